What follows belongs to an exercise in optimizing a design on an open flow for small area; a production flow would make more cautious choices. RTL that was checked went through simulation tests only; none was proved equivalent to the original. Order is by start time. A run may have started before the one above it ended, and the first run may already hold edits. Some runs may be left out. An edit can pass the tests and still lose a function that they never use. No functional check of the RTL was part of runs 6 to 10. Power is estimated from default activity; no workload was simulated.

### run.sh
#!/bin/bash
# synth_recipe.tcl (not shown) runs the flow's synth.tcl, then flattens the netlist and writes it again
# the make line also repeats each setting of config.mk as NAME=value (left out here)
make -C /OpenROAD-flow-scripts/flow DESIGN_CONFIG=/design/flow/config.mk WORK_HOME=/design/flow/orfs CLKGATE_MAP_FILE= SYNTH_SCRIPT=/design/flow/synth_recipe.tcl finish
### config.mk
export PLATFORM = sky130hd
export DESIGN_NAME = conv1_top
export DESIGN_NICKNAME = conv1_top
export VERILOG_FILES = /design/flow/design.v
export SDC_FILE = /design/flow/constraint.sdc
export NUM_CORES = 4
export LEC_CHECK = 0
export CAP_MARGIN = 20
export CORE_MARGIN = 2
export CORE_UTILIZATION = 40
export SLEW_MARGIN = 20
### constraint.sdc
create_clock -name core_clock -period 6.5 [get_ports {clk_i}]
set_input_delay 1.3000 -clock core_clock [delete_from_list [all_inputs] [get_ports {clk_i}]]
set_output_delay 1.3000 -clock core_clock [all_outputs]
set_load 0.01 [all_outputs]
### design.v
`default_nettype none
package conv1_pkg;
    localparam int FRAME_W = 8;
    localparam int FRAME_H = 8;
    localparam int KERNEL   = 3;
    localparam int NUM_TAPS = KERNEL * KERNEL;
    localparam int NUM_FILT = 2;
    localparam int CONV_W = FRAME_W - KERNEL + 1;
    localparam int POOL_W = CONV_W / 2;
    localparam int PIXEL_W  = 8;
    localparam int WEIGHT_W = 8;
    localparam int ADDR_W   = 5;
    localparam int COORD_W  = 3;
    localparam int SUM_W    = 21;
    localparam int ACT_W    = SUM_W - 1;
    typedef logic [PIXEL_W-1:0] pixel_t;
    typedef logic signed [WEIGHT_W-1:0] weight_t;
    typedef logic [ADDR_W-1:0] wght_addr_t;
    typedef logic [COORD_W-1:0] coord_t;
    typedef logic signed [SUM_W-1:0] sum_t;
    typedef logic [ACT_W-1:0] act_t;
endpackage
`default_nettype wire
`default_nettype none
module conv1_weight_regs (
    input  logic                                        clk_i,
    input  logic                                        reset_i,
    input  logic                                        wght_we_i,
    input  conv1_pkg::wght_addr_t                       wght_addr_i,
    input  conv1_pkg::weight_t                          wght_data_i,
    output conv1_pkg::weight_t [conv1_pkg::NUM_FILT-1:0][conv1_pkg::NUM_TAPS-1:0] weights_o
);
    logic [conv1_pkg::NUM_FILT-1:0][conv1_pkg::NUM_TAPS-1:0] hit_c;
    always_comb begin
        for (int f = 0; f < conv1_pkg::NUM_FILT; f++) begin
            for (int t = 0; t < conv1_pkg::NUM_TAPS; t++) begin
                hit_c[f][t] = wght_we_i &&
                    (wght_addr_i == conv1_pkg::wght_addr_t'(f * conv1_pkg::NUM_TAPS + t));
            end
        end
    end
    always_ff @(posedge clk_i) begin
        if (reset_i) begin
            weights_o <= '0;
        end else begin
            for (int f = 0; f < conv1_pkg::NUM_FILT; f++) begin
                for (int t = 0; t < conv1_pkg::NUM_TAPS; t++) begin
                    if (hit_c[f][t]) begin
                        weights_o[f][t] <= wght_data_i;
                    end
                end
            end
        end
    end
endmodule
`default_nettype wire
`default_nettype none
module conv1_line_buffer (
    input  logic                clk_i,
    input  logic                reset_i,
    input  logic                pixel_valid_i,
    input  conv1_pkg::pixel_t   pixel_i,
    input  logic                sof_i,
    output logic                                        win_valid_o,
    output conv1_pkg::pixel_t [conv1_pkg::NUM_TAPS-1:0] win_pixels_o,
    output conv1_pkg::coord_t                           win_row_o,
    output conv1_pkg::coord_t                           win_col_o
);
    conv1_pkg::coord_t row_q;
    conv1_pkg::coord_t col_q;
    conv1_pkg::coord_t row_c;
    conv1_pkg::coord_t col_c;
    logic              full_c;
    conv1_pkg::pixel_t line1_q [conv1_pkg::FRAME_W];
    conv1_pkg::pixel_t line2_q [conv1_pkg::FRAME_W];
    always_comb begin
        row_c  = sof_i ? '0 : row_q;
        col_c  = sof_i ? '0 : col_q;
        full_c = (row_c >= conv1_pkg::coord_t'(conv1_pkg::KERNEL - 1)) &&
                 (col_c >= conv1_pkg::coord_t'(conv1_pkg::KERNEL - 1));
    end
    always_ff @(posedge clk_i) begin
        if (reset_i) begin
            row_q         <= '0;
            col_q         <= '0;
            win_valid_o <= 1'b0;
        end else begin
            win_valid_o <= pixel_valid_i && full_c;
            if (pixel_valid_i) begin
                if (col_c == conv1_pkg::coord_t'(conv1_pkg::FRAME_W - 1)) begin
                    col_q <= '0;
                    if (row_c == conv1_pkg::coord_t'(conv1_pkg::FRAME_H - 1)) begin
                        row_q <= '0;
                    end else begin
                        row_q <= row_c + 1'b1;
                    end
                end else begin
                    col_q <= col_c + 1'b1;
                    row_q <= row_c;
                end
            end
        end
    end
    always_ff @(posedge clk_i) begin
        if (pixel_valid_i) begin
            line1_q[0] <= pixel_i;
            line2_q[0] <= line1_q[conv1_pkg::FRAME_W-1];
            for (int i = 1; i < conv1_pkg::FRAME_W; i++) begin
                line1_q[i] <= line1_q[i-1];
                line2_q[i] <= line2_q[i-1];
            end
            for (int r = 0; r < conv1_pkg::KERNEL; r++) begin
                for (int c = 0; c < conv1_pkg::KERNEL - 1; c++) begin
                    win_pixels_o[r*conv1_pkg::KERNEL+c] <=
                        win_pixels_o[r*conv1_pkg::KERNEL+c+1];
                end
            end
            win_pixels_o[conv1_pkg::KERNEL-1]   <= line2_q[conv1_pkg::FRAME_W-1];
            win_pixels_o[2*conv1_pkg::KERNEL-1] <= line1_q[conv1_pkg::FRAME_W-1];
            win_pixels_o[conv1_pkg::NUM_TAPS-1] <= pixel_i;
            win_row_o <= row_c - conv1_pkg::coord_t'(conv1_pkg::KERNEL - 1);
            win_col_o <= col_c - conv1_pkg::coord_t'(conv1_pkg::KERNEL - 1);
        end
    end
endmodule
`default_nettype wire
`default_nettype none
module conv1_filter_array (
    input  logic                clk_i,
    input  logic                reset_i,
    input  conv1_pkg::weight_t [conv1_pkg::NUM_FILT-1:0][conv1_pkg::NUM_TAPS-1:0] weights_i,
    input  logic                                        win_valid_i,
    input  conv1_pkg::pixel_t [conv1_pkg::NUM_TAPS-1:0] win_pixels_i,
    input  conv1_pkg::coord_t                           win_row_i,
    input  conv1_pkg::coord_t                           win_col_i,
    output logic                                        act_valid_o,
    output conv1_pkg::act_t [conv1_pkg::NUM_FILT-1:0]   act_data_o,
    output conv1_pkg::coord_t                           act_row_o,
    output conv1_pkg::coord_t                           act_col_o
);
    conv1_pkg::sum_t [conv1_pkg::NUM_FILT-1:0][conv1_pkg::NUM_TAPS-1:0] prod_q;
    logic                                                               valid_q;
    conv1_pkg::coord_t                                                  row_q;
    conv1_pkg::coord_t                                                  col_q;
    conv1_pkg::sum_t [conv1_pkg::NUM_FILT-1:0]                          sum_c;
    always_ff @(posedge clk_i) begin
        if (reset_i) begin
            valid_q <= 1'b0;
        end else begin
            valid_q <= win_valid_i;
        end
    end
    always_ff @(posedge clk_i) begin
        if (win_valid_i) begin
            for (int f = 0; f < conv1_pkg::NUM_FILT; f++) begin
                for (int t = 0; t < conv1_pkg::NUM_TAPS; t++) begin
                    prod_q[f][t] <= $signed({1'b0, win_pixels_i[t]}) *
                                    $signed(weights_i[f][t]);
                end
            end
            row_q <= win_row_i;
            col_q <= win_col_i;
        end
    end
    always_comb begin
        for (int f = 0; f < conv1_pkg::NUM_FILT; f++) begin
            sum_c[f] = '0;
            for (int t = 0; t < conv1_pkg::NUM_TAPS; t++) begin
                sum_c[f] = sum_c[f] + prod_q[f][t];
            end
        end
    end
    always_ff @(posedge clk_i) begin
        if (reset_i) begin
            act_valid_o <= 1'b0;
        end else begin
            act_valid_o <= valid_q;
        end
    end
    always_ff @(posedge clk_i) begin
        if (valid_q) begin
            for (int f = 0; f < conv1_pkg::NUM_FILT; f++) begin
                if ($signed(sum_c[f]) < 0) begin
                    act_data_o[f] <= '0;
                end else begin
                    act_data_o[f] <= conv1_pkg::act_t'(sum_c[f]);
                end
            end
            act_row_o <= row_q;
            act_col_o <= col_q;
        end
    end
endmodule
`default_nettype wire
`default_nettype none
module conv1_max_pool (
    input  logic                                        clk_i,
    input  logic                                        reset_i,
    input  logic                                        act_valid_i,
    input  conv1_pkg::act_t [conv1_pkg::NUM_FILT-1:0]   act_data_i,
    input  conv1_pkg::coord_t                           act_row_i,
    input  conv1_pkg::coord_t                           act_col_i,
    output logic                                        pool_valid_o,
    output conv1_pkg::act_t [conv1_pkg::NUM_FILT-1:0]   pool_data_o
);
    conv1_pkg::act_t [conv1_pkg::NUM_FILT-1:0]  pair_q;
    conv1_pkg::act_t [conv1_pkg::NUM_FILT-1:0]  half_q [conv1_pkg::POOL_W];
    logic [conv1_pkg::COORD_W-2:0]       slot_c;
    logic                                       odd_row_c;
    logic                                       odd_col_c;
    function automatic logic [conv1_pkg::ACT_W-1:0] max2(
        input logic [conv1_pkg::ACT_W-1:0] a,
        input logic [conv1_pkg::ACT_W-1:0] b
    );
        max2 = (a > b) ? a : b;
    endfunction
    always_comb begin
        slot_c    = act_col_i[conv1_pkg::COORD_W-1:1];
        odd_row_c = act_row_i[0];
        odd_col_c = act_col_i[0];
    end
    always_ff @(posedge clk_i) begin
        if (reset_i) begin
            pool_valid_o <= 1'b0;
        end else begin
            pool_valid_o <= act_valid_i && odd_row_c && odd_col_c;
        end
    end
    always_ff @(posedge clk_i) begin
        if (act_valid_i) begin
            for (int f = 0; f < conv1_pkg::NUM_FILT; f++) begin
                if (!odd_col_c) begin
                    if (odd_row_c) begin
                        pair_q[f] <= max2(half_q[slot_c][f], act_data_i[f]);
                    end else begin
                        pair_q[f] <= act_data_i[f];
                    end
                end else if (!odd_row_c) begin
                    half_q[slot_c][f] <= max2(pair_q[f], act_data_i[f]);
                end else begin
                    pool_data_o[f] <= max2(pair_q[f], act_data_i[f]);
                end
            end
        end
    end
endmodule
`default_nettype wire
`default_nettype none
module conv1_top (
    input  logic                                        clk_i,
    input  logic                                        reset_i,
    input  logic                                        pixel_valid_i,
    input  conv1_pkg::pixel_t                           pixel_i,
    input  logic                                        sof_i,
    input  logic                                        wght_we_i,
    input  conv1_pkg::wght_addr_t                       wght_addr_i,
    input  conv1_pkg::weight_t                          wght_data_i,
    output logic                                        pool_valid_o,
    output conv1_pkg::act_t [conv1_pkg::NUM_FILT-1:0]   pool_data_o
);
    conv1_pkg::weight_t [conv1_pkg::NUM_FILT-1:0][conv1_pkg::NUM_TAPS-1:0] weights;
    logic                                               win_valid;
    conv1_pkg::pixel_t [conv1_pkg::NUM_TAPS-1:0]        win_pixels;
    conv1_pkg::coord_t                                  win_row;
    conv1_pkg::coord_t                                  win_col;
    logic                                               act_valid;
    conv1_pkg::act_t [conv1_pkg::NUM_FILT-1:0]          act_data;
    conv1_pkg::coord_t                                  act_row;
    conv1_pkg::coord_t                                  act_col;
    conv1_weight_regs conv1_weight_regs_inst (
        .clk_i          (clk_i),
        .reset_i        (reset_i),
        .wght_we_i      (wght_we_i),
        .wght_addr_i    (wght_addr_i),
        .wght_data_i    (wght_data_i),
        .weights_o      (weights)
    );
    conv1_line_buffer conv1_line_buffer_inst (
        .clk_i          (clk_i),
        .reset_i        (reset_i),
        .pixel_valid_i  (pixel_valid_i),
        .pixel_i        (pixel_i),
        .sof_i          (sof_i),
        .win_valid_o    (win_valid),
        .win_pixels_o   (win_pixels),
        .win_row_o      (win_row),
        .win_col_o      (win_col)
    );
    conv1_filter_array conv1_filter_array_inst (
        .clk_i          (clk_i),
        .reset_i        (reset_i),
        .weights_i      (weights),
        .win_valid_i    (win_valid),
        .win_pixels_i   (win_pixels),
        .win_row_i      (win_row),
        .win_col_i      (win_col),
        .act_valid_o    (act_valid),
        .act_data_o     (act_data),
        .act_row_o      (act_row),
        .act_col_o      (act_col)
    );
    conv1_max_pool conv1_max_pool_inst (
        .clk_i          (clk_i),
        .reset_i        (reset_i),
        .act_valid_i    (act_valid),
        .act_data_i     (act_data),
        .act_row_i      (act_row),
        .act_col_i      (act_col),
        .pool_valid_o   (pool_valid_o),
        .pool_data_o    (pool_data_o)
    );
endmodule
`default_nettype wire
==> impl_metrics.ini, run 1 <==
[power_and_ir_drop]
p_int_mw = 9.377
p_sw_share_pct = 23.62
combPwrFrac_pct = 3.4
switching_power_mw = 2.899
power_leakage_nw = 41.29
ir_drop_uv = 216.9
power.clock.fraction_pct = 46.2
pwr-share-seq_pct = 50.4
powerDensity_nw_per_um2 = 142.9

[detailed_routing]
routed-via-count = 51670
ant_nets = 0
wl_met3_mm = 10.23
dr.pass1.iters = 5
wire_per_inst_um = 19.48
routed_wl_mm = 199.2
wl_met2_mm = 92.89
viasPerCell = 5.053
wirelength_met1_mm = 89.52
highest_layer = met4
first_iter_violations = 3331
drc = 0

[clocking]
post_cts_buffers = 0
numCtsBuffers = 101
clk_pin_slew_ns = 0.06
clock_sinks = 866
cts_tree = done
insertion_delay_ns = 0.77
htree_levels = 3
cts-resized-gates = 0
cts_buffer_depth = 3
cts_root_buf = clkbuf_16
holdBufCountCts = 0

[timing]
clock_skew_ns = 0.03205
timing.final.hold_violations = 0
timing.fmax_mhz = 182.5
finalSetupViolations = 0
timing.setup.tns_ns = 0
rsz0062_at_grt = false
worstMarginPinSlew_ns = 1.166
drv_slew = 0
min_period_ns = 5.480
max-slew-margin-rel_pct = 22.13
period_share_pct = 84.31

[finish]
most-common-layout-cells = 1491 x inv_1, 910 x fa_1, 902 x ha_1, 710 x edfxtp_1, 605 x and2_1
drive_above_1_share_pct = 4.379
area_growth_pct = 8.795
layout_commonest_cell = inv_1
final_cells = 10230
final_util_pct = 43.66
nets = 9337
fill_cells = 18530

[yosys]
yosysTopAreaCell = edfxtp_1
postSynthCellCount = 7475
ys.flop_type = edfxtp_1
avgSynthCellArea_sq_um = 10.57
async_flop_share_pct = 0
synthDistinctLibCells = 77
synth.top_cell.area_share_pct = 26.99
synth-edff-count = 710
yosys-top-cells-area = edfxtp_1 27%, fa_1 23%, ha_1 14%, inv_1 7.1%, and2_1 4.8%
synth_seq_cells = 866
synth_area_sq_um = 78990
ys_seq_area_share_pct = 30.95
yosys_warnings = 6

[critical_path]
cp.required_ns = 7.00
crit_path_start_kind = flip-flop
crit_path_end_kind = flip-flop
critPathKind = flip-flop to flip-flop
cp_max_fo = 11
critPathArrivalTime_ns = 5.98
rrSetupSlack_ns = 1.02

[placed_design]
port_buffers = 66
hpwl_mm = 156.0
dp_cells = 10040
routabilityCongestion = 0.9231

[global_routing]
grt_overflow = 0
grt_pass1_vias = 52930
antenna_found_initial = 9
grt_pass1_wl_mm = 309.9
grt_max_degree = 130
grt_use_total_pct = 20.16

[floorplanning]
rows = 163
dieWidth_um = 448.4
initial_core_util_pct = 40.13
io_pins = 67
core-area_sq_um = 196800
die_area_sq_um = 201000
dieHeight_um = 448.4

[job]
cap_violations = 0

[hold_path]
hold_class = flip-flop to flip-flop

[status]
status = no timing/DRC/antenna violations
[cells by family after synthesis]
group | Yosys count | synth area share (%)
mux | 228 | 3.013
simple gates | 1965 | 12.43
fa+ha+maj | 1812 | 37.35
buf+inv | 1694 | 8.123
flops | 866 | 30.95
compound gates | 737 | 6.221
xor+xnor | 173 | 1.918
[worst max-delay path, cell delays in order (launching register included)]
cell and delay (ns):
edfxtp_1 0.39, fa_1 0.58, fa_1 0.46, fa_1 0.54
inv_1 0.05, fa_1 0.48, inv_1 0.04, ha_1 0.22
fa_1 0.48, a211oi_1 0.27, nor2_1 0.14, o221a_2 0.27
nand2b_1 0.23, a211oi_2 0.57, buf_4 0.29, and3b_1 0.20
[cell usage after synthesis (18+ instances only)]
master,n
a211oi_1,31
a21o_1,90
a21oi_1,198
and2_1,605
and3_1,34
and4_1,18
clkbuf_1,175
dfxtp_1,156
edfxtp_1,710
fa_1,910
ha_1,902
inv_1,1491
mux2_2,77
mux2i_1,150
nand2_1,587
nand2b_1,99
nand3_1,74
nand4_1,36
nor2_1,371
nor2b_1,40
nor3_1,64
o211ai_1,54
o21a_1,66
o21ai_0,121
o31a_1,20
o31ai_1,18
xnor2_1,128
xor2_1,45
[per-stage QoR]
step	hold slack [ns]	setup slack, ns	area (sq um)	total power [mW]
finish	0.4103	1.020	85930	12.28
global route	0.4141	0.5995	85920	12.66
CTS	0.4081	0.9951	85890	12.42
detailed placement	0.4045	1.031	82660	6.723
global placement	0.4025	1.090	82660	6.716
floorplan	0.4003	1.259	78990	6.448
[power groups by stage]
| stage | Sequential, mW | Combinational (mW) | Clock, mW |
|---|---|---|---|
| finish | 6.19 | 0.412 | 5.67 |
| global route | 6.20 | 0.455 | 6.00 |
| CTS | 6.19 | 0.416 | 5.81 |
| detailed placement | 6.31 | 0.414 | 0 |
| global placement | 6.31 | 0.409 | 0 |
| floorplan | 6.17 | 0.275 | 0 |
[cell type report]
cell class | count | area, sq um | area share, %
clock inverters | 59 | 538.0 | 0.6261
flip-flops and latches | 866 | 24450 | 28.46
multi-input cells | 4915 | 48190 | 56.07
well taps | 2640 | 3303 | 3.844
diodes | 4 | 10.01 | 0.01165
repair buffers | 124 | 1154 | 1.342
inverters | 1491 | 5597 | 6.513
clock buffers | 126 | 2693 | 3.133
[registers in the layout, indices dropped and copies added, names as in the netlist, 3 cells and up, named ones only]
signal	count
conv1_line_buffer_inst.win_col_o	3
conv1_max_pool_inst.half_q	120
conv1_filter_array_inst.col_q	3
conv1_filter_array_inst.act_col_o	3
conv1_filter_array_inst.act_data_o	40
conv1_line_buffer_inst.line2_q	61
conv1_line_buffer_inst.row_q	3
conv1_line_buffer_inst.col_q	3
conv1_line_buffer_inst.line1_q	62
conv1_max_pool_inst.pair_q	40
conv1_line_buffer_inst.win_pixels_o	29
conv1_filter_array_inst.prod_q	306
conv1_max_pool_inst.pool_data_o	40
conv1_weight_regs_inst.weights_o	144
[per-layer routing]
layer  vias to the layer above  GRT usage, %
met5                         -             0
met4                         0         6.900
met3                       240         2.492
met2                      1197         32.81
met1                     25970         27.77
li1                      24260             -
[final timing paths]
path | end | startpoint | cells past startpoint
max | conv1_filter_array_inst.act_data_o[14] | conv1_filter_array_inst.prod_q[128] | 15
min | conv1_line_buffer_inst.line2_q[0][5] | conv1_line_buffer_inst.line1_q[7][5] | 0
max reg2reg | conv1_filter_array_inst.act_data_o[14] | conv1_filter_array_inst.prod_q[128] | 15
min reg2reg | conv1_line_buffer_inst.line2_q[0][5] | conv1_line_buffer_inst.line1_q[7][5] | 0
## Run 2: large edit since run 1, in outline
design.v: 313 -> 3560 lines; modules unchanged: 0
  conv1_weight_regs: edited, 31 -> 18 lines
  conv1_line_buffer: edited, 68 -> 33 lines
  conv1_filter_array: edited, 66 -> 3366 lines, shown in part
  conv1_fa: new, 10 lines
  conv1_max_pool: edited, 51 -> 47 lines
  conv1_top: edited, 64 -> 60 lines
  code outside the modules changed too, not shown
==> module conv1_weight_regs as of run 2 <==
module conv1_weight_regs (
    input  logic        clk_i,
    input  logic        reset_i,
    input  logic        wght_we_i,
    input  logic [4:0]  wght_addr_i,
    input  logic [7:0]  wght_data_i,
    output logic [143:0] weights_o
);
    logic [7:0] wdata_c;
    assign wdata_c = wght_data_i & {8{~reset_i}};
    always_ff @(posedge clk_i) begin
        for (int t = 0; t < 18; t++) begin
            if (reset_i || (wght_we_i && wght_addr_i == 5'(t))) begin
                weights_o[8*t +: 8] <= wdata_c;
            end
        end
    end
endmodule
==> module conv1_line_buffer as of run 2 <==
module conv1_line_buffer (
    input  logic         clk_i,
    input  logic         reset_i,
    input  logic         pixel_valid_i,
    input  logic [7:0]   pixel_i,
    input  logic         sof_i,
    output logic [151:0] sr_o,
    output logic         win_valid_o,
    output logic         win_rodd_o,
    output logic         win_codd_o
);
    logic [5:0] pos_q;
    logic [5:0] pos_c;
    assign pos_c = sof_i ? 6'd0 : pos_q;
    always_ff @(posedge clk_i) begin
        if (reset_i) begin
            pos_q       <= '0;
            win_valid_o <= 1'b0;
        end else begin
            win_valid_o <= pixel_valid_i && (pos_c[5:4] != 2'b00) && (pos_c[2:1] != 2'b00);
            if (pixel_valid_i) begin
                pos_q <= pos_c + 6'd1;
            end
        end
    end
    always_ff @(posedge clk_i) begin
        if (pixel_valid_i) begin
            sr_o       <= {sr_o[143:0], pixel_i};
            win_rodd_o <= pos_c[3];
            win_codd_o <= pos_c[0];
        end
    end
endmodule
==> module conv1_filter_array, changes in run 2, first 40 of 3422 lines <==
@@ -1,24 +1,3359 @@
 module conv1_filter_array (
-    input  logic                clk_i,
-    input  logic                reset_i,
-    input  conv1_pkg::weight_t [conv1_pkg::NUM_FILT-1:0][conv1_pkg::NUM_TAPS-1:0] weights_i,
-    input  logic                                        win_valid_i,
-    input  conv1_pkg::pixel_t [conv1_pkg::NUM_TAPS-1:0] win_pixels_i,
-    input  conv1_pkg::coord_t                           win_row_i,
-    input  conv1_pkg::coord_t                           win_col_i,
-    output logic                                        act_valid_o,
-    output conv1_pkg::act_t [conv1_pkg::NUM_FILT-1:0]   act_data_o,
-    output conv1_pkg::coord_t                           act_row_o,
-    output conv1_pkg::coord_t                           act_col_o
+    input  logic         clk_i,
+    input  logic         reset_i,
+    input  logic [143:0] weights_i,
+    input  logic [151:0] sr_i,
+    input  logic         win_valid_i,
+    input  logic         win_rodd_i,
+    input  logic         win_codd_i,
+    output logic         sum_valid_o,
+    output logic         sum_rodd_o,
+    output logic         sum_codd_o,
+    output logic [39:0]  sum_o
 );
-    conv1_pkg::sum_t [conv1_pkg::NUM_FILT-1:0][conv1_pkg::NUM_TAPS-1:0] prod_q;
-    logic                                                               valid_q;
-    conv1_pkg::coord_t                                                  row_q;
-    conv1_pkg::coord_t                                                  col_q;
-    conv1_pkg::sum_t [conv1_pkg::NUM_FILT-1:0]                          sum_c;
+    logic [19:0] row_a [2];
+    logic [19:0] row_b [2];
+    logic f0_n1;
+    logic f0_n2;
+    logic f0_n3;
+    logic f0_n4;
+    logic f0_n5;
+    logic f0_n6;
+    logic f0_n7;
+    logic f0_n8;
==> module conv1_fa as of run 2 <==
module conv1_fa (
    input  logic a_i,
    input  logic b_i,
    input  logic c_i,
    output logic s_o,
    output logic c_o
);
    assign s_o = a_i ^ b_i ^ c_i;
    assign c_o = (a_i & b_i) | (a_i & c_i) | (b_i & c_i);
endmodule
==> module conv1_max_pool as of run 2 <==
module conv1_max_pool (
    input  logic         clk_i,
    input  logic         reset_i,
    input  logic         sum_valid_i,
    input  logic         sum_rodd_i,
    input  logic         sum_codd_i,
    input  logic [39:0]  sum_i,
    output logic         pool_valid_o,
    output logic [39:0]  pool_data_o
);
    logic [18:0] q0_q [2];
    logic [18:0] q1_q [2];
    logic [18:0] q2_q [2];
    logic [18:0] max_c [2];
    always_comb begin
        for (int f = 0; f < 2; f++) begin
            logic [18:0] other;
            logic [19:0] s;
            s = sum_i[20*f +: 20];
            if (sum_codd_i) begin
                other = q0_q[f];
            end else if (sum_rodd_i) begin
                other = q2_q[f];
            end else begin
                other = '0;
            end
            if (!s[19] && s[18:0] > other) begin
                max_c[f] = s[18:0];
            end else begin
                max_c[f] = other;
            end
            pool_data_o[20*f +: 20] = {1'b0, max_c[f]};
        end
    end
    assign pool_valid_o = sum_valid_i && sum_rodd_i && sum_codd_i;
    always_ff @(posedge clk_i) begin
        if (sum_valid_i) begin
            for (int f = 0; f < 2; f++) begin
                q0_q[f] <= max_c[f];
                if (!sum_codd_i) begin
                    q1_q[f] <= q0_q[f];
                    q2_q[f] <= q1_q[f];
                end
            end
        end
    end
endmodule
==> module conv1_top as of run 2 <==
module conv1_top (
    input  logic         clk_i,
    input  logic         reset_i,
    input  logic         pixel_valid_i,
    input  logic [7:0]   pixel_i,
    input  logic         sof_i,
    input  logic         wght_we_i,
    input  logic [4:0]   wght_addr_i,
    input  logic [7:0]   wght_data_i,
    output logic         pool_valid_o,
    output logic [39:0]  pool_data_o
);
    logic [143:0] weights;
    logic [151:0] sr;
    logic         win_valid, win_rodd, win_codd;
    logic         sum_valid, sum_rodd, sum_codd;
    logic [39:0]  sum;
    conv1_weight_regs conv1_weight_regs_inst (
        .clk_i       (clk_i),
        .reset_i     (reset_i),
        .wght_we_i   (wght_we_i),
        .wght_addr_i (wght_addr_i),
        .wght_data_i (wght_data_i),
        .weights_o   (weights)
    );
    conv1_line_buffer conv1_line_buffer_inst (
        .clk_i         (clk_i),
        .reset_i       (reset_i),
        .pixel_valid_i (pixel_valid_i),
        .pixel_i       (pixel_i),
        .sof_i         (sof_i),
        .sr_o          (sr),
        .win_valid_o   (win_valid),
        .win_rodd_o    (win_rodd),
        .win_codd_o    (win_codd)
    );
    conv1_filter_array conv1_filter_array_inst (
        .clk_i       (clk_i),
        .reset_i     (reset_i),
        .weights_i   (weights),
        .sr_i        (sr),
        .win_valid_i (win_valid),
        .win_rodd_i  (win_rodd),
        .win_codd_i  (win_codd),
        .sum_valid_o (sum_valid),
        .sum_rodd_o  (sum_rodd),
        .sum_codd_o  (sum_codd),
        .sum_o       (sum)
    );
    conv1_max_pool conv1_max_pool_inst (
        .clk_i        (clk_i),
        .reset_i      (reset_i),
        .sum_valid_i  (sum_valid),
        .sum_rodd_i   (sum_rodd),
        .sum_codd_i   (sum_codd),
        .sum_i        (sum),
        .pool_valid_o (pool_valid_o),
        .pool_data_o  (pool_data_o)
    );
endmodule
--- a/config.mk
+++ b/config.mk
@@ -11 +11,3 @@
 export SLEW_MARGIN = 20
+export SYNTH_HIERARCHICAL = 1
+export SYNTH_MINIMUM_KEEP_SIZE = 0
==> impl_metrics.ini, run 2 <==
[status]
status = finished with violations
so_faults = setup timing

[finish]
reg.largest.list = conv1_line_buffer_inst.sr_o x152, conv1_weight_regs_inst.weights_o x144, conv1_filter_array_inst.sum_o x40
fin_area_sq_um = 55390
largest_reg_flops = 152
final_cells = 5374
layout_commonest_cell = and2_1
top_register = conv1_line_buffer_inst.sr_o
fill_cells = 10060
nets = 5002
final_util_pct = 48.51
area_growth_pct = 20.53
most-common-layout-cells = 983 x and2_1, 833 x fa_1, 471 x buf_4, 412 x edfxtp_1, 265 x fa_2
drive_above_1_share_pct = 24.85

[detailed_routing]
viasPerCell = 5.324
ant_nets = 0
wirelength_met1_mm = 63.54
drc = 0
first_iter_violations = 2767
wl_met3_mm = 14.12
routed-via-count = 28610
wl_met2_mm = 70.08
routed_wl_mm = 154.9
dr.pass1.iters = 5
highest_layer = met5
wire_per_inst_um = 28.82

[critical_path]
cp.required_ns = 7.03
rrSetupSlack_ns = -0.48
critPathKind = flip-flop to flip-flop
crit_path_start_kind = flip-flop
path_cells = and2_1 > fa_1 > fa_2 > fa_2 > fa_2 > fa_2 > fa_2 > fa_1 > fa_2 > fa_2 > fa_2 > fa_2 > ha_4 > and3_4 > nand3_4 > or3b_4 > nand3_2 > a31oi_2
cp_max_fo = 8
crit_path_end_kind = flip-flop
r2r_cells = 18
critPathArrivalTime_ns = 7.51
max_stage_delay_ns = 0.59
reg2reg_from = conv1_weight_regs_inst.weights_o[68]
critical_path.most_common_cell = fa_2
reg2reg_to = conv1_filter_array_inst.sum_o[19]
slowest_stage = edfxtp_1

[yosys]
yosys_warnings = 16
avgSynthCellArea_sq_um = 14.07
synth.top_cell.area_share_pct = 47.83
synthDistinctLibCells = 67
synth_area_sq_um = 45960
yosysMostFrequentCell = fa_1
synth-edff-count = 412
ys.flop_type = edfxtp_1
ys_seq_area_share_pct = 29.10
yosysTopAreaCell = fa_1
synth_seq_cells = 462
async_flop_share_pct = 0
postSynthCellCount = 3267
ys_top_cells_by_count = 1098 x fa_1, 1001 x and2_1, 412 x edfxtp_1
yosys-top-cells-area = fa_1 48%, edfxtp_1 27%, and2_1 14%, dfxtp_1 2.2%, ha_1 1.8%

[hold_path]
min_from = conv1_line_buffer_inst.win_codd_o
hold_class = flip-flop to flip-flop
min_path_cells = 0
worstHoldEndpoint = conv1_filter_array_inst.sum_codd_o

[clocking]
clock_sinks = 462
cts_root_buf = clkbuf_16
numCtsBuffers = 56
cts_tree = done
holdBufCountCts = 0
clk_pin_slew_ns = 0.06
cts_buffer_depth = 3
htree_levels = 2
insertion_delay_ns = 0.67

[placed_design]
dp_cells = 5143
port_buffers = 64
routabilityCongestion = 1.009
place_area_sq_um = 51530
hpwl_mm = 129.7

[global_routing]
grt_use_total_pct = 27.29
antenna_found_initial = 3
grt_pass1_vias = 31840
grt_pass1_wl_mm = 226.2
grt_max_degree = 62
grt_overflow = 0

[job]
cap_violations = 0

[timing]
timing.final.hold_violations = 0
period_share_pct = 107.4
drv_slew = 0
worstMarginPinSlew_ns = 0.9893
clock_skew_ns = 0.02467
finalSetupViolations = 15
max-slew-margin-rel_pct = 34.05
finalWorstSetupSlack_ns = -0.4809
min_period_ns = 6.981
timing.fmax_mhz = 143.2
rsz0062_at_grt = true

[floorplanning]
dieHeight_um = 343.0
core-area_sq_um = 114200
initial_core_util_pct = 40.25
rows = 124
dieWidth_um = 343.0
io_pins = 67
die_area_sq_um = 117600
## run 2: changes by cell type in the layout (fill, tap and decap cells not counted), moves of 113 or more
| cell | delta |
|---|---|
| nand2_1 | -414 |
| ha_1 | -841 |
| and2_1 | +378 |
| mux2i_1 | -114 |
| edfxtp_1 | -298 |
| buf_4 | +417 |
| inv_1 | -1424 |
| fa_2 | +265 |
| nor2_1 | -356 |
| o21ai_0 | -113 |
| a21oi_1 | -175 |
## run 2: kinds of logic after synthesis
kind of cell,after synthesis,share of synthesized area (%)
XOR/XNOR,32,0.6098
flip-flops,462,29.10
adder cells (fa/ha/maj),1164,49.63
buffers and inverters,177,1.555
other,1,0.008160
AND/OR/NAND/NOR,1262,16.28
AO/OA/AOI/OAI,131,1.982
multiplexers,38,0.8412
## run 2: worst max path at each step
stage / from / endpoint / slack (ns)
floorplan: conv1_line_buffer_inst.sr_o[138] / conv1_filter_array_inst.sum_o[17] / -0.27
global placement: conv1_line_buffer_inst.sr_o[66] / conv1_filter_array_inst.sum_o[38] / -0.70
detailed placement: conv1_line_buffer_inst.sr_o[66] / conv1_filter_array_inst.sum_o[38] / -0.77
CTS: conv1_line_buffer_inst.sr_o[68] / conv1_filter_array_inst.sum_o[17] / -0.46
global route: conv1_line_buffer_inst.sr_o[68] / conv1_filter_array_inst.sum_o[19] / -0.58
finish: conv1_weight_regs_inst.weights_o[68] / conv1_filter_array_inst.sum_o[19] / -0.48
## run 2: worst max-delay path, delay by kind of cell (launching register included)
| family | cells | cell delay, ns |
|---|---|---|
| AOI/OAI and AO/OA | 1 | 0.12 |
| and+or+nand+nor | 5 | 1.10 |
| DFF | 1 | 0.59 |
| adders and majority gates | 12 | 5.03 |
## run 2: Yosys stat by module, one instance, submodules excluded, excerpt
module	area [sq um]	cells inside	times used
conv1_fa	20.02	1	1098
conv1_filter_array	9169	1442	1
conv1_line_buffer	4961	193	1
conv1_max_pool	5182	346	1
conv1_weight_regs	4664	188	1
## run 2: layout make-up
cell class                      count  area [sq um]  area share, %
Sequential cell                   462         13380          24.15
Multi-Input combinational cell   2629         32840          59.29
Antenna cell                        3         7.507        0.01355
Inverter                           67         251.5         0.4540
Tap cell                         1512          1892          3.415
Clock inverter                     33         404.1         0.7296
Timing Repair Buffer              596          5099          9.205
Clock buffer                       72          1521          2.747
## run 2: per-stage QoR
step                hold slack, ns  setup WS [ns]  setup TNS (ns)
floorplan                   0.3233        -0.2684          -1.146
global placement            0.3253        -0.6995          -8.259
detailed placement          0.3334        -0.7650          -9.770
CTS                         0.3480        -0.4609          -5.041
global route                0.3568        -0.5846          -6.795
finish                      0.3440        -0.4809          -4.829
## run 2: routing by layer
metal / GRT usage [%] / up-vias
li1: - / 11630
met1: 37.83 / 15320
met2: 41.85 / 1410
met3: 6.405 / 252
met4: 10.52 / 2
met5: 0 / -
## run 2: repair_timing
action                                  in CTS  in global routing
pin swaps                                  135                 75
gates resized for setup                    210                 88
endpoints found under the setup margin      17                 18
gates cloned                                 1                  0
setup buffers                              109                 15
Power of run 2 is not shown: default switching activity piles up to over one toggle a cycle in this logic, so the estimate is an artifact.
==> run 3: too many edits to list; what changed since run 2 <==
design.v: 3560 -> 3589 lines; modules unchanged: 1
  conv1_weight_regs: edited, 18 -> 18 lines
  conv1_line_buffer: edited, 33 -> 41 lines
  conv1_filter_array: edited, 3366 -> 3332 lines, shown in part
  conv1_sum_rows: new, 33 lines
  conv1_max_pool: edited, 47 -> 58 lines
  conv1_top: edited, 60 -> 69 lines
  code outside the modules changed too, not shown
==> module conv1_weight_regs, changes in run 3 <==
@@ -9,3 +9,3 @@
     logic [7:0] wdata_c;
-    assign wdata_c = wght_data_i & {8{~reset_i}};
+    assign wdata_c = {wght_data_i[7] & ~reset_i, ~wght_data_i[6:0] | {7{reset_i}}};
     always_ff @(posedge clk_i) begin
==> module conv1_line_buffer, changes in run 3 <==
@@ -7,2 +7,3 @@
     output logic [151:0] sr_o,
+    output logic [71:0]  tapn_o,
     output logic         win_valid_o,
@@ -14,2 +15,9 @@
     assign pos_c = sof_i ? 6'd0 : pos_q;
+    always_comb begin
+        for (int kr = 0; kr < 3; kr++) begin
+            for (int kc = 0; kc < 3; kc++) begin
+                tapn_o[8*(3*kr+kc) +: 8] = ~sr_o[8*((2-kr)*8 + 2 - kc) +: 8];
+            end
+        end
+    end
     always_ff @(posedge clk_i) begin
==> module conv1_filter_array, changes in run 3, first 39 of 2290 lines <==
@@ -5,2 +5,3 @@
     input  logic [151:0] sr_i,
+    input  logic [71:0]  tapn_i,
     input  logic         win_valid_i,
@@ -11,6 +12,9 @@
     output logic         sum_codd_o,
-    output logic [39:0]  sum_o
+    output logic [39:0]  sum_a_o,
+    output logic [39:0]  sum_b_o,
+    output logic [39:0]  sum_c_o
 );
-    logic [19:0] row_a [2];
-    logic [19:0] row_b [2];
+    logic [39:0] row_a_c;
+    logic [39:0] row_b_c;
+    logic [39:0] row_c_c;
     logic f0_n1;
@@ -1109,577 +1113,557 @@
     logic f0_n1094;
-    logic f0_n1095;
-    logic f0_n1096;
-    logic f0_n1097;
-    logic f0_n1098;
-    logic f0_n1099;
-    logic f0_n1100;
-    logic f0_n1101;
-    logic f0_n1102;
-    logic f0_n1103;
-    logic f0_n1104;
-    logic f0_n1105;
-    logic f0_n1106;
-    logic f0_n1107;
-    logic f0_n1108;
-    conv1_fa fa_0_2 (.a_i((sr_i[144] & weights_i[0])), .b_i((sr_i[136] & weights_i[8])), .c_i((sr_i[128] & weights_i[16])), .s_o(f0_n1), .c_o(f0_n2));
-    conv1_fa fa_0_4 (.a_i((sr_i[80] & weights_i[24])), .b_i((sr_i[72] & weights_i[32])), .c_i((sr_i[64] & weights_i[40])), .s_o(f0_n3), .c_o(f0_n4));
-    conv1_fa fa_0_6 (.a_i((sr_i[16] & weights_i[48])), .b_i((sr_i[8] & weights_i[56])), .c_i((sr_i[0] & weights_i[64])), .s_o(f0_n5), .c_o(f0_n6));
-    conv1_fa fa_0_8 (.a_i(f0_n1), .b_i(f0_n3), .c_i(f0_n5), .s_o(f0_n7), .c_o(f0_n8));
-    conv1_fa fa_0_10 (.a_i((sr_i[145] & weights_i[0])), .b_i((sr_i[144] & weights_i[1])), .c_i((sr_i[137] & weights_i[8])), .s_o(f0_n9), .c_o(f0_n10));
-    conv1_fa fa_0_12 (.a_i((sr_i[136] & weights_i[9])), .b_i((sr_i[129] & weights_i[16])), .c_i((sr_i[128] & weights_i[17])), .s_o(f0_n11), .c_o(f0_n12));
==> module conv1_sum_rows as of run 3 <==
module conv1_sum_rows (
    input  logic [19:0] a_i,
    input  logic [19:0] b_i,
    input  logic [19:0] c_i,
    output logic [19:0] sum_o
);
    logic s2_s10_0;
    logic s2_c10_0;
    logic s2_s11_0;
    logic s2_c11_0;
    logic s2_s12_0;
    logic s2_c12_0;
    logic s2_s13_0;
    logic s2_c13_0;
    logic s2_s15_0;
    logic s2_c15_0;
    logic s2_s16_0;
    logic s2_c16_0;
    logic s2_s17_0;
    logic s2_c17_0;
    conv1_fa fa2_10_0 (.a_i(a_i[10]), .b_i(b_i[10]), .c_i(c_i[10]), .s_o(s2_s10_0), .c_o(s2_c10_0));
    conv1_fa fa2_11_0 (.a_i(a_i[11]), .b_i(b_i[11]), .c_i(s2_c10_0), .s_o(s2_s11_0), .c_o(s2_c11_0));
    conv1_fa fa2_12_0 (.a_i(a_i[12]), .b_i(b_i[12]), .c_i(c_i[12]), .s_o(s2_s12_0), .c_o(s2_c12_0));
    conv1_fa fa2_13_0 (.a_i(a_i[13]), .b_i(b_i[13]), .c_i(c_i[13]), .s_o(s2_s13_0), .c_o(s2_c13_0));
    conv1_fa fa2_15_0 (.a_i(a_i[15]), .b_i(b_i[15]), .c_i(c_i[15]), .s_o(s2_s15_0), .c_o(s2_c15_0));
    conv1_fa fa2_16_0 (.a_i(a_i[16]), .b_i(b_i[16]), .c_i(s2_c15_0), .s_o(s2_s16_0), .c_o(s2_c16_0));
    conv1_fa fa2_17_0 (.a_i(a_i[17]), .b_i(b_i[17]), .c_i(s2_c16_0), .s_o(s2_s17_0), .c_o(s2_c17_0));
    logic [19:0] x_c;
    logic [19:0] y_c;
    assign x_c = {a_i[19], a_i[18], s2_s17_0, s2_s16_0, s2_s15_0, a_i[14], s2_c12_0, s2_c11_0, s2_s11_0, s2_s10_0, a_i[9], a_i[8], a_i[7], a_i[6], a_i[5], a_i[4], a_i[3], a_i[2], a_i[1], a_i[0]};
    assign y_c = {1'b0, s2_c17_0, 1'b0, 1'b0, 1'b0, s2_c13_0, s2_s13_0, s2_s12_0, 1'b0, 1'b0, b_i[9], 1'b0, b_i[7], 1'b0, 1'b0, 1'b0, b_i[3], 1'b0, b_i[1], 1'b0};
    assign sum_o = x_c + y_c;
endmodule
==> module conv1_max_pool, changes in run 3 <==
@@ -6,3 +6,5 @@
     input  logic         sum_codd_i,
-    input  logic [39:0]  sum_i,
+    input  logic [39:0]  sum_a_i,
+    input  logic [39:0]  sum_b_i,
+    input  logic [39:0]  sum_c_i,
     output logic         pool_valid_o,
@@ -14,2 +16,11 @@
     logic [18:0] max_c [2];
+    logic [19:0] sum_c [2];
+    for (genvar f = 0; f < 2; f++) begin : g_sum
+        conv1_sum_rows sum_rows_inst (
+            .a_i   (sum_a_i[20*f +: 20]),
+            .b_i   (sum_b_i[20*f +: 20]),
+            .c_i   (sum_c_i[20*f +: 20]),
+            .sum_o (sum_c[f])
+        );
+    end
     always_comb begin
@@ -18,3 +29,3 @@
             logic [19:0] s;
-            s = sum_i[20*f +: 20];
+            s = sum_c[f];
             if (sum_codd_i) begin
==> module conv1_top, changes in run 3 <==
@@ -14,5 +14,8 @@
     logic [151:0] sr;
+    logic [71:0]  tapn;
     logic         win_valid, win_rodd, win_codd;
     logic         sum_valid, sum_rodd, sum_codd;
-    logic [39:0]  sum;
+    logic [39:0]  sum_a;
+    logic [39:0]  sum_b;
+    logic [39:0]  sum_c;
     conv1_weight_regs conv1_weight_regs_inst (
@@ -32,2 +35,3 @@
         .sr_o          (sr),
+        .tapn_o        (tapn),
         .win_valid_o   (win_valid),
@@ -41,2 +45,3 @@
         .sr_i        (sr),
+        .tapn_i      (tapn),
         .win_valid_i (win_valid),
@@ -47,3 +52,5 @@
         .sum_codd_o  (sum_codd),
-        .sum_o       (sum)
+        .sum_a_o     (sum_a),
+        .sum_b_o     (sum_b),
+        .sum_c_o     (sum_c)
     );
@@ -55,3 +62,5 @@
         .sum_codd_i   (sum_codd),
-        .sum_i        (sum),
+        .sum_a_i      (sum_a),
+        .sum_b_i      (sum_b),
+        .sum_c_i      (sum_c),
         .pool_valid_o (pool_valid_o),
==> impl_metrics.ini, run 3 <==
[status]
status = no timing/DRC/antenna violations

[detailed_routing]
wire_per_inst_um = 28.61
drc = 0
viasPerCell = 5.577
routed-via-count = 28200
ant_nets = 0
dr.pass1.iters = 5
first_iter_violations = 3303
routed_wl_mm = 144.7

[finish]
reg.largest.list = conv1_line_buffer_inst.sr_o x152, conv1_weight_regs_inst.weights_o x144
largest_reg_flops = 152
drive_above_1_share_pct = 7.145
layout_commonest_cell = fa_1
most-common-layout-cells = 1096 x fa_1, 1017 x nor2_1, 412 x edfxtp_1, 161 x nand2_1, 140 x inv_1
fin_area_sq_um = 49630
nets = 4697
fill_cells = 10170
area_growth_pct = 8.821
top_register = conv1_line_buffer_inst.sr_o

[critical_path]
critical_path.most_common_cell = fa_1
crit_path_end_kind = output pin
crit_path_start_kind = flip-flop
reg2reg_from = conv1_line_buffer_inst.sr_o[2]
cp_max_fo = 11
critPathArrivalTime_ns = 5.02
slowest_stage = fa_2
reg2reg_to = conv1_filter_array_inst.sum_b_o[11]
crit_family = adder cells
path_cells = fa_1 > fa_1 > fa_2 > and3_1 > a21boi_2 > xor2_1 > ha_1 > and4_1 > nand4_1 > a211o_1 > o22ai_2 > buf_12 > buf_4 > mux2i_1 > dlygate4sd2_1
rrSetupSlack_ns = 0.55
max_stage_delay_ns = 0.61
crit_path_start = conv1_filter_array_inst.sum_a_o[35]
worst-path-buf-inv = 3
cp.required_ns = 5.20
r2r_cells = 11
critPathKind = flip-flop to output pin
worst-path-stages = 15

[yosys]
synth_area_sq_um = 45600
avgSynthCellArea_sq_um = 13.01
postSynthCellCount = 3504
yosys_warnings = 19

[placed_design]
hpwl_mm = 119.7
port_buffers = 64
place_area_sq_um = 47300
pre_cts_ws_ns = 0.2494
routabilityCongestion = 1.009

[global_routing]
top_usage_layer = met2
use_met3_pct = 6.622
grtUsageMet2_pct = 37.43
grt_max_degree = 58
grt_overflow = 0
grt_use_total_pct = 25.60
grt_pass1_vias = 30830
grt_pass1_wl_mm = 213.0
antenna_found_initial = 4
grtUsageMet1_pct = 36.46

[timing]
drv_slew = 0
timing.setup.tns_ns = 0
finalWorstSetupSlack_ns = 0.1818
max-slew-margin-rel_pct = 23.54
clock_skew_ns = 0.05910
timing.final.hold_violations = 0
worstMarginPinSlew_ns = 1.145
timing.fmax_mhz = 158.3
finalSetupViolations = 0
period_share_pct = 97.20
min_period_ns = 6.318

[floorplanning]
die_area_sq_um = 116700
initial_core_util_pct = 40.43
rows = 123
core-area_sq_um = 112800
io_pins = 67
dieWidth_um = 341.7
dieHeight_um = 341.7

[clocking]
holdBufCountCts = 0
numCtsBuffers = 57
cts_buffer_depth = 3
clock_sinks = 490
cts_root_buf = clkbuf_16
insertion_delay_ns = 0.71
htree_levels = 2
cts_tree = done
clk_pin_slew_ns = 0.07

[job]
cap_violations = 0

[hold_path]
worstHoldEndpoint = conv1_filter_array_inst.sum_rodd_o
min_from = conv1_line_buffer_inst.win_rodd_o
min_path_cells = 0
hold_class = flip-flop to flip-flop
==> run 3: cell type report <==
type	instances	area, sq um	share of cell area [%]
antenna	1	2.502	0.005042
clock buffer	74	1520	3.063
multi-input combinational	2635	29640	59.73
tap	1500	1877	3.782
sequential	490	13940	28.08
clock inverter	33	541.8	1.092
inverter	140	525.5	1.059
timing repair buffer	183	1583	3.189
==> run 3: worst max-delay path by stage <==
| stage | endpoint | slack [ns] |
|---|---|---|
| finish | pool_data_o[33] | 0.18 |
| global route | pool_data_o[37] | -0.01 |
| CTS | pool_data_o[32] | 0.006 |
| detailed placement | pool_data_o[7] | 0.25 |
| global placement | pool_data_o[2] | 0.27 |
| floorplan | pool_data_o[28] | 1.27 |
==> run 3: through the flow <==
stage	std cells	utilization, %	hold WS [ns]
after global placement	4931	41.93	0.3251
after floorplan	3506	-	0.3233
final	5056	43.99	0.3460
after CTS	5043	43.81	0.3518
after detailed placement	4931	41.93	0.3320
after global routing	5055	43.99	0.3625
==> run 3: per-layer routing <==
metal / part of all wire, % / vias to the layer above
met5: 0.0083 / -
met4: 4.8 / 2
met3: 12 / 305
met2: 43 / 1886
met1: 40 / 14990
li1: - / 11020
==> run 3: repair_timing <==
action,in CTS,in global routing
setup buffers,5,11
pin swaps,3,7
setup endpoints to repair,38,28
resized for setup,42,26
Power of run 3 is left out for the same reason.
==> run 4, diff against run 3 <==
--- a/design.v
+++ b/design.v
@@ -70,7 +70,9 @@
         if (pixel_valid_i) begin
-            sr_o       <= {sr_o[143:0], pixel_i};
-            win_rodd_o <= pos_c[3];
-            win_codd_o <= pos_c[0];
+            sr_o <= {sr_o[143:0], pixel_i};
         end
     end
+    always_ff @(posedge clk_i) begin
+        win_rodd_o <= pos_c[3];
+        win_codd_o <= pos_c[0];
+    end
 endmodule
@@ -3489,3 +3491,3 @@
             s = sum_c[f];
-            if (sum_codd_i) begin
+            if (sum_codd_i || !sum_valid_i) begin
                 other = q0_q[f];
@@ -3496,3 +3498,3 @@
             end
-            if (!s[19] && s[18:0] > other) begin
+            if (sum_valid_i && !s[19] && s[18:0] > other) begin
                 max_c[f] = s[18:0];
@@ -3501,14 +3503,18 @@
             end
-            pool_data_o[20*f +: 20] = {1'b0, max_c[f]};
         end
     end
-    assign pool_valid_o = sum_valid_i && sum_rodd_i && sum_codd_i;
     always_ff @(posedge clk_i) begin
-        if (sum_valid_i) begin
-            for (int f = 0; f < 2; f++) begin
-                q0_q[f] <= max_c[f];
-                if (!sum_codd_i) begin
-                    q1_q[f] <= q0_q[f];
-                    q2_q[f] <= q1_q[f];
-                end
+        if (reset_i) begin
+            pool_valid_o <= 1'b0;
+        end else begin
+            pool_valid_o <= sum_valid_i && sum_rodd_i && sum_codd_i;
+        end
+    end
+    assign pool_data_o = {1'b0, q0_q[1], 1'b0, q0_q[0]};
+    always_ff @(posedge clk_i) begin
+        for (int f = 0; f < 2; f++) begin
+            q0_q[f] <= max_c[f];
+            if (sum_valid_i && !sum_codd_i) begin
+                q1_q[f] <= q0_q[f];
+                q2_q[f] <= q1_q[f];
             end
==> impl_metrics.ini, run 4 <==
[status]
status = no timing/DRC/antenna violations

[timing]
timing.fmax_mhz = 168.9
timing.final.hold_violations = 0
rsz0062_at_grt = false
drv_slew = 0
clock_skew_ns = 0.04998
timing.setup.tns_ns = 0
min_period_ns = 5.920
finalSetupViolations = 0
max-slew-margin-rel_pct = 22.41
worstMarginPinSlew_ns = 1.164
period_share_pct = 91.08

[finish]
antenna_cells = 0
most-common-layout-cells = 1098 x fa_1, 1020 x nor2_1, 372 x edfxtp_1, 172 x nand2_1, 136 x inv_1
drive_above_1_share_pct = 6.144
top_register = conv1_line_buffer_inst.sr_o
nets = 4725
reg.largest.list = conv1_line_buffer_inst.sr_o x152, conv1_weight_regs_inst.weights_o x144
layout_commonest_cell = fa_1
largest_reg_flops = 152
area_growth_pct = 7.976

[detailed_routing]
routed_wl_mm = 147.8
first_iter_violations = 3199
wire_per_inst_um = 29.09
dr.pass1.iters = 6
ant_nets = 0
routed-via-count = 28500
viasPerCell = 5.608
drc = 0

[critical_path]
crit_family = adder cells
slowest_stage = inv_1
critical_path.most_common_cell = fa_1
critPathArrivalTime_ns = 6.46
worst-path-buf-inv = 2
cp.required_ns = 7.04
crit_path_start_kind = flip-flop
reg2reg_from = conv1_line_buffer_inst.sr_o[19]
path_cells = inv_1 > buf_4 > nor2_1 > fa_1 > fa_1 > fa_1 > fa_1 > fa_1 > fa_1 > fa_1 > fa_1 > fa_1
max_stage_delay_ns = 0.66
critPathKind = flip-flop to flip-flop
crit_path_end_kind = flip-flop
crit_path_start = conv1_line_buffer_inst.sr_o[19]
cp_max_fo = 8

[clocking]
numCtsBuffers = 57
holdBufCountCts = 0
cts_tree = done
clock_sinks = 491
insertion_delay_ns = 0.69
post_cts_buffers = 0
cts-resized-gates = 0
cts_root_buf = clkbuf_16
clk_pin_slew_ns = 0.07
cts_buffer_depth = 3
htree_levels = 2

[floorplanning]
io_pins = 67
dieHeight_um = 341.2
dieWidth_um = 341.2
rows = 123
initial_core_util_pct = 40.37
die_area_sq_um = 116400
core-area_sq_um = 112700

[yosys]
yosys_warnings = 19
avgSynthCellArea_sq_um = 12.77
synth_area_sq_um = 45470
postSynthCellCount = 3560

[job]
cap_violations = 0

[global_routing]
grt_pass1_vias = 31320
antenna_found_initial = 1
grt_pass1_wl_mm = 216.5
grt_use_total_pct = 26.12
grt_overflow = 0
grt_max_degree = 106

[hold_path]
hold_class = flip-flop to flip-flop
min_from = conv1_line_buffer_inst.win_codd_o

[placed_design]
routabilityCongestion = 0.9951
port_buffers = 64
hpwl_mm = 120.5
## run 4: path summary, 6_finish.rpt
kind,end,slack (ns),cells after the start
setup / recovery,conv1_filter_array_inst.sum_b_o[31],0.58,12
hold / removal,conv1_filter_array_inst.sum_codd_o,0.33,0
setup reg to reg,conv1_filter_array_inst.sum_b_o[31],0.58,12
hold reg to reg,conv1_filter_array_inst.sum_codd_o,0.33,0
## run 4: metal layers
metal	up-vias	share of wire, %	GRT usage [%]
li1	11110	-	-
met1	15130	38	35.84
met4	2	5.1	11.12
met5	-	0.0095	0
met2	1974	44	38.45
met3	289	13	8.194
## run 4: layout make-up
| class | count | area, sq um |
|---|---|---|
| clock buffer | 72 | 1513 |
| inverter | 137 | 515.5 |
| timing repair buffer | 156 | 1353 |
| clock inverter | 35 | 526.8 |
| tap | 1500 | 1877 |
| fill | 10400 | 63550 |
| sequential | 491 | 13550 |
| multi-input combinational | 2690 | 29760 |
## run 4: stage by stage
| stage | hold slack [ns] | utilization [%] | cell area [sq um] | instances | setup slack, ns |
|---|---|---|---|---|---|
| floorplan | 0.3096 | - | 45480 | 3562 | 1.481 |
| global placement | 0.3109 | 41.77 | 47060 | 4974 | 0.7379 |
| detailed placement | 0.3171 | 41.77 | 47060 | 4974 | 0.7060 |
| CTS | 0.3333 | 43.58 | 49100 | 5081 | 0.6465 |
| global route | 0.3345 | 43.59 | 49100 | 5081 | 0.4766 |
| finish | 0.3286 | 43.59 | 49100 | 5081 | 0.5798 |
Power of run 4 is not shown: the default activity estimate is doubtful for this run.
==> run 5, diff against run 4 <==
--- a/config.mk
+++ b/config.mk
@@ -9,3 +9,4 @@
 export CORE_MARGIN = 2
-export CORE_UTILIZATION = 40
+export CORE_UTILIZATION = 55
+export CTS_BUF_LIST = sky130_fd_sc_hd__clkbuf_8
 export SLEW_MARGIN = 20
==> impl_metrics.ini, run 5 <==
[status]
status = no timing/DRC/antenna violations

[detailed_routing]
viasPerCell = 6.144
drc = 0
dr.pass1.iters = 7
ant_nets = 0
routed_wl_mm = 153.3
first_iter_violations = 3635
routed-via-count = 28970
wire_per_inst_um = 32.51

[critical_path]
critical_path.most_common_cell = fa_1
cp.required_ns = 7.13
critPathArrivalTime_ns = 6.72
max_stage_delay_ns = 0.67
critPathKind = flip-flop to flip-flop
path_cells = inv_1 > buf_4 > nor2_1 > fa_1 > fa_1 > fa_1 > fa_1 > fa_1 > fa_1 > fa_1 > fa_1 > fa_1
slowest_stage = inv_1
crit_path_start_kind = flip-flop
r2r_cells = 12
cp_max_fo = 11
crit_path_end_kind = flip-flop

[global_routing]
grt_overflow = 0
top_usage_layer = met2
grt_use_total_pct = 37.59
grt_pass1_vias = 32380
antenna_found_initial = 2
grtUsageMet2_pct = 55.98
grt_max_degree = 121
grtUsageMet1_pct = 48.92
use_met3_pct = 12.18
grt_pass1_wl_mm = 221.9

[timing]
timing.setup.tns_ns = 0
timing.fmax_mhz = 164.0
timing.final.hold_violations = 0
clock_skew_ns = 0.07523
drv_slew = 0
worstMarginPinSlew_ns = 1.062
rsz0062_at_grt = false
period_share_pct = 93.78
finalSetupViolations = 0
max-slew-margin-rel_pct = 29.20
min_period_ns = 6.096
finalWorstSetupSlack_ns = 0.4042

[clocking]
post_cts_buffers = 0
cts_root_buf = clkbuf_8
clk_pin_slew_ns = 0.06
cts_buffer_depth = 3
numCtsBuffers = 88
cts_tree = done
clock_sinks = 491
htree_levels = 3
holdBufCountCts = 0
insertion_delay_ns = 0.80
cts-resized-gates = 0

[placed_design]
place_area_sq_um = 46550
hpwl_mm = 125.9
dp_cells = 4548
routabilityCongestion = 0.9992
pre_cts_ws_ns = 0.5590
port_buffers = 64

[floorplanning]
core-area_sq_um = 81980
dieWidth_um = 291.5
initial_core_util_pct = 55.47
rows = 105
io_pins = 67
die_area_sq_um = 85000
dieHeight_um = 291.5

[yosys]
avgSynthCellArea_sq_um = 12.77
yosys_warnings = 19
synth_area_sq_um = 45470
postSynthCellCount = 3560

[finish]
drive_above_1_share_pct = 7.000
final_cells = 4715
top_register = conv1_line_buffer_inst.sr_o
fin_area_sq_um = 48320
largest_reg_flops = 152
most-common-layout-cells = 1098 x fa_1, 1020 x nor2_1, 372 x edfxtp_1, 172 x nand2_1, 165 x inv_1
layout_commonest_cell = fa_1
area_growth_pct = 6.248
reg.largest.list = conv1_line_buffer_inst.sr_o x152, conv1_weight_regs_inst.weights_o x144
nets = 4760

[hold_path]
min_path_cells = 0
hold_class = flip-flop to flip-flop

[job]
cap_violations = 0
-- run 5: changes by cell type in the layout (fill, tap and decap cells not counted), moves of 5 or more --
cell       delta
buf_4         +5
bufinv_16     -6
clkbuf_1     -12
clkbuf_16    -57
clkbuf_8     +93
clkinv_1      +9
clkinv_2      +9
inv_1        +29
inv_6         -5
-- run 5: cell type report --
type | instances | area, sq um
Sequential cell | 491 | 13550
Inverter | 137 | 515.5
Tap cell | 1070 | 1339
Clock buffer | 96 | 1321
Timing Repair Buffer | 160 | 1375
Fill cell | 6675 | 33660
Clock inverter | 69 | 444.2
Antenna cell | 2 | 5.005
Multi-Input combinational cell | 2690 | 29760
-- run 5: final timing paths --
| check | from | endpoint | slack, ns |
|---|---|---|---|
| setup / recovery | conv1_line_buffer_inst.sr_o[82] | conv1_filter_array_inst.sum_a_o[28] | 0.40 |
| hold / removal | conv1_line_buffer_inst.win_rodd_o | conv1_filter_array_inst.sum_rodd_o | 0.32 |
| hold reg to reg | conv1_line_buffer_inst.win_rodd_o | conv1_filter_array_inst.sum_rodd_o | 0.32 |
| setup reg to reg | conv1_line_buffer_inst.sr_o[82] | conv1_filter_array_inst.sum_a_o[28] | 0.40 |
-- run 5: critical path, delay by kind of cell (launching register included) --
kind,cells,cell delay [ns]
DFF,1,0.63
buffers and inverters,2,0.93
adders and majority gates,9,4.28
and+or+nand+nor,1,0.07
-- run 5: stage by stage --
stage,hold WS [ns],utilization (%)
after global placement,0.3131,56.77
final,0.3249,58.94
after floorplan,0.3096,-
after global routing,0.3251,58.94
after detailed placement,0.3178,56.78
after CTS,0.3262,58.93
-- run 5: layer usage --
metal	wire length [um]	part of all wire, %
met2	68240	45
met1	55400	36
met4	10860	7.1
met5	9	0.0059
met3	18780	12
Power of run 5 is not shown: the default activity estimate is doubtful for this run.
==> run 6, diff against run 5 <==
--- a/design.v
+++ b/design.v
@@ -41,3 +41,3 @@
     input  logic         sof_i,
-    output logic [151:0] sr_o,
+    output logic [71:0]  tap_o,
     output logic [71:0]  tapn_o,
@@ -50,2 +50,3 @@
     assign pos_c = sof_i ? 6'd0 : pos_q;
+    logic [151:0] srn_q;
     always_comb begin
@@ -53,3 +54,4 @@
             for (int kc = 0; kc < 3; kc++) begin
-                tapn_o[8*(3*kr+kc) +: 8] = ~sr_o[8*((2-kr)*8 + 2 - kc) +: 8];
+                tapn_o[8*(3*kr+kc) +: 8] = srn_q[8*((2-kr)*8 + 2 - kc) +: 8];
+                tap_o[8*(3*kr+kc) +: 8]  = ~srn_q[8*((2-kr)*8 + 2 - kc) +: 8];
             end
@@ -70,3 +72,3 @@
         if (pixel_valid_i) begin
-            sr_o <= {sr_o[143:0], pixel_i};
+            srn_q <= {srn_q[143:0], ~pixel_i};
         end
@@ -84,3 +86,3 @@
     input  logic [143:0] weights_i,
-    input  logic [151:0] sr_i,
+    input  logic [71:0]  tap_i,
     input  logic [71:0]  tapn_i,
@@ -1386,25 +1388,25 @@
     conv1_fa fa_0_190 (.a_i(~(tapn_i[5] | weights_i[2])), .b_i(~(tapn_i[4] | weights_i[3])), .c_i(~(tapn_i[3] | weights_i[4])), .s_o(f0_n383), .c_o(f0_n384));
-    conv1_fa fa_0_191 (.a_i(~(tapn_i[2] | weights_i[5])), .b_i(~(tapn_i[1] | weights_i[6])), .c_i(~(sr_i[144] & weights_i[7])), .s_o(f0_n385), .c_o(f0_n386));
+    conv1_fa fa_0_191 (.a_i(~(tapn_i[2] | weights_i[5])), .b_i(~(tapn_i[1] | weights_i[6])), .c_i(~(tap_i[0] & weights_i[7])), .s_o(f0_n385), .c_o(f0_n386));
     conv1_fa fa_0_192 (.a_i(~(tapn_i[15] | weights_i[8])), .b_i(~(tapn_i[14] | weights_i[9])), .c_i(~(tapn_i[13] | weights_i[10])), .s_o(f0_n387), .c_o(f0_n388));
     conv1_fa fa_0_193 (.a_i(~(tapn_i[12] | weights_i[11])), .b_i(~(tapn_i[11] | weights_i[12])), .c_i(~(tapn_i[10] | weights_i[13])), .s_o(f0_n389), .c_o(f0_n390));
-    conv1_fa fa_0_194 (.a_i(~(tapn_i[9] | weights_i[14])), .b_i(~(sr_i[136] & weights_i[15])), .c_i(~(tapn_i[23] | weights_i[16])), .s_o(f0_n391), .c_o(f0_n392));
+    conv1_fa fa_0_194 (.a_i(~(tapn_i[9] | weights_i[14])), .b_i(~(tap_i[8] & weights_i[15])), .c_i(~(tapn_i[23] | weights_i[16])), .s_o(f0_n391), .c_o(f0_n392));
     conv1_fa fa_0_195 (.a_i(~(tapn_i[22] | weights_i[17])), .b_i(~(tapn_i[21] | weights_i[18])), .c_i(~(tapn_i[20] | weights_i[19])), .s_o(f0_n393), .c_o(f0_n394));
     conv1_fa fa_0_196 (.a_i(~(tapn_i[19] | weights_i[20])), .b_i(~(tapn_i[18] | weights_i[21])), .c_i(~(tapn_i[17] | weights_i[22])), .s_o(f0_n395), .c_o(f0_n396));
-    conv1_fa fa_0_197 (.a_i(~(sr_i[128] & weights_i[23])), .b_i(~(tapn_i[31] | weights_i[24])), .c_i(~(tapn_i[30] | weights_i[25])), .s_o(f0_n397), .c_o(f0_n398));
+    conv1_fa fa_0_197 (.a_i(~(tap_i[16] & weights_i[23])), .b_i(~(tapn_i[31] | weights_i[24])), .c_i(~(tapn_i[30] | weights_i[25])), .s_o(f0_n397), .c_o(f0_n398));
     conv1_fa fa_0_198 (.a_i(~(tapn_i[29] | weights_i[26])), .b_i(~(tapn_i[28] | weights_i[27])), .c_i(~(tapn_i[27] | weights_i[28])), .s_o(f0_n399), .c_o(f0_n400));
-    conv1_fa fa_0_199 (.a_i(~(tapn_i[26] | weights_i[29])), .b_i(~(tapn_i[25] | weights_i[30])), .c_i(~(sr_i[80] & weights_i[31])), .s_o(f0_n401), .c_o(f0_n402));
+    conv1_fa fa_0_199 (.a_i(~(tapn_i[26] | weights_i[29])), .b_i(~(tapn_i[25] | weights_i[30])), .c_i(~(tap_i[24] & weights_i[31])), .s_o(f0_n401), .c_o(f0_n402));
     conv1_fa fa_0_200 (.a_i(~(tapn_i[39] | weights_i[32])), .b_i(~(tapn_i[38] | weights_i[33])), .c_i(~(tapn_i[37] | weights_i[34])), .s_o(f0_n403), .c_o(f0_n404));
     conv1_fa fa_0_201 (.a_i(~(tapn_i[36] | weights_i[35])), .b_i(~(tapn_i[35] | weights_i[36])), .c_i(~(tapn_i[34] | weights_i[37])), .s_o(f0_n405), .c_o(f0_n406));
-    conv1_fa fa_0_202 (.a_i(~(tapn_i[33] | weights_i[38])), .b_i(~(sr_i[72] & weights_i[39])), .c_i(~(tapn_i[47] | weights_i[40])), .s_o(f0_n407), .c_o(f0_n408));
+    conv1_fa fa_0_202 (.a_i(~(tapn_i[33] | weights_i[38])), .b_i(~(tap_i[32] & weights_i[39])), .c_i(~(tapn_i[47] | weights_i[40])), .s_o(f0_n407), .c_o(f0_n408));
     conv1_fa fa_0_203 (.a_i(~(tapn_i[46] | weights_i[41])), .b_i(~(tapn_i[45] | weights_i[42])), .c_i(~(tapn_i[44] | weights_i[43])), .s_o(f0_n409), .c_o(f0_n410));
     conv1_fa fa_0_204 (.a_i(~(tapn_i[43] | weights_i[44])), .b_i(~(tapn_i[42] | weights_i[45])), .c_i(~(tapn_i[41] | weights_i[46])), .s_o(f0_n411), .c_o(f0_n412));
-    conv1_fa fa_0_205 (.a_i(~(sr_i[64] & weights_i[47])), .b_i(~(tapn_i[55] | weights_i[48])), .c_i(~(tapn_i[54] | weights_i[49])), .s_o(f0_n413), .c_o(f0_n414));
+    conv1_fa fa_0_205 (.a_i(~(tap_i[40] & weights_i[47])), .b_i(~(tapn_i[55] | weights_i[48])), .c_i(~(tapn_i[54] | weights_i[49])), .s_o(f0_n413), .c_o(f0_n414));
     conv1_fa fa_0_206 (.a_i(~(tapn_i[53] | weights_i[50])), .b_i(~(tapn_i[52] | weights_i[51])), .c_i(~(tapn_i[51] | weights_i[52])), .s_o(f0_n415), .c_o(f0_n416));
-    conv1_fa fa_0_207 (.a_i(~(tapn_i[50] | weights_i[53])), .b_i(~(tapn_i[49] | weights_i[54])), .c_i(~(sr_i[16] & weights_i[55])), .s_o(f0_n417), .c_o(f0_n418));
+    conv1_fa fa_0_207 (.a_i(~(tapn_i[50] | weights_i[53])), .b_i(~(tapn_i[49] | weights_i[54])), .c_i(~(tap_i[48] & weights_i[55])), .s_o(f0_n417), .c_o(f0_n418));
     conv1_fa fa_0_208 (.a_i(~(tapn_i[63] | weights_i[56])), .b_i(~(tapn_i[62] | weights_i[57])), .c_i(~(tapn_i[61] | weights_i[58])), .s_o(f0_n419), .c_o(f0_n420));
     conv1_fa fa_0_209 (.a_i(~(tapn_i[60] | weights_i[59])), .b_i(~(tapn_i[59] | weights_i[60])), .c_i(~(tapn_i[58] | weights_i[61])), .s_o(f0_n421), .c_o(f0_n422));
-    conv1_fa fa_0_210 (.a_i(~(tapn_i[57] | weights_i[62])), .b_i(~(sr_i[8] & weights_i[63])), .c_i(~(tapn_i[71] | weights_i[64])), .s_o(f0_n423), .c_o(f0_n424));
+    conv1_fa fa_0_210 (.a_i(~(tapn_i[57] | weights_i[62])), .b_i(~(tap_i[56] & weights_i[63])), .c_i(~(tapn_i[71] | weights_i[64])), .s_o(f0_n423), .c_o(f0_n424));
     conv1_fa fa_0_211 (.a_i(~(tapn_i[70] | weights_i[65])), .b_i(~(tapn_i[69] | weights_i[66])), .c_i(~(tapn_i[68] | weights_i[67])), .s_o(f0_n425), .c_o(f0_n426));
     conv1_fa fa_0_212 (.a_i(~(tapn_i[67] | weights_i[68])), .b_i(~(tapn_i[66] | weights_i[69])), .c_i(~(tapn_i[65] | weights_i[70])), .s_o(f0_n427), .c_o(f0_n428));
-    conv1_fa fa_0_213 (.a_i(~(sr_i[0] & weights_i[71])), .b_i(f0_n276), .c_i(f0_n278), .s_o(f0_n429), .c_o(f0_n430));
+    conv1_fa fa_0_213 (.a_i(~(tap_i[64] & weights_i[71])), .b_i(f0_n276), .c_i(f0_n278), .s_o(f0_n429), .c_o(f0_n430));
     conv1_fa fa_0_214 (.a_i(f0_n280), .b_i(f0_n282), .c_i(f0_n284), .s_o(f0_n431), .c_o(f0_n432));
@@ -1448,21 +1450,21 @@
     conv1_fa fa_0_252 (.a_i(~(tapn_i[4] | weights_i[4])), .b_i(~(tapn_i[3] | weights_i[5])), .c_i(~(tapn_i[2] | weights_i[6])), .s_o(f0_n507), .c_o(f0_n508));
-    conv1_fa fa_0_253 (.a_i(~(sr_i[145] & weights_i[7])), .b_i(~(tapn_i[15] | weights_i[9])), .c_i(~(tapn_i[14] | weights_i[10])), .s_o(f0_n509), .c_o(f0_n510));
+    conv1_fa fa_0_253 (.a_i(~(tap_i[1] & weights_i[7])), .b_i(~(tapn_i[15] | weights_i[9])), .c_i(~(tapn_i[14] | weights_i[10])), .s_o(f0_n509), .c_o(f0_n510));
     conv1_fa fa_0_254 (.a_i(~(tapn_i[13] | weights_i[11])), .b_i(~(tapn_i[12] | weights_i[12])), .c_i(~(tapn_i[11] | weights_i[13])), .s_o(f0_n511), .c_o(f0_n512));
-    conv1_fa fa_0_255 (.a_i(~(tapn_i[10] | weights_i[14])), .b_i(~(sr_i[137] & weights_i[15])), .c_i(~(tapn_i[23] | weights_i[17])), .s_o(f0_n513), .c_o(f0_n514));
+    conv1_fa fa_0_255 (.a_i(~(tapn_i[10] | weights_i[14])), .b_i(~(tap_i[9] & weights_i[15])), .c_i(~(tapn_i[23] | weights_i[17])), .s_o(f0_n513), .c_o(f0_n514));
     conv1_fa fa_0_256 (.a_i(~(tapn_i[22] | weights_i[18])), .b_i(~(tapn_i[21] | weights_i[19])), .c_i(~(tapn_i[20] | weights_i[20])), .s_o(f0_n515), .c_o(f0_n516));
-    conv1_fa fa_0_257 (.a_i(~(tapn_i[19] | weights_i[21])), .b_i(~(tapn_i[18] | weights_i[22])), .c_i(~(sr_i[129] & weights_i[23])), .s_o(f0_n517), .c_o(f0_n518));
+    conv1_fa fa_0_257 (.a_i(~(tapn_i[19] | weights_i[21])), .b_i(~(tapn_i[18] | weights_i[22])), .c_i(~(tap_i[17] & weights_i[23])), .s_o(f0_n517), .c_o(f0_n518));
     conv1_fa fa_0_258 (.a_i(~(tapn_i[31] | weights_i[25])), .b_i(~(tapn_i[30] | weights_i[26])), .c_i(~(tapn_i[29] | weights_i[27])), .s_o(f0_n519), .c_o(f0_n520));
     conv1_fa fa_0_259 (.a_i(~(tapn_i[28] | weights_i[28])), .b_i(~(tapn_i[27] | weights_i[29])), .c_i(~(tapn_i[26] | weights_i[30])), .s_o(f0_n521), .c_o(f0_n522));
-    conv1_fa fa_0_260 (.a_i(~(sr_i[81] & weights_i[31])), .b_i(~(tapn_i[39] | weights_i[33])), .c_i(~(tapn_i[38] | weights_i[34])), .s_o(f0_n523), .c_o(f0_n524));
+    conv1_fa fa_0_260 (.a_i(~(tap_i[25] & weights_i[31])), .b_i(~(tapn_i[39] | weights_i[33])), .c_i(~(tapn_i[38] | weights_i[34])), .s_o(f0_n523), .c_o(f0_n524));
     conv1_fa fa_0_261 (.a_i(~(tapn_i[37] | weights_i[35])), .b_i(~(tapn_i[36] | weights_i[36])), .c_i(~(tapn_i[35] | weights_i[37])), .s_o(f0_n525), .c_o(f0_n526));
-    conv1_fa fa_0_262 (.a_i(~(tapn_i[34] | weights_i[38])), .b_i(~(sr_i[73] & weights_i[39])), .c_i(~(tapn_i[47] | weights_i[41])), .s_o(f0_n527), .c_o(f0_n528));
+    conv1_fa fa_0_262 (.a_i(~(tapn_i[34] | weights_i[38])), .b_i(~(tap_i[33] & weights_i[39])), .c_i(~(tapn_i[47] | weights_i[41])), .s_o(f0_n527), .c_o(f0_n528));
     conv1_fa fa_0_263 (.a_i(~(tapn_i[46] | weights_i[42])), .b_i(~(tapn_i[45] | weights_i[43])), .c_i(~(tapn_i[44] | weights_i[44])), .s_o(f0_n529), .c_o(f0_n530));
-    conv1_fa fa_0_264 (.a_i(~(tapn_i[43] | weights_i[45])), .b_i(~(tapn_i[42] | weights_i[46])), .c_i(~(sr_i[65] & weights_i[47])), .s_o(f0_n531), .c_o(f0_n532));
+    conv1_fa fa_0_264 (.a_i(~(tapn_i[43] | weights_i[45])), .b_i(~(tapn_i[42] | weights_i[46])), .c_i(~(tap_i[41] & weights_i[47])), .s_o(f0_n531), .c_o(f0_n532));
     conv1_fa fa_0_265 (.a_i(~(tapn_i[55] | weights_i[49])), .b_i(~(tapn_i[54] | weights_i[50])), .c_i(~(tapn_i[53] | weights_i[51])), .s_o(f0_n533), .c_o(f0_n534));
     conv1_fa fa_0_266 (.a_i(~(tapn_i[52] | weights_i[52])), .b_i(~(tapn_i[51] | weights_i[53])), .c_i(~(tapn_i[50] | weights_i[54])), .s_o(f0_n535), .c_o(f0_n536));
-    conv1_fa fa_0_267 (.a_i(~(sr_i[17] & weights_i[55])), .b_i(~(tapn_i[63] | weights_i[57])), .c_i(~(tapn_i[62] | weights_i[58])), .s_o(f0_n537), .c_o(f0_n538));
+    conv1_fa fa_0_267 (.a_i(~(tap_i[49] & weights_i[55])), .b_i(~(tapn_i[63] | weights_i[57])), .c_i(~(tapn_i[62] | weights_i[58])), .s_o(f0_n537), .c_o(f0_n538));
     conv1_fa fa_0_268 (.a_i(~(tapn_i[61] | weights_i[59])), .b_i(~(tapn_i[60] | weights_i[60])), .c_i(~(tapn_i[59] | weights_i[61])), .s_o(f0_n539), .c_o(f0_n540));
-    conv1_fa fa_0_269 (.a_i(~(tapn_i[58] | weights_i[62])), .b_i(~(sr_i[9] & weights_i[63])), .c_i(~(tapn_i[71] | weights_i[65])), .s_o(f0_n541), .c_o(f0_n542));
+    conv1_fa fa_0_269 (.a_i(~(tapn_i[58] | weights_i[62])), .b_i(~(tap_i[57] & weights_i[63])), .c_i(~(tapn_i[71] | weights_i[65])), .s_o(f0_n541), .c_o(f0_n542));
     conv1_fa fa_0_270 (.a_i(~(tapn_i[70] | weights_i[66])), .b_i(~(tapn_i[69] | weights_i[67])), .c_i(~(tapn_i[68] | weights_i[68])), .s_o(f0_n543), .c_o(f0_n544));
-    conv1_fa fa_0_271 (.a_i(~(tapn_i[67] | weights_i[69])), .b_i(~(tapn_i[66] | weights_i[70])), .c_i(~(sr_i[1] & weights_i[71])), .s_o(f0_n545), .c_o(f0_n546));
+    conv1_fa fa_0_271 (.a_i(~(tapn_i[67] | weights_i[69])), .b_i(~(tapn_i[66] | weights_i[70])), .c_i(~(tap_i[65] & weights_i[71])), .s_o(f0_n545), .c_o(f0_n546));
     conv1_fa fa_0_272 (.a_i(f0_n382), .b_i(f0_n384), .c_i(f0_n386), .s_o(f0_n547), .c_o(f0_n548));
@@ -1509,19 +1511,19 @@
     conv1_fa fa_0_313 (.a_i(~(tapn_i[7] | weights_i[2])), .b_i(~(tapn_i[6] | weights_i[3])), .c_i(~(tapn_i[5] | weights_i[4])), .s_o(f0_n629), .c_o(f0_n630));
-    conv1_fa fa_0_314 (.a_i(~(tapn_i[4] | weights_i[5])), .b_i(~(tapn_i[3] | weights_i[6])), .c_i(~(sr_i[146] & weights_i[7])), .s_o(f0_n631), .c_o(f0_n632));
+    conv1_fa fa_0_314 (.a_i(~(tapn_i[4] | weights_i[5])), .b_i(~(tapn_i[3] | weights_i[6])), .c_i(~(tap_i[2] & weights_i[7])), .s_o(f0_n631), .c_o(f0_n632));
     conv1_fa fa_0_315 (.a_i(~(tapn_i[15] | weights_i[10])), .b_i(~(tapn_i[14] | weights_i[11])), .c_i(~(tapn_i[13] | weights_i[12])), .s_o(f0_n633), .c_o(f0_n634));
-    conv1_fa fa_0_316 (.a_i(~(tapn_i[12] | weights_i[13])), .b_i(~(tapn_i[11] | weights_i[14])), .c_i(~(sr_i[138] & weights_i[15])), .s_o(f0_n635), .c_o(f0_n636));
+    conv1_fa fa_0_316 (.a_i(~(tapn_i[12] | weights_i[13])), .b_i(~(tapn_i[11] | weights_i[14])), .c_i(~(tap_i[10] & weights_i[15])), .s_o(f0_n635), .c_o(f0_n636));
     conv1_fa fa_0_317 (.a_i(~(tapn_i[23] | weights_i[18])), .b_i(~(tapn_i[22] | weights_i[19])), .c_i(~(tapn_i[21] | weights_i[20])), .s_o(f0_n637), .c_o(f0_n638));
-    conv1_fa fa_0_318 (.a_i(~(tapn_i[20] | weights_i[21])), .b_i(~(tapn_i[19] | weights_i[22])), .c_i(~(sr_i[130] & weights_i[23])), .s_o(f0_n639), .c_o(f0_n640));
+    conv1_fa fa_0_318 (.a_i(~(tapn_i[20] | weights_i[21])), .b_i(~(tapn_i[19] | weights_i[22])), .c_i(~(tap_i[18] & weights_i[23])), .s_o(f0_n639), .c_o(f0_n640));
     conv1_fa fa_0_319 (.a_i(~(tapn_i[31] | weights_i[26])), .b_i(~(tapn_i[30] | weights_i[27])), .c_i(~(tapn_i[29] | weights_i[28])), .s_o(f0_n641), .c_o(f0_n642));
-    conv1_fa fa_0_320 (.a_i(~(tapn_i[28] | weights_i[29])), .b_i(~(tapn_i[27] | weights_i[30])), .c_i(~(sr_i[82] & weights_i[31])), .s_o(f0_n643), .c_o(f0_n644));
+    conv1_fa fa_0_320 (.a_i(~(tapn_i[28] | weights_i[29])), .b_i(~(tapn_i[27] | weights_i[30])), .c_i(~(tap_i[26] & weights_i[31])), .s_o(f0_n643), .c_o(f0_n644));
     conv1_fa fa_0_321 (.a_i(~(tapn_i[39] | weights_i[34])), .b_i(~(tapn_i[38] | weights_i[35])), .c_i(~(tapn_i[37] | weights_i[36])), .s_o(f0_n645), .c_o(f0_n646));
-    conv1_fa fa_0_322 (.a_i(~(tapn_i[36] | weights_i[37])), .b_i(~(tapn_i[35] | weights_i[38])), .c_i(~(sr_i[74] & weights_i[39])), .s_o(f0_n647), .c_o(f0_n648));
+    conv1_fa fa_0_322 (.a_i(~(tapn_i[36] | weights_i[37])), .b_i(~(tapn_i[35] | weights_i[38])), .c_i(~(tap_i[34] & weights_i[39])), .s_o(f0_n647), .c_o(f0_n648));
     conv1_fa fa_0_323 (.a_i(~(tapn_i[47] | weights_i[42])), .b_i(~(tapn_i[46] | weights_i[43])), .c_i(~(tapn_i[45] | weights_i[44])), .s_o(f0_n649), .c_o(f0_n650));
-    conv1_fa fa_0_324 (.a_i(~(tapn_i[44] | weights_i[45])), .b_i(~(tapn_i[43] | weights_i[46])), .c_i(~(sr_i[66] & weights_i[47])), .s_o(f0_n651), .c_o(f0_n652));
+    conv1_fa fa_0_324 (.a_i(~(tapn_i[44] | weights_i[45])), .b_i(~(tapn_i[43] | weights_i[46])), .c_i(~(tap_i[42] & weights_i[47])), .s_o(f0_n651), .c_o(f0_n652));
     conv1_fa fa_0_325 (.a_i(~(tapn_i[55] | weights_i[50])), .b_i(~(tapn_i[54] | weights_i[51])), .c_i(~(tapn_i[53] | weights_i[52])), .s_o(f0_n653), .c_o(f0_n654));
-    conv1_fa fa_0_326 (.a_i(~(tapn_i[52] | weights_i[53])), .b_i(~(tapn_i[51] | weights_i[54])), .c_i(~(sr_i[18] & weights_i[55])), .s_o(f0_n655), .c_o(f0_n656));
+    conv1_fa fa_0_326 (.a_i(~(tapn_i[52] | weights_i[53])), .b_i(~(tapn_i[51] | weights_i[54])), .c_i(~(tap_i[50] & weights_i[55])), .s_o(f0_n655), .c_o(f0_n656));
     conv1_fa fa_0_327 (.a_i(~(tapn_i[63] | weights_i[58])), .b_i(~(tapn_i[62] | weights_i[59])), .c_i(~(tapn_i[61] | weights_i[60])), .s_o(f0_n657), .c_o(f0_n658));
-    conv1_fa fa_0_328 (.a_i(~(tapn_i[60] | weights_i[61])), .b_i(~(tapn_i[59] | weights_i[62])), .c_i(~(sr_i[10] & weights_i[63])), .s_o(f0_n659), .c_o(f0_n660));
+    conv1_fa fa_0_328 (.a_i(~(tapn_i[60] | weights_i[61])), .b_i(~(tapn_i[59] | weights_i[62])), .c_i(~(tap_i[58] & weights_i[63])), .s_o(f0_n659), .c_o(f0_n660));
     conv1_fa fa_0_329 (.a_i(~(tapn_i[71] | weights_i[66])), .b_i(~(tapn_i[70] | weights_i[67])), .c_i(~(tapn_i[69] | weights_i[68])), .s_o(f0_n661), .c_o(f0_n662));
-    conv1_fa fa_0_330 (.a_i(~(tapn_i[68] | weights_i[69])), .b_i(~(tapn_i[67] | weights_i[70])), .c_i(~(sr_i[2] & weights_i[71])), .s_o(f0_n663), .c_o(f0_n664));
+    conv1_fa fa_0_330 (.a_i(~(tapn_i[68] | weights_i[69])), .b_i(~(tapn_i[67] | weights_i[70])), .c_i(~(tap_i[66] & weights_i[71])), .s_o(f0_n663), .c_o(f0_n664));
     conv1_fa fa_0_331 (.a_i(f0_n506), .b_i(f0_n508), .c_i(f0_n510), .s_o(f0_n665), .c_o(f0_n666));
@@ -1567,17 +1569,17 @@
     assign f0_n744 = ~(tapn_i[7] | weights_i[3]) | ~(tapn_i[6] | weights_i[4]);
-    conv1_fa fa_0_370 (.a_i(~(tapn_i[5] | weights_i[5])), .b_i(~(tapn_i[4] | weights_i[6])), .c_i(~(sr_i[147] & weights_i[7])), .s_o(f0_n745), .c_o(f0_n746));
+    conv1_fa fa_0_370 (.a_i(~(tapn_i[5] | weights_i[5])), .b_i(~(tapn_i[4] | weights_i[6])), .c_i(~(tap_i[3] & weights_i[7])), .s_o(f0_n745), .c_o(f0_n746));
     conv1_fa fa_0_371 (.a_i(~(tapn_i[15] | weights_i[11])), .b_i(~(tapn_i[14] | weights_i[12])), .c_i(~(tapn_i[13] | weights_i[13])), .s_o(f0_n747), .c_o(f0_n748));
-    conv1_fa fa_0_372 (.a_i(~(tapn_i[12] | weights_i[14])), .b_i(~(sr_i[139] & weights_i[15])), .c_i(~(tapn_i[23] | weights_i[19])), .s_o(f0_n749), .c_o(f0_n750));
+    conv1_fa fa_0_372 (.a_i(~(tapn_i[12] | weights_i[14])), .b_i(~(tap_i[11] & weights_i[15])), .c_i(~(tapn_i[23] | weights_i[19])), .s_o(f0_n749), .c_o(f0_n750));
     conv1_fa fa_0_373 (.a_i(~(tapn_i[22] | weights_i[20])), .b_i(~(tapn_i[21] | weights_i[21])), .c_i(~(tapn_i[20] | weights_i[22])), .s_o(f0_n751), .c_o(f0_n752));
-    conv1_fa fa_0_374 (.a_i(~(sr_i[131] & weights_i[23])), .b_i(~(tapn_i[31] | weights_i[27])), .c_i(~(tapn_i[30] | weights_i[28])), .s_o(f0_n753), .c_o(f0_n754));
-    conv1_fa fa_0_375 (.a_i(~(tapn_i[29] | weights_i[29])), .b_i(~(tapn_i[28] | weights_i[30])), .c_i(~(sr_i[83] & weights_i[31])), .s_o(f0_n755), .c_o(f0_n756));
+    conv1_fa fa_0_374 (.a_i(~(tap_i[19] & weights_i[23])), .b_i(~(tapn_i[31] | weights_i[27])), .c_i(~(tapn_i[30] | weights_i[28])), .s_o(f0_n753), .c_o(f0_n754));
+    conv1_fa fa_0_375 (.a_i(~(tapn_i[29] | weights_i[29])), .b_i(~(tapn_i[28] | weights_i[30])), .c_i(~(tap_i[27] & weights_i[31])), .s_o(f0_n755), .c_o(f0_n756));
     conv1_fa fa_0_376 (.a_i(~(tapn_i[39] | weights_i[35])), .b_i(~(tapn_i[38] | weights_i[36])), .c_i(~(tapn_i[37] | weights_i[37])), .s_o(f0_n757), .c_o(f0_n758));
-    conv1_fa fa_0_377 (.a_i(~(tapn_i[36] | weights_i[38])), .b_i(~(sr_i[75] & weights_i[39])), .c_i(~(tapn_i[47] | weights_i[43])), .s_o(f0_n759), .c_o(f0_n760));
+    conv1_fa fa_0_377 (.a_i(~(tapn_i[36] | weights_i[38])), .b_i(~(tap_i[35] & weights_i[39])), .c_i(~(tapn_i[47] | weights_i[43])), .s_o(f0_n759), .c_o(f0_n760));
     conv1_fa fa_0_378 (.a_i(~(tapn_i[46] | weights_i[44])), .b_i(~(tapn_i[45] | weights_i[45])), .c_i(~(tapn_i[44] | weights_i[46])), .s_o(f0_n761), .c_o(f0_n762));
-    conv1_fa fa_0_379 (.a_i(~(sr_i[67] & weights_i[47])), .b_i(~(tapn_i[55] | weights_i[51])), .c_i(~(tapn_i[54] | weights_i[52])), .s_o(f0_n763), .c_o(f0_n764));
-    conv1_fa fa_0_380 (.a_i(~(tapn_i[53] | weights_i[53])), .b_i(~(tapn_i[52] | weights_i[54])), .c_i(~(sr_i[19] & weights_i[55])), .s_o(f0_n765), .c_o(f0_n766));
+    conv1_fa fa_0_379 (.a_i(~(tap_i[43] & weights_i[47])), .b_i(~(tapn_i[55] | weights_i[51])), .c_i(~(tapn_i[54] | weights_i[52])), .s_o(f0_n763), .c_o(f0_n764));
+    conv1_fa fa_0_380 (.a_i(~(tapn_i[53] | weights_i[53])), .b_i(~(tapn_i[52] | weights_i[54])), .c_i(~(tap_i[51] & weights_i[55])), .s_o(f0_n765), .c_o(f0_n766));
     conv1_fa fa_0_381 (.a_i(~(tapn_i[63] | weights_i[59])), .b_i(~(tapn_i[62] | weights_i[60])), .c_i(~(tapn_i[61] | weights_i[61])), .s_o(f0_n767), .c_o(f0_n768));
-    conv1_fa fa_0_382 (.a_i(~(tapn_i[60] | weights_i[62])), .b_i(~(sr_i[11] & weights_i[63])), .c_i(~(tapn_i[71] | weights_i[67])), .s_o(f0_n769), .c_o(f0_n770));
+    conv1_fa fa_0_382 (.a_i(~(tapn_i[60] | weights_i[62])), .b_i(~(tap_i[59] & weights_i[63])), .c_i(~(tapn_i[71] | weights_i[67])), .s_o(f0_n769), .c_o(f0_n770));
     conv1_fa fa_0_383 (.a_i(~(tapn_i[70] | weights_i[68])), .b_i(~(tapn_i[69] | weights_i[69])), .c_i(~(tapn_i[68] | weights_i[70])), .s_o(f0_n771), .c_o(f0_n772));
-    conv1_fa fa_0_384 (.a_i(~(sr_i[3] & weights_i[71])), .b_i(f0_n630), .c_i(f0_n632), .s_o(f0_n773), .c_o(f0_n774));
+    conv1_fa fa_0_384 (.a_i(~(tap_i[67] & weights_i[71])), .b_i(f0_n630), .c_i(f0_n632), .s_o(f0_n773), .c_o(f0_n774));
     conv1_fa fa_0_385 (.a_i(f0_n634), .b_i(f0_n636), .c_i(f0_n638), .s_o(f0_n775), .c_o(f0_n776));
@@ -1617,13 +1619,13 @@
     conv1_fa fa_0_419 (.a_i(~(tapn_i[7] | weights_i[4])), .b_i(~(tapn_i[6] | weights_i[5])), .c_i(~(tapn_i[5] | weights_i[6])), .s_o(f0_n843), .c_o(f0_n844));
-    conv1_fa fa_0_420 (.a_i(~(sr_i[148] & weights_i[7])), .b_i(~(tapn_i[15] | weights_i[12])), .c_i(~(tapn_i[14] | weights_i[13])), .s_o(f0_n845), .c_o(f0_n846));
-    conv1_fa fa_0_421 (.a_i(~(tapn_i[13] | weights_i[14])), .b_i(~(sr_i[140] & weights_i[15])), .c_i(~(tapn_i[23] | weights_i[20])), .s_o(f0_n847), .c_o(f0_n848));
-    conv1_fa fa_0_422 (.a_i(~(tapn_i[22] | weights_i[21])), .b_i(~(tapn_i[21] | weights_i[22])), .c_i(~(sr_i[132] & weights_i[23])), .s_o(f0_n849), .c_o(f0_n850));
+    conv1_fa fa_0_420 (.a_i(~(tap_i[4] & weights_i[7])), .b_i(~(tapn_i[15] | weights_i[12])), .c_i(~(tapn_i[14] | weights_i[13])), .s_o(f0_n845), .c_o(f0_n846));
+    conv1_fa fa_0_421 (.a_i(~(tapn_i[13] | weights_i[14])), .b_i(~(tap_i[12] & weights_i[15])), .c_i(~(tapn_i[23] | weights_i[20])), .s_o(f0_n847), .c_o(f0_n848));
+    conv1_fa fa_0_422 (.a_i(~(tapn_i[22] | weights_i[21])), .b_i(~(tapn_i[21] | weights_i[22])), .c_i(~(tap_i[20] & weights_i[23])), .s_o(f0_n849), .c_o(f0_n850));
     conv1_fa fa_0_423 (.a_i(~(tapn_i[31] | weights_i[28])), .b_i(~(tapn_i[30] | weights_i[29])), .c_i(~(tapn_i[29] | weights_i[30])), .s_o(f0_n851), .c_o(f0_n852));
-    conv1_fa fa_0_424 (.a_i(~(sr_i[84] & weights_i[31])), .b_i(~(tapn_i[39] | weights_i[36])), .c_i(~(tapn_i[38] | weights_i[37])), .s_o(f0_n853), .c_o(f0_n854));
-    conv1_fa fa_0_425 (.a_i(~(tapn_i[37] | weights_i[38])), .b_i(~(sr_i[76] & weights_i[39])), .c_i(~(tapn_i[47] | weights_i[44])), .s_o(f0_n855), .c_o(f0_n856));
-    conv1_fa fa_0_426 (.a_i(~(tapn_i[46] | weights_i[45])), .b_i(~(tapn_i[45] | weights_i[46])), .c_i(~(sr_i[68] & weights_i[47])), .s_o(f0_n857), .c_o(f0_n858));
+    conv1_fa fa_0_424 (.a_i(~(tap_i[28] & weights_i[31])), .b_i(~(tapn_i[39] | weights_i[36])), .c_i(~(tapn_i[38] | weights_i[37])), .s_o(f0_n853), .c_o(f0_n854));
+    conv1_fa fa_0_425 (.a_i(~(tapn_i[37] | weights_i[38])), .b_i(~(tap_i[36] & weights_i[39])), .c_i(~(tapn_i[47] | weights_i[44])), .s_o(f0_n855), .c_o(f0_n856));
+    conv1_fa fa_0_426 (.a_i(~(tapn_i[46] | weights_i[45])), .b_i(~(tapn_i[45] | weights_i[46])), .c_i(~(tap_i[44] & weights_i[47])), .s_o(f0_n857), .c_o(f0_n858));
     conv1_fa fa_0_427 (.a_i(~(tapn_i[55] | weights_i[52])), .b_i(~(tapn_i[54] | weights_i[53])), .c_i(~(tapn_i[53] | weights_i[54])), .s_o(f0_n859), .c_o(f0_n860));
-    conv1_fa fa_0_428 (.a_i(~(sr_i[20] & weights_i[55])), .b_i(~(tapn_i[63] | weights_i[60])), .c_i(~(tapn_i[62] | weights_i[61])), .s_o(f0_n861), .c_o(f0_n862));
-    conv1_fa fa_0_429 (.a_i(~(tapn_i[61] | weights_i[62])), .b_i(~(sr_i[12] & weights_i[63])), .c_i(~(tapn_i[71] | weights_i[68])), .s_o(f0_n863), .c_o(f0_n864));
-    conv1_fa fa_0_430 (.a_i(~(tapn_i[70] | weights_i[69])), .b_i(~(tapn_i[69] | weights_i[70])), .c_i(~(sr_i[4] & weights_i[71])), .s_o(f0_n865), .c_o(f0_n866));
+    conv1_fa fa_0_428 (.a_i(~(tap_i[52] & weights_i[55])), .b_i(~(tapn_i[63] | weights_i[60])), .c_i(~(tapn_i[62] | weights_i[61])), .s_o(f0_n861), .c_o(f0_n862));
+    conv1_fa fa_0_429 (.a_i(~(tapn_i[61] | weights_i[62])), .b_i(~(tap_i[60] & weights_i[63])), .c_i(~(tapn_i[71] | weights_i[68])), .s_o(f0_n863), .c_o(f0_n864));
+    conv1_fa fa_0_430 (.a_i(~(tapn_i[70] | weights_i[69])), .b_i(~(tapn_i[69] | weights_i[70])), .c_i(~(tap_i[68] & weights_i[71])), .s_o(f0_n865), .c_o(f0_n866));
     conv1_fa fa_0_431 (.a_i(f0_n744), .b_i(f0_n746), .c_i(f0_n748), .s_o(f0_n867), .c_o(f0_n868));
@@ -1658,11 +1660,11 @@
     conv1_fa fa_0_460 (.a_i(f0_n921), .b_i(f0_n840), .c_i(f0_n923), .s_o(f0_n925), .c_o(f0_n926));
-    conv1_fa fa_0_461 (.a_i(~(tapn_i[7] | weights_i[5])), .b_i(~(tapn_i[6] | weights_i[6])), .c_i(~(sr_i[149] & weights_i[7])), .s_o(f0_n927), .c_o(f0_n928));
-    conv1_fa fa_0_462 (.a_i(~(tapn_i[15] | weights_i[13])), .b_i(~(tapn_i[14] | weights_i[14])), .c_i(~(sr_i[141] & weights_i[15])), .s_o(f0_n929), .c_o(f0_n930));
-    conv1_fa fa_0_463 (.a_i(~(tapn_i[23] | weights_i[21])), .b_i(~(tapn_i[22] | weights_i[22])), .c_i(~(sr_i[133] & weights_i[23])), .s_o(f0_n931), .c_o(f0_n932));
-    conv1_fa fa_0_464 (.a_i(~(tapn_i[31] | weights_i[29])), .b_i(~(tapn_i[30] | weights_i[30])), .c_i(~(sr_i[85] & weights_i[31])), .s_o(f0_n933), .c_o(f0_n934));
-    conv1_fa fa_0_465 (.a_i(~(tapn_i[39] | weights_i[37])), .b_i(~(tapn_i[38] | weights_i[38])), .c_i(~(sr_i[77] & weights_i[39])), .s_o(f0_n935), .c_o(f0_n936));
-    conv1_fa fa_0_466 (.a_i(~(tapn_i[47] | weights_i[45])), .b_i(~(tapn_i[46] | weights_i[46])), .c_i(~(sr_i[69] & weights_i[47])), .s_o(f0_n937), .c_o(f0_n938));
-    conv1_fa fa_0_467 (.a_i(~(tapn_i[55] | weights_i[53])), .b_i(~(tapn_i[54] | weights_i[54])), .c_i(~(sr_i[21] & weights_i[55])), .s_o(f0_n939), .c_o(f0_n940));
-    conv1_fa fa_0_468 (.a_i(~(tapn_i[63] | weights_i[61])), .b_i(~(tapn_i[62] | weights_i[62])), .c_i(~(sr_i[13] & weights_i[63])), .s_o(f0_n941), .c_o(f0_n942));
-    conv1_fa fa_0_469 (.a_i(~(tapn_i[71] | weights_i[69])), .b_i(~(tapn_i[70] | weights_i[70])), .c_i(~(sr_i[5] & weights_i[71])), .s_o(f0_n943), .c_o(f0_n944));
+    conv1_fa fa_0_461 (.a_i(~(tapn_i[7] | weights_i[5])), .b_i(~(tapn_i[6] | weights_i[6])), .c_i(~(tap_i[5] & weights_i[7])), .s_o(f0_n927), .c_o(f0_n928));
+    conv1_fa fa_0_462 (.a_i(~(tapn_i[15] | weights_i[13])), .b_i(~(tapn_i[14] | weights_i[14])), .c_i(~(tap_i[13] & weights_i[15])), .s_o(f0_n929), .c_o(f0_n930));
+    conv1_fa fa_0_463 (.a_i(~(tapn_i[23] | weights_i[21])), .b_i(~(tapn_i[22] | weights_i[22])), .c_i(~(tap_i[21] & weights_i[23])), .s_o(f0_n931), .c_o(f0_n932));
+    conv1_fa fa_0_464 (.a_i(~(tapn_i[31] | weights_i[29])), .b_i(~(tapn_i[30] | weights_i[30])), .c_i(~(tap_i[29] & weights_i[31])), .s_o(f0_n933), .c_o(f0_n934));
+    conv1_fa fa_0_465 (.a_i(~(tapn_i[39] | weights_i[37])), .b_i(~(tapn_i[38] | weights_i[38])), .c_i(~(tap_i[37] & weights_i[39])), .s_o(f0_n935), .c_o(f0_n936));
+    conv1_fa fa_0_466 (.a_i(~(tapn_i[47] | weights_i[45])), .b_i(~(tapn_i[46] | weights_i[46])), .c_i(~(tap_i[45] & weights_i[47])), .s_o(f0_n937), .c_o(f0_n938));
+    conv1_fa fa_0_467 (.a_i(~(tapn_i[55] | weights_i[53])), .b_i(~(tapn_i[54] | weights_i[54])), .c_i(~(tap_i[53] & weights_i[55])), .s_o(f0_n939), .c_o(f0_n940));
+    conv1_fa fa_0_468 (.a_i(~(tapn_i[63] | weights_i[61])), .b_i(~(tapn_i[62] | weights_i[62])), .c_i(~(tap_i[61] & weights_i[63])), .s_o(f0_n941), .c_o(f0_n942));
+    conv1_fa fa_0_469 (.a_i(~(tapn_i[71] | weights_i[69])), .b_i(~(tapn_i[70] | weights_i[70])), .c_i(~(tap_i[69] & weights_i[71])), .s_o(f0_n943), .c_o(f0_n944));
     conv1_fa fa_0_470 (.a_i(f0_n844), .b_i(f0_n846), .c_i(f0_n848), .s_o(f0_n945), .c_o(f0_n946));
@@ -1691,8 +1693,8 @@
     conv1_fa fa_0_493 (.a_i(f0_n922), .b_i(f0_n987), .c_i(f0_n924), .s_o(f0_n991), .c_o(f0_n992));
-    conv1_fa fa_0_494 (.a_i(~(tapn_i[7] | weights_i[6])), .b_i(~(sr_i[150] & weights_i[7])), .c_i(~(tapn_i[15] | weights_i[14])), .s_o(f0_n993), .c_o(f0_n994));
-    conv1_fa fa_0_495 (.a_i(~(sr_i[142] & weights_i[15])), .b_i(~(tapn_i[23] | weights_i[22])), .c_i(~(sr_i[134] & weights_i[23])), .s_o(f0_n995), .c_o(f0_n996));
-    conv1_fa fa_0_496 (.a_i(~(tapn_i[31] | weights_i[30])), .b_i(~(sr_i[86] & weights_i[31])), .c_i(~(tapn_i[39] | weights_i[38])), .s_o(f0_n997), .c_o(f0_n998));
-    conv1_fa fa_0_497 (.a_i(~(sr_i[78] & weights_i[39])), .b_i(~(tapn_i[47] | weights_i[46])), .c_i(~(sr_i[70] & weights_i[47])), .s_o(f0_n999), .c_o(f0_n1000));
-    conv1_fa fa_0_498 (.a_i(~(tapn_i[55] | weights_i[54])), .b_i(~(sr_i[22] & weights_i[55])), .c_i(~(tapn_i[63] | weights_i[62])), .s_o(f0_n1001), .c_o(f0_n1002));
-    conv1_fa fa_0_499 (.a_i(~(sr_i[14] & weights_i[63])), .b_i(~(tapn_i[71] | weights_i[70])), .c_i(~(sr_i[6] & weights_i[71])), .s_o(f0_n1003), .c_o(f0_n1004));
+    conv1_fa fa_0_494 (.a_i(~(tapn_i[7] | weights_i[6])), .b_i(~(tap_i[6] & weights_i[7])), .c_i(~(tapn_i[15] | weights_i[14])), .s_o(f0_n993), .c_o(f0_n994));
+    conv1_fa fa_0_495 (.a_i(~(tap_i[14] & weights_i[15])), .b_i(~(tapn_i[23] | weights_i[22])), .c_i(~(tap_i[22] & weights_i[23])), .s_o(f0_n995), .c_o(f0_n996));
+    conv1_fa fa_0_496 (.a_i(~(tapn_i[31] | weights_i[30])), .b_i(~(tap_i[30] & weights_i[31])), .c_i(~(tapn_i[39] | weights_i[38])), .s_o(f0_n997), .c_o(f0_n998));
+    conv1_fa fa_0_497 (.a_i(~(tap_i[38] & weights_i[39])), .b_i(~(tapn_i[47] | weights_i[46])), .c_i(~(tap_i[46] & weights_i[47])), .s_o(f0_n999), .c_o(f0_n1000));
+    conv1_fa fa_0_498 (.a_i(~(tapn_i[55] | weights_i[54])), .b_i(~(tap_i[54] & weights_i[55])), .c_i(~(tapn_i[63] | weights_i[62])), .s_o(f0_n1001), .c_o(f0_n1002));
+    conv1_fa fa_0_499 (.a_i(~(tap_i[62] & weights_i[63])), .b_i(~(tapn_i[71] | weights_i[70])), .c_i(~(tap_i[70] & weights_i[71])), .s_o(f0_n1003), .c_o(f0_n1004));
     conv1_fa fa_0_500 (.a_i(f0_n928), .b_i(f0_n930), .c_i(f0_n932), .s_o(f0_n1005), .c_o(f0_n1006));
@@ -1715,5 +1717,5 @@
     conv1_fa fa_0_517 (.a_i(f0_n1035), .b_i(f0_n988), .c_i(f0_n1037), .s_o(f0_n1039), .c_o(f0_n1040));
-    conv1_fa fa_0_518 (.a_i(~(sr_i[151] & weights_i[7])), .b_i(~(sr_i[143] & weights_i[15])), .c_i(~(sr_i[135] & weights_i[23])), .s_o(f0_n1041), .c_o(f0_n1042));
-    conv1_fa fa_0_519 (.a_i(~(sr_i[87] & weights_i[31])), .b_i(~(sr_i[79] & weights_i[39])), .c_i(~(sr_i[71] & weights_i[47])), .s_o(f0_n1043), .c_o(f0_n1044));
-    conv1_fa fa_0_520 (.a_i(~(sr_i[23] & weights_i[55])), .b_i(~(sr_i[15] & weights_i[63])), .c_i(~(sr_i[7] & weights_i[71])), .s_o(f0_n1045), .c_o(f0_n1046));
+    conv1_fa fa_0_518 (.a_i(~(tap_i[7] & weights_i[7])), .b_i(~(tap_i[15] & weights_i[15])), .c_i(~(tap_i[23] & weights_i[23])), .s_o(f0_n1041), .c_o(f0_n1042));
+    conv1_fa fa_0_519 (.a_i(~(tap_i[31] & weights_i[31])), .b_i(~(tap_i[39] & weights_i[39])), .c_i(~(tap_i[47] & weights_i[47])), .s_o(f0_n1043), .c_o(f0_n1044));
+    conv1_fa fa_0_520 (.a_i(~(tap_i[55] & weights_i[55])), .b_i(~(tap_i[63] & weights_i[63])), .c_i(~(tap_i[71] & weights_i[71])), .s_o(f0_n1045), .c_o(f0_n1046));
     conv1_fa fa_0_521 (.a_i(f0_n994), .b_i(f0_n996), .c_i(f0_n998), .s_o(f0_n1047), .c_o(f0_n1048));
@@ -3035,25 +3037,25 @@
     conv1_fa fa_1_190 (.a_i(~(tapn_i[5] | weights_i[74])), .b_i(~(tapn_i[4] | weights_i[75])), .c_i(~(tapn_i[3] | weights_i[76])), .s_o(f1_n383), .c_o(f1_n384));
-    conv1_fa fa_1_191 (.a_i(~(tapn_i[2] | weights_i[77])), .b_i(~(tapn_i[1] | weights_i[78])), .c_i(~(sr_i[144] & weights_i[79])), .s_o(f1_n385), .c_o(f1_n386));
+    conv1_fa fa_1_191 (.a_i(~(tapn_i[2] | weights_i[77])), .b_i(~(tapn_i[1] | weights_i[78])), .c_i(~(tap_i[0] & weights_i[79])), .s_o(f1_n385), .c_o(f1_n386));
     conv1_fa fa_1_192 (.a_i(~(tapn_i[15] | weights_i[80])), .b_i(~(tapn_i[14] | weights_i[81])), .c_i(~(tapn_i[13] | weights_i[82])), .s_o(f1_n387), .c_o(f1_n388));
     conv1_fa fa_1_193 (.a_i(~(tapn_i[12] | weights_i[83])), .b_i(~(tapn_i[11] | weights_i[84])), .c_i(~(tapn_i[10] | weights_i[85])), .s_o(f1_n389), .c_o(f1_n390));
-    conv1_fa fa_1_194 (.a_i(~(tapn_i[9] | weights_i[86])), .b_i(~(sr_i[136] & weights_i[87])), .c_i(~(tapn_i[23] | weights_i[88])), .s_o(f1_n391), .c_o(f1_n392));
+    conv1_fa fa_1_194 (.a_i(~(tapn_i[9] | weights_i[86])), .b_i(~(tap_i[8] & weights_i[87])), .c_i(~(tapn_i[23] | weights_i[88])), .s_o(f1_n391), .c_o(f1_n392));
     conv1_fa fa_1_195 (.a_i(~(tapn_i[22] | weights_i[89])), .b_i(~(tapn_i[21] | weights_i[90])), .c_i(~(tapn_i[20] | weights_i[91])), .s_o(f1_n393), .c_o(f1_n394));
     conv1_fa fa_1_196 (.a_i(~(tapn_i[19] | weights_i[92])), .b_i(~(tapn_i[18] | weights_i[93])), .c_i(~(tapn_i[17] | weights_i[94])), .s_o(f1_n395), .c_o(f1_n396));
-    conv1_fa fa_1_197 (.a_i(~(sr_i[128] & weights_i[95])), .b_i(~(tapn_i[31] | weights_i[96])), .c_i(~(tapn_i[30] | weights_i[97])), .s_o(f1_n397), .c_o(f1_n398));
+    conv1_fa fa_1_197 (.a_i(~(tap_i[16] & weights_i[95])), .b_i(~(tapn_i[31] | weights_i[96])), .c_i(~(tapn_i[30] | weights_i[97])), .s_o(f1_n397), .c_o(f1_n398));
     conv1_fa fa_1_198 (.a_i(~(tapn_i[29] | weights_i[98])), .b_i(~(tapn_i[28] | weights_i[99])), .c_i(~(tapn_i[27] | weights_i[100])), .s_o(f1_n399), .c_o(f1_n400));
-    conv1_fa fa_1_199 (.a_i(~(tapn_i[26] | weights_i[101])), .b_i(~(tapn_i[25] | weights_i[102])), .c_i(~(sr_i[80] & weights_i[103])), .s_o(f1_n401), .c_o(f1_n402));
+    conv1_fa fa_1_199 (.a_i(~(tapn_i[26] | weights_i[101])), .b_i(~(tapn_i[25] | weights_i[102])), .c_i(~(tap_i[24] & weights_i[103])), .s_o(f1_n401), .c_o(f1_n402));
     conv1_fa fa_1_200 (.a_i(~(tapn_i[39] | weights_i[104])), .b_i(~(tapn_i[38] | weights_i[105])), .c_i(~(tapn_i[37] | weights_i[106])), .s_o(f1_n403), .c_o(f1_n404));
     conv1_fa fa_1_201 (.a_i(~(tapn_i[36] | weights_i[107])), .b_i(~(tapn_i[35] | weights_i[108])), .c_i(~(tapn_i[34] | weights_i[109])), .s_o(f1_n405), .c_o(f1_n406));
-    conv1_fa fa_1_202 (.a_i(~(tapn_i[33] | weights_i[110])), .b_i(~(sr_i[72] & weights_i[111])), .c_i(~(tapn_i[47] | weights_i[112])), .s_o(f1_n407), .c_o(f1_n408));
+    conv1_fa fa_1_202 (.a_i(~(tapn_i[33] | weights_i[110])), .b_i(~(tap_i[32] & weights_i[111])), .c_i(~(tapn_i[47] | weights_i[112])), .s_o(f1_n407), .c_o(f1_n408));
     conv1_fa fa_1_203 (.a_i(~(tapn_i[46] | weights_i[113])), .b_i(~(tapn_i[45] | weights_i[114])), .c_i(~(tapn_i[44] | weights_i[115])), .s_o(f1_n409), .c_o(f1_n410));
     conv1_fa fa_1_204 (.a_i(~(tapn_i[43] | weights_i[116])), .b_i(~(tapn_i[42] | weights_i[117])), .c_i(~(tapn_i[41] | weights_i[118])), .s_o(f1_n411), .c_o(f1_n412));
-    conv1_fa fa_1_205 (.a_i(~(sr_i[64] & weights_i[119])), .b_i(~(tapn_i[55] | weights_i[120])), .c_i(~(tapn_i[54] | weights_i[121])), .s_o(f1_n413), .c_o(f1_n414));
+    conv1_fa fa_1_205 (.a_i(~(tap_i[40] & weights_i[119])), .b_i(~(tapn_i[55] | weights_i[120])), .c_i(~(tapn_i[54] | weights_i[121])), .s_o(f1_n413), .c_o(f1_n414));
     conv1_fa fa_1_206 (.a_i(~(tapn_i[53] | weights_i[122])), .b_i(~(tapn_i[52] | weights_i[123])), .c_i(~(tapn_i[51] | weights_i[124])), .s_o(f1_n415), .c_o(f1_n416));
-    conv1_fa fa_1_207 (.a_i(~(tapn_i[50] | weights_i[125])), .b_i(~(tapn_i[49] | weights_i[126])), .c_i(~(sr_i[16] & weights_i[127])), .s_o(f1_n417), .c_o(f1_n418));
+    conv1_fa fa_1_207 (.a_i(~(tapn_i[50] | weights_i[125])), .b_i(~(tapn_i[49] | weights_i[126])), .c_i(~(tap_i[48] & weights_i[127])), .s_o(f1_n417), .c_o(f1_n418));
     conv1_fa fa_1_208 (.a_i(~(tapn_i[63] | weights_i[128])), .b_i(~(tapn_i[62] | weights_i[129])), .c_i(~(tapn_i[61] | weights_i[130])), .s_o(f1_n419), .c_o(f1_n420));
     conv1_fa fa_1_209 (.a_i(~(tapn_i[60] | weights_i[131])), .b_i(~(tapn_i[59] | weights_i[132])), .c_i(~(tapn_i[58] | weights_i[133])), .s_o(f1_n421), .c_o(f1_n422));
-    conv1_fa fa_1_210 (.a_i(~(tapn_i[57] | weights_i[134])), .b_i(~(sr_i[8] & weights_i[135])), .c_i(~(tapn_i[71] | weights_i[136])), .s_o(f1_n423), .c_o(f1_n424));
+    conv1_fa fa_1_210 (.a_i(~(tapn_i[57] | weights_i[134])), .b_i(~(tap_i[56] & weights_i[135])), .c_i(~(tapn_i[71] | weights_i[136])), .s_o(f1_n423), .c_o(f1_n424));
     conv1_fa fa_1_211 (.a_i(~(tapn_i[70] | weights_i[137])), .b_i(~(tapn_i[69] | weights_i[138])), .c_i(~(tapn_i[68] | weights_i[139])), .s_o(f1_n425), .c_o(f1_n426));
     conv1_fa fa_1_212 (.a_i(~(tapn_i[67] | weights_i[140])), .b_i(~(tapn_i[66] | weights_i[141])), .c_i(~(tapn_i[65] | weights_i[142])), .s_o(f1_n427), .c_o(f1_n428));
-    conv1_fa fa_1_213 (.a_i(~(sr_i[0] & weights_i[143])), .b_i(f1_n276), .c_i(f1_n278), .s_o(f1_n429), .c_o(f1_n430));
+    conv1_fa fa_1_213 (.a_i(~(tap_i[64] & weights_i[143])), .b_i(f1_n276), .c_i(f1_n278), .s_o(f1_n429), .c_o(f1_n430));
     conv1_fa fa_1_214 (.a_i(f1_n280), .b_i(f1_n282), .c_i(f1_n284), .s_o(f1_n431), .c_o(f1_n432));
@@ -3097,21 +3099,21 @@
     conv1_fa fa_1_252 (.a_i(~(tapn_i[4] | weights_i[76])), .b_i(~(tapn_i[3] | weights_i[77])), .c_i(~(tapn_i[2] | weights_i[78])), .s_o(f1_n507), .c_o(f1_n508));
-    conv1_fa fa_1_253 (.a_i(~(sr_i[145] & weights_i[79])), .b_i(~(tapn_i[15] | weights_i[81])), .c_i(~(tapn_i[14] | weights_i[82])), .s_o(f1_n509), .c_o(f1_n510));
+    conv1_fa fa_1_253 (.a_i(~(tap_i[1] & weights_i[79])), .b_i(~(tapn_i[15] | weights_i[81])), .c_i(~(tapn_i[14] | weights_i[82])), .s_o(f1_n509), .c_o(f1_n510));
     conv1_fa fa_1_254 (.a_i(~(tapn_i[13] | weights_i[83])), .b_i(~(tapn_i[12] | weights_i[84])), .c_i(~(tapn_i[11] | weights_i[85])), .s_o(f1_n511), .c_o(f1_n512));
-    conv1_fa fa_1_255 (.a_i(~(tapn_i[10] | weights_i[86])), .b_i(~(sr_i[137] & weights_i[87])), .c_i(~(tapn_i[23] | weights_i[89])), .s_o(f1_n513), .c_o(f1_n514));
+    conv1_fa fa_1_255 (.a_i(~(tapn_i[10] | weights_i[86])), .b_i(~(tap_i[9] & weights_i[87])), .c_i(~(tapn_i[23] | weights_i[89])), .s_o(f1_n513), .c_o(f1_n514));
     conv1_fa fa_1_256 (.a_i(~(tapn_i[22] | weights_i[90])), .b_i(~(tapn_i[21] | weights_i[91])), .c_i(~(tapn_i[20] | weights_i[92])), .s_o(f1_n515), .c_o(f1_n516));
-    conv1_fa fa_1_257 (.a_i(~(tapn_i[19] | weights_i[93])), .b_i(~(tapn_i[18] | weights_i[94])), .c_i(~(sr_i[129] & weights_i[95])), .s_o(f1_n517), .c_o(f1_n518));
+    conv1_fa fa_1_257 (.a_i(~(tapn_i[19] | weights_i[93])), .b_i(~(tapn_i[18] | weights_i[94])), .c_i(~(tap_i[17] & weights_i[95])), .s_o(f1_n517), .c_o(f1_n518));
     conv1_fa fa_1_258 (.a_i(~(tapn_i[31] | weights_i[97])), .b_i(~(tapn_i[30] | weights_i[98])), .c_i(~(tapn_i[29] | weights_i[99])), .s_o(f1_n519), .c_o(f1_n520));
     conv1_fa fa_1_259 (.a_i(~(tapn_i[28] | weights_i[100])), .b_i(~(tapn_i[27] | weights_i[101])), .c_i(~(tapn_i[26] | weights_i[102])), .s_o(f1_n521), .c_o(f1_n522));
-    conv1_fa fa_1_260 (.a_i(~(sr_i[81] & weights_i[103])), .b_i(~(tapn_i[39] | weights_i[105])), .c_i(~(tapn_i[38] | weights_i[106])), .s_o(f1_n523), .c_o(f1_n524));
+    conv1_fa fa_1_260 (.a_i(~(tap_i[25] & weights_i[103])), .b_i(~(tapn_i[39] | weights_i[105])), .c_i(~(tapn_i[38] | weights_i[106])), .s_o(f1_n523), .c_o(f1_n524));
     conv1_fa fa_1_261 (.a_i(~(tapn_i[37] | weights_i[107])), .b_i(~(tapn_i[36] | weights_i[108])), .c_i(~(tapn_i[35] | weights_i[109])), .s_o(f1_n525), .c_o(f1_n526));
-    conv1_fa fa_1_262 (.a_i(~(tapn_i[34] | weights_i[110])), .b_i(~(sr_i[73] & weights_i[111])), .c_i(~(tapn_i[47] | weights_i[113])), .s_o(f1_n527), .c_o(f1_n528));
+    conv1_fa fa_1_262 (.a_i(~(tapn_i[34] | weights_i[110])), .b_i(~(tap_i[33] & weights_i[111])), .c_i(~(tapn_i[47] | weights_i[113])), .s_o(f1_n527), .c_o(f1_n528));
     conv1_fa fa_1_263 (.a_i(~(tapn_i[46] | weights_i[114])), .b_i(~(tapn_i[45] | weights_i[115])), .c_i(~(tapn_i[44] | weights_i[116])), .s_o(f1_n529), .c_o(f1_n530));
-    conv1_fa fa_1_264 (.a_i(~(tapn_i[43] | weights_i[117])), .b_i(~(tapn_i[42] | weights_i[118])), .c_i(~(sr_i[65] & weights_i[119])), .s_o(f1_n531), .c_o(f1_n532));
+    conv1_fa fa_1_264 (.a_i(~(tapn_i[43] | weights_i[117])), .b_i(~(tapn_i[42] | weights_i[118])), .c_i(~(tap_i[41] & weights_i[119])), .s_o(f1_n531), .c_o(f1_n532));
     conv1_fa fa_1_265 (.a_i(~(tapn_i[55] | weights_i[121])), .b_i(~(tapn_i[54] | weights_i[122])), .c_i(~(tapn_i[53] | weights_i[123])), .s_o(f1_n533), .c_o(f1_n534));
     conv1_fa fa_1_266 (.a_i(~(tapn_i[52] | weights_i[124])), .b_i(~(tapn_i[51] | weights_i[125])), .c_i(~(tapn_i[50] | weights_i[126])), .s_o(f1_n535), .c_o(f1_n536));
-    conv1_fa fa_1_267 (.a_i(~(sr_i[17] & weights_i[127])), .b_i(~(tapn_i[63] | weights_i[129])), .c_i(~(tapn_i[62] | weights_i[130])), .s_o(f1_n537), .c_o(f1_n538));
+    conv1_fa fa_1_267 (.a_i(~(tap_i[49] & weights_i[127])), .b_i(~(tapn_i[63] | weights_i[129])), .c_i(~(tapn_i[62] | weights_i[130])), .s_o(f1_n537), .c_o(f1_n538));
     conv1_fa fa_1_268 (.a_i(~(tapn_i[61] | weights_i[131])), .b_i(~(tapn_i[60] | weights_i[132])), .c_i(~(tapn_i[59] | weights_i[133])), .s_o(f1_n539), .c_o(f1_n540));
-    conv1_fa fa_1_269 (.a_i(~(tapn_i[58] | weights_i[134])), .b_i(~(sr_i[9] & weights_i[135])), .c_i(~(tapn_i[71] | weights_i[137])), .s_o(f1_n541), .c_o(f1_n542));
+    conv1_fa fa_1_269 (.a_i(~(tapn_i[58] | weights_i[134])), .b_i(~(tap_i[57] & weights_i[135])), .c_i(~(tapn_i[71] | weights_i[137])), .s_o(f1_n541), .c_o(f1_n542));
     conv1_fa fa_1_270 (.a_i(~(tapn_i[70] | weights_i[138])), .b_i(~(tapn_i[69] | weights_i[139])), .c_i(~(tapn_i[68] | weights_i[140])), .s_o(f1_n543), .c_o(f1_n544));
-    conv1_fa fa_1_271 (.a_i(~(tapn_i[67] | weights_i[141])), .b_i(~(tapn_i[66] | weights_i[142])), .c_i(~(sr_i[1] & weights_i[143])), .s_o(f1_n545), .c_o(f1_n546));
+    conv1_fa fa_1_271 (.a_i(~(tapn_i[67] | weights_i[141])), .b_i(~(tapn_i[66] | weights_i[142])), .c_i(~(tap_i[65] & weights_i[143])), .s_o(f1_n545), .c_o(f1_n546));
     conv1_fa fa_1_272 (.a_i(f1_n382), .b_i(f1_n384), .c_i(f1_n386), .s_o(f1_n547), .c_o(f1_n548));
@@ -3158,19 +3160,19 @@
     conv1_fa fa_1_313 (.a_i(~(tapn_i[7] | weights_i[74])), .b_i(~(tapn_i[6] | weights_i[75])), .c_i(~(tapn_i[5] | weights_i[76])), .s_o(f1_n629), .c_o(f1_n630));
-    conv1_fa fa_1_314 (.a_i(~(tapn_i[4] | weights_i[77])), .b_i(~(tapn_i[3] | weights_i[78])), .c_i(~(sr_i[146] & weights_i[79])), .s_o(f1_n631), .c_o(f1_n632));
+    conv1_fa fa_1_314 (.a_i(~(tapn_i[4] | weights_i[77])), .b_i(~(tapn_i[3] | weights_i[78])), .c_i(~(tap_i[2] & weights_i[79])), .s_o(f1_n631), .c_o(f1_n632));
     conv1_fa fa_1_315 (.a_i(~(tapn_i[15] | weights_i[82])), .b_i(~(tapn_i[14] | weights_i[83])), .c_i(~(tapn_i[13] | weights_i[84])), .s_o(f1_n633), .c_o(f1_n634));
-    conv1_fa fa_1_316 (.a_i(~(tapn_i[12] | weights_i[85])), .b_i(~(tapn_i[11] | weights_i[86])), .c_i(~(sr_i[138] & weights_i[87])), .s_o(f1_n635), .c_o(f1_n636));
+    conv1_fa fa_1_316 (.a_i(~(tapn_i[12] | weights_i[85])), .b_i(~(tapn_i[11] | weights_i[86])), .c_i(~(tap_i[10] & weights_i[87])), .s_o(f1_n635), .c_o(f1_n636));
     conv1_fa fa_1_317 (.a_i(~(tapn_i[23] | weights_i[90])), .b_i(~(tapn_i[22] | weights_i[91])), .c_i(~(tapn_i[21] | weights_i[92])), .s_o(f1_n637), .c_o(f1_n638));
-    conv1_fa fa_1_318 (.a_i(~(tapn_i[20] | weights_i[93])), .b_i(~(tapn_i[19] | weights_i[94])), .c_i(~(sr_i[130] & weights_i[95])), .s_o(f1_n639), .c_o(f1_n640));
+    conv1_fa fa_1_318 (.a_i(~(tapn_i[20] | weights_i[93])), .b_i(~(tapn_i[19] | weights_i[94])), .c_i(~(tap_i[18] & weights_i[95])), .s_o(f1_n639), .c_o(f1_n640));
     conv1_fa fa_1_319 (.a_i(~(tapn_i[31] | weights_i[98])), .b_i(~(tapn_i[30] | weights_i[99])), .c_i(~(tapn_i[29] | weights_i[100])), .s_o(f1_n641), .c_o(f1_n642));
-    conv1_fa fa_1_320 (.a_i(~(tapn_i[28] | weights_i[101])), .b_i(~(tapn_i[27] | weights_i[102])), .c_i(~(sr_i[82] & weights_i[103])), .s_o(f1_n643), .c_o(f1_n644));
+    conv1_fa fa_1_320 (.a_i(~(tapn_i[28] | weights_i[101])), .b_i(~(tapn_i[27] | weights_i[102])), .c_i(~(tap_i[26] & weights_i[103])), .s_o(f1_n643), .c_o(f1_n644));
     conv1_fa fa_1_321 (.a_i(~(tapn_i[39] | weights_i[106])), .b_i(~(tapn_i[38] | weights_i[107])), .c_i(~(tapn_i[37] | weights_i[108])), .s_o(f1_n645), .c_o(f1_n646));
-    conv1_fa fa_1_322 (.a_i(~(tapn_i[36] | weights_i[109])), .b_i(~(tapn_i[35] | weights_i[110])), .c_i(~(sr_i[74] & weights_i[111])), .s_o(f1_n647), .c_o(f1_n648));
+    conv1_fa fa_1_322 (.a_i(~(tapn_i[36] | weights_i[109])), .b_i(~(tapn_i[35] | weights_i[110])), .c_i(~(tap_i[34] & weights_i[111])), .s_o(f1_n647), .c_o(f1_n648));
     conv1_fa fa_1_323 (.a_i(~(tapn_i[47] | weights_i[114])), .b_i(~(tapn_i[46] | weights_i[115])), .c_i(~(tapn_i[45] | weights_i[116])), .s_o(f1_n649), .c_o(f1_n650));
-    conv1_fa fa_1_324 (.a_i(~(tapn_i[44] | weights_i[117])), .b_i(~(tapn_i[43] | weights_i[118])), .c_i(~(sr_i[66] & weights_i[119])), .s_o(f1_n651), .c_o(f1_n652));
+    conv1_fa fa_1_324 (.a_i(~(tapn_i[44] | weights_i[117])), .b_i(~(tapn_i[43] | weights_i[118])), .c_i(~(tap_i[42] & weights_i[119])), .s_o(f1_n651), .c_o(f1_n652));
     conv1_fa fa_1_325 (.a_i(~(tapn_i[55] | weights_i[122])), .b_i(~(tapn_i[54] | weights_i[123])), .c_i(~(tapn_i[53] | weights_i[124])), .s_o(f1_n653), .c_o(f1_n654));
-    conv1_fa fa_1_326 (.a_i(~(tapn_i[52] | weights_i[125])), .b_i(~(tapn_i[51] | weights_i[126])), .c_i(~(sr_i[18] & weights_i[127])), .s_o(f1_n655), .c_o(f1_n656));
+    conv1_fa fa_1_326 (.a_i(~(tapn_i[52] | weights_i[125])), .b_i(~(tapn_i[51] | weights_i[126])), .c_i(~(tap_i[50] & weights_i[127])), .s_o(f1_n655), .c_o(f1_n656));
     conv1_fa fa_1_327 (.a_i(~(tapn_i[63] | weights_i[130])), .b_i(~(tapn_i[62] | weights_i[131])), .c_i(~(tapn_i[61] | weights_i[132])), .s_o(f1_n657), .c_o(f1_n658));
-    conv1_fa fa_1_328 (.a_i(~(tapn_i[60] | weights_i[133])), .b_i(~(tapn_i[59] | weights_i[134])), .c_i(~(sr_i[10] & weights_i[135])), .s_o(f1_n659), .c_o(f1_n660));
+    conv1_fa fa_1_328 (.a_i(~(tapn_i[60] | weights_i[133])), .b_i(~(tapn_i[59] | weights_i[134])), .c_i(~(tap_i[58] & weights_i[135])), .s_o(f1_n659), .c_o(f1_n660));
     conv1_fa fa_1_329 (.a_i(~(tapn_i[71] | weights_i[138])), .b_i(~(tapn_i[70] | weights_i[139])), .c_i(~(tapn_i[69] | weights_i[140])), .s_o(f1_n661), .c_o(f1_n662));
-    conv1_fa fa_1_330 (.a_i(~(tapn_i[68] | weights_i[141])), .b_i(~(tapn_i[67] | weights_i[142])), .c_i(~(sr_i[2] & weights_i[143])), .s_o(f1_n663), .c_o(f1_n664));
+    conv1_fa fa_1_330 (.a_i(~(tapn_i[68] | weights_i[141])), .b_i(~(tapn_i[67] | weights_i[142])), .c_i(~(tap_i[66] & weights_i[143])), .s_o(f1_n663), .c_o(f1_n664));
     conv1_fa fa_1_331 (.a_i(f1_n506), .b_i(f1_n508), .c_i(f1_n510), .s_o(f1_n665), .c_o(f1_n666));
@@ -3216,17 +3218,17 @@
     assign f1_n744 = ~(tapn_i[7] | weights_i[75]) | ~(tapn_i[6] | weights_i[76]);
-    conv1_fa fa_1_370 (.a_i(~(tapn_i[5] | weights_i[77])), .b_i(~(tapn_i[4] | weights_i[78])), .c_i(~(sr_i[147] & weights_i[79])), .s_o(f1_n745), .c_o(f1_n746));
+    conv1_fa fa_1_370 (.a_i(~(tapn_i[5] | weights_i[77])), .b_i(~(tapn_i[4] | weights_i[78])), .c_i(~(tap_i[3] & weights_i[79])), .s_o(f1_n745), .c_o(f1_n746));
     conv1_fa fa_1_371 (.a_i(~(tapn_i[15] | weights_i[83])), .b_i(~(tapn_i[14] | weights_i[84])), .c_i(~(tapn_i[13] | weights_i[85])), .s_o(f1_n747), .c_o(f1_n748));
-    conv1_fa fa_1_372 (.a_i(~(tapn_i[12] | weights_i[86])), .b_i(~(sr_i[139] & weights_i[87])), .c_i(~(tapn_i[23] | weights_i[91])), .s_o(f1_n749), .c_o(f1_n750));
+    conv1_fa fa_1_372 (.a_i(~(tapn_i[12] | weights_i[86])), .b_i(~(tap_i[11] & weights_i[87])), .c_i(~(tapn_i[23] | weights_i[91])), .s_o(f1_n749), .c_o(f1_n750));
     conv1_fa fa_1_373 (.a_i(~(tapn_i[22] | weights_i[92])), .b_i(~(tapn_i[21] | weights_i[93])), .c_i(~(tapn_i[20] | weights_i[94])), .s_o(f1_n751), .c_o(f1_n752));
-    conv1_fa fa_1_374 (.a_i(~(sr_i[131] & weights_i[95])), .b_i(~(tapn_i[31] | weights_i[99])), .c_i(~(tapn_i[30] | weights_i[100])), .s_o(f1_n753), .c_o(f1_n754));
-    conv1_fa fa_1_375 (.a_i(~(tapn_i[29] | weights_i[101])), .b_i(~(tapn_i[28] | weights_i[102])), .c_i(~(sr_i[83] & weights_i[103])), .s_o(f1_n755), .c_o(f1_n756));
+    conv1_fa fa_1_374 (.a_i(~(tap_i[19] & weights_i[95])), .b_i(~(tapn_i[31] | weights_i[99])), .c_i(~(tapn_i[30] | weights_i[100])), .s_o(f1_n753), .c_o(f1_n754));
+    conv1_fa fa_1_375 (.a_i(~(tapn_i[29] | weights_i[101])), .b_i(~(tapn_i[28] | weights_i[102])), .c_i(~(tap_i[27] & weights_i[103])), .s_o(f1_n755), .c_o(f1_n756));
     conv1_fa fa_1_376 (.a_i(~(tapn_i[39] | weights_i[107])), .b_i(~(tapn_i[38] | weights_i[108])), .c_i(~(tapn_i[37] | weights_i[109])), .s_o(f1_n757), .c_o(f1_n758));
-    conv1_fa fa_1_377 (.a_i(~(tapn_i[36] | weights_i[110])), .b_i(~(sr_i[75] & weights_i[111])), .c_i(~(tapn_i[47] | weights_i[115])), .s_o(f1_n759), .c_o(f1_n760));
+    conv1_fa fa_1_377 (.a_i(~(tapn_i[36] | weights_i[110])), .b_i(~(tap_i[35] & weights_i[111])), .c_i(~(tapn_i[47] | weights_i[115])), .s_o(f1_n759), .c_o(f1_n760));
     conv1_fa fa_1_378 (.a_i(~(tapn_i[46] | weights_i[116])), .b_i(~(tapn_i[45] | weights_i[117])), .c_i(~(tapn_i[44] | weights_i[118])), .s_o(f1_n761), .c_o(f1_n762));
-    conv1_fa fa_1_379 (.a_i(~(sr_i[67] & weights_i[119])), .b_i(~(tapn_i[55] | weights_i[123])), .c_i(~(tapn_i[54] | weights_i[124])), .s_o(f1_n763), .c_o(f1_n764));
-    conv1_fa fa_1_380 (.a_i(~(tapn_i[53] | weights_i[125])), .b_i(~(tapn_i[52] | weights_i[126])), .c_i(~(sr_i[19] & weights_i[127])), .s_o(f1_n765), .c_o(f1_n766));
+    conv1_fa fa_1_379 (.a_i(~(tap_i[43] & weights_i[119])), .b_i(~(tapn_i[55] | weights_i[123])), .c_i(~(tapn_i[54] | weights_i[124])), .s_o(f1_n763), .c_o(f1_n764));
+    conv1_fa fa_1_380 (.a_i(~(tapn_i[53] | weights_i[125])), .b_i(~(tapn_i[52] | weights_i[126])), .c_i(~(tap_i[51] & weights_i[127])), .s_o(f1_n765), .c_o(f1_n766));
     conv1_fa fa_1_381 (.a_i(~(tapn_i[63] | weights_i[131])), .b_i(~(tapn_i[62] | weights_i[132])), .c_i(~(tapn_i[61] | weights_i[133])), .s_o(f1_n767), .c_o(f1_n768));
-    conv1_fa fa_1_382 (.a_i(~(tapn_i[60] | weights_i[134])), .b_i(~(sr_i[11] & weights_i[135])), .c_i(~(tapn_i[71] | weights_i[139])), .s_o(f1_n769), .c_o(f1_n770));
+    conv1_fa fa_1_382 (.a_i(~(tapn_i[60] | weights_i[134])), .b_i(~(tap_i[59] & weights_i[135])), .c_i(~(tapn_i[71] | weights_i[139])), .s_o(f1_n769), .c_o(f1_n770));
     conv1_fa fa_1_383 (.a_i(~(tapn_i[70] | weights_i[140])), .b_i(~(tapn_i[69] | weights_i[141])), .c_i(~(tapn_i[68] | weights_i[142])), .s_o(f1_n771), .c_o(f1_n772));
-    conv1_fa fa_1_384 (.a_i(~(sr_i[3] & weights_i[143])), .b_i(f1_n630), .c_i(f1_n632), .s_o(f1_n773), .c_o(f1_n774));
+    conv1_fa fa_1_384 (.a_i(~(tap_i[67] & weights_i[143])), .b_i(f1_n630), .c_i(f1_n632), .s_o(f1_n773), .c_o(f1_n774));
     conv1_fa fa_1_385 (.a_i(f1_n634), .b_i(f1_n636), .c_i(f1_n638), .s_o(f1_n775), .c_o(f1_n776));
@@ -3266,13 +3268,13 @@
     conv1_fa fa_1_419 (.a_i(~(tapn_i[7] | weights_i[76])), .b_i(~(tapn_i[6] | weights_i[77])), .c_i(~(tapn_i[5] | weights_i[78])), .s_o(f1_n843), .c_o(f1_n844));
-    conv1_fa fa_1_420 (.a_i(~(sr_i[148] & weights_i[79])), .b_i(~(tapn_i[15] | weights_i[84])), .c_i(~(tapn_i[14] | weights_i[85])), .s_o(f1_n845), .c_o(f1_n846));
-    conv1_fa fa_1_421 (.a_i(~(tapn_i[13] | weights_i[86])), .b_i(~(sr_i[140] & weights_i[87])), .c_i(~(tapn_i[23] | weights_i[92])), .s_o(f1_n847), .c_o(f1_n848));
-    conv1_fa fa_1_422 (.a_i(~(tapn_i[22] | weights_i[93])), .b_i(~(tapn_i[21] | weights_i[94])), .c_i(~(sr_i[132] & weights_i[95])), .s_o(f1_n849), .c_o(f1_n850));
+    conv1_fa fa_1_420 (.a_i(~(tap_i[4] & weights_i[79])), .b_i(~(tapn_i[15] | weights_i[84])), .c_i(~(tapn_i[14] | weights_i[85])), .s_o(f1_n845), .c_o(f1_n846));
+    conv1_fa fa_1_421 (.a_i(~(tapn_i[13] | weights_i[86])), .b_i(~(tap_i[12] & weights_i[87])), .c_i(~(tapn_i[23] | weights_i[92])), .s_o(f1_n847), .c_o(f1_n848));
+    conv1_fa fa_1_422 (.a_i(~(tapn_i[22] | weights_i[93])), .b_i(~(tapn_i[21] | weights_i[94])), .c_i(~(tap_i[20] & weights_i[95])), .s_o(f1_n849), .c_o(f1_n850));
     conv1_fa fa_1_423 (.a_i(~(tapn_i[31] | weights_i[100])), .b_i(~(tapn_i[30] | weights_i[101])), .c_i(~(tapn_i[29] | weights_i[102])), .s_o(f1_n851), .c_o(f1_n852));
-    conv1_fa fa_1_424 (.a_i(~(sr_i[84] & weights_i[103])), .b_i(~(tapn_i[39] | weights_i[108])), .c_i(~(tapn_i[38] | weights_i[109])), .s_o(f1_n853), .c_o(f1_n854));
-    conv1_fa fa_1_425 (.a_i(~(tapn_i[37] | weights_i[110])), .b_i(~(sr_i[76] & weights_i[111])), .c_i(~(tapn_i[47] | weights_i[116])), .s_o(f1_n855), .c_o(f1_n856));
-    conv1_fa fa_1_426 (.a_i(~(tapn_i[46] | weights_i[117])), .b_i(~(tapn_i[45] | weights_i[118])), .c_i(~(sr_i[68] & weights_i[119])), .s_o(f1_n857), .c_o(f1_n858));
+    conv1_fa fa_1_424 (.a_i(~(tap_i[28] & weights_i[103])), .b_i(~(tapn_i[39] | weights_i[108])), .c_i(~(tapn_i[38] | weights_i[109])), .s_o(f1_n853), .c_o(f1_n854));
+    conv1_fa fa_1_425 (.a_i(~(tapn_i[37] | weights_i[110])), .b_i(~(tap_i[36] & weights_i[111])), .c_i(~(tapn_i[47] | weights_i[116])), .s_o(f1_n855), .c_o(f1_n856));
+    conv1_fa fa_1_426 (.a_i(~(tapn_i[46] | weights_i[117])), .b_i(~(tapn_i[45] | weights_i[118])), .c_i(~(tap_i[44] & weights_i[119])), .s_o(f1_n857), .c_o(f1_n858));
     conv1_fa fa_1_427 (.a_i(~(tapn_i[55] | weights_i[124])), .b_i(~(tapn_i[54] | weights_i[125])), .c_i(~(tapn_i[53] | weights_i[126])), .s_o(f1_n859), .c_o(f1_n860));
-    conv1_fa fa_1_428 (.a_i(~(sr_i[20] & weights_i[127])), .b_i(~(tapn_i[63] | weights_i[132])), .c_i(~(tapn_i[62] | weights_i[133])), .s_o(f1_n861), .c_o(f1_n862));
-    conv1_fa fa_1_429 (.a_i(~(tapn_i[61] | weights_i[134])), .b_i(~(sr_i[12] & weights_i[135])), .c_i(~(tapn_i[71] | weights_i[140])), .s_o(f1_n863), .c_o(f1_n864));
-    conv1_fa fa_1_430 (.a_i(~(tapn_i[70] | weights_i[141])), .b_i(~(tapn_i[69] | weights_i[142])), .c_i(~(sr_i[4] & weights_i[143])), .s_o(f1_n865), .c_o(f1_n866));
+    conv1_fa fa_1_428 (.a_i(~(tap_i[52] & weights_i[127])), .b_i(~(tapn_i[63] | weights_i[132])), .c_i(~(tapn_i[62] | weights_i[133])), .s_o(f1_n861), .c_o(f1_n862));
+    conv1_fa fa_1_429 (.a_i(~(tapn_i[61] | weights_i[134])), .b_i(~(tap_i[60] & weights_i[135])), .c_i(~(tapn_i[71] | weights_i[140])), .s_o(f1_n863), .c_o(f1_n864));
+    conv1_fa fa_1_430 (.a_i(~(tapn_i[70] | weights_i[141])), .b_i(~(tapn_i[69] | weights_i[142])), .c_i(~(tap_i[68] & weights_i[143])), .s_o(f1_n865), .c_o(f1_n866));
     conv1_fa fa_1_431 (.a_i(f1_n744), .b_i(f1_n746), .c_i(f1_n748), .s_o(f1_n867), .c_o(f1_n868));
@@ -3307,11 +3309,11 @@
     conv1_fa fa_1_460 (.a_i(f1_n921), .b_i(f1_n840), .c_i(f1_n923), .s_o(f1_n925), .c_o(f1_n926));
-    conv1_fa fa_1_461 (.a_i(~(tapn_i[7] | weights_i[77])), .b_i(~(tapn_i[6] | weights_i[78])), .c_i(~(sr_i[149] & weights_i[79])), .s_o(f1_n927), .c_o(f1_n928));
-    conv1_fa fa_1_462 (.a_i(~(tapn_i[15] | weights_i[85])), .b_i(~(tapn_i[14] | weights_i[86])), .c_i(~(sr_i[141] & weights_i[87])), .s_o(f1_n929), .c_o(f1_n930));
-    conv1_fa fa_1_463 (.a_i(~(tapn_i[23] | weights_i[93])), .b_i(~(tapn_i[22] | weights_i[94])), .c_i(~(sr_i[133] & weights_i[95])), .s_o(f1_n931), .c_o(f1_n932));
-    conv1_fa fa_1_464 (.a_i(~(tapn_i[31] | weights_i[101])), .b_i(~(tapn_i[30] | weights_i[102])), .c_i(~(sr_i[85] & weights_i[103])), .s_o(f1_n933), .c_o(f1_n934));
-    conv1_fa fa_1_465 (.a_i(~(tapn_i[39] | weights_i[109])), .b_i(~(tapn_i[38] | weights_i[110])), .c_i(~(sr_i[77] & weights_i[111])), .s_o(f1_n935), .c_o(f1_n936));
-    conv1_fa fa_1_466 (.a_i(~(tapn_i[47] | weights_i[117])), .b_i(~(tapn_i[46] | weights_i[118])), .c_i(~(sr_i[69] & weights_i[119])), .s_o(f1_n937), .c_o(f1_n938));
-    conv1_fa fa_1_467 (.a_i(~(tapn_i[55] | weights_i[125])), .b_i(~(tapn_i[54] | weights_i[126])), .c_i(~(sr_i[21] & weights_i[127])), .s_o(f1_n939), .c_o(f1_n940));
-    conv1_fa fa_1_468 (.a_i(~(tapn_i[63] | weights_i[133])), .b_i(~(tapn_i[62] | weights_i[134])), .c_i(~(sr_i[13] & weights_i[135])), .s_o(f1_n941), .c_o(f1_n942));
-    conv1_fa fa_1_469 (.a_i(~(tapn_i[71] | weights_i[141])), .b_i(~(tapn_i[70] | weights_i[142])), .c_i(~(sr_i[5] & weights_i[143])), .s_o(f1_n943), .c_o(f1_n944));
+    conv1_fa fa_1_461 (.a_i(~(tapn_i[7] | weights_i[77])), .b_i(~(tapn_i[6] | weights_i[78])), .c_i(~(tap_i[5] & weights_i[79])), .s_o(f1_n927), .c_o(f1_n928));
+    conv1_fa fa_1_462 (.a_i(~(tapn_i[15] | weights_i[85])), .b_i(~(tapn_i[14] | weights_i[86])), .c_i(~(tap_i[13] & weights_i[87])), .s_o(f1_n929), .c_o(f1_n930));
+    conv1_fa fa_1_463 (.a_i(~(tapn_i[23] | weights_i[93])), .b_i(~(tapn_i[22] | weights_i[94])), .c_i(~(tap_i[21] & weights_i[95])), .s_o(f1_n931), .c_o(f1_n932));
+    conv1_fa fa_1_464 (.a_i(~(tapn_i[31] | weights_i[101])), .b_i(~(tapn_i[30] | weights_i[102])), .c_i(~(tap_i[29] & weights_i[103])), .s_o(f1_n933), .c_o(f1_n934));
+    conv1_fa fa_1_465 (.a_i(~(tapn_i[39] | weights_i[109])), .b_i(~(tapn_i[38] | weights_i[110])), .c_i(~(tap_i[37] & weights_i[111])), .s_o(f1_n935), .c_o(f1_n936));
+    conv1_fa fa_1_466 (.a_i(~(tapn_i[47] | weights_i[117])), .b_i(~(tapn_i[46] | weights_i[118])), .c_i(~(tap_i[45] & weights_i[119])), .s_o(f1_n937), .c_o(f1_n938));
+    conv1_fa fa_1_467 (.a_i(~(tapn_i[55] | weights_i[125])), .b_i(~(tapn_i[54] | weights_i[126])), .c_i(~(tap_i[53] & weights_i[127])), .s_o(f1_n939), .c_o(f1_n940));
+    conv1_fa fa_1_468 (.a_i(~(tapn_i[63] | weights_i[133])), .b_i(~(tapn_i[62] | weights_i[134])), .c_i(~(tap_i[61] & weights_i[135])), .s_o(f1_n941), .c_o(f1_n942));
+    conv1_fa fa_1_469 (.a_i(~(tapn_i[71] | weights_i[141])), .b_i(~(tapn_i[70] | weights_i[142])), .c_i(~(tap_i[69] & weights_i[143])), .s_o(f1_n943), .c_o(f1_n944));
     conv1_fa fa_1_470 (.a_i(f1_n844), .b_i(f1_n846), .c_i(f1_n848), .s_o(f1_n945), .c_o(f1_n946));
@@ -3340,8 +3342,8 @@
     conv1_fa fa_1_493 (.a_i(f1_n922), .b_i(f1_n987), .c_i(f1_n924), .s_o(f1_n991), .c_o(f1_n992));
-    conv1_fa fa_1_494 (.a_i(~(tapn_i[7] | weights_i[78])), .b_i(~(sr_i[150] & weights_i[79])), .c_i(~(tapn_i[15] | weights_i[86])), .s_o(f1_n993), .c_o(f1_n994));
-    conv1_fa fa_1_495 (.a_i(~(sr_i[142] & weights_i[87])), .b_i(~(tapn_i[23] | weights_i[94])), .c_i(~(sr_i[134] & weights_i[95])), .s_o(f1_n995), .c_o(f1_n996));
-    conv1_fa fa_1_496 (.a_i(~(tapn_i[31] | weights_i[102])), .b_i(~(sr_i[86] & weights_i[103])), .c_i(~(tapn_i[39] | weights_i[110])), .s_o(f1_n997), .c_o(f1_n998));
-    conv1_fa fa_1_497 (.a_i(~(sr_i[78] & weights_i[111])), .b_i(~(tapn_i[47] | weights_i[118])), .c_i(~(sr_i[70] & weights_i[119])), .s_o(f1_n999), .c_o(f1_n1000));
-    conv1_fa fa_1_498 (.a_i(~(tapn_i[55] | weights_i[126])), .b_i(~(sr_i[22] & weights_i[127])), .c_i(~(tapn_i[63] | weights_i[134])), .s_o(f1_n1001), .c_o(f1_n1002));
-    conv1_fa fa_1_499 (.a_i(~(sr_i[14] & weights_i[135])), .b_i(~(tapn_i[71] | weights_i[142])), .c_i(~(sr_i[6] & weights_i[143])), .s_o(f1_n1003), .c_o(f1_n1004));
+    conv1_fa fa_1_494 (.a_i(~(tapn_i[7] | weights_i[78])), .b_i(~(tap_i[6] & weights_i[79])), .c_i(~(tapn_i[15] | weights_i[86])), .s_o(f1_n993), .c_o(f1_n994));
+    conv1_fa fa_1_495 (.a_i(~(tap_i[14] & weights_i[87])), .b_i(~(tapn_i[23] | weights_i[94])), .c_i(~(tap_i[22] & weights_i[95])), .s_o(f1_n995), .c_o(f1_n996));
+    conv1_fa fa_1_496 (.a_i(~(tapn_i[31] | weights_i[102])), .b_i(~(tap_i[30] & weights_i[103])), .c_i(~(tapn_i[39] | weights_i[110])), .s_o(f1_n997), .c_o(f1_n998));
+    conv1_fa fa_1_497 (.a_i(~(tap_i[38] & weights_i[111])), .b_i(~(tapn_i[47] | weights_i[118])), .c_i(~(tap_i[46] & weights_i[119])), .s_o(f1_n999), .c_o(f1_n1000));
+    conv1_fa fa_1_498 (.a_i(~(tapn_i[55] | weights_i[126])), .b_i(~(tap_i[54] & weights_i[127])), .c_i(~(tapn_i[63] | weights_i[134])), .s_o(f1_n1001), .c_o(f1_n1002));
+    conv1_fa fa_1_499 (.a_i(~(tap_i[62] & weights_i[135])), .b_i(~(tapn_i[71] | weights_i[142])), .c_i(~(tap_i[70] & weights_i[143])), .s_o(f1_n1003), .c_o(f1_n1004));
     conv1_fa fa_1_500 (.a_i(f1_n928), .b_i(f1_n930), .c_i(f1_n932), .s_o(f1_n1005), .c_o(f1_n1006));
@@ -3364,5 +3366,5 @@
     conv1_fa fa_1_517 (.a_i(f1_n1035), .b_i(f1_n988), .c_i(f1_n1037), .s_o(f1_n1039), .c_o(f1_n1040));
-    conv1_fa fa_1_518 (.a_i(~(sr_i[151] & weights_i[79])), .b_i(~(sr_i[143] & weights_i[87])), .c_i(~(sr_i[135] & weights_i[95])), .s_o(f1_n1041), .c_o(f1_n1042));
-    conv1_fa fa_1_519 (.a_i(~(sr_i[87] & weights_i[103])), .b_i(~(sr_i[79] & weights_i[111])), .c_i(~(sr_i[71] & weights_i[119])), .s_o(f1_n1043), .c_o(f1_n1044));
-    conv1_fa fa_1_520 (.a_i(~(sr_i[23] & weights_i[127])), .b_i(~(sr_i[15] & weights_i[135])), .c_i(~(sr_i[7] & weights_i[143])), .s_o(f1_n1045), .c_o(f1_n1046));
+    conv1_fa fa_1_518 (.a_i(~(tap_i[7] & weights_i[79])), .b_i(~(tap_i[15] & weights_i[87])), .c_i(~(tap_i[23] & weights_i[95])), .s_o(f1_n1041), .c_o(f1_n1042));
+    conv1_fa fa_1_519 (.a_i(~(tap_i[31] & weights_i[103])), .b_i(~(tap_i[39] & weights_i[111])), .c_i(~(tap_i[47] & weights_i[119])), .s_o(f1_n1043), .c_o(f1_n1044));
+    conv1_fa fa_1_520 (.a_i(~(tap_i[55] & weights_i[127])), .b_i(~(tap_i[63] & weights_i[135])), .c_i(~(tap_i[71] & weights_i[143])), .s_o(f1_n1045), .c_o(f1_n1046));
     conv1_fa fa_1_521 (.a_i(f1_n994), .b_i(f1_n996), .c_i(f1_n998), .s_o(f1_n1047), .c_o(f1_n1048));
@@ -3538,3 +3540,3 @@
     logic [143:0] weights;
-    logic [151:0] sr;
+    logic [71:0]  tap;
     logic [71:0]  tapn;
@@ -3559,3 +3561,3 @@
         .sof_i         (sof_i),
-        .sr_o          (sr),
+        .tap_o         (tap),
         .tapn_o        (tapn),
@@ -3569,3 +3571,3 @@
         .weights_i   (weights),
-        .sr_i        (sr),
+        .tap_i       (tap),
         .tapn_i      (tapn),
--- a/config.mk
+++ b/config.mk
@@ -9,4 +9,3 @@
 export CORE_MARGIN = 2
-export CORE_UTILIZATION = 55
-export CTS_BUF_LIST = sky130_fd_sc_hd__clkbuf_8
+export CORE_UTILIZATION = 40
 export SLEW_MARGIN = 20
==> impl_metrics.ini, run 6 <==
[timing]
timing.fmax_mhz = 175.7
worstMarginPinSlew_ns = 1.116
timing.setup.tns_ns = 0
rsz0062_at_grt = false
timing.final.hold_violations = 0
finalSetupViolations = 0
min_period_ns = 5.692
clock_skew_ns = 0.02751
max-slew-margin-rel_pct = 25.60
drv_slew = 0
period_share_pct = 87.57

[clocking]
htree_levels = 2
holdBufCountCts = 0
clk_pin_slew_ns = 0.07
cts_root_buf = clkbuf_16
clock_sinks = 491
cts-resized-gates = 0
insertion_delay_ns = 0.65
numCtsBuffers = 54
post_cts_buffers = 0
cts_buffer_depth = 3
cts_tree = done

[yosys]
yosys_warnings = 19
avgSynthCellArea_sq_um = 12.65
synth_area_sq_um = 46050
postSynthCellCount = 3640

[critical_path]
critPathKind = flip-flop to flip-flop
critPathArrivalTime_ns = 6.20
cp_max_fo = 16
r2r_cells = 11
crit_path_end_kind = flip-flop
crit_path_start_kind = flip-flop
cp.required_ns = 7.01

[floorplanning]
io_pins = 67
die_area_sq_um = 117800
dieWidth_um = 343.3
initial_core_util_pct = 40.32
rows = 124
dieHeight_um = 343.3
core-area_sq_um = 114200

[finish]
top_register = conv1_line_buffer_inst.srn_q
largest_reg_flops = 152
layout_commonest_cell = fa_1
most-common-layout-cells = 1098 x fa_1, 1020 x nor2_1, 372 x edfxtp_1, 172 x nand2_1, 144 x inv_1
reg.largest.list = conv1_line_buffer_inst.srn_q x152, conv1_weight_regs_inst.weights_o x144
nets = 4740
drive_above_1_share_pct = 6.374
fill_cells = 10630
area_growth_pct = 6.552

[detailed_routing]
dr.pass1.iters = 5
first_iter_violations = 3197
drc = 0
viasPerCell = 5.535
ant_nets = 0
routed-via-count = 28260
routed_wl_mm = 146.6
wire_per_inst_um = 28.71

[global_routing]
antenna_found_initial = 2
grt_use_total_pct = 25.88
grt_pass1_wl_mm = 215.6
grt_overflow = 0
grt_pass1_vias = 31550
grt_max_degree = 58

[hold_path]
hold_class = flip-flop to flip-flop
min_path_cells = 0

[job]
cap_violations = 0

[placed_design]
hpwl_mm = 119.5
routabilityCongestion = 0.9706
port_buffers = 64

[status]
status = no timing/DRC/antenna violations
-- run 6: final cells by class --
| cell class | count | area (sq um) | area share, % |
|---|---|---|---|
| Antenna cell | 1 | 2.502 | 0.005100 |
| Clock buffer | 59 | 1401 | 2.856 |
| Clock inverter | 42 | 467.9 | 0.9538 |
| Inverter | 145 | 545.5 | 1.112 |
| Multi-Input combinational cell | 2690 | 29770 | 60.67 |
| Sequential cell | 491 | 13550 | 27.62 |
| Tap cell | 1512 | 1892 | 3.856 |
| Timing Repair Buffer | 166 | 1433 | 2.920 |
-- run 6: worst paths after layout --
| check | from | end | slack (ns) |
|---|---|---|---|
| setup / recovery | conv1_line_buffer_inst.srn_q[131] | conv1_filter_array_inst.sum_a_o[14] | 0.81 |
| hold / removal | conv1_line_buffer_inst.win_codd_o | conv1_filter_array_inst.sum_codd_o | 0.33 |
| setup reg to reg | conv1_line_buffer_inst.srn_q[131] | conv1_filter_array_inst.sum_a_o[14] | 0.81 |
| hold reg to reg | conv1_line_buffer_inst.win_codd_o | conv1_filter_array_inst.sum_codd_o | 0.33 |
-- run 6: per-layer routing --
layer	part of all wire [%]	GRT usage, %	vias up
met5	0	0	-
met4	5.3	11.66	0
met3	13	9.041	291
met2	43	37.55	1891
met1	39	35.11	14950
li1	-	-	11130
-- run 6: worst max-delay path, cell delays in order, from the launching register on --
cell      delay, ns
edfxtp_1       0.94
inv_1          0.21
nand2_1        0.18
fa_1           0.44
fa_1           0.62
fa_1           0.45
fa_1           0.41
fa_1           0.48
fa_1           0.43
fa_1           0.43
fa_1           0.52
fa_1           0.43
-- run 6: metrics by stage --
stage / setup slack [ns] / utilization, % / cells / hold WS [ns] / cell area [sq um]
floorplan: 1.466 / - / 3642 / 0.3096 / 46050
global placement: 0.9118 / 41.32 / 5004 / 0.3098 / 47180
detailed placement: 0.8657 / 41.33 / 5004 / 0.3157 / 47190
CTS: 0.8585 / 42.96 / 5105 / 0.3321 / 49060
global route: 0.6623 / 42.96 / 5105 / 0.3534 / 49060
finish: 0.8076 / 42.97 / 5106 / 0.3285 / 49060
Power of run 6 is not shown: the default activity estimate is doubtful for this run.
==> run 7, diff against run 6 <==
--- a/config.mk
+++ b/config.mk
@@ -9,3 +9,5 @@
 export CORE_MARGIN = 2
-export CORE_UTILIZATION = 40
+export CORE_UTILIZATION = 55
+export CTS_BUF_LIST = sky130_fd_sc_hd__clkbuf_8
+export GPL_TIMING_DRIVEN = 0
 export SLEW_MARGIN = 20
==> impl_metrics.ini, run 7 <==
[yosys]
yosys_warnings = 19
synth_area_sq_um = 46050
avgSynthCellArea_sq_um = 12.65
postSynthCellCount = 3640

[clocking]
holdBufCountCts = 0
clock_sinks = 491
htree_levels = 3
post_cts_buffers = 0
cts-resized-gates = 0
cts_root_buf = clkbuf_8
numCtsBuffers = 89
cts_tree = done
cts_buffer_depth = 3
insertion_delay_ns = 0.78
clk_pin_slew_ns = 0.06

[timing]
worstMarginPinSlew_ns = 1.064
timing.fmax_mhz = 169.3
whs_ns = 0.3247
min_period_ns = 5.908
finalSetupViolations = 0
clock_skew_ns = 0.05753
timing.final.hold_violations = 0
finalWorstSetupSlack_ns = 0.5922
period_share_pct = 90.89
rsz0062_at_grt = false
timing.setup.tns_ns = 0
max-slew-margin-rel_pct = 29.07
drv_slew = 0

[placed_design]
hpwl_mm = 129.0
routabilityCongestion = 0.9745
pre_cts_ws_ns = 0.6697
port_buffers = 62

[detailed_routing]
routed_wl_mm = 156.4
ant_nets = 0
drc = 0
dr.pass1.iters = 5
viasPerCell = 5.930
routed-via-count = 29410
first_iter_violations = 3396
wire_per_inst_um = 31.54

[floorplanning]
io_pins = 67
die_area_sq_um = 86050
dieHeight_um = 293.3
core-area_sq_um = 83290
initial_core_util_pct = 55.28
dieWidth_um = 293.3
rows = 106

[global_routing]
antenna_found_initial = 5
grt_pass1_vias = 33390
grtUsageMet1_pct = 50.43
grtUsageMet2_pct = 55.94
use_met3_pct = 12.35
top_usage_layer = met2
grt_pass1_wl_mm = 224.9
grt_use_total_pct = 37.98
grt_overflow = 0
grt_max_degree = 105

[finish]
top_register = conv1_line_buffer_inst.srn_q
layout_commonest_cell = fa_1
most-common-layout-cells = 1098 x fa_1, 1020 x nor2_1, 372 x edfxtp_1, 178 x inv_1, 172 x nand2_1
final_util_pct = 59.96
nets = 4991
fill_cells = 6735
area_growth_pct = 8.464
largest_reg_flops = 152
drive_above_1_share_pct = 10.06
reg.largest.list = conv1_line_buffer_inst.srn_q x152, conv1_weight_regs_inst.weights_o x144

[critical_path]
critPathKind = flip-flop to flip-flop
critPathArrivalTime_ns = 6.48
crit_path_start_kind = flip-flop
cp.required_ns = 7.07
cp_max_fo = 10
crit_path_end_kind = flip-flop

[job]
cap_violations = 0

[status]
status = no timing/DRC/antenna violations

[hold_path]
hold_class = flip-flop to flip-flop
## run 7: layer usage
| layer | up-vias | routed length, um |
|---|---|---|
| li1 | 11680 | - |
| met1 | 15440 | 59060 |
| met2 | 1906 | 68700 |
| met3 | 385 | 18040 |
| met4 | 4 | 10600 |
| met5 | - | 21 |
## run 7: layout make-up
cell class	count	area, sq um	area share (%)
antenna	4	10.01	0.02004
buffer	316	2207	4.419
clock buffer	97	1335	2.673
clock inverter	70	449.2	0.8994
inverter	145	544.3	1.090
multi-input combinational	2690	29780	59.63
sequential	491	13550	27.14
tap	1080	1351	2.706
timing repair buffer	66	711.9	1.425
## run 7: critical path: stages (launching register included)
cell	delay [ns]
edfxtp_1	0.67
buf_4	0.25
buf_6	0.20
nor2_1	0.09
fa_1	0.50
fa_1	0.49
fa_1	0.51
fa_1	0.49
fa_1	0.53
fa_1	0.46
fa_1	0.47
fa_1	0.56
fa_1	0.51
## run 7: path summary, 6_finish.rpt
| path | from | endpoint | slack [ns] | cells past startpoint |
|---|---|---|---|---|
| worst max-delay path | conv1_line_buffer_inst.srn_q[128] | conv1_filter_array_inst.sum_b_o[11] | 0.59 | 12 |
| worst min-delay path | conv1_line_buffer_inst.win_codd_o | conv1_filter_array_inst.sum_codd_o | 0.32 | 0 |
| worst max register to register | conv1_line_buffer_inst.srn_q[128] | conv1_filter_array_inst.sum_b_o[11] | 0.59 | 12 |
| worst min register to register | conv1_line_buffer_inst.win_codd_o | conv1_filter_array_inst.sum_codd_o | 0.32 | 0 |
## run 7: through the flow
stage                     instances  cell area [sq um]
after floorplan                3642              46050
after global placement         4784              48020
after detailed placement       4788              48150
after CTS                      4955              49930
after global routing           4958              49940
final                          4959              49940
Power of run 7 is not shown: the default activity estimate is doubtful for this run.
==> run 8, diff against run 7 <==
--- a/config.mk
+++ b/config.mk
@@ -7,3 +7,3 @@
 export LEC_CHECK = 0
-export CAP_MARGIN = 20
+export CAP_MARGIN = 5
 export CORE_MARGIN = 2
@@ -11,4 +11,3 @@
 export CTS_BUF_LIST = sky130_fd_sc_hd__clkbuf_8
-export GPL_TIMING_DRIVEN = 0
-export SLEW_MARGIN = 20
+export SLEW_MARGIN = 5
 export SYNTH_HIERARCHICAL = 1
==> impl_metrics.ini, run 8 <==
[timing]
drv_slew = 18
clock_skew_ns = 0.03995
max-slew-margin-rel_pct = -0.1071
rsz0062_at_grt = false
worstMarginPinSlew_ns = 1.502
timing.fmax_mhz = 174.4
min_period_ns = 5.734
period_share_pct = 88.21
finalSetupViolations = 0
timing.final.hold_violations = 0
timing.setup.tns_ns = 0

[clocking]
post_cts_buffers = 0
clk_pin_slew_ns = 0.06
holdBufCountCts = 0
clock_sinks = 491
numCtsBuffers = 89
cts-resized-gates = 0
htree_levels = 3
insertion_delay_ns = 0.76
cts_root_buf = clkbuf_8
cts_buffer_depth = 3
cts_tree = done

[finish]
most-common-layout-cells = 1098 x fa_1, 1020 x nor2_1, 372 x edfxtp_1, 172 x nand2_1, 170 x inv_1
final_util_pct = 58.33
final_cells = 4747
drive_above_1_share_pct = 7.480
fill_cells = 6820
nets = 4780
area_growth_pct = 5.505
largest_reg_flops = 152
layout_commonest_cell = fa_1
reg.largest.list = conv1_line_buffer_inst.srn_q x152, conv1_weight_regs_inst.weights_o x144
top_register = conv1_line_buffer_inst.srn_q

[global_routing]
grt_use_total_pct = 38.43
grt_pass1_vias = 32540
antenna_found_initial = 2
grt_overflow = 0
grt_max_degree = 58
grt_pass1_wl_mm = 228.1

[floorplanning]
io_pins = 67
dieWidth_um = 293.3
core-area_sq_um = 83290
rows = 106
die_area_sq_um = 86050
dieHeight_um = 293.3
initial_core_util_pct = 55.28

[critical_path]
max_stage_delay_ns = 0.89
slowest_stage = edfxtp_1
worst-path-buf-inv = 1
critPathArrivalTime_ns = 6.35
r2r_cells = 11
cp.required_ns = 7.11
rrSetupSlack_ns = 0.77
critPathKind = flip-flop to flip-flop
critical_path.most_common_cell = fa_1
path_cells = buf_4 > nor2_1 > fa_1 > fa_1 > fa_1 > fa_1 > fa_1 > fa_1 > fa_1 > fa_1 > fa_1
crit_family = adder cells
crit_path_end_kind = flip-flop
cp_max_fo = 9
crit_path_start_kind = flip-flop
reg2reg_from = conv1_line_buffer_inst.srn_q[83]
reg2reg_to = conv1_filter_array_inst.sum_b_o[31]

[status]
status = finished with violations
so_faults = capacitance limit, slew limit

[detailed_routing]
routed-via-count = 29240
wire_per_inst_um = 33.26
dr.pass1.iters = 6
drc = 0
viasPerCell = 6.159
routed_wl_mm = 157.9
first_iter_violations = 3068
ant_nets = 0

[placed_design]
dp_cells = 4577
hpwl_mm = 127.2
routabilityCongestion = 1.007
port_buffers = 64

[yosys]
postSynthCellCount = 3640
yosys_warnings = 19
avgSynthCellArea_sq_um = 12.65
synth_area_sq_um = 46050

[hold_path]
min_path_cells = 0
hold_class = flip-flop to flip-flop
min_from = conv1_line_buffer_inst.win_rodd_o
worstHoldEndpoint = conv1_filter_array_inst.sum_rodd_o

[job]
cap_violations = 1
run 8: cell types whose count changed in the layout (fill, tap and decap cells not counted), moves of 8 or more:
cell      change
buf_6        -81
clkbuf_1     -68
buf_1        -25
inv_1         -8
buf_2        -55
buf_4        +22
run 8: worst max path at each step:
| stage | startpoint | endpoint | slack (ns) | cells after the start |
|---|---|---|---|---|
| finish | conv1_line_buffer_inst.srn_q[83] | conv1_filter_array_inst.sum_b_o[31] | 0.77 | 11 |
| global route | conv1_line_buffer_inst.srn_q[83] | conv1_filter_array_inst.sum_b_o[31] | 0.58 | 11 |
| CTS | conv1_line_buffer_inst.srn_q[83] | conv1_filter_array_inst.sum_b_o[31] | 0.77 | 11 |
| detailed placement | conv1_line_buffer_inst.srn_q[83] | conv1_filter_array_inst.sum_b_o[31] | 0.79 | 11 |
| global placement | conv1_line_buffer_inst.srn_q[83] | conv1_filter_array_inst.sum_b_o[31] | 0.81 | 11 |
| floorplan | conv1_line_buffer_inst.srn_q[129] | conv1_filter_array_inst.sum_b_o[11] | 1.47 | 12 |
run 8: routing by layer:
| metal | up-vias | share of wire (%) | GRT usage, % |
|---|---|---|---|
| met2 | 2130 | 43 | 55.32 |
| met5 | - | 0 | 0.7374 |
| li1 | 11230 | - | - |
| met1 | 15450 | 37 | 51.82 |
| met4 | 0 | 6.9 | 22.41 |
| met3 | 425 | 12 | 12.00 |
run 8: area by class of cell:
class                   count  area (sq um)  share of cell area (%)
diodes                      4         10.01                 0.02060
repair buffers            171          1495                   3.078
clock inverters            65         462.9                  0.9529
well taps                1080          1351                   2.782
inverters                 145         545.5                   1.123
flip-flops and latches    491         13550                   27.90
multi-input cells        2690         29770                   61.28
clock buffers             101          1390                   2.861
run 8: through the flow:
stage | cell area (sq um) | setup slack [ns] | hold WS [ns]
final | 48580 | 0.7664 | 0.3252
after global routing | 48580 | 0.5787 | 0.3288
after CTS | 48570 | 0.7670 | 0.3259
after detailed placement | 46720 | 0.7945 | 0.3121
after global placement | 46720 | 0.8136 | 0.3107
after floorplan | 46050 | 1.466 | 0.3096
Power of run 8 is not shown: the default activity estimate is doubtful for this run.
==> run 9, diff against run 8 <==
--- a/config.mk
+++ b/config.mk
@@ -7,3 +7,3 @@
 export LEC_CHECK = 0
-export CAP_MARGIN = 5
+export CAP_MARGIN = 20
 export CORE_MARGIN = 2
@@ -11,3 +11,3 @@
 export CTS_BUF_LIST = sky130_fd_sc_hd__clkbuf_8
-export SLEW_MARGIN = 5
+export SLEW_MARGIN = 20
 export SYNTH_HIERARCHICAL = 1
==> impl_metrics.ini, run 9 <==
[yosys]
synth_area_sq_um = 46050
avgSynthCellArea_sq_um = 12.65
yosys_warnings = 19
postSynthCellCount = 3640

[clocking]
post_cts_buffers = 0
cts-resized-gates = 0
insertion_delay_ns = 0.78
clock_sinks = 491
clk_pin_slew_ns = 0.06
cts_tree = done
cts_buffer_depth = 3
htree_levels = 3
cts_root_buf = clkbuf_8
holdBufCountCts = 0
numCtsBuffers = 89

[timing]
timing.setup.tns_ns = 0
clock_skew_ns = 0.05843
max-slew-margin-rel_pct = 17.06
finalWorstSetupSlack_ns = 0.7208
worstMarginPinSlew_ns = 1.243
whs_ns = 0.3249
timing.fmax_mhz = 173.0
drv_slew = 0
min_period_ns = 5.779
rsz0062_at_grt = false
period_share_pct = 88.91
finalSetupViolations = 0
timing.final.hold_violations = 0

[placed_design]
routabilityCongestion = 1.007
hpwl_mm = 127.1
place_area_sq_um = 46720
pre_cts_ws_ns = 0.7960
port_buffers = 64

[finish]
drive_above_1_share_pct = 7.398
layout_commonest_cell = fa_1
top_register = conv1_line_buffer_inst.srn_q
fill_cells = 6780
reg.largest.list = conv1_line_buffer_inst.srn_q x152, conv1_weight_regs_inst.weights_o x144
largest_reg_flops = 152
fin_area_sq_um = 48570
nets = 4780
most-common-layout-cells = 1098 x fa_1, 1020 x nor2_1, 372 x edfxtp_1, 172 x nand2_1, 164 x inv_1
area_growth_pct = 5.483

[status]
status = no timing/DRC/antenna violations

[floorplanning]
initial_core_util_pct = 55.28
rows = 106
die_area_sq_um = 86050
dieHeight_um = 293.3
dieWidth_um = 293.3
io_pins = 67
core-area_sq_um = 83290

[detailed_routing]
first_iter_violations = 3235
wirelength_met1_mm = 58.65
highest_layer = met4
wl_met2_mm = 69.10
routed_wl_mm = 158.1
routed-via-count = 29270
ant_nets = 0
wire_per_inst_um = 33.27
drc = 0
viasPerCell = 6.161
wl_met3_mm = 19.94
dr.pass1.iters = 5

[hold_path]
hold_class = flip-flop to flip-flop

[critical_path]
cp.required_ns = 7.11
cp_max_fo = 9
critical_path.most_common_cell = fa_1
crit_path_start_kind = flip-flop
slowest_stage = edfxtp_1
path_cells = buf_4 > nor2_1 > fa_1 > fa_1 > fa_1 > fa_1 > fa_1 > fa_1 > fa_1 > fa_1 > fa_1
max_stage_delay_ns = 0.90
crit_path_end_kind = flip-flop
critPathKind = flip-flop to flip-flop
crit_family = adder cells
worst-path-buf-inv = 1
critPathArrivalTime_ns = 6.39

[global_routing]
antenna_found_initial = 3
grt_overflow = 0
grt_pass1_vias = 32410
grt_pass1_wl_mm = 228.3
grt_use_total_pct = 38.44
grt_max_degree = 58

[job]
cap_violations = 0
==> run 9: changes by cell type in the layout (fill, tap and decap cells not counted), sizes merged <==
cell / previous run / this run
clkinv: 30 / 40
clkbuf: 101 / 93
bufinv: 5 / 7
clkinvlp: 0 / 2
diode: 4 / 8
inv: 175 / 169
==> run 9: final cells by class <==
cell class	count	area, sq um	share of cell area (%)
multi-input combinational	2690	29770	61.30
sequential	491	13550	27.91
timing repair buffer	171	1495	3.078
tap	1080	1351	2.782
clock buffer	93	1280	2.635
clock inverter	73	550.5	1.133
inverter	145	545.5	1.123
antenna	8	20.02	0.04122
==> run 9: through the flow <==
stage	instances	utilization [%]
after floorplan	3642	-
after global placement	4577	56.09
after detailed placement	4577	56.09
after CTS	4743	58.29
after global routing	4747	58.30
final	4751	58.31
==> run 9: layer usage <==
layer	vias up	GRT usage [%]
li1	11240	-
met5	-	0.1702
met4	0	20.71
met2	2150	55.84
met1	15460	51.97
met3	430	12.26
==> run 9: worst paths after layout <==
| check | start | end | slack (ns) | cells past startpoint |
|---|---|---|---|---|
| max | conv1_line_buffer_inst.srn_q[83] | conv1_filter_array_inst.sum_b_o[31] | 0.72 | 11 |
| min | conv1_line_buffer_inst.win_rodd_o | conv1_filter_array_inst.sum_rodd_o | 0.32 | 0 |
| max reg2reg | conv1_line_buffer_inst.srn_q[83] | conv1_filter_array_inst.sum_b_o[31] | 0.72 | 11 |
| min reg2reg | conv1_line_buffer_inst.win_rodd_o | conv1_filter_array_inst.sum_rodd_o | 0.32 | 0 |
==> run 9: worst register-to-register path, delay by kind of cell (launching register included) <==
kind                       cells  cell delay, ns
and+or+nand+nor                1            0.10
DFF                            1            0.90
buffers and inverters          1            0.34
adders and majority gates      9            4.31
Power of run 9 is not shown: the default activity estimate is doubtful for this run.
==> run 10, diff against run 9 <==
--- a/config.mk
+++ b/config.mk
@@ -10,3 +10,3 @@
 export CORE_UTILIZATION = 55
-export CTS_BUF_LIST = sky130_fd_sc_hd__clkbuf_8
+export CTS_BUF_LIST = sky130_fd_sc_hd__clkbuf_4
 export SLEW_MARGIN = 20
==> impl_metrics.ini, run 10 <==
[critical_path]
critical_path.most_common_cell = fa_1
max_stage_delay_ns = 0.90
worst-path-buf-inv = 1
crit_path_end_kind = flip-flop
critPathKind = flip-flop to flip-flop
slowest_stage = edfxtp_1
cp.required_ns = 7.46
crit_path_start_kind = flip-flop
crit_path_start = conv1_line_buffer_inst.srn_q[83]
reg2reg_from = conv1_line_buffer_inst.srn_q[83]
path_cells = buf_4 > nor2_1 > fa_1 > fa_1 > fa_1 > fa_1 > fa_1 > fa_1 > fa_1 > fa_1 > fa_1
crit_family = adder cells
cp_max_fo = 9
critPathArrivalTime_ns = 6.76

[clocking]
cts_buffer_depth = 3
numCtsBuffers = 146
holdBufCountCts = 0
clk_pin_slew_ns = 0.07
htree_levels = 4
post_cts_buffers = 0
cts_tree = done
cts-resized-gates = 0
cts_root_buf = clkbuf_4
clock_sinks = 491
insertion_delay_ns = 1.11

[finish]
final_cells = 4851
most-common-layout-cells = 1098 x fa_1, 1020 x nor2_1, 372 x edfxtp_1, 215 x clkbuf_4, 172 x nand2_1
nets = 4837
top_register = conv1_line_buffer_inst.srn_q
drive_above_1_share_pct = 10.12
largest_reg_flops = 152
reg.largest.list = conv1_line_buffer_inst.srn_q x152, conv1_weight_regs_inst.weights_o x144
area_growth_pct = 5.704
layout_commonest_cell = fa_1

[hold_path]
min_from = conv1_line_buffer_inst.win_rodd_o
hold_class = flip-flop to flip-flop

[placed_design]
hpwl_mm = 127.1
routabilityCongestion = 1.007
pre_cts_ws_ns = 0.7960
dp_cells = 4577
port_buffers = 64

[yosys]
yosys_warnings = 19
avgSynthCellArea_sq_um = 12.65
synth_area_sq_um = 46050
postSynthCellCount = 3640

[global_routing]
grt_max_degree = 58
grt_overflow = 0
grt_use_total_pct = 38.80
grt_pass1_wl_mm = 229.7
antenna_found_initial = 3
grt_pass1_vias = 32950

[detailed_routing]
dr.pass1.iters = 5
ant_nets = 0
first_iter_violations = 3071
wire_per_inst_um = 32.78
routed_wl_mm = 159.0
viasPerCell = 6.112
routed-via-count = 29650
drc = 0

[timing]
timing.setup.tns_ns = 0
max-slew-margin-rel_pct = 25.10
timing.final.hold_violations = 0
clock_skew_ns = 0.07929
whs_ns = 0.3251
worstMarginPinSlew_ns = 1.124
rsz0062_at_grt = false
finalWorstSetupSlack_ns = 0.7054
timing.fmax_mhz = 172.6
min_period_ns = 5.795
drv_slew = 0
period_share_pct = 89.15
finalSetupViolations = 0

[floorplanning]
die_area_sq_um = 86050
dieHeight_um = 293.3
rows = 106
dieWidth_um = 293.3
io_pins = 67
core-area_sq_um = 83290
initial_core_util_pct = 55.28

[job]
cap_violations = 0

[status]
status = no timing/DRC/antenna violations
==> run 10: layout make-up <==
type,instances,area (sq um)
clock inverters,53,315.3
clock buffers,215,1614
fillers,6824,34620
multi-input cells,2690,29780
repair buffers,171,1495
well taps,1080,1351
diodes,6,15.01
flip-flops and latches,491,13550
inverters,145,545.5
==> run 10: worst reg2reg max path, stage by stage (launching register included) <==
cell and delay [ns]:
edfxtp_1 0.90, buf_4 0.34, nor2_1 0.10, fa_1 0.50
fa_1 0.62, fa_1 0.47, fa_1 0.47, fa_1 0.45
fa_1 0.43, fa_1 0.43, fa_1 0.53, fa_1 0.41
==> run 10: path summary, 6_finish.rpt <==
kind                                              end  slack (ns)  cells after the start
setup / recovery  conv1_filter_array_inst.sum_b_o[31]        0.71                     11
hold reg to reg    conv1_filter_array_inst.sum_rodd_o        0.33                      0
hold / removal     conv1_filter_array_inst.sum_rodd_o        0.33                      0
setup reg to reg  conv1_filter_array_inst.sum_b_o[31]        0.71                     11
==> run 10: metrics by stage <==
| stage | utilization, % | instance area [sq um] |
|---|---|---|
| 3_3_place_gp | 56.09 | 46720 |
| 4_1_cts | 58.41 | 48650 |
| 3_5_place_dp | 56.09 | 46720 |
| 5_1_grt | 58.43 | 48670 |
| 2_1_floorplan | - | 46050 |
| 6_report | 58.44 | 48670 |
==> run 10: layer usage <==
layer / GRT usage, % / routed length (um) / up-vias
li1: - / - / 11420
met4: 22.16 / 10680 / 0
met3: 13.17 / 20430 / 443
met1: 51.60 / 58720 / 15580
met2: 56.11 / 69200 / 2206
met5: 0 / 0 / -
Power of run 10 is not shown: the default activity estimate is doubtful for this run.
--- run 11: outline of the changes from run 10 ---
design.v: 3597 -> 3613 lines; modules unchanged: 4
  conv1_line_buffer: edited, 45 -> 49 lines
  conv1_inv8: new, 6 lines
  conv1_filter_array: edited, 3332 -> 3333 lines, shown in part
  conv1_top: edited, 69 -> 72 lines
  code outside the modules changed too, not shown
==> module conv1_line_buffer as of run 11 <==
module conv1_line_buffer (
    input  logic         clk_i,
    input  logic         reset_i,
    input  logic         pixel_valid_i,
    input  logic [7:0]   pixel_i,
    input  logic         sof_i,
    output logic [151:0] sr_o,
    output logic [71:0]  tapn0_o,
    output logic [71:0]  tapn1_o,
    output logic         win_valid_o,
    output logic         win_rodd_o,
    output logic         win_codd_o
);
    logic [5:0] pos_q;
    logic [5:0] pos_c;
    assign pos_c = sof_i ? 6'd0 : pos_q;
    for (genvar kr = 0; kr < 3; kr++) begin : g_row
        for (genvar kc = 0; kc < 3; kc++) begin : g_col
            conv1_inv8 inv0_inst (
                .a_i (sr_o[8*((2-kr)*8 + 2 - kc) +: 8]),
                .y_o (tapn0_o[8*(3*kr+kc) +: 8])
            );
            conv1_inv8 inv1_inst (
                .a_i (sr_o[8*((2-kr)*8 + 2 - kc) +: 8]),
                .y_o (tapn1_o[8*(3*kr+kc) +: 8])
            );
        end
    end
    always_ff @(posedge clk_i) begin
        if (reset_i) begin
            pos_q       <= '0;
            win_valid_o <= 1'b0;
        end else begin
            win_valid_o <= pixel_valid_i && (pos_c[5:4] != 2'b00) && (pos_c[2:1] != 2'b00);
            if (pixel_valid_i) begin
                pos_q <= pos_c + 6'd1;
            end
        end
    end
    always_ff @(posedge clk_i) begin
        if (pixel_valid_i) begin
            sr_o <= {sr_o[143:0], pixel_i};
        end
    end
    always_ff @(posedge clk_i) begin
        win_rodd_o <= pos_c[3];
        win_codd_o <= pos_c[0];
    end
endmodule
==> module conv1_inv8 as of run 11 <==
module conv1_inv8 (
    input  logic [7:0] a_i,
    output logic [7:0] y_o
);
    assign y_o = ~a_i;
endmodule
==> module conv1_filter_array, changes in run 11, first 19 of 878 lines <==
@@ -4,4 +4,5 @@
     input  logic [143:0] weights_i,
-    input  logic [71:0]  tap_i,
-    input  logic [71:0]  tapn_i,
+    input  logic [151:0] sr_i,
+    input  logic [71:0]  tapn0_i,
+    input  logic [71:0]  tapn1_i,
     input  logic         win_valid_i,
@@ -1113,12 +1114,12 @@
     logic f0_n1094;
-    conv1_fa fa_0_0 (.a_i(~(tapn_i[0] | weights_i[0])), .b_i(~(tapn_i[8] | weights_i[8])), .c_i(~(tapn_i[16] | weights_i[16])), .s_o(f0_n1), .c_o(f0_n2));
-    conv1_fa fa_0_1 (.a_i(~(tapn_i[24] | weights_i[24])), .b_i(~(tapn_i[32] | weights_i[32])), .c_i(~(tapn_i[40] | weights_i[40])), .s_o(f0_n3), .c_o(f0_n4));
-    conv1_fa fa_0_2 (.a_i(~(tapn_i[48] | weights_i[48])), .b_i(~(tapn_i[56] | weights_i[56])), .c_i(~(tapn_i[64] | weights_i[64])), .s_o(f0_n5), .c_o(f0_n6));
+    conv1_fa fa_0_0 (.a_i(~(tapn0_i[0] | weights_i[0])), .b_i(~(tapn0_i[8] | weights_i[8])), .c_i(~(tapn0_i[16] | weights_i[16])), .s_o(f0_n1), .c_o(f0_n2));
+    conv1_fa fa_0_1 (.a_i(~(tapn0_i[24] | weights_i[24])), .b_i(~(tapn0_i[32] | weights_i[32])), .c_i(~(tapn0_i[40] | weights_i[40])), .s_o(f0_n3), .c_o(f0_n4));
+    conv1_fa fa_0_2 (.a_i(~(tapn0_i[48] | weights_i[48])), .b_i(~(tapn0_i[56] | weights_i[56])), .c_i(~(tapn0_i[64] | weights_i[64])), .s_o(f0_n5), .c_o(f0_n6));
     conv1_fa fa_0_3 (.a_i(f0_n1), .b_i(f0_n3), .c_i(f0_n5), .s_o(f0_n7), .c_o(f0_n8));
-    conv1_fa fa_0_4 (.a_i(~(tapn_i[1] | weights_i[0])), .b_i(~(tapn_i[0] | weights_i[1])), .c_i(~(tapn_i[9] | weights_i[8])), .s_o(f0_n9), .c_o(f0_n10));
-    conv1_fa fa_0_5 (.a_i(~(tapn_i[8] | weights_i[9])), .b_i(~(tapn_i[17] | weights_i[16])), .c_i(~(tapn_i[16] | weights_i[17])), .s_o(f0_n11), .c_o(f0_n12));
==> module conv1_top, changes in run 11 <==
@@ -13,4 +13,5 @@
     logic [143:0] weights;
-    logic [71:0]  tap;
-    logic [71:0]  tapn;
+    logic [151:0] sr;
+    logic [71:0]  tapn0;
+    logic [71:0]  tapn1;
     logic         win_valid, win_rodd, win_codd;
@@ -34,4 +35,5 @@
         .sof_i         (sof_i),
-        .tap_o         (tap),
-        .tapn_o        (tapn),
+        .sr_o          (sr),
+        .tapn0_o       (tapn0),
+        .tapn1_o       (tapn1),
         .win_valid_o   (win_valid),
@@ -44,4 +46,5 @@
         .weights_i   (weights),
-        .tap_i       (tap),
-        .tapn_i      (tapn),
+        .sr_i        (sr),
+        .tapn0_i     (tapn0),
+        .tapn1_i     (tapn1),
         .win_valid_i (win_valid),
--- a/config.mk
+++ b/config.mk
@@ -9,4 +9,3 @@
 export CORE_MARGIN = 2
-export CORE_UTILIZATION = 55
-export CTS_BUF_LIST = sky130_fd_sc_hd__clkbuf_4
+export CORE_UTILIZATION = 40
 export SLEW_MARGIN = 20
==> impl_metrics.ini, run 11 <==
[status]
status = no timing/DRC/antenna violations

[clocking]
numCtsBuffers = 54
cts_tree = done
clock_sinks = 491
cts_root_buf = clkbuf_16
holdBufCountCts = 0
cts-resized-gates = 0
post_cts_buffers = 0
cts_buffer_depth = 3
clk_pin_slew_ns = 0.06
htree_levels = 2
insertion_delay_ns = 0.68

[job]
cap_violations = 0

[detailed_routing]
routed_wl_mm = 141.8
ant_nets = 0
dr.pass1.iters = 6
routed-via-count = 27830
drc = 0
first_iter_violations = 3141
wire_per_inst_um = 27.91
viasPerCell = 5.480

[finish]
area_growth_pct = 7.725
register_area_sq_um = 13550
fill_cells = 10370
drive_above_1_share_pct = 3.746
most-common-layout-cells = 1098 x fa_1, 1020 x nor2_1, 372 x edfxtp_1, 208 x inv_1, 172 x nand2_1
top_register = conv1_line_buffer_inst.sr_o
final_util_pct = 43.31
largest_reg_flops = 152
reg.largest.list = conv1_line_buffer_inst.sr_o x152, conv1_weight_regs_inst.weights_o x144
nets = 4725
layout_commonest_cell = fa_1
multi_input_area_sq_um = 29760

[global_routing]
antenna_found_initial = 2
grt_use_total_pct = 25.34
grt_pass1_wl_mm = 209.6
grt_max_degree = 92
grt_pass1_vias = 30640
grt_overflow = 0

[critical_path]
r2r_cells = 11
worst-path-stages = 11
crit_path_start_kind = flip-flop
reg2reg_from = conv1_line_buffer_inst.sr_o[1]
rrSetupSlack_ns = 0.67
crit_path_start = conv1_line_buffer_inst.sr_o[1]
cp_max_fo = 7
path_cells = inv_1 > nor2_1 > fa_1 > fa_1 > fa_1 > fa_1 > fa_1 > fa_1 > fa_1 > fa_1 > fa_1
critPathArrivalTime_ns = 6.37
critPathKind = flip-flop to flip-flop
cp.required_ns = 7.04
crit_family = adder cells
slowest_stage = edfxtp_1
reg2reg_to = conv1_filter_array_inst.sum_a_o[28]
max_stage_delay_ns = 0.96
worst-path-buf-inv = 1
critical_path.most_common_cell = fa_1
crit_path_end_kind = flip-flop

[floorplanning]
die_area_sq_um = 115300
io_pins = 67
dieWidth_um = 339.6
dieHeight_um = 339.6
core-area_sq_um = 112000
initial_core_util_pct = 40.20
rows = 123

[timing]
max-slew-margin-rel_pct = 22.52
clock_skew_ns = 0.03096
period_share_pct = 89.70
min_period_ns = 5.831
drv_slew = 0
whs_ns = 0.3301
worstMarginPinSlew_ns = 1.162
finalWorstSetupSlack_ns = 0.6695
finalSetupViolations = 0
timing.setup.tns_ns = 0
timing.fmax_mhz = 171.5
rsz0062_at_grt = false
timing.final.hold_violations = 0

[yosys]
synth_area_sq_um = 45040
postSynthCellCount = 3560
avgSynthCellArea_sq_um = 12.65
yosys_warnings = 19

[placed_design]
pre_cts_ws_ns = 0.7241
hpwl_mm = 121.5
routabilityCongestion = 1.015
port_buffers = 64

[hold_path]
hold_class = flip-flop to flip-flop
worstHoldEndpoint = conv1_filter_array_inst.sum_rodd_o
min_path_cells = 0
min_from = conv1_line_buffer_inst.win_rodd_o
-- run 11: metrics by stage --
step / cell area [sq um] / instances
final: 48520 / 5079
after global routing: 48520 / 5077
after CTS: 48510 / 5076
after detailed placement: 46780 / 4976
after global placement: 46780 / 4976
after floorplan: 45050 / 3562
-- run 11: worst reg2reg max path, stage by stage (launching register included) --
cell and delay [ns]:
edfxtp_1 0.96, inv_1 0.39, nor2_1 0.23, fa_1 0.46, fa_1 0.41, fa_1 0.46
fa_1 0.44, fa_1 0.46, fa_1 0.58, fa_1 0.44, fa_1 0.41, fa_1 0.48
-- run 11: layout make-up --
type | count | share of cell area [%]
Clock inverter | 32 | 0.6446
Timing Repair Buffer | 87 | 1.679
Sequential cell | 491 | 27.93
Inverter | 209 | 1.619
Multi-Input combinational cell | 2690 | 61.33
Clock buffer | 68 | 2.914
Antenna cell | 2 | 0.01031
Tap cell | 1500 | 3.868
-- run 11: how the worst max path moves through the flow --
stage | endpoint
after global routing | conv1_filter_array_inst.sum_b_o[9]
final | conv1_filter_array_inst.sum_a_o[28]
after detailed placement | conv1_filter_array_inst.sum_a_o[28]
after floorplan | conv1_max_pool_inst.q0_q[0][0]
after CTS | conv1_filter_array_inst.sum_b_o[9]
after global placement | conv1_filter_array_inst.sum_b_o[9]
-- run 11: metal layers --
layer / global-route usage (%) / vias up / share of wire (%)
met5: 0 / - / 0
met4: 8.499 / 0 / 3.7
met3: 7.023 / 208 / 12
met2: 36.87 / 1748 / 43
met1: 36.70 / 14770 / 41
li1: - / 11100 / -
Power of run 11 is not shown: the default activity estimate is doubtful for this run.
==> run 12, diff against run 11 <==
--- a/config.mk
+++ b/config.mk
@@ -9,3 +9,4 @@
 export CORE_MARGIN = 2
-export CORE_UTILIZATION = 40
+export CORE_UTILIZATION = 55
+export CTS_BUF_LIST = sky130_fd_sc_hd__clkbuf_8
 export SLEW_MARGIN = 20
==> impl_metrics.ini, run 12 <==
[yosys]
avgSynthCellArea_sq_um = 12.65
yosys_warnings = 19
postSynthCellCount = 3560
synth_area_sq_um = 45040

[clocking]
holdBufCountCts = 0
cts_buffer_depth = 3
htree_levels = 3
clk_pin_slew_ns = 0.06
cts_root_buf = clkbuf_8
cts_tree = done
post_cts_buffers = 0
clock_sinks = 491
cts-resized-gates = 0
numCtsBuffers = 85
insertion_delay_ns = 0.75

[timing]
min_period_ns = 5.743
clock_skew_ns = 0.05392
drv_slew = 0
timing.fmax_mhz = 174.1
rsz0062_at_grt = false
finalSetupViolations = 0
timing.final.hold_violations = 0
worstMarginPinSlew_ns = 1.151
timing.setup.tns_ns = 0
max-slew-margin-rel_pct = 23.28
period_share_pct = 88.35

[finish]
reg.largest.list = conv1_line_buffer_inst.sr_o x152, conv1_weight_regs_inst.weights_o x144
drive_above_1_share_pct = 4.550
top_register = conv1_line_buffer_inst.sr_o
largest_reg_flops = 152
area_growth_pct = 6.336
most-common-layout-cells = 1098 x fa_1, 1020 x nor2_1, 372 x edfxtp_1, 239 x inv_1, 172 x nand2_1
layout_commonest_cell = fa_1
fill_cells = 6388
nets = 4749

[placed_design]
routabilityCongestion = 1.026
port_buffers = 64
hpwl_mm = 129.8

[global_routing]
grt_pass1_vias = 31120
antenna_found_initial = 4
grt_max_degree = 63
grt_overflow = 0
grt_use_total_pct = 38.24
grt_pass1_wl_mm = 224.7

[critical_path]
max_stage_delay_ns = 0.61
crit_family = adder cells
endpoint = conv1_filter_array_inst.sum_b_o[31]
critical_path.most_common_cell = fa_1
worst-path-stages = 11
cp.required_ns = 7.11
cp_max_fo = 7
crit_path_end_kind = flip-flop
reg2reg_from = conv1_line_buffer_inst.sr_o[2]
crit_path_start_kind = flip-flop
crit_path_start = conv1_line_buffer_inst.sr_o[2]
rrSetupSlack_ns = 0.76
critPathKind = flip-flop to flip-flop
reg2reg_to = conv1_filter_array_inst.sum_b_o[31]
slowest_stage = fa_1
worst-path-buf-inv = 1
path_cells = inv_1 > nor2_1 > fa_1 > fa_1 > fa_1 > fa_1 > fa_1 > fa_1 > fa_1 > fa_1 > fa_1
r2r_cells = 11
critPathArrivalTime_ns = 6.35

[floorplanning]
initial_core_util_pct = 55.74
rows = 104
io_pins = 67
core-area_sq_um = 80810
die_area_sq_um = 84200
dieWidth_um = 290.2
dieHeight_um = 290.2

[job]
cap_violations = 0

[detailed_routing]
drc = 0
viasPerCell = 6.138
dr.pass1.iters = 6
ant_nets = 0
routed-via-count = 28770
routed_wl_mm = 154.5
first_iter_violations = 3711
wire_per_inst_um = 32.96

[hold_path]
hold_class = flip-flop to flip-flop
min_from = conv1_line_buffer_inst.win_rodd_o

[status]
status = no timing/DRC/antenna violations
run 12: metal layers:
layer	track usage, %	vias to the layer above	share of wire (%)
met2	52.36	2037	42
met3	19.36	228	16
met4	8.918	2	2.6
met1	54.70	15330	40
li1	-	11170	-
met5	0	-	0.0091
run 12: worst register-to-register path, cell delays in order, from the launching register on:
cell and delay [ns]:
edfxtp_1 0.56, inv_1 0.36, nor2_1 0.13, fa_1 0.61
fa_1 0.57, fa_1 0.57, fa_1 0.54, fa_1 0.43
fa_1 0.45, fa_1 0.46, fa_1 0.55, fa_1 0.42
run 12: per-stage QoR:
stage	worst slack, ns	cells	area (sq um)	hold slack, ns	utilization, %
after floorplan	1.492	3562	45050	0.3096	-
after global placement	0.8026	4530	46200	0.3119	57.17
after detailed placement	0.7597	4530	46200	0.3150	57.17
after CTS	0.7744	4686	47890	0.3292	59.27
after global routing	0.5951	4687	47900	0.3254	59.27
final	0.7571	4687	47900	0.3278	59.27
run 12: worst min path at each step:
stage	slack, ns	end	cells after the start
after CTS	0.33	conv1_filter_array_inst.sum_rodd_o	0
after global routing	0.33	conv1_filter_array_inst.sum_codd_o	0
after global placement	0.31	conv1_filter_array_inst.sum_rodd_o	0
final	0.33	conv1_filter_array_inst.sum_rodd_o	0
after floorplan	0.31	conv1_filter_array_inst.sum_codd_o	0
after detailed placement	0.31	conv1_filter_array_inst.sum_rodd_o	0
run 12: area by class of cell:
cell class / instances / area (sq um) / share of cell area (%)
multi-input combinational: 2690 / 29770 / 62.16
tap: 1060 / 1326 / 2.769
timing repair buffer: 80 / 762.0 / 1.591
sequential: 491 / 13550 / 28.30
inverter: 209 / 785.8 / 1.641
antenna: 1 / 2.502 / 0.005225
clock buffer: 91 / 1252 / 2.615
clock inverter: 65 / 442.9 / 0.9247
Power of run 12 is not shown: default switching activity piles up to over one toggle a cycle in this logic, so the estimate is an artifact.
==> run 13, diff against run 12 <==
==> flow/run.sh (new file) <==
#!/bin/bash
# The standard layout (standard.sh) with two changes to its arguments:
#  - the buffer on each input and output port is the smallest buffer, buf_1;
#  - clock tree synthesis adds no dummy loads (otherwise the same arguments).
# All of standard.sh's output goes to standard.log in the work folder; ORFS keeps
# each step's own log under orfs/logs/.
set -euo pipefail
export BUFFER_PORTS_ARGS="-buffer_cell sky130_fd_sc_hd__buf_1"
export CTS_ARGS="-sink_clustering_enable -repair_clock_nets -dont_use_dummy_load -buf_list sky130_fd_sc_hd__clkbuf_8"
bash standard.sh "BUFFER_PORTS_ARGS=$BUFFER_PORTS_ARGS" "CTS_ARGS=$CTS_ARGS" finish > standard.log 2>&1
==> standard.sh (new file) <==
#!/bin/bash
# synth_recipe.tcl (not shown) runs the flow's synth.tcl, then flattens the netlist and writes it again
# the make line also repeats each setting of config.mk as NAME=value (left out here)
make -C /OpenROAD-flow-scripts/flow DESIGN_CONFIG=/design/flow/config.mk WORK_HOME=/design/flow/orfs CLKGATE_MAP_FILE= SYNTH_SCRIPT=/design/flow/synth_recipe.tcl "${@:-finish}"
removed: run.sh
==> impl_metrics.ini, run 13 <==
[critical_path]
worst-path-buf-inv = 1
max_stage_delay_ns = 0.74
critPathArrivalTime_ns = 6.38
crit_path_start_kind = flip-flop
crit_path_end_kind = flip-flop
critical_path.most_common_cell = fa_1
r2r_cells = 11
rrSetupSlack_ns = 0.66
reg2reg_to = conv1_filter_array_inst.sum_b_o[11]
critPathKind = flip-flop to flip-flop
cp.required_ns = 7.04
crit_family = adder cells
slowest_stage = edfxtp_1
reg2reg_from = conv1_line_buffer_inst.sr_o[64]
cp_max_fo = 7
path_cells = inv_1 > nor2_1 > fa_1 > fa_1 > fa_1 > fa_1 > fa_1 > fa_1 > fa_1 > fa_1 > fa_1

[status]
status = no timing/DRC/antenna violations

[finish]
reg.largest.list = conv1_line_buffer_inst.sr_o x152, conv1_weight_regs_inst.weights_o x144
area_growth_pct = 4.383
layout_commonest_cell = fa_1
most-common-layout-cells = 1098 x fa_1, 1020 x nor2_1, 372 x edfxtp_1, 208 x inv_1, 172 x nand2_1
drive_above_1_share_pct = 4.018
nets = 4753
top_register = conv1_line_buffer_inst.sr_o
largest_reg_flops = 152
fill_cells = 6402

[floorplanning]
dieWidth_um = 290.2
initial_core_util_pct = 55.74
io_pins = 67
rows = 104
die_area_sq_um = 84200
dieHeight_um = 290.2
core-area_sq_um = 80810

[detailed_routing]
drc = 0
routed_wl_mm = 155.0
viasPerCell = 6.217
ant_nets = 0
wire_per_inst_um = 33.53
dr.pass1.iters = 6
routed-via-count = 28750
first_iter_violations = 3600

[placed_design]
hpwl_mm = 130.9
port_buffers = 64
routabilityCongestion = 1.040

[clocking]
holdBufCountCts = 0
insertion_delay_ns = 0.74
clk_pin_slew_ns = 0.05
cts_tree = done
clock_sinks = 491
htree_levels = 3
cts-resized-gates = 0
numCtsBuffers = 86
cts_buffer_depth = 3
cts_root_buf = clkbuf_8
post_cts_buffers = 0

[global_routing]
grt_pass1_vias = 31340
grt_use_total_pct = 38.38
grt_pass1_wl_mm = 225.5
grt_overflow = 0
antenna_found_initial = 6
grt_max_degree = 58

[yosys]
postSynthCellCount = 3560
yosys_warnings = 19
synth_area_sq_um = 45040
avgSynthCellArea_sq_um = 12.65

[timing]
timing.setup.tns_ns = 0
worstMarginPinSlew_ns = 0.9077
max-slew-margin-rel_pct = 39.49
timing.fmax_mhz = 171.3
period_share_pct = 89.83
min_period_ns = 5.839
drv_slew = 0
clock_skew_ns = 0.1206
finalSetupViolations = 0
rsz0062_at_grt = false
timing.final.hold_violations = 0

[job]
cap_violations = 0

[hold_path]
worstHoldEndpoint = conv1_filter_array_inst.sum_codd_o
hold_class = flip-flop to flip-flop
min_path_cells = 0
min_from = conv1_line_buffer_inst.win_codd_o
==> run 13: cell types whose count changed in the layout (fill, tap and decap cells not counted), moves of 2 or more <==
cell / before / now
inv_12: 2 / 0
diode_2: 1 / 5
clkinv_2: 9 / 1
inv_1: 239 / 208
buf_1: 0 / 63
buf_4: 16 / 19
clkbuf_8: 91 / 86
inv_8: 2 / 0
bufinv_16: 5 / 0
clkdlybuf4s50_1: 63 / 0
clkinv_1: 15 / 0
==> run 13: cell type report <==
| class | instances | area [sq um] | area share, % |
|---|---|---|---|
| multi-input cells | 2690 | 29770 | 63.31 |
| flip-flops and latches | 491 | 13550 | 28.83 |
| well taps | 1060 | 1326 | 2.821 |
| clock buffers | 86 | 1184 | 2.517 |
| inverters | 209 | 785.8 | 1.671 |
| repair buffers | 83 | 386.6 | 0.8223 |
| diodes | 5 | 12.51 | 0.02661 |
==> run 13: through the flow <==
stage / hold slack, ns / instance area (sq um) / utilization [%] / cells / setup slack [ns]
6_report: 0.3229 / 47020 / 58.18 / 4624 / 0.6613
2_1_floorplan: 0.3096 / 45050 / - / 3562 / 1.492
4_1_cts: 0.3243 / 47000 / 58.17 / 4619 / 0.7172
3_3_place_gp: 0.3107 / 45820 / 56.70 / 4533 / 0.7980
5_1_grt: 0.3290 / 47020 / 58.18 / 4624 / 0.5380
3_5_place_dp: 0.3132 / 45820 / 56.70 / 4533 / 0.7697
==> run 13: worst max-delay path by stage <==
stage / endpoint / cells past startpoint / start / slack (ns)
after CTS: conv1_filter_array_inst.sum_b_o[11] / 11 / conv1_line_buffer_inst.sr_o[64] / 0.72
after floorplan: conv1_max_pool_inst.q0_q[0][0] / 13 / conv1_filter_array_inst.sum_codd_o / 1.49
after global placement: conv1_filter_array_inst.sum_b_o[11] / 11 / conv1_line_buffer_inst.sr_o[18] / 0.80
final: conv1_filter_array_inst.sum_b_o[11] / 11 / conv1_line_buffer_inst.sr_o[64] / 0.66
after global routing: conv1_filter_array_inst.sum_b_o[11] / 11 / conv1_line_buffer_inst.sr_o[64] / 0.54
after detailed placement: conv1_filter_array_inst.sum_b_o[11] / 11 / conv1_line_buffer_inst.sr_o[64] / 0.77
==> run 13: metal layers <==
layer / GRT usage, % / wire [um] / part of all wire (%)
met5: 0 / 46 / 0.030
met1: 54.74 / 60580 / 39
met2: 52.64 / 64280 / 41
met4: 9.121 / 4129 / 2.7
met3: 19.46 / 25980 / 17
==> run 13: worst register-to-register path, delay by kind of cell, from the launching register on <==
family | cells | cell delay, ns
adders and majority gates | 9 | 4.34
buffers and inverters | 1 | 0.35
DFF | 1 | 0.74
and+or+nand+nor | 1 | 0.26
Power of run 13 is left out for the same reason.
==> run 14, diff against run 13 <==
==> flow/run.sh (replaced) <==
#!/bin/bash
# The standard layout (standard.sh) with two changes to its arguments:
#  - the buffer on each input and output port is the smallest buffer, buf_1;
#  - clock tree synthesis adds no dummy loads and clusters up to 16 sinks
#    within 80 um per leaf buffer.
# All of standard.sh's output goes to standard.log in the work folder; ORFS keeps
# each step's own log under orfs/logs/.
set -euo pipefail
export BUFFER_PORTS_ARGS="-buffer_cell sky130_fd_sc_hd__buf_1"
export CTS_ARGS="-sink_clustering_enable -repair_clock_nets -dont_use_dummy_load -sink_clustering_size 16 -sink_clustering_max_diameter 80 -buf_list sky130_fd_sc_hd__clkbuf_8"
bash standard.sh "BUFFER_PORTS_ARGS=$BUFFER_PORTS_ARGS" "CTS_ARGS=$CTS_ARGS" finish > standard.log 2>&1
==> impl_metrics.ini, run 14 <==
[status]
status = no timing/DRC/antenna violations

[critical_path]
reg2reg_from = conv1_line_buffer_inst.sr_o[64]
critPathArrivalTime_ns = 6.33
crit_family = adder cells
crit_path_end_kind = flip-flop
cp.required_ns = 7.01
reg2reg_to = conv1_filter_array_inst.sum_b_o[11]
cp_max_fo = 7
critical_path.most_common_cell = fa_1
slowest_stage = edfxtp_1
crit_path_start_kind = flip-flop
critPathKind = flip-flop to flip-flop
worst-path-buf-inv = 1
rrSetupSlack_ns = 0.68
path_cells = inv_1 > nor2_1 > fa_1 > fa_1 > fa_1 > fa_1 > fa_1 > fa_1 > fa_1 > fa_1 > fa_1
max_stage_delay_ns = 0.74
r2r_cells = 11

[global_routing]
grt_max_degree = 58
grt_pass1_wl_mm = 224.1
antenna_found_initial = 5
grt_pass1_vias = 31020
grt_use_total_pct = 37.99
grt_overflow = 0

[detailed_routing]
first_iter_violations = 3467
viasPerCell = 6.193
drc = 0
wire_per_inst_um = 33.55
dr.pass1.iters = 5
routed_wl_mm = 153.5
routed-via-count = 28340
ant_nets = 0

[clocking]
numCtsBuffers = 40
cts-resized-gates = 0
holdBufCountCts = 0
htree_levels = 2
clk_pin_slew_ns = 0.10
cts_tree = done
clock_sinks = 491
post_cts_buffers = 0
cts_root_buf = clkbuf_8
cts_buffer_depth = 3
insertion_delay_ns = 0.71

[finish]
final_cells = 4576
reg.largest.list = conv1_line_buffer_inst.sr_o x152, conv1_weight_regs_inst.weights_o x144
layout_commonest_cell = fa_1
largest_reg_flops = 152
drive_above_1_share_pct = 2.761
most-common-layout-cells = 1098 x fa_1, 1020 x nor2_1, 372 x edfxtp_1, 208 x inv_1, 172 x nand2_1
top_register = conv1_line_buffer_inst.sr_o
nets = 4707
area_growth_pct = 2.967

[timing]
clock_skew_ns = 0.1356
finalSetupViolations = 0
period_share_pct = 89.60
max-slew-margin-rel_pct = 38.41
timing.fmax_mhz = 171.7
timing.setup.tns_ns = 0
drv_slew = 0
whs_ns = 0.3339
timing.final.hold_violations = 0
worstMarginPinSlew_ns = 0.9239
min_period_ns = 5.824
rsz0062_at_grt = false

[hold_path]
min_path_cells = 0
min_from = conv1_line_buffer_inst.win_rodd_o
hold_class = flip-flop to flip-flop
worstHoldEndpoint = conv1_filter_array_inst.sum_rodd_o

[floorplanning]
die_area_sq_um = 84200
dieHeight_um = 290.2
io_pins = 67
initial_core_util_pct = 55.74
core-area_sq_um = 80810
dieWidth_um = 290.2
rows = 104

[placed_design]
hpwl_mm = 130.9
routabilityCongestion = 1.040
dp_cells = 4533
port_buffers = 64

[yosys]
avgSynthCellArea_sq_um = 12.65
synth_area_sq_um = 45040
yosys_warnings = 19
postSynthCellCount = 3560

[job]
cap_violations = 0
## run 14: changes by cell type in the layout (fill, tap and decap cells not counted), sizes merged
cell    delta
diode      -2
clkbuf    -46
## run 14: worst register-to-register path: cells and delay by family, from the launching register on
family,cells,cell delay [ns]
flip-flops,1,0.74
adder cells (fa/ha/maj),9,4.34
AND/OR/NAND/NOR,1,0.26
buffers and inverters,1,0.34
## run 14: worst max-delay path by stage
stage,from,endpoint,slack [ns],depth (start not counted)
global route,conv1_line_buffer_inst.sr_o[64],conv1_filter_array_inst.sum_b_o[11],0.55,11
global placement,conv1_line_buffer_inst.sr_o[18],conv1_filter_array_inst.sum_b_o[11],0.80,11
finish,conv1_line_buffer_inst.sr_o[64],conv1_filter_array_inst.sum_b_o[11],0.68,11
detailed placement,conv1_line_buffer_inst.sr_o[64],conv1_filter_array_inst.sum_b_o[11],0.77,11
CTS,conv1_line_buffer_inst.sr_o[64],conv1_filter_array_inst.sum_b_o[11],0.73,11
floorplan,conv1_filter_array_inst.sum_codd_o,conv1_max_pool_inst.q0_q[0][0],1.49,13
## run 14: per-stage QoR
step           area [sq um]  utilization [%]  setup WS [ns]
5_1_grt               46370            57.39         0.5550
3_5_place_dp          45820            56.70         0.7697
2_1_floorplan         45050                -          1.492
4_1_cts               46370            57.38         0.7312
3_3_place_gp          45820            56.70         0.7980
6_report              46380            57.39         0.6761
## run 14: final cells by class
class	instances	area, sq um
well taps	1060	1326
clock buffers	40	550.5
diodes	3	7.507
flip-flops and latches	491	13550
repair buffers	83	386.6
inverters	209	785.8
fillers	6467	34430
multi-input cells	2690	29770
## run 14: per-layer routing
metal	track usage [%]	share of wire, %
met5	0	0.015
met4	8.232	2.6
met3	18.94	16
met2	52.40	41
met1	54.45	39
Power of run 14 is left out for the same reason.
==> run 15, diff against run 14 <==
==> flow/run.sh (replaced) <==
#!/bin/bash
# The standard layout (standard.sh) with two changes to its arguments:
#  - the buffer on each input and output port is the smallest buffer, buf_1;
#  - clock tree synthesis adds no dummy loads and clusters up to 12 sinks
#    within 70 um per leaf buffer.
# All of standard.sh's output goes to standard.log in the work folder; ORFS keeps
# each step's own log under orfs/logs/.
set -euo pipefail
export BUFFER_PORTS_ARGS="-buffer_cell sky130_fd_sc_hd__buf_1"
export CTS_ARGS="-sink_clustering_enable -repair_clock_nets -dont_use_dummy_load -sink_clustering_size 12 -sink_clustering_max_diameter 70 -buf_list sky130_fd_sc_hd__clkbuf_8"
bash standard.sh "BUFFER_PORTS_ARGS=$BUFFER_PORTS_ARGS" "CTS_ARGS=$CTS_ARGS" finish > standard.log 2>&1
==> impl_metrics.ini, run 15 <==
[critical_path]
crit_path_start_kind = flip-flop
cp_max_fo = 7
critPathArrivalTime_ns = 6.36
cp.required_ns = 7.00
crit_path_end_kind = flip-flop
critPathKind = flip-flop to flip-flop

[finish]
area_growth_pct = 3.353
most-common-layout-cells = 1098 x fa_1, 1020 x nor2_1, 372 x edfxtp_1, 208 x inv_1, 172 x nand2_1
largest_reg_flops = 152
reg.largest.list = conv1_line_buffer_inst.sr_o x152, conv1_weight_regs_inst.weights_o x144
nets = 4720
top_register = conv1_line_buffer_inst.sr_o
layout_commonest_cell = fa_1
drive_above_1_share_pct = 3.120

[timing]
drv_slew = 0
worstMarginPinSlew_ns = 0.9294
timing.setup.tns_ns = 0
min_period_ns = 5.857
timing.final.hold_violations = 0
rsz0062_at_grt = false
period_share_pct = 90.11
finalSetupViolations = 0
clock_skew_ns = 0.1233
timing.fmax_mhz = 170.7
max-slew-margin-rel_pct = 38.04

[floorplanning]
die_area_sq_um = 84200
dieWidth_um = 290.2
io_pins = 67
initial_core_util_pct = 55.74
dieHeight_um = 290.2
rows = 104
core-area_sq_um = 80810

[clocking]
cts_buffer_depth = 3
cts-resized-gates = 0
clk_pin_slew_ns = 0.08
insertion_delay_ns = 0.73
htree_levels = 2
holdBufCountCts = 0
numCtsBuffers = 53
post_cts_buffers = 0
clock_sinks = 491
cts_root_buf = clkbuf_8
cts_tree = done

[placed_design]
hpwl_mm = 130.9
routabilityCongestion = 1.040
port_buffers = 64

[status]
status = no timing/DRC/antenna violations

[detailed_routing]
routed-via-count = 28530
first_iter_violations = 3698
viasPerCell = 6.219
ant_nets = 0
wire_per_inst_um = 33.60
dr.pass1.iters = 8
drc = 0
routed_wl_mm = 154.1

[job]
cap_violations = 0

[yosys]
postSynthCellCount = 3560
avgSynthCellArea_sq_um = 12.65
yosys_warnings = 19
synth_area_sq_um = 45040

[global_routing]
grt_max_degree = 58
grt_use_total_pct = 38.05
grt_overflow = 0
grt_pass1_vias = 31080
grt_pass1_wl_mm = 224.3
antenna_found_initial = 3

[hold_path]
hold_class = flip-flop to flip-flop
==> run 15: metal layers <==
metal  vias up  global-route usage [%]  wire length, um
met2      2025                   52.21            63470
met5         -                       0               13
met4         2                   8.803             4421
met3       278                   18.56            25480
li1      11030                       -                -
met1     15190                   54.84            60760
==> run 15: worst paths after layout <==
path | startpoint | endpoint | slack [ns] | cells after the start
hold reg to reg | conv1_line_buffer_inst.win_rodd_o | conv1_filter_array_inst.sum_rodd_o | 0.33 | 0
setup reg to reg | conv1_line_buffer_inst.sr_o[64] | conv1_filter_array_inst.sum_b_o[11] | 0.64 | 11
setup / recovery | conv1_line_buffer_inst.sr_o[64] | conv1_filter_array_inst.sum_b_o[11] | 0.64 | 11
hold / removal | conv1_line_buffer_inst.win_rodd_o | conv1_filter_array_inst.sum_rodd_o | 0.33 | 0
==> run 15: through the flow <==
| step | instance area, sq um | hold slack [ns] | worst slack [ns] | cells | util, % |
|---|---|---|---|---|---|
| floorplan | 45050 | 0.3096 | 1.492 | 3562 | - |
| global placement | 45820 | 0.3107 | 0.7980 | 4533 | 56.70 |
| detailed placement | 45820 | 0.3132 | 0.7697 | 4533 | 56.70 |
| CTS | 46550 | 0.3345 | 0.6989 | 4586 | 57.61 |
| global route | 46550 | 0.3414 | 0.5207 | 4587 | 57.61 |
| finish | 46550 | 0.3329 | 0.6428 | 4587 | 57.61 |
==> run 15: area by class of cell <==
cell class | count | area, sq um
sequential | 491 | 13550
timing repair buffer | 83 | 386.6
inverter | 209 | 785.8
fill | 6453 | 34250
tap | 1060 | 1326
antenna | 1 | 2.502
clock buffer | 53 | 729.5
multi-input combinational | 2690 | 29770
==> run 15: critical path, cell delays in order (launching register included) <==
cell and delay (ns):
edfxtp_1 0.75, inv_1 0.34, nor2_1 0.25, fa_1 0.47, fa_1 0.50, fa_1 0.44, fa_1 0.46, fa_1 0.57
fa_1 0.51, fa_1 0.45, fa_1 0.54, fa_1 0.40
Power of run 15 is left out for the same reason.
==> run 16, diff against run 15 <==
--- a/design.v
+++ b/design.v
@@ -1208,2 +1208,10 @@
     logic f0_n1094;
+    logic f0_n1095;
+    logic f0_n1096;
+    logic f0_n1097;
+    logic f0_n1098;
+    logic f0_n1099;
+    logic f0_n1100;
+    logic f0_n1101;
+    logic f0_n1102;
     conv1_fa fa_0_0 (.a_i(~(tapn0_i[0] | weights_i[0])), .b_i(~(tapn0_i[8] | weights_i[8])), .c_i(~(tapn0_i[16] | weights_i[16])), .s_o(f0_n1), .c_o(f0_n2));
@@ -1631,134 +1639,138 @@
     conv1_fa fa_0_418 (.a_i(f0_n738), .b_i(f0_n837), .c_i(f0_n839), .s_o(f0_n841), .c_o(f0_n842));
-    conv1_fa fa_0_419 (.a_i(~(tapn0_i[7] | weights_i[4])), .b_i(~(tapn0_i[6] | weights_i[5])), .c_i(~(tapn0_i[5] | weights_i[6])), .s_o(f0_n843), .c_o(f0_n844));
-    conv1_fa fa_0_420 (.a_i(~(sr_i[148] & weights_i[7])), .b_i(~(tapn0_i[15] | weights_i[12])), .c_i(~(tapn0_i[14] | weights_i[13])), .s_o(f0_n845), .c_o(f0_n846));
-    conv1_fa fa_0_421 (.a_i(~(tapn0_i[13] | weights_i[14])), .b_i(~(sr_i[140] & weights_i[15])), .c_i(~(tapn0_i[23] | weights_i[20])), .s_o(f0_n847), .c_o(f0_n848));
-    conv1_fa fa_0_422 (.a_i(~(tapn0_i[22] | weights_i[21])), .b_i(~(tapn0_i[21] | weights_i[22])), .c_i(~(sr_i[132] & weights_i[23])), .s_o(f0_n849), .c_o(f0_n850));
-    conv1_fa fa_0_423 (.a_i(~(tapn0_i[31] | weights_i[28])), .b_i(~(tapn0_i[30] | weights_i[29])), .c_i(~(tapn0_i[29] | weights_i[30])), .s_o(f0_n851), .c_o(f0_n852));
-    conv1_fa fa_0_424 (.a_i(~(sr_i[84] & weights_i[31])), .b_i(~(tapn0_i[39] | weights_i[36])), .c_i(~(tapn0_i[38] | weights_i[37])), .s_o(f0_n853), .c_o(f0_n854));
-    conv1_fa fa_0_425 (.a_i(~(tapn0_i[37] | weights_i[38])), .b_i(~(sr_i[76] & weights_i[39])), .c_i(~(tapn0_i[47] | weights_i[44])), .s_o(f0_n855), .c_o(f0_n856));
-    conv1_fa fa_0_426 (.a_i(~(tapn0_i[46] | weights_i[45])), .b_i(~(tapn0_i[45] | weights_i[46])), .c_i(~(sr_i[68] & weights_i[47])), .s_o(f0_n857), .c_o(f0_n858));
-    conv1_fa fa_0_427 (.a_i(~(tapn0_i[55] | weights_i[52])), .b_i(~(tapn0_i[54] | weights_i[53])), .c_i(~(tapn0_i[53] | weights_i[54])), .s_o(f0_n859), .c_o(f0_n860));
-    conv1_fa fa_0_428 (.a_i(~(sr_i[20] & weights_i[55])), .b_i(~(tapn0_i[63] | weights_i[60])), .c_i(~(tapn0_i[62] | weights_i[61])), .s_o(f0_n861), .c_o(f0_n862));
-    conv1_fa fa_0_429 (.a_i(~(tapn0_i[61] | weights_i[62])), .b_i(~(sr_i[12] & weights_i[63])), .c_i(~(tapn0_i[71] | weights_i[68])), .s_o(f0_n863), .c_o(f0_n864));
-    conv1_fa fa_0_430 (.a_i(~(tapn0_i[70] | weights_i[69])), .b_i(~(tapn0_i[69] | weights_i[70])), .c_i(~(sr_i[4] & weights_i[71])), .s_o(f0_n865), .c_o(f0_n866));
-    conv1_fa fa_0_431 (.a_i(f0_n744), .b_i(f0_n746), .c_i(f0_n748), .s_o(f0_n867), .c_o(f0_n868));
-    conv1_fa fa_0_432 (.a_i(f0_n750), .b_i(f0_n752), .c_i(f0_n754), .s_o(f0_n869), .c_o(f0_n870));
-    conv1_fa fa_0_433 (.a_i(f0_n756), .b_i(f0_n758), .c_i(f0_n760), .s_o(f0_n871), .c_o(f0_n872));
-    conv1_fa fa_0_434 (.a_i(f0_n762), .b_i(f0_n764), .c_i(f0_n766), .s_o(f0_n873), .c_o(f0_n874));
-    conv1_fa fa_0_435 (.a_i(f0_n768), .b_i(f0_n770), .c_i(f0_n772), .s_o(f0_n875), .c_o(f0_n876));
-    conv1_fa fa_0_436 (.a_i(f0_n843), .b_i(f0_n845), .c_i(f0_n847), .s_o(f0_n877), .c_o(f0_n878));
-    conv1_fa fa_0_437 (.a_i(f0_n849), .b_i(f0_n851), .c_i(f0_n853), .s_o(f0_n879), .c_o(f0_n880));
-    conv1_fa fa_0_438 (.a_i(f0_n855), .b_i(f0_n857), .c_i(f0_n859), .s_o(f0_n881), .c_o(f0_n882));
-    conv1_fa fa_0_439 (.a_i(f0_n861), .b_i(f0_n863), .c_i(f0_n865), .s_o(f0_n883), .c_o(f0_n884));
-    conv1_fa fa_0_440 (.a_i(f0_n774), .b_i(f0_n776), .c_i(f0_n778), .s_o(f0_n885), .c_o(f0_n886));
-    conv1_fa fa_0_441 (.a_i(f0_n780), .b_i(f0_n782), .c_i(f0_n784), .s_o(f0_n887), .c_o(f0_n888));
-    conv1_fa fa_0_442 (.a_i(f0_n786), .b_i(f0_n788), .c_i(f0_n790), .s_o(f0_n889), .c_o(f0_n890));
-    conv1_fa fa_0_443 (.a_i(f0_n792), .b_i(f0_n794), .c_i(f0_n867), .s_o(f0_n891), .c_o(f0_n892));
-    conv1_fa fa_0_444 (.a_i(f0_n869), .b_i(f0_n871), .c_i(f0_n873), .s_o(f0_n893), .c_o(f0_n894));
-    conv1_fa fa_0_445 (.a_i(f0_n875), .b_i(f0_n877), .c_i(f0_n879), .s_o(f0_n895), .c_o(f0_n896));
-    conv1_fa fa_0_446 (.a_i(f0_n881), .b_i(f0_n883), .c_i(f0_n796), .s_o(f0_n897), .c_o(f0_n898));
-    conv1_fa fa_0_447 (.a_i(f0_n798), .b_i(f0_n800), .c_i(f0_n802), .s_o(f0_n899), .c_o(f0_n900));
-    conv1_fa fa_0_448 (.a_i(f0_n804), .b_i(f0_n806), .c_i(f0_n885), .s_o(f0_n901), .c_o(f0_n902));
-    conv1_fa fa_0_449 (.a_i(f0_n887), .b_i(f0_n808), .c_i(f0_n810), .s_o(f0_n903), .c_o(f0_n904));
-    conv1_fa fa_0_450 (.a_i(f0_n889), .b_i(f0_n891), .c_i(f0_n893), .s_o(f0_n905), .c_o(f0_n906));
-    conv1_fa fa_0_451 (.a_i(f0_n895), .b_i(f0_n812), .c_i(f0_n814), .s_o(f0_n907), .c_o(f0_n908));
-    conv1_fa fa_0_452 (.a_i(f0_n816), .b_i(f0_n897), .c_i(f0_n818), .s_o(f0_n909), .c_o(f0_n910));
-    conv1_fa fa_0_453 (.a_i(f0_n820), .b_i(f0_n899), .c_i(f0_n901), .s_o(f0_n911), .c_o(f0_n912));
-    conv1_fa fa_0_454 (.a_i(f0_n822), .b_i(f0_n903), .c_i(f0_n905), .s_o(f0_n913), .c_o(f0_n914));
-    conv1_fa fa_0_455 (.a_i(f0_n824), .b_i(f0_n826), .c_i(f0_n828), .s_o(f0_n915), .c_o(f0_n916));
-    conv1_fa fa_0_456 (.a_i(f0_n907), .b_i(f0_n909), .c_i(f0_n911), .s_o(f0_n917), .c_o(f0_n918));
-    conv1_fa fa_0_457 (.a_i(f0_n913), .b_i(f0_n830), .c_i(f0_n832), .s_o(f0_n919), .c_o(f0_n920));
-    conv1_fa fa_0_458 (.a_i(f0_n834), .b_i(f0_n915), .c_i(f0_n917), .s_o(f0_n921), .c_o(f0_n922));
-    conv1_fa fa_0_459 (.a_i(f0_n836), .b_i(f0_n838), .c_i(f0_n919), .s_o(f0_n923), .c_o(f0_n924));
-    conv1_fa fa_0_460 (.a_i(f0_n921), .b_i(f0_n840), .c_i(f0_n923), .s_o(f0_n925), .c_o(f0_n926));
-    conv1_fa fa_0_461 (.a_i(~(tapn0_i[7] | weights_i[5])), .b_i(~(tapn0_i[6] | weights_i[6])), .c_i(~(sr_i[149] & weights_i[7])), .s_o(f0_n927), .c_o(f0_n928));
-    conv1_fa fa_0_462 (.a_i(~(tapn0_i[15] | weights_i[13])), .b_i(~(tapn0_i[14] | weights_i[14])), .c_i(~(sr_i[141] & weights_i[15])), .s_o(f0_n929), .c_o(f0_n930));
-    conv1_fa fa_0_463 (.a_i(~(tapn0_i[23] | weights_i[21])), .b_i(~(tapn0_i[22] | weights_i[22])), .c_i(~(sr_i[133] & weights_i[23])), .s_o(f0_n931), .c_o(f0_n932));
-    conv1_fa fa_0_464 (.a_i(~(tapn0_i[31] | weights_i[29])), .b_i(~(tapn0_i[30] | weights_i[30])), .c_i(~(sr_i[85] & weights_i[31])), .s_o(f0_n933), .c_o(f0_n934));
-    conv1_fa fa_0_465 (.a_i(~(tapn0_i[39] | weights_i[37])), .b_i(~(tapn0_i[38] | weights_i[38])), .c_i(~(sr_i[77] & weights_i[39])), .s_o(f0_n935), .c_o(f0_n936));
-    conv1_fa fa_0_466 (.a_i(~(tapn0_i[47] | weights_i[45])), .b_i(~(tapn0_i[46] | weights_i[46])), .c_i(~(sr_i[69] & weights_i[47])), .s_o(f0_n937), .c_o(f0_n938));
-    conv1_fa fa_0_467 (.a_i(~(tapn0_i[55] | weights_i[53])), .b_i(~(tapn0_i[54] | weights_i[54])), .c_i(~(sr_i[21] & weights_i[55])), .s_o(f0_n939), .c_o(f0_n940));
-    conv1_fa fa_0_468 (.a_i(~(tapn0_i[63] | weights_i[61])), .b_i(~(tapn0_i[62] | weights_i[62])), .c_i(~(sr_i[13] & weights_i[63])), .s_o(f0_n941), .c_o(f0_n942));
-    conv1_fa fa_0_469 (.a_i(~(tapn0_i[71] | weights_i[69])), .b_i(~(tapn0_i[70] | weights_i[70])), .c_i(~(sr_i[5] & weights_i[71])), .s_o(f0_n943), .c_o(f0_n944));
-    conv1_fa fa_0_470 (.a_i(f0_n844), .b_i(f0_n846), .c_i(f0_n848), .s_o(f0_n945), .c_o(f0_n946));
-    conv1_fa fa_0_471 (.a_i(f0_n850), .b_i(f0_n852), .c_i(f0_n854), .s_o(f0_n947), .c_o(f0_n948));
-    conv1_fa fa_0_472 (.a_i(f0_n856), .b_i(f0_n858), .c_i(f0_n860), .s_o(f0_n949), .c_o(f0_n950));
-    conv1_fa fa_0_473 (.a_i(f0_n862), .b_i(f0_n864), .c_i(f0_n866), .s_o(f0_n951), .c_o(f0_n952));
-    conv1_fa fa_0_474 (.a_i(f0_n927), .b_i(f0_n929), .c_i(f0_n931), .s_o(f0_n953), .c_o(f0_n954));
-    conv1_fa fa_0_475 (.a_i(f0_n933), .b_i(f0_n935), .c_i(f0_n937), .s_o(f0_n955), .c_o(f0_n956));
-    conv1_fa fa_0_476 (.a_i(f0_n939), .b_i(f0_n941), .c_i(f0_n943), .s_o(f0_n957), .c_o(f0_n958));
-    conv1_fa fa_0_477 (.a_i(f0_n868), .b_i(f0_n870), .c_i(f0_n872), .s_o(f0_n959), .c_o(f0_n960));
-    conv1_fa fa_0_478 (.a_i(f0_n874), .b_i(f0_n876), .c_i(f0_n878), .s_o(f0_n961), .c_o(f0_n962));
-    conv1_fa fa_0_479 (.a_i(f0_n880), .b_i(f0_n882), .c_i(f0_n884), .s_o(f0_n963), .c_o(f0_n964));
-    conv1_fa fa_0_480 (.a_i(f0_n945), .b_i(f0_n947), .c_i(f0_n949), .s_o(f0_n965), .c_o(f0_n966));
-    conv1_fa fa_0_481 (.a_i(f0_n951), .b_i(f0_n953), .c_i(f0_n955), .s_o(f0_n967), .c_o(f0_n968));
-    conv1_fa fa_0_482 (.a_i(f0_n957), .b_i(f0_n886), .c_i(f0_n888), .s_o(f0_n969), .c_o(f0_n970));
-    conv1_fa fa_0_483 (.a_i(f0_n890), .b_i(f0_n892), .c_i(f0_n894), .s_o(f0_n971), .c_o(f0_n972));
-    conv1_fa fa_0_484 (.a_i(f0_n959), .b_i(f0_n896), .c_i(f0_n961), .s_o(f0_n973), .c_o(f0_n974));
-    conv1_fa fa_0_485 (.a_i(f0_n963), .b_i(f0_n965), .c_i(f0_n967), .s_o(f0_n975), .c_o(f0_n976));
-    conv1_fa fa_0_486 (.a_i(f0_n898), .b_i(f0_n900), .c_i(f0_n902), .s_o(f0_n977), .c_o(f0_n978));
-    conv1_fa fa_0_487 (.a_i(f0_n969), .b_i(f0_n904), .c_i(f0_n906), .s_o(f0_n979), .c_o(f0_n980));
-    conv1_fa fa_0_488 (.a_i(f0_n971), .b_i(f0_n973), .c_i(f0_n975), .s_o(f0_n981), .c_o(f0_n982));
-    conv1_fa fa_0_489 (.a_i(f0_n908), .b_i(f0_n910), .c_i(f0_n912), .s_o(f0_n983), .c_o(f0_n984));
-    conv1_fa fa_0_490 (.a_i(f0_n977), .b_i(f0_n914), .c_i(f0_n979), .s_o(f0_n985), .c_o(f0_n986));
-    conv1_fa fa_0_491 (.a_i(f0_n981), .b_i(f0_n916), .c_i(f0_n918), .s_o(f0_n987), .c_o(f0_n988));
-    conv1_fa fa_0_492 (.a_i(f0_n983), .b_i(f0_n985), .c_i(f0_n920), .s_o(f0_n989), .c_o(f0_n990));
-    conv1_fa fa_0_493 (.a_i(f0_n922), .b_i(f0_n987), .c_i(f0_n924), .s_o(f0_n991), .c_o(f0_n992));
-    conv1_fa fa_0_494 (.a_i(~(tapn0_i[7] | weights_i[6])), .b_i(~(sr_i[150] & weights_i[7])), .c_i(~(tapn0_i[15] | weights_i[14])), .s_o(f0_n993), .c_o(f0_n994));
-    conv1_fa fa_0_495 (.a_i(~(sr_i[142] & weights_i[15])), .b_i(~(tapn0_i[23] | weights_i[22])), .c_i(~(sr_i[134] & weights_i[23])), .s_o(f0_n995), .c_o(f0_n996));
-    conv1_fa fa_0_496 (.a_i(~(tapn0_i[31] | weights_i[30])), .b_i(~(sr_i[86] & weights_i[31])), .c_i(~(tapn0_i[39] | weights_i[38])), .s_o(f0_n997), .c_o(f0_n998));
-    conv1_fa fa_0_497 (.a_i(~(sr_i[78] & weights_i[39])), .b_i(~(tapn0_i[47] | weights_i[46])), .c_i(~(sr_i[70] & weights_i[47])), .s_o(f0_n999), .c_o(f0_n1000));
-    conv1_fa fa_0_498 (.a_i(~(tapn0_i[55] | weights_i[54])), .b_i(~(sr_i[22] & weights_i[55])), .c_i(~(tapn0_i[63] | weights_i[62])), .s_o(f0_n1001), .c_o(f0_n1002));
-    conv1_fa fa_0_499 (.a_i(~(sr_i[14] & weights_i[63])), .b_i(~(tapn0_i[71] | weights_i[70])), .c_i(~(sr_i[6] & weights_i[71])), .s_o(f0_n1003), .c_o(f0_n1004));
-    conv1_fa fa_0_500 (.a_i(f0_n928), .b_i(f0_n930), .c_i(f0_n932), .s_o(f0_n1005), .c_o(f0_n1006));
-    conv1_fa fa_0_501 (.a_i(f0_n934), .b_i(f0_n936), .c_i(f0_n938), .s_o(f0_n1007), .c_o(f0_n1008));
-    conv1_fa fa_0_502 (.a_i(f0_n940), .b_i(f0_n942), .c_i(f0_n944), .s_o(f0_n1009), .c_o(f0_n1010));
-    conv1_fa fa_0_503 (.a_i(f0_n993), .b_i(f0_n995), .c_i(f0_n997), .s_o(f0_n1011), .c_o(f0_n1012));
-    conv1_fa fa_0_504 (.a_i(f0_n999), .b_i(f0_n1001), .c_i(f0_n1003), .s_o(f0_n1013), .c_o(f0_n1014));
-    conv1_fa fa_0_505 (.a_i(f0_n946), .b_i(f0_n948), .c_i(f0_n950), .s_o(f0_n1015), .c_o(f0_n1016));
-    conv1_fa fa_0_506 (.a_i(f0_n952), .b_i(f0_n954), .c_i(f0_n956), .s_o(f0_n1017), .c_o(f0_n1018));
-    conv1_fa fa_0_507 (.a_i(f0_n958), .b_i(f0_n1005), .c_i(f0_n1007), .s_o(f0_n1019), .c_o(f0_n1020));
-    conv1_fa fa_0_508 (.a_i(f0_n1009), .b_i(f0_n1011), .c_i(f0_n1013), .s_o(f0_n1021), .c_o(f0_n1022));
-    conv1_fa fa_0_509 (.a_i(f0_n960), .b_i(f0_n962), .c_i(f0_n964), .s_o(f0_n1023), .c_o(f0_n1024));
-    conv1_fa fa_0_510 (.a_i(f0_n966), .b_i(f0_n1015), .c_i(f0_n968), .s_o(f0_n1025), .c_o(f0_n1026));
-    conv1_fa fa_0_511 (.a_i(f0_n1017), .b_i(f0_n1019), .c_i(f0_n1021), .s_o(f0_n1027), .c_o(f0_n1028));
-    conv1_fa fa_0_512 (.a_i(f0_n970), .b_i(f0_n972), .c_i(f0_n974), .s_o(f0_n1029), .c_o(f0_n1030));
-    conv1_fa fa_0_513 (.a_i(f0_n1023), .b_i(f0_n976), .c_i(f0_n1025), .s_o(f0_n1031), .c_o(f0_n1032));
-    conv1_fa fa_0_514 (.a_i(f0_n1027), .b_i(f0_n978), .c_i(f0_n980), .s_o(f0_n1033), .c_o(f0_n1034));
-    conv1_fa fa_0_515 (.a_i(f0_n1029), .b_i(f0_n1031), .c_i(f0_n982), .s_o(f0_n1035), .c_o(f0_n1036));
-    conv1_fa fa_0_516 (.a_i(f0_n984), .b_i(f0_n986), .c_i(f0_n1033), .s_o(f0_n1037), .c_o(f0_n1038));
-    conv1_fa fa_0_517 (.a_i(f0_n1035), .b_i(f0_n988), .c_i(f0_n1037), .s_o(f0_n1039), .c_o(f0_n1040));
-    conv1_fa fa_0_518 (.a_i(~(sr_i[151] & weights_i[7])), .b_i(~(sr_i[143] & weights_i[15])), .c_i(~(sr_i[135] & weights_i[23])), .s_o(f0_n1041), .c_o(f0_n1042));
-    conv1_fa fa_0_519 (.a_i(~(sr_i[87] & weights_i[31])), .b_i(~(sr_i[79] & weights_i[39])), .c_i(~(sr_i[71] & weights_i[47])), .s_o(f0_n1043), .c_o(f0_n1044));
-    conv1_fa fa_0_520 (.a_i(~(sr_i[23] & weights_i[55])), .b_i(~(sr_i[15] & weights_i[63])), .c_i(~(sr_i[7] & weights_i[71])), .s_o(f0_n1045), .c_o(f0_n1046));
-    conv1_fa fa_0_521 (.a_i(f0_n994), .b_i(f0_n996), .c_i(f0_n998), .s_o(f0_n1047), .c_o(f0_n1048));
-    conv1_fa fa_0_522 (.a_i(f0_n1000), .b_i(f0_n1002), .c_i(f0_n1004), .s_o(f0_n1049), .c_o(f0_n1050));
-    conv1_fa fa_0_523 (.a_i(f0_n1041), .b_i(f0_n1043), .c_i(f0_n1045), .s_o(f0_n1051), .c_o(f0_n1052));
-    conv1_fa fa_0_524 (.a_i(f0_n1006), .b_i(f0_n1008), .c_i(f0_n1010), .s_o(f0_n1053), .c_o(f0_n1054));
-    conv1_fa fa_0_525 (.a_i(f0_n1012), .b_i(f0_n1014), .c_i(f0_n1047), .s_o(f0_n1055), .c_o(f0_n1056));
-    conv1_fa fa_0_526 (.a_i(f0_n1049), .b_i(f0_n1051), .c_i(f0_n1016), .s_o(f0_n1057), .c_o(f0_n1058));
-    conv1_fa fa_0_527 (.a_i(f0_n1018), .b_i(f0_n1020), .c_i(f0_n1053), .s_o(f0_n1059), .c_o(f0_n1060));
-    conv1_fa fa_0_528 (.a_i(f0_n1022), .b_i(f0_n1055), .c_i(f0_n1024), .s_o(f0_n1061), .c_o(f0_n1062));
-    conv1_fa fa_0_529 (.a_i(f0_n1057), .b_i(f0_n1026), .c_i(f0_n1059), .s_o(f0_n1063), .c_o(f0_n1064));
-    conv1_fa fa_0_530 (.a_i(f0_n1028), .b_i(f0_n1030), .c_i(f0_n1061), .s_o(f0_n1065), .c_o(f0_n1066));
-    conv1_fa fa_0_531 (.a_i(f0_n1032), .b_i(f0_n1063), .c_i(f0_n1034), .s_o(f0_n1067), .c_o(f0_n1068));
-    conv1_fa fa_0_532 (.a_i(f0_n1065), .b_i(f0_n1036), .c_i(f0_n1038), .s_o(f0_n1069), .c_o(f0_n1070));
-    conv1_fa fa_0_533 (.a_i(f0_n1067), .b_i(f0_n1040), .c_i(f0_n1069), .s_o(f0_n1071), .c_o(f0_n1072));
-    assign f0_n1073 = ~(f0_n1042 ^ f0_n1044);
-    assign f0_n1074 = f0_n1042 | f0_n1044;
-    conv1_fa fa_0_534 (.a_i(f0_n1046), .b_i(f0_n1048), .c_i(f0_n1050), .s_o(f0_n1075), .c_o(f0_n1076));
-    conv1_fa fa_0_535 (.a_i(f0_n1052), .b_i(f0_n1073), .c_i(f0_n1054), .s_o(f0_n1077), .c_o(f0_n1078));
-    conv1_fa fa_0_536 (.a_i(f0_n1056), .b_i(f0_n1075), .c_i(f0_n1058), .s_o(f0_n1079), .c_o(f0_n1080));
-    conv1_fa fa_0_537 (.a_i(f0_n1060), .b_i(f0_n1077), .c_i(f0_n1062), .s_o(f0_n1081), .c_o(f0_n1082));
-    conv1_fa fa_0_538 (.a_i(f0_n1079), .b_i(f0_n1064), .c_i(f0_n1081), .s_o(f0_n1083), .c_o(f0_n1084));
-    conv1_fa fa_0_539 (.a_i(f0_n1066), .b_i(f0_n1068), .c_i(f0_n1083), .s_o(f0_n1085), .c_o(f0_n1086));
-    assign f0_n1087 = ~(f0_n1074 ^ f0_n1076);
-    assign f0_n1088 = f0_n1074 | f0_n1076;
-    conv1_fa fa_0_540 (.a_i(f0_n1078), .b_i(f0_n1087), .c_i(f0_n1080), .s_o(f0_n1089), .c_o(f0_n1090));
-    conv1_fa fa_0_541 (.a_i(f0_n1082), .b_i(f0_n1089), .c_i(f0_n1084), .s_o(f0_n1091), .c_o(f0_n1092));
-    assign f0_n1093 = ~(f0_n1088 ^ f0_n1090);
-    assign f0_n1094 = f0_n1088 | f0_n1090;
-    assign row_a_c[19:0] = {1'b1, f0_n1094, f0_n1092, f0_n1086, f0_n1070, f0_n1071, f0_n990, f0_n989, f0_n842, f0_n740, f0_n628, f0_n627, f0_n380, f0_n379, f0_n273, f0_n185, f0_n64, f0_n63, f0_n25, f0_n7};
-    assign row_b_c[19:0] = {1'b0, 1'b0, f0_n1093, f0_n1091, f0_n1085, 1'b0, f0_n1039, f0_n926, f0_n925, f0_n841, f0_n741, 1'b0, f0_n503, 1'b0, 1'b0, 1'b0, f0_n115, 1'b0, f0_n27, 1'b0};
-    assign row_c_c[19:0] = {1'b0, 1'b0, 1'b0, 1'b0, f0_n1072, 1'b0, f0_n992, f0_n991, 1'b0, f0_n742, 1'b0, 1'b0, 1'b0, 1'b0, 1'b0, 1'b0, 1'b0, 1'b0, 1'b0, 1'b0};
+    conv1_fa fa_0_419 (.a_i(f0_n740), .b_i(f0_n841), .c_i(f0_n742), .s_o(f0_n843), .c_o(f0_n844));
+    conv1_fa fa_0_420 (.a_i(~(tapn0_i[7] | weights_i[4])), .b_i(~(tapn0_i[6] | weights_i[5])), .c_i(~(tapn0_i[5] | weights_i[6])), .s_o(f0_n845), .c_o(f0_n846));
+    conv1_fa fa_0_421 (.a_i(~(sr_i[148] & weights_i[7])), .b_i(~(tapn0_i[15] | weights_i[12])), .c_i(~(tapn0_i[14] | weights_i[13])), .s_o(f0_n847), .c_o(f0_n848));
+    conv1_fa fa_0_422 (.a_i(~(tapn0_i[13] | weights_i[14])), .b_i(~(sr_i[140] & weights_i[15])), .c_i(~(tapn0_i[23] | weights_i[20])), .s_o(f0_n849), .c_o(f0_n850));
+    conv1_fa fa_0_423 (.a_i(~(tapn0_i[22] | weights_i[21])), .b_i(~(tapn0_i[21] | weights_i[22])), .c_i(~(sr_i[132] & weights_i[23])), .s_o(f0_n851), .c_o(f0_n852));
+    conv1_fa fa_0_424 (.a_i(~(tapn0_i[31] | weights_i[28])), .b_i(~(tapn0_i[30] | weights_i[29])), .c_i(~(tapn0_i[29] | weights_i[30])), .s_o(f0_n853), .c_o(f0_n854));
+    conv1_fa fa_0_425 (.a_i(~(sr_i[84] & weights_i[31])), .b_i(~(tapn0_i[39] | weights_i[36])), .c_i(~(tapn0_i[38] | weights_i[37])), .s_o(f0_n855), .c_o(f0_n856));
+    conv1_fa fa_0_426 (.a_i(~(tapn0_i[37] | weights_i[38])), .b_i(~(sr_i[76] & weights_i[39])), .c_i(~(tapn0_i[47] | weights_i[44])), .s_o(f0_n857), .c_o(f0_n858));
+    conv1_fa fa_0_427 (.a_i(~(tapn0_i[46] | weights_i[45])), .b_i(~(tapn0_i[45] | weights_i[46])), .c_i(~(sr_i[68] & weights_i[47])), .s_o(f0_n859), .c_o(f0_n860));
+    conv1_fa fa_0_428 (.a_i(~(tapn0_i[55] | weights_i[52])), .b_i(~(tapn0_i[54] | weights_i[53])), .c_i(~(tapn0_i[53] | weights_i[54])), .s_o(f0_n861), .c_o(f0_n862));
+    conv1_fa fa_0_429 (.a_i(~(sr_i[20] & weights_i[55])), .b_i(~(tapn0_i[63] | weights_i[60])), .c_i(~(tapn0_i[62] | weights_i[61])), .s_o(f0_n863), .c_o(f0_n864));
+    conv1_fa fa_0_430 (.a_i(~(tapn0_i[61] | weights_i[62])), .b_i(~(sr_i[12] & weights_i[63])), .c_i(~(tapn0_i[71] | weights_i[68])), .s_o(f0_n865), .c_o(f0_n866));
+    conv1_fa fa_0_431 (.a_i(~(tapn0_i[70] | weights_i[69])), .b_i(~(tapn0_i[69] | weights_i[70])), .c_i(~(sr_i[4] & weights_i[71])), .s_o(f0_n867), .c_o(f0_n868));
+    conv1_fa fa_0_432 (.a_i(f0_n744), .b_i(f0_n746), .c_i(f0_n748), .s_o(f0_n869), .c_o(f0_n870));
+    conv1_fa fa_0_433 (.a_i(f0_n750), .b_i(f0_n752), .c_i(f0_n754), .s_o(f0_n871), .c_o(f0_n872));
+    conv1_fa fa_0_434 (.a_i(f0_n756), .b_i(f0_n758), .c_i(f0_n760), .s_o(f0_n873), .c_o(f0_n874));
+    conv1_fa fa_0_435 (.a_i(f0_n762), .b_i(f0_n764), .c_i(f0_n766), .s_o(f0_n875), .c_o(f0_n876));
+    conv1_fa fa_0_436 (.a_i(f0_n768), .b_i(f0_n770), .c_i(f0_n772), .s_o(f0_n877), .c_o(f0_n878));
+    conv1_fa fa_0_437 (.a_i(f0_n845), .b_i(f0_n847), .c_i(f0_n849), .s_o(f0_n879), .c_o(f0_n880));
+    conv1_fa fa_0_438 (.a_i(f0_n851), .b_i(f0_n853), .c_i(f0_n855), .s_o(f0_n881), .c_o(f0_n882));
+    conv1_fa fa_0_439 (.a_i(f0_n857), .b_i(f0_n859), .c_i(f0_n861), .s_o(f0_n883), .c_o(f0_n884));
+    conv1_fa fa_0_440 (.a_i(f0_n863), .b_i(f0_n865), .c_i(f0_n867), .s_o(f0_n885), .c_o(f0_n886));
+    conv1_fa fa_0_441 (.a_i(f0_n774), .b_i(f0_n776), .c_i(f0_n778), .s_o(f0_n887), .c_o(f0_n888));
+    conv1_fa fa_0_442 (.a_i(f0_n780), .b_i(f0_n782), .c_i(f0_n784), .s_o(f0_n889), .c_o(f0_n890));
+    conv1_fa fa_0_443 (.a_i(f0_n786), .b_i(f0_n788), .c_i(f0_n790), .s_o(f0_n891), .c_o(f0_n892));
+    conv1_fa fa_0_444 (.a_i(f0_n792), .b_i(f0_n794), .c_i(f0_n869), .s_o(f0_n893), .c_o(f0_n894));
+    conv1_fa fa_0_445 (.a_i(f0_n871), .b_i(f0_n873), .c_i(f0_n875), .s_o(f0_n895), .c_o(f0_n896));
+    conv1_fa fa_0_446 (.a_i(f0_n877), .b_i(f0_n879), .c_i(f0_n881), .s_o(f0_n897), .c_o(f0_n898));
+    conv1_fa fa_0_447 (.a_i(f0_n883), .b_i(f0_n885), .c_i(f0_n796), .s_o(f0_n899), .c_o(f0_n900));
+    conv1_fa fa_0_448 (.a_i(f0_n798), .b_i(f0_n800), .c_i(f0_n802), .s_o(f0_n901), .c_o(f0_n902));
+    conv1_fa fa_0_449 (.a_i(f0_n804), .b_i(f0_n806), .c_i(f0_n887), .s_o(f0_n903), .c_o(f0_n904));
+    conv1_fa fa_0_450 (.a_i(f0_n889), .b_i(f0_n808), .c_i(f0_n810), .s_o(f0_n905), .c_o(f0_n906));
+    conv1_fa fa_0_451 (.a_i(f0_n891), .b_i(f0_n893), .c_i(f0_n895), .s_o(f0_n907), .c_o(f0_n908));
+    conv1_fa fa_0_452 (.a_i(f0_n897), .b_i(f0_n812), .c_i(f0_n814), .s_o(f0_n909), .c_o(f0_n910));
+    conv1_fa fa_0_453 (.a_i(f0_n816), .b_i(f0_n899), .c_i(f0_n818), .s_o(f0_n911), .c_o(f0_n912));
+    conv1_fa fa_0_454 (.a_i(f0_n820), .b_i(f0_n901), .c_i(f0_n903), .s_o(f0_n913), .c_o(f0_n914));
+    conv1_fa fa_0_455 (.a_i(f0_n822), .b_i(f0_n905), .c_i(f0_n907), .s_o(f0_n915), .c_o(f0_n916));
+    conv1_fa fa_0_456 (.a_i(f0_n824), .b_i(f0_n826), .c_i(f0_n828), .s_o(f0_n917), .c_o(f0_n918));
+    conv1_fa fa_0_457 (.a_i(f0_n909), .b_i(f0_n911), .c_i(f0_n913), .s_o(f0_n919), .c_o(f0_n920));
+    conv1_fa fa_0_458 (.a_i(f0_n915), .b_i(f0_n830), .c_i(f0_n832), .s_o(f0_n921), .c_o(f0_n922));
+    conv1_fa fa_0_459 (.a_i(f0_n834), .b_i(f0_n917), .c_i(f0_n919), .s_o(f0_n923), .c_o(f0_n924));
+    conv1_fa fa_0_460 (.a_i(f0_n836), .b_i(f0_n838), .c_i(f0_n921), .s_o(f0_n925), .c_o(f0_n926));
+    conv1_fa fa_0_461 (.a_i(f0_n923), .b_i(f0_n840), .c_i(f0_n925), .s_o(f0_n927), .c_o(f0_n928));
+    conv1_fa fa_0_462 (.a_i(~(tapn0_i[7] | weights_i[5])), .b_i(~(tapn0_i[6] | weights_i[6])), .c_i(~(sr_i[149] & weights_i[7])), .s_o(f0_n929), .c_o(f0_n930));
+    conv1_fa fa_0_463 (.a_i(~(tapn0_i[15] | weights_i[13])), .b_i(~(tapn0_i[14] | weights_i[14])), .c_i(~(sr_i[141] & weights_i[15])), .s_o(f0_n931), .c_o(f0_n932));
+    conv1_fa fa_0_464 (.a_i(~(tapn0_i[23] | weights_i[21])), .b_i(~(tapn0_i[22] | weights_i[22])), .c_i(~(sr_i[133] & weights_i[23])), .s_o(f0_n933), .c_o(f0_n934));
+    conv1_fa fa_0_465 (.a_i(~(tapn0_i[31] | weights_i[29])), .b_i(~(tapn0_i[30] | weights_i[30])), .c_i(~(sr_i[85] & weights_i[31])), .s_o(f0_n935), .c_o(f0_n936));
+    conv1_fa fa_0_466 (.a_i(~(tapn0_i[39] | weights_i[37])), .b_i(~(tapn0_i[38] | weights_i[38])), .c_i(~(sr_i[77] & weights_i[39])), .s_o(f0_n937), .c_o(f0_n938));
+    conv1_fa fa_0_467 (.a_i(~(tapn0_i[47] | weights_i[45])), .b_i(~(tapn0_i[46] | weights_i[46])), .c_i(~(sr_i[69] & weights_i[47])), .s_o(f0_n939), .c_o(f0_n940));
+    conv1_fa fa_0_468 (.a_i(~(tapn0_i[55] | weights_i[53])), .b_i(~(tapn0_i[54] | weights_i[54])), .c_i(~(sr_i[21] & weights_i[55])), .s_o(f0_n941), .c_o(f0_n942));
+    conv1_fa fa_0_469 (.a_i(~(tapn0_i[63] | weights_i[61])), .b_i(~(tapn0_i[62] | weights_i[62])), .c_i(~(sr_i[13] & weights_i[63])), .s_o(f0_n943), .c_o(f0_n944));
+    conv1_fa fa_0_470 (.a_i(~(tapn0_i[71] | weights_i[69])), .b_i(~(tapn0_i[70] | weights_i[70])), .c_i(~(sr_i[5] & weights_i[71])), .s_o(f0_n945), .c_o(f0_n946));
+    conv1_fa fa_0_471 (.a_i(f0_n846), .b_i(f0_n848), .c_i(f0_n850), .s_o(f0_n947), .c_o(f0_n948));
+    conv1_fa fa_0_472 (.a_i(f0_n852), .b_i(f0_n854), .c_i(f0_n856), .s_o(f0_n949), .c_o(f0_n950));
+    conv1_fa fa_0_473 (.a_i(f0_n858), .b_i(f0_n860), .c_i(f0_n862), .s_o(f0_n951), .c_o(f0_n952));
+    conv1_fa fa_0_474 (.a_i(f0_n864), .b_i(f0_n866), .c_i(f0_n868), .s_o(f0_n953), .c_o(f0_n954));
+    conv1_fa fa_0_475 (.a_i(f0_n929), .b_i(f0_n931), .c_i(f0_n933), .s_o(f0_n955), .c_o(f0_n956));
+    conv1_fa fa_0_476 (.a_i(f0_n935), .b_i(f0_n937), .c_i(f0_n939), .s_o(f0_n957), .c_o(f0_n958));
+    conv1_fa fa_0_477 (.a_i(f0_n941), .b_i(f0_n943), .c_i(f0_n945), .s_o(f0_n959), .c_o(f0_n960));
+    conv1_fa fa_0_478 (.a_i(f0_n870), .b_i(f0_n872), .c_i(f0_n874), .s_o(f0_n961), .c_o(f0_n962));
+    conv1_fa fa_0_479 (.a_i(f0_n876), .b_i(f0_n878), .c_i(f0_n880), .s_o(f0_n963), .c_o(f0_n964));
+    conv1_fa fa_0_480 (.a_i(f0_n882), .b_i(f0_n884), .c_i(f0_n886), .s_o(f0_n965), .c_o(f0_n966));
+    conv1_fa fa_0_481 (.a_i(f0_n947), .b_i(f0_n949), .c_i(f0_n951), .s_o(f0_n967), .c_o(f0_n968));
+    conv1_fa fa_0_482 (.a_i(f0_n953), .b_i(f0_n955), .c_i(f0_n957), .s_o(f0_n969), .c_o(f0_n970));
+    conv1_fa fa_0_483 (.a_i(f0_n959), .b_i(f0_n888), .c_i(f0_n890), .s_o(f0_n971), .c_o(f0_n972));
+    conv1_fa fa_0_484 (.a_i(f0_n892), .b_i(f0_n894), .c_i(f0_n896), .s_o(f0_n973), .c_o(f0_n974));
+    conv1_fa fa_0_485 (.a_i(f0_n961), .b_i(f0_n898), .c_i(f0_n963), .s_o(f0_n975), .c_o(f0_n976));
+    conv1_fa fa_0_486 (.a_i(f0_n965), .b_i(f0_n967), .c_i(f0_n969), .s_o(f0_n977), .c_o(f0_n978));
+    conv1_fa fa_0_487 (.a_i(f0_n900), .b_i(f0_n902), .c_i(f0_n904), .s_o(f0_n979), .c_o(f0_n980));
+    conv1_fa fa_0_488 (.a_i(f0_n971), .b_i(f0_n906), .c_i(f0_n908), .s_o(f0_n981), .c_o(f0_n982));
+    conv1_fa fa_0_489 (.a_i(f0_n973), .b_i(f0_n975), .c_i(f0_n977), .s_o(f0_n983), .c_o(f0_n984));
+    conv1_fa fa_0_490 (.a_i(f0_n910), .b_i(f0_n912), .c_i(f0_n914), .s_o(f0_n985), .c_o(f0_n986));
+    conv1_fa fa_0_491 (.a_i(f0_n979), .b_i(f0_n916), .c_i(f0_n981), .s_o(f0_n987), .c_o(f0_n988));
+    conv1_fa fa_0_492 (.a_i(f0_n983), .b_i(f0_n918), .c_i(f0_n920), .s_o(f0_n989), .c_o(f0_n990));
+    conv1_fa fa_0_493 (.a_i(f0_n985), .b_i(f0_n987), .c_i(f0_n922), .s_o(f0_n991), .c_o(f0_n992));
+    conv1_fa fa_0_494 (.a_i(f0_n924), .b_i(f0_n989), .c_i(f0_n926), .s_o(f0_n993), .c_o(f0_n994));
+    conv1_fa fa_0_495 (.a_i(f0_n991), .b_i(f0_n928), .c_i(f0_n993), .s_o(f0_n995), .c_o(f0_n996));
+    conv1_fa fa_0_496 (.a_i(~(tapn0_i[7] | weights_i[6])), .b_i(~(sr_i[150] & weights_i[7])), .c_i(~(tapn0_i[15] | weights_i[14])), .s_o(f0_n997), .c_o(f0_n998));
+    conv1_fa fa_0_497 (.a_i(~(sr_i[142] & weights_i[15])), .b_i(~(tapn0_i[23] | weights_i[22])), .c_i(~(sr_i[134] & weights_i[23])), .s_o(f0_n999), .c_o(f0_n1000));
+    conv1_fa fa_0_498 (.a_i(~(tapn0_i[31] | weights_i[30])), .b_i(~(sr_i[86] & weights_i[31])), .c_i(~(tapn0_i[39] | weights_i[38])), .s_o(f0_n1001), .c_o(f0_n1002));
+    conv1_fa fa_0_499 (.a_i(~(sr_i[78] & weights_i[39])), .b_i(~(tapn0_i[47] | weights_i[46])), .c_i(~(sr_i[70] & weights_i[47])), .s_o(f0_n1003), .c_o(f0_n1004));
+    conv1_fa fa_0_500 (.a_i(~(tapn0_i[55] | weights_i[54])), .b_i(~(sr_i[22] & weights_i[55])), .c_i(~(tapn0_i[63] | weights_i[62])), .s_o(f0_n1005), .c_o(f0_n1006));
+    conv1_fa fa_0_501 (.a_i(~(sr_i[14] & weights_i[63])), .b_i(~(tapn0_i[71] | weights_i[70])), .c_i(~(sr_i[6] & weights_i[71])), .s_o(f0_n1007), .c_o(f0_n1008));
+    conv1_fa fa_0_502 (.a_i(f0_n930), .b_i(f0_n932), .c_i(f0_n934), .s_o(f0_n1009), .c_o(f0_n1010));
+    conv1_fa fa_0_503 (.a_i(f0_n936), .b_i(f0_n938), .c_i(f0_n940), .s_o(f0_n1011), .c_o(f0_n1012));
+    conv1_fa fa_0_504 (.a_i(f0_n942), .b_i(f0_n944), .c_i(f0_n946), .s_o(f0_n1013), .c_o(f0_n1014));
+    conv1_fa fa_0_505 (.a_i(f0_n997), .b_i(f0_n999), .c_i(f0_n1001), .s_o(f0_n1015), .c_o(f0_n1016));
+    conv1_fa fa_0_506 (.a_i(f0_n1003), .b_i(f0_n1005), .c_i(f0_n1007), .s_o(f0_n1017), .c_o(f0_n1018));
+    conv1_fa fa_0_507 (.a_i(f0_n948), .b_i(f0_n950), .c_i(f0_n952), .s_o(f0_n1019), .c_o(f0_n1020));
+    conv1_fa fa_0_508 (.a_i(f0_n954), .b_i(f0_n956), .c_i(f0_n958), .s_o(f0_n1021), .c_o(f0_n1022));
+    conv1_fa fa_0_509 (.a_i(f0_n960), .b_i(f0_n1009), .c_i(f0_n1011), .s_o(f0_n1023), .c_o(f0_n1024));
+    conv1_fa fa_0_510 (.a_i(f0_n1013), .b_i(f0_n1015), .c_i(f0_n1017), .s_o(f0_n1025), .c_o(f0_n1026));
+    conv1_fa fa_0_511 (.a_i(f0_n962), .b_i(f0_n964), .c_i(f0_n966), .s_o(f0_n1027), .c_o(f0_n1028));
+    conv1_fa fa_0_512 (.a_i(f0_n968), .b_i(f0_n1019), .c_i(f0_n970), .s_o(f0_n1029), .c_o(f0_n1030));
+    conv1_fa fa_0_513 (.a_i(f0_n1021), .b_i(f0_n1023), .c_i(f0_n1025), .s_o(f0_n1031), .c_o(f0_n1032));
+    conv1_fa fa_0_514 (.a_i(f0_n972), .b_i(f0_n974), .c_i(f0_n976), .s_o(f0_n1033), .c_o(f0_n1034));
+    conv1_fa fa_0_515 (.a_i(f0_n1027), .b_i(f0_n978), .c_i(f0_n1029), .s_o(f0_n1035), .c_o(f0_n1036));
+    conv1_fa fa_0_516 (.a_i(f0_n1031), .b_i(f0_n980), .c_i(f0_n982), .s_o(f0_n1037), .c_o(f0_n1038));
+    conv1_fa fa_0_517 (.a_i(f0_n1033), .b_i(f0_n1035), .c_i(f0_n984), .s_o(f0_n1039), .c_o(f0_n1040));
+    conv1_fa fa_0_518 (.a_i(f0_n986), .b_i(f0_n988), .c_i(f0_n1037), .s_o(f0_n1041), .c_o(f0_n1042));
+    conv1_fa fa_0_519 (.a_i(f0_n1039), .b_i(f0_n990), .c_i(f0_n1041), .s_o(f0_n1043), .c_o(f0_n1044));
+    conv1_fa fa_0_520 (.a_i(f0_n992), .b_i(f0_n1043), .c_i(f0_n994), .s_o(f0_n1045), .c_o(f0_n1046));
+    conv1_fa fa_0_521 (.a_i(~(sr_i[151] & weights_i[7])), .b_i(~(sr_i[143] & weights_i[15])), .c_i(~(sr_i[135] & weights_i[23])), .s_o(f0_n1047), .c_o(f0_n1048));
+    conv1_fa fa_0_522 (.a_i(~(sr_i[87] & weights_i[31])), .b_i(~(sr_i[79] & weights_i[39])), .c_i(~(sr_i[71] & weights_i[47])), .s_o(f0_n1049), .c_o(f0_n1050));
+    conv1_fa fa_0_523 (.a_i(~(sr_i[23] & weights_i[55])), .b_i(~(sr_i[15] & weights_i[63])), .c_i(~(sr_i[7] & weights_i[71])), .s_o(f0_n1051), .c_o(f0_n1052));
+    conv1_fa fa_0_524 (.a_i(f0_n998), .b_i(f0_n1000), .c_i(f0_n1002), .s_o(f0_n1053), .c_o(f0_n1054));
+    conv1_fa fa_0_525 (.a_i(f0_n1004), .b_i(f0_n1006), .c_i(f0_n1008), .s_o(f0_n1055), .c_o(f0_n1056));
+    conv1_fa fa_0_526 (.a_i(f0_n1047), .b_i(f0_n1049), .c_i(f0_n1051), .s_o(f0_n1057), .c_o(f0_n1058));
+    conv1_fa fa_0_527 (.a_i(f0_n1010), .b_i(f0_n1012), .c_i(f0_n1014), .s_o(f0_n1059), .c_o(f0_n1060));
+    conv1_fa fa_0_528 (.a_i(f0_n1016), .b_i(f0_n1018), .c_i(f0_n1053), .s_o(f0_n1061), .c_o(f0_n1062));
+    conv1_fa fa_0_529 (.a_i(f0_n1055), .b_i(f0_n1057), .c_i(f0_n1020), .s_o(f0_n1063), .c_o(f0_n1064));
+    conv1_fa fa_0_530 (.a_i(f0_n1022), .b_i(f0_n1024), .c_i(f0_n1059), .s_o(f0_n1065), .c_o(f0_n1066));
+    conv1_fa fa_0_531 (.a_i(f0_n1026), .b_i(f0_n1061), .c_i(f0_n1028), .s_o(f0_n1067), .c_o(f0_n1068));
+    conv1_fa fa_0_532 (.a_i(f0_n1063), .b_i(f0_n1030), .c_i(f0_n1065), .s_o(f0_n1069), .c_o(f0_n1070));
+    conv1_fa fa_0_533 (.a_i(f0_n1032), .b_i(f0_n1034), .c_i(f0_n1067), .s_o(f0_n1071), .c_o(f0_n1072));
+    conv1_fa fa_0_534 (.a_i(f0_n1036), .b_i(f0_n1069), .c_i(f0_n1038), .s_o(f0_n1073), .c_o(f0_n1074));
+    conv1_fa fa_0_535 (.a_i(f0_n1071), .b_i(f0_n1040), .c_i(f0_n1042), .s_o(f0_n1075), .c_o(f0_n1076));
+    conv1_fa fa_0_536 (.a_i(f0_n1073), .b_i(f0_n1044), .c_i(f0_n1075), .s_o(f0_n1077), .c_o(f0_n1078));
+    assign f0_n1079 = ~(f0_n1048 ^ f0_n1050);
+    assign f0_n1080 = f0_n1048 | f0_n1050;
+    conv1_fa fa_0_537 (.a_i(f0_n1052), .b_i(f0_n1054), .c_i(f0_n1056), .s_o(f0_n1081), .c_o(f0_n1082));
+    conv1_fa fa_0_538 (.a_i(f0_n1058), .b_i(f0_n1079), .c_i(f0_n1060), .s_o(f0_n1083), .c_o(f0_n1084));
+    conv1_fa fa_0_539 (.a_i(f0_n1062), .b_i(f0_n1081), .c_i(f0_n1064), .s_o(f0_n1085), .c_o(f0_n1086));
+    conv1_fa fa_0_540 (.a_i(f0_n1066), .b_i(f0_n1083), .c_i(f0_n1068), .s_o(f0_n1087), .c_o(f0_n1088));
+    conv1_fa fa_0_541 (.a_i(f0_n1085), .b_i(f0_n1070), .c_i(f0_n1087), .s_o(f0_n1089), .c_o(f0_n1090));
+    conv1_fa fa_0_542 (.a_i(f0_n1072), .b_i(f0_n1074), .c_i(f0_n1089), .s_o(f0_n1091), .c_o(f0_n1092));
+    conv1_fa fa_0_543 (.a_i(f0_n1076), .b_i(f0_n1091), .c_i(f0_n1078), .s_o(f0_n1093), .c_o(f0_n1094));
+    assign f0_n1095 = ~(f0_n1080 ^ f0_n1082);
+    assign f0_n1096 = f0_n1080 | f0_n1082;
+    conv1_fa fa_0_544 (.a_i(f0_n1084), .b_i(f0_n1095), .c_i(f0_n1086), .s_o(f0_n1097), .c_o(f0_n1098));
+    conv1_fa fa_0_545 (.a_i(f0_n1088), .b_i(f0_n1097), .c_i(f0_n1090), .s_o(f0_n1099), .c_o(f0_n1100));
+    assign f0_n1101 = ~(f0_n1096 ^ f0_n1098);
+    assign f0_n1102 = f0_n1096 | f0_n1098;
+    assign row_a_c[19:0] = {1'b1, f0_n1102, f0_n1100, f0_n1092, f0_n1093, f0_n1046, f0_n996, f0_n995, f0_n842, f0_n843, f0_n628, f0_n627, f0_n380, f0_n379, f0_n273, f0_n185, f0_n64, f0_n63, f0_n25, f0_n7};
+    assign row_b_c[19:0] = {1'b0, 1'b0, f0_n1101, f0_n1099, 1'b0, f0_n1077, f0_n1045, 1'b0, f0_n927, 1'b0, f0_n741, 1'b0, f0_n503, 1'b0, 1'b0, 1'b0, f0_n115, 1'b0, f0_n27, 1'b0};
+    assign row_c_c[19:0] = {1'b0, 1'b0, 1'b0, f0_n1094, 1'b0, 1'b0, 1'b0, 1'b0, f0_n844, 1'b0, 1'b0, 1'b0, 1'b0, 1'b0, 1'b0, 1'b0, 1'b0, 1'b0, 1'b0, 1'b0};
     logic f1_n1;
@@ -2857,2 +2869,10 @@
     logic f1_n1094;
+    logic f1_n1095;
+    logic f1_n1096;
+    logic f1_n1097;
+    logic f1_n1098;
+    logic f1_n1099;
+    logic f1_n1100;
+    logic f1_n1101;
+    logic f1_n1102;
     conv1_fa fa_1_0 (.a_i(~(tapn1_i[0] | weights_i[72])), .b_i(~(tapn1_i[8] | weights_i[80])), .c_i(~(tapn1_i[16] | weights_i[88])), .s_o(f1_n1), .c_o(f1_n2));
@@ -3280,134 +3300,138 @@
     conv1_fa fa_1_418 (.a_i(f1_n738), .b_i(f1_n837), .c_i(f1_n839), .s_o(f1_n841), .c_o(f1_n842));
-    conv1_fa fa_1_419 (.a_i(~(tapn1_i[7] | weights_i[76])), .b_i(~(tapn1_i[6] | weights_i[77])), .c_i(~(tapn1_i[5] | weights_i[78])), .s_o(f1_n843), .c_o(f1_n844));
-    conv1_fa fa_1_420 (.a_i(~(sr_i[148] & weights_i[79])), .b_i(~(tapn1_i[15] | weights_i[84])), .c_i(~(tapn1_i[14] | weights_i[85])), .s_o(f1_n845), .c_o(f1_n846));
-    conv1_fa fa_1_421 (.a_i(~(tapn1_i[13] | weights_i[86])), .b_i(~(sr_i[140] & weights_i[87])), .c_i(~(tapn1_i[23] | weights_i[92])), .s_o(f1_n847), .c_o(f1_n848));
-    conv1_fa fa_1_422 (.a_i(~(tapn1_i[22] | weights_i[93])), .b_i(~(tapn1_i[21] | weights_i[94])), .c_i(~(sr_i[132] & weights_i[95])), .s_o(f1_n849), .c_o(f1_n850));
-    conv1_fa fa_1_423 (.a_i(~(tapn1_i[31] | weights_i[100])), .b_i(~(tapn1_i[30] | weights_i[101])), .c_i(~(tapn1_i[29] | weights_i[102])), .s_o(f1_n851), .c_o(f1_n852));
-    conv1_fa fa_1_424 (.a_i(~(sr_i[84] & weights_i[103])), .b_i(~(tapn1_i[39] | weights_i[108])), .c_i(~(tapn1_i[38] | weights_i[109])), .s_o(f1_n853), .c_o(f1_n854));
-    conv1_fa fa_1_425 (.a_i(~(tapn1_i[37] | weights_i[110])), .b_i(~(sr_i[76] & weights_i[111])), .c_i(~(tapn1_i[47] | weights_i[116])), .s_o(f1_n855), .c_o(f1_n856));
-    conv1_fa fa_1_426 (.a_i(~(tapn1_i[46] | weights_i[117])), .b_i(~(tapn1_i[45] | weights_i[118])), .c_i(~(sr_i[68] & weights_i[119])), .s_o(f1_n857), .c_o(f1_n858));
-    conv1_fa fa_1_427 (.a_i(~(tapn1_i[55] | weights_i[124])), .b_i(~(tapn1_i[54] | weights_i[125])), .c_i(~(tapn1_i[53] | weights_i[126])), .s_o(f1_n859), .c_o(f1_n860));
-    conv1_fa fa_1_428 (.a_i(~(sr_i[20] & weights_i[127])), .b_i(~(tapn1_i[63] | weights_i[132])), .c_i(~(tapn1_i[62] | weights_i[133])), .s_o(f1_n861), .c_o(f1_n862));
-    conv1_fa fa_1_429 (.a_i(~(tapn1_i[61] | weights_i[134])), .b_i(~(sr_i[12] & weights_i[135])), .c_i(~(tapn1_i[71] | weights_i[140])), .s_o(f1_n863), .c_o(f1_n864));
-    conv1_fa fa_1_430 (.a_i(~(tapn1_i[70] | weights_i[141])), .b_i(~(tapn1_i[69] | weights_i[142])), .c_i(~(sr_i[4] & weights_i[143])), .s_o(f1_n865), .c_o(f1_n866));
-    conv1_fa fa_1_431 (.a_i(f1_n744), .b_i(f1_n746), .c_i(f1_n748), .s_o(f1_n867), .c_o(f1_n868));
-    conv1_fa fa_1_432 (.a_i(f1_n750), .b_i(f1_n752), .c_i(f1_n754), .s_o(f1_n869), .c_o(f1_n870));
-    conv1_fa fa_1_433 (.a_i(f1_n756), .b_i(f1_n758), .c_i(f1_n760), .s_o(f1_n871), .c_o(f1_n872));
-    conv1_fa fa_1_434 (.a_i(f1_n762), .b_i(f1_n764), .c_i(f1_n766), .s_o(f1_n873), .c_o(f1_n874));
-    conv1_fa fa_1_435 (.a_i(f1_n768), .b_i(f1_n770), .c_i(f1_n772), .s_o(f1_n875), .c_o(f1_n876));
-    conv1_fa fa_1_436 (.a_i(f1_n843), .b_i(f1_n845), .c_i(f1_n847), .s_o(f1_n877), .c_o(f1_n878));
-    conv1_fa fa_1_437 (.a_i(f1_n849), .b_i(f1_n851), .c_i(f1_n853), .s_o(f1_n879), .c_o(f1_n880));
-    conv1_fa fa_1_438 (.a_i(f1_n855), .b_i(f1_n857), .c_i(f1_n859), .s_o(f1_n881), .c_o(f1_n882));
-    conv1_fa fa_1_439 (.a_i(f1_n861), .b_i(f1_n863), .c_i(f1_n865), .s_o(f1_n883), .c_o(f1_n884));
-    conv1_fa fa_1_440 (.a_i(f1_n774), .b_i(f1_n776), .c_i(f1_n778), .s_o(f1_n885), .c_o(f1_n886));
-    conv1_fa fa_1_441 (.a_i(f1_n780), .b_i(f1_n782), .c_i(f1_n784), .s_o(f1_n887), .c_o(f1_n888));
-    conv1_fa fa_1_442 (.a_i(f1_n786), .b_i(f1_n788), .c_i(f1_n790), .s_o(f1_n889), .c_o(f1_n890));
-    conv1_fa fa_1_443 (.a_i(f1_n792), .b_i(f1_n794), .c_i(f1_n867), .s_o(f1_n891), .c_o(f1_n892));
-    conv1_fa fa_1_444 (.a_i(f1_n869), .b_i(f1_n871), .c_i(f1_n873), .s_o(f1_n893), .c_o(f1_n894));
-    conv1_fa fa_1_445 (.a_i(f1_n875), .b_i(f1_n877), .c_i(f1_n879), .s_o(f1_n895), .c_o(f1_n896));
-    conv1_fa fa_1_446 (.a_i(f1_n881), .b_i(f1_n883), .c_i(f1_n796), .s_o(f1_n897), .c_o(f1_n898));
-    conv1_fa fa_1_447 (.a_i(f1_n798), .b_i(f1_n800), .c_i(f1_n802), .s_o(f1_n899), .c_o(f1_n900));
-    conv1_fa fa_1_448 (.a_i(f1_n804), .b_i(f1_n806), .c_i(f1_n885), .s_o(f1_n901), .c_o(f1_n902));
-    conv1_fa fa_1_449 (.a_i(f1_n887), .b_i(f1_n808), .c_i(f1_n810), .s_o(f1_n903), .c_o(f1_n904));
-    conv1_fa fa_1_450 (.a_i(f1_n889), .b_i(f1_n891), .c_i(f1_n893), .s_o(f1_n905), .c_o(f1_n906));
-    conv1_fa fa_1_451 (.a_i(f1_n895), .b_i(f1_n812), .c_i(f1_n814), .s_o(f1_n907), .c_o(f1_n908));
-    conv1_fa fa_1_452 (.a_i(f1_n816), .b_i(f1_n897), .c_i(f1_n818), .s_o(f1_n909), .c_o(f1_n910));
-    conv1_fa fa_1_453 (.a_i(f1_n820), .b_i(f1_n899), .c_i(f1_n901), .s_o(f1_n911), .c_o(f1_n912));
-    conv1_fa fa_1_454 (.a_i(f1_n822), .b_i(f1_n903), .c_i(f1_n905), .s_o(f1_n913), .c_o(f1_n914));
-    conv1_fa fa_1_455 (.a_i(f1_n824), .b_i(f1_n826), .c_i(f1_n828), .s_o(f1_n915), .c_o(f1_n916));
-    conv1_fa fa_1_456 (.a_i(f1_n907), .b_i(f1_n909), .c_i(f1_n911), .s_o(f1_n917), .c_o(f1_n918));
-    conv1_fa fa_1_457 (.a_i(f1_n913), .b_i(f1_n830), .c_i(f1_n832), .s_o(f1_n919), .c_o(f1_n920));
-    conv1_fa fa_1_458 (.a_i(f1_n834), .b_i(f1_n915), .c_i(f1_n917), .s_o(f1_n921), .c_o(f1_n922));
-    conv1_fa fa_1_459 (.a_i(f1_n836), .b_i(f1_n838), .c_i(f1_n919), .s_o(f1_n923), .c_o(f1_n924));
-    conv1_fa fa_1_460 (.a_i(f1_n921), .b_i(f1_n840), .c_i(f1_n923), .s_o(f1_n925), .c_o(f1_n926));
-    conv1_fa fa_1_461 (.a_i(~(tapn1_i[7] | weights_i[77])), .b_i(~(tapn1_i[6] | weights_i[78])), .c_i(~(sr_i[149] & weights_i[79])), .s_o(f1_n927), .c_o(f1_n928));
-    conv1_fa fa_1_462 (.a_i(~(tapn1_i[15] | weights_i[85])), .b_i(~(tapn1_i[14] | weights_i[86])), .c_i(~(sr_i[141] & weights_i[87])), .s_o(f1_n929), .c_o(f1_n930));
-    conv1_fa fa_1_463 (.a_i(~(tapn1_i[23] | weights_i[93])), .b_i(~(tapn1_i[22] | weights_i[94])), .c_i(~(sr_i[133] & weights_i[95])), .s_o(f1_n931), .c_o(f1_n932));
-    conv1_fa fa_1_464 (.a_i(~(tapn1_i[31] | weights_i[101])), .b_i(~(tapn1_i[30] | weights_i[102])), .c_i(~(sr_i[85] & weights_i[103])), .s_o(f1_n933), .c_o(f1_n934));
-    conv1_fa fa_1_465 (.a_i(~(tapn1_i[39] | weights_i[109])), .b_i(~(tapn1_i[38] | weights_i[110])), .c_i(~(sr_i[77] & weights_i[111])), .s_o(f1_n935), .c_o(f1_n936));
-    conv1_fa fa_1_466 (.a_i(~(tapn1_i[47] | weights_i[117])), .b_i(~(tapn1_i[46] | weights_i[118])), .c_i(~(sr_i[69] & weights_i[119])), .s_o(f1_n937), .c_o(f1_n938));
-    conv1_fa fa_1_467 (.a_i(~(tapn1_i[55] | weights_i[125])), .b_i(~(tapn1_i[54] | weights_i[126])), .c_i(~(sr_i[21] & weights_i[127])), .s_o(f1_n939), .c_o(f1_n940));
-    conv1_fa fa_1_468 (.a_i(~(tapn1_i[63] | weights_i[133])), .b_i(~(tapn1_i[62] | weights_i[134])), .c_i(~(sr_i[13] & weights_i[135])), .s_o(f1_n941), .c_o(f1_n942));
-    conv1_fa fa_1_469 (.a_i(~(tapn1_i[71] | weights_i[141])), .b_i(~(tapn1_i[70] | weights_i[142])), .c_i(~(sr_i[5] & weights_i[143])), .s_o(f1_n943), .c_o(f1_n944));
-    conv1_fa fa_1_470 (.a_i(f1_n844), .b_i(f1_n846), .c_i(f1_n848), .s_o(f1_n945), .c_o(f1_n946));
-    conv1_fa fa_1_471 (.a_i(f1_n850), .b_i(f1_n852), .c_i(f1_n854), .s_o(f1_n947), .c_o(f1_n948));
-    conv1_fa fa_1_472 (.a_i(f1_n856), .b_i(f1_n858), .c_i(f1_n860), .s_o(f1_n949), .c_o(f1_n950));
-    conv1_fa fa_1_473 (.a_i(f1_n862), .b_i(f1_n864), .c_i(f1_n866), .s_o(f1_n951), .c_o(f1_n952));
-    conv1_fa fa_1_474 (.a_i(f1_n927), .b_i(f1_n929), .c_i(f1_n931), .s_o(f1_n953), .c_o(f1_n954));
-    conv1_fa fa_1_475 (.a_i(f1_n933), .b_i(f1_n935), .c_i(f1_n937), .s_o(f1_n955), .c_o(f1_n956));
-    conv1_fa fa_1_476 (.a_i(f1_n939), .b_i(f1_n941), .c_i(f1_n943), .s_o(f1_n957), .c_o(f1_n958));
-    conv1_fa fa_1_477 (.a_i(f1_n868), .b_i(f1_n870), .c_i(f1_n872), .s_o(f1_n959), .c_o(f1_n960));
-    conv1_fa fa_1_478 (.a_i(f1_n874), .b_i(f1_n876), .c_i(f1_n878), .s_o(f1_n961), .c_o(f1_n962));
-    conv1_fa fa_1_479 (.a_i(f1_n880), .b_i(f1_n882), .c_i(f1_n884), .s_o(f1_n963), .c_o(f1_n964));
-    conv1_fa fa_1_480 (.a_i(f1_n945), .b_i(f1_n947), .c_i(f1_n949), .s_o(f1_n965), .c_o(f1_n966));
-    conv1_fa fa_1_481 (.a_i(f1_n951), .b_i(f1_n953), .c_i(f1_n955), .s_o(f1_n967), .c_o(f1_n968));
-    conv1_fa fa_1_482 (.a_i(f1_n957), .b_i(f1_n886), .c_i(f1_n888), .s_o(f1_n969), .c_o(f1_n970));
-    conv1_fa fa_1_483 (.a_i(f1_n890), .b_i(f1_n892), .c_i(f1_n894), .s_o(f1_n971), .c_o(f1_n972));
-    conv1_fa fa_1_484 (.a_i(f1_n959), .b_i(f1_n896), .c_i(f1_n961), .s_o(f1_n973), .c_o(f1_n974));
-    conv1_fa fa_1_485 (.a_i(f1_n963), .b_i(f1_n965), .c_i(f1_n967), .s_o(f1_n975), .c_o(f1_n976));
-    conv1_fa fa_1_486 (.a_i(f1_n898), .b_i(f1_n900), .c_i(f1_n902), .s_o(f1_n977), .c_o(f1_n978));
-    conv1_fa fa_1_487 (.a_i(f1_n969), .b_i(f1_n904), .c_i(f1_n906), .s_o(f1_n979), .c_o(f1_n980));
-    conv1_fa fa_1_488 (.a_i(f1_n971), .b_i(f1_n973), .c_i(f1_n975), .s_o(f1_n981), .c_o(f1_n982));
-    conv1_fa fa_1_489 (.a_i(f1_n908), .b_i(f1_n910), .c_i(f1_n912), .s_o(f1_n983), .c_o(f1_n984));
-    conv1_fa fa_1_490 (.a_i(f1_n977), .b_i(f1_n914), .c_i(f1_n979), .s_o(f1_n985), .c_o(f1_n986));
-    conv1_fa fa_1_491 (.a_i(f1_n981), .b_i(f1_n916), .c_i(f1_n918), .s_o(f1_n987), .c_o(f1_n988));
-    conv1_fa fa_1_492 (.a_i(f1_n983), .b_i(f1_n985), .c_i(f1_n920), .s_o(f1_n989), .c_o(f1_n990));
-    conv1_fa fa_1_493 (.a_i(f1_n922), .b_i(f1_n987), .c_i(f1_n924), .s_o(f1_n991), .c_o(f1_n992));
-    conv1_fa fa_1_494 (.a_i(~(tapn1_i[7] | weights_i[78])), .b_i(~(sr_i[150] & weights_i[79])), .c_i(~(tapn1_i[15] | weights_i[86])), .s_o(f1_n993), .c_o(f1_n994));
-    conv1_fa fa_1_495 (.a_i(~(sr_i[142] & weights_i[87])), .b_i(~(tapn1_i[23] | weights_i[94])), .c_i(~(sr_i[134] & weights_i[95])), .s_o(f1_n995), .c_o(f1_n996));
-    conv1_fa fa_1_496 (.a_i(~(tapn1_i[31] | weights_i[102])), .b_i(~(sr_i[86] & weights_i[103])), .c_i(~(tapn1_i[39] | weights_i[110])), .s_o(f1_n997), .c_o(f1_n998));
-    conv1_fa fa_1_497 (.a_i(~(sr_i[78] & weights_i[111])), .b_i(~(tapn1_i[47] | weights_i[118])), .c_i(~(sr_i[70] & weights_i[119])), .s_o(f1_n999), .c_o(f1_n1000));
-    conv1_fa fa_1_498 (.a_i(~(tapn1_i[55] | weights_i[126])), .b_i(~(sr_i[22] & weights_i[127])), .c_i(~(tapn1_i[63] | weights_i[134])), .s_o(f1_n1001), .c_o(f1_n1002));
-    conv1_fa fa_1_499 (.a_i(~(sr_i[14] & weights_i[135])), .b_i(~(tapn1_i[71] | weights_i[142])), .c_i(~(sr_i[6] & weights_i[143])), .s_o(f1_n1003), .c_o(f1_n1004));
-    conv1_fa fa_1_500 (.a_i(f1_n928), .b_i(f1_n930), .c_i(f1_n932), .s_o(f1_n1005), .c_o(f1_n1006));
-    conv1_fa fa_1_501 (.a_i(f1_n934), .b_i(f1_n936), .c_i(f1_n938), .s_o(f1_n1007), .c_o(f1_n1008));
-    conv1_fa fa_1_502 (.a_i(f1_n940), .b_i(f1_n942), .c_i(f1_n944), .s_o(f1_n1009), .c_o(f1_n1010));
-    conv1_fa fa_1_503 (.a_i(f1_n993), .b_i(f1_n995), .c_i(f1_n997), .s_o(f1_n1011), .c_o(f1_n1012));
-    conv1_fa fa_1_504 (.a_i(f1_n999), .b_i(f1_n1001), .c_i(f1_n1003), .s_o(f1_n1013), .c_o(f1_n1014));
-    conv1_fa fa_1_505 (.a_i(f1_n946), .b_i(f1_n948), .c_i(f1_n950), .s_o(f1_n1015), .c_o(f1_n1016));
-    conv1_fa fa_1_506 (.a_i(f1_n952), .b_i(f1_n954), .c_i(f1_n956), .s_o(f1_n1017), .c_o(f1_n1018));
-    conv1_fa fa_1_507 (.a_i(f1_n958), .b_i(f1_n1005), .c_i(f1_n1007), .s_o(f1_n1019), .c_o(f1_n1020));
-    conv1_fa fa_1_508 (.a_i(f1_n1009), .b_i(f1_n1011), .c_i(f1_n1013), .s_o(f1_n1021), .c_o(f1_n1022));
-    conv1_fa fa_1_509 (.a_i(f1_n960), .b_i(f1_n962), .c_i(f1_n964), .s_o(f1_n1023), .c_o(f1_n1024));
-    conv1_fa fa_1_510 (.a_i(f1_n966), .b_i(f1_n1015), .c_i(f1_n968), .s_o(f1_n1025), .c_o(f1_n1026));
-    conv1_fa fa_1_511 (.a_i(f1_n1017), .b_i(f1_n1019), .c_i(f1_n1021), .s_o(f1_n1027), .c_o(f1_n1028));
-    conv1_fa fa_1_512 (.a_i(f1_n970), .b_i(f1_n972), .c_i(f1_n974), .s_o(f1_n1029), .c_o(f1_n1030));
-    conv1_fa fa_1_513 (.a_i(f1_n1023), .b_i(f1_n976), .c_i(f1_n1025), .s_o(f1_n1031), .c_o(f1_n1032));
-    conv1_fa fa_1_514 (.a_i(f1_n1027), .b_i(f1_n978), .c_i(f1_n980), .s_o(f1_n1033), .c_o(f1_n1034));
-    conv1_fa fa_1_515 (.a_i(f1_n1029), .b_i(f1_n1031), .c_i(f1_n982), .s_o(f1_n1035), .c_o(f1_n1036));
-    conv1_fa fa_1_516 (.a_i(f1_n984), .b_i(f1_n986), .c_i(f1_n1033), .s_o(f1_n1037), .c_o(f1_n1038));
-    conv1_fa fa_1_517 (.a_i(f1_n1035), .b_i(f1_n988), .c_i(f1_n1037), .s_o(f1_n1039), .c_o(f1_n1040));
-    conv1_fa fa_1_518 (.a_i(~(sr_i[151] & weights_i[79])), .b_i(~(sr_i[143] & weights_i[87])), .c_i(~(sr_i[135] & weights_i[95])), .s_o(f1_n1041), .c_o(f1_n1042));
-    conv1_fa fa_1_519 (.a_i(~(sr_i[87] & weights_i[103])), .b_i(~(sr_i[79] & weights_i[111])), .c_i(~(sr_i[71] & weights_i[119])), .s_o(f1_n1043), .c_o(f1_n1044));
-    conv1_fa fa_1_520 (.a_i(~(sr_i[23] & weights_i[127])), .b_i(~(sr_i[15] & weights_i[135])), .c_i(~(sr_i[7] & weights_i[143])), .s_o(f1_n1045), .c_o(f1_n1046));
-    conv1_fa fa_1_521 (.a_i(f1_n994), .b_i(f1_n996), .c_i(f1_n998), .s_o(f1_n1047), .c_o(f1_n1048));
-    conv1_fa fa_1_522 (.a_i(f1_n1000), .b_i(f1_n1002), .c_i(f1_n1004), .s_o(f1_n1049), .c_o(f1_n1050));
-    conv1_fa fa_1_523 (.a_i(f1_n1041), .b_i(f1_n1043), .c_i(f1_n1045), .s_o(f1_n1051), .c_o(f1_n1052));
-    conv1_fa fa_1_524 (.a_i(f1_n1006), .b_i(f1_n1008), .c_i(f1_n1010), .s_o(f1_n1053), .c_o(f1_n1054));
-    conv1_fa fa_1_525 (.a_i(f1_n1012), .b_i(f1_n1014), .c_i(f1_n1047), .s_o(f1_n1055), .c_o(f1_n1056));
-    conv1_fa fa_1_526 (.a_i(f1_n1049), .b_i(f1_n1051), .c_i(f1_n1016), .s_o(f1_n1057), .c_o(f1_n1058));
-    conv1_fa fa_1_527 (.a_i(f1_n1018), .b_i(f1_n1020), .c_i(f1_n1053), .s_o(f1_n1059), .c_o(f1_n1060));
-    conv1_fa fa_1_528 (.a_i(f1_n1022), .b_i(f1_n1055), .c_i(f1_n1024), .s_o(f1_n1061), .c_o(f1_n1062));
-    conv1_fa fa_1_529 (.a_i(f1_n1057), .b_i(f1_n1026), .c_i(f1_n1059), .s_o(f1_n1063), .c_o(f1_n1064));
-    conv1_fa fa_1_530 (.a_i(f1_n1028), .b_i(f1_n1030), .c_i(f1_n1061), .s_o(f1_n1065), .c_o(f1_n1066));
-    conv1_fa fa_1_531 (.a_i(f1_n1032), .b_i(f1_n1063), .c_i(f1_n1034), .s_o(f1_n1067), .c_o(f1_n1068));
-    conv1_fa fa_1_532 (.a_i(f1_n1065), .b_i(f1_n1036), .c_i(f1_n1038), .s_o(f1_n1069), .c_o(f1_n1070));
-    conv1_fa fa_1_533 (.a_i(f1_n1067), .b_i(f1_n1040), .c_i(f1_n1069), .s_o(f1_n1071), .c_o(f1_n1072));
-    assign f1_n1073 = ~(f1_n1042 ^ f1_n1044);
-    assign f1_n1074 = f1_n1042 | f1_n1044;
-    conv1_fa fa_1_534 (.a_i(f1_n1046), .b_i(f1_n1048), .c_i(f1_n1050), .s_o(f1_n1075), .c_o(f1_n1076));
-    conv1_fa fa_1_535 (.a_i(f1_n1052), .b_i(f1_n1073), .c_i(f1_n1054), .s_o(f1_n1077), .c_o(f1_n1078));
-    conv1_fa fa_1_536 (.a_i(f1_n1056), .b_i(f1_n1075), .c_i(f1_n1058), .s_o(f1_n1079), .c_o(f1_n1080));
-    conv1_fa fa_1_537 (.a_i(f1_n1060), .b_i(f1_n1077), .c_i(f1_n1062), .s_o(f1_n1081), .c_o(f1_n1082));
-    conv1_fa fa_1_538 (.a_i(f1_n1079), .b_i(f1_n1064), .c_i(f1_n1081), .s_o(f1_n1083), .c_o(f1_n1084));
-    conv1_fa fa_1_539 (.a_i(f1_n1066), .b_i(f1_n1068), .c_i(f1_n1083), .s_o(f1_n1085), .c_o(f1_n1086));
-    assign f1_n1087 = ~(f1_n1074 ^ f1_n1076);
-    assign f1_n1088 = f1_n1074 | f1_n1076;
-    conv1_fa fa_1_540 (.a_i(f1_n1078), .b_i(f1_n1087), .c_i(f1_n1080), .s_o(f1_n1089), .c_o(f1_n1090));
-    conv1_fa fa_1_541 (.a_i(f1_n1082), .b_i(f1_n1089), .c_i(f1_n1084), .s_o(f1_n1091), .c_o(f1_n1092));
-    assign f1_n1093 = ~(f1_n1088 ^ f1_n1090);
-    assign f1_n1094 = f1_n1088 | f1_n1090;
-    assign row_a_c[39:20] = {1'b1, f1_n1094, f1_n1092, f1_n1086, f1_n1070, f1_n1071, f1_n990, f1_n989, f1_n842, f1_n740, f1_n628, f1_n627, f1_n380, f1_n379, f1_n273, f1_n185, f1_n64, f1_n63, f1_n25, f1_n7};
-    assign row_b_c[39:20] = {1'b0, 1'b0, f1_n1093, f1_n1091, f1_n1085, 1'b0, f1_n1039, f1_n926, f1_n925, f1_n841, f1_n741, 1'b0, f1_n503, 1'b0, 1'b0, 1'b0, f1_n115, 1'b0, f1_n27, 1'b0};
-    assign row_c_c[39:20] = {1'b0, 1'b0, 1'b0, 1'b0, f1_n1072, 1'b0, f1_n992, f1_n991, 1'b0, f1_n742, 1'b0, 1'b0, 1'b0, 1'b0, 1'b0, 1'b0, 1'b0, 1'b0, 1'b0, 1'b0};
+    conv1_fa fa_1_419 (.a_i(f1_n740), .b_i(f1_n841), .c_i(f1_n742), .s_o(f1_n843), .c_o(f1_n844));
+    conv1_fa fa_1_420 (.a_i(~(tapn1_i[7] | weights_i[76])), .b_i(~(tapn1_i[6] | weights_i[77])), .c_i(~(tapn1_i[5] | weights_i[78])), .s_o(f1_n845), .c_o(f1_n846));
+    conv1_fa fa_1_421 (.a_i(~(sr_i[148] & weights_i[79])), .b_i(~(tapn1_i[15] | weights_i[84])), .c_i(~(tapn1_i[14] | weights_i[85])), .s_o(f1_n847), .c_o(f1_n848));
+    conv1_fa fa_1_422 (.a_i(~(tapn1_i[13] | weights_i[86])), .b_i(~(sr_i[140] & weights_i[87])), .c_i(~(tapn1_i[23] | weights_i[92])), .s_o(f1_n849), .c_o(f1_n850));
+    conv1_fa fa_1_423 (.a_i(~(tapn1_i[22] | weights_i[93])), .b_i(~(tapn1_i[21] | weights_i[94])), .c_i(~(sr_i[132] & weights_i[95])), .s_o(f1_n851), .c_o(f1_n852));
+    conv1_fa fa_1_424 (.a_i(~(tapn1_i[31] | weights_i[100])), .b_i(~(tapn1_i[30] | weights_i[101])), .c_i(~(tapn1_i[29] | weights_i[102])), .s_o(f1_n853), .c_o(f1_n854));
+    conv1_fa fa_1_425 (.a_i(~(sr_i[84] & weights_i[103])), .b_i(~(tapn1_i[39] | weights_i[108])), .c_i(~(tapn1_i[38] | weights_i[109])), .s_o(f1_n855), .c_o(f1_n856));
+    conv1_fa fa_1_426 (.a_i(~(tapn1_i[37] | weights_i[110])), .b_i(~(sr_i[76] & weights_i[111])), .c_i(~(tapn1_i[47] | weights_i[116])), .s_o(f1_n857), .c_o(f1_n858));
+    conv1_fa fa_1_427 (.a_i(~(tapn1_i[46] | weights_i[117])), .b_i(~(tapn1_i[45] | weights_i[118])), .c_i(~(sr_i[68] & weights_i[119])), .s_o(f1_n859), .c_o(f1_n860));
+    conv1_fa fa_1_428 (.a_i(~(tapn1_i[55] | weights_i[124])), .b_i(~(tapn1_i[54] | weights_i[125])), .c_i(~(tapn1_i[53] | weights_i[126])), .s_o(f1_n861), .c_o(f1_n862));
+    conv1_fa fa_1_429 (.a_i(~(sr_i[20] & weights_i[127])), .b_i(~(tapn1_i[63] | weights_i[132])), .c_i(~(tapn1_i[62] | weights_i[133])), .s_o(f1_n863), .c_o(f1_n864));
+    conv1_fa fa_1_430 (.a_i(~(tapn1_i[61] | weights_i[134])), .b_i(~(sr_i[12] & weights_i[135])), .c_i(~(tapn1_i[71] | weights_i[140])), .s_o(f1_n865), .c_o(f1_n866));
+    conv1_fa fa_1_431 (.a_i(~(tapn1_i[70] | weights_i[141])), .b_i(~(tapn1_i[69] | weights_i[142])), .c_i(~(sr_i[4] & weights_i[143])), .s_o(f1_n867), .c_o(f1_n868));
+    conv1_fa fa_1_432 (.a_i(f1_n744), .b_i(f1_n746), .c_i(f1_n748), .s_o(f1_n869), .c_o(f1_n870));
+    conv1_fa fa_1_433 (.a_i(f1_n750), .b_i(f1_n752), .c_i(f1_n754), .s_o(f1_n871), .c_o(f1_n872));
+    conv1_fa fa_1_434 (.a_i(f1_n756), .b_i(f1_n758), .c_i(f1_n760), .s_o(f1_n873), .c_o(f1_n874));
+    conv1_fa fa_1_435 (.a_i(f1_n762), .b_i(f1_n764), .c_i(f1_n766), .s_o(f1_n875), .c_o(f1_n876));
+    conv1_fa fa_1_436 (.a_i(f1_n768), .b_i(f1_n770), .c_i(f1_n772), .s_o(f1_n877), .c_o(f1_n878));
+    conv1_fa fa_1_437 (.a_i(f1_n845), .b_i(f1_n847), .c_i(f1_n849), .s_o(f1_n879), .c_o(f1_n880));
+    conv1_fa fa_1_438 (.a_i(f1_n851), .b_i(f1_n853), .c_i(f1_n855), .s_o(f1_n881), .c_o(f1_n882));
+    conv1_fa fa_1_439 (.a_i(f1_n857), .b_i(f1_n859), .c_i(f1_n861), .s_o(f1_n883), .c_o(f1_n884));
+    conv1_fa fa_1_440 (.a_i(f1_n863), .b_i(f1_n865), .c_i(f1_n867), .s_o(f1_n885), .c_o(f1_n886));
+    conv1_fa fa_1_441 (.a_i(f1_n774), .b_i(f1_n776), .c_i(f1_n778), .s_o(f1_n887), .c_o(f1_n888));
+    conv1_fa fa_1_442 (.a_i(f1_n780), .b_i(f1_n782), .c_i(f1_n784), .s_o(f1_n889), .c_o(f1_n890));
+    conv1_fa fa_1_443 (.a_i(f1_n786), .b_i(f1_n788), .c_i(f1_n790), .s_o(f1_n891), .c_o(f1_n892));
+    conv1_fa fa_1_444 (.a_i(f1_n792), .b_i(f1_n794), .c_i(f1_n869), .s_o(f1_n893), .c_o(f1_n894));
+    conv1_fa fa_1_445 (.a_i(f1_n871), .b_i(f1_n873), .c_i(f1_n875), .s_o(f1_n895), .c_o(f1_n896));
+    conv1_fa fa_1_446 (.a_i(f1_n877), .b_i(f1_n879), .c_i(f1_n881), .s_o(f1_n897), .c_o(f1_n898));
+    conv1_fa fa_1_447 (.a_i(f1_n883), .b_i(f1_n885), .c_i(f1_n796), .s_o(f1_n899), .c_o(f1_n900));
+    conv1_fa fa_1_448 (.a_i(f1_n798), .b_i(f1_n800), .c_i(f1_n802), .s_o(f1_n901), .c_o(f1_n902));
+    conv1_fa fa_1_449 (.a_i(f1_n804), .b_i(f1_n806), .c_i(f1_n887), .s_o(f1_n903), .c_o(f1_n904));
+    conv1_fa fa_1_450 (.a_i(f1_n889), .b_i(f1_n808), .c_i(f1_n810), .s_o(f1_n905), .c_o(f1_n906));
+    conv1_fa fa_1_451 (.a_i(f1_n891), .b_i(f1_n893), .c_i(f1_n895), .s_o(f1_n907), .c_o(f1_n908));
+    conv1_fa fa_1_452 (.a_i(f1_n897), .b_i(f1_n812), .c_i(f1_n814), .s_o(f1_n909), .c_o(f1_n910));
+    conv1_fa fa_1_453 (.a_i(f1_n816), .b_i(f1_n899), .c_i(f1_n818), .s_o(f1_n911), .c_o(f1_n912));
+    conv1_fa fa_1_454 (.a_i(f1_n820), .b_i(f1_n901), .c_i(f1_n903), .s_o(f1_n913), .c_o(f1_n914));
+    conv1_fa fa_1_455 (.a_i(f1_n822), .b_i(f1_n905), .c_i(f1_n907), .s_o(f1_n915), .c_o(f1_n916));
+    conv1_fa fa_1_456 (.a_i(f1_n824), .b_i(f1_n826), .c_i(f1_n828), .s_o(f1_n917), .c_o(f1_n918));
+    conv1_fa fa_1_457 (.a_i(f1_n909), .b_i(f1_n911), .c_i(f1_n913), .s_o(f1_n919), .c_o(f1_n920));
+    conv1_fa fa_1_458 (.a_i(f1_n915), .b_i(f1_n830), .c_i(f1_n832), .s_o(f1_n921), .c_o(f1_n922));
+    conv1_fa fa_1_459 (.a_i(f1_n834), .b_i(f1_n917), .c_i(f1_n919), .s_o(f1_n923), .c_o(f1_n924));
+    conv1_fa fa_1_460 (.a_i(f1_n836), .b_i(f1_n838), .c_i(f1_n921), .s_o(f1_n925), .c_o(f1_n926));
+    conv1_fa fa_1_461 (.a_i(f1_n923), .b_i(f1_n840), .c_i(f1_n925), .s_o(f1_n927), .c_o(f1_n928));
+    conv1_fa fa_1_462 (.a_i(~(tapn1_i[7] | weights_i[77])), .b_i(~(tapn1_i[6] | weights_i[78])), .c_i(~(sr_i[149] & weights_i[79])), .s_o(f1_n929), .c_o(f1_n930));
+    conv1_fa fa_1_463 (.a_i(~(tapn1_i[15] | weights_i[85])), .b_i(~(tapn1_i[14] | weights_i[86])), .c_i(~(sr_i[141] & weights_i[87])), .s_o(f1_n931), .c_o(f1_n932));
+    conv1_fa fa_1_464 (.a_i(~(tapn1_i[23] | weights_i[93])), .b_i(~(tapn1_i[22] | weights_i[94])), .c_i(~(sr_i[133] & weights_i[95])), .s_o(f1_n933), .c_o(f1_n934));
+    conv1_fa fa_1_465 (.a_i(~(tapn1_i[31] | weights_i[101])), .b_i(~(tapn1_i[30] | weights_i[102])), .c_i(~(sr_i[85] & weights_i[103])), .s_o(f1_n935), .c_o(f1_n936));
+    conv1_fa fa_1_466 (.a_i(~(tapn1_i[39] | weights_i[109])), .b_i(~(tapn1_i[38] | weights_i[110])), .c_i(~(sr_i[77] & weights_i[111])), .s_o(f1_n937), .c_o(f1_n938));
+    conv1_fa fa_1_467 (.a_i(~(tapn1_i[47] | weights_i[117])), .b_i(~(tapn1_i[46] | weights_i[118])), .c_i(~(sr_i[69] & weights_i[119])), .s_o(f1_n939), .c_o(f1_n940));
+    conv1_fa fa_1_468 (.a_i(~(tapn1_i[55] | weights_i[125])), .b_i(~(tapn1_i[54] | weights_i[126])), .c_i(~(sr_i[21] & weights_i[127])), .s_o(f1_n941), .c_o(f1_n942));
+    conv1_fa fa_1_469 (.a_i(~(tapn1_i[63] | weights_i[133])), .b_i(~(tapn1_i[62] | weights_i[134])), .c_i(~(sr_i[13] & weights_i[135])), .s_o(f1_n943), .c_o(f1_n944));
+    conv1_fa fa_1_470 (.a_i(~(tapn1_i[71] | weights_i[141])), .b_i(~(tapn1_i[70] | weights_i[142])), .c_i(~(sr_i[5] & weights_i[143])), .s_o(f1_n945), .c_o(f1_n946));
+    conv1_fa fa_1_471 (.a_i(f1_n846), .b_i(f1_n848), .c_i(f1_n850), .s_o(f1_n947), .c_o(f1_n948));
+    conv1_fa fa_1_472 (.a_i(f1_n852), .b_i(f1_n854), .c_i(f1_n856), .s_o(f1_n949), .c_o(f1_n950));
+    conv1_fa fa_1_473 (.a_i(f1_n858), .b_i(f1_n860), .c_i(f1_n862), .s_o(f1_n951), .c_o(f1_n952));
+    conv1_fa fa_1_474 (.a_i(f1_n864), .b_i(f1_n866), .c_i(f1_n868), .s_o(f1_n953), .c_o(f1_n954));
+    conv1_fa fa_1_475 (.a_i(f1_n929), .b_i(f1_n931), .c_i(f1_n933), .s_o(f1_n955), .c_o(f1_n956));
+    conv1_fa fa_1_476 (.a_i(f1_n935), .b_i(f1_n937), .c_i(f1_n939), .s_o(f1_n957), .c_o(f1_n958));
+    conv1_fa fa_1_477 (.a_i(f1_n941), .b_i(f1_n943), .c_i(f1_n945), .s_o(f1_n959), .c_o(f1_n960));
+    conv1_fa fa_1_478 (.a_i(f1_n870), .b_i(f1_n872), .c_i(f1_n874), .s_o(f1_n961), .c_o(f1_n962));
+    conv1_fa fa_1_479 (.a_i(f1_n876), .b_i(f1_n878), .c_i(f1_n880), .s_o(f1_n963), .c_o(f1_n964));
+    conv1_fa fa_1_480 (.a_i(f1_n882), .b_i(f1_n884), .c_i(f1_n886), .s_o(f1_n965), .c_o(f1_n966));
+    conv1_fa fa_1_481 (.a_i(f1_n947), .b_i(f1_n949), .c_i(f1_n951), .s_o(f1_n967), .c_o(f1_n968));
+    conv1_fa fa_1_482 (.a_i(f1_n953), .b_i(f1_n955), .c_i(f1_n957), .s_o(f1_n969), .c_o(f1_n970));
+    conv1_fa fa_1_483 (.a_i(f1_n959), .b_i(f1_n888), .c_i(f1_n890), .s_o(f1_n971), .c_o(f1_n972));
+    conv1_fa fa_1_484 (.a_i(f1_n892), .b_i(f1_n894), .c_i(f1_n896), .s_o(f1_n973), .c_o(f1_n974));
+    conv1_fa fa_1_485 (.a_i(f1_n961), .b_i(f1_n898), .c_i(f1_n963), .s_o(f1_n975), .c_o(f1_n976));
+    conv1_fa fa_1_486 (.a_i(f1_n965), .b_i(f1_n967), .c_i(f1_n969), .s_o(f1_n977), .c_o(f1_n978));
+    conv1_fa fa_1_487 (.a_i(f1_n900), .b_i(f1_n902), .c_i(f1_n904), .s_o(f1_n979), .c_o(f1_n980));
+    conv1_fa fa_1_488 (.a_i(f1_n971), .b_i(f1_n906), .c_i(f1_n908), .s_o(f1_n981), .c_o(f1_n982));
+    conv1_fa fa_1_489 (.a_i(f1_n973), .b_i(f1_n975), .c_i(f1_n977), .s_o(f1_n983), .c_o(f1_n984));
+    conv1_fa fa_1_490 (.a_i(f1_n910), .b_i(f1_n912), .c_i(f1_n914), .s_o(f1_n985), .c_o(f1_n986));
+    conv1_fa fa_1_491 (.a_i(f1_n979), .b_i(f1_n916), .c_i(f1_n981), .s_o(f1_n987), .c_o(f1_n988));
+    conv1_fa fa_1_492 (.a_i(f1_n983), .b_i(f1_n918), .c_i(f1_n920), .s_o(f1_n989), .c_o(f1_n990));
+    conv1_fa fa_1_493 (.a_i(f1_n985), .b_i(f1_n987), .c_i(f1_n922), .s_o(f1_n991), .c_o(f1_n992));
+    conv1_fa fa_1_494 (.a_i(f1_n924), .b_i(f1_n989), .c_i(f1_n926), .s_o(f1_n993), .c_o(f1_n994));
+    conv1_fa fa_1_495 (.a_i(f1_n991), .b_i(f1_n928), .c_i(f1_n993), .s_o(f1_n995), .c_o(f1_n996));
+    conv1_fa fa_1_496 (.a_i(~(tapn1_i[7] | weights_i[78])), .b_i(~(sr_i[150] & weights_i[79])), .c_i(~(tapn1_i[15] | weights_i[86])), .s_o(f1_n997), .c_o(f1_n998));
+    conv1_fa fa_1_497 (.a_i(~(sr_i[142] & weights_i[87])), .b_i(~(tapn1_i[23] | weights_i[94])), .c_i(~(sr_i[134] & weights_i[95])), .s_o(f1_n999), .c_o(f1_n1000));
+    conv1_fa fa_1_498 (.a_i(~(tapn1_i[31] | weights_i[102])), .b_i(~(sr_i[86] & weights_i[103])), .c_i(~(tapn1_i[39] | weights_i[110])), .s_o(f1_n1001), .c_o(f1_n1002));
+    conv1_fa fa_1_499 (.a_i(~(sr_i[78] & weights_i[111])), .b_i(~(tapn1_i[47] | weights_i[118])), .c_i(~(sr_i[70] & weights_i[119])), .s_o(f1_n1003), .c_o(f1_n1004));
+    conv1_fa fa_1_500 (.a_i(~(tapn1_i[55] | weights_i[126])), .b_i(~(sr_i[22] & weights_i[127])), .c_i(~(tapn1_i[63] | weights_i[134])), .s_o(f1_n1005), .c_o(f1_n1006));
+    conv1_fa fa_1_501 (.a_i(~(sr_i[14] & weights_i[135])), .b_i(~(tapn1_i[71] | weights_i[142])), .c_i(~(sr_i[6] & weights_i[143])), .s_o(f1_n1007), .c_o(f1_n1008));
+    conv1_fa fa_1_502 (.a_i(f1_n930), .b_i(f1_n932), .c_i(f1_n934), .s_o(f1_n1009), .c_o(f1_n1010));
+    conv1_fa fa_1_503 (.a_i(f1_n936), .b_i(f1_n938), .c_i(f1_n940), .s_o(f1_n1011), .c_o(f1_n1012));
+    conv1_fa fa_1_504 (.a_i(f1_n942), .b_i(f1_n944), .c_i(f1_n946), .s_o(f1_n1013), .c_o(f1_n1014));
+    conv1_fa fa_1_505 (.a_i(f1_n997), .b_i(f1_n999), .c_i(f1_n1001), .s_o(f1_n1015), .c_o(f1_n1016));
+    conv1_fa fa_1_506 (.a_i(f1_n1003), .b_i(f1_n1005), .c_i(f1_n1007), .s_o(f1_n1017), .c_o(f1_n1018));
+    conv1_fa fa_1_507 (.a_i(f1_n948), .b_i(f1_n950), .c_i(f1_n952), .s_o(f1_n1019), .c_o(f1_n1020));
+    conv1_fa fa_1_508 (.a_i(f1_n954), .b_i(f1_n956), .c_i(f1_n958), .s_o(f1_n1021), .c_o(f1_n1022));
+    conv1_fa fa_1_509 (.a_i(f1_n960), .b_i(f1_n1009), .c_i(f1_n1011), .s_o(f1_n1023), .c_o(f1_n1024));
+    conv1_fa fa_1_510 (.a_i(f1_n1013), .b_i(f1_n1015), .c_i(f1_n1017), .s_o(f1_n1025), .c_o(f1_n1026));
+    conv1_fa fa_1_511 (.a_i(f1_n962), .b_i(f1_n964), .c_i(f1_n966), .s_o(f1_n1027), .c_o(f1_n1028));
+    conv1_fa fa_1_512 (.a_i(f1_n968), .b_i(f1_n1019), .c_i(f1_n970), .s_o(f1_n1029), .c_o(f1_n1030));
+    conv1_fa fa_1_513 (.a_i(f1_n1021), .b_i(f1_n1023), .c_i(f1_n1025), .s_o(f1_n1031), .c_o(f1_n1032));
+    conv1_fa fa_1_514 (.a_i(f1_n972), .b_i(f1_n974), .c_i(f1_n976), .s_o(f1_n1033), .c_o(f1_n1034));
+    conv1_fa fa_1_515 (.a_i(f1_n1027), .b_i(f1_n978), .c_i(f1_n1029), .s_o(f1_n1035), .c_o(f1_n1036));
+    conv1_fa fa_1_516 (.a_i(f1_n1031), .b_i(f1_n980), .c_i(f1_n982), .s_o(f1_n1037), .c_o(f1_n1038));
+    conv1_fa fa_1_517 (.a_i(f1_n1033), .b_i(f1_n1035), .c_i(f1_n984), .s_o(f1_n1039), .c_o(f1_n1040));
+    conv1_fa fa_1_518 (.a_i(f1_n986), .b_i(f1_n988), .c_i(f1_n1037), .s_o(f1_n1041), .c_o(f1_n1042));
+    conv1_fa fa_1_519 (.a_i(f1_n1039), .b_i(f1_n990), .c_i(f1_n1041), .s_o(f1_n1043), .c_o(f1_n1044));
+    conv1_fa fa_1_520 (.a_i(f1_n992), .b_i(f1_n1043), .c_i(f1_n994), .s_o(f1_n1045), .c_o(f1_n1046));
+    conv1_fa fa_1_521 (.a_i(~(sr_i[151] & weights_i[79])), .b_i(~(sr_i[143] & weights_i[87])), .c_i(~(sr_i[135] & weights_i[95])), .s_o(f1_n1047), .c_o(f1_n1048));
+    conv1_fa fa_1_522 (.a_i(~(sr_i[87] & weights_i[103])), .b_i(~(sr_i[79] & weights_i[111])), .c_i(~(sr_i[71] & weights_i[119])), .s_o(f1_n1049), .c_o(f1_n1050));
+    conv1_fa fa_1_523 (.a_i(~(sr_i[23] & weights_i[127])), .b_i(~(sr_i[15] & weights_i[135])), .c_i(~(sr_i[7] & weights_i[143])), .s_o(f1_n1051), .c_o(f1_n1052));
+    conv1_fa fa_1_524 (.a_i(f1_n998), .b_i(f1_n1000), .c_i(f1_n1002), .s_o(f1_n1053), .c_o(f1_n1054));
+    conv1_fa fa_1_525 (.a_i(f1_n1004), .b_i(f1_n1006), .c_i(f1_n1008), .s_o(f1_n1055), .c_o(f1_n1056));
+    conv1_fa fa_1_526 (.a_i(f1_n1047), .b_i(f1_n1049), .c_i(f1_n1051), .s_o(f1_n1057), .c_o(f1_n1058));
+    conv1_fa fa_1_527 (.a_i(f1_n1010), .b_i(f1_n1012), .c_i(f1_n1014), .s_o(f1_n1059), .c_o(f1_n1060));
+    conv1_fa fa_1_528 (.a_i(f1_n1016), .b_i(f1_n1018), .c_i(f1_n1053), .s_o(f1_n1061), .c_o(f1_n1062));
+    conv1_fa fa_1_529 (.a_i(f1_n1055), .b_i(f1_n1057), .c_i(f1_n1020), .s_o(f1_n1063), .c_o(f1_n1064));
+    conv1_fa fa_1_530 (.a_i(f1_n1022), .b_i(f1_n1024), .c_i(f1_n1059), .s_o(f1_n1065), .c_o(f1_n1066));
+    conv1_fa fa_1_531 (.a_i(f1_n1026), .b_i(f1_n1061), .c_i(f1_n1028), .s_o(f1_n1067), .c_o(f1_n1068));
+    conv1_fa fa_1_532 (.a_i(f1_n1063), .b_i(f1_n1030), .c_i(f1_n1065), .s_o(f1_n1069), .c_o(f1_n1070));
+    conv1_fa fa_1_533 (.a_i(f1_n1032), .b_i(f1_n1034), .c_i(f1_n1067), .s_o(f1_n1071), .c_o(f1_n1072));
+    conv1_fa fa_1_534 (.a_i(f1_n1036), .b_i(f1_n1069), .c_i(f1_n1038), .s_o(f1_n1073), .c_o(f1_n1074));
+    conv1_fa fa_1_535 (.a_i(f1_n1071), .b_i(f1_n1040), .c_i(f1_n1042), .s_o(f1_n1075), .c_o(f1_n1076));
+    conv1_fa fa_1_536 (.a_i(f1_n1073), .b_i(f1_n1044), .c_i(f1_n1075), .s_o(f1_n1077), .c_o(f1_n1078));
+    assign f1_n1079 = ~(f1_n1048 ^ f1_n1050);
+    assign f1_n1080 = f1_n1048 | f1_n1050;
+    conv1_fa fa_1_537 (.a_i(f1_n1052), .b_i(f1_n1054), .c_i(f1_n1056), .s_o(f1_n1081), .c_o(f1_n1082));
+    conv1_fa fa_1_538 (.a_i(f1_n1058), .b_i(f1_n1079), .c_i(f1_n1060), .s_o(f1_n1083), .c_o(f1_n1084));
+    conv1_fa fa_1_539 (.a_i(f1_n1062), .b_i(f1_n1081), .c_i(f1_n1064), .s_o(f1_n1085), .c_o(f1_n1086));
+    conv1_fa fa_1_540 (.a_i(f1_n1066), .b_i(f1_n1083), .c_i(f1_n1068), .s_o(f1_n1087), .c_o(f1_n1088));
+    conv1_fa fa_1_541 (.a_i(f1_n1085), .b_i(f1_n1070), .c_i(f1_n1087), .s_o(f1_n1089), .c_o(f1_n1090));
+    conv1_fa fa_1_542 (.a_i(f1_n1072), .b_i(f1_n1074), .c_i(f1_n1089), .s_o(f1_n1091), .c_o(f1_n1092));
+    conv1_fa fa_1_543 (.a_i(f1_n1076), .b_i(f1_n1091), .c_i(f1_n1078), .s_o(f1_n1093), .c_o(f1_n1094));
+    assign f1_n1095 = ~(f1_n1080 ^ f1_n1082);
+    assign f1_n1096 = f1_n1080 | f1_n1082;
+    conv1_fa fa_1_544 (.a_i(f1_n1084), .b_i(f1_n1095), .c_i(f1_n1086), .s_o(f1_n1097), .c_o(f1_n1098));
+    conv1_fa fa_1_545 (.a_i(f1_n1088), .b_i(f1_n1097), .c_i(f1_n1090), .s_o(f1_n1099), .c_o(f1_n1100));
+    assign f1_n1101 = ~(f1_n1096 ^ f1_n1098);
+    assign f1_n1102 = f1_n1096 | f1_n1098;
+    assign row_a_c[39:20] = {1'b1, f1_n1102, f1_n1100, f1_n1092, f1_n1093, f1_n1046, f1_n996, f1_n995, f1_n842, f1_n843, f1_n628, f1_n627, f1_n380, f1_n379, f1_n273, f1_n185, f1_n64, f1_n63, f1_n25, f1_n7};
+    assign row_b_c[39:20] = {1'b0, 1'b0, f1_n1101, f1_n1099, 1'b0, f1_n1077, f1_n1045, 1'b0, f1_n927, 1'b0, f1_n741, 1'b0, f1_n503, 1'b0, 1'b0, 1'b0, f1_n115, 1'b0, f1_n27, 1'b0};
+    assign row_c_c[39:20] = {1'b0, 1'b0, 1'b0, f1_n1094, 1'b0, 1'b0, 1'b0, 1'b0, f1_n844, 1'b0, 1'b0, 1'b0, 1'b0, 1'b0, 1'b0, 1'b0, 1'b0, 1'b0, 1'b0, 1'b0};
     always_ff @(posedge clk_i) begin
@@ -3435,12 +3459,4 @@
 );
-    logic s2_s10_0;
-    logic s2_c10_0;
     logic s2_s11_0;
     logic s2_c11_0;
-    logic s2_s12_0;
-    logic s2_c12_0;
-    logic s2_s13_0;
-    logic s2_c13_0;
-    logic s2_s15_0;
-    logic s2_c15_0;
     logic s2_s16_0;
@@ -3449,8 +3465,4 @@
     logic s2_c17_0;
-    conv1_fa fa2_10_0 (.a_i(a_i[10]), .b_i(b_i[10]), .c_i(c_i[10]), .s_o(s2_s10_0), .c_o(s2_c10_0));
-    conv1_fa fa2_11_0 (.a_i(a_i[11]), .b_i(b_i[11]), .c_i(s2_c10_0), .s_o(s2_s11_0), .c_o(s2_c11_0));
-    conv1_fa fa2_12_0 (.a_i(a_i[12]), .b_i(b_i[12]), .c_i(c_i[12]), .s_o(s2_s12_0), .c_o(s2_c12_0));
-    conv1_fa fa2_13_0 (.a_i(a_i[13]), .b_i(b_i[13]), .c_i(c_i[13]), .s_o(s2_s13_0), .c_o(s2_c13_0));
-    conv1_fa fa2_15_0 (.a_i(a_i[15]), .b_i(b_i[15]), .c_i(c_i[15]), .s_o(s2_s15_0), .c_o(s2_c15_0));
-    conv1_fa fa2_16_0 (.a_i(a_i[16]), .b_i(b_i[16]), .c_i(s2_c15_0), .s_o(s2_s16_0), .c_o(s2_c16_0));
+    conv1_fa fa2_11_0 (.a_i(a_i[11]), .b_i(b_i[11]), .c_i(c_i[11]), .s_o(s2_s11_0), .c_o(s2_c11_0));
+    conv1_fa fa2_16_0 (.a_i(a_i[16]), .b_i(b_i[16]), .c_i(c_i[16]), .s_o(s2_s16_0), .c_o(s2_c16_0));
     conv1_fa fa2_17_0 (.a_i(a_i[17]), .b_i(b_i[17]), .c_i(s2_c16_0), .s_o(s2_s17_0), .c_o(s2_c17_0));
@@ -3458,4 +3470,4 @@
     logic [19:0] y_c;
-    assign x_c = {a_i[19], a_i[18], s2_s17_0, s2_s16_0, s2_s15_0, a_i[14], s2_c12_0, s2_c11_0, s2_s11_0, s2_s10_0, a_i[9], a_i[8], a_i[7], a_i[6], a_i[5], a_i[4], a_i[3], a_i[2], a_i[1], a_i[0]};
-    assign y_c = {1'b0, s2_c17_0, 1'b0, 1'b0, 1'b0, s2_c13_0, s2_s13_0, s2_s12_0, 1'b0, 1'b0, b_i[9], 1'b0, b_i[7], 1'b0, 1'b0, 1'b0, b_i[3], 1'b0, b_i[1], 1'b0};
+    assign x_c = {a_i[19], a_i[18], s2_s17_0, s2_s16_0, a_i[15], a_i[14], a_i[13], a_i[12], s2_s11_0, a_i[10], a_i[9], a_i[8], a_i[7], a_i[6], a_i[5], a_i[4], a_i[3], a_i[2], a_i[1], a_i[0]};
+    assign y_c = {1'b0, s2_c17_0, 1'b0, 1'b0, 1'b0, b_i[14], b_i[13], s2_c11_0, 1'b0, 1'b0, b_i[9], 1'b0, b_i[7], 1'b0, 1'b0, 1'b0, b_i[3], 1'b0, b_i[1], 1'b0};
     assign sum_o = x_c + y_c;
==> flow/run.sh (replaced) <==
#!/bin/bash
# The standard layout (standard.sh) with two changes to its arguments:
#  - the buffer on each input and output port is the smallest buffer, buf_1;
#  - clock tree synthesis adds no dummy loads and clusters up to 16 sinks
#    within 80 um per leaf buffer.
# All of standard.sh's output goes to standard.log in the work folder; ORFS keeps
# each step's own log under orfs/logs/.
set -euo pipefail
export BUFFER_PORTS_ARGS="-buffer_cell sky130_fd_sc_hd__buf_1"
export CTS_ARGS="-sink_clustering_enable -repair_clock_nets -dont_use_dummy_load -sink_clustering_size 16 -sink_clustering_max_diameter 80 -buf_list sky130_fd_sc_hd__clkbuf_8"
bash standard.sh "BUFFER_PORTS_ARGS=$BUFFER_PORTS_ARGS" "CTS_ARGS=$CTS_ARGS" finish > standard.log 2>&1
--- a/config.mk
+++ b/config.mk
@@ -9,3 +9,3 @@
 export CORE_MARGIN = 2
-export CORE_UTILIZATION = 55
+export CORE_UTILIZATION = 68
 export CTS_BUF_LIST = sky130_fd_sc_hd__clkbuf_8
==> impl_metrics.ini, run 16 <==
[critical_path]
path_cells = inv_1 > nor2_1 > fa_1 > fa_1 > fa_1 > fa_1 > fa_1 > fa_1 > fa_1 > fa_1 > fa_1 > fa_1
cp.required_ns = 7.02
cp_max_fo = 7
rrSetupSlack_ns = 0.29
critPathArrivalTime_ns = 6.73
max_stage_delay_ns = 0.70
slowest_stage = edfxtp_1
crit_path_end_kind = flip-flop
critical_path.most_common_cell = fa_1
critPathKind = flip-flop to flip-flop
crit_path_start_kind = flip-flop

[timing]
clock_skew_ns = 0.09765
drv_slew = 0
period_share_pct = 95.57
rsz0062_at_grt = false
timing.fmax_mhz = 161.0
max-slew-margin-rel_pct = 26.63
min_period_ns = 6.212
worstMarginPinSlew_ns = 1.096
timing.setup.tns_ns = 0
timing.final.hold_violations = 0
finalSetupViolations = 0

[finish]
most-common-layout-cells = 1098 x fa_1, 1020 x nor2_1, 372 x edfxtp_1, 208 x inv_1, 172 x nand2_1
largest_reg_flops = 152
area_growth_pct = 2.503
nets = 4703
top_register = conv1_line_buffer_inst.sr_o
fill_cells = 4404
drive_above_1_share_pct = 2.878
reg.largest.list = conv1_line_buffer_inst.sr_o x152, conv1_weight_regs_inst.weights_o x144
layout_commonest_cell = fa_1

[detailed_routing]
routed_wl_mm = 146.7
drc = 0
wire_per_inst_um = 33.55
viasPerCell = 6.691
first_iter_violations = 5134
routed-via-count = 29270
dr.pass1.iters = 8
ant_nets = 0

[floorplanning]
io_pins = 67
core-area_sq_um = 65510
dieHeight_um = 260.9
die_area_sq_um = 68080
initial_core_util_pct = 68.51
dieWidth_um = 260.9
rows = 94

[hold_path]
hold_class = flip-flop to flip-flop

[clocking]
clk_pin_slew_ns = 0.10
cts-resized-gates = 0
cts_buffer_depth = 3
cts_tree = done
clock_sinks = 483
insertion_delay_ns = 0.72
cts_root_buf = clkbuf_8
htree_levels = 2
post_cts_buffers = 0
holdBufCountCts = 0
numCtsBuffers = 41

[yosys]
avgSynthCellArea_sq_um = 12.64
synth_area_sq_um = 44880
yosys_warnings = 19
postSynthCellCount = 3552

[global_routing]
antenna_found_initial = 7
grt_pass1_vias = 31540
grt_max_degree = 67
grt_use_total_pct = 45.36
grt_pass1_wl_mm = 213.3
grt_overflow = 0

[placed_design]
port_buffers = 64
routabilityCongestion = 1.081
hpwl_mm = 125.1

[job]
cap_violations = 0

[status]
status = no timing/DRC/antenna violations
[run 16: worst paths after layout]
check,startpoint,endpoint,cells after the start
max reg2reg,conv1_line_buffer_inst.sr_o[128],conv1_filter_array_inst.sum_a_o[32],12
min,conv1_line_buffer_inst.win_codd_o,conv1_filter_array_inst.sum_codd_o,0
min reg2reg,conv1_line_buffer_inst.win_codd_o,conv1_filter_array_inst.sum_codd_o,0
max,conv1_line_buffer_inst.sr_o[128],conv1_filter_array_inst.sum_a_o[32],12
[run 16: per-layer routing]
layer | share of wire [%] | GRT usage (%) | up-vias
met2 | 42 | 64.01 | 2626
met1 | 36 | 61.73 | 15170
met5 | 0.066 | 0 | -
met4 | 4.2 | 13.21 | 10
li1 | - | - | 10990
met3 | 18 | 24.41 | 471
[run 16: area by class of cell]
| type | instances | area, sq um | area share, % |
|---|---|---|---|
| antenna | 1 | 2.502 | 0.005439 |
| clock buffer | 41 | 564.3 | 1.227 |
| inverter | 209 | 785.8 | 1.708 |
| multi-input combinational | 2690 | 29770 | 64.71 |
| sequential | 483 | 13390 | 29.11 |
| tap | 864 | 1081 | 2.350 |
| timing repair buffer | 86 | 409.1 | 0.8893 |
[run 16: worst max-delay path, delay by kind of cell (launching register included)]
kind / cells / cell delay (ns)
fa+ha+maj: 10 / 4.83
flops: 1 / 0.70
buf+inv: 1 / 0.28
simple gates: 1 / 0.20
[run 16: stage by stage]
| step | worst slack, ns | util [%] | instances | hold slack [ns] | cell area, sq um |
|---|---|---|---|---|---|
| after CTS | 0.3344 | 70.22 | 4373 | 0.3435 | 46000 |
| after floorplan | 1.173 | - | 3554 | 0.3096 | 44890 |
| final | 0.2882 | 70.23 | 4374 | 0.3435 | 46010 |
| after detailed placement | 0.4378 | 69.36 | 4332 | 0.3263 | 45440 |
| after global placement | 0.4683 | 69.36 | 4332 | 0.3112 | 45440 |
| after global routing | 0.1524 | 70.23 | 4374 | 0.3498 | 46010 |
Power of run 16 is left out for the same reason.
==> run 17, diff against run 16 <==
--- a/config.mk
+++ b/config.mk
@@ -9,3 +9,3 @@
 export CORE_MARGIN = 2
-export CORE_UTILIZATION = 68
+export CORE_UTILIZATION = 55
 export CTS_BUF_LIST = sky130_fd_sc_hd__clkbuf_8
==> impl_metrics.ini, run 17 <==
[finish]
largest_reg_flops = 152
fin_area_sq_um = 46560
most-common-layout-cells = 1098 x fa_1, 1020 x nor2_1, 372 x edfxtp_1, 208 x inv_1, 172 x nand2_1
final_cells = 4605
final_util_pct = 57.71
top_register = conv1_line_buffer_inst.sr_o
area_growth_pct = 3.733
layout_commonest_cell = fa_1
drive_above_1_share_pct = 3.867
reg.largest.list = conv1_line_buffer_inst.sr_o x152, conv1_weight_regs_inst.weights_o x144
nets = 4737

[floorplanning]
core-area_sq_um = 80680
dieWidth_um = 289.7
dieHeight_um = 289.7
die_area_sq_um = 83910
io_pins = 67
initial_core_util_pct = 55.63
rows = 104

[clocking]
cts-resized-gates = 0
post_cts_buffers = 0
cts_buffer_depth = 3
holdBufCountCts = 0
numCtsBuffers = 46
htree_levels = 2
insertion_delay_ns = 0.73
cts_root_buf = clkbuf_8
clk_pin_slew_ns = 0.10
clock_sinks = 483
cts_tree = done

[yosys]
synth_area_sq_um = 44880
postSynthCellCount = 3552
yosys_warnings = 19
avgSynthCellArea_sq_um = 12.64

[critical_path]
crit_path_start = conv1_line_buffer_inst.sr_o[18]
crit_family = adder cells
reg2reg_from = conv1_line_buffer_inst.sr_o[18]
crit_path_start_kind = flip-flop
cp.required_ns = 7.01
crit_path_end_kind = flip-flop
critPathKind = flip-flop to flip-flop
worst-path-buf-inv = 1
slowest_stage = edfxtp_1
max_stage_delay_ns = 0.66
critical_path.most_common_cell = fa_1
critPathArrivalTime_ns = 6.68
path_cells = inv_1 > nor2_1 > fa_1 > fa_1 > fa_1 > fa_1 > fa_1 > fa_1 > fa_1 > fa_1 > fa_1 > fa_1
cp_max_fo = 7

[status]
status = no timing/DRC/antenna violations

[timing]
worstMarginPinSlew_ns = 1.211
rsz0062_at_grt = false
finalSetupViolations = 0
clock_skew_ns = 0.09711
drv_slew = 0
timing.setup.tns_ns = 0
min_period_ns = 6.178
max-slew-margin-rel_pct = 19.27
timing.final.hold_violations = 0
timing.fmax_mhz = 161.9
period_share_pct = 95.04

[placed_design]
routabilityCongestion = 1.070
hpwl_mm = 130.4
place_area_sq_um = 45920
port_buffers = 64
dp_cells = 4557

[detailed_routing]
routed_wl_mm = 153.7
routed-via-count = 28720
wl_met3_mm = 24.45
wirelength_met1_mm = 59.10
ant_nets = 0
drc = 0
highest_layer = met5
wl_met2_mm = 64.27
viasPerCell = 6.237
wire_per_inst_um = 33.38
dr.pass1.iters = 6
first_iter_violations = 3650

[global_routing]
grt_pass1_wl_mm = 221.4
grt_max_degree = 58
grt_pass1_vias = 30660
antenna_found_initial = 4
grt_use_total_pct = 38.44
grt_overflow = 0

[hold_path]
hold_class = flip-flop to flip-flop
min_from = conv1_line_buffer_inst.win_rodd_o

[job]
cap_violations = 0
## run 17: metal layers
layer | GRT usage [%] | vias up
met5 | 0.1705 | -
met4 | 11.62 | 2
met3 | 17.60 | 319
met2 | 53.68 | 2011
met1 | 54.29 | 15340
li1 | - | 11050
## run 17: worst paths after layout
check                                              to  slack, ns  cells past startpoint
setup / recovery  conv1_filter_array_inst.sum_a_o[13]       0.32                     12
setup reg to reg  conv1_filter_array_inst.sum_a_o[13]       0.32                     12
hold / removal     conv1_filter_array_inst.sum_rodd_o       0.34                      0
hold reg to reg    conv1_filter_array_inst.sum_rodd_o       0.34                      0
## run 17: final cells by class
type | instances | area (sq um)
antenna | 2 | 5.005
clock buffer | 46 | 633.1
fill | 6650 | 34120
inverter | 209 | 785.8
multi-input combinational | 2690 | 29780
sequential | 483 | 13390
tap | 1060 | 1326
timing repair buffer | 115 | 639.4
## run 17: stage by stage
step / hold WS (ns) / setup slack, ns
2_1_floorplan: 0.3096 / 1.173
3_3_place_gp: 0.3128 / 0.4603
3_5_place_dp: 0.3121 / 0.4598
4_1_cts: 0.3341 / 0.3451
5_1_grt: 0.3422 / 0.1619
6_report: 0.3385 / 0.3222
Power of run 17 is left out for the same reason.
--- run 18: outline of the changes from run 17 ---
design.v: 3625 -> 3621 lines; modules unchanged: 4
  conv1_line_buffer: edited, 49 -> 54 lines
  conv1_filter_array: edited, 3357 -> 3339 lines, shown in part
  conv1_sum_rows: edited, 21 -> 30 lines
  conv1_top: edited, 72 -> 72 lines
==> module conv1_line_buffer as of run 18 <==
module conv1_line_buffer (
    input  logic         clk_i,
    input  logic         reset_i,
    input  logic         pixel_valid_i,
    input  logic [7:0]   pixel_i,
    input  logic         sof_i,
    output logic [71:0]  tap_o,
    output logic [71:0]  tapn0_o,
    output logic [71:0]  tapn1_o,
    output logic         win_valid_o,
    output logic         win_rodd_o,
    output logic         win_codd_o
);
    logic [5:0] pos_q;
    logic [5:0] pos_c;
    logic [143:0] sr_q;
    assign pos_c = sof_i ? 6'd0 : pos_q;
    assign win_valid_o = pixel_valid_i && (pos_c[5:4] != 2'b00) && (pos_c[2:1] != 2'b00);
    assign win_rodd_o  = pos_c[3];
    assign win_codd_o  = pos_c[0];
    always_comb begin
        for (int kr = 0; kr < 3; kr++) begin
            for (int kc = 0; kc < 3; kc++) begin
                if (kr == 2 && kc == 2) begin
                    tap_o[8*(3*kr+kc) +: 8] = pixel_i;
                end else begin
                    tap_o[8*(3*kr+kc) +: 8] = sr_q[8*((2-kr)*8 + 2 - kc - 1) +: 8];
                end
            end
        end
    end
    for (genvar t = 0; t < 9; t++) begin : g_tap
        conv1_inv8 inv0_inst (
            .a_i (tap_o[8*t +: 8]),
            .y_o (tapn0_o[8*t +: 8])
        );
        conv1_inv8 inv1_inst (
            .a_i (tap_o[8*t +: 8]),
            .y_o (tapn1_o[8*t +: 8])
        );
    end
    always_ff @(posedge clk_i) begin
        if (reset_i) begin
            pos_q <= '0;
        end else if (pixel_valid_i) begin
            pos_q <= pos_c + 6'd1;
        end
    end
    always_ff @(posedge clk_i) begin
        if (pixel_valid_i) begin
            sr_q <= {sr_q[135:0], pixel_i};
        end
    end
endmodule
==> module conv1_filter_array as of run 18, first 85 of 3339 lines <==
module conv1_filter_array (
    input  logic         clk_i,
    input  logic         reset_i,
    input  logic [143:0] weights_i,
    input  logic [71:0]  tap_i,
    input  logic [71:0]  tapn0_i,
    input  logic [71:0]  tapn1_i,
    input  logic         win_valid_i,
    input  logic         win_rodd_i,
    input  logic         win_codd_i,
    output logic         sum_valid_o,
    output logic         sum_rodd_o,
    output logic         sum_codd_o,
    output logic [39:0]  sum_a_o,
    output logic [39:0]  sum_b_o,
    output logic [39:0]  sum_c_o
);
    logic [39:0] row_a_c;
    logic [39:0] row_b_c;
    logic [39:0] row_c_c;
    logic f0_n1;
    logic f0_n2;
    logic f0_n3;
    logic f0_n4;
    logic f0_n5;
    logic f0_n6;
    logic f0_n7;
    logic f0_n8;
    logic f0_n9;
    logic f0_n10;
    logic f0_n11;
    logic f0_n12;
    logic f0_n13;
    logic f0_n14;
    logic f0_n15;
    logic f0_n16;
    logic f0_n17;
    logic f0_n18;
    logic f0_n19;
    logic f0_n20;
    logic f0_n21;
    logic f0_n22;
    logic f0_n23;
    logic f0_n24;
    logic f0_n25;
    logic f0_n26;
    logic f0_n27;
    logic f0_n28;
    logic f0_n29;
    logic f0_n30;
    logic f0_n31;
    logic f0_n32;
    logic f0_n33;
    logic f0_n34;
    logic f0_n35;
    logic f0_n36;
    logic f0_n37;
    logic f0_n38;
    logic f0_n39;
    logic f0_n40;
    logic f0_n41;
    logic f0_n42;
    logic f0_n43;
    logic f0_n44;
    logic f0_n45;
    logic f0_n46;
    logic f0_n47;
    logic f0_n48;
    logic f0_n49;
    logic f0_n50;
    logic f0_n51;
    logic f0_n52;
    logic f0_n53;
    logic f0_n54;
    logic f0_n55;
    logic f0_n56;
    logic f0_n57;
    logic f0_n58;
    logic f0_n59;
    logic f0_n60;
    logic f0_n61;
    logic f0_n62;
    logic f0_n63;
    logic f0_n64;
    logic f0_n65;
==> module conv1_sum_rows as of run 18 <==
module conv1_sum_rows (
    input  logic [19:0] a_i,
    input  logic [19:0] b_i,
    input  logic [19:0] c_i,
    output logic [19:0] sum_o
);
    logic s2_s10_0;
    logic s2_c10_0;
    logic s2_s11_0;
    logic s2_c11_0;
    logic s2_s12_0;
    logic s2_c12_0;
    logic s2_s15_0;
    logic s2_c15_0;
    logic s2_s16_0;
    logic s2_c16_0;
    logic s2_s17_0;
    logic s2_c17_0;
    conv1_fa fa2_10_0 (.a_i(a_i[10]), .b_i(b_i[10]), .c_i(c_i[10]), .s_o(s2_s10_0), .c_o(s2_c10_0));
    conv1_fa fa2_11_0 (.a_i(a_i[11]), .b_i(b_i[11]), .c_i(s2_c10_0), .s_o(s2_s11_0), .c_o(s2_c11_0));
    conv1_fa fa2_12_0 (.a_i(a_i[12]), .b_i(b_i[12]), .c_i(c_i[12]), .s_o(s2_s12_0), .c_o(s2_c12_0));
    conv1_fa fa2_15_0 (.a_i(a_i[15]), .b_i(b_i[15]), .c_i(c_i[15]), .s_o(s2_s15_0), .c_o(s2_c15_0));
    conv1_fa fa2_16_0 (.a_i(a_i[16]), .b_i(b_i[16]), .c_i(s2_c15_0), .s_o(s2_s16_0), .c_o(s2_c16_0));
    conv1_fa fa2_17_0 (.a_i(a_i[17]), .b_i(b_i[17]), .c_i(s2_c16_0), .s_o(s2_s17_0), .c_o(s2_c17_0));
    logic [19:0] x_c;
    logic [19:0] y_c;
    assign x_c = {a_i[19], a_i[18], s2_s17_0, s2_s16_0, s2_s15_0, a_i[14], a_i[13], s2_c11_0, s2_s11_0, s2_s10_0, a_i[9], a_i[8], a_i[7], a_i[6], a_i[5], a_i[4], a_i[3], a_i[2], a_i[1], a_i[0]};
    assign y_c = {1'b0, s2_c17_0, 1'b0, 1'b0, 1'b0, b_i[14], s2_c12_0, s2_s12_0, 1'b0, 1'b0, b_i[9], 1'b0, b_i[7], 1'b0, 1'b0, 1'b0, b_i[3], 1'b0, b_i[1], 1'b0};
    assign sum_o = x_c + y_c;
endmodule
==> module conv1_top, changes in run 18 <==
@@ -13,3 +13,3 @@
     logic [143:0] weights;
-    logic [151:0] sr;
+    logic [71:0]  tap;
     logic [71:0]  tapn0;
@@ -35,3 +35,3 @@
         .sof_i         (sof_i),
-        .sr_o          (sr),
+        .tap_o         (tap),
         .tapn0_o       (tapn0),
@@ -46,3 +46,3 @@
         .weights_i   (weights),
-        .sr_i        (sr),
+        .tap_i       (tap),
         .tapn0_i     (tapn0),
==> impl_metrics.ini, run 18 <==
[clocking]
post_cts_buffers = 0
clk_pin_slew_ns = 0.09
numCtsBuffers = 43
cts_buffer_depth = 3
insertion_delay_ns = 0.69
holdBufCountCts = 0
cts_tree = done
clock_sinks = 478
cts-resized-gates = 0
htree_levels = 2
cts_root_buf = clkbuf_8

[critical_path]
critPathArrivalTime_ns = 6.73
worst-path-buf-inv = 1
slowest_stage = edfxtp_1
crit_path_end_kind = flip-flop
max_stage_delay_ns = 0.62
crit_path_start_kind = flip-flop
cp_max_fo = 7
critPathKind = flip-flop to flip-flop
critical_path.most_common_cell = fa_1
cp.required_ns = 7.03
crit_family = adder cells
path_cells = inv_1 > nor2_1 > fa_1 > fa_1 > fa_1 > fa_1 > fa_1 > fa_1 > fa_1 > fa_1 > fa_1 > fa_1

[global_routing]
grt_pass1_wl_mm = 222.8
grt_max_degree = 69
grt_use_total_pct = 37.96
antenna_found_initial = 12
grt_overflow = 0
grt_pass1_vias = 31000

[timing]
timing.final.hold_violations = 0
drv_slew = 0
min_period_ns = 6.202
clock_skew_ns = 0.06977
max-slew-margin-rel_pct = 26.99
worstMarginPinSlew_ns = 1.095
timing.setup.tns_ns = 0
timing.fmax_mhz = 161.2
period_share_pct = 95.41
finalSetupViolations = 0
rsz0062_at_grt = false

[placed_design]
dp_cells = 4553
hpwl_mm = 133.6
place_area_sq_um = 45700
port_buffers = 64
routabilityCongestion = 1.090

[yosys]
avgSynthCellArea_sq_um = 12.50
yosys_warnings = 19
synth_area_sq_um = 45250
postSynthCellCount = 3619

[detailed_routing]
ant_nets = 0
wire_per_inst_um = 33.82
viasPerCell = 6.221
first_iter_violations = 3870
dr.pass1.iters = 6
routed_wl_mm = 155.7
routed-via-count = 28630
drc = 0

[hold_path]
hold_class = flip-flop to flip-flop

[finish]
reg.largest.list = conv1_line_buffer_inst.sr_q x144, conv1_weight_regs_inst.weights_o x144
final_cells = 4602
nets = 4720
most-common-layout-cells = 1098 x fa_1, 1023 x nor2_1, 364 x edfxtp_1, 207 x inv_1, 172 x nand2_1
fin_area_sq_um = 46310
final_util_pct = 56.67
area_growth_pct = 2.342
drive_above_1_share_pct = 3.573
layout_commonest_cell = fa_1

[job]
cap_violations = 0

[floorplanning]
die_area_sq_um = 84590
initial_core_util_pct = 55.38
dieHeight_um = 290.8
dieWidth_um = 290.8
rows = 105
core-area_sq_um = 81720
io_pins = 67

[status]
status = no timing/DRC/antenna violations
[run 18: routing by layer]
layer	wire (um)	GRT usage, %	part of all wire [%]	vias up
met5	151	0.9075	0.097	-
met4	5004	9.870	3.2	10
met3	24490	16.69	16	296
met2	65380	53.90	42	2061
met1	60640	53.78	39	15240
li1	-	-	-	11020
[run 18: path summary, 6_finish.rpt]
path	slack (ns)	start	cells after the start	to
min reg2reg	0.42	conv1_max_pool_inst.q1_q[0][6]	0	conv1_max_pool_inst.q2_q[0][6]
max	0.30	conv1_line_buffer_inst.sr_q[11]	12	conv1_filter_array_inst.sum_a_o[33]
max reg2reg	0.30	conv1_line_buffer_inst.sr_q[11]	12	conv1_filter_array_inst.sum_a_o[33]
min	0.42	conv1_max_pool_inst.q1_q[0][6]	0	conv1_max_pool_inst.q2_q[0][6]
[run 18: cell type report]
type	instances	area [sq um]
sequential	478	13210
timing repair buffer	107	579.3
tap	1070	1339
fill	6800	35410
clock buffer	43	591.8
inverter	208	782.0
multi-input combinational	2690	29790
antenna	6	15.01
[run 18: per-stage QoR]
| stage | hold slack [ns] | worst slack, ns |
|---|---|---|
| after floorplan | 0.4003 | 1.218 |
| after global placement | 0.4014 | 0.2063 |
| after detailed placement | 0.4045 | 0.2345 |
| after CTS | 0.4219 | 0.3831 |
| after global routing | 0.4254 | 0.1846 |
| final | 0.4179 | 0.2983 |
Power of run 18 is left out for the same reason.
==> run 19, diff against run 18 <==
==> flow/run.sh (replaced) <==
#!/bin/bash
# The standard layout (standard.sh) with two changes to its arguments:
#  - the buffer on each input and output port is the smallest buffer, buf_1;
#  - clock tree synthesis adds no dummy loads and clusters up to 12 sinks
#    within 70 um per leaf buffer.
# All of standard.sh's output goes to standard.log in the work folder; ORFS keeps
# each step's own log under orfs/logs/.
set -euo pipefail
export BUFFER_PORTS_ARGS="-buffer_cell sky130_fd_sc_hd__buf_1"
export CTS_ARGS="-sink_clustering_enable -repair_clock_nets -dont_use_dummy_load -sink_clustering_size 12 -sink_clustering_max_diameter 70 -buf_list sky130_fd_sc_hd__clkbuf_8"
bash standard.sh "BUFFER_PORTS_ARGS=$BUFFER_PORTS_ARGS" "CTS_ARGS=$CTS_ARGS" finish > standard.log 2>&1
==> impl_metrics.ini, run 19 <==
[timing]
drv_slew = 0
timing.setup.tns_ns = 0
worstMarginPinSlew_ns = 1.093
clock_skew_ns = 0.06473
finalSetupViolations = 0
max-slew-margin-rel_pct = 27.15
timing.final.hold_violations = 0
timing.fmax_mhz = 162.6
period_share_pct = 94.62
whs_ns = 0.4202
rsz0062_at_grt = false
min_period_ns = 6.151

[critical_path]
r2r_cells = 12
reg2reg_from = conv1_line_buffer_inst.sr_q[11]
crit_path_start_kind = flip-flop
cp.required_ns = 7.07
worst-path-buf-inv = 1
crit_path_end_kind = flip-flop
crit_family = adder cells
critPathKind = flip-flop to flip-flop
slowest_stage = edfxtp_1
rrSetupSlack_ns = 0.35
critPathArrivalTime_ns = 6.72
max_stage_delay_ns = 0.62
crit_path_start = conv1_line_buffer_inst.sr_q[11]
cp_max_fo = 7
critical_path.most_common_cell = fa_1
path_cells = inv_1 > nor2_1 > fa_1 > fa_1 > fa_1 > fa_1 > fa_1 > fa_1 > fa_1 > fa_1 > fa_1 > fa_1
reg2reg_to = conv1_filter_array_inst.sum_a_o[33]

[finish]
register_area_sq_um = 13210
area_growth_pct = 2.641
layout_commonest_cell = fa_1
multi_input_area_sq_um = 29790
reg.largest.list = conv1_line_buffer_inst.sr_q x144, conv1_weight_regs_inst.weights_o x144
most-common-layout-cells = 1098 x fa_1, 1023 x nor2_1, 364 x edfxtp_1, 207 x inv_1, 172 x nand2_1
fill_cells = 6790
final_cells = 4611
drive_above_1_share_pct = 3.846
nets = 4730

[detailed_routing]
dr.pass1.iters = 7
routed_wl_mm = 156.0
routed-via-count = 28900
drc = 0
first_iter_violations = 3751
ant_nets = 0
viasPerCell = 6.268
wire_per_inst_um = 33.84

[clocking]
clock_sinks = 478
cts_root_buf = clkbuf_8
numCtsBuffers = 53
htree_levels = 2
insertion_delay_ns = 0.71
cts_tree = done
cts-resized-gates = 0
cts_buffer_depth = 3
post_cts_buffers = 0
holdBufCountCts = 0
clk_pin_slew_ns = 0.08

[placed_design]
dp_cells = 4553
routabilityCongestion = 1.090
port_buffers = 64
hpwl_mm = 133.6

[global_routing]
grt_use_total_pct = 38.02
grt_max_degree = 69
antenna_found_initial = 13
grt_pass1_wl_mm = 223.1
grt_pass1_vias = 31120
grt_overflow = 0

[status]
status = no timing/DRC/antenna violations

[floorplanning]
dieWidth_um = 290.8
initial_core_util_pct = 55.38
rows = 105
io_pins = 67
core-area_sq_um = 81720
dieHeight_um = 290.8
die_area_sq_um = 84590

[hold_path]
worstHoldEndpoint = conv1_line_buffer_inst.sr_q[125]
hold_class = flip-flop to flip-flop
min_from = conv1_line_buffer_inst.sr_q[117]
min_path_cells = 0

[yosys]
synth_area_sq_um = 45250
avgSynthCellArea_sq_um = 12.50
yosys_warnings = 19
postSynthCellCount = 3619

[job]
cap_violations = 0
-- run 19: area by class of cell --
cell class                 instances  area share [%]
multi-input combinational       2690           64.14
inverter                         208           1.684
sequential                       478           28.45
tap                             1070           2.882
timing repair buffer             107           1.247
antenna                            5         0.02694
clock buffer                      53           1.571
-- run 19: routing by layer --
layer | vias up | GRT usage, % | share of wire [%]
met5 | - | 0.9075 | 0.095
met4 | 10 | 10.68 | 3.5
met3 | 314 | 16.38 | 15
met2 | 2063 | 53.60 | 42
met1 | 15470 | 54.10 | 39
li1 | 11040 | - | -
-- run 19: worst max path at each step --
stage                                                      to  depth (start not counted)
after floorplan           conv1_filter_array_inst.sum_a_o[13]                         12
after detailed placement  conv1_filter_array_inst.sum_a_o[13]                         11
after CTS                 conv1_filter_array_inst.sum_a_o[33]                         12
after global placement    conv1_filter_array_inst.sum_a_o[13]                         11
final                     conv1_filter_array_inst.sum_a_o[33]                         12
after global routing      conv1_filter_array_inst.sum_a_o[33]                         12
-- run 19: per-stage QoR --
stage                     setup WS (ns)  area [sq um]  util (%)
after floorplan                   1.218         45260         -
after global placement           0.2063         45700     55.92
after detailed placement         0.2345         45700     55.93
after CTS                        0.4215         46430     56.82
after global routing             0.2099         46440     56.83
final                            0.3494         46450     56.84
Power of run 19 is left out for the same reason.

-- port drivers added, routing unchanged --
How much do the figures lean on ideal ports? The routed layouts below were timed once more, with nothing changed but the port constraints.
Step 1 (the two cells are an assumption about what drives the block):
set clk [get_ports {clk_i}]
set_driving_cell -lib_cell sky130_fd_sc_hd__clkbuf_16 $clk
set_driving_cell -lib_cell sky130_fd_sc_hd__buf_2 [delete_from_list [all_inputs] $clk]
Step 2, shift: input delay + t, output delay - t, t = (earliest + latest rising clock arrival at the registers) / 2. This alone moves slack from input paths to output paths.
a / b / c = ideal / step 1 / step 2; a / b = the first two.
run	t (ns)	slack for setup (ns)	worst data-port slew with drivers (ns)
run 1	0.825	1.020 / 1.020 / 1.020	0.10
run 2	0.734	-0.481 / -0.481 / -0.481	0.06
run 3	0.754	0.182 / 0.111 / 0.546	0.06
run 4	0.740	0.580 / 0.580 / 0.580	0.04
run 5	0.828	0.404 / 0.404 / 0.404	0.05
run 6	0.706	0.808 / 0.808 / 0.808	0.04
run 7	0.819	0.592 / 0.592 / 0.592	0.06
run 8	0.801	0.766 / 0.766 / 0.766	0.06
run 9	0.828	0.721 / 0.721 / 0.721	0.05
run 10	1.136	0.705 / 0.705 / 0.705	0.06
run 11	0.732	0.669 / 0.669 / 0.669	0.05
run 12	0.788	0.757 / 0.757 / 0.757	0.06
run 13	0.751	0.661 / 0.661 / 0.661	0.07
run 14	0.713	0.676 / 0.676 / 0.676	0.07
run 15	0.742	0.643 / 0.643 / 0.643	0.06
run 16	0.742	0.288 / 0.288 / 0.288	0.06
run 17	0.739	0.322 / 0.322 / 0.322	0.05
run 18	0.723	0.298 / 0.298 / 0.098	0.08
run 19	0.742	0.349 / 0.349 / 0.100	0.08
For run 19, which loses most, drivers alone change the setup slack by 0.000 ns; drivers and shift together by -0.249 ns.
